From an optimization exercise on the open Yosys and OpenROAD flow, aimed at small area, a short achievable clock period and few clock cycles; shortcuts taken in it are not production practice. RTL that was checked went through simulation tests only; none was proved equivalent to the original. Runs are listed by start time; runs that overlapped did not see each other's results, and the first one shown may already differ from the original design. Not every run is shown, and edits may drop behaviour that the tests do not exercise. The RTL of runs 2 to 7, 11, 13, 16 to 18, 20, 21, 26 to 29, 34, 38 and 39 was laid out without a check of its function.

$ cat flow/config.mk
export PLATFORM = sky130hd
export DESIGN_NAME = and_mxu_seq
export DESIGN_NICKNAME = and_mxu_seq
export VERILOG_FILES = /design/flow/design.v
export SDC_FILE = /design/flow/constraint.sdc
export NUM_CORES = 8
export LEC_CHECK = 0
export CAP_MARGIN = 20
export CORE_MARGIN = 2
export CORE_UTILIZATION = 40
export SLEW_MARGIN = 20
$ cat flow/constraint.sdc
create_clock -name core_clock -period 12.0 [get_ports {clk}]
set_input_delay 2.4000 -clock core_clock [delete_from_list [all_inputs] [get_ports {clk}]]
set_output_delay 2.4000 -clock core_clock [all_outputs]
set_load 0.01 [all_outputs]
$ cat flow/design.v
module mxu_pe #(
  parameter int WIDTH     = 8,
  parameter int ACC_WIDTH = 20
) (
  input  logic                 clk,
  input  logic                 reset,
  input  logic                 en,
  input  logic                 clr_acc,
  input  logic                 clr_fwd,
  input  logic                 signed_mode,
  input  logic [WIDTH-1:0]     a_in,
  input  logic [WIDTH-1:0]     b_in,
  output logic [WIDTH-1:0]     a_out,
  output logic [WIDTH-1:0]     b_out,
  output logic [ACC_WIDTH-1:0] acc
);
  localparam int PW = 2 * WIDTH;
  logic [PW-1:0]        a_ext;
  logic [PW-1:0]        pp [WIDTH];
  logic [PW-1:0]        prod;
  logic [ACC_WIDTH-1:0] prod_ext;
  logic [WIDTH-1:0]     a_reg;
  logic [WIDTH-1:0]     b_reg;
  logic [ACC_WIDTH-1:0] acc_reg;
  assign a_ext = signed_mode ? {{WIDTH{a_in[WIDTH-1]}}, a_in} : {{WIDTH{1'b0}}, a_in};
  genvar gi;
  for (gi = 0; gi < WIDTH; gi++) begin : g_pp
    assign pp[gi] = (a_ext & {PW{b_in[gi]}}) << gi;
  end
  always_comb begin
    prod = '0;
    for (int i = 0; i < WIDTH; i++) begin
      if (signed_mode && (i == WIDTH - 1)) begin
        prod = prod - pp[i];
      end else begin
        prod = prod + pp[i];
      end
    end
  end
  assign prod_ext = {{(ACC_WIDTH-PW){signed_mode & prod[PW-1]}}, prod};
  always_ff @(posedge clk or posedge reset) begin
    if (reset) begin
      a_reg <= '0;
      b_reg <= '0;
    end else if (clr_fwd) begin
      a_reg <= '0;
      b_reg <= '0;
    end else if (en) begin
      a_reg <= a_in;
      b_reg <= b_in;
    end
  end
  always_ff @(posedge clk or posedge reset) begin
    if (reset) begin
      acc_reg <= '0;
    end else if (clr_acc) begin
      acc_reg <= '0;
    end else if (en) begin
      acc_reg <= acc_reg + prod_ext;
    end
  end
  assign a_out = a_reg;
  assign b_out = b_reg;
  assign acc   = acc_reg;
endmodule
module and_mxu_seq #(
  parameter int DIM       = 8,
  parameter int WIDTH     = 8,
  parameter int ACC_WIDTH = 2 * WIDTH + $clog2(DIM) + 2
) (
  input  logic                         clk,
  input  logic                         reset,
  input  logic                         start,
  input  logic                         signed_mode,
  input  logic                         acc_mode,
  input  logic [DIM*DIM*WIDTH-1:0]     in0,
  input  logic [DIM*DIM*WIDTH-1:0]     in1,
  output logic [DIM*DIM*ACC_WIDTH-1:0] out,
  output logic                         busy,
  output logic                         finished
);
  localparam int              RUN_CYCLES = 3 * DIM - 2;
  localparam int              CNT_W    = $clog2(RUN_CYCLES);
  localparam logic [CNT_W-1:0] CNT_LAST = CNT_W'(RUN_CYCLES - 1);
  localparam logic [1:0]      IDLE = 2'd0;
  localparam logic [1:0]      RUN  = 2'd1;
  localparam logic [1:0]      DONE = 2'd2;
  logic [1:0]           state_reg;
  logic [1:0]           state_next;
  logic [CNT_W-1:0]     cnt_reg;
  logic [CNT_W-1:0]     cnt_next;
  logic                 accept;
  logic                 run_en;
  logic                 clr_acc;
  logic                 signed_reg;
  logic [WIDTH-1:0]     a_op  [DIM][DIM];
  logic [WIDTH-1:0]     b_op  [DIM][DIM];
  logic [WIDTH-1:0]     west  [DIM];
  logic [WIDTH-1:0]     north [DIM];
  logic [WIDTH-1:0]     a_fwd [DIM][DIM-1];
  logic [WIDTH-1:0]     b_fwd [DIM-1][DIM];
  logic [WIDTH-1:0]     a_drain_unused [DIM];
  logic [WIDTH-1:0]     b_drain_unused [DIM];
  logic [ACC_WIDTH-1:0] acc_q [DIM][DIM];
  always_ff @(posedge clk or posedge reset) begin
    if (reset) begin
      state_reg <= IDLE;
      cnt_reg   <= '0;
    end else begin
      state_reg <= state_next;
      cnt_reg   <= cnt_next;
    end
  end
  always_comb begin
    state_next = state_reg;
    cnt_next   = cnt_reg;
    accept     = 1'b0;
    run_en     = 1'b0;
    case (state_reg)
      IDLE: begin
        if (start) begin
          accept     = 1'b1;
          state_next = RUN;
          cnt_next   = '0;
        end
      end
      RUN: begin
        run_en   = 1'b1;
        cnt_next = cnt_reg + CNT_W'(1);
        if (cnt_reg == CNT_LAST) begin
          state_next = DONE;
        end
      end
      DONE: begin
        state_next = IDLE;
      end
      default: begin
        state_next = IDLE;
      end
    endcase
  end
  assign busy     = (state_reg != IDLE);
  assign finished = (state_reg == DONE);
  assign clr_acc      = accept & ~acc_mode;
  always_ff @(posedge clk or posedge reset) begin
    if (reset) begin
      signed_reg <= 1'b0;
      for (int r = 0; r < DIM; r++) begin
        for (int c = 0; c < DIM; c++) begin
          a_op[r][c] <= '0;
          b_op[r][c] <= '0;
        end
      end
    end else if (accept) begin
      signed_reg <= signed_mode;
      for (int r = 0; r < DIM; r++) begin
        for (int c = 0; c < DIM; c++) begin
          a_op[r][c] <= in0[(r*DIM+c)*WIDTH +: WIDTH];
          b_op[r][c] <= in1[(r*DIM+c)*WIDTH +: WIDTH];
        end
      end
    end
  end
  always_comb begin
    for (int r = 0; r < DIM; r++) begin
      west[r]  = '0;
      north[r] = '0;
    end
    for (int i = 0; i < DIM; i++) begin
      for (int k = 0; k < DIM; k++) begin
        if (int'(cnt_reg) == i + k) begin
          west[i]  = a_op[i][k];
          north[i] = b_op[k][i];
        end
      end
    end
  end
  genvar gi, gj;
  for (gi = 0; gi < DIM; gi++) begin : g_row
    for (gj = 0; gj < DIM; gj++) begin : g_col
      logic [WIDTH-1:0] a_src;
      logic [WIDTH-1:0] b_src;
      logic [WIDTH-1:0] a_dst;
      logic [WIDTH-1:0] b_dst;
      if (gj == 0) begin : g_a_edge
        assign a_src = west[gi];
      end else begin : g_a_link
        assign a_src = a_fwd[gi][gj-1];
      end
      if (gi == 0) begin : g_b_edge
        assign b_src = north[gj];
      end else begin : g_b_link
        assign b_src = b_fwd[gi-1][gj];
      end
      if (gj == DIM - 1) begin : g_a_drain
        assign a_drain_unused[gi] = a_dst;
      end else begin : g_a_pass
        assign a_fwd[gi][gj] = a_dst;
      end
      if (gi == DIM - 1) begin : g_b_drain
        assign b_drain_unused[gj] = b_dst;
      end else begin : g_b_pass
        assign b_fwd[gi][gj] = b_dst;
      end
      mxu_pe #(
        .WIDTH     (WIDTH),
        .ACC_WIDTH (ACC_WIDTH)
      ) u_pe (
        .clk         (clk),
        .reset       (reset),
        .en          (run_en),
        .clr_acc     (clr_acc),
        .clr_fwd     (accept),
        .signed_mode (signed_reg),
        .a_in        (a_src),
        .b_in        (b_src),
        .a_out       (a_dst),
        .b_out       (b_dst),
        .acc         (acc_q[gi][gj])
      );
      assign out[(gi*DIM+gj)*ACC_WIDTH +: ACC_WIDTH] = acc_q[gi][gj];
    end
  end
endmodule
$ cat flow/run.sh
#!/bin/bash
# synth_recipe.tcl (not shown) runs the flow's synth.tcl, then flattens the netlist and writes it again
# the make line also repeats each setting of config.mk as NAME=value (left out here)
make -C /OpenROAD-flow-scripts/flow DESIGN_CONFIG=/design/flow/config.mk WORK_HOME=/design/flow/orfs CLKGATE_MAP_FILE= SYNTH_SCRIPT=/design/flow/synth_recipe.tcl finish
==> results of run 1 <==
-- layer usage --
metal  global-route usage  vias up  wire length [um]
met5                    0        -               282
met3               0.0720     2596            114000
li1                     -   135000                 -
met2                0.496    10700            628000
met1                0.400   150000            564000
met4                0.247       46            138000
-- cells in the mapped netlist, types with 90 or more instances --
cell,number,share of area
inv_1,4063,0.044
xor2_1,1093,0.028
dfrtp_1,3272,0.24
a31oi_1,237,0.0043
ha_1,2948,0.11
nand2_1,9337,0.10
clkbuf_1,1956,0.021
o31ai_1,124,0.0027
a22o_1,129,0.0033
o21a_1,134,0.0029
buf_1,100,0.0011
and3_1,401,0.0072
fa_1,3456,0.20
o211ai_1,109,0.0024
a21oi_1,1755,0.025
a211oi_1,130,0.0028
o21bai_1,349,0.0075
nor3_1,413,0.0060
o21ai_0,2954,0.043
o22ai_1,153,0.0028
nor2_1,1388,0.015
a211o_1,90,0.0023
nand2b_1,351,0.0063
a22oi_1,112,0.0024
nand3_1,491,0.0071
a221oi_1,94,0.0024
and2_1,1245,0.022
or3_1,136,0.0025
a21o_1,628,0.014
xnor2_1,1657,0.042
nor2b_1,490,0.0088
-- per-stage QoR --
stage	hold WS [ps]	setup slack, ps	instances	util	instance area, um2
after CTS	472	586	53900	0.458	396000
after floorplan	437	-35960	41000	-	347000
after detailed placement	457	613	53100	0.440	381000
after global routing	491	57.5	54100	0.458	397000
after global placement	455	611	53100	0.440	381000
final	472	417	54100	0.458	397000
-- logic make-up after synthesis --
| family | Yosys count | share of synthesized area |
|---|---|---|
| simple gates | 14700 | 0.185 |
| compound gates | 7595 | 0.132 |
| fa+ha+maj | 6404 | 0.306 |
| buf+inv | 6225 | 0.0679 |
| flops | 3272 | 0.236 |
| xor+xnor | 2759 | 0.0700 |
| mux | 72 | 0.00300 |
-- area by class of cell --
class | instances | share of cell area
multi-input combinational | 31500 | 0.611
clock inverter | 204 | 0.00743
clock buffer | 571 | 0.0298
tap | 11500 | 0.0363
timing repair buffer | 2754 | 0.0689
sequential | 3272 | 0.206
inverter | 4071 | 0.0385
antenna | 215 | 0.00136
-- path summary, 6_finish.rpt --
check,end,slack (ps),cells past startpoint
worst min register to register,b_op[32][0],470,2
worst max-delay path,g_row[2].g_col[0].u_pe.acc_reg[20],420,39
min in group asynchronous,g_row[0].g_col[3].u_pe.b_reg[6],1760,2
worst min-delay path,b_op[32][0],470,2
max in group asynchronous,g_row[6].g_col[5].u_pe.acc_reg[4],7590,5
worst max register to register,g_row[2].g_col[0].u_pe.acc_reg[20],420,39
-- worst register-to-register path, delay by kind of cell, from the launching register on --
family | cells | cell delay, ps
DFF | 1 | 460
and+or+nand+nor | 7 | 2140
adders and majority gates | 8 | 3190
buffers and inverters | 4 | 480
AOI/OAI and AO/OA | 15 | 3940
xor gates and xnor gates | 5 | 1250
-- what timing repair did --
item                                    4_1_cts  5_1_grt
endpoints found under the setup margin        0        1
resized for setup                             0        2
endpoints found under the hold margin         0        0
==> impl_metrics.py, run 1 <==
metrics = {
    "outcome": {
        "status": "finished clean",
    },
    "worst_hold_path": {
        "min_from": "b_op[32][0]",
        "hold_path.class": "reg -> reg",
    },
    "synthesis": {
        "synth-seq-area-share": 0.236,
        "syn_area_per_cell_um2": 8.47,
        "ys_ff_latch": 3272,
        "syn-cell-area_mm2": 0.347,
        "synth_ff_type": "dfrtp_1",
        "synth_cells": 41000,
        "synth.distinct_cells": 117,
        "async_reset_ff_frac": 1.00,
        "synth_edf_count": 0,
        "synth-warning-count": 20,
    },
    "final_layout": {
        "drive_gt1_frac": 0.0336,
        "layout_common_cells": "9334 x nand2_1, 4061 x inv_1, 3456 x fa_1",
        "seq_area_mm2": 0.0819,
        "num-fill-cells": 83900,
        "mostFrequentLayoutCell": "nand2_1",
        "syn_to_final_growth_pct": 14.4,
        "multiInputGateArea_mm2": 0.243,
        "nets": 49400,
        "largest_register_ffs": 1344,
    },
    "sta": {
        "fmax_mhz": 86.3,
        "worst_pin_slew_ps": 1350,
        "tns_ps": 0,
        "rsz0062_at_grt": "false",
        "hold_violations": 0,
        "setup_viol_count_final": 0,
        "slew-limit-headroom": 0.103,
        "finalCriticalPeriod_ps": 11580,
        "slew_viol_final": 0,
        "fin_crit_sh": 0.965,
        "fin_skew_ps": 156,
    },
    "worst_setup_path": {
        "cp_max_fo": 32,
        "critPathSlowestCell": "o31ai_4",
        "crit_required_ps": 12960,
        "setup.worst_path.start": "cnt_reg[0]",
        "critPathKind": "reg -> reg",
        "path_buf_inv": 4,
        "cp.arrival_ps": 12540,
        "crit_family": "compound AO/OA/AOI/OAI gates",
        "critPathMaxStageDelay_ps": 940,
        "startpoint_type": "register",
        "end_kind": "register",
        "reg2reg_from": "cnt_reg[0]",
    },
    "clock_network": {
        "post_cts_buffers": 0,
        "clk_latency_ps": 1190,
        "cts_tree": "done",
        "clk_path_buf_depth": 4,
        "htreeDepth": 5,
        "cts_made_buffers": 420,
        "ctsHoldBuffers": 0,
        "clockRootBuffer": "clkbuf_16",
        "clkSinkCount": 3272,
        "cts.reportedPaths.clkPinSlew_ps": 60,
    },
    "routing": {
        "drt_iter0_drc": 25900,
        "vias": 298000,
        "ant_nets": 0,
        "drc_errors": 0,
        "drtPass1Iterations": 8,
        "avgRoutedWirePerCell_um": 26.7,
        "drt-total-wl_um": 1440000,
        "via_per_inst": 5.51,
    },
    "grt": {
        "grt-ovfl-total": 0,
        "grt_pass1_wl_um": 2090000,
        "grt_max_degree": 262,
        "grt_pass1_vias": 301000,
        "grtUsageTotal": 0.324,
        "antenna_found_initial": 220,
    },
    "flow_run": {
        "maxCapViolCount": 0,
    },
    "die": {
        "die-area_mm2": 0.875,
        "die_x_um": 936,
        "rows": 342,
        "die_h_um": 936,
        "core_area_mm2": 0.866,
        "initial_core_util": 0.401,
        "pin_count": 2375,
    },
    "placed_design": {
        "gp_congestion": 1.01,
        "numPortBuffers": 2374,
        "dp_hpwl_um": 1170000,
    },
}
Testbench counts, summed over its fixed seeds: cycles 12,288.
Power of run 1 is left out: the tool's default activity adds up to more than one toggle a clock period on the data nets, which glitch-free logic cannot reach.
==> inputs of run 2 (changes only) <==
==> flow/design.v (replaced) <==
module mxu_pe #(
  parameter int WIDTH     = 8,
  parameter int KSTEP     = 1,
  parameter int ACC_WIDTH = 21
) (
  input  logic                   signed_mode,
  input  logic [KSTEP*WIDTH-1:0] a,
  input  logic [KSTEP*WIDTH-1:0] b,
  input  logic [ACC_WIDTH-1:0]   acc_in,
  output logic [ACC_WIDTH-1:0]   sum
);
  localparam int AW = ACC_WIDTH;
  logic [AW-1:0] x0;
  logic [AW-1:0] x1;
  logic p1, p2, p3, p4, p5, p6, p7, p8, p9, p10, p11, p12, p13, p14, p15, p16, p17, p18, p19, p20, p21, p22, p23, p24, p25, p26, p27, p28, p29, p30, p31, p32, p33, p34, p35, p36, p37, p38, p39, p40, p41, p42, p43, p44, p45, p46, p47, p48, p49, p50, p51, p52, p53, p54, p55, p56, p57, p58, p59, p60, p61, p62, p63, p64, s65, c66, s67, c68, s69, c70, s71, c72, s73, c74, s75, c76, s77, c78, s79, c80, s81, c82, s83, c84, s85, c86, s87, c88, s89, c90, s91, c92, s93, c94, s95, c96, s97, c98, s99, c100, s101, c102, s103, c104, s105, c106, s107, c108, s109, c110, s111, c112, s113, c114, s115, c116, s117, c118, s119, c120, s121, c122, s123, c124, s125, c126, s127, c128, s129, c130, s131, c132, s133, c134, s135, c136, s137, c138, s139, c140, s141, c142, s143, c144, s145, c146, s147, c148, s149, c150, s151, c152, s153, c154, s155, c156, s157, c158, s159, c160, s161, c162, s163, c164, s165, c166, s167, c168, s169, c170, s171, c172, s173, c174, s175, c176, s177, c178, s179, c180, s181, c182, s183, c184, s185, c186, s187, c188, g189, pp190, g191, pp192, g193, pp194, g195, pp196, g197, pp198, g199, pp200, g201, pp202, g203, pp204, g205, pp206, g207, pp208, g209, pp210, g211, pp212, g213, pp214, g215, pp216, g217, pp218, g219, pp220, g221, pp222, g223, pp224, g225, pp226, g227, pp228, g229, pp230, g231, pp232, g233, pp234, g235, pp236, g237, pp238, g239, pp240, g241, pp242, g243, pp244, g245, pp246, g247, pp248, g249, pp250, g251, pp252, g253, pp254, g255, pp256, g257, pp258, g259, pp260, g261, pp262, g263, pp264, g265, pp266, g267, pp268, g269, pp270, g271, pp272, g273, pp274, g275, pp276, g277, pp278, g279, pp280, g281, pp282, g283, pp284, g285, pp286, g287, pp288, g289, pp290, g291, pp292, g293, pp294, g295, pp296, g297, pp298, g299, pp300, g301, pp302, g303, pp304, g305, pp306, g307, pp308, g309, pp310, g311, pp312, g313, pp314;
  assign p1 = a[0] & b[0];
  assign p2 = a[1] & b[0];
  assign p3 = a[2] & b[0];
  assign p4 = a[3] & b[0];
  assign p5 = a[4] & b[0];
  assign p6 = a[5] & b[0];
  assign p7 = a[6] & b[0];
  assign p8 = (a[7] & b[0]) ^ signed_mode;
  assign p9 = a[0] & b[1];
  assign p10 = a[1] & b[1];
  assign p11 = a[2] & b[1];
  assign p12 = a[3] & b[1];
  assign p13 = a[4] & b[1];
  assign p14 = a[5] & b[1];
  assign p15 = a[6] & b[1];
  assign p16 = (a[7] & b[1]) ^ signed_mode;
  assign p17 = a[0] & b[2];
  assign p18 = a[1] & b[2];
  assign p19 = a[2] & b[2];
  assign p20 = a[3] & b[2];
  assign p21 = a[4] & b[2];
  assign p22 = a[5] & b[2];
  assign p23 = a[6] & b[2];
  assign p24 = (a[7] & b[2]) ^ signed_mode;
  assign p25 = a[0] & b[3];
  assign p26 = a[1] & b[3];
  assign p27 = a[2] & b[3];
  assign p28 = a[3] & b[3];
  assign p29 = a[4] & b[3];
  assign p30 = a[5] & b[3];
  assign p31 = a[6] & b[3];
  assign p32 = (a[7] & b[3]) ^ signed_mode;
  assign p33 = a[0] & b[4];
  assign p34 = a[1] & b[4];
  assign p35 = a[2] & b[4];
  assign p36 = a[3] & b[4];
  assign p37 = a[4] & b[4];
  assign p38 = a[5] & b[4];
  assign p39 = a[6] & b[4];
  assign p40 = (a[7] & b[4]) ^ signed_mode;
  assign p41 = a[0] & b[5];
  assign p42 = a[1] & b[5];
  assign p43 = a[2] & b[5];
  assign p44 = a[3] & b[5];
  assign p45 = a[4] & b[5];
  assign p46 = a[5] & b[5];
  assign p47 = a[6] & b[5];
  assign p48 = (a[7] & b[5]) ^ signed_mode;
  assign p49 = a[0] & b[6];
  assign p50 = a[1] & b[6];
  assign p51 = a[2] & b[6];
  assign p52 = a[3] & b[6];
  assign p53 = a[4] & b[6];
  assign p54 = a[5] & b[6];
  assign p55 = a[6] & b[6];
  assign p56 = (a[7] & b[6]) ^ signed_mode;
  assign p57 = (a[0] & b[7]) ^ signed_mode;
  assign p58 = (a[1] & b[7]) ^ signed_mode;
  assign p59 = (a[2] & b[7]) ^ signed_mode;
  assign p60 = (a[3] & b[7]) ^ signed_mode;
  assign p61 = (a[4] & b[7]) ^ signed_mode;
  assign p62 = (a[5] & b[7]) ^ signed_mode;
  assign p63 = (a[6] & b[7]) ^ signed_mode;
  assign p64 = a[7] & b[7];
  mxu_ha u_s65 (.a(p6), .b(p13), .s(s65), .co(c66));
  mxu_fa u_s67 (.a(p7), .b(p14), .c(p21), .s(s67), .co(c68));
  mxu_ha u_s69 (.a(p28), .b(p35), .s(s69), .co(c70));
  mxu_fa u_s71 (.a(p8), .b(p15), .c(p22), .s(s71), .co(c72));
  mxu_fa u_s73 (.a(p29), .b(p36), .c(p43), .s(s73), .co(c74));
  mxu_ha u_s75 (.a(p50), .b(p57), .s(s75), .co(c76));
  mxu_fa u_s77 (.a(p16), .b(p23), .c(p30), .s(s77), .co(c78));
  mxu_fa u_s79 (.a(p37), .b(p44), .c(p51), .s(s79), .co(c80));
  mxu_fa u_s81 (.a(p58), .b(acc_in[8]), .c(signed_mode), .s(s81), .co(c82));
  mxu_fa u_s83 (.a(p24), .b(p31), .c(p38), .s(s83), .co(c84));
  mxu_fa u_s85 (.a(p45), .b(p52), .c(p59), .s(s85), .co(c86));
  mxu_fa u_s87 (.a(p32), .b(p39), .c(p46), .s(s87), .co(c88));
  mxu_ha u_s89 (.a(p4), .b(p11), .s(s89), .co(c90));
  mxu_fa u_s91 (.a(p5), .b(p12), .c(p19), .s(s91), .co(c92));
  mxu_ha u_s93 (.a(p26), .b(p33), .s(s93), .co(c94));
  mxu_fa u_s95 (.a(p20), .b(p27), .c(p34), .s(s95), .co(c96));
  mxu_fa u_s97 (.a(p41), .b(acc_in[5]), .c(s65), .s(s97), .co(c98));
  mxu_fa u_s99 (.a(p42), .b(p49), .c(acc_in[6]), .s(s99), .co(c100));
  mxu_fa u_s101 (.a(s67), .b(s69), .c(c66), .s(s101), .co(c102));
  mxu_fa u_s103 (.a(acc_in[7]), .b(s71), .c(s73), .s(s103), .co(c104));
  mxu_fa u_s105 (.a(s75), .b(c68), .c(c70), .s(s105), .co(c106));
  mxu_fa u_s107 (.a(s77), .b(s79), .c(s81), .s(s107), .co(c108));
  mxu_fa u_s109 (.a(c72), .b(c74), .c(c76), .s(s109), .co(c110));
  mxu_fa u_s111 (.a(acc_in[9]), .b(s83), .c(s85), .s(s111), .co(c112));
  mxu_fa u_s113 (.a(c78), .b(c80), .c(c82), .s(s113), .co(c114));
  mxu_fa u_s115 (.a(p53), .b(p60), .c(acc_in[10]), .s(s115), .co(c116));
  mxu_fa u_s117 (.a(s87), .b(c84), .c(c86), .s(s117), .co(c118));
  mxu_fa u_s119 (.a(p40), .b(p47), .c(p54), .s(s119), .co(c120));
  mxu_fa u_s121 (.a(p61), .b(acc_in[11]), .c(c88), .s(s121), .co(c122));
  mxu_fa u_s123 (.a(p48), .b(p55), .c(p62), .s(s123), .co(c124));
  mxu_ha u_s125 (.a(p3), .b(p10), .s(s125), .co(c126));
  mxu_fa u_s127 (.a(p18), .b(p25), .c(acc_in[3]), .s(s127), .co(c128));
  mxu_fa u_s129 (.a(acc_in[4]), .b(s91), .c(s93), .s(s129), .co(c130));
  mxu_fa u_s131 (.a(s95), .b(s97), .c(c92), .s(s131), .co(c132));
  mxu_fa u_s133 (.a(s99), .b(s101), .c(c96), .s(s133), .co(c134));
  mxu_fa u_s135 (.a(s103), .b(s105), .c(c100), .s(s135), .co(c136));
  mxu_fa u_s137 (.a(s107), .b(s109), .c(c104), .s(s137), .co(c138));
  mxu_fa u_s139 (.a(s111), .b(s113), .c(c108), .s(s139), .co(c140));
  mxu_fa u_s141 (.a(s115), .b(s117), .c(c112), .s(s141), .co(c142));
  mxu_fa u_s143 (.a(s119), .b(s121), .c(c116), .s(s143), .co(c144));
  mxu_fa u_s145 (.a(acc_in[12]), .b(s123), .c(c120), .s(s145), .co(c146));
  mxu_fa u_s147 (.a(p56), .b(p63), .c(acc_in[13]), .s(s147), .co(c148));
  mxu_ha u_s149 (.a(p2), .b(p9), .s(s149), .co(c150));
  mxu_fa u_s151 (.a(p17), .b(acc_in[2]), .c(s125), .s(s151), .co(c152));
  mxu_fa u_s153 (.a(s89), .b(s127), .c(c126), .s(s153), .co(c154));
  mxu_fa u_s155 (.a(c90), .b(s129), .c(c128), .s(s155), .co(c156));
  mxu_fa u_s157 (.a(c94), .b(s131), .c(c130), .s(s157), .co(c158));
  mxu_fa u_s159 (.a(c98), .b(s133), .c(c132), .s(s159), .co(c160));
  mxu_fa u_s161 (.a(c102), .b(s135), .c(c134), .s(s161), .co(c162));
  mxu_fa u_s163 (.a(c106), .b(s137), .c(c136), .s(s163), .co(c164));
  mxu_fa u_s165 (.a(c110), .b(s139), .c(c138), .s(s165), .co(c166));
  mxu_fa u_s167 (.a(c114), .b(s141), .c(c140), .s(s167), .co(c168));
  mxu_fa u_s169 (.a(c118), .b(s143), .c(c142), .s(s169), .co(c170));
  mxu_fa u_s171 (.a(c122), .b(s145), .c(c144), .s(s171), .co(c172));
  mxu_fa u_s173 (.a(c124), .b(s147), .c(c146), .s(s173), .co(c174));
  mxu_fa u_s175 (.a(p64), .b(acc_in[14]), .c(c148), .s(s175), .co(c176));
  mxu_ha u_s177 (.a(acc_in[15]), .b(signed_mode), .s(s177), .co(c178));
  mxu_ha u_s179 (.a(acc_in[16]), .b(signed_mode), .s(s179), .co(c180));
  mxu_ha u_s181 (.a(acc_in[17]), .b(signed_mode), .s(s181), .co(c182));
  mxu_ha u_s183 (.a(acc_in[18]), .b(signed_mode), .s(s183), .co(c184));
  mxu_ha u_s185 (.a(acc_in[19]), .b(signed_mode), .s(s185), .co(c186));
  mxu_ha u_s187 (.a(acc_in[20]), .b(signed_mode), .s(s187), .co(c188));
  assign x0 = {s187, s185, s183, s181, s179, s177, s175, s173, s171, s169, s167, s165, s163, s161, s159, s157, s155, s153, s151, acc_in[1], p1};
  assign x1 = {c186, c184, c182, c180, c178, c176, c174, c172, c170, c168, c166, c164, c162, c160, c158, c156, c154, c152, c150, s149, acc_in[0]};
  assign g189 = (x0[0] & x1[0]);
  assign pp190 = (x0[0] ^ x1[0]);
  assign g191 = (x0[1] & x1[1]);
  assign pp192 = (x0[1] ^ x1[1]);
  assign g193 = (x0[2] & x1[2]);
  assign pp194 = (x0[2] ^ x1[2]);
  assign g195 = (x0[3] & x1[3]);
  assign pp196 = (x0[3] ^ x1[3]);
  assign g197 = (x0[4] & x1[4]);
  assign pp198 = (x0[4] ^ x1[4]);
  assign g199 = (x0[5] & x1[5]);
  assign pp200 = (x0[5] ^ x1[5]);
  assign g201 = (x0[6] & x1[6]);
  assign pp202 = (x0[6] ^ x1[6]);
  assign g203 = (x0[7] & x1[7]);
  assign pp204 = (x0[7] ^ x1[7]);
  assign g205 = (x0[8] & x1[8]);
  assign pp206 = (x0[8] ^ x1[8]);
  assign g207 = (x0[9] & x1[9]);
  assign pp208 = (x0[9] ^ x1[9]);
  assign g209 = (x0[10] & x1[10]);
  assign pp210 = (x0[10] ^ x1[10]);
  assign g211 = (x0[11] & x1[11]);
  assign pp212 = (x0[11] ^ x1[11]);
  assign g213 = (x0[12] & x1[12]);
  assign pp214 = (x0[12] ^ x1[12]);
  assign g215 = (x0[13] & x1[13]);
  assign pp216 = (x0[13] ^ x1[13]);
  assign g217 = (x0[14] & x1[14]);
  assign pp218 = (x0[14] ^ x1[14]);
  assign g219 = (x0[15] & x1[15]);
  assign pp220 = (x0[15] ^ x1[15]);
  assign g221 = (x0[16] & x1[16]);
  assign pp222 = (x0[16] ^ x1[16]);
  assign g223 = (x0[17] & x1[17]);
  assign pp224 = (x0[17] ^ x1[17]);
  assign g225 = (x0[18] & x1[18]);
  assign pp226 = (x0[18] ^ x1[18]);
  assign g227 = (x0[19] & x1[19]);
  assign pp228 = (x0[19] ^ x1[19]);
  assign g229 = (x0[20] & x1[20]);
  assign pp230 = (x0[20] ^ x1[20]);
  assign g231 = g191 | (pp192 & g189);
  assign pp232 = pp192 & pp190;
  assign g233 = g195 | (pp196 & g193);
  assign pp234 = pp196 & pp194;
  assign g235 = g199 | (pp200 & g197);
  assign pp236 = pp200 & pp198;
  assign g237 = g203 | (pp204 & g201);
  assign pp238 = pp204 & pp202;
  assign g239 = g207 | (pp208 & g205);
  assign pp240 = pp208 & pp206;
  assign g241 = g211 | (pp212 & g209);
  assign pp242 = pp212 & pp210;
  assign g243 = g215 | (pp216 & g213);
  assign pp244 = pp216 & pp214;
  assign g245 = g219 | (pp220 & g217);
  assign pp246 = pp220 & pp218;
  assign g247 = g223 | (pp224 & g221);
  assign pp248 = pp224 & pp222;
  assign g249 = g227 | (pp228 & g225);
  assign pp250 = pp228 & pp226;
  assign g251 = g193 | (pp194 & g231);
  assign pp252 = pp194 & pp232;
  assign g253 = g233 | (pp234 & g231);
  assign pp254 = pp234 & pp232;
  assign g255 = g201 | (pp202 & g235);
  assign pp256 = pp202 & pp236;
  assign g257 = g237 | (pp238 & g235);
  assign pp258 = pp238 & pp236;
  assign g259 = g209 | (pp210 & g239);
  assign pp260 = pp210 & pp240;
  assign g261 = g241 | (pp242 & g239);
  assign pp262 = pp242 & pp240;
  assign g263 = g217 | (pp218 & g243);
  assign pp264 = pp218 & pp244;
  assign g265 = g245 | (pp246 & g243);
  assign pp266 = pp246 & pp244;
  assign g267 = g225 | (pp226 & g247);
  assign pp268 = pp226 & pp248;
  assign g269 = g249 | (pp250 & g247);
  assign pp270 = pp250 & pp248;
  assign g271 = g197 | (pp198 & g253);
  assign pp272 = pp198 & pp254;
  assign g273 = g235 | (pp236 & g253);
  assign pp274 = pp236 & pp254;
  assign g275 = g255 | (pp256 & g253);
  assign pp276 = pp256 & pp254;
  assign g277 = g257 | (pp258 & g253);
  assign pp278 = pp258 & pp254;
  assign g279 = g213 | (pp214 & g261);
  assign pp280 = pp214 & pp262;
  assign g281 = g243 | (pp244 & g261);
  assign pp282 = pp244 & pp262;
  assign g283 = g263 | (pp264 & g261);
  assign pp284 = pp264 & pp262;
  assign g285 = g265 | (pp266 & g261);
  assign pp286 = pp266 & pp262;
  assign g287 = g229 | (pp230 & g269);
  assign pp288 = pp230 & pp270;
  assign g289 = g205 | (pp206 & g277);
  assign pp290 = pp206 & pp278;
  assign g291 = g239 | (pp240 & g277);
  assign pp292 = pp240 & pp278;
  assign g293 = g259 | (pp260 & g277);
  assign pp294 = pp260 & pp278;
  assign g295 = g261 | (pp262 & g277);
  assign pp296 = pp262 & pp278;
  assign g297 = g279 | (pp280 & g277);
  assign pp298 = pp280 & pp278;
  assign g299 = g281 | (pp282 & g277);
  assign pp300 = pp282 & pp278;
  assign g301 = g283 | (pp284 & g277);
  assign pp302 = pp284 & pp278;
  assign g303 = g285 | (pp286 & g277);
  assign pp304 = pp286 & pp278;
  assign g305 = g221 | (pp222 & g303);
  assign pp306 = pp222 & pp304;
  assign g307 = g247 | (pp248 & g303);
  assign pp308 = pp248 & pp304;
  assign g309 = g267 | (pp268 & g303);
  assign pp310 = pp268 & pp304;
  assign g311 = g269 | (pp270 & g303);
  assign pp312 = pp270 & pp304;
  assign g313 = g287 | (pp288 & g303);
  assign pp314 = pp288 & pp304;
  assign sum[0] = pp190;
  assign sum[1] = pp192 ^ g189;
  assign sum[2] = pp194 ^ g231;
  assign sum[3] = pp196 ^ g251;
  assign sum[4] = pp198 ^ g253;
  assign sum[5] = pp200 ^ g271;
  assign sum[6] = pp202 ^ g273;
  assign sum[7] = pp204 ^ g275;
  assign sum[8] = pp206 ^ g277;
  assign sum[9] = pp208 ^ g289;
  assign sum[10] = pp210 ^ g291;
  assign sum[11] = pp212 ^ g293;
  assign sum[12] = pp214 ^ g295;
  assign sum[13] = pp216 ^ g297;
  assign sum[14] = pp218 ^ g299;
  assign sum[15] = pp220 ^ g301;
  assign sum[16] = pp222 ^ g303;
  assign sum[17] = pp224 ^ g305;
  assign sum[18] = pp226 ^ g307;
  assign sum[19] = pp228 ^ g309;
  assign sum[20] = pp230 ^ g311;
endmodule
module mxu_fa (
  input  logic a,
  input  logic b,
  input  logic c,
  output logic s,
  output logic co
);
  assign s  = a ^ b ^ c;
  assign co = (a & b) | (a & c) | (b & c);
endmodule
module mxu_ha (
  input  logic a,
  input  logic b,
  output logic s,
  output logic co
);
  assign s  = a ^ b;
  assign co = a & b;
endmodule
module and_mxu_seq #(
  parameter int DIM       = 8,
  parameter int WIDTH     = 8,
  parameter int ACC_WIDTH = 2 * WIDTH + $clog2(DIM) + 2
) (
  input  logic                         clk,
  input  logic                         reset,
  input  logic                         start,
  input  logic                         signed_mode,
  input  logic                         acc_mode,
  input  logic [DIM*DIM*WIDTH-1:0]     in0,
  input  logic [DIM*DIM*WIDTH-1:0]     in1,
  output logic [DIM*DIM*ACC_WIDTH-1:0] out,
  output logic                         busy,
  output logic                         finished
);
  localparam int KSTEP  = 1;                 
  localparam int NSTEP  = DIM / KSTEP;        
  localparam int NPOS   = NSTEP;              
  localparam int SW     = (NSTEP > 1) ? $clog2(NSTEP) : 1;
  logic          run_q;      
  logic          fin_q;
  logic          first_q;    
  logic          accm_q;     
  logic          sgn_q;      
  logic [SW-1:0] step_q;
  logic          accept;
  logic          last_step;
  assign accept    = start & ~run_q & ~fin_q;
  assign last_step = (step_q == SW'(NSTEP - 1));
  assign busy      = run_q | fin_q;
  assign finished  = fin_q;
  always_ff @(posedge clk or posedge reset) begin
    if (reset) begin
      run_q   <= 1'b0;
      fin_q   <= 1'b0;
      step_q  <= '0;
    end else begin
      fin_q <= run_q & last_step;
      if (accept) begin
        run_q  <= 1'b1;
        step_q <= '0;
      end else if (run_q) begin
        step_q <= step_q + SW'(1);
        if (last_step) run_q <= 1'b0;
      end
    end
  end
  always_ff @(posedge clk) begin
    if (accept) begin
      accm_q <= acc_mode;
      sgn_q  <= signed_mode;
    end
    first_q <= accept;
  end
  logic [WIDTH-1:0] a_sl [NPOS][KSTEP][DIM];    
  logic [WIDTH-1:0] b_sl [NPOS][KSTEP][DIM];    
  always_ff @(posedge clk) begin
    for (int p = 0; p < NPOS; p++) begin
      for (int kk = 0; kk < KSTEP; kk++) begin
        for (int x = 0; x < DIM; x++) begin
          if (accept || p == NPOS - 1) begin
            a_sl[p][kk][x] <= in0[(x*DIM + p*KSTEP + kk)*WIDTH +: WIDTH];
            b_sl[p][kk][x] <= in1[((p*KSTEP + kk)*DIM + x)*WIDTH +: WIDTH];
          end else begin
            a_sl[p][kk][x] <= a_sl[p+1][kk][x];
            b_sl[p][kk][x] <= b_sl[p+1][kk][x];
          end
        end
      end
    end
  end
  logic [WIDTH-1:0] a_cur [KSTEP][DIM];
  logic [WIDTH-1:0] b_cur [KSTEP][DIM];
  always_comb begin
    for (int kk = 0; kk < KSTEP; kk++) begin
      for (int x = 0; x < DIM; x++) begin
        a_cur[kk][x] = a_sl[0][kk][x] & {WIDTH{run_q}};
        b_cur[kk][x] = b_sl[0][kk][x];
      end
    end
  end
  logic keep_acc;
  assign keep_acc = ~(first_q & ~accm_q);
  genvar gi, gj;
  for (gi = 0; gi < DIM; gi++) begin : g_row
    for (gj = 0; gj < DIM; gj++) begin : g_col
      logic [KSTEP*WIDTH-1:0] a_v;
      logic [KSTEP*WIDTH-1:0] b_v;
      for (genvar gk = 0; gk < KSTEP; gk++) begin : g_k
        assign a_v[gk*WIDTH +: WIDTH] = a_cur[gk][gi];
        assign b_v[gk*WIDTH +: WIDTH] = b_cur[gk][gj];
      end
      logic [ACC_WIDTH-1:0] acc_q;
      logic [ACC_WIDTH-1:0] sum;
      mxu_pe #(
        .WIDTH     (WIDTH),
        .KSTEP     (KSTEP),
        .ACC_WIDTH (ACC_WIDTH)
      ) u_pe (
        .signed_mode (sgn_q),
        .a           (a_v),
        .b           (b_v),
        .acc_in      (acc_q & {ACC_WIDTH{keep_acc}}),
        .sum         (sum)
      );
      always_ff @(posedge clk or posedge reset) begin
        if (reset) acc_q <= '0;
        else       acc_q <= sum;
      end
      assign out[(gi*DIM+gj)*ACC_WIDTH +: ACC_WIDTH] = acc_q;
    end
  end
endmodule
--- a/flow/config.mk
+++ b/flow/config.mk
@@ -9,3 +9,4 @@
 export CORE_MARGIN = 2
 export CORE_UTILIZATION = 40
 export SLEW_MARGIN = 20
+export SYNTH_HIERARCHICAL = 1
==> impl_metrics.py, run 2 <==
metrics = {
    "outcome": {
        "status": "finished clean",
    },
    "routing": {
        "vias": 169000,
        "via_per_inst": 5.29,
        "drc_errors": 0,
        "drt-total-wl_um": 909000,
        "drtPass1Iterations": 5,
        "drt_iter0_drc": 11100,
        "avgRoutedWirePerCell_um": 28.4,
        "ant_nets": 0,
    },
    "die": {
        "die-area_mm2": 0.599,
        "die_h_um": 774,
        "rows": 282,
        "die_x_um": 774,
        "initial_core_util": 0.402,
        "core_area_mm2": 0.590,
        "pin_count": 2375,
    },
    "grt": {
        "antenna_found_initial": 161,
        "grt_pass1_vias": 180000,
        "grtUsageTotal": 0.300,
        "grt_max_degree": 148,
        "grt_pass1_wl_um": 1300000,
        "grt-ovfl-total": 0,
    },
    "final_layout": {
        "largest_register_ffs": 1344,
        "layout_common_cells": "4609 x and2_1, 3456 x fa_1, 2373 x clkdlybuf4s50_1",
        "num-fill-cells": 54200,
        "syn_to_final_growth_pct": 19.0,
        "drive_gt1_frac": 0.0859,
        "mostFrequentLayoutCell": "and2_1",
        "nets": 30200,
        "fin_util": 0.478,
    },
    "clock_network": {
        "cts.reportedPaths.clkPinSlew_ps": 70,
        "ctsHoldBuffers": 0,
        "htreeDepth": 5,
        "ctsResizeCount": 0,
        "cts_made_buffers": 317,
        "clockRootBuffer": "clkbuf_16",
        "post_cts_buffers": 0,
        "clk_latency_ps": 1020,
        "cts_tree": "done",
        "clk_path_buf_depth": 4,
        "clkSinkCount": 2376,
    },
    "sta": {
        "fmax_mhz": 138,
        "slew_viol_final": 0,
        "slew-limit-headroom": 0.210,
        "setup_viol_count_final": 0,
        "fin_skew_ps": 81.0,
        "fin_crit_sh": 0.604,
        "worst_pin_slew_ps": 1190,
        "tns_ps": 0,
        "hold_violations": 0,
        "rsz0062_at_grt": "false",
        "finalCriticalPeriod_ps": 7250,
    },
    "synthesis": {
        "synth-warning-count": 11,
        "synth_edf_count": 2,
        "synth_top_area_cell": "fa_1",
        "ys_top_cells_by_area": "fa_1 29%, dfrtp_1 14%, and2_1 12%, ha_1 11%, dfxtp_1 8.7%",
        "synth-seq-area-share": 0.229,
        "yosysTopAreaCellShare": 0.292,
        "syn_area_per_cell_um2": 11.2,
        "synth_ff_type": "dfrtp_1",
        "synthTopCellsByCount": "4673 x and2_1, 3456 x fa_1, 2050 x ha_1",
        "synth_cells": 21200,
        "yosysMostFrequentCell": "and2_1",
        "syn-cell-area_mm2": 0.237,
        "async_reset_ff_frac": 0.568,
        "ys_ff_latch": 2376,
        "synth.distinct_cells": 42,
    },
    "worst_setup_path": {
        "crit_chain": "buf_4 > and2_4 > buf_4 > nand2_1 > xnor2_1 > fa_1 > fa_1 > fa_1 > fa_1 > ha_1 > a21oi_1 > o21ai_1 > o21ai_1 > nand2_1 > nor2_1 > fa_1 > inv_1",
        "critPathKind": "reg -> reg",
        "critPathSlowestCell": "dfrtp_4",
        "startpoint_type": "register",
        "end_kind": "register",
        "crit_required_ps": 12900,
        "cp.arrival_ps": 8150,
        "path_common_cell": "fa_1",
        "critPathMaxStageDelay_ps": 870,
        "cp_max_fo": 42,
    },
    "placed_design": {
        "gp_congestion": 0.928,
        "numPortBuffers": 2374,
        "dp_hpwl_um": 704000,
    },
    "worst_hold_path": {
        "hold_path.class": "reg -> reg",
    },
    "flow_run": {
        "maxCapViolCount": 0,
    },
}
## run 2: cell types whose count changed after synthesis, moves of 1371 or more
cell / previous run / this run
nand2_1: 9337 / 1026
clkbuf_1: 1956 / 336
o21ai_0: 2954 / 67
inv_1: 4063 / 1026
a21oi_1: 1755 / 384
dfrtp_1: 3272 / 1349
and2_1: 1245 / 4673
## run 2: layout make-up
class / instances / area (um2) / area share
Antenna cell: 281 / 703 / 0.00249
Clock buffer: 457 / 9360 / 0.0332
Clock inverter: 127 / 1780 / 0.00631
Inverter: 1090 / 4100 / 0.0145
Multi-Input combinational cell: 17200 / 176000 / 0.624
Sequential cell: 2376 / 54500 / 0.193
Tap cell: 7810 / 9770 / 0.0346
Timing Repair Buffer: 2618 / 26000 / 0.0921
## run 2: cell families (layout without fill, tap and decap cells)
| logic type | after synthesis | after routing | share of synthesized area |
|---|---|---|---|
| other | 0 | 281 | 0 |
| buffers and inverters | 1603 | 4292 | 0.0290 |
| xor gates and xnor gates | 1600 | 1600 | 0.0591 |
| AOI/OAI and AO/OA | 1924 | 1924 | 0.0606 |
| DFF | 2376 | 2376 | 0.229 |
| adders and majority gates | 5506 | 5506 | 0.400 |
| and+or+nand+nor | 7243 | 7243 | 0.172 |
| muxes | 960 | 960 | 0.0500 |
## run 2: critical path, delay by kind of cell, from the launching register on
| kind | cells | cell delay, ps |
|---|---|---|
| flops | 1 | 870 |
| xor+xnor | 1 | 190 |
| simple gates | 4 | 1030 |
| buf+inv | 3 | 1120 |
| compound gates | 3 | 1070 |
| fa+ha+maj | 6 | 2840 |
## run 2: metrics by stage
step           hold slack [ps]  instances  area, um2  setup slack, ps
2_1_floorplan              434      21200     237000            -9060
3_3_place_gp               437      31100     270000             4600
3_5_place_dp               440      31100     270000             4650
4_1_cts                    414      31700     281000             4610
5_1_grt                    431      31900     282000             4380
6_report                   418      32000     282000             4750
## run 2: final timing paths
| check | startpoint | to | slack, ps | depth (start not counted) |
|---|---|---|---|---|
| max | run_q | g_row[6].g_col[4].acc_q[16] | 4750 | 17 |
| min reg2reg | b_sl[17][0] | b_sl[9][0] | 420 | 1 |
| min | b_sl[17][0] | b_sl[9][0] | 420 | 1 |
| max in group asynchronous | reset | g_row[3].g_col[3].acc_q[17] | 7640 | 5 |
| min in group asynchronous | reset | g_row[5].g_col[7].acc_q[10] | 1900 | 2 |
| max reg2reg | run_q | g_row[6].g_col[4].acc_q[16] | 4750 | 17 |
## run 2: per-module statistics from Yosys, one instance, submodules excluded, excerpt
module	area, um2	copies in the design	flops+latches
and_mxu_seq	76100	1	2376
mxu_fa	20.0	3136	0
mxu_ha	12.5	832	0
## run 2: per-layer routing
layer	up-vias	wire (um)	track usage
met4	40	66600	0.179
met5	-	262	0
met1	88000	359000	0.372
met2	5720	415000	0.480
met3	1344	68500	0.0681
li1	74300	-	-
Power of run 2 is left out for the same reason.
==> inputs of run 3 (changes only) <==
==> flow/design.v (replaced) <==
module mxu_pe #(
  parameter int WIDTH     = 8,
  parameter int KSTEP     = 1,
  parameter int ACC_WIDTH = 21
) (
  input  logic                   signed_mode,
  input  logic                   corr,
  input  logic [KSTEP*WIDTH-1:0] a,
  input  logic [KSTEP*WIDTH-1:0] b,
  input  logic [ACC_WIDTH-1:0]   acc_in,
  output logic [ACC_WIDTH-1:0]   sum
);
  localparam int AW = ACC_WIDTH;
  logic [AW-1:0] x0;
  logic [AW-1:0] x1;
  logic p1, p2, p3, p4, p5, p6, p7, p8, p9, p10, p11, p12, p13, p14, p15, p16, p17, p18, p19, p20, p21, p22, p23, p24, p25, p26, p27, p28, p29, p30, p31, p32, p33, p34, p35, p36, p37, p38, p39, p40, p41, p42, p43, p44, p45, p46, p47, p48, p49, p50, p51, p52, p53, p54, p55, p56, p57, p58, p59, p60, p61, p62, p63, p64, s65, c66, s67, c68, s69, c70, s71, c72, s73, c74, s75, c76, s77, c78, s79, c80, s81, c82, s83, c84, s85, c86, s87, c88, s89, c90, s91, c92, s93, c94, s95, c96, s97, c98, s99, c100, s101, c102, s103, c104, s105, c106, s107, c108, s109, c110, s111, c112, s113, c114, s115, c116, s117, c118, s119, c120, s121, c122, s123, c124, s125, c126, s127, c128, s129, c130, s131, c132, s133, c134, s135, c136, s137, c138, s139, c140, s141, c142, s143, c144, s145, c146, s147, c148, s149, c150, s151, c152, s153, c154, s155, c156, s157, c158, s159, c160, s161, c162, s163, c164, s165, c166, s167, c168, s169, c170, s171, c172, s173, c174, s175, c176, s177, c178, s179, c180, s181, c182, s183, c184, s185, c186, g187, t188, g189, t190, g191, t192, g193, t194, g195, t196, g197, t198, g199, t200, g201, t202, g203, t204, g205, t206, g207, t208, g209, t210, g211, t212, g213, t214, g215, t216, g217, t218, g219, t220, g221, t222, g223, t224, g225, t226, g227, t228, g229, t230, g231, t232, g233, t234, g235, t236, g237, t238, g239, t240, g241, t242, g243, t244, g245, t246, g247, t248, g249, t250, g251, t252, g253, t254, g255, t256, g257, t258, g259, t260, g261, t262, g263, t264, g265, t266, g267, t268, g269, t270, g271, t272, g273, t274, g275, t276, g277, t278, g279, t280, g281, t282, g283, t284, g285, t286, g287, t288, g289, t290, g291, t292, g293, t294, g295, t296, g297, t298, g299, t300, g301, t302, g303, t304, g305, t306, g307, t308, g309, t310, g311, t312;
  assign p1 = a[0] & b[0];
  assign p2 = a[1] & b[0];
  assign p3 = a[2] & b[0];
  assign p4 = a[3] & b[0];
  assign p5 = a[4] & b[0];
  assign p6 = a[5] & b[0];
  assign p7 = a[6] & b[0];
  assign p8 = (a[7] & b[0]) ^ signed_mode;
  assign p9 = a[0] & b[1];
  assign p10 = a[1] & b[1];
  assign p11 = a[2] & b[1];
  assign p12 = a[3] & b[1];
  assign p13 = a[4] & b[1];
  assign p14 = a[5] & b[1];
  assign p15 = a[6] & b[1];
  assign p16 = (a[7] & b[1]) ^ signed_mode;
  assign p17 = a[0] & b[2];
  assign p18 = a[1] & b[2];
  assign p19 = a[2] & b[2];
  assign p20 = a[3] & b[2];
  assign p21 = a[4] & b[2];
  assign p22 = a[5] & b[2];
  assign p23 = a[6] & b[2];
  assign p24 = (a[7] & b[2]) ^ signed_mode;
  assign p25 = a[0] & b[3];
  assign p26 = a[1] & b[3];
  assign p27 = a[2] & b[3];
  assign p28 = a[3] & b[3];
  assign p29 = a[4] & b[3];
  assign p30 = a[5] & b[3];
  assign p31 = a[6] & b[3];
  assign p32 = (a[7] & b[3]) ^ signed_mode;
  assign p33 = a[0] & b[4];
  assign p34 = a[1] & b[4];
  assign p35 = a[2] & b[4];
  assign p36 = a[3] & b[4];
  assign p37 = a[4] & b[4];
  assign p38 = a[5] & b[4];
  assign p39 = a[6] & b[4];
  assign p40 = (a[7] & b[4]) ^ signed_mode;
  assign p41 = a[0] & b[5];
  assign p42 = a[1] & b[5];
  assign p43 = a[2] & b[5];
  assign p44 = a[3] & b[5];
  assign p45 = a[4] & b[5];
  assign p46 = a[5] & b[5];
  assign p47 = a[6] & b[5];
  assign p48 = (a[7] & b[5]) ^ signed_mode;
  assign p49 = a[0] & b[6];
  assign p50 = a[1] & b[6];
  assign p51 = a[2] & b[6];
  assign p52 = a[3] & b[6];
  assign p53 = a[4] & b[6];
  assign p54 = a[5] & b[6];
  assign p55 = a[6] & b[6];
  assign p56 = (a[7] & b[6]) ^ signed_mode;
  assign p57 = (a[0] & b[7]) ^ signed_mode;
  assign p58 = (a[1] & b[7]) ^ signed_mode;
  assign p59 = (a[2] & b[7]) ^ signed_mode;
  assign p60 = (a[3] & b[7]) ^ signed_mode;
  assign p61 = (a[4] & b[7]) ^ signed_mode;
  assign p62 = (a[5] & b[7]) ^ signed_mode;
  assign p63 = (a[6] & b[7]) ^ signed_mode;
  assign p64 = a[7] & b[7];
  mxu_ha u_s65 (.a(p2), .b(p9), .s(s65), .co(c66));
  mxu_fa u_s67 (.a(p3), .b(p10), .c(p17), .s(s67), .co(c68));
  mxu_ha u_s69 (.a(acc_in[2]), .b(c66), .s(s69), .co(c70));
  mxu_fa u_s71 (.a(p4), .b(p11), .c(p18), .s(s71), .co(c72));
  mxu_fa u_s73 (.a(p25), .b(acc_in[3]), .c(c68), .s(s73), .co(c74));
  mxu_ha u_s75 (.a(c70), .b(s71), .s(s75), .co(c76));
  mxu_fa u_s77 (.a(p5), .b(p12), .c(p19), .s(s77), .co(c78));
  mxu_fa u_s79 (.a(p26), .b(p33), .c(acc_in[4]), .s(s79), .co(c80));
  mxu_fa u_s81 (.a(c72), .b(s77), .c(s79), .s(s81), .co(c82));
  mxu_ha u_s83 (.a(c76), .b(c74), .s(s83), .co(c84));
  mxu_fa u_s85 (.a(p6), .b(p13), .c(p20), .s(s85), .co(c86));
  mxu_fa u_s87 (.a(p27), .b(p34), .c(p41), .s(s87), .co(c88));
  mxu_fa u_s89 (.a(acc_in[5]), .b(c78), .c(c80), .s(s89), .co(c90));
  mxu_fa u_s91 (.a(s85), .b(s87), .c(c82), .s(s91), .co(c92));
  mxu_ha u_s93 (.a(s89), .b(c84), .s(s93), .co(c94));
  mxu_fa u_s95 (.a(p7), .b(p14), .c(p21), .s(s95), .co(c96));
  mxu_fa u_s97 (.a(p28), .b(p35), .c(p42), .s(s97), .co(c98));
  mxu_fa u_s99 (.a(p49), .b(acc_in[6]), .c(c86), .s(s99), .co(c100));
  mxu_fa u_s101 (.a(c88), .b(s95), .c(s97), .s(s101), .co(c102));
  mxu_fa u_s103 (.a(c90), .b(s99), .c(s101), .s(s103), .co(c104));
  mxu_ha u_s105 (.a(c92), .b(c94), .s(s105), .co(c106));
  mxu_fa u_s107 (.a(p15), .b(p22), .c(p29), .s(s107), .co(c108));
  mxu_fa u_s109 (.a(p36), .b(p43), .c(p50), .s(s109), .co(c110));
  mxu_fa u_s111 (.a(acc_in[7]), .b(p8), .c(p57), .s(s111), .co(c112));
  mxu_fa u_s113 (.a(c96), .b(c98), .c(s107), .s(s113), .co(c114));
  mxu_fa u_s115 (.a(s109), .b(s111), .c(c100), .s(s115), .co(c116));
  mxu_fa u_s117 (.a(c102), .b(s113), .c(s115), .s(s117), .co(c118));
  mxu_ha u_s119 (.a(c104), .b(c106), .s(s119), .co(c120));
  mxu_fa u_s121 (.a(p23), .b(p30), .c(p37), .s(s121), .co(c122));
  mxu_fa u_s123 (.a(p44), .b(p51), .c(acc_in[8]), .s(s123), .co(c124));
  mxu_fa u_s125 (.a(p16), .b(p58), .c(c108), .s(s125), .co(c126));
  mxu_fa u_s127 (.a(c110), .b(s121), .c(s123), .s(s127), .co(c128));
  mxu_fa u_s129 (.a(c112), .b(c114), .c(s125), .s(s129), .co(c130));
  mxu_fa u_s131 (.a(s127), .b(c116), .c(s129), .s(s131), .co(c132));
  mxu_ha u_s133 (.a(c118), .b(c120), .s(s133), .co(c134));
  mxu_fa u_s135 (.a(p31), .b(p38), .c(p45), .s(s135), .co(c136));
  mxu_fa u_s137 (.a(p52), .b(acc_in[9]), .c(p24), .s(s137), .co(c138));
  mxu_fa u_s139 (.a(p59), .b(c122), .c(c124), .s(s139), .co(c140));
  mxu_fa u_s141 (.a(s135), .b(s137), .c(c126), .s(s141), .co(c142));
  mxu_fa u_s143 (.a(c128), .b(s139), .c(c130), .s(s143), .co(c144));
  mxu_fa u_s145 (.a(s141), .b(c132), .c(s143), .s(s145), .co(c146));
  mxu_fa u_s147 (.a(p39), .b(p46), .c(p53), .s(s147), .co(c148));
  mxu_fa u_s149 (.a(acc_in[10]), .b(p32), .c(p60), .s(s149), .co(c150));
  mxu_fa u_s151 (.a(c136), .b(s147), .c(c138), .s(s151), .co(c152));
  mxu_fa u_s153 (.a(s149), .b(c140), .c(s151), .s(s153), .co(c154));
  mxu_fa u_s155 (.a(c142), .b(s153), .c(c144), .s(s155), .co(c156));
  mxu_fa u_s157 (.a(corr), .b(p47), .c(p54), .s(s157), .co(c158));
  mxu_fa u_s159 (.a(acc_in[11]), .b(p40), .c(p61), .s(s159), .co(c160));
  mxu_fa u_s161 (.a(c148), .b(s157), .c(c150), .s(s161), .co(c162));
  mxu_fa u_s163 (.a(s159), .b(c152), .c(s161), .s(s163), .co(c164));
  mxu_ha u_s165 (.a(c154), .b(s163), .s(s165), .co(c166));
  mxu_fa u_s167 (.a(p55), .b(acc_in[12]), .c(p48), .s(s167), .co(c168));
  mxu_fa u_s169 (.a(p62), .b(c158), .c(c160), .s(s169), .co(c170));
  mxu_fa u_s171 (.a(s167), .b(c162), .c(s169), .s(s171), .co(c172));
  mxu_ha u_s173 (.a(c164), .b(s171), .s(s173), .co(c174));
  mxu_fa u_s175 (.a(acc_in[13]), .b(p56), .c(p63), .s(s175), .co(c176));
  mxu_fa u_s177 (.a(c168), .b(s175), .c(c170), .s(s177), .co(c178));
  mxu_ha u_s179 (.a(c172), .b(s177), .s(s179), .co(c180));
  mxu_fa u_s181 (.a(p64), .b(acc_in[14]), .c(c176), .s(s181), .co(c182));
  mxu_ha u_s183 (.a(s181), .b(c178), .s(s183), .co(c184));
  mxu_ha u_s185 (.a(acc_in[15]), .b(c182), .s(s185), .co(c186));
  assign x0 = {acc_in[20], acc_in[19], acc_in[18], acc_in[17], acc_in[16], c184, c180, c174, c166, c156, c146, c134, s131, s117, s103, s91, s81, s73, s67, acc_in[1], p1};
  assign x1 = {corr, corr, corr, 1'b0, c186, s185, s183, s179, s173, s165, s155, s145, s133, s119, s105, s93, s83, s75, s69, s65, acc_in[0]};
  assign g187 = x0[0] & x1[0];
  assign t188 = x0[0] ^ x1[0];
  assign g189 = x0[1] & x1[1];
  assign t190 = x0[1] ^ x1[1];
  assign g191 = x0[2] & x1[2];
  assign t192 = x0[2] ^ x1[2];
  assign g193 = x0[3] & x1[3];
  assign t194 = x0[3] ^ x1[3];
  assign g195 = x0[4] & x1[4];
  assign t196 = x0[4] ^ x1[4];
  assign g197 = x0[5] & x1[5];
  assign t198 = x0[5] ^ x1[5];
  assign g199 = x0[6] & x1[6];
  assign t200 = x0[6] ^ x1[6];
  assign g201 = x0[7] & x1[7];
  assign t202 = x0[7] ^ x1[7];
  assign g203 = x0[8] & x1[8];
  assign t204 = x0[8] ^ x1[8];
  assign g205 = x0[9] & x1[9];
  assign t206 = x0[9] ^ x1[9];
  assign g207 = x0[10] & x1[10];
  assign t208 = x0[10] ^ x1[10];
  assign g209 = x0[11] & x1[11];
  assign t210 = x0[11] ^ x1[11];
  assign g211 = x0[12] & x1[12];
  assign t212 = x0[12] ^ x1[12];
  assign g213 = x0[13] & x1[13];
  assign t214 = x0[13] ^ x1[13];
  assign g215 = x0[14] & x1[14];
  assign t216 = x0[14] ^ x1[14];
  assign g217 = x0[15] & x1[15];
  assign t218 = x0[15] ^ x1[15];
  assign g219 = x0[16] & x1[16];
  assign t220 = x0[16] ^ x1[16];
  assign g221 = x0[17] & x1[17];
  assign t222 = x0[17] ^ x1[17];
  assign g223 = x0[18] & x1[18];
  assign t224 = x0[18] ^ x1[18];
  assign g225 = x0[19] & x1[19];
  assign t226 = x0[19] ^ x1[19];
  assign g227 = x0[20] & x1[20];
  assign t228 = x0[20] ^ x1[20];
  assign g229 = g189 | (t190 & g187);
  assign t230 = t190 & t188;
  assign g231 = g193 | (t194 & g191);
  assign t232 = t194 & t192;
  assign g233 = g197 | (t198 & g195);
  assign t234 = t198 & t196;
  assign g235 = g201 | (t202 & g199);
  assign t236 = t202 & t200;
  assign g237 = g205 | (t206 & g203);
  assign t238 = t206 & t204;
  assign g239 = g209 | (t210 & g207);
  assign t240 = t210 & t208;
  assign g241 = g213 | (t214 & g211);
  assign t242 = t214 & t212;
  assign g243 = g217 | (t218 & g215);
  assign t244 = t218 & t216;
  assign g245 = g221 | (t222 & g219);
  assign t246 = t222 & t220;
  assign g247 = g225 | (t226 & g223);
  assign t248 = t226 & t224;
  assign g249 = g191 | (t192 & g229);
  assign t250 = t192 & t230;
  assign g251 = g231 | (t232 & g229);
  assign t252 = t232 & t230;
  assign g253 = g199 | (t200 & g233);
  assign t254 = t200 & t234;
  assign g255 = g235 | (t236 & g233);
  assign t256 = t236 & t234;
  assign g257 = g207 | (t208 & g237);
  assign t258 = t208 & t238;
  assign g259 = g239 | (t240 & g237);
  assign t260 = t240 & t238;
  assign g261 = g215 | (t216 & g241);
  assign t262 = t216 & t242;
  assign g263 = g243 | (t244 & g241);
  assign t264 = t244 & t242;
  assign g265 = g223 | (t224 & g245);
  assign t266 = t224 & t246;
  assign g267 = g247 | (t248 & g245);
  assign t268 = t248 & t246;
  assign g269 = g195 | (t196 & g251);
  assign t270 = t196 & t252;
  assign g271 = g233 | (t234 & g251);
  assign t272 = t234 & t252;
  assign g273 = g253 | (t254 & g251);
  assign t274 = t254 & t252;
  assign g275 = g255 | (t256 & g251);
  assign t276 = t256 & t252;
  assign g277 = g211 | (t212 & g259);
  assign t278 = t212 & t260;
  assign g279 = g241 | (t242 & g259);
  assign t280 = t242 & t260;
  assign g281 = g261 | (t262 & g259);
  assign t282 = t262 & t260;
  assign g283 = g263 | (t264 & g259);
  assign t284 = t264 & t260;
  assign g285 = g227 | (t228 & g267);
  assign t286 = t228 & t268;
  assign g287 = g203 | (t204 & g275);
  assign t288 = t204 & t276;
  assign g289 = g237 | (t238 & g275);
  assign t290 = t238 & t276;
  assign g291 = g257 | (t258 & g275);
  assign t292 = t258 & t276;
  assign g293 = g259 | (t260 & g275);
  assign t294 = t260 & t276;
  assign g295 = g277 | (t278 & g275);
  assign t296 = t278 & t276;
  assign g297 = g279 | (t280 & g275);
  assign t298 = t280 & t276;
  assign g299 = g281 | (t282 & g275);
  assign t300 = t282 & t276;
  assign g301 = g283 | (t284 & g275);
  assign t302 = t284 & t276;
  assign g303 = g219 | (t220 & g301);
  assign t304 = t220 & t302;
  assign g305 = g245 | (t246 & g301);
  assign t306 = t246 & t302;
  assign g307 = g265 | (t266 & g301);
  assign t308 = t266 & t302;
  assign g309 = g267 | (t268 & g301);
  assign t310 = t268 & t302;
  assign g311 = g285 | (t286 & g301);
  assign t312 = t286 & t302;
  assign sum[0] = t188;
  assign sum[1] = t190 ^ g187;
  assign sum[2] = t192 ^ g229;
  assign sum[3] = t194 ^ g249;
  assign sum[4] = t196 ^ g251;
  assign sum[5] = t198 ^ g269;
  assign sum[6] = t200 ^ g271;
  assign sum[7] = t202 ^ g273;
  assign sum[8] = t204 ^ g275;
  assign sum[9] = t206 ^ g287;
  assign sum[10] = t208 ^ g289;
  assign sum[11] = t210 ^ g291;
  assign sum[12] = t212 ^ g293;
  assign sum[13] = t214 ^ g295;
  assign sum[14] = t216 ^ g297;
  assign sum[15] = t218 ^ g299;
  assign sum[16] = t220 ^ g301;
  assign sum[17] = t222 ^ g303;
  assign sum[18] = t224 ^ g305;
  assign sum[19] = t226 ^ g307;
  assign sum[20] = t228 ^ g309;
endmodule
module mxu_fa (
  input  logic a,
  input  logic b,
  input  logic c,
  output logic s,
  output logic co
);
  assign s  = a ^ b ^ c;
  assign co = (a & b) | (a & c) | (b & c);
endmodule
module mxu_ha (
  input  logic a,
  input  logic b,
  output logic s,
  output logic co
);
  assign s  = a ^ b;
  assign co = a & b;
endmodule
module and_mxu_seq #(
  parameter int DIM       = 8,
  parameter int WIDTH     = 8,
  parameter int ACC_WIDTH = 2 * WIDTH + $clog2(DIM) + 2
) (
  input  logic                         clk,
  input  logic                         reset,
  input  logic                         start,
  input  logic                         signed_mode,
  input  logic                         acc_mode,
  input  logic [DIM*DIM*WIDTH-1:0]     in0,
  input  logic [DIM*DIM*WIDTH-1:0]     in1,
  output logic [DIM*DIM*ACC_WIDTH-1:0] out,
  output logic                         busy,
  output logic                         finished
);
  localparam int KSTEP = 1;               
  localparam int NSTEP = DIM / KSTEP;           
  localparam int SW    = (NSTEP > 1) ? $clog2(NSTEP) : 1;
  logic          run_q;      
  logic          fin_q;
  logic          keep_q;     
  logic          corr_q;     
  logic          sgn_q;      
  logic [SW-1:0] step_q;
  logic          accept;
  logic          last_step;
  logic          cont;       
  assign accept    = start & ~run_q & ~fin_q;
  assign last_step = (NSTEP == 1) ? 1'b1 : (step_q == SW'(NSTEP - 1));
  assign cont      = run_q & ~last_step;
  assign busy      = run_q | fin_q;
  assign finished  = fin_q;
  always_ff @(posedge clk or posedge reset) begin
    if (reset) begin
      run_q  <= 1'b0;
      fin_q  <= 1'b0;
      step_q <= '0;
    end else begin
      fin_q <= run_q & last_step;
      if (accept) begin
        run_q  <= 1'b1;
        step_q <= '0;
      end else if (run_q) begin
        step_q <= step_q + SW'(1);
        if (last_step) run_q <= 1'b0;
      end
    end
  end
  always_ff @(posedge clk) begin
    keep_q <= ~(accept & ~acc_mode);
    corr_q <= accept & signed_mode;
    sgn_q  <= (accept & signed_mode) | (cont & sgn_q);
  end
  logic [WIDTH-1:0] a_sl [NSTEP][KSTEP][DIM];    
  logic [WIDTH-1:0] b_sl [NSTEP][KSTEP][DIM];    
  always_ff @(posedge clk) begin
    for (int p = 0; p < NSTEP; p++) begin
      for (int kk = 0; kk < KSTEP; kk++) begin
        for (int x = 0; x < DIM; x++) begin
          if (p == 0) begin
            a_sl[p][kk][x] <= ({WIDTH{accept}} & in0[(x*DIM + p*KSTEP + kk)*WIDTH +: WIDTH])
                            | ({WIDTH{cont}} & a_sl[(p+1) % NSTEP][kk][x]);
            b_sl[p][kk][x] <= ({WIDTH{accept}} & in1[((p*KSTEP + kk)*DIM + x)*WIDTH +: WIDTH])
                            | ({WIDTH{run_q}} & b_sl[(p+1) % NSTEP][kk][x]);
          end else if (p == NSTEP - 1) begin
            a_sl[p][kk][x] <= in0[(x*DIM + p*KSTEP + kk)*WIDTH +: WIDTH];
            b_sl[p][kk][x] <= in1[((p*KSTEP + kk)*DIM + x)*WIDTH +: WIDTH];
          end else begin
            a_sl[p][kk][x] <= ({WIDTH{accept}} & in0[(x*DIM + p*KSTEP + kk)*WIDTH +: WIDTH])
                            | ({WIDTH{run_q}} & a_sl[p+1][kk][x]);
            b_sl[p][kk][x] <= ({WIDTH{accept}} & in1[((p*KSTEP + kk)*DIM + x)*WIDTH +: WIDTH])
                            | ({WIDTH{run_q}} & b_sl[p+1][kk][x]);
          end
        end
      end
    end
  end
  genvar gi, gj, gk;
  for (gi = 0; gi < DIM; gi++) begin : g_row
    for (gj = 0; gj < DIM; gj++) begin : g_col
      logic [KSTEP*WIDTH-1:0] a_v;
      logic [KSTEP*WIDTH-1:0] b_v;
      logic [ACC_WIDTH-1:0]   acc_q;
      logic [ACC_WIDTH-1:0]   sum;
      for (gk = 0; gk < KSTEP; gk++) begin : g_k
        assign a_v[gk*WIDTH +: WIDTH] = a_sl[0][gk][gi];
        assign b_v[gk*WIDTH +: WIDTH] = b_sl[0][gk][gj];
      end
      mxu_pe #(
        .WIDTH     (WIDTH),
        .KSTEP     (KSTEP),
        .ACC_WIDTH (ACC_WIDTH)
      ) u_pe (
        .signed_mode (sgn_q),
        .corr        (corr_q),
        .a           (a_v),
        .b           (b_v),
        .acc_in      (acc_q & {ACC_WIDTH{keep_q}}),
        .sum         (sum)
      );
      always_ff @(posedge clk or posedge reset) begin
        if (reset) acc_q <= '0;
        else       acc_q <= sum;
      end
      assign out[(gi*DIM+gj)*ACC_WIDTH +: ACC_WIDTH] = acc_q;
    end
  end
endmodule
==> impl_metrics.py, run 3 <==
metrics = {
    "outcome": {
        "status": "finished clean",
    },
    "synthesis": {
        "synth_comb_area_leader": "adder cells",
        "synth.distinct_cells": 43,
        "ys_ff_latch": 2376,
        "synth_top_area_cell": "fa_1",
        "synth_mux_area_frac": 0.0000422,
        "ys_top_cells_by_area": "fa_1 29%, dfrtp_1 14%, and2_1 12%, ha_1 10%, dfxtp_1 8.7%",
        "synth_ff_type": "dfrtp_1",
        "syn-cell-area_mm2": 0.237,
        "synth_edf_count": 0,
        "syn_area_per_cell_um2": 10.4,
        "async_reset_ff_frac": 0.568,
        "yosys.area_share.adder": 0.391,
        "synth-xor-area-share": 0.0685,
        "yosysTopAreaCellShare": 0.286,
        "synth-warning-count": 9,
        "synth-seq-area-share": 0.229,
        "synth_cells": 22900,
        "yosys.area_share.simple": 0.201,
        "synthTopCellsByCount": "4545 x and2_1, 3392 x fa_1, 1987 x nand2_1",
        "yosysMostFrequentCell": "and2_1",
        "synth_compound_area_frac": 0.0763,
    },
    "clock_network": {
        "htreeDepth": 5,
        "clk_path_buf_depth": 4,
        "cts_made_buffers": 324,
        "post_cts_buffers": 0,
        "clkSinkCount": 2376,
        "clockRootBuffer": "clkbuf_16",
        "ctsHoldBuffers": 0,
        "ctsResizeCount": 0,
        "cts_tree": "done",
        "cts.reportedPaths.clkPinSlew_ps": 60,
        "clk_latency_ps": 1030,
    },
    "routing": {
        "wl_met3_um": 72000,
        "via_per_inst": 5.30,
        "drtPass1Iterations": 6,
        "topRoutingLayerUsed": "met5",
        "drt-total-wl_um": 967000,
        "drc_errors": 0,
        "vias": 177000,
        "ant_nets": 0,
        "wl_met2_um": 438000,
        "drt_iter0_drc": 12500,
        "avgRoutedWirePerCell_um": 29.0,
        "wl_met1_um": 371000,
    },
    "worst_setup_path": {
        "cp.arrival_ps": 7280,
        "startpoint_type": "register",
        "critPathKind": "reg -> reg",
        "crit_required_ps": 12930,
        "end_kind": "register",
        "cp_max_fo": 109,
    },
    "flow_run": {
        "maxCapViolCount": 0,
    },
    "grt": {
        "grt_pass1_vias": 189000,
        "grt_max_degree": 279,
        "grt_pass1_wl_um": 1380000,
        "grtUsageTotal": 0.320,
        "antenna_found_initial": 228,
        "grt-ovfl-total": 0,
    },
    "sta": {
        "whs_ps": 373,
        "worst_pin_slew_ps": 1230,
        "tns_ps": 0,
        "finalCriticalPeriod_ps": 6360,
        "slew_viol_final": 0,
        "fin_crit_sh": 0.530,
        "hold_violations": 0,
        "slew-limit-headroom": 0.172,
        "rsz0062_at_grt": "false",
        "fin_skew_ps": 97.5,
        "setup_viol_count_final": 0,
        "fmax_mhz": 157,
    },
    "placed_design": {
        "dp_hpwl_um": 759000,
        "numPortBuffers": 2374,
        "gp_congestion": 1.01,
    },
    "die": {
        "rows": 282,
        "die_h_um": 774,
        "core_area_mm2": 0.590,
        "pin_count": 2375,
        "die-area_mm2": 0.599,
        "initial_core_util": 0.402,
        "die_x_um": 774,
    },
    "final_layout": {
        "drive_gt1_frac": 0.0575,
        "nets": 31500,
        "largest_register_ffs": 1344,
        "mostFrequentLayoutCell": "and2_1",
        "fin_util": 0.478,
        "num-fill-cells": 54800,
        "layout_common_cells": "4545 x and2_1, 3392 x fa_1, 2374 x clkdlybuf4s50_1",
        "syn_to_final_growth_pct": 19.0,
    },
    "worst_hold_path": {
        "hold_path.class": "reg -> reg",
    },
}
[run 3: cell count changes after synthesis, moves of 257 or more]
cell      before   now
mux2_2       596     0
a21o_1       385   128
nor2_1       768   449
o21ai_1      128   472
mux2_4       300     0
o21ai_0       67   427
nand2b_1      69   966
nand2_1     1026  1987
a21oi_1      384   704
[run 3: per-stage QoR]
step	cell area [um2]	std cells	setup slack, ps
6_report	282000	33400	5640
5_1_grt	282000	33300	5330
4_1_cts	282000	33200	5710
3_5_place_dp	271000	32600	5730
3_3_place_gp	271000	32600	5090
2_1_floorplan	237000	22900	-9060
[run 3: Yosys stat by module (local to each module, per instance), a selection]
module / cell area, um2 / cells inside / times used / flops+latches
mxu_fa: 20.0 / 1 / 3072 / 0
and_mxu_seq: 78300 / 6886 / 1 / 2376
mxu_ha: 12.5 / 1 / 832 / 0
[run 3: layer usage]
layer / vias up / global-route usage
met3: 1657 / 0.0736
met4: 110 / 0.231
met2: 6078 / 0.506
met1: 90900 / 0.384
met5: - / 0.00303
li1: 78300 / -
[run 3: critical path, cell delays in order (launching register included)]
cell,delay (ps)
dfxtp_4,720
buf_4,680
buf_12,490
xnor2_1,220
fa_1,590
fa_1,430
fa_1,400
fa_1,480
ha_1,350
a21oi_1,270
nor2_1,90
o21bai_2,210
nand3_1,160
a21oi_1,220
fa_1,440
inv_1,60
[run 3: cell families after synthesis]
| family | after synthesis |
|---|---|
| xor gates and xnor gates | 1856 |
| muxes | 1 |
| AOI/OAI and AO/OA | 2628 |
| adders and majority gates | 5378 |
| DFF | 2376 |
| and+or+nand+nor | 8590 |
| buffers and inverters | 2057 |
[run 3: worst paths after layout]
path	startpoint	endpoint	slack, ps	cells past startpoint
setup reg to reg	sgn_q	g_row[5].g_col[6].acc_q[16]	5640	15
setup / recovery	sgn_q	g_row[5].g_col[6].acc_q[16]	5640	15
max in group asynchronous	reset	g_row[4].g_col[1].acc_q[12]	7530	5
hold / removal	a_sl[27][1]	a_sl[19][1]	370	2
hold reg to reg	a_sl[27][1]	a_sl[19][1]	370	2
min in group asynchronous	reset	g_row[5].g_col[6].acc_q[12]	1840	2
[run 3: area by class of cell]
| cell class | instances | area [um2] | area share |
|---|---|---|---|
| flip-flops and latches | 2376 | 54800 | 0.194 |
| multi-input cells | 18500 | 175000 | 0.620 |
| clock inverters | 142 | 1990 | 0.00706 |
| well taps | 7810 | 9770 | 0.0346 |
| repair buffers | 2632 | 26100 | 0.0923 |
| clock buffers | 450 | 9280 | 0.0328 |
| diodes | 191 | 478 | 0.00169 |
| inverters | 1345 | 5050 | 0.0179 |
Power of run 3 is left out for the same reason.
==> inputs of run 4 (changes only) <==
--- a/flow/design.v
+++ b/flow/design.v
@@ -13,7 +13,7 @@
   localparam int AW = ACC_WIDTH;
   logic [AW-1:0] x0;
   logic [AW-1:0] x1;
-  logic p1, p2, p3, p4, p5, p6, p7, p8, p9, p10, p11, p12, p13, p14, p15, p16, p17, p18, p19, p20, p21, p22, p23, p24, p25, p26, p27, p28, p29, p30, p31, p32, p33, p34, p35, p36, p37, p38, p39, p40, p41, p42, p43, p44, p45, p46, p47, p48, p49, p50, p51, p52, p53, p54, p55, p56, p57, p58, p59, p60, p61, p62, p63, p64, s65, c66, s67, c68, s69, c70, s71, c72, s73, c74, s75, c76, s77, c78, s79, c80, s81, c82, s83, c84, s85, c86, s87, c88, s89, c90, s91, c92, s93, c94, s95, c96, s97, c98, s99, c100, s101, c102, s103, c104, s105, c106, s107, c108, s109, c110, s111, c112, s113, c114, s115, c116, s117, c118, s119, c120, s121, c122, s123, c124, s125, c126, s127, c128, s129, c130, s131, c132, s133, c134, s135, c136, s137, c138, s139, c140, s141, c142, s143, c144, s145, c146, s147, c148, s149, c150, s151, c152, s153, c154, s155, c156, s157, c158, s159, c160, s161, c162, s163, c164, s165, c166, s167, c168, s169, c170, s171, c172, s173, c174, s175, c176, s177, c178, s179, c180, s181, c182, s183, c184, s185, c186, g187, t188, g189, t190, g191, t192, g193, t194, g195, t196, g197, t198, g199, t200, g201, t202, g203, t204, g205, t206, g207, t208, g209, t210, g211, t212, g213, t214, g215, t216, g217, t218, g219, t220, g221, t222, g223, t224, g225, t226, g227, t228, g229, t230, g231, t232, g233, t234, g235, t236, g237, t238, g239, t240, g241, t242, g243, t244, g245, t246, g247, t248, g249, t250, g251, t252, g253, t254, g255, t256, g257, t258, g259, t260, g261, t262, g263, t264, g265, t266, g267, t268, g269, t270, g271, t272, g273, t274, g275, t276, g277, t278, g279, t280, g281, t282, g283, t284, g285, t286, g287, t288, g289, t290, g291, t292, g293, t294, g295, t296, g297, t298, g299, t300, g301, t302, g303, t304, g305, t306, g307, t308, g309, t310, g311, t312;
+  logic p1, p2, p3, p4, p5, p6, p7, p8, p9, p10, p11, p12, p13, p14, p15, p16, p17, p18, p19, p20, p21, p22, p23, p24, p25, p26, p27, p28, p29, p30, p31, p32, p33, p34, p35, p36, p37, p38, p39, p40, p41, p42, p43, p44, p45, p46, p47, p48, p49, p50, p51, p52, p53, p54, p55, p56, p57, p58, p59, p60, p61, p62, p63, p64, s65, c66, s67, c68, s69, c70, s71, c72, s73, c74, s75, c76, s77, c78, s79, c80, s81, c82, s83, c84, s85, c86, s87, c88, s89, c90, s91, c92, s93, c94, s95, c96, s97, c98, s99, c100, s101, c102, s103, c104, s105, c106, s107, c108, s109, c110, s111, c112, s113, c114, s115, c116, s117, c118, s119, c120, s121, c122, s123, c124, s125, c126, s127, c128, s129, c130, s131, c132, s133, c134, s135, c136, s137, c138, s139, c140, s141, c142, s143, c144, s145, c146, s147, c148, s149, c150, s151, c152, s153, c154, s155, c156, s157, c158, s159, c160, s161, c162, s163, c164, s165, c166, s167, c168, s169, c170, s171, c172, s173, c174, s175, c176, s177, c178, s179, c180, s181, c182, s183, c184, s185, c186, g187, t188, g189, t190, g191, t192, g193, t194, g195, t196, g197, t198, g199, t200, g201, t202, g203, t204, g205, t206, g207, t208, g209, t210, g211, t212, g213, t214, g215, t216, g217, t218, g219, t220, g221, t222, g223, t224, g225, t226, g227, t228, g229, t230, g231, t232, g233, t234, g235, t236, g237, t238, g239, t240, g241, t242, g243, t244, g245, t246, g247, t248, g249, t250, g251, t252, g253, t254, g255, t256, g257, t258, g259, t260, g261, t262, g263, t264, g265, t266, g267, t268, g269, t270, g271, t272, g273, t274, g275, t276, g277, t278, g279, t280, g281, t282, g283, t284, g285, t286, g287, t288, g289, t290, g291, t292, g293, t294, g295, t296;
   assign p1 = a[0] & b[0];
   assign p2 = a[1] & b[0];
   assign p3 = a[2] & b[0];
@@ -203,91 +203,75 @@
   assign t246 = t222 & t220;
   assign g247 = g225 | (t226 & g223);
   assign t248 = t226 & t224;
-  assign g249 = g191 | (t192 & g229);
-  assign t250 = t192 & t230;
-  assign g251 = g231 | (t232 & g229);
-  assign t252 = t232 & t230;
-  assign g253 = g199 | (t200 & g233);
-  assign t254 = t200 & t234;
-  assign g255 = g235 | (t236 & g233);
-  assign t256 = t236 & t234;
-  assign g257 = g207 | (t208 & g237);
-  assign t258 = t208 & t238;
-  assign g259 = g239 | (t240 & g237);
-  assign t260 = t240 & t238;
-  assign g261 = g215 | (t216 & g241);
-  assign t262 = t216 & t242;
-  assign g263 = g243 | (t244 & g241);
-  assign t264 = t244 & t242;
-  assign g265 = g223 | (t224 & g245);
-  assign t266 = t224 & t246;
-  assign g267 = g247 | (t248 & g245);
-  assign t268 = t248 & t246;
-  assign g269 = g195 | (t196 & g251);
-  assign t270 = t196 & t252;
-  assign g271 = g233 | (t234 & g251);
-  assign t272 = t234 & t252;
-  assign g273 = g253 | (t254 & g251);
-  assign t274 = t254 & t252;
-  assign g275 = g255 | (t256 & g251);
-  assign t276 = t256 & t252;
-  assign g277 = g211 | (t212 & g259);
-  assign t278 = t212 & t260;
-  assign g279 = g241 | (t242 & g259);
-  assign t280 = t242 & t260;
-  assign g281 = g261 | (t262 & g259);
-  assign t282 = t262 & t260;
-  assign g283 = g263 | (t264 & g259);
-  assign t284 = t264 & t260;
-  assign g285 = g227 | (t228 & g267);
-  assign t286 = t228 & t268;
-  assign g287 = g203 | (t204 & g275);
-  assign t288 = t204 & t276;
-  assign g289 = g237 | (t238 & g275);
-  assign t290 = t238 & t276;
-  assign g291 = g257 | (t258 & g275);
-  assign t292 = t258 & t276;
-  assign g293 = g259 | (t260 & g275);
-  assign t294 = t260 & t276;
-  assign g295 = g277 | (t278 & g275);
-  assign t296 = t278 & t276;
-  assign g297 = g279 | (t280 & g275);
-  assign t298 = t280 & t276;
-  assign g299 = g281 | (t282 & g275);
-  assign t300 = t282 & t276;
-  assign g301 = g283 | (t284 & g275);
-  assign t302 = t284 & t276;
-  assign g303 = g219 | (t220 & g301);
-  assign t304 = t220 & t302;
-  assign g305 = g245 | (t246 & g301);
-  assign t306 = t246 & t302;
-  assign g307 = g265 | (t266 & g301);
-  assign t308 = t266 & t302;
-  assign g309 = g267 | (t268 & g301);
-  assign t310 = t268 & t302;
-  assign g311 = g285 | (t286 & g301);
-  assign t312 = t286 & t302;
+  assign g249 = g231 | (t232 & g229);
+  assign t250 = t232 & t230;
+  assign g251 = g235 | (t236 & g233);
+  assign t252 = t236 & t234;
+  assign g253 = g239 | (t240 & g237);
+  assign t254 = t240 & t238;
+  assign g255 = g243 | (t244 & g241);
+  assign t256 = t244 & t242;
+  assign g257 = g247 | (t248 & g245);
+  assign t258 = t248 & t246;
+  assign g259 = g251 | (t252 & g249);
+  assign t260 = t252 & t250;
+  assign g261 = g255 | (t256 & g253);
+  assign t262 = t256 & t254;
+  assign g263 = g261 | (t262 & g259);
+  assign t264 = t262 & t260;
+  assign g265 = g253 | (t254 & g259);
+  assign t266 = t254 & t260;
+  assign g267 = g257 | (t258 & g263);
+  assign t268 = t258 & t264;
+  assign g269 = g233 | (t234 & g249);
+  assign t270 = t234 & t250;
+  assign g271 = g237 | (t238 & g259);
+  assign t272 = t238 & t260;
+  assign g273 = g241 | (t242 & g265);
+  assign t274 = t242 & t266;
+  assign g275 = g245 | (t246 & g263);
+  assign t276 = t246 & t264;
+  assign g277 = g191 | (t192 & g229);
+  assign t278 = t192 & t230;
+  assign g279 = g195 | (t196 & g249);
+  assign t280 = t196 & t250;
+  assign g281 = g199 | (t200 & g269);
+  assign t282 = t200 & t270;
+  assign g283 = g203 | (t204 & g259);
+  assign t284 = t204 & t260;
+  assign g285 = g207 | (t208 & g271);
+  assign t286 = t208 & t272;
+  assign g287 = g211 | (t212 & g265);
+  assign t288 = t212 & t266;
+  assign g289 = g215 | (t216 & g273);
+  assign t290 = t216 & t274;
+  assign g291 = g219 | (t220 & g263);
+  assign t292 = t220 & t264;
+  assign g293 = g223 | (t224 & g275);
+  assign t294 = t224 & t276;
+  assign g295 = g227 | (t228 & g267);
+  assign t296 = t228 & t268;
   assign sum[0] = t188;
   assign sum[1] = t190 ^ g187;
   assign sum[2] = t192 ^ g229;
-  assign sum[3] = t194 ^ g249;
-  assign sum[4] = t196 ^ g251;
-  assign sum[5] = t198 ^ g269;
-  assign sum[6] = t200 ^ g271;
-  assign sum[7] = t202 ^ g273;
-  assign sum[8] = t204 ^ g275;
-  assign sum[9] = t206 ^ g287;
-  assign sum[10] = t208 ^ g289;
-  assign sum[11] = t210 ^ g291;
-  assign sum[12] = t212 ^ g293;
-  assign sum[13] = t214 ^ g295;
-  assign sum[14] = t216 ^ g297;
-  assign sum[15] = t218 ^ g299;
-  assign sum[16] = t220 ^ g301;
-  assign sum[17] = t222 ^ g303;
-  assign sum[18] = t224 ^ g305;
-  assign sum[19] = t226 ^ g307;
-  assign sum[20] = t228 ^ g309;
+  assign sum[3] = t194 ^ g277;
+  assign sum[4] = t196 ^ g249;
+  assign sum[5] = t198 ^ g279;
+  assign sum[6] = t200 ^ g269;
+  assign sum[7] = t202 ^ g281;
+  assign sum[8] = t204 ^ g259;
+  assign sum[9] = t206 ^ g283;
+  assign sum[10] = t208 ^ g271;
+  assign sum[11] = t210 ^ g285;
+  assign sum[12] = t212 ^ g265;
+  assign sum[13] = t214 ^ g287;
+  assign sum[14] = t216 ^ g273;
+  assign sum[15] = t218 ^ g289;
+  assign sum[16] = t220 ^ g263;
+  assign sum[17] = t222 ^ g291;
+  assign sum[18] = t224 ^ g275;
+  assign sum[19] = t226 ^ g293;
+  assign sum[20] = t228 ^ g267;
 endmodule
 module mxu_fa (
   input  logic a,
==> impl_metrics.py, run 4 <==
metrics = {
    "die": {
        "rows": 280,
        "die_x_um": 767,
        "die-area_mm2": 0.589,
        "die_h_um": 767,
        "pin_count": 2375,
        "initial_core_util": 0.401,
        "core_area_mm2": 0.581,
    },
    "final_layout": {
        "nets": 31000,
        "multiInputGateArea_mm2": 0.171,
        "drive_gt1_frac": 0.0409,
        "seq_area_mm2": 0.0547,
        "final_area_mm2": 0.278,
        "largest_register_ffs": 1344,
        "mostFrequentLayoutCell": "and2_1",
        "num-fill-cells": 53900,
        "layout_common_cells": "4545 x and2_1, 3712 x fa_1, 2372 x clkdlybuf4s50_1",
        "syn_to_final_growth_pct": 19.1,
    },
    "grt": {
        "grtUsageTotal": 0.310,
        "grt-ovfl-total": 0,
        "grt_max_degree": 229,
        "grt_pass1_vias": 183000,
        "grt_pass1_wl_um": 1320000,
        "antenna_found_initial": 240,
    },
    "routing": {
        "drt-total-wl_um": 917000,
        "drt_iter0_drc": 12100,
        "ant_nets": 0,
        "drtPass1Iterations": 5,
        "via_per_inst": 5.25,
        "vias": 170000,
        "drc_errors": 0,
        "avgRoutedWirePerCell_um": 28.3,
    },
    "worst_setup_path": {
        "rrSetupSlack_ps": 5310,
        "cp_max_fo": 118,
        "end_kind": "register",
        "crit_required_ps": 12850,
        "cp.arrival_ps": 7540,
        "startpoint_type": "register",
        "critPathKind": "reg -> reg",
    },
    "synthesis": {
        "synth-warning-count": 9,
        "ys_top_cells_by_area": "fa_1 32%, dfrtp_1 14%, and2_1 12%, ha_1 11%, dfxtp_1 8.8%",
        "synth_ff_type": "dfrtp_1",
        "async_reset_ff_frac": 0.568,
        "synth-seq-area-share": 0.233,
        "syn-cell-area_mm2": 0.233,
        "ys_ff_latch": 2376,
        "synth_cells": 22000,
        "synth.distinct_cells": 33,
        "yosysMostFrequentCell": "and2_1",
        "yosysTopAreaCellShare": 0.319,
        "synth_edf_count": 0,
        "syn_area_per_cell_um2": 10.6,
        "synth_top_area_cell": "fa_1",
        "synthTopCellsByCount": "4545 x and2_1, 3712 x fa_1, 2243 x nand2_1",
    },
    "sta": {
        "whs_ps": 403,
        "fmax_mhz": 149,
        "tns_ps": 0,
        "setup_viol_count_final": 0,
        "setup_slack_ps": 5310,
        "slew_viol_final": 0,
        "fin_skew_ps": 107,
        "worst_pin_slew_ps": 1200,
        "fin_crit_sh": 0.557,
        "slew-limit-headroom": 0.192,
        "rsz0062_at_grt": "false",
        "hold_violations": 0,
        "finalCriticalPeriod_ps": 6690,
    },
    "flow_run": {
        "maxCapViolCount": 0,
    },
    "clock_network": {
        "post_cts_buffers": 0,
        "htreeDepth": 5,
        "clk_path_buf_depth": 4,
        "clkSinkCount": 2376,
        "cts_tree": "done",
        "ctsHoldBuffers": 0,
        "cts_made_buffers": 316,
        "clk_latency_ps": 1030,
        "clockRootBuffer": "clkbuf_16",
        "ctsResizeCount": 0,
        "cts.reportedPaths.clkPinSlew_ps": 60,
    },
    "outcome": {
        "status": "finished clean",
    },
    "placed_design": {
        "dp_hpwl_um": 716000,
        "place_area_mm2": 0.266,
        "gp_congestion": 0.924,
        "numPortBuffers": 2374,
        "post-place-ws_ps": 5320,
    },
    "worst_hold_path": {
        "hold_path.class": "reg -> reg",
    },
}
run 4: cells by family after synthesis:
group / synth area share
and+or+nand+nor: 0.188
adders and majority gates: 0.426
AOI/OAI and AO/OA: 0.0592
buffers and inverters: 0.0339
muxes: 0.0000430
DFF: 0.233
xor gates and xnor gates: 0.0601
run 4: through the flow:
| stage | util | cells |
|---|---|---|
| final | 0.478 | 32400 |
| after detailed placement | 0.459 | 31700 |
| after CTS | 0.477 | 32300 |
| after global routing | 0.478 | 32300 |
| after floorplan | - | 22000 |
| after global placement | 0.459 | 31700 |
run 4: area by class of cell:
class | instances | share of cell area
multi-input cells | 17600 | 0.616
flip-flops and latches | 2376 | 0.197
repair buffers | 2646 | 0.0941
well taps | 7755 | 0.0350
clock buffers | 463 | 0.0336
inverters | 1281 | 0.0173
clock inverters | 110 | 0.00536
diodes | 162 | 0.00146
run 4: routing by layer:
layer  up-vias  share of wire  GRT usage
li1      74600              -          -
met1     88000           0.39      0.379
met2      5985           0.46      0.495
met3      1532          0.074     0.0689
met4       114          0.082      0.206
met5         -        0.00087          0
run 4: per-module statistics from Yosys (local to each module, per instance), excerpt:
module	area (um2)	times used	cells	flops+latches
mxu_fa	20.0	3072	1	0
mxu_ha	12.5	832	1	0
and_mxu_seq	78300	1	6886	2376
run 4: critical path, cell delays in order, from the launching register on:
cell	delay, ps
dfxtp_4	640
buf_12	560
buf_4	880
xnor2_1	220
fa_1	600
fa_1	430
fa_1	400
fa_1	470
ha_1	340
a21oi_1	220
o21ai_0	130
a21oi_1	150
o41a_1	420
o21ai_0	200
fa_1	400
xor2_1	150
run 4: final timing paths:
| check | cells past startpoint | start | end |
|---|---|---|---|
| worst min register to register | 2 | b_sl[10][0] | b_sl[2][0] |
| min in group asynchronous | 2 | reset | g_row[0].g_col[0].acc_q[20] |
| worst min-delay path | 2 | b_sl[10][0] | b_sl[2][0] |
| max in group asynchronous | 5 | reset | g_row[2].g_col[7].acc_q[18] |
| worst max-delay path | 15 | sgn_q | g_row[4].g_col[4].acc_q[19] |
| worst max register to register | 15 | sgn_q | g_row[4].g_col[4].acc_q[19] |
Power of run 4 is left out for the same reason.
==> run 5: too many edits to list; what changed since run 4 <==
flow/design.v: 403 -> 662 lines; modules unchanged: 2
  mxu_pe: edited, 275 -> 294 lines, shown in part
  mxu_cpa: new, 223 lines, not shown
  and_mxu_seq: edited, 109 -> 126 lines, not shown
==> module mxu_pe, changes in run 5, first 21 of 560 lines <==
@@ -1,275 +1,294 @@
 module mxu_pe #(
   parameter int WIDTH     = 8,
-  parameter int KSTEP     = 1,
+  parameter int KSTEP     = 2,
   parameter int ACC_WIDTH = 21
 ) (
   input  logic                   signed_mode,
   input  logic                   corr,
   input  logic [KSTEP*WIDTH-1:0] a,
   input  logic [KSTEP*WIDTH-1:0] b,
-  input  logic [ACC_WIDTH-1:0]   acc_in,
-  output logic [ACC_WIDTH-1:0]   sum
+  input  logic [ACC_WIDTH-1:0]   s_in,
+  input  logic [ACC_WIDTH-1:0]   c_in,
+  output logic [ACC_WIDTH-1:0]   s_out,
+  output logic [ACC_WIDTH-1:0]   c_out
 );
-  localparam int AW = ACC_WIDTH;
-  logic [AW-1:0] x0;
-  logic [AW-1:0] x1;
==> impl_metrics.py, run 5 <==
metrics = {
    "die": {
        "pin_count": 2375,
        "die_x_um": 1040,
        "initial_core_util": 0.401,
        "core_area_mm2": 1.07,
        "die_h_um": 1040,
        "die-area_mm2": 1.08,
        "rows": 379,
    },
    "final_layout": {
        "drive_gt1_frac": 0.0630,
        "largest_register_ffs": 1344,
        "finalNonFillerCells": 53000,
        "layout_common_cells": "9152 x fa_1, 8705 x and2_1, 2753 x nand2_1",
        "nets": 49700,
        "mostFrequentLayoutCell": "fa_1",
        "num-fill-cells": 97600,
        "syn_to_final_growth_pct": 10.7,
        "final_area_mm2": 0.473,
    },
    "clock_network": {
        "cts_tree": "done",
        "clkSinkCount": 3271,
        "cts.reportedPaths.clkPinSlew_ps": 70,
        "ctsResizeCount": 0,
        "clk_latency_ps": 1210,
        "ctsHoldBuffers": 0,
        "cts_made_buffers": 445,
        "clk_path_buf_depth": 5,
        "htreeDepth": 5,
        "clockRootBuffer": "clkbuf_16",
        "post_cts_buffers": 0,
    },
    "synthesis": {
        "synth-warning-count": 12,
        "syn-cell-area_mm2": 0.428,
        "synth_cells": 36400,
        "syn_area_per_cell_um2": 11.8,
    },
    "worst_setup_path": {
        "ff2ff_path_depth": 11,
        "critPathKind": "reg -> out",
        "rrSetupSlack_ps": 5940,
        "startpoint_type": "register",
        "crit_required_ps": 9600,
        "cp_max_fo": 3,
        "cp.arrival_ps": 5380,
        "end_kind": "output pin",
        "r2r_end": "g_row[6].g_col[1].s_q[6]",
        "reg2reg_from": "keep_q",
    },
    "worst_hold_path": {
        "hold_end": "b_sl[27][4]",
        "holdPathStages": 2,
        "min_from": "b_sl[43][4]",
        "hold_path.class": "reg -> reg",
    },
    "routing": {
        "drt_iter0_drc": 25400,
        "drtPass1Iterations": 9,
        "drt-total-wl_um": 1760000,
        "avgRoutedWirePerCell_um": 33.1,
        "drc_errors": 0,
        "ant_nets": 1,
        "vias": 290000,
        "via_per_inst": 5.47,
    },
    "sta": {
        "whs_ps": 395,
        "hold_violations": 0,
        "fin_crit_sh": 0.648,
        "slew-limit-headroom": 0.0957,
        "tns_ps": 0,
        "fin_skew_ps": 190,
        "setup_viol_count_final": 0,
        "slew_viol_final": 0,
        "rsz0062_at_grt": "false",
        "finalCriticalPeriod_ps": 7780,
        "fmax_mhz": 129,
        "worst_pin_slew_ps": 1350,
    },
    "placed_design": {
        "numPortBuffers": 2374,
        "dp_hpwl_um": 1350000,
        "place_area_mm2": 0.456,
        "post-place-cells": 51500,
        "gp_congestion": 0.953,
    },
    "grt": {
        "antenna_found_initial": 455,
        "grt_use_met1": 0.380,
        "grt_use_met3": 0.119,
        "grt_max_degree": 208,
        "grt-ovfl-total": 0,
        "grt_pass1_wl_um": 2480000,
        "grt_pass1_vias": 324000,
        "grt_util_met2": 0.485,
        "gr-max-usage-layer": "met2",
        "grtUsageTotal": 0.327,
    },
    "outcome": {
        "status": "failed layout checks",
        "failed_checks": "antenna violations",
    },
    "flow_run": {
        "maxCapViolCount": 0,
    },
}
==> run 5: final cells by class <==
class | instances | area [um2] | area share
diodes | 747 | 1870 | 0.00395
inverters | 450 | 1700 | 0.00359
repair buffers | 2973 | 28800 | 0.0608
flip-flops and latches | 3271 | 77500 | 0.164
well taps | 14100 | 17600 | 0.0373
clock buffers | 608 | 12700 | 0.0268
clock inverters | 218 | 2920 | 0.00618
multi-input cells | 30700 | 330000 | 0.698
==> run 5: per-layer routing <==
layer	up-vias	wire length, um
li1	116000	-
met1	154000	622000
met2	15600	764000
met3	4139	195000
met4	184	174000
met5	-	1290
==> run 5: worst max path at each step <==
stage,from,end,slack (ps),cells after the start
final,g_row[0].g_col[3].s_q[0],out[80],4220,9
after global routing,g_row[0].g_col[3].s_q[0],out[80],4190,9
after CTS,g_row[0].g_col[3].s_q[0],out[80],4260,9
after detailed placement,g_row[0].g_col[3].s_q[0],out[80],5560,9
after global placement,g_row[0].g_col[3].s_q[0],out[80],5540,9
after floorplan,reset,fin_q,-21580,1
==> run 5: worst max-delay path: stages, from the launching register on <==
cell and delay [ps]:
dfrtp_1 380, ha_1 210, fa_1 410, a21o_2 260, nand4_4 130, a2111oi_4 110, or3_2 500, fa_1 390
xor2_1 1030, clkdlybuf4s50_1 790
==> run 5: stage by stage <==
stage | util | setup WS, ps
after floorplan | - | -21580
after global placement | 0.428 | 5540
after detailed placement | 0.428 | 5560
after CTS | 0.443 | 4260
after global routing | 0.443 | 4190
final | 0.444 | 4220
Power of run 5 is left out for the same reason.
==> run 6: too many edits to list; what changed since run 5 <==
flow/design.v: 662 -> 534 lines; modules unchanged: 3
  mxu_pe: edited, 294 -> 166 lines, shown in part
  and_mxu_seq: edited, 126 -> 126 lines
==> module mxu_pe, changes in run 6, first 53 of 321 lines <==
@@ -1,6 +1,6 @@
 module mxu_pe #(
   parameter int WIDTH     = 8,
-  parameter int KSTEP     = 2,
+  parameter int KSTEP     = 1,
   parameter int ACC_WIDTH = 21
 ) (
   input  logic                   signed_mode,
@@ -12,9 +12,9 @@
   output logic [ACC_WIDTH-1:0]   s_out,
   output logic [ACC_WIDTH-1:0]   c_out
 );
-  logic [127:0] p;
-  logic [145:0] s;
-  logic [145:0] c;
+  logic [63:0] p;
+  logic [81:0] s;
+  logic [81:0] c;
   assign p[0] = a[0] & b[0];
   assign p[1] = a[1] & b[0];
   assign p[2] = a[2] & b[0];
@@ -79,216 +79,88 @@
   assign p[61] = (a[5] & b[7]) ^ signed_mode;
   assign p[62] = (a[6] & b[7]) ^ signed_mode;
   assign p[63] = a[7] & b[7];
-  assign p[64] = a[8] & b[8];
-  assign p[65] = a[9] & b[8];
-  assign p[66] = a[10] & b[8];
-  assign p[67] = a[11] & b[8];
-  assign p[68] = a[12] & b[8];
-  assign p[69] = a[13] & b[8];
-  assign p[70] = a[14] & b[8];
-  assign p[71] = (a[15] & b[8]) ^ signed_mode;
-  assign p[72] = a[8] & b[9];
-  assign p[73] = a[9] & b[9];
-  assign p[74] = a[10] & b[9];
-  assign p[75] = a[11] & b[9];
-  assign p[76] = a[12] & b[9];
-  assign p[77] = a[13] & b[9];
-  assign p[78] = a[14] & b[9];
-  assign p[79] = (a[15] & b[9]) ^ signed_mode;
-  assign p[80] = a[8] & b[10];
-  assign p[81] = a[9] & b[10];
-  assign p[82] = a[10] & b[10];
-  assign p[83] = a[11] & b[10];
-  assign p[84] = a[12] & b[10];
-  assign p[85] = a[13] & b[10];
-  assign p[86] = a[14] & b[10];
-  assign p[87] = (a[15] & b[10]) ^ signed_mode;
-  assign p[88] = a[8] & b[11];
-  assign p[89] = a[9] & b[11];
-  assign p[90] = a[10] & b[11];
-  assign p[91] = a[11] & b[11];
==> module and_mxu_seq, changes in run 6 <==
@@ -14,10 +14,10 @@
   output logic                         busy,
   output logic                         finished
 );
-  localparam int KSTEP = 2;               
+  localparam int KSTEP = 1;               
   localparam int NSTEP = DIM / KSTEP;           
   localparam int SW    = (NSTEP > 1) ? $clog2(NSTEP) : 1;
-  localparam logic [ACC_WIDTH-1:0] CMASK = 21'h1eff81;   
+  localparam logic [ACC_WIDTH-1:0] CMASK = 21'h1dffa0;   
   logic          run_q;      
   logic          fin_q;
   logic          keep_q;     
==> impl_metrics.py, run 6 <==
metrics = {
    "outcome": {
        "status": "finished clean",
    },
    "clock_network": {
        "htreeDepth": 5,
        "cts.reportedPaths.clkPinSlew_ps": 60,
        "ctsHoldBuffers": 0,
        "cts_tree": "done",
        "clockRootBuffer": "clkbuf_16",
        "clkSinkCount": 3272,
        "clk_path_buf_depth": 4,
        "clk_latency_ps": 1120,
        "cts_made_buffers": 421,
        "ctsResizeCount": 0,
        "post_cts_buffers": 0,
    },
    "routing": {
        "via_per_inst": 5.19,
        "drt-total-wl_um": 1120000,
        "drtPass1Iterations": 6,
        "avgRoutedWirePerCell_um": 27.2,
        "ant_nets": 0,
        "wl_met3_um": 71500,
        "wl_met2_um": 524000,
        "topRoutingLayerUsed": "met5",
        "drt_iter0_drc": 14600,
        "wl_met1_um": 434000,
        "vias": 213000,
        "drc_errors": 0,
    },
    "sta": {
        "slew_viol_final": 0,
        "hold_violations": 0,
        "finalCriticalPeriod_ps": 7410,
        "setup_viol_count_final": 0,
        "worst_pin_slew_ps": 1270,
        "fmax_mhz": 135,
        "whs_ps": 406,
        "tns_ps": 0,
        "fin_crit_sh": 0.617,
        "fin_skew_ps": 113,
        "rsz0062_at_grt": "false",
        "slew-limit-headroom": 0.145,
    },
    "placed_design": {
        "dp_hpwl_um": 874000,
        "numPortBuffers": 2374,
        "gp_congestion": 0.934,
        "place_area_mm2": 0.344,
        "post-place-cells": 40100,
    },
    "final_layout": {
        "mostFrequentLayoutCell": "and2_1",
        "drive_gt1_frac": 0.0674,
        "finalNonFillerCells": 41100,
        "syn_to_final_growth_pct": 11.7,
        "layout_common_cells": "5633 x and2_1, 5056 x fa_1, 2370 x clkdlybuf4s50_1",
        "final_area_mm2": 0.360,
        "largest_register_ffs": 1344,
        "nets": 37800,
    },
    "die": {
        "rows": 329,
        "die_x_um": 901,
        "initial_core_util": 0.401,
        "pin_count": 2375,
        "core_area_mm2": 0.802,
        "die_h_um": 901,
        "die-area_mm2": 0.812,
    },
    "worst_setup_path": {
        "crit_required_ps": 9600,
        "crit_chain": "ha_1 > a21oi_2 > o221ai_2 > a22o_4 > or3_2 > fa_1 > xor2_1 > clkdlybuf4s50_1",
        "startpoint_type": "register",
        "critPathKind": "reg -> out",
        "end_kind": "output pin",
        "critPathMaxStageDelay_ps": 900,
        "critPathSlowestCell": "xor2_1",
        "path_buf_inv": 1,
        "crit_family": "XOR/XNOR gates",
        "cp.arrival_ps": 5010,
        "cp_max_fo": 6,
    },
    "worst_hold_path": {
        "hold_path.class": "reg -> reg",
    },
    "grt": {
        "grtUsageTotal": 0.275,
        "antenna_found_initial": 187,
        "grt_max_degree": 251,
        "grt_pass1_wl_um": 1630000,
        "grt_pass1_vias": 232000,
        "grt-ovfl-total": 0,
    },
    "synthesis": {
        "synth_cells": 28900,
        "syn-cell-area_mm2": 0.322,
        "syn_area_per_cell_um2": 11.1,
        "synth-warning-count": 12,
    },
    "flow_run": {
        "maxCapViolCount": 0,
    },
}
-- run 6: area by class of cell --
cell class / instances / area (um2)
Timing Repair Buffer: 2680 / 26400
Clock buffer: 576 / 12300
Sequential cell: 3272 / 77100
Antenna cell: 196 / 490
Fill cell: 74200 / 443000
Multi-Input combinational cell: 23100 / 225000
Inverter: 513 / 1930
Tap cell: 10600 / 13300
Clock inverter: 211 / 2760
-- run 6: tightest hold or removal path: stages, from the launching register on --
cell and delay, ps:
dfxtp_1 300, nand2_1 40, o21ai_0 50
-- run 6: worst paths after layout --
kind,cells after the start,from,slack [ps],to
worst max-delay path,8,g_row[5].g_col[1].s_q[13],4590,out[878]
worst min-delay path,2,a_sl[46][4],410,a_sl[38][4]
worst max register to register,8,corr_q,6790,g_row[1].g_col[4].c_q[12]
worst min register to register,2,a_sl[46][4],410,a_sl[38][4]
max in group asynchronous,5,reset,7620,g_row[1].g_col[1].c_q[8]
min in group asynchronous,3,reset,2280,g_row[6].g_col[6].s_q[20]
-- run 6: metrics by stage --
stage                      util  setup WS [ps]
after floorplan               -         -21590
after global placement    0.429           5770
after detailed placement  0.429           5770
after CTS                 0.448           4530
after global routing      0.448           4470
final                     0.448           4590
-- run 6: layer usage --
layer,vias to the layer above,global-route usage
met5,-,0
met3,1755,0.0544
met4,44,0.181
met1,112000,0.338
met2,6341,0.443
li1,93300,-
Power of run 6 is not shown: the default activity estimate is doubtful for this run.
## Run 7: large edit since run 6, in outline
flow/design.v: 534 -> 548 lines; modules unchanged: 2
  mxu_pe: edited, 166 -> 420 lines, shown in part
  and_mxu_seq: edited, 126 -> 109 lines, not shown
  removed: mxu_cpa
==> module mxu_pe as of run 7, first 15 of 420 lines <==
module mxu_pe #(
  parameter int WIDTH     = 8,
  parameter int KSTEP     = 2,
  parameter int ACC_WIDTH = 21
) (
  input  logic                   signed_mode,
  input  logic                   corr,
  input  logic [KSTEP*WIDTH-1:0] a,
  input  logic [KSTEP*WIDTH-1:0] b,
  input  logic [ACC_WIDTH-1:0]   acc_in,
  output logic [ACC_WIDTH-1:0]   sum
);
  localparam int AW = ACC_WIDTH;
  logic [AW-1:0] x0;
  logic [AW-1:0] x1;
==> impl_metrics.py, run 7 <==
metrics = {
    "outcome": {
        "status": "finished clean",
    },
    "synthesis": {
        "synth-warning-count": 9,
        "async_reset_ff_frac": 0.568,
        "synthTopCellsByCount": "7809 x and2_1, 7424 x fa_1, 2561 x nand2_1",
        "ys_ff_latch": 2375,
        "yosysTopAreaCellShare": 0.426,
        "synth_top_area_cell": "fa_1",
        "yosysMostFrequentCell": "and2_1",
        "synth.distinct_cells": 42,
        "synth-seq-area-share": 0.156,
        "syn-cell-area_mm2": 0.349,
        "synth_cells": 31600,
        "synth_edf_count": 0,
        "ys_top_cells_by_area": "fa_1 43%, and2_1 14%, dfrtp_1 9.7%, ha_1 7.8%, xnor2_1 5.9%",
        "synth_ff_type": "dfrtp_1",
        "syn_area_per_cell_um2": 11.0,
    },
    "routing": {
        "drc_errors": 0,
        "ant_nets": 0,
        "via_per_inst": 5.58,
        "drt-total-wl_um": 1550000,
        "avgRoutedWirePerCell_um": 33.2,
        "drt_iter0_drc": 24200,
        "vias": 260000,
        "drtPass1Iterations": 5,
    },
    "sta": {
        "fin_crit_sh": 0.614,
        "hold_violations": 0,
        "tns_ps": 0,
        "finalCriticalPeriod_ps": 7360,
        "slew-limit-headroom": 0.151,
        "setup_slack_ps": 4640,
        "fin_skew_ps": 106,
        "slew_viol_final": 0,
        "rsz0062_at_grt": "false",
        "worst_pin_slew_ps": 1270,
        "setup_viol_count_final": 0,
        "fmax_mhz": 136,
    },
    "die": {
        "die_x_um": 938,
        "die-area_mm2": 0.880,
        "pin_count": 2375,
        "rows": 343,
        "core_area_mm2": 0.871,
        "initial_core_util": 0.401,
        "die_h_um": 938,
    },
    "clock_network": {
        "ctsHoldBuffers": 0,
        "htreeDepth": 5,
        "cts_tree": "done",
        "clkSinkCount": 2375,
        "cts_made_buffers": 332,
        "post_cts_buffers": 0,
        "cts.reportedPaths.clkPinSlew_ps": 70,
        "clk_path_buf_depth": 4,
        "ctsResizeCount": 0,
        "clockRootBuffer": "clkbuf_16",
        "clk_latency_ps": 1120,
    },
    "grt": {
        "grt_max_degree": 183,
        "grt-ovfl-total": 0,
        "grt_pass1_wl_um": 2170000,
        "antenna_found_initial": 385,
        "grt_pass1_vias": 285000,
        "grtUsageTotal": 0.350,
    },
    "final_layout": {
        "largest_register_ffs": 1344,
        "final_area_mm2": 0.403,
        "nets": 44800,
        "finalNonFillerCells": 46600,
        "drive_gt1_frac": 0.0467,
        "syn_to_final_growth_pct": 15.3,
        "mostFrequentLayoutCell": "and2_1",
        "layout_common_cells": "7809 x and2_1, 7424 x fa_1, 2561 x nand2_1",
    },
    "worst_setup_path": {
        "cp.arrival_ps": 8370,
        "crit_required_ps": 13010,
        "critPathKind": "reg -> reg",
        "cp_max_fo": 83,
        "startpoint_type": "register",
        "end_kind": "register",
    },
    "placed_design": {
        "gp_congestion": 0.984,
        "numPortBuffers": 2374,
        "place_area_mm2": 0.389,
        "post-place-ws_ps": 4800,
        "post-place-cells": 45300,
        "dp_hpwl_um": 1190000,
    },
    "flow_run": {
        "maxCapViolCount": 0,
    },
    "worst_hold_path": {
        "hold_path.class": "reg -> reg",
    },
}
[run 7: final cells by class]
type | instances | area [um2]
inverters | 1090 | 4100
multi-input cells | 27400 | 287000
diodes | 644 | 1610
well taps | 11600 | 14500
flip-flops and latches | 2375 | 55000
repair buffers | 2917 | 28700
fillers | 80700 | 469000
clock buffers | 466 | 9580
clock inverters | 143 | 1990
[run 7: per-layer routing]
metal | vias up | global-route usage | wire [um]
met1 | 137000 | 0.421 | 565000
li1 | 106000 | - | -
met5 | - | 0 | 751
met3 | 3383 | 0.105 | 158000
met4 | 112 | 0.289 | 152000
met2 | 13400 | 0.519 | 672000
[run 7: logic make-up after synthesis]
logic type	share of synthesized area
AND/OR/NAND/NOR	0.201
adder cells (fa/ha/maj)	0.504
AO/OA/AOI/OAI	0.0533
XOR/XNOR	0.0626
flip-flops	0.156
buffers and inverters	0.0221
multiplexers	0.00183
[run 7: worst paths after layout]
| check | from | end | slack, ps | cells after the start |
|---|---|---|---|---|
| min in group asynchronous | reset | g_row[6].g_col[7].acc_q[17] | 1700 | 2 |
| hold / removal | a_sl[44][5] | a_sl[28][5] | 410 | 2 |
| setup / recovery | sgn_q | g_row[4].g_col[3].acc_q[16] | 4640 | 18 |
| hold reg to reg | a_sl[44][5] | a_sl[28][5] | 410 | 2 |
| max in group asynchronous | reset | g_row[4].g_col[2].acc_q[19] | 7500 | 5 |
| setup reg to reg | sgn_q | g_row[4].g_col[3].acc_q[16] | 4640 | 18 |
[run 7: metrics by stage]
step                hold slack, ps  utilization
floorplan                      406            -
global placement               413        0.447
detailed placement             415        0.447
CTS                            408        0.460
global route                   414        0.462
finish                         409        0.462
[run 7: critical path, stage by stage (launching register included)]
cell      delay, ps
dfxtp_4         750
buf_12          560
buf_4           800
xnor2_1         190
fa_1            560
fa_1            460
fa_1            440
fa_1            470
fa_1            400
fa_1            390
ha_1            370
a21oi_1         190
inv_2            60
a21oi_1         140
nand2b_1        330
nand2_1         180
nor2_1          220
fa_1            440
inv_1            60
[run 7: per-module statistics from Yosys, one instance, submodules excluded, a selection]
module / times used / area (um2)
mxu_fa: 7104 / 20.0
mxu_ha: 960 / 12.5
and_mxu_seq: 1 / 75800
Power of run 7 is left out: the tool's default activity adds up to more than one toggle a clock period on the data nets, which glitch-free logic cannot reach.
==> inputs of run 8 (changes only) <==
==> flow/design.v (replaced) <==
module mxu_pe #(
  parameter int WIDTH     = 8,
  parameter int KSTEP     = 1,
  parameter int ACC_WIDTH = 21
) (
  input  logic                   signed_mode,
  input  logic                   corr,
  input  logic [KSTEP*WIDTH-1:0] a,
  input  logic [KSTEP*WIDTH-1:0] b,
  input  logic [ACC_WIDTH-1:0]   acc_in,
  output logic [ACC_WIDTH-1:0]   sum
);
  localparam int AW = ACC_WIDTH;
  logic [AW-1:0] x0;
  logic [AW-1:0] x1;
  logic p1, p2, p3, p4, p5, p6, p7, p8, p9, p10, p11, p12, p13, p14, p15, p16, p17, p18, p19, p20, p21, p22, p23, p24, p25, p26, p27, p28, p29, p30, p31, p32, p33, p34, p35, p36, p37, p38, p39, p40, p41, p42, p43, p44, p45, p46, p47, p48, p49, p50, p51, p52, p53, p54, p55, p56, p57, p58, p59, p60, p61, p62, p63, p64, s65, c66, s67, c68, s69, c70, s71, c72, s73, c74, s75, c76, s77, c78, s79, c80, s81, c82, s83, c84, s85, c86, s87, c88, s89, c90, s91, c92, s93, c94, s95, c96, s97, c98, s99, c100, s101, c102, s103, c104, s105, c106, s107, c108, s109, c110, s111, c112, s113, c114, s115, c116, s117, c118, s119, c120, s121, c122, s123, c124, s125, c126, s127, c128, s129, c130, s131, c132, s133, c134, s135, c136, s137, c138, s139, c140, s141, c142, s143, c144, s145, c146, s147, c148, s149, c150, s151, c152, s153, c154, s155, c156, s157, c158, s159, c160, s161, c162, s163, c164, s165, c166, s167, c168, s169, c170, s171, c172, s173, c174, s175, c176, s177, c178, s179, c180, s181, c182, s183, c184, s185, c186, g187, t188, g189, t190, g191, t192, g193, t194, g195, t196, g197, t198, g199, t200, g201, t202, g203, t204, g205, t206, g207, t208, g209, t210, g211, t212, g213, t214, g215, t216, g217, t218, g219, t220, g221, t222, g223, t224, g225, t226, g227, t228, g229, t230, g231, t232, g233, t234, g235, t236, g237, t238, g239, t240, g241, t242, g243, t244, g245, t246, g247, t248, g249, t250, g251, t252, g253, t254, g255, t256, g257, t258, g259, t260, g261, t262, g263, t264, g265, t266, g267, t268, g269, t270, g271, t272, g273, t274, g275, t276, g277, t278, g279, t280, g281, t282, g283, t284, g285, t286, g287, t288, g289, t290, g291, t292, g293, t294, g295, t296, g297, t298, g299, t300, g301, t302, g303, t304, g305, t306, g307, t308, g309, t310, g311, t312;
  assign p1 = a[0] & b[0];
  assign p2 = a[1] & b[0];
  assign p3 = a[2] & b[0];
  assign p4 = a[3] & b[0];
  assign p5 = a[4] & b[0];
  assign p6 = a[5] & b[0];
  assign p7 = a[6] & b[0];
  assign p8 = (a[7] & b[0]) ^ signed_mode;
  assign p9 = a[0] & b[1];
  assign p10 = a[1] & b[1];
  assign p11 = a[2] & b[1];
  assign p12 = a[3] & b[1];
  assign p13 = a[4] & b[1];
  assign p14 = a[5] & b[1];
  assign p15 = a[6] & b[1];
  assign p16 = (a[7] & b[1]) ^ signed_mode;
  assign p17 = a[0] & b[2];
  assign p18 = a[1] & b[2];
  assign p19 = a[2] & b[2];
  assign p20 = a[3] & b[2];
  assign p21 = a[4] & b[2];
  assign p22 = a[5] & b[2];
  assign p23 = a[6] & b[2];
  assign p24 = (a[7] & b[2]) ^ signed_mode;
  assign p25 = a[0] & b[3];
  assign p26 = a[1] & b[3];
  assign p27 = a[2] & b[3];
  assign p28 = a[3] & b[3];
  assign p29 = a[4] & b[3];
  assign p30 = a[5] & b[3];
  assign p31 = a[6] & b[3];
  assign p32 = (a[7] & b[3]) ^ signed_mode;
  assign p33 = a[0] & b[4];
  assign p34 = a[1] & b[4];
  assign p35 = a[2] & b[4];
  assign p36 = a[3] & b[4];
  assign p37 = a[4] & b[4];
  assign p38 = a[5] & b[4];
  assign p39 = a[6] & b[4];
  assign p40 = (a[7] & b[4]) ^ signed_mode;
  assign p41 = a[0] & b[5];
  assign p42 = a[1] & b[5];
  assign p43 = a[2] & b[5];
  assign p44 = a[3] & b[5];
  assign p45 = a[4] & b[5];
  assign p46 = a[5] & b[5];
  assign p47 = a[6] & b[5];
  assign p48 = (a[7] & b[5]) ^ signed_mode;
  assign p49 = a[0] & b[6];
  assign p50 = a[1] & b[6];
  assign p51 = a[2] & b[6];
  assign p52 = a[3] & b[6];
  assign p53 = a[4] & b[6];
  assign p54 = a[5] & b[6];
  assign p55 = a[6] & b[6];
  assign p56 = (a[7] & b[6]) ^ signed_mode;
  assign p57 = (a[0] & b[7]) ^ signed_mode;
  assign p58 = (a[1] & b[7]) ^ signed_mode;
  assign p59 = (a[2] & b[7]) ^ signed_mode;
  assign p60 = (a[3] & b[7]) ^ signed_mode;
  assign p61 = (a[4] & b[7]) ^ signed_mode;
  assign p62 = (a[5] & b[7]) ^ signed_mode;
  assign p63 = (a[6] & b[7]) ^ signed_mode;
  assign p64 = a[7] & b[7];
  mxu_ha u_s65 (.a(acc_in[1]), .b(p2), .s(s65), .co(c66));
  mxu_fa u_s67 (.a(acc_in[2]), .b(p3), .c(p10), .s(s67), .co(c68));
  mxu_ha u_s69 (.a(p17), .b(c66), .s(s69), .co(c70));
  mxu_fa u_s71 (.a(acc_in[3]), .b(p4), .c(p11), .s(s71), .co(c72));
  mxu_fa u_s73 (.a(p18), .b(p25), .c(c68), .s(s73), .co(c74));
  mxu_ha u_s75 (.a(c70), .b(s71), .s(s75), .co(c76));
  mxu_fa u_s77 (.a(acc_in[4]), .b(p5), .c(p12), .s(s77), .co(c78));
  mxu_fa u_s79 (.a(p19), .b(p26), .c(p33), .s(s79), .co(c80));
  mxu_fa u_s81 (.a(c72), .b(s77), .c(s79), .s(s81), .co(c82));
  mxu_ha u_s83 (.a(c76), .b(c74), .s(s83), .co(c84));
  mxu_fa u_s85 (.a(acc_in[5]), .b(p6), .c(p13), .s(s85), .co(c86));
  mxu_fa u_s87 (.a(p20), .b(p27), .c(p34), .s(s87), .co(c88));
  mxu_fa u_s89 (.a(p41), .b(c78), .c(c80), .s(s89), .co(c90));
  mxu_fa u_s91 (.a(s85), .b(s87), .c(c82), .s(s91), .co(c92));
  mxu_ha u_s93 (.a(s89), .b(c84), .s(s93), .co(c94));
  mxu_fa u_s95 (.a(acc_in[6]), .b(p7), .c(p14), .s(s95), .co(c96));
  mxu_fa u_s97 (.a(p21), .b(p28), .c(p35), .s(s97), .co(c98));
  mxu_fa u_s99 (.a(p42), .b(p49), .c(c86), .s(s99), .co(c100));
  mxu_fa u_s101 (.a(c88), .b(s95), .c(s97), .s(s101), .co(c102));
  mxu_fa u_s103 (.a(c90), .b(s99), .c(s101), .s(s103), .co(c104));
  mxu_ha u_s105 (.a(c94), .b(c92), .s(s105), .co(c106));
  mxu_fa u_s107 (.a(acc_in[7]), .b(p15), .c(p22), .s(s107), .co(c108));
  mxu_fa u_s109 (.a(p29), .b(p36), .c(p43), .s(s109), .co(c110));
  mxu_fa u_s111 (.a(p50), .b(p8), .c(p57), .s(s111), .co(c112));
  mxu_fa u_s113 (.a(c96), .b(c98), .c(s107), .s(s113), .co(c114));
  mxu_fa u_s115 (.a(s109), .b(c100), .c(s111), .s(s115), .co(c116));
  mxu_fa u_s117 (.a(c102), .b(s113), .c(s115), .s(s117), .co(c118));
  mxu_ha u_s119 (.a(c104), .b(c106), .s(s119), .co(c120));
  mxu_fa u_s121 (.a(acc_in[8]), .b(p23), .c(p30), .s(s121), .co(c122));
  mxu_fa u_s123 (.a(p37), .b(p44), .c(p51), .s(s123), .co(c124));
  mxu_fa u_s125 (.a(p16), .b(p58), .c(c108), .s(s125), .co(c126));
  mxu_fa u_s127 (.a(c110), .b(s121), .c(s123), .s(s127), .co(c128));
  mxu_fa u_s129 (.a(c112), .b(c114), .c(s125), .s(s129), .co(c130));
  mxu_fa u_s131 (.a(s127), .b(c116), .c(s129), .s(s131), .co(c132));
  mxu_ha u_s133 (.a(c120), .b(c118), .s(s133), .co(c134));
  mxu_fa u_s135 (.a(acc_in[9]), .b(p31), .c(p38), .s(s135), .co(c136));
  mxu_fa u_s137 (.a(p45), .b(p52), .c(p24), .s(s137), .co(c138));
  mxu_fa u_s139 (.a(p59), .b(c122), .c(c124), .s(s139), .co(c140));
  mxu_fa u_s141 (.a(s135), .b(c126), .c(s137), .s(s141), .co(c142));
  mxu_fa u_s143 (.a(c128), .b(s139), .c(c130), .s(s143), .co(c144));
  mxu_fa u_s145 (.a(s141), .b(c132), .c(s143), .s(s145), .co(c146));
  mxu_fa u_s147 (.a(acc_in[10]), .b(p39), .c(p46), .s(s147), .co(c148));
  mxu_fa u_s149 (.a(p53), .b(p32), .c(p60), .s(s149), .co(c150));
  mxu_fa u_s151 (.a(c136), .b(s147), .c(c138), .s(s151), .co(c152));
  mxu_fa u_s153 (.a(c140), .b(s149), .c(c142), .s(s153), .co(c154));
  mxu_fa u_s155 (.a(s151), .b(c144), .c(s153), .s(s155), .co(c156));
  mxu_fa u_s157 (.a(acc_in[11]), .b(p47), .c(p54), .s(s157), .co(c158));
  mxu_fa u_s159 (.a(p40), .b(p61), .c(c148), .s(s159), .co(c160));
  mxu_fa u_s161 (.a(corr), .b(s157), .c(c150), .s(s161), .co(c162));
  mxu_fa u_s163 (.a(s159), .b(c152), .c(s161), .s(s163), .co(c164));
  mxu_ha u_s165 (.a(c154), .b(s163), .s(s165), .co(c166));
  mxu_fa u_s167 (.a(acc_in[12]), .b(p55), .c(p48), .s(s167), .co(c168));
  mxu_fa u_s169 (.a(p62), .b(c158), .c(c160), .s(s169), .co(c170));
  mxu_fa u_s171 (.a(s167), .b(c162), .c(s169), .s(s171), .co(c172));
  mxu_ha u_s173 (.a(c164), .b(s171), .s(s173), .co(c174));
  mxu_fa u_s175 (.a(acc_in[13]), .b(p56), .c(p63), .s(s175), .co(c176));
  mxu_fa u_s177 (.a(c168), .b(s175), .c(c170), .s(s177), .co(c178));
  mxu_ha u_s179 (.a(c172), .b(s177), .s(s179), .co(c180));
  mxu_fa u_s181 (.a(acc_in[14]), .b(p64), .c(c176), .s(s181), .co(c182));
  mxu_ha u_s183 (.a(s181), .b(c178), .s(s183), .co(c184));
  mxu_ha u_s185 (.a(acc_in[15]), .b(c182), .s(s185), .co(c186));
  assign x0 = {acc_in[20], acc_in[19], acc_in[18], acc_in[17], acc_in[16], c184, c180, c174, c166, c156, c146, c134, s131, s117, s103, s91, s81, s73, s67, p9, p1};
  assign x1 = {corr, corr, corr, 1'b0, c186, s185, s183, s179, s173, s165, s155, s145, s133, s119, s105, s93, s83, s75, s69, s65, acc_in[0]};
  assign g187 = x0[0] & x1[0];
  assign t188 = x0[0] ^ x1[0];
  assign g189 = x0[1] & x1[1];
  assign t190 = x0[1] ^ x1[1];
  assign g191 = x0[2] & x1[2];
  assign t192 = x0[2] ^ x1[2];
  assign g193 = x0[3] & x1[3];
  assign t194 = x0[3] ^ x1[3];
  assign g195 = x0[4] & x1[4];
  assign t196 = x0[4] ^ x1[4];
  assign g197 = x0[5] & x1[5];
  assign t198 = x0[5] ^ x1[5];
  assign g199 = x0[6] & x1[6];
  assign t200 = x0[6] ^ x1[6];
  assign g201 = x0[7] & x1[7];
  assign t202 = x0[7] ^ x1[7];
  assign g203 = x0[8] & x1[8];
  assign t204 = x0[8] ^ x1[8];
  assign g205 = x0[9] & x1[9];
  assign t206 = x0[9] ^ x1[9];
  assign g207 = x0[10] & x1[10];
  assign t208 = x0[10] ^ x1[10];
  assign g209 = x0[11] & x1[11];
  assign t210 = x0[11] ^ x1[11];
  assign g211 = x0[12] & x1[12];
  assign t212 = x0[12] ^ x1[12];
  assign g213 = x0[13] & x1[13];
  assign t214 = x0[13] ^ x1[13];
  assign g215 = x0[14] & x1[14];
  assign t216 = x0[14] ^ x1[14];
  assign g217 = x0[15] & x1[15];
  assign t218 = x0[15] ^ x1[15];
  assign g219 = x0[16] & x1[16];
  assign t220 = x0[16] ^ x1[16];
  assign g221 = x0[17] & x1[17];
  assign t222 = x0[17] ^ x1[17];
  assign g223 = x0[18] & x1[18];
  assign t224 = x0[18] ^ x1[18];
  assign g225 = x0[19] & x1[19];
  assign t226 = x0[19] ^ x1[19];
  assign g227 = x0[20] & x1[20];
  assign t228 = x0[20] ^ x1[20];
  assign g229 = g189 | (t190 & g187);
  assign t230 = t190 & t188;
  assign g231 = g193 | (t194 & g191);
  assign t232 = t194 & t192;
  assign g233 = g197 | (t198 & g195);
  assign t234 = t198 & t196;
  assign g235 = g201 | (t202 & g199);
  assign t236 = t202 & t200;
  assign g237 = g205 | (t206 & g203);
  assign t238 = t206 & t204;
  assign g239 = g209 | (t210 & g207);
  assign t240 = t210 & t208;
  assign g241 = g213 | (t214 & g211);
  assign t242 = t214 & t212;
  assign g243 = g217 | (t218 & g215);
  assign t244 = t218 & t216;
  assign g245 = g221 | (t222 & g219);
  assign t246 = t222 & t220;
  assign g247 = g225 | (t226 & g223);
  assign t248 = t226 & t224;
  assign g249 = g191 | (t192 & g229);
  assign t250 = t192 & t230;
  assign g251 = g231 | (t232 & g229);
  assign t252 = t232 & t230;
  assign g253 = g199 | (t200 & g233);
  assign t254 = t200 & t234;
  assign g255 = g235 | (t236 & g233);
  assign t256 = t236 & t234;
  assign g257 = g207 | (t208 & g237);
  assign t258 = t208 & t238;
  assign g259 = g239 | (t240 & g237);
  assign t260 = t240 & t238;
  assign g261 = g215 | (t216 & g241);
  assign t262 = t216 & t242;
  assign g263 = g243 | (t244 & g241);
  assign t264 = t244 & t242;
  assign g265 = g223 | (t224 & g245);
  assign t266 = t224 & t246;
  assign g267 = g247 | (t248 & g245);
  assign t268 = t248 & t246;
  assign g269 = g195 | (t196 & g251);
  assign t270 = t196 & t252;
  assign g271 = g233 | (t234 & g251);
  assign t272 = t234 & t252;
  assign g273 = g253 | (t254 & g251);
  assign t274 = t254 & t252;
  assign g275 = g255 | (t256 & g251);
  assign t276 = t256 & t252;
  assign g277 = g211 | (t212 & g259);
  assign t278 = t212 & t260;
  assign g279 = g241 | (t242 & g259);
  assign t280 = t242 & t260;
  assign g281 = g261 | (t262 & g259);
  assign t282 = t262 & t260;
  assign g283 = g263 | (t264 & g259);
  assign t284 = t264 & t260;
  assign g285 = g227 | (t228 & g267);
  assign t286 = t228 & t268;
  assign g287 = g203 | (t204 & g275);
  assign t288 = t204 & t276;
  assign g289 = g237 | (t238 & g275);
  assign t290 = t238 & t276;
  assign g291 = g257 | (t258 & g275);
  assign t292 = t258 & t276;
  assign g293 = g259 | (t260 & g275);
  assign t294 = t260 & t276;
  assign g295 = g277 | (t278 & g275);
  assign t296 = t278 & t276;
  assign g297 = g279 | (t280 & g275);
  assign t298 = t280 & t276;
  assign g299 = g281 | (t282 & g275);
  assign t300 = t282 & t276;
  assign g301 = g283 | (t284 & g275);
  assign t302 = t284 & t276;
  assign g303 = g219 | (t220 & g301);
  assign t304 = t220 & t302;
  assign g305 = g245 | (t246 & g301);
  assign t306 = t246 & t302;
  assign g307 = g265 | (t266 & g301);
  assign t308 = t266 & t302;
  assign g309 = g267 | (t268 & g301);
  assign t310 = t268 & t302;
  assign g311 = g285 | (t286 & g301);
  assign t312 = t286 & t302;
  assign sum[0] = t188;
  assign sum[1] = t190 ^ g187;
  assign sum[2] = t192 ^ g229;
  assign sum[3] = t194 ^ g249;
  assign sum[4] = t196 ^ g251;
  assign sum[5] = t198 ^ g269;
  assign sum[6] = t200 ^ g271;
  assign sum[7] = t202 ^ g273;
  assign sum[8] = t204 ^ g275;
  assign sum[9] = t206 ^ g287;
  assign sum[10] = t208 ^ g289;
  assign sum[11] = t210 ^ g291;
  assign sum[12] = t212 ^ g293;
  assign sum[13] = t214 ^ g295;
  assign sum[14] = t216 ^ g297;
  assign sum[15] = t218 ^ g299;
  assign sum[16] = t220 ^ g301;
  assign sum[17] = t222 ^ g303;
  assign sum[18] = t224 ^ g305;
  assign sum[19] = t226 ^ g307;
  assign sum[20] = t228 ^ g309;
endmodule
module mxu_fa (
  input  logic a,
  input  logic b,
  input  logic c,
  output logic s,
  output logic co
);
  assign s  = a ^ b ^ c;
  assign co = (a & b) | (a & c) | (b & c);
endmodule
module mxu_ha (
  input  logic a,
  input  logic b,
  output logic s,
  output logic co
);
  assign s  = a ^ b;
  assign co = a & b;
endmodule
module and_mxu_seq #(
  parameter int DIM       = 8,
  parameter int WIDTH     = 8,
  parameter int ACC_WIDTH = 2 * WIDTH + $clog2(DIM) + 2
) (
  input  logic                         clk,
  input  logic                         reset,
  input  logic                         start,
  input  logic                         signed_mode,
  input  logic                         acc_mode,
  input  logic [DIM*DIM*WIDTH-1:0]     in0,
  input  logic [DIM*DIM*WIDTH-1:0]     in1,
  output logic [DIM*DIM*ACC_WIDTH-1:0] out,
  output logic                         busy,
  output logic                         finished
);
  localparam int KSTEP = 1;               
  localparam int NSTEP = DIM / KSTEP;           
  localparam int SW    = (NSTEP > 1) ? $clog2(NSTEP) : 1;
  logic          run_q;      
  logic          fin_q;
  logic          first_q;    
  logic          clear;      
  logic [SW-1:0] step_q;
  logic          accept;
  logic          last_step;
  logic          cont;       
  assign accept    = start & ~run_q & ~fin_q;
  assign last_step = (NSTEP == 1) ? 1'b1 : (step_q == SW'(NSTEP - 1));
  assign cont      = run_q & ~last_step;
  assign busy      = run_q | fin_q;
  assign finished  = fin_q;
  always_ff @(posedge clk or posedge reset) begin
    if (reset) begin
      run_q  <= 1'b0;
      fin_q  <= 1'b0;
      step_q <= '0;
    end else begin
      fin_q <= run_q & last_step;
      if (accept) begin
        run_q  <= 1'b1;
        step_q <= '0;
      end else if (run_q) begin
        step_q <= step_q + SW'(1);
        if (last_step) run_q <= 1'b0;
      end
    end
  end
  assign clear = accept & ~acc_mode;
  always_ff @(posedge clk) begin
    first_q <= accept;
  end
  logic [WIDTH-1:0] a_sl [NSTEP][KSTEP][DIM];    
  logic [WIDTH-1:0] b_sl [NSTEP][KSTEP][DIM];    
  always_ff @(posedge clk) begin
    for (int p = 0; p < NSTEP; p++) begin
      for (int kk = 0; kk < KSTEP; kk++) begin
        for (int x = 0; x < DIM; x++) begin
          if (p == 0) begin
            a_sl[p][kk][x] <= ({WIDTH{accept}} & in0[(x*DIM + p*KSTEP + kk)*WIDTH +: WIDTH])
                            | ({WIDTH{cont}} & a_sl[(p+1) % NSTEP][kk][x]);
            b_sl[p][kk][x] <= ({WIDTH{accept}} & in1[((p*KSTEP + kk)*DIM + x)*WIDTH +: WIDTH])
                            | ({WIDTH{run_q}} & b_sl[(p+1) % NSTEP][kk][x]);
          end else if (p == NSTEP - 1) begin
            a_sl[p][kk][x] <= in0[(x*DIM + p*KSTEP + kk)*WIDTH +: WIDTH];
            b_sl[p][kk][x] <= in1[((p*KSTEP + kk)*DIM + x)*WIDTH +: WIDTH];
          end else begin
            a_sl[p][kk][x] <= ({WIDTH{accept}} & in0[(x*DIM + p*KSTEP + kk)*WIDTH +: WIDTH])
                            | ({WIDTH{run_q}} & a_sl[p+1][kk][x]);
            b_sl[p][kk][x] <= ({WIDTH{accept}} & in1[((p*KSTEP + kk)*DIM + x)*WIDTH +: WIDTH])
                            | ({WIDTH{run_q}} & b_sl[p+1][kk][x]);
          end
        end
      end
    end
  end
  genvar gi, gj, gk;
  for (gi = 0; gi < DIM; gi++) begin : g_row
    for (gj = 0; gj < DIM; gj++) begin : g_col
      logic [KSTEP*WIDTH-1:0] a_v;
      logic [KSTEP*WIDTH-1:0] b_v;
      logic [ACC_WIDTH-1:0]   acc_q;
      logic [ACC_WIDTH-1:0]   sum;
      for (gk = 0; gk < KSTEP; gk++) begin : g_k
        assign a_v[gk*WIDTH +: WIDTH] = a_sl[0][gk][gi];
        assign b_v[gk*WIDTH +: WIDTH] = b_sl[0][gk][gj];
      end
      logic sgn_q;
      always_ff @(posedge clk) begin
        sgn_q <= (accept & signed_mode) | (cont & sgn_q);
      end
      mxu_pe #(
        .WIDTH     (WIDTH),
        .KSTEP     (KSTEP),
        .ACC_WIDTH (ACC_WIDTH)
      ) u_pe (
        .signed_mode (sgn_q),
        .corr        (sgn_q & first_q),
        .a           (a_v),
        .b           (b_v),
        .acc_in      (acc_q),
        .sum         (sum)
      );
      always_ff @(posedge clk or posedge reset) begin
        if (reset)      acc_q <= '0;
        else if (clear) acc_q <= '0;
        else            acc_q <= sum;
      end
      assign out[(gi*DIM+gj)*ACC_WIDTH +: ACC_WIDTH] = acc_q;
    end
  end
endmodule
==> impl_metrics.py, run 8 <==
metrics = {
    "outcome": {
        "status": "finished clean",
    },
    "worst_setup_path": {
        "critPathMaxStageDelay_ps": 670,
        "cp_max_fo": 47,
        "end_kind": "register",
        "critPathKind": "reg -> reg",
        "critPathSlowestCell": "buf_4",
        "crit_chain": "buf_4 > and2_1 > fa_1 > fa_1 > fa_1 > fa_1 > fa_1 > ha_1 > a21o_2 > nand3_2 > a21oi_2 > nand4bb_2 > a221oi_2 > xnor2_1 > and2_1",
        "cp.arrival_ps": 6810,
        "startpoint_type": "register",
        "crit_required_ps": 12880,
        "path_common_cell": "fa_1",
    },
    "placed_design": {
        "dp_hpwl_um": 781000,
        "numPortBuffers": 2374,
        "gp_congestion": 0.968,
    },
    "sta": {
        "fin_skew_ps": 97.8,
        "tns_ps": 0,
        "slew-limit-headroom": 0.0797,
        "slew_viol_final": 0,
        "rsz0062_at_grt": "false",
        "worst_pin_slew_ps": 1370,
        "finalCriticalPeriod_ps": 5930,
        "fmax_mhz": 169,
        "whs_ps": 375,
        "hold_violations": 0,
        "setup_viol_count_final": 0,
        "fin_crit_sh": 0.494,
    },
    "grt": {
        "grtUsageTotal": 0.326,
        "antenna_found_initial": 180,
        "grt_max_degree": 232,
        "grt_pass1_vias": 186000,
        "grt-ovfl-total": 0,
        "grt_pass1_wl_um": 1400000,
    },
    "clock_network": {
        "clk_latency_ps": 1040,
        "clk_path_buf_depth": 4,
        "cts.reportedPaths.clkPinSlew_ps": 60,
        "htreeDepth": 5,
        "clkSinkCount": 2438,
        "cts_made_buffers": 332,
        "cts_tree": "done",
        "ctsHoldBuffers": 0,
        "ctsResizeCount": 0,
        "clockRootBuffer": "clkbuf_16",
        "post_cts_buffers": 0,
    },
    "synthesis": {
        "ys_top_cells_by_area": "fa_1 29%, dfrtp_1 14%, and2_1 12%, ha_1 10%, dfxtp_1 9.2%",
        "synth_top_area_cell": "fa_1",
        "synth_cells": 22700,
        "synth_comb_area_leader": "adder cells",
        "ys_ff_latch": 2438,
        "yosys.area_share.simple": 0.206,
        "synth-warning-count": 9,
        "yosysMostFrequentCell": "and2_1",
        "synth-xor-area-share": 0.0659,
        "synth_compound_area_frac": 0.0747,
        "synth_ff_type": "dfrtp_1",
        "syn-cell-area_mm2": 0.238,
        "async_reset_ff_frac": 0.553,
        "synth_mux_area_frac": 0,
        "syn_area_per_cell_um2": 10.5,
        "yosys.area_share.adder": 0.390,
        "synth_edf_count": 0,
        "synth.distinct_cells": 41,
        "synthTopCellsByCount": "4673 x and2_1, 3392 x fa_1, 2050 x nand2_1",
        "synth-seq-area-share": 0.233,
        "yosysTopAreaCellShare": 0.285,
    },
    "die": {
        "die_h_um": 776,
        "pin_count": 2375,
        "die-area_mm2": 0.602,
        "core_area_mm2": 0.593,
        "initial_core_util": 0.401,
        "die_x_um": 776,
        "rows": 283,
    },
    "routing": {
        "via_per_inst": 5.29,
        "vias": 177000,
        "drt-total-wl_um": 990000,
        "drt_iter0_drc": 12500,
        "drc_errors": 0,
        "drtPass1Iterations": 5,
        "ant_nets": 0,
        "avgRoutedWirePerCell_um": 29.7,
    },
    "final_layout": {
        "layout_common_cells": "4673 x and2_1, 3392 x fa_1, 2373 x clkdlybuf4s50_1",
        "drive_gt1_frac": 0.0706,
        "mostFrequentLayoutCell": "and2_1",
        "largest_register_ffs": 1344,
        "nets": 31400,
        "syn_to_final_growth_pct": 18.9,
    },
    "flow_run": {
        "maxCapViolCount": 0,
    },
    "worst_hold_path": {
        "hold_path.class": "reg -> reg",
    },
}
run 8: logic make-up after synthesis:
kind of cell,count (synthesis)
XOR/XNOR,1792
AND/OR/NAND/NOR,8782
flip-flops,2438
adder cells (fa/ha/maj),5378
AO/OA/AOI/OAI,2500
buffers and inverters,1822
run 8: Yosys stat by module (local to each module, per instance), excerpt:
module       cells inside  area, um2
mxu_fa                  1       20.0
mxu_ha                  1       12.5
and_mxu_seq          7096      80400
run 8: critical path: cells and delay by family, from the launching register on:
family	cells	cell delay (ps)
xor+xnor	1	100
fa+ha+maj	6	2610
buf+inv	1	670
compound gates	3	720
flops	1	650
simple gates	4	1030
run 8: area by class of cell:
| cell class | count | area, um2 |
|---|---|---|
| clock inverters | 144 | 1690 |
| diodes | 314 | 786 |
| fillers | 55100 | 310000 |
| flip-flops and latches | 2438 | 55900 |
| multi-input cells | 18500 | 175000 |
| repair buffers | 2630 | 25800 |
| well taps | 7837 | 9810 |
| inverters | 1089 | 4090 |
| clock buffers | 475 | 9610 |
run 8: path summary, 6_finish.rpt:
check | start | endpoint | slack [ps] | cells after the start
setup reg to reg | a_sl[0][6] | g_row[0].g_col[0].acc_q[20] | 6070 | 15
setup / recovery | a_sl[0][6] | g_row[0].g_col[0].acc_q[20] | 6070 | 15
max in group asynchronous | reset | g_row[3].g_col[2].acc_q[9] | 7590 | 5
hold / removal | a_sl[47][7] | a_sl[39][7] | 380 | 2
hold reg to reg | a_sl[47][7] | a_sl[39][7] | 380 | 2
min in group asynchronous | reset | g_row[7].g_col[5].acc_q[10] | 1860 | 2
run 8: routing by layer:
metal | vias to the layer above | track usage | share of wire
met5 | - | 0 | 0.00035
met1 | 90900 | 0.402 | 0.39
met2 | 6328 | 0.497 | 0.44
met3 | 1571 | 0.0890 | 0.088
met4 | 54 | 0.229 | 0.086
li1 | 77900 | - | -
run 8: metrics by stage:
step | area [um2] | setup slack [ps] | instances | util
floorplan | 238000 | -9060 | 22700 | -
global placement | 271000 | 5720 | 32400 | 0.457
detailed placement | 271000 | 5790 | 32400 | 0.457
CTS | 282000 | 6170 | 33100 | 0.476
global route | 283000 | 5860 | 33300 | 0.477
finish | 283000 | 6070 | 33400 | 0.477
Testbench counts for the RTL of run 8, summed over its fixed seeds: cycles 5,120.
Power of run 8 is left out for the same reason.
==> inputs of run 9 (changes only) <==
--- a/flow/config.mk
+++ b/flow/config.mk
@@ -5,6 +5,7 @@
 export SDC_FILE = /design/flow/constraint.sdc
 export NUM_CORES = 8
 export LEC_CHECK = 0
+export ABC_CLOCK_PERIOD_IN_PS = 1500
 export CAP_MARGIN = 20
 export CORE_MARGIN = 2
 export CORE_UTILIZATION = 40
==> impl_metrics.py, run 9 <==
metrics = {
    "worst_setup_path": {
        "cp.arrival_ps": 6810,
        "critPathKind": "reg -> reg",
        "rrSetupSlack_ps": 6070,
        "ff2ff_path_depth": 15,
        "reg2reg_from": "a_sl[0][6]",
        "cp_max_fo": 47,
        "startpoint_type": "register",
        "end_kind": "register",
        "crit_required_ps": 12880,
        "r2r_end": "g_row[0].g_col[0].acc_q[20]",
    },
    "routing": {
        "vias": 177000,
        "wl_met2_um": 433000,
        "drt_iter0_drc": 12500,
        "via_per_inst": 5.29,
        "drc_errors": 0,
        "drtPass1Iterations": 5,
        "ant_nets": 0,
        "wl_met3_um": 86600,
        "drt-total-wl_um": 990000,
        "wl_met1_um": 384000,
        "topRoutingLayerUsed": "met5",
        "avgRoutedWirePerCell_um": 29.7,
    },
    "clock_network": {
        "cts_made_buffers": 332,
        "clockRootBuffer": "clkbuf_16",
        "cts_tree": "done",
        "clk_path_buf_depth": 4,
        "ctsResizeCount": 0,
        "post_cts_buffers": 0,
        "ctsHoldBuffers": 0,
        "clkSinkCount": 2438,
        "htreeDepth": 5,
        "cts.reportedPaths.clkPinSlew_ps": 60,
        "clk_latency_ps": 1040,
    },
    "placed_design": {
        "gp_congestion": 0.968,
        "dp_hpwl_um": 781000,
        "numPortBuffers": 2374,
        "place_area_mm2": 0.271,
        "post-place-ws_ps": 5790,
    },
    "final_layout": {
        "largest_register_ffs": 1344,
        "drive_gt1_frac": 0.0706,
        "syn_to_final_growth_pct": 18.9,
        "layout_common_cells": "4673 x and2_1, 3392 x fa_1, 2373 x clkdlybuf4s50_1",
        "num-fill-cells": 55100,
        "nets": 31400,
        "final_area_mm2": 0.283,
        "multiInputGateArea_mm2": 0.175,
        "seq_area_mm2": 0.0559,
        "fin_util": 0.477,
        "mostFrequentLayoutCell": "and2_1",
    },
    "synthesis": {
        "synth.distinct_cells": 41,
        "synth_cells": 22700,
        "syn-cell-area_mm2": 0.238,
        "ys_ff_latch": 2438,
        "synth-seq-area-share": 0.233,
        "yosysMostFrequentCell": "and2_1",
        "synth_top_area_cell": "fa_1",
        "syn_area_per_cell_um2": 10.5,
        "synth_ff_type": "dfrtp_1",
        "synthTopCellsByCount": "4673 x and2_1, 3392 x fa_1, 2050 x nand2_1",
        "synth_edf_count": 0,
        "ys_top_cells_by_area": "fa_1 29%, dfrtp_1 14%, and2_1 12%, ha_1 10%, dfxtp_1 9.2%",
        "synth-warning-count": 9,
        "async_reset_ff_frac": 0.553,
        "yosysTopAreaCellShare": 0.285,
    },
    "die": {
        "rows": 283,
        "die_h_um": 776,
        "core_area_mm2": 0.593,
        "die_x_um": 776,
        "die-area_mm2": 0.602,
        "initial_core_util": 0.401,
        "pin_count": 2375,
    },
    "worst_hold_path": {
        "holdPathStages": 2,
        "hold_end": "a_sl[39][7]",
        "min_from": "a_sl[47][7]",
        "hold_path.class": "reg -> reg",
    },
    "grt": {
        "antenna_found_initial": 180,
        "grt_max_degree": 232,
        "grtUsageTotal": 0.326,
        "grt_pass1_wl_um": 1400000,
        "grt_pass1_vias": 186000,
        "grt-ovfl-total": 0,
    },
    "sta": {
        "worst_pin_slew_ps": 1370,
        "fmax_mhz": 169,
        "setup_viol_count_final": 0,
        "finalCriticalPeriod_ps": 5930,
        "slew-limit-headroom": 0.0797,
        "hold_violations": 0,
        "setup_slack_ps": 6070,
        "fin_crit_sh": 0.494,
        "rsz0062_at_grt": "false",
        "tns_ps": 0,
        "slew_viol_final": 0,
        "fin_skew_ps": 97.8,
    },
    "flow_run": {
        "maxCapViolCount": 0,
    },
    "outcome": {
        "status": "finished clean",
    },
}
-- run 9: cell counts after synthesis --
Identical to the previous run, type by type.
-- run 9: worst max-delay path, stage by stage, from the launching register on --
cell and delay (ps):
dfxtp_2 650, buf_4 670, and2_1 250, fa_1 440, fa_1 410, fa_1 500, fa_1 420, fa_1 490
ha_1 350, a21o_2 240, nand3_2 80, a21oi_2 60, nand4bb_2 560, a221oi_2 420, xnor2_1 100, and2_1 140
-- run 9: through the flow --
step,hold WS [ps],instances
global route,428,33300
detailed placement,414,32400
finish,375,33400
global placement,407,32400
floorplan,406,22700
CTS,380,33100
-- run 9: worst max-delay path by stage --
stage,startpoint,end,slack [ps],depth (start not counted)
after global placement,start,a_sl[0][6],5720,5
final,a_sl[0][6],g_row[0].g_col[0].acc_q[20],6070,15
after CTS,a_sl[0][6],g_row[0].g_col[0].acc_q[20],6170,15
after global routing,a_sl[6][5],g_row[6].g_col[2].acc_q[16],5860,17
after floorplan,reset,fin_q,-9060,1
after detailed placement,start,g_row[2].g_col[3].acc_q[17],5790,5
-- run 9: kinds of logic (layout without fill, tap and decap cells) --
| group | after synthesis | after routing | share of synthesized area |
|---|---|---|---|
| adder cells (fa/ha/maj) | 5378 | 5378 | 0.390 |
| XOR/XNOR | 1792 | 1792 | 0.0659 |
| flip-flops | 2438 | 2438 | 0.233 |
| buffers and inverters | 1822 | 4338 | 0.0304 |
| AO/OA/AOI/OAI | 2500 | 2500 | 0.0747 |
| AND/OR/NAND/NOR | 8782 | 8782 | 0.206 |
| other | 0 | 314 | 0 |
-- run 9: Yosys stat by module, one instance, submodules excluded, excerpt --
| module | times used | flip-flops and latches | area [um2] |
|---|---|---|---|
| mxu_ha | 832 | 0 | 12.5 |
| mxu_fa | 3072 | 0 | 20.0 |
| and_mxu_seq | 1 | 2438 | 80400 |
-- run 9: layout make-up --
class                   count  share of cell area
multi-input cells       18500               0.620
clock inverters           144             0.00595
clock buffers             475              0.0339
inverters                1089              0.0144
diodes                    314             0.00277
repair buffers           2630              0.0912
flip-flops and latches   2438               0.198
well taps                7837              0.0346
-- run 9: metal layers --
layer	vias to the layer above	global-route usage
met5	-	0
met4	54	0.229
met3	1571	0.0890
met2	6328	0.497
met1	90900	0.402
li1	77900	-
Power of run 9 is left out for the same reason.
==> inputs of run 10 (changes only) <==
--- a/flow/config.mk
+++ b/flow/config.mk
@@ -5,9 +5,9 @@
 export SDC_FILE = /design/flow/constraint.sdc
 export NUM_CORES = 8
 export LEC_CHECK = 0
-export ABC_CLOCK_PERIOD_IN_PS = 1500
 export CAP_MARGIN = 20
 export CORE_MARGIN = 2
-export CORE_UTILIZATION = 40
+export CORE_UTILIZATION = 65
+export PLACE_DENSITY = 0.75
 export SLEW_MARGIN = 20
 export SYNTH_HIERARCHICAL = 1
==> impl_metrics.py, run 10 <==
metrics = {
    "outcome": {
        "status": "aborted with a tool error",
        "stop_stage": "3_2_place_iop",
        "toolErrorMsg": "[ERROR PPL-0024] Number of IO pins (2375) exceeds maximum number of available positions (2208). Increase the die perimeter from 2437.10um to 3230.00um.",
    },
    "die": {
        "rows": 222,
        "die_h_um": 609,
        "initial_core_util": 0.652,
        "die_x_um": 609,
    },
    "synthesis": {
        "synth-warning-count": 9,
        "syn-cell-area_mm2": 0.238,
        "synthTopCellsByCount": "4673 x and2_1, 3392 x fa_1, 2050 x nand2_1",
        "synth-seq-area-share": 0.233,
        "yosysMostFrequentCell": "and2_1",
        "ys_ff_latch": 2438,
        "synth_cells": 22700,
        "synth_ff_type": "dfrtp_1",
        "yosysTopAreaCellShare": 0.285,
        "syn_area_per_cell_um2": 10.5,
        "async_reset_ff_frac": 0.553,
        "synth_edf_count": 0,
        "synth.distinct_cells": 41,
        "ys_top_cells_by_area": "fa_1 29%, dfrtp_1 14%, and2_1 12%, ha_1 10%, dfxtp_1 9.2%",
        "synth_top_area_cell": "fa_1",
    },
}
run 10: per-module statistics from Yosys, one instance, submodules excluded, a selection:
module	area [um2]	flops+latches	times used	cells inside
and_mxu_seq	80400	2438	1	7096
mxu_fa	20.0	0	3072	1
mxu_ha	12.5	0	832	1
run 10: logic make-up after synthesis:
group           synth area share
compound gates            0.0747
simple gates               0.206
fa+ha+maj                  0.390
buf+inv                   0.0304
xor+xnor                  0.0659
flops                      0.233
==> run 11: too many edits to list; what changed since run 10 <==
flow/design.v: 422 -> 464 lines; modules unchanged: 1
  mxu_pe: edited, 291 -> 319 lines, shown in part
  mxu_hn: new, 9 lines
  mxu_xnor: new, 7 lines
  mxu_or: new, 7 lines
  and_mxu_seq: edited, 112 -> 112 lines, not shown
  removed: mxu_ha
==> module mxu_pe as of run 11, first 17 of 319 lines <==
module mxu_pe #(
  parameter int WIDTH     = 8,
  parameter int KSTEP     = 1,
  parameter int ACC_WIDTH = 21
) (
  input  logic                   signed_mode,
  input  logic                   first,
  input  logic                   keep,
  input  logic [KSTEP*WIDTH-1:0] a,
  input  logic [KSTEP*WIDTH-1:0] b,
  input  logic [ACC_WIDTH-1:0]   acc,
  output logic [ACC_WIDTH-1:0]   sum
);
  logic                 cr;
  logic [ACC_WIDTH-1:0] y0;
  logic [ACC_WIDTH-1:0] y1;
  logic [63:0] pp;
==> module mxu_hn as of run 11 <==
module mxu_hn (
  input  logic a,
  input  logic b,
  output logic s,
  output logic co
);
  mxu_xnor u_s  (.a(a), .b(b), .y(s));
  mxu_or   u_co (.a(a), .b(b), .y(co));
endmodule
==> module mxu_xnor as of run 11 <==
module mxu_xnor (
  input  logic a,
  input  logic b,
  output logic y
);
  assign y = ~(a ^ b);
endmodule
==> module mxu_or as of run 11 <==
module mxu_or (
  input  logic a,
  input  logic b,
  output logic y
);
  assign y = a | b;
endmodule
removed: flow/run.sh
==> flow/flow/run.sh (new file) <==
#!/bin/bash
# Layout flow: the standard ORFS flow (standard.sh, unchanged synthesis and steps) with
#  - port buffers of type buf_2 instead of the default pick (a slow clock-delay buffer), and
#  - repair_timing asked for more setup slack than the 12 ns clock needs, so that sizing and
#    buffering also shorten the design's longest paths (the clock and constraints are unchanged).
# The full make output goes to flow_make.log here; ORFS keeps each step's log under orfs/logs/.
set -euo pipefail
cd "$(dirname "$0")/.."
export SETUP_SLACK_MARGIN=7.0
export BUFFER_PORTS_ARGS="-buffer_cell sky130_fd_sc_hd__buf_2"
bash standard.sh > flow_make.log 2>&1
==> flow/standard.sh (new file) <==
#!/bin/bash
# synth_recipe.tcl (not shown) runs the flow's synth.tcl, then flattens the netlist and writes it again
# the make line also repeats each setting of config.mk as NAME=value (left out here)
make -C /OpenROAD-flow-scripts/flow DESIGN_CONFIG=/design/flow/config.mk WORK_HOME=/design/flow/orfs CLKGATE_MAP_FILE= SYNTH_SCRIPT=/design/flow/synth_recipe.tcl "${@:-finish}"
--- a/flow/config.mk
+++ b/flow/config.mk
@@ -7,7 +7,6 @@
 export LEC_CHECK = 0
 export CAP_MARGIN = 20
 export CORE_MARGIN = 2
-export CORE_UTILIZATION = 65
-export PLACE_DENSITY = 0.75
+export CORE_UTILIZATION = 40
 export SLEW_MARGIN = 20
 export SYNTH_HIERARCHICAL = 1
==> impl_metrics.py, run 11 <==
metrics = {
    "outcome": {
        "status": "failed layout checks",
        "failed_checks": "max-slew violations",
    },
    "sta": {
        "slew-limit-headroom": -0.0429,
        "rsz0062_at_grt": "true",
        "setup_viol_count_final": 0,
        "hold_violations": 0,
        "fmax_mhz": 198,
        "tns_ps": 0,
        "slew_viol_final": 31,
        "worst_pin_slew_ps": 1560,
        "fin_crit_sh": 0.421,
        "fin_skew_ps": 101,
        "finalCriticalPeriod_ps": 5050,
        "setup_slack_ps": 6950,
    },
    "synthesis": {
        "synth_top_area_cell": "fa_1",
        "ys_ff_latch": 2502,
        "synth-warning-count": 9,
        "synth_cells": 24500,
        "synth.distinct_cells": 45,
        "syn-cell-area_mm2": 0.234,
        "ys_top_cells_by_area": "fa_1 29%, dfrtp_1 14%, nand2_1 11%, dfxtp_1 9.9%, ha_1 6.2%",
        "synth_ff_type": "dfrtp_1",
        "synth_edf_count": 0,
        "yosysMostFrequentCell": "nand2_1",
        "yosysTopAreaCellShare": 0.291,
        "async_reset_ff_frac": 0.539,
        "syn_area_per_cell_um2": 9.54,
        "synthTopCellsByCount": "6786 x nand2_1, 3392 x fa_1, 1408 x xnor2_1",
        "synth-seq-area-share": 0.243,
    },
    "final_layout": {
        "seq_area_mm2": 0.0574,
        "largest_register_ffs": 1344,
        "nets": 32400,
        "drive_gt1_frac": 0.190,
        "final_area_mm2": 0.281,
        "multiInputGateArea_mm2": 0.171,
        "num-fill-cells": 54400,
        "finalNonFillerCells": 35200,
        "layout_common_cells": "6774 x nand2_1, 3265 x fa_1, 2374 x buf_2",
        "syn_to_final_growth_pct": 20.3,
        "mostFrequentLayoutCell": "nand2_1",
    },
    "die": {
        "pin_count": 2375,
        "die-area_mm2": 0.591,
        "core_area_mm2": 0.582,
        "initial_core_util": 0.402,
        "die_x_um": 768,
        "rows": 280,
        "die_h_um": 768,
    },
    "clock_network": {
        "clockRootBuffer": "clkbuf_16",
        "clk_latency_ps": 1050,
        "cts.reportedPaths.clkPinSlew_ps": 60,
        "clk_path_buf_depth": 4,
        "htreeDepth": 5,
        "cts_made_buffers": 327,
        "cts_tree": "done",
        "clkSinkCount": 2502,
    },
    "worst_setup_path": {
        "crit_required_ps": 12870,
        "cp.arrival_ps": 5920,
        "end_kind": "register",
        "cp_max_fo": 7,
        "critPathKind": "reg -> reg",
        "startpoint_type": "register",
    },
    "placed_design": {
        "post-place-ws_ps": 5930,
        "gp_congestion": 0.969,
        "place_area_mm2": 0.252,
        "post-place-cells": 33400,
        "dp_hpwl_um": 763000,
        "numPortBuffers": 2374,
    },
    "grt": {
        "grt_pass1_vias": 194000,
        "antenna_found_initial": 274,
        "grt-ovfl-total": 0,
        "grt_pass1_wl_um": 1480000,
        "grt_max_degree": 269,
        "grtUsageTotal": 0.356,
    },
    "routing": {
        "drtPass1Iterations": 6,
        "ant_nets": 0,
        "drt-total-wl_um": 1140000,
        "avgRoutedWirePerCell_um": 32.3,
        "via_per_inst": 5.56,
        "vias": 196000,
        "drc_errors": 0,
        "drt_iter0_drc": 19700,
    },
    "flow_run": {
        "maxCapViolCount": 0,
    },
    "worst_hold_path": {
        "hold_path.class": "reg -> reg",
    },
}
==> run 11: cell types whose count changed after synthesis, moves of 448 or more <==
| cell | delta |
|---|---|
| xor2_1 | +1024 |
| inv_1 | -448 |
| clkbuf_1 | +650 |
| nand2_1 | +4736 |
| or2_1 | +832 |
| ha_1 | -832 |
| and2_1 | -4416 |
==> run 11: area by class of cell <==
type,instances,share of cell area
antenna,376,0.00335
tap,7755,0.0345
timing repair buffer,3444,0.0996
clock inverter,149,0.00767
clock buffer,452,0.0330
multi-input combinational,19900,0.609
inverter,641,0.00857
sequential,2502,0.204
==> run 11: path summary, 6_finish.rpt <==
| check | startpoint | end | slack, ps | cells after the start |
|---|---|---|---|---|
| worst max-delay path | b_sl[7][1] | g_row[0].g_col[7].acc_q[17] | 6950 | 17 |
| worst min-delay path | a_sl[20][4] | a_sl[12][4] | 390 | 2 |
| worst max register to register | b_sl[7][1] | g_row[0].g_col[7].acc_q[17] | 6950 | 17 |
| worst min register to register | a_sl[20][4] | a_sl[12][4] | 390 | 2 |
| max in group asynchronous | reset | g_row[0].g_col[3].acc_q[7] | 7720 | 5 |
| min in group asynchronous | reset | g_row[6].g_col[4].acc_q[2] | 1870 | 3 |
==> run 11: kinds of logic after synthesis <==
| family | share of synthesized area |
|---|---|
| xor+xnor | 0.101 |
| flops | 0.243 |
| fa+ha+maj | 0.352 |
| compound gates | 0.0818 |
| simple gates | 0.186 |
| buf+inv | 0.0360 |
==> run 11: critical path, stage by stage (launching register included) <==
cell	delay [ps]
dfxtp_4	350
buf_12	180
clkbuf_16	250
buf_12	140
nand2_1	80
fa_2	400
fa_1	540
fa_2	440
fa_1	380
fa_1	480
ha_4	300
nand2_1	60
a211oi_1	180
o21ai_1	180
a21oi_2	250
nor2_1	90
fa_1	380
xnor2_1	140
==> run 11: routing by layer <==
layer,track usage,wire (um),part of all wire
met5,0.00438,1440,0.0013
met4,0.313,136000,0.12
met3,0.113,141000,0.12
met2,0.526,470000,0.41
met1,0.417,387000,0.34
==> run 11: through the flow <==
stage | utilization | hold WS (ps)
global placement | 0.433 | 411
global route | 0.483 | 428
finish | 0.483 | 394
detailed placement | 0.434 | 414
CTS | 0.467 | 396
floorplan | - | 406
==> run 11: Yosys stat by module, one instance, submodules excluded, excerpt <==
module       flip-flops and latches  times used  cell area, um2  cells
and_mxu_seq                    2502           1           73200   5739
mxu_fa                            0        3072            20.0      1
mxu_or                            0         832            6.26      1
mxu_xnor                          0         832            8.76      1
==> run 11: timing repair <==
action / in CTS / in global routing
pin swaps: 18 / 140
setup buffers: 342 / 324
gates cloned: 48 / 98
gates resized for setup: 558 / 560
hold buffers: 0 / 0
endpoints found under the hold margin: 0 / 0
setup endpoints to repair: 644 / 302
Power of run 11 is left out for the same reason.
--- run 12: outline of the changes from run 11 ---
flow/design.v: 464 -> 421 lines; modules unchanged: 1
  mxu_pe: edited, 319 -> 291 lines, shown in part
  mxu_ha: new, 9 lines
  and_mxu_seq: edited, 112 -> 111 lines, not shown
  removed: mxu_hn, mxu_xnor, mxu_or
==> module mxu_pe as of run 12, first 15 of 291 lines <==
module mxu_pe #(
  parameter int WIDTH     = 8,
  parameter int KSTEP     = 1,
  parameter int ACC_WIDTH = 21
) (
  input  logic                   signed_mode,
  input  logic                   corr,
  input  logic [KSTEP*WIDTH-1:0] a,
  input  logic [KSTEP*WIDTH-1:0] b,
  input  logic [ACC_WIDTH-1:0]   acc_in,
  output logic [ACC_WIDTH-1:0]   sum
);
  localparam int AW = ACC_WIDTH;
  logic [AW-1:0] x0;
  logic [AW-1:0] x1;
==> module mxu_ha as of run 12 <==
module mxu_ha (
  input  logic a,
  input  logic b,
  output logic s,
  output logic co
);
  assign s  = a ^ b;
  assign co = a & b;
endmodule
--- a/flow/flow/run.sh
+++ b/flow/flow/run.sh
@@ -6,6 +6,6 @@
 # The full make output goes to flow_make.log here; ORFS keeps each step's log under orfs/logs/.
 set -euo pipefail
 cd "$(dirname "$0")/.."
-export SETUP_SLACK_MARGIN=7.0
+export SETUP_SLACK_MARGIN=6.5
 export BUFFER_PORTS_ARGS="-buffer_cell sky130_fd_sc_hd__buf_2"
 bash standard.sh > flow_make.log 2>&1
==> impl_metrics.py, run 12 <==
metrics = {
    "outcome": {
        "status": "finished clean",
    },
    "die": {
        "rows": 285,
        "initial_core_util": 0.401,
        "die-area_mm2": 0.611,
        "pin_count": 2375,
        "core_area_mm2": 0.602,
        "die_x_um": 781,
        "die_h_um": 781,
    },
    "worst_setup_path": {
        "crit_required_ps": 12900,
        "critPathKind": "reg -> reg",
        "cp.arrival_ps": 6260,
        "critPathMaxStageDelay_ps": 490,
        "crit_family": "adder cells",
        "critPathSlowestCell": "fa_1",
        "end_kind": "register",
        "crit_chain": "buf_4 > buf_6 > and2_1 > fa_1 > fa_1 > fa_1 > fa_1 > fa_1 > ha_1 > nand4_1 > a211oi_2 > o21ai_2 > nand3_1 > a21oi_1 > fa_1 > xnor2_1",
        "cp_max_fo": 31,
        "startpoint_type": "register",
        "path_common_cell": "fa_1",
        "path_buf_inv": 2,
    },
    "synthesis": {
        "yosys.area_share.adder": 0.384,
        "synth_cells": 23300,
        "yosysMostFrequentCell": "fa_1",
        "synth_mux_area_frac": 0,
        "synthTopCellsByCount": "3392 x fa_1, 3265 x and2_1, 1986 x ha_1, 1986 x nand2_1, 1600 x xnor2_1",
        "synth-seq-area-share": 0.235,
        "syn_area_per_cell_um2": 10.4,
        "synth_top_area_cell": "fa_1",
        "synth_compound_area_frac": 0.0788,
        "synth.distinct_cells": 44,
        "yosysTopAreaCellShare": 0.281,
        "synth_edf_count": 0,
        "synth-xor-area-share": 0.0672,
        "syn-cell-area_mm2": 0.242,
        "yosys.area_share.simple": 0.199,
        "synth_comb_area_leader": "adder cells",
        "ys_top_cells_by_area": "fa_1 28%, dfrtp_1 14%, ha_1 10%, dfxtp_1 9.5%, and2_1 8.4%",
        "synth-warning-count": 9,
        "ys_ff_latch": 2502,
        "synth_ff_type": "dfrtp_1",
        "async_reset_ff_frac": 0.539,
    },
    "clock_network": {
        "clk_latency_ps": 1050,
        "cts_made_buffers": 335,
        "cts_tree": "done",
        "clockRootBuffer": "clkbuf_16",
        "ctsHoldBuffers": 0,
        "htreeDepth": 5,
        "clkSinkCount": 2502,
        "cts.reportedPaths.clkPinSlew_ps": 70,
        "clk_path_buf_depth": 4,
    },
    "worst_hold_path": {
        "hold_path.class": "reg -> reg",
    },
    "final_layout": {
        "seq_area_mm2": 0.0572,
        "finalNonFillerCells": 34200,
        "nets": 32000,
        "num-fill-cells": 56800,
        "layout_common_cells": "3392 x fa_1, 3265 x and2_1, 2374 x buf_2",
        "multiInputGateArea_mm2": 0.176,
        "syn_to_final_growth_pct": 14.7,
        "mostFrequentLayoutCell": "fa_1",
        "final_area_mm2": 0.277,
        "drive_gt1_frac": 0.153,
        "largest_register_ffs": 1344,
    },
    "placed_design": {
        "place_area_mm2": 0.263,
        "numPortBuffers": 2374,
        "gp_congestion": 1.03,
        "dp_hpwl_um": 785000,
        "post-place-cells": 33200,
    },
    "routing": {
        "avgRoutedWirePerCell_um": 29.7,
        "drt_iter0_drc": 14800,
        "drc_errors": 0,
        "drt-total-wl_um": 1020000,
        "ant_nets": 0,
        "via_per_inst": 5.30,
        "drtPass1Iterations": 6,
        "vias": 182000,
    },
    "sta": {
        "worst_pin_slew_ps": 1210,
        "tns_ps": 0,
        "fin_crit_sh": 0.446,
        "slew-limit-headroom": 0.188,
        "setup_viol_count_final": 0,
        "finalCriticalPeriod_ps": 5350,
        "whs_ps": 388,
        "fmax_mhz": 187,
        "fin_skew_ps": 114,
        "slew_viol_final": 0,
        "rsz0062_at_grt": "true",
        "hold_violations": 0,
    },
    "grt": {
        "grt_pass1_vias": 189000,
        "grt_max_degree": 244,
        "grt_use_met3": 0.0786,
        "grt_pass1_wl_um": 1410000,
        "grt_use_met1": 0.390,
        "grt_util_met2": 0.497,
        "grtUsageTotal": 0.324,
        "antenna_found_initial": 265,
        "grt-ovfl-total": 0,
        "gr-max-usage-layer": "met2",
    },
    "flow_run": {
        "maxCapViolCount": 0,
    },
}
-- run 12: cell count changes after synthesis, moves of 125 or more --
cell	before	now
inv_1	641	1345
ha_1	1154	1986
o21ai_0	689	814
o21ai_1	338	85
a211oi_1	128	0
xnor2_1	1408	1600
clkbuf_1	1188	423
nor2b_1	130	1474
nand3_1	0	192
nand2_1	6786	1986
xor2_1	1280	256
and2_1	257	3265
or2_1	832	0
-- run 12: cell type report --
type                    instances  share of cell area
multi-input cells           18600               0.636
flip-flops and latches       2502               0.206
repair buffers               2709              0.0569
well taps                    8036              0.0363
clock buffers                 461              0.0345
inverters                    1409              0.0191
clock inverters               157             0.00742
diodes                        323             0.00292
-- run 12: worst paths after layout --
path,cells past startpoint,startpoint,slack (ps),end
worst max-delay path,16,b_sl[1][4],6650,g_row[7].g_col[1].acc_q[17]
worst min-delay path,2,a_sl[46][6],390,a_sl[38][6]
worst max register to register,16,b_sl[1][4],6650,g_row[7].g_col[1].acc_q[17]
worst min register to register,2,a_sl[46][6],390,a_sl[38][6]
max in group asynchronous,5,reset,7980,g_row[1].g_col[5].acc_q[3]
min in group asynchronous,2,reset,1410,g_row[6].g_col[5].acc_q[7]
-- run 12: modules after synthesis (local to each module, per instance), a selection --
module / area [um2] / times used / cells / flops+latches
and_mxu_seq: 82700 / 1 / 7282 / 2502
mxu_fa: 20.0 / 3072 / 1 / 0
mxu_ha: 12.5 / 832 / 1 / 0
-- run 12: tightest hold or removal path: stages, from the launching register on --
cell,delay [ps]
dfxtp_1,310
nand2_1,40
o21ai_0,50
-- run 12: metrics by stage --
step | util | setup WS (ps)
finish | 0.460 | 6650
global route | 0.460 | 6470
CTS | 0.457 | 6500
detailed placement | 0.437 | 6190
global placement | 0.437 | 5700
floorplan | - | -9060
-- run 12: cell families after synthesis --
family / Yosys count
fa+ha+maj: 5378
buf+inv: 2136
flops: 2502
simple gates: 8654
compound gates: 2756
xor+xnor: 1856
-- run 12: what timing repair did --
action | 4_1_cts | 5_1_grt
pin swaps | 0 | 1
setup buffers | 24 | 45
gates resized for setup | 35 | 160
setup endpoints to repair | 115 | 180
-- run 12: per-layer routing --
metal | up-vias | routed length [um]
met5 | - | 474
met4 | 82 | 103000
met3 | 1902 | 90800
met2 | 7336 | 444000
met1 | 92300 | 380000
li1 | 79900 | -
Testbench counts for the RTL of run 12, summed over its fixed seeds: cycles 5,120.
Power of run 12 is left out for the same reason.
==> run 13: too many edits to list; what changed since run 12 <==
flow/design.v: 421 -> 530 lines; modules unchanged: 1
  mxu_pe: edited, 291 -> 319 lines, shown in part
  mxu_fx: new, 12 lines, not shown
  mxu_xor2: new, 7 lines
  mxu_maj3: new, 8 lines
  mxu_hn: new, 9 lines, not shown
  mxu_xnor: new, 7 lines
  mxu_or: new, 7 lines
  and_mxu_seq: edited, 111 -> 140 lines, not shown
  mxu_ld: new, 11 lines, not shown
  removed: mxu_ha
==> module mxu_pe as of run 13, first 28 of 319 lines <==
module mxu_pe #(
  parameter int WIDTH     = 8,
  parameter int KSTEP     = 1,
  parameter int ACC_WIDTH = 21
) (
  input  logic                   signed_mode,
  input  logic                   first,
  input  logic                   keep,
  input  logic [KSTEP*WIDTH-1:0] a,
  input  logic [KSTEP*WIDTH-1:0] b,
  input  logic [ACC_WIDTH-1:0]   acc,
  output logic [ACC_WIDTH-1:0]   sum
);
  logic                 cr;
  logic [ACC_WIDTH-1:0] y0;
  logic [ACC_WIDTH-1:0] y1;
  logic [63:0] pp;
  logic [20:0] ac;
  logic [60:0] s;
  logic [60:0] c;
  logic [62:0] g;
  logic [62:0] t;
  assign pp[0] = ~(a[0] & b[0]);
  assign pp[1] = ~(a[1] & b[0]);
  assign pp[2] = ~(a[2] & b[0]);
  assign pp[3] = ~(a[3] & b[0]);
  assign pp[4] = ~(a[4] & b[0]);
  assign pp[5] = ~(a[5] & b[0]);
==> module mxu_xor2 as of run 13 <==
module mxu_xor2 (
  input  logic a,
  input  logic b,
  output logic y
);
  assign y = a ^ b;
endmodule
==> module mxu_maj3 as of run 13 <==
module mxu_maj3 (
  input  logic a,
  input  logic b,
  input  logic c,
  output logic y
);
  assign y = (a & b) | (a & c) | (b & c);
endmodule
==> module mxu_xnor as of run 13 <==
module mxu_xnor (
  input  logic a,
  input  logic b,
  output logic y
);
  assign y = ~(a ^ b);
endmodule
==> module mxu_or as of run 13 <==
module mxu_or (
  input  logic a,
  input  logic b,
  output logic y
);
  assign y = a | b;
endmodule
--- a/flow/flow/run.sh
+++ b/flow/flow/run.sh
@@ -6,6 +6,6 @@
 # The full make output goes to flow_make.log here; ORFS keeps each step's log under orfs/logs/.
 set -euo pipefail
 cd "$(dirname "$0")/.."
-export SETUP_SLACK_MARGIN=6.5
+export SETUP_SLACK_MARGIN=7.0
 export BUFFER_PORTS_ARGS="-buffer_cell sky130_fd_sc_hd__buf_2"
 bash standard.sh > flow_make.log 2>&1
--- a/flow/config.mk
+++ b/flow/config.mk
@@ -8,5 +8,5 @@
 export CAP_MARGIN = 20
 export CORE_MARGIN = 2
 export CORE_UTILIZATION = 40
-export SLEW_MARGIN = 20
+export SLEW_MARGIN = 40
 export SYNTH_HIERARCHICAL = 1
==> impl_metrics.py, run 13 <==
metrics = {
    "final_layout": {
        "layout_common_cells": "5890 x nand2_1, 4223 x xor2_1, 2374 x buf_2",
        "drive_gt1_frac": 0.197,
        "nets": 31600,
        "largest_register_ffs": 1344,
        "mostFrequentLayoutCell": "nand2_1",
        "syn_to_final_growth_pct": 13.0,
    },
    "clock_network": {
        "clk_path_buf_depth": 4,
        "cts.reportedPaths.clkPinSlew_ps": 60,
        "clockRootBuffer": "clkbuf_16",
        "clk_latency_ps": 1050,
        "htreeDepth": 5,
        "clkSinkCount": 2630,
        "cts_made_buffers": 337,
        "ctsHoldBuffers": 0,
        "cts_tree": "done",
    },
    "routing": {
        "avgRoutedWirePerCell_um": 28.1,
        "drc_errors": 0,
        "vias": 198000,
        "drt_iter0_drc": 16300,
        "drt-total-wl_um": 1010000,
        "ant_nets": 0,
        "drtPass1Iterations": 6,
        "via_per_inst": 5.50,
    },
    "placed_design": {
        "numPortBuffers": 2374,
        "dp_hpwl_um": 789000,
        "gp_congestion": 1.06,
    },
    "synthesis": {
        "synth_mux_area_frac": 0,
        "yosysMostFrequentCell": "nand2_1",
        "synth-xor-area-share": 0.201,
        "syn_area_per_cell_um2": 9.49,
        "synth_compound_area_frac": 0.0948,
        "async_reset_ff_frac": 0.513,
        "syn-cell-area_mm2": 0.245,
        "synth_cells": 25800,
        "synth_comb_area_leader": "adder cells",
        "ys_ff_latch": 2630,
        "synthTopCellsByCount": "5890 x nand2_1, 4224 x xor2_1, 1920 x fa_1",
        "ys_top_cells_by_area": "fa_1 16%, xor2_1 15%, dfrtp_1 14%, dfxtp_1 10%, nand2_1 9.0%",
        "yosys.area_share.simple": 0.142,
        "yosys.area_share.adder": 0.283,
        "synth.distinct_cells": 46,
        "synth-warning-count": 47,
        "yosysTopAreaCellShare": 0.157,
        "synth_top_area_cell": "fa_1",
        "synth_ff_type": "dfrtp_1",
        "synth_edf_count": 0,
        "synth-seq-area-share": 0.242,
    },
    "sta": {
        "fin_skew_ps": 110,
        "rsz0062_at_grt": "false",
        "setup_viol_count_final": 0,
        "slew_viol_final": 0,
        "worst_pin_slew_ps": 951,
        "tns_ps": 0,
        "finalCriticalPeriod_ps": 4870,
        "hold_violations": 0,
        "fin_crit_sh": 0.406,
        "slew-limit-headroom": 0.366,
        "fmax_mhz": 205,
    },
    "worst_setup_path": {
        "rrSetupSlack_ps": 7130,
        "crit_family": "adder cells",
        "crit_chain": "buf_4 > nand2_1 > fa_1 > xor2_1 > xor2_1 > maj3_2 > maj3_2 > maj3_2 > ha_1 > nand2_1 > a211oi_1 > o21ai_1 > a21oi_1 > nor2_1 > fa_1 > xnor2_1",
        "end_kind": "register",
        "reg2reg_from": "a_s0[6][2]",
        "path_buf_inv": 1,
        "cp.arrival_ps": 5720,
        "critPathKind": "reg -> reg",
        "critPathMaxStageDelay_ps": 480,
        "critPathSlowestCell": "buf_4",
        "r2r_end": "g_row[6].g_col[3].acc_q[17]",
        "ff2ff_path_depth": 16,
        "startpoint_type": "register",
        "cp_max_fo": 32,
        "crit_required_ps": 12850,
        "cp_num_cells": 16,
        "path_common_cell": "maj3_2",
    },
    "flow_run": {
        "maxCapViolCount": 0,
    },
    "grt": {
        "grt_pass1_vias": 198000,
        "grt_max_degree": 202,
        "grtUsageTotal": 0.316,
        "grt-ovfl-total": 0,
        "grt_pass1_wl_um": 1430000,
        "antenna_found_initial": 246,
    },
    "die": {
        "initial_core_util": 0.401,
        "rows": 287,
        "die_h_um": 787,
        "die_x_um": 787,
        "pin_count": 2375,
        "die-area_mm2": 0.619,
        "core_area_mm2": 0.611,
    },
    "worst_hold_path": {
        "holdPathStages": 1,
        "min_from": "a_sl[28][2]",
        "hold_path.class": "reg -> reg",
        "hold_end": "a_sl[20][2]",
    },
    "outcome": {
        "status": "finished clean",
    },
}
[run 13: changes by cell type after synthesis, sizes merged, moves of 1024 or more]
cell	before	now
xor2	256	4224
nand2	1986	5890
and2	3265	257
fa	3392	1920
maj3	0	1472
nor2b	1474	129
a22o	0	1024
[run 13: worst max path at each step]
stage	startpoint	to	slack, ps
after floorplan	reset	fin_q	-9060
after global placement	first_q	g_row[6].g_col[3].acc_q[17]	6280
after detailed placement	first_q	g_row[7].g_col[6].acc_q[17]	6230
after CTS	b_s0[3][2]	g_row[0].g_col[3].acc_q[17]	7010
after global routing	b_s0[2][6]	g_row[0].g_col[2].acc_q[16]	7000
final	a_s0[6][2]	g_row[6].g_col[3].acc_q[17]	7130
[run 13: per-layer routing]
metal	part of all wire	wire (um)	GRT usage	up-vias
li1	-	-	-	87900
met1	0.40	404000	0.404	99500
met2	0.41	415000	0.459	8435
met3	0.11	115000	0.106	1948
met4	0.077	78100	0.198	86
met5	0.00052	528	0	-
[run 13: logic make-up after synthesis]
group                      count (synthesis)
AOI/OAI and AO/OA                       3012
xor gates and xnor gates                5632
adders and majority gates               4546
buffers and inverters                   2014
DFF                                     2630
and+or+nand+nor                         8014
[run 13: per-stage QoR]
step	std cells	instance area [um2]	setup WS, ps	hold slack [ps]	util
floorplan	25800	245000	-9060	416	-
finish	36000	277000	7130	419	0.454
global route	35900	277000	7000	436	0.453
global placement	35200	263000	6280	417	0.431
detailed placement	35200	263000	6230	421	0.431
CTS	35800	276000	7010	425	0.451
[run 13: Yosys stat by module (local to each module, per instance), a selection]
module / flops+latches / copies in the design / cell area [um2] / cells inside
mxu_xor2: 0 / 2944 / 8.76 / 1
mxu_or: 0 / 832 / 6.26 / 1
mxu_fa: 0 / 1600 / 20.0 / 1
mxu_maj3: 0 / 1472 / 11.3 / 1
mxu_xnor: 0 / 832 / 8.76 / 1
and_mxu_seq: 2630 / 1 / 60700 / 2872
[run 13: layout make-up]
class                      count  area, um2
tap                         8092      10100
timing repair buffer        2699      15400
clock buffer                 482       9870
sequential                  2630      59800
antenna                      180        450
clock inverter               147       2220
multi-input combinational  21200     177000
fill                       58500     334000
inverter                     577       2170
[run 13: repair_timing]
action,4_1_cts,5_1_grt
endpoints found under the setup margin,225,194
setup buffers,2,9
pin swaps,0,1
resized for setup,15,193
[run 13: worst register-to-register path: stages, from the launching register on]
cell      delay, ps
dfxtp_1         340
buf_4           480
nand2_1         220
fa_1            480
xor2_1          190
xor2_1          170
maj3_2          350
maj3_2          340
maj3_2          320
ha_1            330
nand2_1          80
a211oi_1        200
o21ai_1         170
a21oi_1         390
nor2_1          110
fa_1            390
xnor2_1         140
Power of run 13 is left out for the same reason.
==> inputs of run 14 (changes only) <==
--- a/flow/design.v
+++ b/flow/design.v
@@ -110,64 +110,64 @@
   mxu_fa u_fa1 (.a(pp[2]), .b(pp[9]), .c(pp[16]), .s(s[1]), .co(c[1]));
   mxu_hn u_ha2 (.a(ac[2]), .b(c[0]), .s(s[2]), .co(c[2]));
   mxu_fa u_fa2 (.a(pp[3]), .b(pp[10]), .c(pp[17]), .s(s[3]), .co(c[3]));
-  mxu_fx u_fx1 (.a(pp[24]), .b(ac[3]), .c(c[1]), .s(s[4]), .co(c[4]));
+  mxu_fa u_fa3 (.a(pp[24]), .b(ac[3]), .c(c[1]), .s(s[4]), .co(c[4]));
   mxu_hn u_ha3 (.a(c[2]), .b(s[3]), .s(s[5]), .co(c[5]));
-  mxu_fa u_fa3 (.a(pp[4]), .b(pp[11]), .c(pp[18]), .s(s[6]), .co(c[6]));
-  mxu_fa u_fa4 (.a(pp[25]), .b(pp[32]), .c(ac[4]), .s(s[7]), .co(c[7]));
-  mxu_fa u_fa5 (.a(c[3]), .b(s[6]), .c(s[7]), .s(s[8]), .co(c[8]));
+  mxu_fa u_fa4 (.a(pp[4]), .b(pp[11]), .c(pp[18]), .s(s[6]), .co(c[6]));
+  mxu_fa u_fa5 (.a(pp[25]), .b(pp[32]), .c(ac[4]), .s(s[7]), .co(c[7]));
+  mxu_fa u_fa6 (.a(c[3]), .b(s[6]), .c(s[7]), .s(s[8]), .co(c[8]));
   mxu_hn u_ha4 (.a(c[5]), .b(c[4]), .s(s[9]), .co(c[9]));
-  mxu_fa u_fa6 (.a(pp[5]), .b(pp[12]), .c(pp[19]), .s(s[10]), .co(c[10]));
-  mxu_fa u_fa7 (.a(pp[26]), .b(pp[33]), .c(pp[40]), .s(s[11]), .co(c[11]));
-  mxu_fa u_fa8 (.a(ac[5]), .b(c[6]), .c(c[7]), .s(s[12]), .co(c[12]));
-  mxu_fx u_fx2 (.a(s[10]), .b(s[11]), .c(c[8]), .s(s[13]), .co(c[13]));
+  mxu_fa u_fa7 (.a(pp[5]), .b(pp[12]), .c(pp[19]), .s(s[10]), .co(c[10]));
+  mxu_fa u_fa8 (.a(pp[26]), .b(pp[33]), .c(pp[40]), .s(s[11]), .co(c[11]));
+  mxu_fa u_fa9 (.a(ac[5]), .b(c[6]), .c(c[7]), .s(s[12]), .co(c[12]));
+  mxu_fa u_fa10 (.a(s[10]), .b(s[11]), .c(c[8]), .s(s[13]), .co(c[13]));
   mxu_hn u_ha5 (.a(s[12]), .b(c[9]), .s(s[14]), .co(c[14]));
-  mxu_fa u_fa9 (.a(pp[6]), .b(pp[13]), .c(pp[20]), .s(s[15]), .co(c[15]));
-  mxu_fa u_fa10 (.a(pp[27]), .b(pp[34]), .c(pp[41]), .s(s[16]), .co(c[16]));
-  mxu_fx u_fx3 (.a(pp[48]), .b(ac[6]), .c(c[10]), .s(s[17]), .co(c[17]));
-  mxu_fa u_fa11 (.a(c[11]), .b(s[15]), .c(s[16]), .s(s[18]), .co(c[18]));
-  mxu_fx u_fx4 (.a(s[17]), .b(c[12]), .c(s[18]), .s(s[19]), .co(c[19]));
-  mxu_hn u_ha6 (.a(c[14]), .b(s[19]), .s(s[20]), .co(c[20]));
-  mxu_fa u_fa12 (.a(pp[14]), .b(pp[21]), .c(pp[28]), .s(s[21]), .co(c[21]));
-  mxu_fa u_fa13 (.a(pp[35]), .b(pp[42]), .c(pp[49]), .s(s[22]), .co(c[22]));
-  mxu_fa u_fa14 (.a(ac[7]), .b(pp[7]), .c(pp[56]), .s(s[23]), .co(c[23]));
-  mxu_fx u_fx5 (.a(c[15]), .b(c[16]), .c(s[21]), .s(s[24]), .co(c[24]));
-  mxu_fx u_fx6 (.a(s[22]), .b(c[17]), .c(s[24]), .s(s[25]), .co(c[25]));
-  mxu_fx u_fx7 (.a(s[23]), .b(c[18]), .c(s[25]), .s(s[26]), .co(c[26]));
-  mxu_hn u_ha7 (.a(c[19]), .b(s[26]), .s(s[27]), .co(c[27]));
-  mxu_fa u_fa15 (.a(pp[22]), .b(pp[29]), .c(pp[36]), .s(s[28]), .co(c[28]));
-  mxu_fa u_fa16 (.a(pp[43]), .b(pp[50]), .c(ac[8]), .s(s[29]), .co(c[29]));
-  mxu_fa u_fa17 (.a(pp[15]), .b(pp[57]), .c(c[21]), .s(s[30]), .co(c[30]));
-  mxu_fa u_fa18 (.a(c[22]), .b(s[28]), .c(s[29]), .s(s[31]), .co(c[31]));
-  mxu_fx u_fx8 (.a(c[23]), .b(c[24]), .c(s[30]), .s(s[32]), .co(c[32]));
-  mxu_fx u_fx9 (.a(s[31]), .b(c[25]), .c(s[32]), .s(s[33]), .co(c[33]));
-  mxu_hn u_ha8 (.a(c[26]), .b(s[33]), .s(s[34]), .co(c[34]));
-  mxu_fa u_fa19 (.a(pp[30]), .b(pp[37]), .c(pp[44]), .s(s[35]), .co(c[35]));
-  mxu_fx u_fx10 (.a(pp[51]), .b(ac[9]), .c(pp[23]), .s(s[36]), .co(c[36]));
-  mxu_fa u_fa20 (.a(pp[58]), .b(c[28]), .c(c[29]), .s(s[37]), .co(c[37]));
-  mxu_fx u_fx11 (.a(s[35]), .b(s[36]), .c(c[30]), .s(s[38]), .co(c[38]));
-  mxu_fx u_fx12 (.a(c[31]), .b(s[37]), .c(s[38]), .s(s[39]), .co(c[39]));
-  mxu_fx u_fx13 (.a(c[32]), .b(s[39]), .c(c[33]), .s(s[40]), .co(c[40]));
-  mxu_fa u_fa21 (.a(pp[38]), .b(pp[45]), .c(pp[52]), .s(s[41]), .co(c[41]));
-  mxu_fa u_fa22 (.a(ac[10]), .b(pp[31]), .c(pp[59]), .s(s[42]), .co(c[42]));
-  mxu_fx u_fx14 (.a(c[35]), .b(s[41]), .c(c[36]), .s(s[43]), .co(c[43]));
-  mxu_fx u_fx15 (.a(c[37]), .b(s[42]), .c(s[43]), .s(s[44]), .co(c[44]));
-  mxu_fx u_fx16 (.a(c[38]), .b(s[44]), .c(c[39]), .s(s[45]), .co(c[45]));
-  mxu_fa u_fa23 (.a(pp[46]), .b(pp[53]), .c(ac[11]), .s(s[46]), .co(c[46]));
-  mxu_fa u_fa24 (.a(pp[39]), .b(pp[60]), .c(c[41]), .s(s[47]), .co(c[47]));
-  mxu_fx u_fx17 (.a(cr), .b(s[46]), .c(c[42]), .s(s[48]), .co(c[48]));
-  mxu_fx u_fx18 (.a(s[47]), .b(s[48]), .c(c[43]), .s(s[49]), .co(c[49]));
+  mxu_fa u_fa11 (.a(pp[6]), .b(pp[13]), .c(pp[20]), .s(s[15]), .co(c[15]));
+  mxu_fa u_fa12 (.a(pp[27]), .b(pp[34]), .c(pp[41]), .s(s[16]), .co(c[16]));
+  mxu_fa u_fa13 (.a(pp[48]), .b(ac[6]), .c(c[10]), .s(s[17]), .co(c[17]));
+  mxu_fa u_fa14 (.a(c[11]), .b(s[15]), .c(s[16]), .s(s[18]), .co(c[18]));
+  mxu_fa u_fa15 (.a(c[12]), .b(s[17]), .c(s[18]), .s(s[19]), .co(c[19]));
+  mxu_hn u_ha6 (.a(c[14]), .b(c[13]), .s(s[20]), .co(c[20]));
+  mxu_fa u_fa16 (.a(pp[14]), .b(pp[21]), .c(pp[28]), .s(s[21]), .co(c[21]));
+  mxu_fa u_fa17 (.a(pp[35]), .b(pp[42]), .c(pp[49]), .s(s[22]), .co(c[22]));
+  mxu_fa u_fa18 (.a(ac[7]), .b(pp[7]), .c(pp[56]), .s(s[23]), .co(c[23]));
+  mxu_fa u_fa19 (.a(c[15]), .b(c[16]), .c(s[21]), .s(s[24]), .co(c[24]));
+  mxu_fa u_fa20 (.a(s[22]), .b(c[17]), .c(s[23]), .s(s[25]), .co(c[25]));
+  mxu_fa u_fa21 (.a(c[18]), .b(s[24]), .c(s[25]), .s(s[26]), .co(c[26]));
+  mxu_hn u_ha7 (.a(c[19]), .b(c[20]), .s(s[27]), .co(c[27]));
+  mxu_fa u_fa22 (.a(pp[22]), .b(pp[29]), .c(pp[36]), .s(s[28]), .co(c[28]));
+  mxu_fa u_fa23 (.a(pp[43]), .b(pp[50]), .c(ac[8]), .s(s[29]), .co(c[29]));
+  mxu_fa u_fa24 (.a(pp[15]), .b(pp[57]), .c(c[21]), .s(s[30]), .co(c[30]));
+  mxu_fa u_fa25 (.a(c[22]), .b(s[28]), .c(s[29]), .s(s[31]), .co(c[31]));
+  mxu_fa u_fa26 (.a(c[23]), .b(c[24]), .c(s[30]), .s(s[32]), .co(c[32]));
+  mxu_fa u_fa27 (.a(s[31]), .b(c[25]), .c(s[32]), .s(s[33]), .co(c[33]));
+  mxu_hn u_ha8 (.a(c[27]), .b(c[26]), .s(s[34]), .co(c[34]));
+  mxu_fa u_fa28 (.a(pp[30]), .b(pp[37]), .c(pp[44]), .s(s[35]), .co(c[35]));
+  mxu_fa u_fa29 (.a(pp[51]), .b(ac[9]), .c(pp[23]), .s(s[36]), .co(c[36]));
+  mxu_fa u_fa30 (.a(pp[58]), .b(c[28]), .c(c[29]), .s(s[37]), .co(c[37]));
+  mxu_fa u_fa31 (.a(s[35]), .b(c[30]), .c(s[36]), .s(s[38]), .co(c[38]));
+  mxu_fa u_fa32 (.a(c[31]), .b(s[37]), .c(c[32]), .s(s[39]), .co(c[39]));
+  mxu_fa u_fa33 (.a(s[38]), .b(c[33]), .c(s[39]), .s(s[40]), .co(c[40]));
+  mxu_fa u_fa34 (.a(pp[38]), .b(pp[45]), .c(pp[52]), .s(s[41]), .co(c[41]));
+  mxu_fa u_fa35 (.a(ac[10]), .b(pp[31]), .c(pp[59]), .s(s[42]), .co(c[42]));
+  mxu_fa u_fa36 (.a(c[35]), .b(s[41]), .c(c[36]), .s(s[43]), .co(c[43]));
+  mxu_fa u_fa37 (.a(c[37]), .b(s[42]), .c(c[38]), .s(s[44]), .co(c[44]));
+  mxu_fa u_fa38 (.a(s[43]), .b(c[39]), .c(s[44]), .s(s[45]), .co(c[45]));
+  mxu_fa u_fa39 (.a(pp[46]), .b(pp[53]), .c(ac[11]), .s(s[46]), .co(c[46]));
+  mxu_fa u_fa40 (.a(pp[39]), .b(pp[60]), .c(c[41]), .s(s[47]), .co(c[47]));
+  mxu_fa u_fa41 (.a(cr), .b(s[46]), .c(c[42]), .s(s[48]), .co(c[48]));
+  mxu_fa u_fa42 (.a(s[47]), .b(c[43]), .c(s[48]), .s(s[49]), .co(c[49]));
   mxu_hn u_ha9 (.a(c[44]), .b(s[49]), .s(s[50]), .co(c[50]));
-  mxu_fx u_fx19 (.a(pp[54]), .b(ac[12]), .c(pp[47]), .s(s[51]), .co(c[51]));
-  mxu_fx u_fx20 (.a(pp[61]), .b(c[46]), .c(s[51]), .s(s[52]), .co(c[52]));
-  mxu_fx u_fx21 (.a(c[47]), .b(s[52]), .c(c[48]), .s(s[53]), .co(c[53]));
-  mxu_hn u_ha10 (.a(s[53]), .b(c[49]), .s(s[54]), .co(c[54]));
-  mxu_fa u_fa25 (.a(ac[13]), .b(pp[55]), .c(pp[62]), .s(s[55]), .co(c[55]));
-  mxu_fx u_fx22 (.a(c[51]), .b(s[55]), .c(c[52]), .s(s[56]), .co(c[56]));
-  mxu_hn u_ha11 (.a(s[56]), .b(c[53]), .s(s[57]), .co(c[57]));
-  mxu_fx u_fx23 (.a(pp[63]), .b(ac[14]), .c(c[55]), .s(s[58]), .co(c[58]));
+  mxu_fa u_fa43 (.a(pp[54]), .b(ac[12]), .c(pp[47]), .s(s[51]), .co(c[51]));
+  mxu_fa u_fa44 (.a(pp[61]), .b(c[46]), .c(c[47]), .s(s[52]), .co(c[52]));
+  mxu_fa u_fa45 (.a(s[51]), .b(c[48]), .c(s[52]), .s(s[53]), .co(c[53]));
+  mxu_hn u_ha10 (.a(c[49]), .b(s[53]), .s(s[54]), .co(c[54]));
+  mxu_fa u_fa46 (.a(ac[13]), .b(pp[55]), .c(pp[62]), .s(s[55]), .co(c[55]));
+  mxu_fa u_fa47 (.a(c[51]), .b(s[55]), .c(c[52]), .s(s[56]), .co(c[56]));
+  mxu_hn u_ha11 (.a(c[53]), .b(s[56]), .s(s[57]), .co(c[57]));
+  mxu_fa u_fa48 (.a(pp[63]), .b(ac[14]), .c(c[55]), .s(s[58]), .co(c[58]));
   mxu_hn u_ha12 (.a(s[58]), .b(c[56]), .s(s[59]), .co(c[59]));
   mxu_hn u_ha13 (.a(ac[15]), .b(c[58]), .s(s[60]), .co(c[60]));
-  assign y0 = {ac[20], ac[19], ac[18], ac[17], ac[16], c[59], c[57], c[54], c[50], c[45], c[40], c[34], c[27], c[20], c[13], s[13], s[8], s[4], s[1], ac[1], pp[0]};
+  assign y0 = {ac[20], ac[19], ac[18], ac[17], ac[16], c[59], c[57], c[54], c[50], c[45], c[40], c[34], s[33], s[26], s[19], s[13], s[8], s[4], s[1], ac[1], pp[0]};
   assign y1 = {cr, cr, cr, 1'b1, c[60], s[60], s[59], s[57], s[54], s[50], s[45], s[40], s[34], s[27], s[20], s[14], s[9], s[5], s[2], s[0], ac[0]};
   assign g[0] = y0[0] | y1[0];
   assign t[0] = y0[0] ^ y1[0];
==> impl_metrics.py, run 14 <==
metrics = {
    "synthesis": {
        "synth_ff_type": "dfrtp_1",
        "synth_comb_area_leader": "adder cells",
        "synth-xor-area-share": 0.101,
        "async_reset_ff_frac": 0.513,
        "syn-cell-area_mm2": 0.232,
        "syn_area_per_cell_um2": 10.1,
        "synth.distinct_cells": 45,
        "yosysMostFrequentCell": "nand2_1",
        "synth_compound_area_frac": 0.100,
        "yosys.area_share.simple": 0.150,
        "synthTopCellsByCount": "5890 x nand2_1, 3392 x fa_1, 1408 x xnor2_1",
        "synth_mux_area_frac": 0,
        "ys_top_cells_by_area": "fa_1 29%, dfrtp_1 15%, dfxtp_1 11%, nand2_1 9.5%, ha_1 6.2%",
        "yosys.area_share.adder": 0.354,
        "ys_ff_latch": 2630,
        "synth_top_area_cell": "fa_1",
        "synth_edf_count": 0,
        "synth-seq-area-share": 0.256,
        "yosysTopAreaCellShare": 0.292,
        "synth-warning-count": 47,
        "synth_cells": 22900,
    },
    "worst_hold_path": {
        "hold_path.class": "reg -> reg",
    },
    "final_layout": {
        "mostFrequentLayoutCell": "nand2_1",
        "syn_to_final_growth_pct": 16.6,
        "layout_common_cells": "5890 x nand2_1, 3377 x fa_1, 2374 x buf_2",
        "nets": 30400,
        "drive_gt1_frac": 0.180,
        "largest_register_ffs": 1344,
        "num-fill-cells": 54000,
    },
    "die": {
        "die_x_um": 766,
        "pin_count": 2375,
        "die_h_um": 766,
        "core_area_mm2": 0.578,
        "die-area_mm2": 0.587,
        "initial_core_util": 0.402,
        "rows": 279,
    },
    "sta": {
        "setup_viol_count_final": 0,
        "slew-limit-headroom": 0.382,
        "fmax_mhz": 202,
        "slew_viol_final": 0,
        "fin_crit_sh": 0.412,
        "finalCriticalPeriod_ps": 4950,
        "worst_pin_slew_ps": 927,
        "rsz0062_at_grt": "true",
        "fin_skew_ps": 76.4,
        "tns_ps": 0,
        "hold_violations": 0,
    },
    "flow_run": {
        "maxCapViolCount": 0,
    },
    "grt": {
        "grtUsageTotal": 0.312,
        "grt-ovfl-total": 0,
        "grt_pass1_vias": 186000,
        "antenna_found_initial": 199,
        "grt_pass1_wl_um": 1330000,
        "grt_max_degree": 183,
    },
    "worst_setup_path": {
        "cp.arrival_ps": 5860,
        "startpoint_type": "register",
        "crit_required_ps": 12910,
        "rrSetupSlack_ps": 7050,
        "critPathKind": "reg -> reg",
        "end_kind": "register",
        "cp_max_fo": 16,
        "crit_chain": "buf_4 > clkbuf_16 > nand2_1 > fa_1 > fa_1 > fa_1 > or2_1 > or2_1 > or2_1 > ha_1 > nand2_1 > a211oi_1 > o21ai_1 > a21oi_2 > nor2_1 > fa_1 > xnor2_1",
        "critPathMaxStageDelay_ps": 460,
        "critPathSlowestCell": "fa_1",
        "path_common_cell": "fa_1",
    },
    "routing": {
        "drt-total-wl_um": 1000000,
        "drt_iter0_drc": 16300,
        "avgRoutedWirePerCell_um": 30.4,
        "via_per_inst": 5.55,
        "vias": 183000,
        "drtPass1Iterations": 8,
        "drc_errors": 0,
        "ant_nets": 0,
    },
    "placed_design": {
        "numPortBuffers": 2374,
        "dp_hpwl_um": 725000,
        "gp_congestion": 1.00,
    },
    "clock_network": {
        "clockRootBuffer": "clkbuf_16",
        "htreeDepth": 5,
        "clk_latency_ps": 1040,
        "clkSinkCount": 2630,
        "ctsHoldBuffers": 0,
        "cts.reportedPaths.clkPinSlew_ps": 60,
        "clk_path_buf_depth": 4,
        "cts_tree": "done",
        "cts_made_buffers": 334,
    },
    "outcome": {
        "status": "finished clean",
    },
}
==> run 14: critical path, delay by kind of cell (launching register included) <==
kind / cells / cell delay, ps
flip-flops: 1 / 360
adder cells (fa/ha/maj): 5 / 2050
AO/OA/AOI/OAI: 3 / 630
buffers and inverters: 2 / 520
AND/OR/NAND/NOR: 6 / 1090
XOR/XNOR: 1 / 130
==> run 14: area by class of cell <==
type                            count  area [um2]  share of cell area
Inverter                          577        2170             0.00801
Clock inverter                    123        1690             0.00626
Clock buffer                      498       10100              0.0373
Timing Repair Buffer             3071       22000              0.0811
Antenna cell                      112         280             0.00103
Tap cell                         7727        9670              0.0357
Sequential cell                  2630       60000               0.222
Multi-Input combinational cell  18300      165000               0.609
==> run 14: through the flow <==
| step | setup WS, ps | util | area [um2] | hold WS, ps | instances |
|---|---|---|---|---|---|
| after global routing | 6890 | 0.468 | 271000 | 418 | 32900 |
| final | 7050 | 0.469 | 271000 | 403 | 33000 |
| after CTS | 7000 | 0.456 | 264000 | 391 | 32500 |
| after floorplan | -9060 | - | 232000 | 416 | 22900 |
| after global placement | 6460 | 0.432 | 250000 | 418 | 31900 |
| after detailed placement | 6410 | 0.432 | 250000 | 421 | 31900 |
==> run 14: layer usage <==
layer  GRT usage  part of all wire  vias to the layer above
met4       0.202             0.084                      126
met1       0.382              0.37                    94000
met3       0.109              0.13                     2090
li1            -                 -                    78100
met2       0.469              0.42                     8871
met5     0.00114           0.00093                        -
==> run 14: worst paths after layout <==
path / start / endpoint / cells past startpoint
max: b_s0[3][0] / g_row[0].g_col[3].acc_q[17] / 17
min: a_sl[47][3] / a_sl[39][3] / 1
max reg2reg: b_s0[3][0] / g_row[0].g_col[3].acc_q[17] / 17
min reg2reg: a_sl[47][3] / a_sl[39][3] / 1
max in group asynchronous: reset / g_row[5].g_col[3].acc_q[11] / 8
min in group asynchronous: reset / g_row[0].g_col[4].acc_q[0] / 2
==> run 14: kinds of logic after synthesis <==
kind of cell / Yosys count
fa+ha+maj: 4546
simple gates: 8014
xor+xnor: 2688
compound gates: 3012
flops: 2630
buf+inv: 2014
==> run 14: what timing repair did <==
| item | in CTS | in global routing |
|---|---|---|
| gates resized for setup | 268 | 538 |
| cloned | 0 | 55 |
| setup endpoints to repair | 246 | 190 |
| setup buffers | 51 | 288 |
| pin swaps | 1 | 59 |
| hold endpoints to repair | 0 | 0 |
==> run 14: Yosys stat by module, one instance, submodules excluded, excerpt <==
module,cells inside,flip-flops and latches
and_mxu_seq,2872,2630
mxu_fa,1,0
mxu_or,1,0
mxu_xnor,1,0
Testbench counts for the RTL of run 14, summed over its fixed seeds: cycles 5,120.
Power of run 14 is left out for the same reason.
==> inputs of run 15 (changes only) <==
--- a/flow/config.mk
+++ b/flow/config.mk
@@ -8,5 +8,6 @@
 export CAP_MARGIN = 20
 export CORE_MARGIN = 2
 export CORE_UTILIZATION = 40
+export CTS_BUF_LIST = sky130_fd_sc_hd__clkbuf_4 sky130_fd_sc_hd__clkbuf_8
 export SLEW_MARGIN = 40
 export SYNTH_HIERARCHICAL = 1
==> impl_metrics.py, run 15 <==
metrics = {
    "clock_network": {
        "ctsHoldBuffers": 0,
        "clk_latency_ps": 1330,
        "cts_tree": "done",
        "htreeDepth": 6,
        "clk_path_buf_depth": 4,
        "clkSinkCount": 2630,
        "cts_made_buffers": 530,
        "cts.reportedPaths.clkPinSlew_ps": 60,
        "clockRootBuffer": "clkbuf_8",
    },
    "worst_setup_path": {
        "cp_max_fo": 16,
        "ff2ff_path_depth": 15,
        "endpoint": "g_row[4].g_col[3].acc_q[17]",
        "crit_required_ps": 13140,
        "cp_num_cells": 15,
        "cp.arrival_ps": 6060,
        "setup.worst_path.start": "a_s0[4][6]",
        "path_common_cell": "fa_1",
        "startpoint_type": "register",
        "critPathSlowestCell": "fa_1",
        "path_buf_inv": 1,
        "crit_chain": "buf_12 > nand2_1 > fa_1 > fa_1 > fa_1 > fa_1 > fa_1 > ha_1 > nand2_1 > a211oi_1 > o21ai_2 > a21oi_2 > nor2_1 > fa_1 > xnor2_1",
        "reg2reg_from": "a_s0[4][6]",
        "critPathKind": "reg -> reg",
        "end_kind": "register",
        "rrSetupSlack_ps": 7080,
        "critPathMaxStageDelay_ps": 510,
        "crit_family": "adder cells",
        "r2r_end": "g_row[4].g_col[3].acc_q[17]",
    },
    "synthesis": {
        "synth_comb_area_leader": "adder cells",
        "synth-seq-area-share": 0.256,
        "yosys.area_share.simple": 0.150,
        "synth_edf_count": 0,
        "synth-xor-area-share": 0.101,
        "ys_ff_latch": 2630,
        "synth-warning-count": 47,
        "synth_ff_type": "dfrtp_1",
        "syn_area_per_cell_um2": 10.1,
        "synth_compound_area_frac": 0.100,
        "syn-cell-area_mm2": 0.232,
        "yosys.area_share.adder": 0.354,
        "synth_top_area_cell": "fa_1",
        "yosysTopAreaCellShare": 0.292,
        "async_reset_ff_frac": 0.513,
        "synth.distinct_cells": 45,
        "ys_top_cells_by_area": "fa_1 29%, dfrtp_1 15%, dfxtp_1 11%, nand2_1 9.5%, ha_1 6.2%",
        "yosysMostFrequentCell": "nand2_1",
        "synth_cells": 22900,
        "synthTopCellsByCount": "5890 x nand2_1, 3392 x fa_1, 1408 x xnor2_1",
        "synth_mux_area_frac": 0,
    },
    "routing": {
        "vias": 184000,
        "drt_iter0_drc": 15400,
        "drtPass1Iterations": 6,
        "via_per_inst": 5.52,
        "avgRoutedWirePerCell_um": 30.3,
        "drc_errors": 0,
        "drt-total-wl_um": 1010000,
        "ant_nets": 0,
    },
    "grt": {
        "gr-max-usage-layer": "met2",
        "grt_use_met3": 0.116,
        "grt-ovfl-total": 0,
        "grt_pass1_wl_um": 1340000,
        "antenna_found_initial": 189,
        "grtUsageTotal": 0.314,
        "grt_pass1_vias": 188000,
        "grt_use_met1": 0.380,
        "grt_max_degree": 183,
        "grt_util_met2": 0.471,
    },
    "final_layout": {
        "syn_to_final_growth_pct": 16.8,
        "layout_common_cells": "5890 x nand2_1, 3387 x fa_1, 2374 x buf_2",
        "nets": 30700,
        "final_area_mm2": 0.271,
        "mostFrequentLayoutCell": "nand2_1",
        "finalNonFillerCells": 33400,
        "largest_register_ffs": 1344,
        "drive_gt1_frac": 0.194,
    },
    "placed_design": {
        "place_area_mm2": 0.250,
        "gp_congestion": 1.00,
        "numPortBuffers": 2374,
        "dp_hpwl_um": 725000,
        "post-place-cells": 31900,
    },
    "die": {
        "die_x_um": 766,
        "rows": 279,
        "die-area_mm2": 0.587,
        "initial_core_util": 0.402,
        "die_h_um": 766,
        "pin_count": 2375,
        "core_area_mm2": 0.578,
    },
    "flow_run": {
        "maxCapViolCount": 0,
    },
    "sta": {
        "slew_viol_final": 0,
        "tns_ps": 0,
        "rsz0062_at_grt": "true",
        "hold_violations": 0,
        "slew-limit-headroom": 0.377,
        "worst_pin_slew_ps": 934,
        "fin_skew_ps": 114,
        "fmax_mhz": 203,
        "fin_crit_sh": 0.410,
        "finalCriticalPeriod_ps": 4920,
        "setup_viol_count_final": 0,
    },
    "outcome": {
        "status": "finished clean",
    },
    "worst_hold_path": {
        "hold_path.class": "reg -> reg",
    },
}
-- run 15: how the worst min path moves through the flow --
stage | from | to | slack [ps] | depth (start not counted)
floorplan | a_sl[18][0] | a_sl[10][0] | 420 | 1
global placement | b_sl[57][1] | b_sl[49][1] | 420 | 1
detailed placement | a_sl[45][2] | a_sl[37][2] | 420 | 1
CTS | a_sl[31][0] | a_sl[23][0] | 370 | 1
global route | b_sl[32][4] | b_sl[24][4] | 400 | 1
finish | a_sl[31][0] | a_sl[23][0] | 390 | 1
-- run 15: metrics by stage --
stage	setup slack, ps	util	hold slack (ps)
after global routing	6920	0.469	405
after global placement	6460	0.432	418
final	7080	0.469	387
after floorplan	-9060	-	416
after detailed placement	6410	0.432	421
after CTS	6990	0.456	373
-- run 15: Yosys stat by module (local to each module, per instance), excerpt --
module       flops+latches  cells inside  times used
mxu_xnor                 0             1         832
mxu_fa                   0             1        3072
mxu_or                   0             1         832
and_mxu_seq           2630          2872           1
-- run 15: cell families after synthesis --
kind of cell,Yosys count
xor+xnor,2688
flops,2630
fa+ha+maj,4546
simple gates,8014
buf+inv,2014
compound gates,3012
-- run 15: layout make-up --
| cell class | count | area [um2] |
|---|---|---|
| sequential | 2630 | 60000 |
| antenna | 107 | 268 |
| clock buffer | 817 | 10200 |
| clock inverter | 145 | 1880 |
| inverter | 577 | 2170 |
| multi-input combinational | 18300 | 165000 |
| timing repair buffer | 3091 | 22200 |
| tap | 7727 | 9670 |
| fill | 54200 | 307000 |
-- run 15: timing repair --
action	CTS	global route
gates resized for setup	260	542
pin swaps	0	58
setup endpoints to repair	222	186
gates cloned	0	64
setup buffers	53	299
-- run 15: metal layers --
metal	routed length, um	up-vias
met5	767	-
met4	87700	108
met3	132000	2238
met2	424000	8971
met1	365000	94200
li1	-	78600
Power of run 15 is left out for the same reason.
==> run 16: too many edits to list; what changed since run 15 <==
flow/design.v: 530 -> 610 lines; modules unchanged: 9
  mxu_pe: edited, 319 -> 175 lines, shown in part
  mxu_pfx: new, 224 lines, not shown
==> module mxu_pe as of run 16, first 54 of 175 lines <==
module mxu_pe #(
  parameter int WIDTH     = 8,
  parameter int KSTEP     = 1,
  parameter int ACC_WIDTH = 21
) (
  input  logic                   signed_mode,
  input  logic                   first,
  input  logic                   keep,
  input  logic [KSTEP*WIDTH-1:0] a,
  input  logic [KSTEP*WIDTH-1:0] b,
  input  logic [ACC_WIDTH-1:0]   acc,
  output logic [ACC_WIDTH-1:0]   sum
);
  logic                 cr;
  logic [ACC_WIDTH-1:0] y0;
  logic [ACC_WIDTH-1:0] y1;
  logic [ACC_WIDTH-1:0] gv;
  logic [ACC_WIDTH-1:0] pv;
  logic [63:0] pp;
  logic [20:0] ac;
  logic [60:0] s;
  logic [60:0] c;
  assign pp[0] = ~(a[0] & b[0]);
  assign pp[1] = ~(a[1] & b[0]);
  assign pp[2] = ~(a[2] & b[0]);
  assign pp[3] = ~(a[3] & b[0]);
  assign pp[4] = ~(a[4] & b[0]);
  assign pp[5] = ~(a[5] & b[0]);
  assign pp[6] = ~(a[6] & b[0]);
  assign pp[7] = ~((a[7] & b[0]) ^ signed_mode);
  assign pp[8] = ~(a[0] & b[1]);
  assign pp[9] = ~(a[1] & b[1]);
  assign pp[10] = ~(a[2] & b[1]);
  assign pp[11] = ~(a[3] & b[1]);
  assign pp[12] = ~(a[4] & b[1]);
  assign pp[13] = ~(a[5] & b[1]);
  assign pp[14] = ~(a[6] & b[1]);
  assign pp[15] = ~((a[7] & b[1]) ^ signed_mode);
  assign pp[16] = ~(a[0] & b[2]);
  assign pp[17] = ~(a[1] & b[2]);
  assign pp[18] = ~(a[2] & b[2]);
  assign pp[19] = ~(a[3] & b[2]);
  assign pp[20] = ~(a[4] & b[2]);
  assign pp[21] = ~(a[5] & b[2]);
  assign pp[22] = ~(a[6] & b[2]);
  assign pp[23] = ~((a[7] & b[2]) ^ signed_mode);
  assign pp[24] = ~(a[0] & b[3]);
  assign pp[25] = ~(a[1] & b[3]);
  assign pp[26] = ~(a[2] & b[3]);
  assign pp[27] = ~(a[3] & b[3]);
  assign pp[28] = ~(a[4] & b[3]);
  assign pp[29] = ~(a[5] & b[3]);
  assign pp[30] = ~(a[6] & b[3]);
  assign pp[31] = ~((a[7] & b[3]) ^ signed_mode);
--- a/flow/config.mk
+++ b/flow/config.mk
@@ -8,6 +8,5 @@
 export CAP_MARGIN = 20
 export CORE_MARGIN = 2
 export CORE_UTILIZATION = 40
-export CTS_BUF_LIST = sky130_fd_sc_hd__clkbuf_4 sky130_fd_sc_hd__clkbuf_8
 export SLEW_MARGIN = 40
 export SYNTH_HIERARCHICAL = 1
==> impl_metrics.py, run 16 <==
metrics = {
    "synthesis": {
        "synth_cells": 23200,
        "syn_area_per_cell_um2": 10.1,
        "synth-warning-count": 50,
        "syn-cell-area_mm2": 0.234,
    },
    "die": {
        "die_h_um": 769,
        "die-area_mm2": 0.591,
        "die_x_um": 769,
        "initial_core_util": 0.402,
        "rows": 280,
        "pin_count": 2375,
        "core_area_mm2": 0.582,
    },
    "final_layout": {
        "nets": 30400,
        "drive_gt1_frac": 0.175,
        "fin_util": 0.458,
        "syn_to_final_growth_pct": 14.1,
        "final_area_mm2": 0.267,
        "layout_common_cells": "5570 x nand2_1, 3069 x fa_1, 2374 x buf_2",
        "mostFrequentLayoutCell": "nand2_1",
        "largest_register_ffs": 1344,
    },
    "worst_setup_path": {
        "cp_max_fo": 15,
        "startpoint_type": "register",
        "cp.arrival_ps": 5810,
        "path_common_cell": "fa_1",
        "end_kind": "register",
        "critPathKind": "reg -> reg",
        "critPathMaxStageDelay_ps": 600,
        "crit_chain": "buf_12 > nand2_1 > fa_1 > fa_2 > fa_1 > fa_1 > ha_1 > a21oi_1 > o21ai_0 > nor3_4 > a211oi_2 > or2_1 > a21o_1 > ha_1 > nor2_1 > xor2_1",
        "crit_required_ps": 12940,
        "critPathSlowestCell": "fa_1",
    },
    "grt": {
        "grt_pass1_wl_um": 1290000,
        "grt_pass1_vias": 184000,
        "grt-ovfl-total": 0,
        "grt_max_degree": 185,
        "grtUsageTotal": 0.301,
        "antenna_found_initial": 128,
    },
    "clock_network": {
        "clkSinkCount": 2630,
        "cts_made_buffers": 331,
        "ctsHoldBuffers": 0,
        "clk_path_buf_depth": 4,
        "clockRootBuffer": "clkbuf_16",
        "clk_latency_ps": 1010,
        "htreeDepth": 5,
        "cts_tree": "done",
        "cts.reportedPaths.clkPinSlew_ps": 70,
    },
    "sta": {
        "setup_viol_count_final": 0,
        "tns_ps": 0,
        "hold_violations": 0,
        "whs_ps": 412,
        "worst_pin_slew_ps": 997,
        "finalCriticalPeriod_ps": 4870,
        "fin_skew_ps": 62.5,
        "slew-limit-headroom": 0.336,
        "rsz0062_at_grt": "true",
        "slew_viol_final": 0,
        "fin_crit_sh": 0.406,
        "fmax_mhz": 205,
    },
    "routing": {
        "drtPass1Iterations": 6,
        "vias": 179000,
        "avgRoutedWirePerCell_um": 28.5,
        "drc_errors": 0,
        "ant_nets": 0,
        "drt-total-wl_um": 942000,
        "via_per_inst": 5.42,
        "drt_iter0_drc": 13800,
    },
    "placed_design": {
        "gp_congestion": 0.950,
        "place_area_mm2": 0.249,
        "numPortBuffers": 2374,
        "dp_hpwl_um": 697000,
    },
    "worst_hold_path": {
        "hold_path.class": "reg -> reg",
    },
    "flow_run": {
        "maxCapViolCount": 0,
    },
    "outcome": {
        "status": "finished clean",
    },
}
## run 16: worst paths after layout
check                                  from                          end  slack [ps]  cells after the start
worst min-delay path            a_sl[21][2]                  a_sl[13][2]         410                      1
min in group asynchronous             reset   g_row[5].g_col[5].acc_q[2]        1410                      2
worst max register to register   b_s0[3][3]  g_row[3].g_col[3].acc_q[17]        7130                     16
worst min register to register  a_sl[21][2]                  a_sl[13][2]         410                      1
max in group asynchronous             reset   g_row[3].g_col[5].acc_q[2]        8260                      6
worst max-delay path             b_s0[3][3]  g_row[3].g_col[3].acc_q[17]        7130                     16
## run 16: per-layer routing
layer / wire length, um / up-vias / GRT usage
met5: 214 / - / 0
met4: 81600 / 34 / 0.207
li1: - / 78300 / -
met1: 356000 / 91500 / 0.366
met3: 108000 / 1894 / 0.101
met2: 396000 / 7740 / 0.450
## run 16: cell type report
class / instances / area (um2)
Fill cell: 54800 / 315000
Clock inverter: 134 / 1530
Inverter: 833 / 3130
Timing Repair Buffer: 3025 / 20700
Clock buffer: 482 / 9990
Tap cell: 7755 / 9700
Antenna cell: 147 / 368
Sequential cell: 2630 / 59900
Multi-Input combinational cell: 18100 / 162000
## run 16: worst max-delay path, delay by kind of cell, from the launching register on
family	cells	cell delay, ps
adders and majority gates	6	2430
and+or+nand+nor	4	890
AOI/OAI and AO/OA	4	640
DFF	1	430
buffers and inverters	1	190
xor gates and xnor gates	1	160
## run 16: through the flow
stage	setup WS, ps	cells
3_3_place_gp	6230	32000
3_5_place_dp	6610	32000
4_1_cts	7000	32700
5_1_grt	6960	33000
2_1_floorplan	-9060	23200
6_report	7130	33100
## run 16: what timing repair did
item                                    4_1_cts  5_1_grt
setup buffers                                50      200
cloned                                        0       45
pin swaps                                     8       46
gates resized for setup                     148      647
endpoints found under the setup margin      223      203
Power of run 16 is left out for the same reason.
==> inputs of run 17 (changes only) <==
--- a/flow/config.mk
+++ b/flow/config.mk
@@ -5,6 +5,7 @@
 export SDC_FILE = /design/flow/constraint.sdc
 export NUM_CORES = 8
 export LEC_CHECK = 0
+export ABC_AREA = 1
 export CAP_MARGIN = 20
 export CORE_MARGIN = 2
 export CORE_UTILIZATION = 40
==> impl_metrics.py, run 17 <==
metrics = {
    "outcome": {
        "status": "finished clean",
    },
    "die": {
        "rows": 297,
        "die_h_um": 815,
        "initial_core_util": 0.402,
        "pin_count": 2375,
        "core_area_mm2": 0.655,
        "die-area_mm2": 0.665,
        "die_x_um": 815,
    },
    "sta": {
        "setup_viol_count_final": 0,
        "hold_violations": 0,
        "tns_ps": 0,
        "fin_skew_ps": 73.2,
        "fin_crit_sh": 0.402,
        "rsz0062_at_grt": "true",
        "fmax_mhz": 207,
        "slew-limit-headroom": 0.333,
        "slew_viol_final": 0,
        "finalCriticalPeriod_ps": 4830,
        "worst_pin_slew_ps": 1000,
    },
    "routing": {
        "avgRoutedWirePerCell_um": 21.8,
        "ant_nets": 0,
        "drtPass1Iterations": 7,
        "vias": 230000,
        "drc_errors": 0,
        "via_per_inst": 4.93,
        "drt_iter0_drc": 17700,
        "drt-total-wl_um": 1020000,
    },
    "clock_network": {
        "cts.reportedPaths.clkPinSlew_ps": 60,
        "cts_tree": "done",
        "clkSinkCount": 2630,
        "ctsHoldBuffers": 0,
        "clk_path_buf_depth": 4,
        "clockRootBuffer": "clkbuf_16",
        "cts_made_buffers": 341,
        "htreeDepth": 5,
        "clk_latency_ps": 1030,
    },
    "worst_setup_path": {
        "critPathSlowestCell": "dfxtp_2",
        "cp_max_fo": 27,
        "path_buf_inv": 1,
        "cp_num_cells": 16,
        "critPathMaxStageDelay_ps": 710,
        "endpoint": "g_row[3].g_col[1].acc_q[17]",
        "crit_family": "adder cells",
        "critPathKind": "reg -> reg",
        "crit_chain": "buf_6 > nand2_1 > fa_1 > fa_1 > fa_1 > fa_1 > ha_1 > nand2_1 > nand2_1 > nand2_1 > nand2_1 > a21oi_2 > nand2_4 > ha_1 > nor2_1 > xor2_1",
        "cp.arrival_ps": 5740,
        "reg2reg_from": "b_s0[1][1]",
        "end_kind": "register",
        "startpoint_type": "register",
        "crit_required_ps": 12920,
        "setup.worst_path.start": "b_s0[1][1]",
        "path_common_cell": "nand2_1",
        "r2r_end": "g_row[3].g_col[1].acc_q[17]",
        "rrSetupSlack_ps": 7170,
        "ff2ff_path_depth": 16,
    },
    "final_layout": {
        "drive_gt1_frac": 0.125,
        "final_area_mm2": 0.291,
        "nets": 43100,
        "largest_register_ffs": 1344,
        "finalNonFillerCells": 46600,
        "num-fill-cells": 65900,
        "layout_common_cells": "16900 x nand2_1, 5444 x inv_1, 3072 x fa_1",
        "syn_to_final_growth_pct": 10.7,
        "mostFrequentLayoutCell": "nand2_1",
    },
    "flow_run": {
        "maxCapViolCount": 0,
    },
    "placed_design": {
        "numPortBuffers": 2374,
        "post-place-cells": 45900,
        "dp_hpwl_um": 805000,
        "gp_congestion": 0.986,
        "place_area_mm2": 0.279,
    },
    "grt": {
        "grt_util_met2": 0.464,
        "grt_pass1_wl_um": 1490000,
        "grt_use_met1": 0.368,
        "grt_max_degree": 191,
        "grt-ovfl-total": 0,
        "antenna_found_initial": 135,
        "gr-max-usage-layer": "met2",
        "grt_use_met3": 0.0844,
        "grt_pass1_vias": 226000,
        "grtUsageTotal": 0.301,
    },
    "synthesis": {
        "syn-cell-area_mm2": 0.263,
        "synth_cells": 36200,
        "synth-warning-count": 50,
        "syn_area_per_cell_um2": 7.28,
    },
    "worst_hold_path": {
        "hold_path.class": "reg -> reg",
    },
}
## run 17: layout make-up
type / instances / area (um2) / share of cell area
multi-input cells: 26100 / 172000 / 0.589
flip-flops and latches: 2630 / 59700 / 0.205
inverters: 5766 / 21800 / 0.0749
repair buffers: 2750 / 15300 / 0.0525
well taps: 8671 / 10800 / 0.0372
clock buffers: 503 / 10100 / 0.0345
clock inverters: 130 / 1770 / 0.00606
diodes: 63 / 158 / 0.000541
## run 17: worst register-to-register path: stages, from the launching register on
cell and delay (ps):
dfxtp_2 710, buf_6 460, nand2_1 210, fa_1 450
fa_1 480, fa_1 570, fa_1 420, ha_1 330
nand2_1 80, nand2_1 90, nand2_1 80, nand2_1 150
a21oi_2 210, nand2_4 90, ha_1 180, nor2_1 120
xor2_1 150
## run 17: per-stage QoR
stage	utilization	worst slack (ps)	hold WS, ps
after global placement	0.426	6170	396
after floorplan	-	-9060	392
final	0.445	7170	398
after detailed placement	0.426	6310	398
after global routing	0.445	6940	405
after CTS	0.444	7010	385
## run 17: worst min path at each step
stage                        to  slack (ps)  cells past startpoint         from
floorplan           a_sl[10][5]         390                      2  a_sl[18][5]
global placement    b_sl[30][5]         400                      2  b_sl[38][5]
detailed placement  b_sl[47][5]         400                      2  b_sl[55][5]
CTS                 a_sl[14][2]         380                      2  a_sl[22][2]
global route        b_sl[18][0]         400                      2  b_sl[26][0]
finish              a_sl[22][1]         400                      2  a_sl[30][1]
## run 17: repair_timing
action	4_1_cts	5_1_grt
resized for setup	8	28
setup buffers	2	0
endpoints found under the setup margin	108	47
## run 17: layer usage
layer	wire length, um	vias to the layer above
li1	-	109000
met1	396000	111000
met2	437000	8056
met3	97800	1840
met4	86400	32
met5	216	-
Power of run 17 is left out for the same reason.
==> inputs of run 18 (changes only) <==
--- a/flow/design.v
+++ b/flow/design.v
@@ -476,7 +476,7 @@
   localparam int KSTEP = 1;               
   localparam int NSTEP = DIM / KSTEP;           
   localparam int SW    = (NSTEP > 1) ? $clog2(NSTEP) : 1;
-  localparam int NDUP  = 2;                
+  localparam int NDUP  = 4;                
   logic          run_q;      
   logic          fin_q;
   logic          first_q;    
--- a/flow/config.mk
+++ b/flow/config.mk
@@ -5,7 +5,6 @@
 export SDC_FILE = /design/flow/constraint.sdc
 export NUM_CORES = 8
 export LEC_CHECK = 0
-export ABC_AREA = 1
 export CAP_MARGIN = 20
 export CORE_MARGIN = 2
 export CORE_UTILIZATION = 40
==> impl_metrics.py, run 18 <==
metrics = {
    "outcome": {
        "status": "finished clean",
    },
    "worst_setup_path": {
        "startpoint_type": "register",
        "critPathSlowestCell": "fa_1",
        "rrSetupSlack_ps": 7140,
        "path_common_cell": "fa_1",
        "crit_chain": "nand2_1 > fa_1 > fa_1 > fa_1 > fa_1 > ha_1 > a21oi_1 > o21ai_0 > nor3_2 > a211oi_2 > or2_1 > a21o_1 > ha_1 > nor2_1 > xor2_1",
        "cp.arrival_ps": 5800,
        "critPathMaxStageDelay_ps": 580,
        "crit_required_ps": 12950,
        "ff2ff_path_depth": 15,
        "cp_max_fo": 4,
        "critPathKind": "reg -> reg",
        "end_kind": "register",
    },
    "grt": {
        "grt_pass1_wl_um": 1350000,
        "grt_max_degree": 172,
        "grt_pass1_vias": 187000,
        "grt-ovfl-total": 0,
        "grtUsageTotal": 0.305,
        "antenna_found_initial": 215,
    },
    "sta": {
        "slew-limit-headroom": 0.383,
        "fin_crit_sh": 0.405,
        "worst_pin_slew_ps": 925,
        "hold_violations": 0,
        "tns_ps": 0,
        "rsz0062_at_grt": "true",
        "fin_skew_ps": 93.7,
        "slew_viol_final": 0,
        "finalCriticalPeriod_ps": 4860,
        "setup_viol_count_final": 0,
        "fmax_mhz": 206,
        "whs_ps": 411,
    },
    "die": {
        "die-area_mm2": 0.611,
        "core_area_mm2": 0.602,
        "pin_count": 2375,
        "rows": 285,
        "die_h_um": 782,
        "initial_core_util": 0.402,
        "die_x_um": 782,
    },
    "flow_run": {
        "maxCapViolCount": 0,
    },
    "final_layout": {
        "nets": 30600,
        "mostFrequentLayoutCell": "nand2_1",
        "syn_to_final_growth_pct": 11.8,
        "layout_common_cells": "5570 x nand2_1, 3072 x fa_1, 2374 x buf_2",
        "drive_gt1_frac": 0.173,
        "largest_register_ffs": 1344,
    },
    "synthesis": {
        "synth_cells": 23800,
        "syn-cell-area_mm2": 0.242,
        "syn_area_per_cell_um2": 10.2,
        "synth-warning-count": 50,
    },
    "clock_network": {
        "htreeDepth": 5,
        "clk_path_buf_depth": 4,
        "cts_made_buffers": 356,
        "clockRootBuffer": "clkbuf_16",
        "clkSinkCount": 2886,
        "clk_latency_ps": 1020,
        "cts_tree": "done",
        "cts.reportedPaths.clkPinSlew_ps": 60,
    },
    "routing": {
        "via_per_inst": 5.40,
        "vias": 182000,
        "drtPass1Iterations": 8,
        "ant_nets": 0,
        "drc_errors": 0,
        "drt_iter0_drc": 13800,
        "drt-total-wl_um": 950000,
        "avgRoutedWirePerCell_um": 28.3,
    },
    "worst_hold_path": {
        "hold_path.class": "reg -> reg",
        "holdPathStages": 1,
    },
    "placed_design": {
        "numPortBuffers": 2374,
        "gp_congestion": 0.968,
        "dp_hpwl_um": 764000,
    },
}
-- run 18: final timing paths --
kind                                             from                           to
min in group asynchronous                       reset   g_row[0].g_col[5].acc_q[6]
hold reg to reg                           a_sl[26][7]                  a_sl[18][7]
setup / recovery           g_row[6].g_col[5].acc_q[7]  g_row[6].g_col[5].acc_q[17]
hold / removal                            a_sl[26][7]                  a_sl[18][7]
setup reg to reg           g_row[6].g_col[5].acc_q[7]  g_row[6].g_col[5].acc_q[17]
max in group asynchronous                       reset  g_row[4].g_col[1].acc_q[14]
-- run 18: metal layers --
metal,wire length [um],GRT usage,part of all wire
met1,361000,0.367,0.38
met2,418000,0.469,0.44
met3,84600,0.0842,0.089
met4,85900,0.223,0.090
met5,621,0,0.00065
-- run 18: repair_timing --
action	CTS	global route
setup buffers	10	83
resized for setup	216	326
hold buffers	0	0
pin swaps	3	43
cloned	0	0
endpoints found under the setup margin	306	210
-- run 18: critical path, delay by kind of cell (launching register included) --
kind | cells | cell delay (ps)
XOR/XNOR | 1 | 160
adder cells (fa/ha/maj) | 6 | 2520
AO/OA/AOI/OAI | 4 | 720
flip-flops | 1 | 450
AND/OR/NAND/NOR | 4 | 930
-- run 18: cell type report --
cell class / instances / area, um2
diodes: 177 / 443
fillers: 57200 / 332000
multi-input cells: 18300 / 164000
flip-flops and latches: 2886 / 65600
clock buffers: 518 / 10700
inverters: 833 / 3130
repair buffers: 2707 / 15000
well taps: 8036 / 10100
clock inverters: 148 / 1840
-- run 18: stage by stage --
stage / setup slack, ps / util / std cells / area (um2)
floorplan: -9060 / - / 23800 / 242000
global placement: 6220 / 0.424 / 32700 / 255000
detailed placement: 6170 / 0.424 / 32700 / 255000
CTS: 6970 / 0.446 / 33400 / 268000
global route: 6910 / 0.449 / 33600 / 270000
finish: 7140 / 0.449 / 33600 / 271000
Power of run 18 is left out for the same reason.
==> inputs of run 19 (changes only) <==
--- a/flow/design.v
+++ b/flow/design.v
@@ -14,12 +14,12 @@
   logic                 cr;
   logic [ACC_WIDTH-1:0] y0;
   logic [ACC_WIDTH-1:0] y1;
-  logic [ACC_WIDTH-1:0] gv;
-  logic [ACC_WIDTH-1:0] pv;
   logic [63:0] pp;
   logic [20:0] ac;
   logic [60:0] s;
   logic [60:0] c;
+  logic [62:0] g;
+  logic [62:0] t;
   assign pp[0] = ~(a[0] & b[0]);
   assign pp[1] = ~(a[1] & b[0]);
   assign pp[2] = ~(a[2] & b[0]);
@@ -169,233 +169,153 @@
   mxu_hn u_ha13 (.a(ac[15]), .b(c[45]), .s(s[60]), .co(c[60]));
   assign y0 = {ac[20], ac[19], ac[18], ac[17], ac[16], s[60], s[59], s[58], s[57], s[56], c[54], c[53], c[52], c[51], c[50], c[49], c[48], c[47], c[46], pp[8], ac[0]};
   assign y1 = {cr, cr, cr, 1'b1, c[60], c[59], c[58], c[57], c[56], c[55], s[55], s[54], s[53], s[52], s[51], s[50], s[49], s[48], s[47], s[46], pp[0]};
-  assign gv = {y0[ACC_WIDTH-1:1] & y1[ACC_WIDTH-1:1], y0[0] | y1[0]};
-  assign pv = y0 ^ y1;
-  mxu_pfx #(.N(ACC_WIDTH), .INV(1)) u_pfx (.g(gv), .p(pv), .sum(sum));
-endmodule
-module mxu_pfx #(
-  parameter int N   = 21,
-  parameter int INV = 1
-) (
-  input  logic [N-1:0] g,
-  input  logic [N-1:0] p,
-  output logic [N-1:0] sum
-);
-  logic [N-1:0] gs [6];
-  logic [N-1:0] ps [6];
-  assign gs[0] = g;
-  assign ps[0] = p;
-  assign gs[1][0] = gs[0][0];
-  assign ps[1][0] = ps[0][0];
-  assign gs[1][1] = gs[0][1] | (ps[0][1] & gs[0][0]);
-  assign ps[1][1] = ps[0][1] & ps[0][0];
-  assign gs[1][2] = gs[0][2];
-  assign ps[1][2] = ps[0][2];
-  assign gs[1][3] = gs[0][3] | (ps[0][3] & gs[0][2]);
-  assign ps[1][3] = ps[0][3] & ps[0][2];
-  assign gs[1][4] = gs[0][4];
-  assign ps[1][4] = ps[0][4];
-  assign gs[1][5] = gs[0][5] | (ps[0][5] & gs[0][4]);
-  assign ps[1][5] = ps[0][5] & ps[0][4];
-  assign gs[1][6] = gs[0][6];
-  assign ps[1][6] = ps[0][6];
-  assign gs[1][7] = gs[0][7] | (ps[0][7] & gs[0][6]);
-  assign ps[1][7] = ps[0][7] & ps[0][6];
-  assign gs[1][8] = gs[0][8];
-  assign ps[1][8] = ps[0][8];
-  assign gs[1][9] = gs[0][9] | (ps[0][9] & gs[0][8]);
-  assign ps[1][9] = ps[0][9] & ps[0][8];
-  assign gs[1][10] = gs[0][10];
-  assign ps[1][10] = ps[0][10];
-  assign gs[1][11] = gs[0][11] | (ps[0][11] & gs[0][10]);
-  assign ps[1][11] = ps[0][11] & ps[0][10];
-  assign gs[1][12] = gs[0][12];
-  assign ps[1][12] = ps[0][12];
-  assign gs[1][13] = gs[0][13] | (ps[0][13] & gs[0][12]);
-  assign ps[1][13] = ps[0][13] & ps[0][12];
-  assign gs[1][14] = gs[0][14];
-  assign ps[1][14] = ps[0][14];
-  assign gs[1][15] = gs[0][15] | (ps[0][15] & gs[0][14]);
-  assign ps[1][15] = ps[0][15] & ps[0][14];
-  assign gs[1][16] = gs[0][16];
-  assign ps[1][16] = ps[0][16];
-  assign gs[1][17] = gs[0][17] | (ps[0][17] & gs[0][16]);
-  assign ps[1][17] = ps[0][17] & ps[0][16];
-  assign gs[1][18] = gs[0][18];
-  assign ps[1][18] = ps[0][18];
-  assign gs[1][19] = gs[0][19] | (ps[0][19] & gs[0][18]);
-  assign ps[1][19] = ps[0][19] & ps[0][18];
-  assign gs[1][20] = gs[0][20];
-  assign ps[1][20] = ps[0][20];
-  assign gs[2][0] = gs[1][0];
-  assign ps[2][0] = ps[1][0];
-  assign gs[2][1] = gs[1][1];
-  assign ps[2][1] = ps[1][1];
-  assign gs[2][2] = gs[1][2] | (ps[1][2] & gs[1][1]);
-  assign ps[2][2] = ps[1][2] & ps[1][1];
-  assign gs[2][3] = gs[1][3] | (ps[1][3] & gs[1][1]);
-  assign ps[2][3] = ps[1][3] & ps[1][1];
-  assign gs[2][4] = gs[1][4];
-  assign ps[2][4] = ps[1][4];
-  assign gs[2][5] = gs[1][5];
-  assign ps[2][5] = ps[1][5];
-  assign gs[2][6] = gs[1][6] | (ps[1][6] & gs[1][5]);
-  assign ps[2][6] = ps[1][6] & ps[1][5];
-  assign gs[2][7] = gs[1][7] | (ps[1][7] & gs[1][5]);
-  assign ps[2][7] = ps[1][7] & ps[1][5];
-  assign gs[2][8] = gs[1][8];
-  assign ps[2][8] = ps[1][8];
-  assign gs[2][9] = gs[1][9];
-  assign ps[2][9] = ps[1][9];
-  assign gs[2][10] = gs[1][10] | (ps[1][10] & gs[1][9]);
-  assign ps[2][10] = ps[1][10] & ps[1][9];
-  assign gs[2][11] = gs[1][11] | (ps[1][11] & gs[1][9]);
-  assign ps[2][11] = ps[1][11] & ps[1][9];
-  assign gs[2][12] = gs[1][12];
-  assign ps[2][12] = ps[1][12];
-  assign gs[2][13] = gs[1][13];
-  assign ps[2][13] = ps[1][13];
-  assign gs[2][14] = gs[1][14] | (ps[1][14] & gs[1][13]);
-  assign ps[2][14] = ps[1][14] & ps[1][13];
-  assign gs[2][15] = gs[1][15] | (ps[1][15] & gs[1][13]);
-  assign ps[2][15] = ps[1][15] & ps[1][13];
-  assign gs[2][16] = gs[1][16];
-  assign ps[2][16] = ps[1][16];
-  assign gs[2][17] = gs[1][17];
-  assign ps[2][17] = ps[1][17];
-  assign gs[2][18] = gs[1][18] | (ps[1][18] & gs[1][17]);
-  assign ps[2][18] = ps[1][18] & ps[1][17];
-  assign gs[2][19] = gs[1][19] | (ps[1][19] & gs[1][17]);
-  assign ps[2][19] = ps[1][19] & ps[1][17];
-  assign gs[2][20] = gs[1][20];
-  assign ps[2][20] = ps[1][20];
-  assign gs[3][0] = gs[2][0];
-  assign ps[3][0] = ps[2][0];
-  assign gs[3][1] = gs[2][1];
-  assign ps[3][1] = ps[2][1];
-  assign gs[3][2] = gs[2][2];
-  assign ps[3][2] = ps[2][2];
-  assign gs[3][3] = gs[2][3];
-  assign ps[3][3] = ps[2][3];
-  assign gs[3][4] = gs[2][4] | (ps[2][4] & gs[2][3]);
-  assign ps[3][4] = ps[2][4] & ps[2][3];
-  assign gs[3][5] = gs[2][5] | (ps[2][5] & gs[2][3]);
-  assign ps[3][5] = ps[2][5] & ps[2][3];
-  assign gs[3][6] = gs[2][6] | (ps[2][6] & gs[2][3]);
-  assign ps[3][6] = ps[2][6] & ps[2][3];
-  assign gs[3][7] = gs[2][7] | (ps[2][7] & gs[2][3]);
-  assign ps[3][7] = ps[2][7] & ps[2][3];
-  assign gs[3][8] = gs[2][8];
-  assign ps[3][8] = ps[2][8];
-  assign gs[3][9] = gs[2][9];
-  assign ps[3][9] = ps[2][9];
-  assign gs[3][10] = gs[2][10];
-  assign ps[3][10] = ps[2][10];
-  assign gs[3][11] = gs[2][11];
-  assign ps[3][11] = ps[2][11];
-  assign gs[3][12] = gs[2][12] | (ps[2][12] & gs[2][11]);
-  assign ps[3][12] = ps[2][12] & ps[2][11];
-  assign gs[3][13] = gs[2][13] | (ps[2][13] & gs[2][11]);
-  assign ps[3][13] = ps[2][13] & ps[2][11];
-  assign gs[3][14] = gs[2][14] | (ps[2][14] & gs[2][11]);
-  assign ps[3][14] = ps[2][14] & ps[2][11];
-  assign gs[3][15] = gs[2][15] | (ps[2][15] & gs[2][11]);
-  assign ps[3][15] = ps[2][15] & ps[2][11];
-  assign gs[3][16] = gs[2][16];
-  assign ps[3][16] = ps[2][16];
-  assign gs[3][17] = gs[2][17];
-  assign ps[3][17] = ps[2][17];
-  assign gs[3][18] = gs[2][18];
-  assign ps[3][18] = ps[2][18];
-  assign gs[3][19] = gs[2][19];
-  assign ps[3][19] = ps[2][19];
-  assign gs[3][20] = gs[2][20] | (ps[2][20] & gs[2][19]);
-  assign ps[3][20] = ps[2][20] & ps[2][19];
-  assign gs[4][0] = gs[3][0];
-  assign ps[4][0] = ps[3][0];
-  assign gs[4][1] = gs[3][1];
-  assign ps[4][1] = ps[3][1];
-  assign gs[4][2] = gs[3][2];
-  assign ps[4][2] = ps[3][2];
-  assign gs[4][3] = gs[3][3];
-  assign ps[4][3] = ps[3][3];
-  assign gs[4][4] = gs[3][4];
-  assign ps[4][4] = ps[3][4];
-  assign gs[4][5] = gs[3][5];
-  assign ps[4][5] = ps[3][5];
-  assign gs[4][6] = gs[3][6];
-  assign ps[4][6] = ps[3][6];
-  assign gs[4][7] = gs[3][7];
-  assign ps[4][7] = ps[3][7];
-  assign gs[4][8] = gs[3][8] | (ps[3][8] & gs[3][7]);
-  assign ps[4][8] = ps[3][8] & ps[3][7];
-  assign gs[4][9] = gs[3][9] | (ps[3][9] & gs[3][7]);
-  assign ps[4][9] = ps[3][9] & ps[3][7];
-  assign gs[4][10] = gs[3][10] | (ps[3][10] & gs[3][7]);
-  assign ps[4][10] = ps[3][10] & ps[3][7];
-  assign gs[4][11] = gs[3][11] | (ps[3][11] & gs[3][7]);
-  assign ps[4][11] = ps[3][11] & ps[3][7];
-  assign gs[4][12] = gs[3][12] | (ps[3][12] & gs[3][7]);
-  assign ps[4][12] = ps[3][12] & ps[3][7];
-  assign gs[4][13] = gs[3][13] | (ps[3][13] & gs[3][7]);
-  assign ps[4][13] = ps[3][13] & ps[3][7];
-  assign gs[4][14] = gs[3][14] | (ps[3][14] & gs[3][7]);
-  assign ps[4][14] = ps[3][14] & ps[3][7];
-  assign gs[4][15] = gs[3][15] | (ps[3][15] & gs[3][7]);
-  assign ps[4][15] = ps[3][15] & ps[3][7];
-  assign gs[4][16] = gs[3][16];
-  assign ps[4][16] = ps[3][16];
-  assign gs[4][17] = gs[3][17];
-  assign ps[4][17] = ps[3][17];
-  assign gs[4][18] = gs[3][18];
-  assign ps[4][18] = ps[3][18];
-  assign gs[4][19] = gs[3][19];
-  assign ps[4][19] = ps[3][19];
-  assign gs[4][20] = gs[3][20];
-  assign ps[4][20] = ps[3][20];
-  assign gs[5][0] = gs[4][0];
-  assign ps[5][0] = ps[4][0];
-  assign gs[5][1] = gs[4][1];
-  assign ps[5][1] = ps[4][1];
-  assign gs[5][2] = gs[4][2];
-  assign ps[5][2] = ps[4][2];
-  assign gs[5][3] = gs[4][3];
-  assign ps[5][3] = ps[4][3];
-  assign gs[5][4] = gs[4][4];
-  assign ps[5][4] = ps[4][4];
-  assign gs[5][5] = gs[4][5];
-  assign ps[5][5] = ps[4][5];
-  assign gs[5][6] = gs[4][6];
-  assign ps[5][6] = ps[4][6];
-  assign gs[5][7] = gs[4][7];
-  assign ps[5][7] = ps[4][7];
-  assign gs[5][8] = gs[4][8];
-  assign ps[5][8] = ps[4][8];
-  assign gs[5][9] = gs[4][9];
-  assign ps[5][9] = ps[4][9];
-  assign gs[5][10] = gs[4][10];
-  assign ps[5][10] = ps[4][10];
-  assign gs[5][11] = gs[4][11];
-  assign ps[5][11] = ps[4][11];
-  assign gs[5][12] = gs[4][12];
-  assign ps[5][12] = ps[4][12];
-  assign gs[5][13] = gs[4][13];
-  assign ps[5][13] = ps[4][13];
-  assign gs[5][14] = gs[4][14];
-  assign ps[5][14] = ps[4][14];
-  assign gs[5][15] = gs[4][15];
-  assign ps[5][15] = ps[4][15];
-  assign gs[5][16] = gs[4][16] | (ps[4][16] & gs[4][15]);
-  assign ps[5][16] = ps[4][16] & ps[4][15];
-  assign gs[5][17] = gs[4][17] | (ps[4][17] & gs[4][15]);
-  assign ps[5][17] = ps[4][17] & ps[4][15];
-  assign gs[5][18] = gs[4][18] | (ps[4][18] & gs[4][15]);
-  assign ps[5][18] = ps[4][18] & ps[4][15];
-  assign gs[5][19] = gs[4][19] | (ps[4][19] & gs[4][15]);
-  assign ps[5][19] = ps[4][19] & ps[4][15];
-  assign gs[5][20] = gs[4][20] | (ps[4][20] & gs[4][15]);
-  assign ps[5][20] = ps[4][20] & ps[4][15];
-  assign sum = {~(p[N-1:1] ^ gs[5][N-2:0]), p[0]};
+  assign g[0] = y0[0] | y1[0];
+  assign t[0] = y0[0] ^ y1[0];
+  assign g[1] = y0[1] & y1[1];
+  assign t[1] = y0[1] ^ y1[1];
+  assign g[2] = y0[2] & y1[2];
+  assign t[2] = y0[2] ^ y1[2];
+  assign g[3] = y0[3] & y1[3];
+  assign t[3] = y0[3] ^ y1[3];
+  assign g[4] = y0[4] & y1[4];
+  assign t[4] = y0[4] ^ y1[4];
+  assign g[5] = y0[5] & y1[5];
+  assign t[5] = y0[5] ^ y1[5];
+  assign g[6] = y0[6] & y1[6];
+  assign t[6] = y0[6] ^ y1[6];
+  assign g[7] = y0[7] & y1[7];
+  assign t[7] = y0[7] ^ y1[7];
+  assign g[8] = y0[8] & y1[8];
+  assign t[8] = y0[8] ^ y1[8];
+  assign g[9] = y0[9] & y1[9];
+  assign t[9] = y0[9] ^ y1[9];
+  assign g[10] = y0[10] & y1[10];
+  assign t[10] = y0[10] ^ y1[10];
+  assign g[11] = y0[11] & y1[11];
+  assign t[11] = y0[11] ^ y1[11];
+  assign g[12] = y0[12] & y1[12];
+  assign t[12] = y0[12] ^ y1[12];
+  assign g[13] = y0[13] & y1[13];
+  assign t[13] = y0[13] ^ y1[13];
+  assign g[14] = y0[14] & y1[14];
+  assign t[14] = y0[14] ^ y1[14];
+  assign g[15] = y0[15] & y1[15];
+  assign t[15] = y0[15] ^ y1[15];
+  assign g[16] = y0[16] & y1[16];
+  assign t[16] = y0[16] ^ y1[16];
+  assign g[17] = y0[17] & y1[17];
+  assign t[17] = y0[17] ^ y1[17];
+  assign g[18] = y0[18] & y1[18];
+  assign t[18] = y0[18] ^ y1[18];
+  assign g[19] = y0[19] & y1[19];
+  assign t[19] = y0[19] ^ y1[19];
+  assign g[20] = y0[20] & y1[20];
+  assign t[20] = y0[20] ^ y1[20];
+  assign g[21] = g[1] | (t[1] & g[0]);
+  assign t[21] = t[1] & t[0];
+  assign g[22] = g[3] | (t[3] & g[2]);
+  assign t[22] = t[3] & t[2];
+  assign g[23] = g[5] | (t[5] & g[4]);
+  assign t[23] = t[5] & t[4];
+  assign g[24] = g[7] | (t[7] & g[6]);
+  assign t[24] = t[7] & t[6];
+  assign g[25] = g[9] | (t[9] & g[8]);
+  assign t[25] = t[9] & t[8];
+  assign g[26] = g[11] | (t[11] & g[10]);
+  assign t[26] = t[11] & t[10];
+  assign g[27] = g[13] | (t[13] & g[12]);
+  assign t[27] = t[13] & t[12];
+  assign g[28] = g[15] | (t[15] & g[14]);
+  assign t[28] = t[15] & t[14];
+  assign g[29] = g[17] | (t[17] & g[16]);
+  assign t[29] = t[17] & t[16];
+  assign g[30] = g[19] | (t[19] & g[18]);
+  assign t[30] = t[19] & t[18];
+  assign g[31] = g[2] | (t[2] & g[21]);
+  assign t[31] = t[2] & t[21];
+  assign g[32] = g[22] | (t[22] & g[21]);
+  assign t[32] = t[22] & t[21];
+  assign g[33] = g[6] | (t[6] & g[23]);
+  assign t[33] = t[6] & t[23];
+  assign g[34] = g[24] | (t[24] & g[23]);
+  assign t[34] = t[24] & t[23];
+  assign g[35] = g[10] | (t[10] & g[25]);
+  assign t[35] = t[10] & t[25];
+  assign g[36] = g[26] | (t[26] & g[25]);
+  assign t[36] = t[26] & t[25];
+  assign g[37] = g[14] | (t[14] & g[27]);
+  assign t[37] = t[14] & t[27];
+  assign g[38] = g[28] | (t[28] & g[27]);
+  assign t[38] = t[28] & t[27];
+  assign g[39] = g[18] | (t[18] & g[29]);
+  assign t[39] = t[18] & t[29];
+  assign g[40] = g[30] | (t[30] & g[29]);
+  assign t[40] = t[30] & t[29];
+  assign g[41] = g[4] | (t[4] & g[32]);
+  assign t[41] = t[4] & t[32];
+  assign g[42] = g[23] | (t[23] & g[32]);
+  assign t[42] = t[23] & t[32];
+  assign g[43] = g[33] | (t[33] & g[32]);
+  assign t[43] = t[33] & t[32];
+  assign g[44] = g[34] | (t[34] & g[32]);
+  assign t[44] = t[34] & t[32];
+  assign g[45] = g[12] | (t[12] & g[36]);
+  assign t[45] = t[12] & t[36];
+  assign g[46] = g[27] | (t[27] & g[36]);
+  assign t[46] = t[27] & t[36];
+  assign g[47] = g[37] | (t[37] & g[36]);
+  assign t[47] = t[37] & t[36];
+  assign g[48] = g[38] | (t[38] & g[36]);
+  assign t[48] = t[38] & t[36];
+  assign g[49] = g[20] | (t[20] & g[40]);
+  assign t[49] = t[20] & t[40];
+  assign g[50] = g[8] | (t[8] & g[44]);
+  assign t[50] = t[8] & t[44];
+  assign g[51] = g[25] | (t[25] & g[44]);
+  assign t[51] = t[25] & t[44];
+  assign g[52] = g[35] | (t[35] & g[44]);
+  assign t[52] = t[35] & t[44];
+  assign g[53] = g[36] | (t[36] & g[44]);
+  assign t[53] = t[36] & t[44];
+  assign g[54] = g[45] | (t[45] & g[44]);
+  assign t[54] = t[45] & t[44];
+  assign g[55] = g[46] | (t[46] & g[44]);
+  assign t[55] = t[46] & t[44];
+  assign g[56] = g[47] | (t[47] & g[44]);
+  assign t[56] = t[47] & t[44];
+  assign g[57] = g[48] | (t[48] & g[44]);
+  assign t[57] = t[48] & t[44];
+  assign g[58] = g[16] | (t[16] & g[57]);
+  assign t[58] = t[16] & t[57];
+  assign g[59] = g[29] | (t[29] & g[57]);
+  assign t[59] = t[29] & t[57];
+  assign g[60] = g[39] | (t[39] & g[57]);
+  assign t[60] = t[39] & t[57];
+  assign g[61] = g[40] | (t[40] & g[57]);
+  assign t[61] = t[40] & t[57];
+  assign g[62] = g[49] | (t[49] & g[57]);
+  assign t[62] = t[49] & t[57];
+  assign sum[0] = t[0];
+  assign sum[1] = ~(t[1] ^ g[0]);
+  assign sum[2] = ~(t[2] ^ g[21]);
+  assign sum[3] = ~(t[3] ^ g[31]);
+  assign sum[4] = ~(t[4] ^ g[32]);
+  assign sum[5] = ~(t[5] ^ g[41]);
+  assign sum[6] = ~(t[6] ^ g[42]);
+  assign sum[7] = ~(t[7] ^ g[43]);
+  assign sum[8] = ~(t[8] ^ g[44]);
+  assign sum[9] = ~(t[9] ^ g[50]);
+  assign sum[10] = ~(t[10] ^ g[51]);
+  assign sum[11] = ~(t[11] ^ g[52]);
+  assign sum[12] = ~(t[12] ^ g[53]);
+  assign sum[13] = ~(t[13] ^ g[54]);
+  assign sum[14] = ~(t[14] ^ g[55]);
+  assign sum[15] = ~(t[15] ^ g[56]);
+  assign sum[16] = ~(t[16] ^ g[57]);
+  assign sum[17] = ~(t[17] ^ g[58]);
+  assign sum[18] = ~(t[18] ^ g[59]);
+  assign sum[19] = ~(t[19] ^ g[60]);
+  assign sum[20] = ~(t[20] ^ g[61]);
 endmodule
 module mxu_fa (
   input  logic a,
@@ -476,7 +396,7 @@
   localparam int KSTEP = 1;               
   localparam int NSTEP = DIM / KSTEP;           
   localparam int SW    = (NSTEP > 1) ? $clog2(NSTEP) : 1;
-  localparam int NDUP  = 4;                
+  localparam int NDUP  = 2;                
   logic          run_q;      
   logic          fin_q;
   logic          first_q;    
--- a/flow/flow/run.sh
+++ b/flow/flow/run.sh
@@ -6,6 +6,6 @@
 # The full make output goes to flow_make.log here; ORFS keeps each step's log under orfs/logs/.
 set -euo pipefail
 cd "$(dirname "$0")/.."
-export SETUP_SLACK_MARGIN=7.0
+export SETUP_SLACK_MARGIN=7.4
 export BUFFER_PORTS_ARGS="-buffer_cell sky130_fd_sc_hd__buf_2"
 bash standard.sh > flow_make.log 2>&1
==> impl_metrics.py, run 19 <==
metrics = {
    "final_layout": {
        "nets": 30600,
        "largest_register_ffs": 1344,
        "seq_area_mm2": 0.0602,
        "layout_common_cells": "5818 x nand2_1, 3307 x fa_1, 2374 x buf_2",
        "multiInputGateArea_mm2": 0.168,
        "syn_to_final_growth_pct": 19.5,
        "drive_gt1_frac": 0.202,
        "num-fill-cells": 53200,
        "mostFrequentLayoutCell": "nand2_1",
        "fin_util": 0.480,
    },
    "synthesis": {
        "ys_top_cells_by_area": "fa_1 29%, dfrtp_1 15%, dfxtp_1 11%, nand2_1 9.5%, ha_1 6.2%",
        "synth-seq-area-share": 0.256,
        "synth_edf_count": 0,
        "synth-xor-area-share": 0.101,
        "synth_top_area_cell": "fa_1",
        "synth_cells": 22800,
        "synth.distinct_cells": 44,
        "synth_mux_area_frac": 0,
        "yosysTopAreaCellShare": 0.293,
        "synth_comb_area_leader": "adder cells",
        "yosys.area_share.adder": 0.355,
        "async_reset_ff_frac": 0.513,
        "synth-warning-count": 47,
        "ys_ff_latch": 2630,
        "syn-cell-area_mm2": 0.232,
        "synth_compound_area_frac": 0.100,
        "yosysMostFrequentCell": "nand2_1",
        "syn_area_per_cell_um2": 10.2,
        "yosys.area_share.simple": 0.150,
        "synth_ff_type": "dfrtp_1",
        "synthTopCellsByCount": "5890 x nand2_1, 3392 x fa_1, 1408 x xnor2_1",
    },
    "clock_network": {
        "cts_tree": "done",
        "clkSinkCount": 2630,
        "cts.reportedPaths.clkPinSlew_ps": 60,
        "clk_latency_ps": 1060,
        "clk_path_buf_depth": 4,
        "ctsHoldBuffers": 0,
        "clockRootBuffer": "clkbuf_16",
        "cts_made_buffers": 336,
        "htreeDepth": 5,
    },
    "routing": {
        "drc_errors": 0,
        "vias": 187000,
        "drt-total-wl_um": 1060000,
        "via_per_inst": 5.60,
        "drtPass1Iterations": 6,
        "avgRoutedWirePerCell_um": 31.8,
        "drt_iter0_drc": 17900,
        "ant_nets": 0,
    },
    "die": {
        "die_x_um": 766,
        "initial_core_util": 0.402,
        "core_area_mm2": 0.578,
        "rows": 279,
        "pin_count": 2375,
        "die-area_mm2": 0.586,
        "die_h_um": 766,
    },
    "sta": {
        "hold_violations": 0,
        "setup_viol_count_final": 0,
        "fin_crit_sh": 0.386,
        "slew-limit-headroom": 0.326,
        "setup_slack_ps": 7360,
        "rsz0062_at_grt": "true",
        "whs_ps": 418,
        "slew_viol_final": 0,
        "fmax_mhz": 216,
        "tns_ps": 0,
        "finalCriticalPeriod_ps": 4640,
        "fin_skew_ps": 91.4,
        "worst_pin_slew_ps": 1010,
    },
    "grt": {
        "grt-ovfl-total": 0,
        "grtUsageTotal": 0.327,
        "antenna_found_initial": 284,
        "grt_pass1_vias": 186000,
        "grt_pass1_wl_um": 1370000,
        "grt_max_degree": 182,
    },
    "placed_design": {
        "gp_congestion": 1.01,
        "post-place-ws_ps": 6260,
        "numPortBuffers": 2374,
        "dp_hpwl_um": 748000,
    },
    "worst_setup_path": {
        "cp_max_fo": 8,
        "cp.arrival_ps": 5540,
        "critPathKind": "reg -> reg",
        "end_kind": "register",
        "crit_required_ps": 12900,
        "startpoint_type": "register",
    },
    "flow_run": {
        "maxCapViolCount": 0,
    },
    "outcome": {
        "status": "finished clean",
    },
    "worst_hold_path": {
        "hold_path.class": "reg -> reg",
    },
}
[run 19: cell type report]
class	instances	share of cell area
Sequential cell	2630	0.217
Clock inverter	131	0.00613
Antenna cell	309	0.00279
Clock buffer	493	0.0361
Tap cell	7727	0.0348
Inverter	577	0.00782
Timing Repair Buffer	3268	0.0909
Multi-Input combinational cell	18300	0.604
[run 19: worst max-delay path: stages, from the launching register on]
cell and delay [ps]:
dfxtp_4 380, buf_16 190, clkbuf_16 280, buf_12 120, nand2_4 80, xnor2_2 180, fa_1 510, fa_1 560
fa_1 450, ha_4 300, nand2_1 70, a211oi_2 230, o21ai_2 110, a21oi_2 240, nor2_1 80, fa_1 390
xnor2_1 130
[run 19: worst paths after layout]
path	start	endpoint	slack, ps	cells after the start
worst max-delay path	first_q	g_row[3].g_col[7].acc_q[17]	7360	16
worst min-delay path	b_sl[20][5]	b_sl[12][5]	420	1
worst max register to register	first_q	g_row[3].g_col[7].acc_q[17]	7360	16
worst min register to register	b_sl[20][5]	b_sl[12][5]	420	1
max in group asynchronous	reset	g_row[2].g_col[7].acc_q[5]	8550	7
min in group asynchronous	reset	g_row[4].g_col[4].acc_q[8]	1720	4
[run 19: layer usage]
layer	global-route usage	vias to the layer above	part of all wire	routed length, um
li1	-	78800	-	-
met1	0.405	95700	0.37	390000
met2	0.464	9956	0.40	428000
met3	0.130	2455	0.14	146000
met4	0.231	120	0.090	95300
met5	0	-	0.00075	797
[run 19: modules after synthesis (local to each module, per instance), excerpt]
module,flip-flops and latches,cells,times used,cell area [um2]
mxu_fa,0,1,3072,20.0
mxu_xnor,0,1,832,8.76
mxu_or,0,1,832,6.26
and_mxu_seq,2630,2872,1,60700
[run 19: logic make-up (layout without fill, tap and decap cells)]
| group | count (synthesis) | in the layout |
|---|---|---|
| AO/OA/AOI/OAI | 3012 | 3012 |
| XOR/XNOR | 2688 | 2688 |
| adder cells (fa/ha/maj) | 4546 | 4546 |
| buffers and inverters | 1950 | 4469 |
| flip-flops | 2630 | 2630 |
| other | 0 | 309 |
| AND/OR/NAND/NOR | 8014 | 8014 |
[run 19: through the flow]
step	area, um2	std cells
final	277000	33400
after global routing	277000	33300
after CTS	265000	32600
after detailed placement	250000	31900
after global placement	250000	31900
after floorplan	232000	22800
[run 19: what timing repair did]
action                                  in CTS  in global routing
endpoints found under the setup margin     551                273
setup buffers                               75                382
gates cloned                                13                103
pin swaps                                   21                239
gates resized for setup                    552               1081
Testbench counts for the RTL of run 19, summed over its fixed seeds: cycles 5,120.
Power of run 19 is left out for the same reason.
==> inputs of run 20 (changes only) <==
==> flow/design.v: back to that of run 16 <==
==> impl_metrics.py, run 20 <==
metrics = {
    "die": {
        "initial_core_util": 0.402,
        "die_x_um": 769,
        "rows": 280,
        "die-area_mm2": 0.591,
        "die_h_um": 769,
        "pin_count": 2375,
        "core_area_mm2": 0.582,
    },
    "worst_setup_path": {
        "cp.arrival_ps": 5640,
        "critPathKind": "reg -> reg",
        "crit_chain": "buf_12 > buf_16 > buf_16 > and2_4 > inv_1 > xnor2_2 > fa_1 > fa_1 > fa_1 > ha_1 > nor2_4 > o2bb2ai_2 > a211oi_4 > or2_1 > a21o_1 > ha_1 > nor2_2 > xor2_1",
        "reg2reg_from": "first_q",
        "critPathSlowestCell": "fa_1",
        "end_kind": "register",
        "crit_required_ps": 12970,
        "setup.worst_path.start": "first_q",
        "path_common_cell": "fa_1",
        "cp_max_fo": 10,
        "critPathMaxStageDelay_ps": 590,
        "startpoint_type": "register",
    },
    "outcome": {
        "status": "finished clean",
    },
    "clock_network": {
        "htreeDepth": 5,
        "clkSinkCount": 2630,
        "cts_tree": "done",
        "clockRootBuffer": "clkbuf_16",
        "clk_latency_ps": 1040,
        "cts_made_buffers": 331,
        "clk_path_buf_depth": 4,
        "cts.reportedPaths.clkPinSlew_ps": 70,
    },
    "routing": {
        "drt_iter0_drc": 18900,
        "drc_errors": 0,
        "drtPass1Iterations": 8,
        "ant_nets": 0,
        "drt-total-wl_um": 1130000,
        "via_per_inst": 5.63,
        "avgRoutedWirePerCell_um": 32.7,
        "vias": 195000,
    },
    "sta": {
        "slew_viol_final": 0,
        "slew-limit-headroom": 0.351,
        "finalCriticalPeriod_ps": 4680,
        "hold_violations": 0,
        "worst_pin_slew_ps": 974,
        "fmax_mhz": 214,
        "tns_ps": 0,
        "setup_viol_count_final": 0,
        "whs_ps": 396,
        "fin_skew_ps": 80.1,
        "fin_crit_sh": 0.390,
        "rsz0062_at_grt": "true",
    },
    "grt": {
        "antenna_found_initial": 179,
        "grt_max_degree": 185,
        "grt_pass1_wl_um": 1460000,
        "grt-ovfl-total": 0,
        "grtUsageTotal": 0.351,
        "grt_pass1_vias": 192000,
    },
    "final_layout": {
        "drive_gt1_frac": 0.275,
        "finalNonFillerCells": 34600,
        "mostFrequentLayoutCell": "nand2_1",
        "layout_common_cells": "5489 x nand2_1, 2654 x fa_1, 2374 x buf_2",
        "syn_to_final_growth_pct": 26.8,
        "nets": 31900,
        "largest_register_ffs": 1344,
        "num-fill-cells": 51600,
    },
    "synthesis": {
        "synth_cells": 23200,
        "synth-warning-count": 50,
        "syn-cell-area_mm2": 0.234,
        "syn_area_per_cell_um2": 10.1,
    },
    "placed_design": {
        "gp_congestion": 0.950,
        "dp_hpwl_um": 697000,
        "numPortBuffers": 2374,
        "post-place-cells": 32000,
    },
    "worst_hold_path": {
        "min_from": "a_sl[21][2]",
        "hold_path.class": "reg -> reg",
    },
    "flow_run": {
        "maxCapViolCount": 0,
    },
}
-- run 20: worst max-delay path, delay by kind of cell, from the launching register on --
family	cells	cell delay (ps)
AOI/OAI and AO/OA	3	430
xor gates and xnor gates	2	300
adders and majority gates	5	2000
buffers and inverters	4	620
DFF	1	370
and+or+nand+nor	4	730
-- run 20: layer usage --
metal | GRT usage | share of wire
met1 | 0.426 | 0.36
met4 | 0.272 | 0.10
met5 | 0 | 0.00061
met2 | 0.499 | 0.40
met3 | 0.135 | 0.14
-- run 20: worst paths after layout --
| check | to | slack (ps) | depth (start not counted) |
|---|---|---|---|
| setup / recovery | g_row[3].g_col[3].acc_q[17] | 7320 | 18 |
| hold / removal | a_sl[13][2] | 400 | 1 |
| setup reg to reg | g_row[3].g_col[3].acc_q[17] | 7320 | 18 |
| hold reg to reg | a_sl[13][2] | 400 | 1 |
| max in group asynchronous | g_row[1].g_col[7].acc_q[11] | 8280 | 8 |
| min in group asynchronous | g_row[5].g_col[5].acc_q[2] | 1400 | 2 |
-- run 20: through the flow --
| stage | cell area [um2] | worst slack [ps] | util |
|---|---|---|---|
| after floorplan | 234000 | -9060 | - |
| after global placement | 249000 | 6230 | 0.427 |
| after detailed placement | 249000 | 6610 | 0.427 |
| after CTS | 280000 | 7370 | 0.481 |
| after global routing | 297000 | 7230 | 0.509 |
| final | 297000 | 7320 | 0.510 |
-- run 20: cell type report --
type | count | area, um2 | area share
Tap cell | 7755 | 9700 | 0.0327
Antenna cell | 183 | 458 | 0.00154
Multi-Input combinational cell | 18100 | 170000 | 0.573
Inverter | 833 | 3140 | 0.0106
Clock inverter | 134 | 1530 | 0.00515
Timing Repair Buffer | 4497 | 41400 | 0.140
Sequential cell | 2630 | 60500 | 0.204
Clock buffer | 482 | 9990 | 0.0337
-- run 20: repair_timing --
action / CTS / global route
hold buffers: 0 / 0
gates cloned: 183 / 92
pin swaps: 170 / 901
resized for setup: 1351 / 1631
setup buffers: 859 / 633
setup endpoints to repair: 532 / 357
Power of run 20 is left out for the same reason.
==> inputs of run 21 (changes only) <==
--- a/flow/design.v
+++ b/flow/design.v
@@ -476,7 +476,7 @@
   localparam int KSTEP = 1;               
   localparam int NSTEP = DIM / KSTEP;           
   localparam int SW    = (NSTEP > 1) ? $clog2(NSTEP) : 1;
-  localparam int NDUP  = 2;                
+  localparam int NDUP  = 4;                
   logic          run_q;      
   logic          fin_q;
   logic          first_q;    
--- a/flow/flow/run.sh
+++ b/flow/flow/run.sh
@@ -6,6 +6,6 @@
 # The full make output goes to flow_make.log here; ORFS keeps each step's log under orfs/logs/.
 set -euo pipefail
 cd "$(dirname "$0")/.."
-export SETUP_SLACK_MARGIN=7.4
+export SETUP_SLACK_MARGIN=7.6
 export BUFFER_PORTS_ARGS="-buffer_cell sky130_fd_sc_hd__buf_2"
 bash standard.sh > flow_make.log 2>&1
==> impl_metrics.py, run 21 <==
metrics = {
    "outcome": {
        "status": "finished clean",
    },
    "final_layout": {
        "nets": 32700,
        "multiInputGateArea_mm2": 0.176,
        "final_area_mm2": 0.304,
        "largest_register_ffs": 1344,
        "layout_common_cells": "5419 x nand2_1, 2502 x fa_1, 2365 x buf_2",
        "drive_gt1_frac": 0.310,
        "num-fill-cells": 53800,
        "mostFrequentLayoutCell": "nand2_1",
        "seq_area_mm2": 0.0666,
        "syn_to_final_growth_pct": 25.7,
    },
    "worst_setup_path": {
        "crit_required_ps": 12920,
        "critPathKind": "reg -> reg",
        "cp_max_fo": 5,
        "end_kind": "register",
        "crit_chain": "buf_16 > buf_12 > buf_16 > buf_12 > buf_12 > and2_4 > inv_4 > or2_4 > fa_2 > fa_1 > fa_1 > ha_4 > a21o_1 > a21o_2 > or2_4 > a21o_1 > ha_4 > nor2_2 > xor2_1",
        "cp.arrival_ps": 5490,
        "critPathMaxStageDelay_ps": 530,
        "critPathSlowestCell": "fa_1",
        "path_buf_inv": 6,
        "path_common_cell": "buf_12",
        "crit_family": "adder cells",
        "startpoint_type": "register",
    },
    "synthesis": {
        "syn_area_per_cell_um2": 10.2,
        "synth_cells": 23800,
        "syn-cell-area_mm2": 0.242,
        "synth-warning-count": 50,
    },
    "routing": {
        "avgRoutedWirePerCell_um": 28.6,
        "drtPass1Iterations": 6,
        "via_per_inst": 5.42,
        "ant_nets": 0,
        "drt-total-wl_um": 1020000,
        "vias": 194000,
        "drc_errors": 0,
        "drt_iter0_drc": 15100,
    },
    "clock_network": {
        "clk_path_buf_depth": 4,
        "clk_latency_ps": 1030,
        "cts_made_buffers": 356,
        "clkSinkCount": 2886,
        "ctsHoldBuffers": 0,
        "htreeDepth": 5,
        "cts.reportedPaths.clkPinSlew_ps": 70,
        "cts_tree": "done",
        "clockRootBuffer": "clkbuf_16",
    },
    "placed_design": {
        "numPortBuffers": 2374,
        "place_area_mm2": 0.255,
        "dp_hpwl_um": 764000,
        "gp_congestion": 0.968,
    },
    "grt": {
        "antenna_found_initial": 207,
        "grtUsageTotal": 0.321,
        "grt_pass1_wl_um": 1420000,
        "grt-ovfl-total": 0,
        "grt_max_degree": 172,
        "grt_pass1_vias": 197000,
    },
    "sta": {
        "slew-limit-headroom": 0.369,
        "slew_viol_final": 0,
        "whs_ps": 413,
        "fmax_mhz": 219,
        "fin_skew_ps": 91.5,
        "setup_viol_count_final": 0,
        "worst_pin_slew_ps": 946,
        "hold_violations": 0,
        "rsz0062_at_grt": "true",
        "tns_ps": 0,
        "finalCriticalPeriod_ps": 4570,
        "fin_crit_sh": 0.381,
    },
    "die": {
        "core_area_mm2": 0.602,
        "die_h_um": 782,
        "pin_count": 2375,
        "die_x_um": 782,
        "die-area_mm2": 0.611,
        "initial_core_util": 0.402,
        "rows": 285,
    },
    "flow_run": {
        "maxCapViolCount": 0,
    },
    "worst_hold_path": {
        "hold_path.class": "reg -> reg",
    },
}
==> run 21: layer usage <==
metal	routed length, um	vias up	track usage
met3	96600	2500	0.0923
li1	-	83900	-
met2	447000	8547	0.492
met1	373000	98500	0.380
met4	102000	90	0.251
met5	656	-	0
==> run 21: per-stage QoR <==
stage | cells | worst slack [ps] | utilization
after floorplan | 23800 | -9060 | -
after global placement | 32700 | 6220 | 0.424
after detailed placement | 32700 | 6170 | 0.424
after CTS | 34800 | 7410 | 0.481
after global routing | 35600 | 7350 | 0.505
final | 35700 | 7430 | 0.505
==> run 21: final timing paths <==
check / startpoint / to / slack, ps / depth (start not counted)
setup / recovery: first_q / g_row[1].g_col[6].acc_q[17] / 7430 / 19
hold / removal: a_sl[26][7] / a_sl[18][7] / 410 / 1
setup reg to reg: first_q / g_row[1].g_col[6].acc_q[17] / 7430 / 19
hold reg to reg: a_sl[26][7] / a_sl[18][7] / 410 / 1
max in group asynchronous: reset / g_row[4].g_col[0].acc_q[13] / 7980 / 6
min in group asynchronous: reset / g_row[0].g_col[5].acc_q[6] / 1800 / 3
==> run 21: final cells by class <==
type | count | share of cell area
Clock buffer | 518 | 0.0352
Tap cell | 8036 | 0.0331
Inverter | 833 | 0.0104
Clock inverter | 148 | 0.00604
Antenna cell | 171 | 0.00141
Multi-Input combinational cell | 18300 | 0.579
Sequential cell | 2886 | 0.219
Timing Repair Buffer | 4780 | 0.116
==> run 21: timing repair <==
action | in CTS | in global routing
pin swaps | 670 | 1228
setup buffers | 1453 | 675
endpoints found under the setup margin | 638 | 396
gates cloned | 35 | 4
gates resized for setup | 2288 | 1677
Power of run 21 is left out for the same reason.
==> inputs of run 22 (changes only) <==
==> flow/design.v: back to that of run 19 <==
--- a/flow/flow/run.sh
+++ b/flow/flow/run.sh
@@ -6,6 +6,6 @@
 # The full make output goes to flow_make.log here; ORFS keeps each step's log under orfs/logs/.
 set -euo pipefail
 cd "$(dirname "$0")/.."
-export SETUP_SLACK_MARGIN=7.6
+export SETUP_SLACK_MARGIN=7.0
 export BUFFER_PORTS_ARGS="-buffer_cell sky130_fd_sc_hd__buf_2"
 bash standard.sh > flow_make.log 2>&1
==> impl_metrics.py, run 22 <==
metrics = {
    "die": {
        "initial_core_util": 0.402,
        "rows": 279,
        "die_x_um": 766,
        "die-area_mm2": 0.586,
        "pin_count": 2375,
        "die_h_um": 766,
        "core_area_mm2": 0.578,
    },
    "routing": {
        "drtPass1Iterations": 7,
        "drc_errors": 0,
        "via_per_inst": 5.47,
        "drt_iter0_drc": 14900,
        "ant_nets": 0,
        "avgRoutedWirePerCell_um": 29.2,
        "drt-total-wl_um": 960000,
        "vias": 180000,
    },
    "sta": {
        "tns_ps": 0,
        "finalCriticalPeriod_ps": 4860,
        "worst_pin_slew_ps": 963,
        "hold_violations": 0,
        "slew-limit-headroom": 0.358,
        "rsz0062_at_grt": "true",
        "fmax_mhz": 206,
        "fin_crit_sh": 0.405,
        "setup_viol_count_final": 0,
        "fin_skew_ps": 95.1,
        "slew_viol_final": 0,
    },
    "worst_setup_path": {
        "critPathSlowestCell": "fa_1",
        "end_kind": "register",
        "cp.arrival_ps": 5770,
        "path_common_cell": "fa_1",
        "cp_max_fo": 32,
        "endpoint": "g_row[3].g_col[2].acc_q[17]",
        "setup.worst_path.start": "a_s0[3][7]",
        "critPathMaxStageDelay_ps": 510,
        "r2r_end": "g_row[3].g_col[2].acc_q[17]",
        "rrSetupSlack_ps": 7140,
        "crit_chain": "buf_4 > nand2_1 > xor2_1 > fa_1 > fa_1 > fa_1 > fa_1 > ha_1 > nand2_1 > a211oi_1 > o21ai_1 > a21oi_1 > nor2_1 > fa_1 > xnor2_1",
        "critPathKind": "reg -> reg",
        "ff2ff_path_depth": 15,
        "reg2reg_from": "a_s0[3][7]",
        "crit_required_ps": 12910,
        "startpoint_type": "register",
    },
    "clock_network": {
        "cts_tree": "done",
        "htreeDepth": 5,
        "cts.reportedPaths.clkPinSlew_ps": 60,
        "clk_latency_ps": 1050,
        "cts_made_buffers": 336,
        "clockRootBuffer": "clkbuf_16",
        "ctsHoldBuffers": 0,
        "clkSinkCount": 2630,
        "clk_path_buf_depth": 4,
    },
    "final_layout": {
        "nets": 30100,
        "drive_gt1_frac": 0.160,
        "seq_area_mm2": 0.0598,
        "syn_to_final_growth_pct": 13.7,
        "num-fill-cells": 54500,
        "layout_common_cells": "5886 x nand2_1, 3392 x fa_1, 2374 x buf_2",
        "final_area_mm2": 0.264,
        "multiInputGateArea_mm2": 0.164,
        "mostFrequentLayoutCell": "nand2_1",
        "largest_register_ffs": 1344,
        "finalNonFillerCells": 32900,
    },
    "grt": {
        "grt_pass1_vias": 185000,
        "grt_max_degree": 182,
        "grtUsageTotal": 0.322,
        "grt-ovfl-total": 0,
        "antenna_found_initial": 263,
        "grt_pass1_wl_um": 1350000,
    },
    "synthesis": {
        "synth-warning-count": 47,
        "synth-seq-area-share": 0.256,
        "yosysMostFrequentCell": "nand2_1",
        "synth_edf_count": 0,
        "synth_cells": 22800,
        "synth.distinct_cells": 44,
        "ys_top_cells_by_area": "fa_1 29%, dfrtp_1 15%, dfxtp_1 11%, nand2_1 9.5%, ha_1 6.2%",
        "synthTopCellsByCount": "5890 x nand2_1, 3392 x fa_1, 1408 x xnor2_1",
        "synth_top_area_cell": "fa_1",
        "yosysTopAreaCellShare": 0.293,
        "syn-cell-area_mm2": 0.232,
        "async_reset_ff_frac": 0.513,
        "synth_ff_type": "dfrtp_1",
        "ys_ff_latch": 2630,
        "syn_area_per_cell_um2": 10.2,
    },
    "worst_hold_path": {
        "hold_path.class": "reg -> reg",
    },
    "placed_design": {
        "gp_congestion": 1.01,
        "numPortBuffers": 2374,
        "dp_hpwl_um": 748000,
        "place_area_mm2": 0.250,
        "post-place-cells": 31900,
    },
    "outcome": {
        "status": "finished clean",
    },
    "flow_run": {
        "maxCapViolCount": 0,
    },
}
run 22: what timing repair did:
action                                  4_1_cts  5_1_grt
pin swaps                                     0        2
setup buffers                                 9        6
gates cloned                                  0        1
gates resized for setup                      45      218
endpoints found under the setup margin      375      124
run 22: area by class of cell:
class,instances,area share
multi-input cells,18300,0.622
flip-flops and latches,2630,0.227
repair buffers,2711,0.0586
clock buffers,493,0.0380
well taps,7727,0.0366
inverters,577,0.00822
clock inverters,131,0.00644
diodes,344,0.00326
run 22: worst min path at each step:
stage                start           to  slack [ps]  cells past startpoint
2_1_floorplan  a_sl[18][0]  a_sl[10][0]         420                      1
6_report       a_sl[48][1]  a_sl[40][1]         420                      1
3_5_place_dp   b_sl[50][3]  b_sl[42][3]         420                      1
5_1_grt        b_sl[20][5]  b_sl[12][5]         430                      1
3_3_place_gp   a_sl[27][5]  a_sl[19][5]         420                      1
4_1_cts        a_sl[39][4]  a_sl[31][4]         430                      1
run 22: metal layers:
metal / vias to the layer above / routed length, um / track usage
li1: 77600 / - / -
met1: 91900 / 367000 / 0.399
met2: 8160 / 400000 / 0.463
met3: 1967 / 116000 / 0.125
met4: 118 / 76600 / 0.216
met5: - / 791 / 0
run 22: Yosys stat by module (local to each module, per instance), excerpt:
module / cell area, um2 / times used
mxu_xnor: 8.76 / 832
mxu_or: 6.26 / 832
mxu_fa: 20.0 / 3072
and_mxu_seq: 60700 / 1
run 22: stage by stage:
| stage | setup slack [ps] | hold WS (ps) | utilization |
|---|---|---|---|
| floorplan | -9060 | 416 | - |
| CTS | 7000 | 431 | 0.454 |
| global route | 6920 | 428 | 0.456 |
| detailed placement | 6260 | 421 | 0.433 |
| finish | 7140 | 417 | 0.457 |
| global placement | 6160 | 418 | 0.432 |
run 22: kinds of logic after synthesis:
| group | Yosys count | share of synthesized area |
|---|---|---|
| AND/OR/NAND/NOR | 8014 | 0.150 |
| AO/OA/AOI/OAI | 3012 | 0.100 |
| XOR/XNOR | 2688 | 0.101 |
| adder cells (fa/ha/maj) | 4546 | 0.355 |
| flip-flops | 2630 | 0.256 |
| buffers and inverters | 1950 | 0.0372 |
run 22: critical path, delay by kind of cell (launching register included):
family,cells,cell delay [ps]
xor+xnor,2,330
buf+inv,1,450
fa+ha+maj,6,2550
compound gates,3,730
simple gates,3,320
flops,1,310
Testbench counts for the RTL of run 22, summed over its fixed seeds: cycles 5,120.
Power of run 22 is left out for the same reason.
==> inputs of run 23 (changes only) <==
==> flow/flow/run.sh (replaced) <==
#!/bin/bash
# Layout flow: the standard ORFS flow (standard.sh, unchanged synthesis and steps) with
#  - port buffers of type buf_1 instead of the default pick (a slow clock-delay buffer), and
#  - repair_timing asked for more setup slack than the 12 ns clock needs, so that sizing and
#    buffering also shorten the design's longest paths (the clock and constraints are unchanged).
# The full make output goes to flow_make.log here; ORFS keeps each step's log under orfs/logs/.
set -euo pipefail
cd "$(dirname "$0")/.."
export SETUP_SLACK_MARGIN=7.2
export BUFFER_PORTS_ARGS="-buffer_cell sky130_fd_sc_hd__buf_1"
bash standard.sh > flow_make.log 2>&1
--- a/flow/config.mk
+++ b/flow/config.mk
@@ -8,5 +8,7 @@
 export CAP_MARGIN = 20
 export CORE_MARGIN = 2
 export CORE_UTILIZATION = 40
+export CTS_CLUSTER_DIAMETER = 200
+export CTS_CLUSTER_SIZE = 20
 export SLEW_MARGIN = 40
 export SYNTH_HIERARCHICAL = 1
==> impl_metrics.py, run 23 <==
metrics = {
    "synthesis": {
        "synth-warning-count": 47,
        "synth_ff_type": "dfrtp_1",
        "yosysTopAreaCellShare": 0.293,
        "synth_cells": 22800,
        "syn-cell-area_mm2": 0.232,
        "syn_area_per_cell_um2": 10.2,
        "synth-xor-area-share": 0.101,
        "synth_compound_area_frac": 0.100,
        "yosysMostFrequentCell": "nand2_1",
        "synth_mux_area_frac": 0,
        "yosys.area_share.adder": 0.355,
        "synth-seq-area-share": 0.256,
        "async_reset_ff_frac": 0.513,
        "synth.distinct_cells": 44,
        "synth_edf_count": 0,
        "synthTopCellsByCount": "5890 x nand2_1, 3392 x fa_1, 1408 x xnor2_1",
        "yosys.area_share.simple": 0.150,
        "synth_top_area_cell": "fa_1",
        "synth_comb_area_leader": "adder cells",
        "ys_top_cells_by_area": "fa_1 29%, dfrtp_1 15%, dfxtp_1 11%, nand2_1 9.5%, ha_1 6.2%",
        "ys_ff_latch": 2630,
    },
    "clock_network": {
        "clkSinkCount": 2630,
        "htreeDepth": 4,
        "clockRootBuffer": "clkbuf_16",
        "cts_made_buffers": 155,
        "clk_path_buf_depth": 4,
        "cts_tree": "done",
        "ctsHoldBuffers": 0,
        "clk_latency_ps": 990,
        "cts.reportedPaths.clkPinSlew_ps": 100,
    },
    "sta": {
        "slew-limit-headroom": 0.363,
        "setup_viol_count_final": 0,
        "finalCriticalPeriod_ps": 4730,
        "worst_pin_slew_ps": 959,
        "fin_skew_ps": 94.4,
        "fmax_mhz": 211,
        "rsz0062_at_grt": "true",
        "fin_crit_sh": 0.394,
        "tns_ps": 0,
        "hold_violations": 0,
        "slew_viol_final": 0,
    },
    "worst_setup_path": {
        "critPathKind": "reg -> reg",
        "end_kind": "register",
        "crit_required_ps": 12810,
        "startpoint_type": "register",
        "cp_max_fo": 12,
        "cp.arrival_ps": 5530,
    },
    "routing": {
        "drc_errors": 0,
        "vias": 180000,
        "drt_iter0_drc": 15200,
        "drtPass1Iterations": 6,
        "avgRoutedWirePerCell_um": 30.1,
        "drt-total-wl_um": 976000,
        "ant_nets": 0,
        "via_per_inst": 5.53,
    },
    "grt": {
        "grt-ovfl-total": 0,
        "grt_pass1_vias": 184000,
        "antenna_found_initial": 165,
        "grt_max_degree": 218,
        "grt_pass1_wl_um": 1340000,
        "grtUsageTotal": 0.317,
    },
    "final_layout": {
        "fin_util": 0.445,
        "mostFrequentLayoutCell": "nand2_1",
        "largest_register_ffs": 1344,
        "layout_common_cells": "5840 x nand2_1, 3389 x fa_1, 2333 x buf_1",
        "drive_gt1_frac": 0.0639,
        "syn_to_final_growth_pct": 10.9,
        "nets": 30100,
    },
    "placed_design": {
        "gp_congestion": 1.01,
        "dp_hpwl_um": 743000,
        "numPortBuffers": 2374,
    },
    "die": {
        "pin_count": 2375,
        "die_x_um": 766,
        "rows": 279,
        "initial_core_util": 0.402,
        "die-area_mm2": 0.586,
        "core_area_mm2": 0.578,
        "die_h_um": 766,
    },
    "outcome": {
        "status": "finished clean",
    },
    "worst_hold_path": {
        "hold_path.class": "reg -> reg",
    },
    "flow_run": {
        "maxCapViolCount": 0,
    },
}
[run 23: cell counts after synthesis]
No cell type changed its count.
[run 23: Yosys stat by module, one instance, submodules excluded, excerpt]
module,flip-flops and latches,cells inside,area (um2),times used
and_mxu_seq,2630,2872,60700,1
mxu_fa,0,1,20.0,3072
mxu_xnor,0,1,8.76,832
mxu_or,0,1,6.26,832
[run 23: worst max-delay path, stage by stage (launching register included)]
cell and delay [ps]:
dfxtp_4 500, buf_16 210, nand2_1 90, xor2_1 170
fa_1 400, fa_1 470, fa_1 530, fa_1 420
ha_1 340, nand2_1 90, a211oi_1 290, o21ai_2 160
a21oi_2 280, nor2_1 100, fa_1 380, xnor2_1 140
[run 23: cell type report]
type                    count  area, um2
multi-input cells       18300     165000
diodes                    152        380
clock buffers             249       4240
inverters                 577       2170
repair buffers           2852      15800
well taps                7727       9670
fillers                 55300     320000
clock inverters            16        194
flip-flops and latches   2630      60000
[run 23: stage by stage]
stage          setup WS [ps]  cells  hold WS, ps  instance area [um2]
6_report                7270  32500          384               257000
5_1_grt                 7100  32400          425               257000
4_1_cts                 7110  32200          398               253000
3_5_place_dp            6510  31900          421               247000
3_3_place_gp            6280  31900          418               247000
2_1_floorplan          -9060  22800          416               232000
[run 23: final timing paths]
kind                                   from                           to  slack [ps]  cells past startpoint
worst max-delay path            b_s0[14][2]  g_row[7].g_col[6].acc_q[17]        7270                     15
worst min-delay path            a_sl[16][7]                   a_sl[8][7]         380                      1
worst max register to register  b_s0[14][2]  g_row[7].g_col[6].acc_q[17]        7270                     15
worst min register to register  a_sl[16][7]                   a_sl[8][7]         380                      1
max in group asynchronous             reset  g_row[3].g_col[6].acc_q[17]        7810                      8
min in group asynchronous             reset  g_row[0].g_col[1].acc_q[10]        1820                      3
[run 23: repair_timing]
action | 4_1_cts | 5_1_grt
setup buffers | 22 | 112
pin swaps | 0 | 28
setup endpoints to repair | 426 | 170
resized for setup | 263 | 568
gates cloned | 0 | 30
[run 23: cells by family after synthesis]
family,after synthesis
simple gates,8014
fa+ha+maj,4546
compound gates,3012
xor+xnor,2688
flops,2630
buf+inv,1950
[run 23: metal layers]
layer / GRT usage / up-vias / share of wire
met3: 0.120 / 1847 / 0.13
li1: - / 77200 / -
met5: 0 / - / 0.00069
met4: 0.210 / 98 / 0.082
met2: 0.461 / 8304 / 0.41
met1: 0.393 / 92200 / 0.38
Power of run 23 is left out for the same reason.
==> inputs of run 24 (changes only) <==
--- a/flow/config.mk
+++ b/flow/config.mk
@@ -8,7 +8,7 @@
 export CAP_MARGIN = 20
 export CORE_MARGIN = 2
 export CORE_UTILIZATION = 40
-export CTS_CLUSTER_DIAMETER = 200
+export CTS_CLUSTER_DIAMETER = 100
 export CTS_CLUSTER_SIZE = 20
 export SLEW_MARGIN = 40
 export SYNTH_HIERARCHICAL = 1
==> impl_metrics.py, run 24 <==
metrics = {
    "synthesis": {
        "synth_ff_type": "dfrtp_1",
        "synth_edf_count": 0,
        "async_reset_ff_frac": 0.513,
        "synth-seq-area-share": 0.256,
        "yosysTopAreaCellShare": 0.293,
        "synth.distinct_cells": 44,
        "syn-cell-area_mm2": 0.232,
        "ys_top_cells_by_area": "fa_1 29%, dfrtp_1 15%, dfxtp_1 11%, nand2_1 9.5%, ha_1 6.2%",
        "synth_top_area_cell": "fa_1",
        "synthTopCellsByCount": "5890 x nand2_1, 3392 x fa_1, 1408 x xnor2_1",
        "yosysMostFrequentCell": "nand2_1",
        "synth-warning-count": 47,
        "syn_area_per_cell_um2": 10.2,
        "synth_cells": 22800,
        "ys_ff_latch": 2630,
    },
    "sta": {
        "finalCriticalPeriod_ps": 4710,
        "fin_crit_sh": 0.393,
        "worst_pin_slew_ps": 989,
        "fin_skew_ps": 114,
        "hold_violations": 0,
        "slew_viol_final": 0,
        "setup_viol_count_final": 0,
        "fmax_mhz": 212,
        "tns_ps": 0,
        "rsz0062_at_grt": "true",
        "slew-limit-headroom": 0.343,
    },
    "clock_network": {
        "clockRootBuffer": "clkbuf_16",
        "cts.reportedPaths.clkPinSlew_ps": 80,
        "cts_made_buffers": 189,
        "clk_path_buf_depth": 4,
        "clkSinkCount": 2630,
        "htreeDepth": 4,
        "cts_tree": "done",
        "ctsHoldBuffers": 0,
        "clk_latency_ps": 1050,
    },
    "routing": {
        "avgRoutedWirePerCell_um": 29.8,
        "wl_met1_um": 369000,
        "wl_met2_um": 400000,
        "ant_nets": 0,
        "drc_errors": 0,
        "wl_met3_um": 119000,
        "drt_iter0_drc": 15100,
        "via_per_inst": 5.52,
        "vias": 180000,
        "drtPass1Iterations": 8,
        "drt-total-wl_um": 970000,
        "topRoutingLayerUsed": "met5",
    },
    "grt": {
        "grt_pass1_vias": 184000,
        "grt_max_degree": 218,
        "grt_pass1_wl_um": 1340000,
        "grtUsageTotal": 0.317,
        "antenna_found_initial": 165,
        "grt-ovfl-total": 0,
    },
    "die": {
        "die_h_um": 766,
        "pin_count": 2375,
        "die-area_mm2": 0.586,
        "die_x_um": 766,
        "core_area_mm2": 0.578,
        "rows": 279,
        "initial_core_util": 0.402,
    },
    "worst_setup_path": {
        "critPathKind": "reg -> reg",
        "startpoint_type": "register",
        "cp.arrival_ps": 5560,
        "cp_max_fo": 32,
        "rrSetupSlack_ps": 7290,
        "end_kind": "register",
        "crit_required_ps": 12840,
    },
    "final_layout": {
        "layout_common_cells": "5839 x nand2_1, 3388 x fa_1, 2336 x buf_1",
        "mostFrequentLayoutCell": "nand2_1",
        "nets": 30100,
        "largest_register_ffs": 1344,
        "drive_gt1_frac": 0.0668,
        "syn_to_final_growth_pct": 11.5,
    },
    "placed_design": {
        "dp_hpwl_um": 743000,
        "numPortBuffers": 2374,
        "gp_congestion": 1.01,
    },
    "worst_hold_path": {
        "hold_path.class": "reg -> reg",
    },
    "outcome": {
        "status": "finished clean",
    },
    "flow_run": {
        "maxCapViolCount": 0,
    },
}
## run 24: Yosys stat by module, one instance, submodules excluded, excerpt
| module | flops+latches | cells inside | area (um2) |
|---|---|---|---|
| and_mxu_seq | 2630 | 2872 | 60700 |
| mxu_xnor | 0 | 1 | 8.76 |
| mxu_or | 0 | 1 | 6.26 |
| mxu_fa | 0 | 1 | 20.0 |
## run 24: final timing paths
check / depth (start not counted) / endpoint / start
max in group asynchronous: 8 / g_row[3].g_col[7].acc_q[18] / reset
min: 1 / b_sl[9][2] / b_sl[17][2]
min reg2reg: 1 / b_sl[9][2] / b_sl[17][2]
min in group asynchronous: 3 / g_row[0].g_col[1].acc_q[12] / reset
max reg2reg: 14 / g_row[2].g_col[7].acc_q[17] / b_s0[7][0]
max: 14 / g_row[2].g_col[7].acc_q[17] / b_s0[7][0]
## run 24: critical path, cell delays in order, from the launching register on
cell      delay, ps
dfxtp_1         360
buf_12          180
nand2_1         150
fa_1            440
fa_1            480
fa_1            530
fa_1            420
ha_1            360
o21ai_1         150
a211oi_1        290
o21ai_1         180
a21oi_2         230
nor2_1           80
fa_1            390
xnor2_1         130
## run 24: through the flow
stage | instance area, um2 | setup WS [ps] | std cells | hold WS (ps) | utilization
floorplan | 232000 | -9060 | 22800 | 416 | -
global placement | 247000 | 6280 | 31900 | 418 | 0.427
detailed placement | 247000 | 6510 | 31900 | 421 | 0.428
CTS | 254000 | 7090 | 32200 | 400 | 0.440
global route | 259000 | 7090 | 32500 | 411 | 0.448
finish | 259000 | 7290 | 32500 | 384 | 0.448
## run 24: timing repair
| item | 4_1_cts | 5_1_grt |
|---|---|---|
| setup buffers | 21 | 96 |
| pin swaps | 0 | 29 |
| gates cloned | 0 | 22 |
| resized for setup | 252 | 548 |
| endpoints found under the setup margin | 438 | 162 |
## run 24: cell type report
| class | instances | area (um2) |
|---|---|---|
| multi-input cells | 18300 | 165000 |
| fillers | 55200 | 319000 |
| flip-flops and latches | 2630 | 60000 |
| well taps | 7727 | 9670 |
| inverters | 577 | 2170 |
| clock inverters | 83 | 1100 |
| diodes | 163 | 408 |
| repair buffers | 2827 | 15300 |
| clock buffers | 252 | 5190 |
## run 24: cell families after synthesis
group | share of synthesized area
xor+xnor | 0.101
flops | 0.256
buf+inv | 0.0372
compound gates | 0.100
fa+ha+maj | 0.355
simple gates | 0.150
## run 24: per-layer routing
layer / track usage / up-vias
li1: - / 77300
met1: 0.396 / 92200
met2: 0.461 / 8177
met3: 0.116 / 1802
met4: 0.210 / 80
met5: 0 / -
Power of run 24 is left out for the same reason.
==> inputs of run 25 (changes only) <==
--- a/flow/config.mk
+++ b/flow/config.mk
@@ -10,5 +10,6 @@
 export CORE_UTILIZATION = 40
 export CTS_CLUSTER_DIAMETER = 100
 export CTS_CLUSTER_SIZE = 20
+export PLACE_DENSITY = 0.7
 export SLEW_MARGIN = 40
 export SYNTH_HIERARCHICAL = 1
==> impl_metrics.py, run 25 <==
metrics = {
    "die": {
        "core_area_mm2": 0.578,
        "die_h_um": 766,
        "initial_core_util": 0.402,
        "die-area_mm2": 0.586,
        "die_x_um": 766,
        "rows": 279,
        "pin_count": 2375,
    },
    "synthesis": {
        "synth_top_area_cell": "fa_1",
        "ys_ff_latch": 2630,
        "yosysTopAreaCellShare": 0.293,
        "syn_area_per_cell_um2": 10.2,
        "syn-cell-area_mm2": 0.232,
        "synthTopCellsByCount": "5890 x nand2_1, 3392 x fa_1, 1408 x xnor2_1",
        "synth-seq-area-share": 0.256,
        "ys_top_cells_by_area": "fa_1 29%, dfrtp_1 15%, dfxtp_1 11%, nand2_1 9.5%, ha_1 6.2%",
        "synth_ff_type": "dfrtp_1",
        "synth-warning-count": 47,
        "synth_edf_count": 0,
        "async_reset_ff_frac": 0.513,
        "synth_cells": 22800,
        "yosysMostFrequentCell": "nand2_1",
        "synth.distinct_cells": 44,
    },
    "sta": {
        "slew_viol_final": 0,
        "fin_crit_sh": 0.393,
        "fmax_mhz": 212,
        "worst_pin_slew_ps": 1080,
        "tns_ps": 0,
        "slew-limit-headroom": 0.281,
        "setup_viol_count_final": 0,
        "rsz0062_at_grt": "true",
        "fin_skew_ps": 84.5,
        "hold_violations": 0,
        "finalCriticalPeriod_ps": 4720,
    },
    "flow_run": {
        "maxCapViolCount": 0,
    },
    "routing": {
        "drtPass1Iterations": 8,
        "drt_iter0_drc": 16700,
        "drt-total-wl_um": 977000,
        "avgRoutedWirePerCell_um": 30.0,
        "via_per_inst": 5.59,
        "ant_nets": 0,
        "drc_errors": 0,
        "vias": 182000,
    },
    "worst_hold_path": {
        "hold_path.class": "reg -> reg",
        "min_from": "a_sl[24][2]",
    },
    "worst_setup_path": {
        "critPathKind": "reg -> reg",
        "cp.arrival_ps": 5570,
        "end_kind": "register",
        "cp_max_fo": 32,
        "critPathMaxStageDelay_ps": 570,
        "setup.worst_path.start": "b_s0[4][4]",
        "r2r_end": "g_row[0].g_col[4].acc_q[17]",
        "reg2reg_from": "b_s0[4][4]",
        "endpoint": "g_row[0].g_col[4].acc_q[17]",
        "crit_family": "adder cells",
        "path_common_cell": "fa_1",
        "crit_chain": "buf_12 > nand2_1 > fa_1 > fa_1 > fa_1 > fa_1 > ha_1 > nand2_1 > a211oi_1 > o21ai_2 > a21oi_2 > nor2_1 > fa_1 > xnor2_1",
        "critPathSlowestCell": "fa_1",
        "crit_required_ps": 12850,
        "ff2ff_path_depth": 14,
        "startpoint_type": "register",
        "rrSetupSlack_ps": 7280,
        "path_buf_inv": 1,
        "cp_num_cells": 14,
    },
    "outcome": {
        "status": "finished clean",
    },
    "final_layout": {
        "multiInputGateArea_mm2": 0.165,
        "drive_gt1_frac": 0.0668,
        "syn_to_final_growth_pct": 11.3,
        "nets": 30000,
        "layout_common_cells": "5850 x nand2_1, 3392 x fa_1, 2320 x buf_1",
        "seq_area_mm2": 0.0599,
        "largest_register_ffs": 1344,
        "num-fill-cells": 54400,
        "mostFrequentLayoutCell": "nand2_1",
    },
    "clock_network": {
        "clk_path_buf_depth": 4,
        "cts.reportedPaths.clkPinSlew_ps": 80,
        "clockRootBuffer": "clkbuf_16",
        "cts_tree": "done",
        "clk_latency_ps": 970,
        "clkSinkCount": 2630,
        "cts_made_buffers": 194,
        "htreeDepth": 4,
    },
    "grt": {
        "antenna_found_initial": 219,
        "grt_pass1_vias": 187000,
        "grt-ovfl-total": 0,
        "grt_pass1_wl_um": 1350000,
        "grtUsageTotal": 0.321,
        "grt_max_degree": 229,
    },
    "placed_design": {
        "numPortBuffers": 2374,
        "dp_hpwl_um": 756000,
        "gp_congestion": 1.01,
    },
}
==> run 25: changes by cell type in the layout (fill, tap and decap cells not counted), sizes merged <==
cell      previous run  this run
diode              163       247
buf               2781      2749
clkbuf             298       312
bufinv               2         7
inv                612       617
clkinv              39        36
clkinvlp             7         6
==> run 25: final cells by class <==
| cell class | instances | area share |
|---|---|---|
| flip-flops and latches | 2630 | 0.232 |
| clock buffers | 261 | 0.0203 |
| multi-input cells | 18300 | 0.638 |
| diodes | 247 | 0.00239 |
| inverters | 577 | 0.00840 |
| clock inverters | 89 | 0.00489 |
| well taps | 7727 | 0.0374 |
| repair buffers | 2800 | 0.0568 |
==> run 25: timing repair <==
item                       4_1_cts  5_1_grt
cloned                           0       12
setup endpoints to repair      430      156
setup buffers                    9       80
hold buffers                     0        0
resized for setup              234      489
pin swaps                        0       23
==> run 25: Yosys stat by module (local to each module, per instance), excerpt <==
module | cells inside | copies in the design | area, um2 | flip-flops and latches
and_mxu_seq | 2872 | 1 | 60700 | 2630
mxu_fa | 1 | 3072 | 20.0 | 0
mxu_or | 1 | 832 | 6.26 | 0
mxu_xnor | 1 | 832 | 8.76 | 0
==> run 25: how the worst min path moves through the flow <==
stage	slack, ps	to	depth (start not counted)
finish	360	a_sl[16][2]	1
global route	380	a_sl[16][2]	1
CTS	380	a_sl[16][2]	1
detailed placement	420	a_sl[44][3]	1
global placement	420	b_sl[48][4]	1
floorplan	420	a_sl[10][0]	1
==> run 25: cell families after synthesis <==
kind of cell | count (synthesis) | share of synthesized area
XOR/XNOR | 2688 | 0.101
AND/OR/NAND/NOR | 8014 | 0.150
adder cells (fa/ha/maj) | 4546 | 0.355
flip-flops | 2630 | 0.256
AO/OA/AOI/OAI | 3012 | 0.100
buffers and inverters | 1950 | 0.0372
==> run 25: metrics by stage <==
step,setup WS [ps],area (um2),hold slack [ps],util,std cells
4_1_cts,7190,254000,378,0.440,32200
5_1_grt,7100,258000,379,0.447,32500
6_report,7280,258000,360,0.447,32600
3_3_place_gp,6020,247000,418,0.427,31900
2_1_floorplan,-9060,232000,416,-,22800
3_5_place_dp,6370,247000,421,0.428,31900
==> run 25: layer usage <==
metal	up-vias	global-route usage	wire, um
met5	-	0	688
met4	112	0.216	80800
met3	2422	0.159	150000
met2	9591	0.449	394000
met1	92600	0.386	352000
li1	77300	-	-
Power of run 25 is left out for the same reason.
## Run 26: large edit since run 25, in outline
flow/design.v: 530 -> 731 lines; modules unchanged: 8
  mxu_pe: edited, 319 -> 520 lines, shown in part
  and_mxu_seq: edited, 140 -> 140 lines
==> module mxu_pe, changes in run 26, first 40 of 659 lines <==
@@ -1,6 +1,6 @@
 module mxu_pe #(
   parameter int WIDTH     = 8,
-  parameter int KSTEP     = 1,
+  parameter int KSTEP     = 2,
   parameter int ACC_WIDTH = 21
 ) (
   input  logic                   signed_mode,
@@ -14,12 +14,12 @@
   logic                 cr;
   logic [ACC_WIDTH-1:0] y0;
   logic [ACC_WIDTH-1:0] y1;
-  logic [63:0] pp;
+  logic [ACC_WIDTH-1:0] gv;
+  logic [ACC_WIDTH-1:0] pv;
+  logic [127:0] pp;
   logic [20:0] ac;
-  logic [60:0] s;
-  logic [60:0] c;
-  logic [62:0] g;
-  logic [62:0] t;
+  logic [127:0] s;
+  logic [127:0] c;
   assign pp[0] = ~(a[0] & b[0]);
   assign pp[1] = ~(a[1] & b[0]);
   assign pp[2] = ~(a[2] & b[0]);
@@ -84,6 +84,70 @@
   assign pp[61] = ~((a[5] & b[7]) ^ signed_mode);
   assign pp[62] = ~((a[6] & b[7]) ^ signed_mode);
   assign pp[63] = ~(a[7] & b[7]);
+  assign pp[64] = ~(a[8] & b[8]);
+  assign pp[65] = ~(a[9] & b[8]);
+  assign pp[66] = ~(a[10] & b[8]);
+  assign pp[67] = ~(a[11] & b[8]);
+  assign pp[68] = ~(a[12] & b[8]);
+  assign pp[69] = ~(a[13] & b[8]);
+  assign pp[70] = ~(a[14] & b[8]);
+  assign pp[71] = ~((a[15] & b[8]) ^ signed_mode);
+  assign pp[72] = ~(a[8] & b[9]);
+  assign pp[73] = ~(a[9] & b[9]);
==> module and_mxu_seq, changes in run 26 <==
@@ -14,7 +14,7 @@
   output logic                         busy,
   output logic                         finished
 );
-  localparam int KSTEP = 1;               
+  localparam int KSTEP = 2;               
   localparam int NSTEP = DIM / KSTEP;           
   localparam int SW    = (NSTEP > 1) ? $clog2(NSTEP) : 1;
   localparam int NDUP  = 2;                
--- a/flow/flow/run.sh
+++ b/flow/flow/run.sh
@@ -6,6 +6,6 @@
 # The full make output goes to flow_make.log here; ORFS keeps each step's log under orfs/logs/.
 set -euo pipefail
 cd "$(dirname "$0")/.."
-export SETUP_SLACK_MARGIN=7.2
+export SETUP_SLACK_MARGIN=6.4
 export BUFFER_PORTS_ARGS="-buffer_cell sky130_fd_sc_hd__buf_1"
 bash standard.sh > flow_make.log 2>&1
--- a/flow/config.mk
+++ b/flow/config.mk
@@ -10,6 +10,5 @@
 export CORE_UTILIZATION = 40
 export CTS_CLUSTER_DIAMETER = 100
 export CTS_CLUSTER_SIZE = 20
-export PLACE_DENSITY = 0.7
 export SLEW_MARGIN = 40
 export SYNTH_HIERARCHICAL = 1
==> impl_metrics.py, run 26 <==
metrics = {
    "outcome": {
        "status": "finished clean",
    },
    "synthesis": {
        "synth-seq-area-share": 0.179,
        "synthTopCellsByCount": "9729 x nand2_1, 7424 x fa_1, 2368 x xor2_1",
        "yosys.area_share.simple": 0.149,
        "synth.distinct_cells": 42,
        "synth_ff_type": "dfxtp_1",
        "synth_mux_area_frac": 0,
        "ys_top_cells_by_area": "fa_1 43%, nand2_1 11%, dfrtp_1 9.7%, dfxtp_1 8.1%, xor2_1 6.0%",
        "synth-warning-count": 82,
        "syn-cell-area_mm2": 0.346,
        "async_reset_ff_frac": 0.489,
        "yosys.area_share.adder": 0.473,
        "synth_edf_count": 0,
        "synth_cells": 33600,
        "ys_ff_latch": 2757,
        "yosysTopAreaCellShare": 0.429,
        "synth_compound_area_frac": 0.0639,
        "synth-xor-area-share": 0.0955,
        "syn_area_per_cell_um2": 10.3,
        "synth_top_area_cell": "fa_1",
        "yosysMostFrequentCell": "nand2_1",
        "synth_comb_area_leader": "adder cells",
    },
    "worst_setup_path": {
        "critPathMaxStageDelay_ps": 550,
        "path_common_cell": "fa_1",
        "crit_chain": "buf_12 > buf_12 > nand2_1 > fa_1 > fa_1 > fa_1 > fa_1 > fa_1 > fa_1 > ha_4 > nand4_1 > a211oi_2 > nor2_2 > a31oi_4 > fa_1 > inv_1",
        "cp.arrival_ps": 6540,
        "cp_max_fo": 7,
        "critPathSlowestCell": "fa_1",
        "crit_required_ps": 12990,
        "startpoint_type": "register",
        "critPathKind": "reg -> reg",
        "end_kind": "register",
    },
    "sta": {
        "fin_crit_sh": 0.463,
        "slew-limit-headroom": 0.321,
        "whs_ps": 389,
        "fin_skew_ps": 142,
        "rsz0062_at_grt": "true",
        "setup_slack_ps": 6450,
        "slew_viol_final": 0,
        "finalCriticalPeriod_ps": 5550,
        "worst_pin_slew_ps": 1020,
        "fmax_mhz": 180,
        "hold_violations": 0,
        "tns_ps": 0,
        "setup_viol_count_final": 0,
    },
    "clock_network": {
        "cts_made_buffers": 231,
        "cts.reportedPaths.clkPinSlew_ps": 90,
        "ctsHoldBuffers": 0,
        "clkSinkCount": 2757,
        "clockRootBuffer": "clkbuf_16",
        "cts_tree": "done",
        "clk_path_buf_depth": 4,
        "htreeDepth": 4,
        "clk_latency_ps": 1140,
    },
    "die": {
        "die-area_mm2": 0.873,
        "rows": 341,
        "initial_core_util": 0.402,
        "core_area_mm2": 0.862,
        "die_h_um": 934,
        "die_x_um": 934,
        "pin_count": 2375,
    },
    "final_layout": {
        "nets": 44500,
        "drive_gt1_frac": 0.0764,
        "finalNonFillerCells": 46700,
        "num-fill-cells": 80600,
        "layout_common_cells": "9682 x nand2_1, 7380 x fa_1, 2367 x xor2_1",
        "multiInputGateArea_mm2": 0.273,
        "mostFrequentLayoutCell": "nand2_1",
        "syn_to_final_growth_pct": 11.8,
        "largest_register_ffs": 1344,
        "seq_area_mm2": 0.0629,
    },
    "grt": {
        "grtUsageTotal": 0.328,
        "grt_max_degree": 179,
        "grt_pass1_vias": 285000,
        "antenna_found_initial": 201,
        "grt-ovfl-total": 0,
        "grt_pass1_wl_um": 2060000,
    },
    "placed_design": {
        "gp_congestion": 0.991,
        "post-place-cells": 45500,
        "post-place-ws_ps": 5530,
        "dp_hpwl_um": 1090000,
        "numPortBuffers": 2374,
    },
    "routing": {
        "via_per_inst": 5.71,
        "vias": 267000,
        "drc_errors": 0,
        "ant_nets": 0,
        "avgRoutedWirePerCell_um": 32.4,
        "drtPass1Iterations": 8,
        "drt_iter0_drc": 26100,
        "drt-total-wl_um": 1510000,
    },
    "flow_run": {
        "maxCapViolCount": 0,
    },
    "worst_hold_path": {
        "hold_path.class": "reg -> reg",
    },
}
## run 26: cell count changes after synthesis, moves of 131 or more
| cell | change |
|---|---|
| nor2b_1 | +193 |
| xor2_1 | +1088 |
| nand2_1 | +3839 |
| clkbuf_1 | +962 |
| or2_1 | +256 |
| buf_1 | +131 |
| fa_1 | +4032 |
## run 26: repair_timing
item / in CTS / in global routing
setup buffers: 61 / 352
pin swaps: 33 / 158
setup endpoints to repair: 574 / 481
gates cloned: 13 / 96
endpoints found under the hold margin: 0 / 0
resized for setup: 906 / 910
## run 26: final cells by class
class | count | area share
Multi-Input combinational cell | 27600 | 0.706
Tap cell | 11500 | 0.0371
Clock inverter | 138 | 0.00504
Inverter | 641 | 0.00623
Sequential cell | 2757 | 0.163
Clock buffer | 272 | 0.0158
Antenna cell | 265 | 0.00171
Timing Repair Buffer | 3576 | 0.0655
## run 26: routing by layer
| layer | global-route usage | part of all wire |
|---|---|---|
| met3 | 0.118 | 0.14 |
| met4 | 0.257 | 0.11 |
| met2 | 0.484 | 0.41 |
| met5 | 0 | 0.00054 |
| met1 | 0.389 | 0.34 |
## run 26: final timing paths
kind	start	to	slack (ps)	cells past startpoint
setup reg to reg	b_s0[5][1]	g_row[2].g_col[5].acc_q[16]	6450	16
hold reg to reg	a_sl[56][2]	a_sl[40][2]	390	1
min in group asynchronous	reset	g_row[4].g_col[7].acc_q[20]	1340	2
hold / removal	a_sl[56][2]	a_sl[40][2]	390	1
max in group asynchronous	reset	g_row[2].g_col[7].acc_q[8]	8120	6
setup / recovery	b_s0[5][1]	g_row[2].g_col[5].acc_q[16]	6450	16
## run 26: worst max-delay path: cells and delay by family (launching register included)
| kind | cells | cell delay (ps) |
|---|---|---|
| compound gates | 2 | 510 |
| buf+inv | 3 | 420 |
| flops | 1 | 470 |
| fa+ha+maj | 8 | 3600 |
| simple gates | 3 | 380 |
## run 26: through the flow
| step | util | cell area (um2) |
|---|---|---|
| 2_1_floorplan | - | 346000 |
| 3_3_place_gp | 0.422 | 364000 |
| 3_5_place_dp | 0.422 | 364000 |
| 4_1_cts | 0.437 | 377000 |
| 5_1_grt | 0.449 | 387000 |
| 6_report | 0.449 | 387000 |
## run 26: kinds of logic after synthesis
group | after synthesis
simple gates | 12300
fa+ha+maj | 8641
xor+xnor | 3776
buf+inv | 3230
compound gates | 2883
flops | 2757
## run 26: per-module statistics from Yosys (local to each module, per instance), a selection
module	area, um2	flip-flops and latches	copies in the design	cells inside
and_mxu_seq	63200	2757	1	2995
mxu_fa	20.0	0	7104	1
mxu_xnor	8.76	0	1088	1
mxu_or	6.26	0	1088	1
Power of run 26 is left out for the same reason.
--- run 27: outline of the changes from run 26 ---
flow/design.v: 731 -> 530 lines; modules unchanged: 8
  mxu_pe: edited, 520 -> 319 lines, shown in part
  and_mxu_seq: edited, 140 -> 140 lines
==> module mxu_pe, changes in run 27, first 38 of 659 lines <==
@@ -1,6 +1,6 @@
 module mxu_pe #(
   parameter int WIDTH     = 8,
-  parameter int KSTEP     = 2,
+  parameter int KSTEP     = 1,
   parameter int ACC_WIDTH = 21
 ) (
   input  logic                   signed_mode,
@@ -14,12 +14,12 @@
   logic                 cr;
   logic [ACC_WIDTH-1:0] y0;
   logic [ACC_WIDTH-1:0] y1;
-  logic [ACC_WIDTH-1:0] gv;
-  logic [ACC_WIDTH-1:0] pv;
-  logic [127:0] pp;
+  logic [63:0] pp;
   logic [20:0] ac;
-  logic [127:0] s;
-  logic [127:0] c;
+  logic [60:0] s;
+  logic [60:0] c;
+  logic [62:0] g;
+  logic [62:0] t;
   assign pp[0] = ~(a[0] & b[0]);
   assign pp[1] = ~(a[1] & b[0]);
   assign pp[2] = ~(a[2] & b[0]);
@@ -84,70 +84,6 @@
   assign pp[61] = ~((a[5] & b[7]) ^ signed_mode);
   assign pp[62] = ~((a[6] & b[7]) ^ signed_mode);
   assign pp[63] = ~(a[7] & b[7]);
-  assign pp[64] = ~(a[8] & b[8]);
-  assign pp[65] = ~(a[9] & b[8]);
-  assign pp[66] = ~(a[10] & b[8]);
-  assign pp[67] = ~(a[11] & b[8]);
-  assign pp[68] = ~(a[12] & b[8]);
-  assign pp[69] = ~(a[13] & b[8]);
-  assign pp[70] = ~(a[14] & b[8]);
-  assign pp[71] = ~((a[15] & b[8]) ^ signed_mode);
==> module and_mxu_seq, changes in run 27 <==
@@ -14,10 +14,10 @@
   output logic                         busy,
   output logic                         finished
 );
-  localparam int KSTEP = 2;               
+  localparam int KSTEP = 1;               
   localparam int NSTEP = DIM / KSTEP;           
   localparam int SW    = (NSTEP > 1) ? $clog2(NSTEP) : 1;
-  localparam int NDUP  = 2;                
+  localparam int NDUP  = 1;                
   logic          run_q;      
   logic          fin_q;
   logic          first_q;    
--- a/flow/flow/run.sh
+++ b/flow/flow/run.sh
@@ -6,6 +6,6 @@
 # The full make output goes to flow_make.log here; ORFS keeps each step's log under orfs/logs/.
 set -euo pipefail
 cd "$(dirname "$0")/.."
-export SETUP_SLACK_MARGIN=6.4
+export SETUP_SLACK_MARGIN=7.2
 export BUFFER_PORTS_ARGS="-buffer_cell sky130_fd_sc_hd__buf_1"
 bash standard.sh > flow_make.log 2>&1
--- a/flow/config.mk
+++ b/flow/config.mk
@@ -10,5 +10,5 @@
 export CORE_UTILIZATION = 40
 export CTS_CLUSTER_DIAMETER = 100
 export CTS_CLUSTER_SIZE = 20
-export SLEW_MARGIN = 40
+export SLEW_MARGIN = 30
 export SYNTH_HIERARCHICAL = 1
==> impl_metrics.py, run 27 <==
metrics = {
    "synthesis": {
        "async_reset_ff_frac": 0.539,
        "syn-cell-area_mm2": 0.228,
        "synth_top_area_cell": "fa_1",
        "synth_cells": 22600,
        "ys_ff_latch": 2502,
        "synth.distinct_cells": 44,
        "synth_ff_type": "dfrtp_1",
        "synth-seq-area-share": 0.249,
        "syn_area_per_cell_um2": 10.1,
        "ys_top_cells_by_area": "fa_1 30%, dfrtp_1 15%, dfxtp_1 10%, nand2_1 9.7%, ha_1 6.3%",
        "synth_edf_count": 0,
        "yosysMostFrequentCell": "nand2_1",
        "synth-warning-count": 47,
        "yosysTopAreaCellShare": 0.298,
        "synthTopCellsByCount": "5890 x nand2_1, 3392 x fa_1, 1408 x xnor2_1",
    },
    "final_layout": {
        "nets": 30200,
        "syn_to_final_growth_pct": 14.5,
        "mostFrequentLayoutCell": "nand2_1",
        "num-fill-cells": 53600,
        "largest_register_ffs": 1344,
        "layout_common_cells": "5844 x nand2_1, 3390 x fa_1, 2349 x buf_1",
        "drive_gt1_frac": 0.0843,
    },
    "worst_setup_path": {
        "crit_family": "buffers and inverters",
        "critPathSlowestCell": "nor2_4",
        "setup.worst_path.start": "start",
        "critPathKind": "in -> reg",
        "cp_max_fo": 188,
        "cp.arrival_ps": 5770,
        "crit_required_ps": 12870,
        "path_common_cell": "buf_12",
        "crit_chain": "buf_1 > nand2b_1 > nor2_4 > buf_12 > buf_12 > a22o_1",
        "reg2reg_from": "first_q",
        "path_buf_inv": 3,
        "startpoint_type": "primary input",
        "end_kind": "register",
        "critPathMaxStageDelay_ps": 780,
    },
    "routing": {
        "drc_errors": 0,
        "vias": 182000,
        "via_per_inst": 5.62,
        "drt-total-wl_um": 1040000,
        "drt_iter0_drc": 16300,
        "drtPass1Iterations": 6,
        "ant_nets": 0,
        "avgRoutedWirePerCell_um": 32.2,
    },
    "flow_run": {
        "maxCapViolCount": 0,
    },
    "die": {
        "die_x_um": 759,
        "die_h_um": 759,
        "core_area_mm2": 0.569,
        "pin_count": 2375,
        "initial_core_util": 0.401,
        "rows": 277,
        "die-area_mm2": 0.576,
    },
    "clock_network": {
        "ctsHoldBuffers": 0,
        "htreeDepth": 4,
        "cts_made_buffers": 180,
        "clkSinkCount": 2502,
        "clk_latency_ps": 1000,
        "cts_tree": "done",
        "cts.reportedPaths.clkPinSlew_ps": 90,
        "clockRootBuffer": "clkbuf_16",
        "clk_path_buf_depth": 4,
    },
    "grt": {
        "grtUsageTotal": 0.330,
        "grt_max_degree": 189,
        "grt-ovfl-total": 0,
        "antenna_found_initial": 117,
        "grt_pass1_vias": 185000,
        "grt_pass1_wl_um": 1360000,
    },
    "outcome": {
        "status": "finished clean",
    },
    "sta": {
        "worst_pin_slew_ps": 1170,
        "fmax_mhz": 204,
        "slew_viol_final": 0,
        "fin_crit_sh": 0.408,
        "finalCriticalPeriod_ps": 4900,
        "tns_ps": 0,
        "slew-limit-headroom": 0.225,
        "rsz0062_at_grt": "true",
        "setup_viol_count_final": 0,
        "hold_violations": 0,
        "fin_skew_ps": 94.3,
    },
    "placed_design": {
        "dp_hpwl_um": 701000,
        "numPortBuffers": 2374,
        "gp_congestion": 0.939,
    },
    "worst_hold_path": {
        "hold_path.class": "reg -> reg",
        "min_from": "a_sl[17][6]",
    },
}
==> run 27: worst paths after layout <==
| kind | end | slack [ps] | cells past startpoint |
|---|---|---|---|
| worst min-delay path | a_sl[9][6] | 410 | 1 |
| worst max-delay path | a_s0[2][5] | 7100 | 6 |
| max in group asynchronous | g_row[5].g_col[3].acc_q[4] | 8140 | 6 |
| worst min register to register | a_sl[9][6] | 410 | 1 |
| worst max register to register | g_row[4].g_col[0].acc_q[17] | 7200 | 14 |
| min in group asynchronous | g_row[6].g_col[6].acc_q[20] | 1520 | 3 |
==> run 27: per-module statistics from Yosys (local to each module, per instance), a selection <==
module       cell area, um2  flops+latches
and_mxu_seq           58200           2502
mxu_or                 6.26              0
mxu_fa                 20.0              0
mxu_xnor               8.76              0
==> run 27: cells by family (layout without fill, tap and decap cells) <==
| family | after synthesis | after routing | synth area share |
|---|---|---|---|
| xor+xnor | 2688 | 2688 | 0.103 |
| simple gates | 8014 | 8014 | 0.153 |
| other cells | 0 | 60 | 0 |
| fa+ha+maj | 4546 | 4546 | 0.361 |
| buf+inv | 1918 | 4148 | 0.0367 |
| flops | 2502 | 2502 | 0.249 |
| compound gates | 2884 | 2884 | 0.0970 |
==> run 27: area by class of cell <==
class                      count  area [um2]  share of cell area
timing repair buffer        3247       22000              0.0843
clock buffer                 244        4880              0.0187
sequential                  2502       57500               0.220
inverter                     577        2170             0.00830
antenna                       60         150            0.000575
clock inverter                80        1090             0.00418
tap                         7533        9430              0.0361
multi-input combinational  18100      164000               0.628
==> run 27: repair_timing <==
item | 4_1_cts | 5_1_grt
cloned | 7 | 93
endpoints found under the setup margin | 726 | 197
pin swaps | 0 | 58
resized for setup | 483 | 422
setup buffers | 299 | 233
==> run 27: routing by layer <==
layer / global-route usage / routed length (um)
met1: 0.387 / 362000
met2: 0.495 / 438000
met4: 0.254 / 107000
met3: 0.116 / 133000
met5: 0.00198 / 1050
==> run 27: worst reg2reg max path, delay by kind of cell, from the launching register on <==
family / cells / cell delay (ps)
xor+xnor: 2 / 400
simple gates: 3 / 870
buf+inv: 1 / 240
compound gates: 3 / 550
flops: 1 / 430
fa+ha+maj: 5 / 2240
==> run 27: per-stage QoR <==
stage               worst slack [ps]  hold slack [ps]   util  instance area, um2  instances
floorplan                      -9060              416      -              228000      22600
global placement                6120              418  0.427              243000      31400
detailed placement              6050              421  0.427              243000      31400
CTS                             7150              400  0.448              255000      32000
global route                    7050              434  0.459              261000      32300
finish                          7100              411  0.459              261000      32400
Power of run 27 is left out for the same reason.
==> inputs of run 28 (changes only) <==
--- a/flow/design.v
+++ b/flow/design.v
@@ -396,7 +396,7 @@
   localparam int KSTEP = 1;               
   localparam int NSTEP = DIM / KSTEP;           
   localparam int SW    = (NSTEP > 1) ? $clog2(NSTEP) : 1;
-  localparam int NDUP  = 1;                
+  localparam int NDUP  = 4;                
   logic          run_q;      
   logic          fin_q;
   logic          first_q;    
==> impl_metrics.py, run 28 <==
metrics = {
    "routing": {
        "via_per_inst": 5.48,
        "ant_nets": 0,
        "drtPass1Iterations": 6,
        "avgRoutedWirePerCell_um": 29.7,
        "drt_iter0_drc": 14800,
        "drt-total-wl_um": 988000,
        "drc_errors": 0,
        "vias": 182000,
    },
    "worst_setup_path": {
        "critPathKind": "reg -> out",
        "crit_family": "flip-flops",
        "crit_chain": "buf_1",
        "crit_required_ps": 9600,
        "startpoint_type": "register",
        "end_kind": "output pin",
        "path_buf_inv": 1,
        "critPathMaxStageDelay_ps": 800,
        "cp.arrival_ps": 2340,
        "critPathSlowestCell": "dfrtp_1",
        "cp_max_fo": 2,
    },
    "grt": {
        "grtUsageTotal": 0.319,
        "grt_util_met2": 0.459,
        "gr-max-usage-layer": "met2",
        "grt_use_met1": 0.400,
        "grt_use_met3": 0.126,
        "grt_max_degree": 233,
        "grt_pass1_vias": 186000,
        "antenna_found_initial": 211,
        "grt-ovfl-total": 0,
        "grt_pass1_wl_um": 1380000,
    },
    "final_layout": {
        "drive_gt1_frac": 0.0714,
        "layout_common_cells": "5845 x nand2_1, 3392 x fa_1, 2326 x buf_1",
        "fin_util": 0.442,
        "syn_to_final_growth_pct": 10.1,
        "final_area_mm2": 0.264,
        "largest_register_ffs": 1344,
        "nets": 30500,
        "mostFrequentLayoutCell": "nand2_1",
    },
    "clock_network": {
        "clockRootBuffer": "clkbuf_16",
        "cts_made_buffers": 203,
        "cts_tree": "done",
        "clk_path_buf_depth": 4,
        "htreeDepth": 4,
        "ctsHoldBuffers": 0,
        "clkSinkCount": 2886,
        "cts.reportedPaths.clkPinSlew_ps": 90,
        "clk_latency_ps": 1010,
    },
    "flow_run": {
        "maxCapViolCount": 0,
    },
    "sta": {
        "hold_violations": 0,
        "setup_viol_count_final": 0,
        "rsz0062_at_grt": "true",
        "finalCriticalPeriod_ps": 4740,
        "slew-limit-headroom": 0.250,
        "tns_ps": 0,
        "slew_viol_final": 0,
        "fmax_mhz": 211,
        "fin_crit_sh": 0.395,
        "fin_skew_ps": 66.3,
        "worst_pin_slew_ps": 1120,
    },
    "synthesis": {
        "synth-warning-count": 47,
        "synth-seq-area-share": 0.269,
        "synth.distinct_cells": 44,
        "async_reset_ff_frac": 0.467,
        "synthTopCellsByCount": "5890 x nand2_1, 3392 x fa_1, 1537 x dfxtp_1",
        "synth_top_area_cell": "fa_1",
        "syn_area_per_cell_um2": 10.2,
        "synth_ff_type": "dfxtp_1",
        "yosysMostFrequentCell": "nand2_1",
        "syn-cell-area_mm2": 0.240,
        "ys_top_cells_by_area": "fa_1 28%, dfrtp_1 14%, dfxtp_1 13%, nand2_1 9.2%, ha_1 6.0%",
        "yosysTopAreaCellShare": 0.283,
        "ys_ff_latch": 2886,
        "synth_cells": 23400,
        "synth_edf_count": 0,
    },
    "outcome": {
        "status": "finished clean",
    },
    "placed_design": {
        "numPortBuffers": 2374,
        "gp_congestion": 1.03,
        "place_area_mm2": 0.254,
        "dp_hpwl_um": 803000,
    },
    "die": {
        "pin_count": 2375,
        "rows": 284,
        "die_x_um": 779,
        "core_area_mm2": 0.598,
        "die-area_mm2": 0.606,
        "initial_core_util": 0.401,
        "die_h_um": 779,
    },
    "worst_hold_path": {
        "hold_path.class": "reg -> reg",
    },
}
-- run 28: layout make-up --
type / count / area (um2)
timing repair buffer: 2713 / 12200
sequential: 2886 / 65300
inverter: 577 / 2170
tap: 8008 / 10000
clock buffer: 267 / 5430
multi-input combinational: 18500 / 167000
antenna: 163 / 408
clock inverter: 99 / 1270
fill: 57400 / 334000
-- run 28: per-stage QoR --
| step | std cells | hold WS [ps] | worst slack, ps |
|---|---|---|---|
| after CTS | 33000 | 430 | 7120 |
| after global routing | 33200 | 432 | 7060 |
| after detailed placement | 32600 | 421 | 6180 |
| after floorplan | 23400 | 416 | -9060 |
| final | 33200 | 430 | 7260 |
| after global placement | 32600 | 418 | 5930 |
-- run 28: logic make-up (layout without fill, tap and decap cells) --
family	count (synthesis)	count (layout)	synth area share
simple gates	8014	8014	0.146
buf+inv	2014	3656	0.0382
fa+ha+maj	4546	4546	0.343
xor+xnor	2688	2688	0.0981
compound gates	3268	3268	0.106
other cells	0	163	0
flops	2886	2886	0.269
-- run 28: per-module statistics from Yosys, one instance, submodules excluded, excerpt --
| module | flops+latches | cells inside | cell area, um2 |
|---|---|---|---|
| mxu_or | 0 | 1 | 6.26 |
| and_mxu_seq | 2886 | 3128 | 65900 |
| mxu_xnor | 0 | 1 | 8.76 |
| mxu_fa | 0 | 1 | 20.0 |
-- run 28: final timing paths --
kind                                                 start                     endpoint  slack, ps  cells after the start
worst max-delay path            g_row[5].g_col[6].acc_q[5]                     out[971]       7260                      1
worst min-delay path                           b_sl[26][7]                  b_sl[18][7]        430                      1
worst max register to register                     first_q  g_row[4].g_col[5].acc_q[17]       7260                     16
worst min register to register                 b_sl[26][7]                  b_sl[18][7]        430                      1
max in group asynchronous                            reset  g_row[0].g_col[0].acc_q[15]       7850                      5
min in group asynchronous                            reset   g_row[0].g_col[2].acc_q[6]       1470                      2
-- run 28: routing by layer --
| metal | share of wire | up-vias |
|---|---|---|
| met1 | 0.39 | 93600 |
| met3 | 0.12 | 1717 |
| met2 | 0.42 | 7678 |
| met5 | 0.00052 | - |
| li1 | - | 79100 |
| met4 | 0.076 | 80 |
-- run 28: what timing repair did --
action | 4_1_cts | 5_1_grt
setup buffers | 14 | 49
setup endpoints to repair | 466 | 256
pin swaps | 0 | 39
cloned | 1 | 3
resized for setup | 315 | 420
Power of run 28 is left out for the same reason.
## Run 29: large edit since run 28, in outline
flow/design.v: 530 -> 629 lines; modules unchanged: 8
  mxu_pe: edited, 319 -> 409 lines, shown in part
  mxu_ha: new, 9 lines
  and_mxu_seq: edited, 140 -> 140 lines
==> module mxu_pe as of run 29, first 50 of 409 lines <==
module mxu_pe #(
  parameter int WIDTH     = 8,
  parameter int KSTEP     = 1,
  parameter int ACC_WIDTH = 21
) (
  input  logic                   signed_mode,
  input  logic                   first,
  input  logic                   keep,
  input  logic [KSTEP*WIDTH-1:0] a,
  input  logic [KSTEP*WIDTH-1:0] b,
  input  logic [ACC_WIDTH-1:0]   acc,
  output logic [ACC_WIDTH-1:0]   sum
);
  logic                 cr;
  logic [ACC_WIDTH-1:0] y0;
  logic [ACC_WIDTH-1:0] y1;
  logic [ACC_WIDTH-1:0] gv;
  logic [ACC_WIDTH-1:0] pv;
  logic [63:0] pp;
  logic [20:0] ac;
  logic [60:0] s;
  logic [60:0] c;
  assign pp[0] = ~(a[0] & b[0]);
  assign pp[1] = ~(a[1] & b[0]);
  assign pp[2] = ~(a[2] & b[0]);
  assign pp[3] = ~(a[3] & b[0]);
  assign pp[4] = ~(a[4] & b[0]);
  assign pp[5] = ~(a[5] & b[0]);
  assign pp[6] = ~(a[6] & b[0]);
  assign pp[7] = ~((a[7] & b[0]) ^ signed_mode);
  assign pp[8] = ~(a[0] & b[1]);
  assign pp[9] = ~(a[1] & b[1]);
  assign pp[10] = ~(a[2] & b[1]);
  assign pp[11] = ~(a[3] & b[1]);
  assign pp[12] = ~(a[4] & b[1]);
  assign pp[13] = ~(a[5] & b[1]);
  assign pp[14] = ~(a[6] & b[1]);
  assign pp[15] = ~((a[7] & b[1]) ^ signed_mode);
  assign pp[16] = ~(a[0] & b[2]);
  assign pp[17] = ~(a[1] & b[2]);
  assign pp[18] = ~(a[2] & b[2]);
  assign pp[19] = ~(a[3] & b[2]);
  assign pp[20] = ~(a[4] & b[2]);
  assign pp[21] = ~(a[5] & b[2]);
  assign pp[22] = ~(a[6] & b[2]);
  assign pp[23] = ~((a[7] & b[2]) ^ signed_mode);
  assign pp[24] = ~(a[0] & b[3]);
  assign pp[25] = ~(a[1] & b[3]);
  assign pp[26] = ~(a[2] & b[3]);
  assign pp[27] = ~(a[3] & b[3]);
==> module mxu_ha as of run 29 <==
module mxu_ha (
  input  logic a,
  input  logic b,
  output logic s,
  output logic co
);
  assign s  = a ^ b;
  assign co = a & b;
endmodule
==> module and_mxu_seq, changes in run 29 <==
@@ -17,7 +17,7 @@
   localparam int KSTEP = 1;               
   localparam int NSTEP = DIM / KSTEP;           
   localparam int SW    = (NSTEP > 1) ? $clog2(NSTEP) : 1;
-  localparam int NDUP  = 4;                
+  localparam int NDUP  = 2;                
   logic          run_q;      
   logic          fin_q;
   logic          first_q;    
==> impl_metrics.py, run 29 <==
metrics = {
    "worst_setup_path": {
        "rrSetupSlack_ps": 7240,
        "critPathMaxStageDelay_ps": 570,
        "cp_max_fo": 8,
        "crit_required_ps": 12850,
        "cp.arrival_ps": 5600,
        "crit_chain": "buf_12 > clkbuf_16 > nand2_1 > fa_1 > fa_1 > fa_1 > fa_1 > ha_4 > nand3_1 > a211oi_1 > nor3_2 > buf_4 > buf_4 > a21oi_1 > a21o_1 > a21oi_1 > xor2_1",
        "critPathKind": "reg -> reg",
        "end_kind": "register",
        "path_buf_inv": 4,
        "critPathSlowestCell": "fa_1",
        "r2r_end": "g_row[5].g_col[1].acc_q[14]",
        "ff2ff_path_depth": 17,
        "crit_family": "adder cells",
        "path_common_cell": "fa_1",
        "startpoint_type": "register",
        "reg2reg_from": "b_s0[9][2]",
    },
    "grt": {
        "antenna_found_initial": 129,
        "grt_max_degree": 179,
        "grtUsageTotal": 0.312,
        "grt_pass1_vias": 182000,
        "grt-ovfl-total": 0,
        "grt_pass1_wl_um": 1310000,
    },
    "worst_hold_path": {
        "hold_path.class": "reg -> reg",
        "hold_end": "a_sl[32][5]",
        "min_from": "a_sl[40][5]",
        "holdPathStages": 1,
    },
    "synthesis": {
        "synth_cells": 22900,
        "syn-cell-area_mm2": 0.230,
        "async_reset_ff_frac": 0.513,
        "syn_area_per_cell_um2": 10.0,
        "synth-seq-area-share": 0.258,
        "yosysMostFrequentCell": "nand2_1",
        "synthTopCellsByCount": "5634 x nand2_1, 3072 x fa_1, 1666 x ha_1",
        "synth-warning-count": 50,
        "synth.distinct_cells": 45,
        "synth_edf_count": 0,
        "ys_ff_latch": 2630,
        "synth_top_area_cell": "fa_1",
        "yosysTopAreaCellShare": 0.267,
        "synth_ff_type": "dfrtp_1",
        "ys_top_cells_by_area": "fa_1 27%, dfrtp_1 15%, dfxtp_1 11%, nand2_1 9.2%, ha_1 9.1%",
    },
    "routing": {
        "drtPass1Iterations": 7,
        "drc_errors": 0,
        "ant_nets": 0,
        "drt-total-wl_um": 1030000,
        "vias": 184000,
        "via_per_inst": 5.60,
        "drt_iter0_drc": 17300,
        "avgRoutedWirePerCell_um": 31.3,
    },
    "die": {
        "die_h_um": 762,
        "die_x_um": 762,
        "initial_core_util": 0.401,
        "pin_count": 2375,
        "rows": 278,
        "core_area_mm2": 0.573,
        "die-area_mm2": 0.581,
    },
    "outcome": {
        "status": "finished clean",
    },
    "final_layout": {
        "largest_register_ffs": 1344,
        "drive_gt1_frac": 0.0903,
        "syn_to_final_growth_pct": 15.5,
        "nets": 30800,
        "layout_common_cells": "5599 x nand2_1, 3052 x fa_1, 2336 x buf_1",
        "mostFrequentLayoutCell": "nand2_1",
    },
    "flow_run": {
        "maxCapViolCount": 0,
    },
    "clock_network": {
        "ctsHoldBuffers": 0,
        "clk_latency_ps": 1030,
        "clkSinkCount": 2630,
        "clk_path_buf_depth": 4,
        "cts_made_buffers": 186,
        "cts_tree": "done",
        "htreeDepth": 4,
        "clockRootBuffer": "clkbuf_16",
        "cts.reportedPaths.clkPinSlew_ps": 90,
    },
    "sta": {
        "fin_skew_ps": 137,
        "hold_violations": 0,
        "slew-limit-headroom": 0.273,
        "finalCriticalPeriod_ps": 4760,
        "rsz0062_at_grt": "true",
        "fmax_mhz": 210,
        "worst_pin_slew_ps": 1100,
        "slew_viol_final": 0,
        "setup_viol_count_final": 0,
        "tns_ps": 0,
        "fin_crit_sh": 0.396,
    },
    "placed_design": {
        "gp_congestion": 0.960,
        "dp_hpwl_um": 695000,
        "numPortBuffers": 2374,
    },
}
run 29: timing repair:
action	4_1_cts	5_1_grt
pin swaps	48	91
setup endpoints to repair	453	298
resized for setup	506	862
gates cloned	10	135
hold endpoints to repair	0	0
setup buffers	177	444
run 29: worst max-delay path by stage:
stage / slack, ps / depth (start not counted) / startpoint / to
detailed placement: 6280 / 16 / first_q / g_row[3].g_col[6].acc_q[17]
floorplan: -9060 / 1 / reset / fin_q
global route: 7120 / 16 / a_s0[11][4] / g_row[3].g_col[6].acc_q[17]
CTS: 7150 / 16 / first_q / g_row[5].g_col[0].acc_q[17]
finish: 7240 / 17 / b_s0[9][2] / g_row[5].g_col[1].acc_q[14]
global placement: 6380 / 16 / first_q / g_row[4].g_col[2].acc_q[17]
run 29: through the flow:
step	cell area, um2	hold slack [ps]	worst slack, ps	std cells	utilization
6_report	266000	396	7240	32800	0.464
5_1_grt	266000	436	7120	32800	0.463
3_3_place_gp	244000	418	6380	31700	0.426
4_1_cts	254000	426	7150	32200	0.444
2_1_floorplan	230000	416	-9060	22900	-
3_5_place_dp	244000	421	6280	31700	0.426
run 29: layout make-up:
type	instances	area, um2
diodes	49	123
clock buffers	256	5090
clock inverters	77	985
fillers	53900	307000
inverters	705	2650
multi-input cells	18100	162000
flip-flops and latches	2630	60400
well taps	7560	9460
repair buffers	3459	24600
run 29: cells by family (layout without fill, tap and decap cells):
| group | after synthesis | after routing | share of synthesized area |
|---|---|---|---|
| AND/OR/NAND/NOR | 8078 | 8078 | 0.153 |
| adder cells (fa/ha/maj) | 4738 | 4738 | 0.358 |
| XOR/XNOR | 2560 | 2560 | 0.0975 |
| other | 64 | 113 | 0.00104 |
| multiplexers | 64 | 64 | 0.00279 |
| flip-flops | 2630 | 2630 | 0.258 |
| AO/OA/AOI/OAI | 2564 | 2564 | 0.0868 |
| buffers and inverters | 2206 | 4497 | 0.0424 |
run 29: worst reg2reg max path, delay by kind of cell (launching register included):
family | cells | cell delay, ps
compound gates | 4 | 860
xor+xnor | 1 | 150
fa+ha+maj | 5 | 2260
buf+inv | 4 | 620
flops | 1 | 420
simple gates | 3 | 310
run 29: modules after synthesis, one instance, submodules excluded, excerpt:
module,area (um2),flops+latches,cells,copies in the design
mxu_xnor,8.76,0,1,832
and_mxu_seq,60700,2630,2872,1
mxu_fa,20.0,0,1,3072
mxu_ha,12.5,0,1,1280
mxu_or,6.26,0,1,832
run 29: per-layer routing:
layer / global-route usage / up-vias / part of all wire / routed length [um]
met3: 0.108 / 2186 / 0.14 / 141000
met5: 0.00254 / - / 0.0011 / 1100
met1: 0.386 / 93600 / 0.37 / 375000
met2: 0.464 / 9563 / 0.41 / 419000
li1: - / 78300 / - / -
met4: 0.201 / 54 / 0.088 / 90400
Power of run 29 is left out for the same reason.
==> inputs of run 30 (changes only) <==
==> flow/design.v: back to that of run 19 <==
==> impl_metrics.py, run 30 <==
metrics = {
    "synthesis": {
        "ys_ff_latch": 2630,
        "yosys.area_share.simple": 0.150,
        "synth_compound_area_frac": 0.100,
        "yosysTopAreaCellShare": 0.293,
        "yosysMostFrequentCell": "nand2_1",
        "syn-cell-area_mm2": 0.232,
        "yosys.area_share.adder": 0.355,
        "synth_edf_count": 0,
        "async_reset_ff_frac": 0.513,
        "synth.distinct_cells": 44,
        "synth_comb_area_leader": "adder cells",
        "syn_area_per_cell_um2": 10.2,
        "synth_cells": 22800,
        "synthTopCellsByCount": "5890 x nand2_1, 3392 x fa_1, 1408 x xnor2_1",
        "synth-warning-count": 47,
        "ys_top_cells_by_area": "fa_1 29%, dfrtp_1 15%, dfxtp_1 11%, nand2_1 9.5%, ha_1 6.2%",
        "synth_mux_area_frac": 0,
        "synth_ff_type": "dfrtp_1",
        "synth-seq-area-share": 0.256,
        "synth_top_area_cell": "fa_1",
        "synth-xor-area-share": 0.101,
    },
    "grt": {
        "grt_max_degree": 218,
        "grt_pass1_vias": 184000,
        "grtUsageTotal": 0.317,
        "antenna_found_initial": 159,
        "grt_pass1_wl_um": 1340000,
        "grt-ovfl-total": 0,
    },
    "sta": {
        "fin_skew_ps": 115,
        "hold_violations": 0,
        "fin_crit_sh": 0.391,
        "finalCriticalPeriod_ps": 4690,
        "setup_viol_count_final": 0,
        "slew_viol_final": 0,
        "tns_ps": 0,
        "rsz0062_at_grt": "true",
        "worst_pin_slew_ps": 1110,
        "slew-limit-headroom": 0.259,
        "fmax_mhz": 213,
    },
    "outcome": {
        "status": "finished clean",
    },
    "worst_setup_path": {
        "cp.arrival_ps": 5590,
        "critPathKind": "reg -> reg",
        "cp_max_fo": 16,
        "end_kind": "register",
        "crit_required_ps": 12890,
        "startpoint_type": "register",
    },
    "die": {
        "rows": 279,
        "core_area_mm2": 0.578,
        "pin_count": 2375,
        "die_h_um": 766,
        "die_x_um": 766,
        "die-area_mm2": 0.586,
        "initial_core_util": 0.402,
    },
    "worst_hold_path": {
        "hold_path.class": "reg -> reg",
    },
    "final_layout": {
        "num-fill-cells": 55100,
        "drive_gt1_frac": 0.0670,
        "mostFrequentLayoutCell": "nand2_1",
        "largest_register_ffs": 1344,
        "layout_common_cells": "5838 x nand2_1, 3392 x fa_1, 2358 x buf_1",
        "multiInputGateArea_mm2": 0.165,
        "syn_to_final_growth_pct": 11.5,
        "seq_area_mm2": 0.0600,
        "nets": 30100,
    },
    "clock_network": {
        "cts.reportedPaths.clkPinSlew_ps": 100,
        "clkSinkCount": 2630,
        "ctsHoldBuffers": 0,
        "cts_made_buffers": 189,
        "clk_path_buf_depth": 4,
        "clockRootBuffer": "clkbuf_16",
        "cts_tree": "done",
        "htreeDepth": 4,
        "clk_latency_ps": 1040,
    },
    "routing": {
        "ant_nets": 0,
        "avgRoutedWirePerCell_um": 29.8,
        "drtPass1Iterations": 8,
        "via_per_inst": 5.53,
        "drt_iter0_drc": 15900,
        "drt-total-wl_um": 970000,
        "vias": 180000,
        "drc_errors": 0,
    },
    "placed_design": {
        "dp_hpwl_um": 741000,
        "gp_congestion": 1.01,
        "numPortBuffers": 2374,
    },
    "flow_run": {
        "maxCapViolCount": 0,
    },
}
-- run 30: cell count changes after synthesis, sizes merged, moves of 256 or more --
cell and delta:
nand2 +256, ha -512, a21oi +320, fa +320
nand3 -256
-- run 30: cells by family after synthesis --
kind of cell | Yosys count
fa+ha+maj | 4546
compound gates | 3012
flops | 2630
buf+inv | 1950
simple gates | 8014
xor+xnor | 2688
-- run 30: worst paths after layout --
check / start / to / slack, ps / depth (start not counted)
hold reg to reg: b_sl[17][2] / b_sl[9][2] / 400 / 1
setup / recovery: b_s0[10][2] / g_row[7].g_col[2].acc_q[17] / 7310 / 16
hold / removal: b_sl[17][2] / b_sl[9][2] / 400 / 1
min in group asynchronous: reset / g_row[0].g_col[1].acc_q[15] / 2050 / 3
max in group asynchronous: reset / g_row[3].g_col[6].acc_q[18] / 7770 / 5
setup reg to reg: b_s0[10][2] / g_row[7].g_col[2].acc_q[17] / 7310 / 16
-- run 30: stage by stage --
| step | utilization | hold slack (ps) | setup slack [ps] | area [um2] | instances |
|---|---|---|---|---|---|
| 4_1_cts | 0.440 | 407 | 7040 | 254000 | 32200 |
| 2_1_floorplan | - | 416 | -9060 | 232000 | 22800 |
| 3_3_place_gp | 0.427 | 418 | 6280 | 247000 | 31900 |
| 3_5_place_dp | 0.427 | 421 | 6240 | 247000 | 31900 |
| 6_report | 0.448 | 396 | 7310 | 259000 | 32500 |
| 5_1_grt | 0.448 | 436 | 7120 | 259000 | 32500 |
-- run 30: per-layer routing --
metal / GRT usage / up-vias / routed length (um)
li1: - / 77300 / -
met1: 0.396 / 92200 / 369000
met2: 0.461 / 8282 / 399000
met3: 0.118 / 1829 / 121000
met4: 0.207 / 72 / 80300
met5: 0 / - / 463
-- run 30: Yosys stat by module, one instance, submodules excluded, a selection --
module / copies in the design / cell area (um2) / cells / flip-flops and latches
and_mxu_seq: 1 / 60700 / 2872 / 2630
mxu_fa: 3072 / 20.0 / 1 / 0
mxu_or: 832 / 6.26 / 1 / 0
mxu_xnor: 832 / 8.76 / 1 / 0
-- run 30: worst max-delay path, stage by stage (launching register included) --
cell and delay, ps:
dfxtp_4 360, buf_12 180, buf_16 190, nand2_1 90
xor2_1 170, fa_1 440, fa_1 520, fa_1 430
fa_1 430, ha_1 370, nand2_1 90, a211oi_1 270
o21ai_2 140, a21oi_2 210, nor2_1 80, fa_1 380
xnor2_1 130
-- run 30: layout make-up --
cell class | instances | area share
clock buffer | 250 | 0.0200
inverter | 577 | 0.00838
sequential | 2630 | 0.232
clock inverter | 85 | 0.00429
tap | 7727 | 0.0374
timing repair buffer | 2837 | 0.0590
antenna | 146 | 0.00141
multi-input combinational | 18300 | 0.638
-- run 30: timing repair --
action	in CTS	in global routing
pin swaps	0	37
endpoints found under the setup margin	475	181
gates resized for setup	274	621
setup buffers	16	119
gates cloned	0	24
hold endpoints to repair	0	0
Testbench counts for the RTL of run 30, summed over its fixed seeds: cycles 5,120.
Power of run 30 is left out for the same reason.
==> inputs of run 31 (changes only) <==
--- a/flow/flow/run.sh
+++ b/flow/flow/run.sh
@@ -6,6 +6,6 @@
 # The full make output goes to flow_make.log here; ORFS keeps each step's log under orfs/logs/.
 set -euo pipefail
 cd "$(dirname "$0")/.."
-export SETUP_SLACK_MARGIN=7.2
+export SETUP_SLACK_MARGIN=7.35
 export BUFFER_PORTS_ARGS="-buffer_cell sky130_fd_sc_hd__buf_1"
 bash standard.sh > flow_make.log 2>&1
==> impl_metrics.py, run 31 <==
metrics = {
    "outcome": {
        "status": "finished clean",
    },
    "clock_network": {
        "htreeDepth": 4,
        "cts_made_buffers": 189,
        "clk_latency_ps": 1060,
        "clockRootBuffer": "clkbuf_16",
        "clk_path_buf_depth": 4,
        "ctsHoldBuffers": 0,
        "cts.reportedPaths.clkPinSlew_ps": 90,
        "clkSinkCount": 2630,
        "cts_tree": "done",
    },
    "sta": {
        "hold_violations": 0,
        "tns_ps": 0,
        "fmax_mhz": 214,
        "fin_crit_sh": 0.389,
        "setup_viol_count_final": 0,
        "slew-limit-headroom": 0.184,
        "fin_skew_ps": 118,
        "rsz0062_at_grt": "true",
        "worst_pin_slew_ps": 1230,
        "slew_viol_final": 0,
        "finalCriticalPeriod_ps": 4670,
    },
    "synthesis": {
        "async_reset_ff_frac": 0.513,
        "yosysMostFrequentCell": "nand2_1",
        "ys_top_cells_by_area": "fa_1 29%, dfrtp_1 15%, dfxtp_1 11%, nand2_1 9.5%, ha_1 6.2%",
        "yosys.area_share.adder": 0.355,
        "syn-cell-area_mm2": 0.232,
        "synth-warning-count": 47,
        "synth_top_area_cell": "fa_1",
        "synth_mux_area_frac": 0,
        "synth_ff_type": "dfrtp_1",
        "yosys.area_share.simple": 0.150,
        "syn_area_per_cell_um2": 10.2,
        "synth_compound_area_frac": 0.100,
        "synth-xor-area-share": 0.101,
        "synth_comb_area_leader": "adder cells",
        "synth-seq-area-share": 0.256,
        "synth.distinct_cells": 44,
        "synth_edf_count": 0,
        "synth_cells": 22800,
        "yosysTopAreaCellShare": 0.293,
        "ys_ff_latch": 2630,
        "synthTopCellsByCount": "5890 x nand2_1, 3392 x fa_1, 1408 x xnor2_1",
    },
    "worst_setup_path": {
        "crit_family": "buffers and inverters",
        "startpoint_type": "register",
        "r2r_end": "g_row[7].g_col[6].acc_q[17]",
        "crit_required_ps": 9600,
        "critPathSlowestCell": "buf_1",
        "ff2ff_path_depth": 15,
        "path_buf_inv": 1,
        "reg2reg_from": "b_s0[14][2]",
        "critPathKind": "reg -> out",
        "setup.worst_path.start": "g_row[4].g_col[3].acc_q[17]",
        "crit_chain": "buf_1",
        "end_kind": "output pin",
        "critPathMaxStageDelay_ps": 900,
        "cp.arrival_ps": 2270,
        "rrSetupSlack_ps": 7380,
        "cp_max_fo": 2,
    },
    "routing": {
        "via_per_inst": 5.58,
        "wl_met1_um": 380000,
        "wl_met2_um": 415000,
        "drtPass1Iterations": 6,
        "vias": 183000,
        "drt-total-wl_um": 1030000,
        "ant_nets": 0,
        "drt_iter0_drc": 17500,
        "wl_met3_um": 139000,
        "avgRoutedWirePerCell_um": 31.4,
        "topRoutingLayerUsed": "met5",
        "drc_errors": 0,
    },
    "die": {
        "rows": 279,
        "core_area_mm2": 0.578,
        "die-area_mm2": 0.586,
        "initial_core_util": 0.402,
        "pin_count": 2375,
        "die_x_um": 766,
        "die_h_um": 766,
    },
    "grt": {
        "grtUsageTotal": 0.319,
        "grt_max_degree": 218,
        "antenna_found_initial": 168,
        "grt_pass1_vias": 184000,
        "grt-ovfl-total": 0,
        "grt_pass1_wl_um": 1340000,
    },
    "final_layout": {
        "syn_to_final_growth_pct": 14.1,
        "largest_register_ffs": 1344,
        "multiInputGateArea_mm2": 0.166,
        "seq_area_mm2": 0.0602,
        "mostFrequentLayoutCell": "nand2_1",
        "nets": 30300,
        "num-fill-cells": 54500,
        "layout_common_cells": "5827 x nand2_1, 3383 x fa_1, 2360 x buf_1",
        "drive_gt1_frac": 0.0847,
    },
    "worst_hold_path": {
        "hold_end": "b_sl[9][2]",
        "holdPathStages": 1,
        "min_from": "b_sl[17][2]",
        "hold_path.class": "reg -> reg",
    },
    "placed_design": {
        "gp_congestion": 1.01,
        "numPortBuffers": 2374,
        "dp_hpwl_um": 741000,
    },
    "flow_run": {
        "maxCapViolCount": 0,
    },
}
[run 31: cell counts after synthesis]
Identical to the previous run, type by type.
[run 31: timing repair]
item                       4_1_cts  5_1_grt
pin swaps                        9      120
setup endpoints to repair      563      289
setup buffers                   53      274
gates resized for setup        522      854
gates cloned                     3       86
[run 31: cells by family after synthesis]
group,Yosys count
fa+ha+maj,4546
xor+xnor,2688
simple gates,8014
flops,2630
buf+inv,1950
compound gates,3012
[run 31: area by class of cell]
| type | count | share of cell area |
|---|---|---|
| clock buffer | 250 | 0.0195 |
| multi-input combinational | 18300 | 0.628 |
| inverter | 577 | 0.00819 |
| timing repair buffer | 3095 | 0.0748 |
| clock inverter | 85 | 0.00420 |
| antenna | 153 | 0.00145 |
| sequential | 2630 | 0.227 |
| tap | 7727 | 0.0365 |
[run 31: worst max-delay path by stage]
stage               cells after the start  slack, ps                          end
CTS                                    15       7270  g_row[3].g_col[7].acc_q[17]
global route                           15       7220  g_row[7].g_col[4].acc_q[17]
finish                                  1       7330                     out[752]
floorplan                               1      -9060                        fin_q
detailed placement                     14       6240  g_row[7].g_col[0].acc_q[17]
global placement                       14       6280  g_row[4].g_col[7].acc_q[17]
[run 31: layer usage]
layer	vias to the layer above	track usage
li1	77800	-
met1	93700	0.402
met2	9165	0.462
met3	2034	0.114
met4	80	0.210
met5	-	0
[run 31: Yosys stat by module, one instance, submodules excluded, excerpt]
| module | cell area [um2] | flip-flops and latches | cells inside |
|---|---|---|---|
| mxu_xnor | 8.76 | 0 | 1 |
| mxu_fa | 20.0 | 0 | 1 |
| and_mxu_seq | 60700 | 2630 | 2872 |
| mxu_or | 6.26 | 0 | 1 |
[run 31: worst reg2reg max path, stage by stage, from the launching register on]
cell and delay, ps:
dfxtp_4 480, buf_16 220, nand2_1 160, xor2_1 160, fa_1 410, fa_1 480, fa_1 530, fa_1 420
ha_1 340, nand2_1 80, a211oi_1 260, o21ai_2 150, a21oi_2 230, nor2_1 90, fa_1 380, xnor2_1 140
[run 31: through the flow]
step	setup slack, ps	hold slack, ps	cells	util	instance area [um2]
after detailed placement	6240	421	31900	0.427	247000
after global placement	6280	418	31900	0.427	247000
after floorplan	-9060	416	22800	-	232000
final	7330	380	32800	0.458	265000
after CTS	7270	407	32300	0.442	256000
after global routing	7220	437	32700	0.458	265000
Power of run 31 is left out for the same reason.
==> inputs of run 32 (changes only) <==
--- a/flow/design.v
+++ b/flow/design.v
@@ -404,7 +404,7 @@
   logic          accept;
   logic          last_step;
   logic          cont;       
-  assign accept    = start & ~run_q & ~fin_q;
+  assign accept    = start & ~reset & ~run_q & ~fin_q;
   assign last_step = (NSTEP == 1) ? 1'b1 : (step_q == SW'(NSTEP - 1));
   assign cont      = run_q & ~last_step;
   assign busy      = run_q | fin_q;
@@ -457,8 +457,6 @@
           b_sl[p][kk][x] <= b_d;
         end
       end
-      assign a_sl[0][kk][x] = a_s0[0][kk][x];
-      assign b_sl[0][kk][x] = b_s0[0][kk][x];
       for (genvar c = 0; c < NDUP; c++) begin : g_dup
         logic [WIDTH-1:0] a_d;
         logic [WIDTH-1:0] b_d;
--- a/flow/flow/run.sh
+++ b/flow/flow/run.sh
@@ -6,6 +6,6 @@
 # The full make output goes to flow_make.log here; ORFS keeps each step's log under orfs/logs/.
 set -euo pipefail
 cd "$(dirname "$0")/.."
-export SETUP_SLACK_MARGIN=7.35
+export SETUP_SLACK_MARGIN=7.2
 export BUFFER_PORTS_ARGS="-buffer_cell sky130_fd_sc_hd__buf_1"
 bash standard.sh > flow_make.log 2>&1
==> impl_metrics.py, run 32 <==
metrics = {
    "sta": {
        "rsz0062_at_grt": "true",
        "tns_ps": 0,
        "setup_viol_count_final": 0,
        "fmax_mhz": 210,
        "fin_crit_sh": 0.396,
        "hold_violations": 0,
        "fin_skew_ps": 88.4,
        "slew_viol_final": 0,
        "slew-limit-headroom": 0.266,
        "worst_pin_slew_ps": 1100,
        "finalCriticalPeriod_ps": 4750,
    },
    "final_layout": {
        "drive_gt1_frac": 0.0611,
        "nets": 30000,
        "layout_common_cells": "5873 x nand2_1, 3392 x fa_1, 2326 x buf_1",
        "largest_register_ffs": 1344,
        "syn_to_final_growth_pct": 10.7,
        "mostFrequentLayoutCell": "nand2_1",
    },
    "routing": {
        "drt-total-wl_um": 937000,
        "avgRoutedWirePerCell_um": 28.9,
        "drt_iter0_drc": 13200,
        "via_per_inst": 5.48,
        "drtPass1Iterations": 5,
        "ant_nets": 0,
        "vias": 178000,
        "drc_errors": 0,
    },
    "grt": {
        "grt-ovfl-total": 0,
        "antenna_found_initial": 113,
        "grt_max_degree": 230,
        "grt_pass1_vias": 184000,
        "grt_pass1_wl_um": 1330000,
        "grtUsageTotal": 0.312,
    },
    "outcome": {
        "status": "finished clean",
    },
    "clock_network": {
        "clkSinkCount": 2630,
        "htreeDepth": 4,
        "clk_latency_ps": 1010,
        "clockRootBuffer": "clkbuf_16",
        "cts_made_buffers": 192,
        "clk_path_buf_depth": 4,
        "cts.reportedPaths.clkPinSlew_ps": 80,
        "ctsHoldBuffers": 0,
        "cts_tree": "done",
    },
    "die": {
        "pin_count": 2375,
        "core_area_mm2": 0.578,
        "die_x_um": 766,
        "rows": 279,
        "die_h_um": 766,
        "die-area_mm2": 0.587,
        "initial_core_util": 0.402,
    },
    "worst_setup_path": {
        "path_common_cell": "fa_1",
        "end_kind": "register",
        "crit_chain": "buf_12 > nand2_1 > fa_1 > fa_1 > fa_1 > fa_1 > ha_1 > nand2_1 > a211oi_1 > o21ai_2 > a21oi_2 > nor2_1 > fa_1 > xnor2_1",
        "startpoint_type": "register",
        "critPathKind": "reg -> reg",
        "critPathMaxStageDelay_ps": 550,
        "cp.arrival_ps": 5650,
        "path_buf_inv": 1,
        "critPathSlowestCell": "fa_1",
        "crit_family": "adder cells",
        "crit_required_ps": 12890,
        "cp_max_fo": 23,
    },
    "synthesis": {
        "synth_cells": 22900,
        "synth_top_area_cell": "fa_1",
        "ys_ff_latch": 2630,
        "synth_edf_count": 0,
        "synth.distinct_cells": 43,
        "synthTopCellsByCount": "5890 x nand2_1, 3392 x fa_1, 1408 x xnor2_1",
        "ys_top_cells_by_area": "fa_1 29%, dfrtp_1 15%, dfxtp_1 11%, nand2_1 9.5%, ha_1 6.2%",
        "synth-warning-count": 15,
        "synth-seq-area-share": 0.256,
        "async_reset_ff_frac": 0.513,
        "syn_area_per_cell_um2": 10.2,
        "yosysTopAreaCellShare": 0.292,
        "synth_ff_type": "dfrtp_1",
        "syn-cell-area_mm2": 0.232,
        "yosysMostFrequentCell": "nand2_1",
    },
    "flow_run": {
        "maxCapViolCount": 0,
    },
    "worst_hold_path": {
        "hold_path.class": "reg -> reg",
    },
    "placed_design": {
        "gp_congestion": 0.971,
        "numPortBuffers": 2374,
        "dp_hpwl_um": 725000,
    },
}
==> run 32: cell count changes after synthesis, moves of 8 or more <==
cell      previous run  this run
nor2_1             385       320
buf_6              140       128
buf_2              204       212
a21oi_1            768       832
clkbuf_1          1026      1044
a22o_1            1024      1088
a21o_1             192       128
==> run 32: timing repair <==
action,CTS,global route
pin swaps,0,18
endpoints found under the setup margin,481,138
cloned,1,6
endpoints found under the hold margin,0,0
gates resized for setup,233,471
setup buffers,9,62
==> run 32: kinds of logic (layout without fill, tap and decap cells) <==
family / after synthesis / count (layout) / share of synthesized area
and+or+nand+nor: 7947 / 7947 / 0.149
buffers and inverters: 1964 / 3700 / 0.0370
AOI/OAI and AO/OA: 3075 / 3075 / 0.102
xor gates and xnor gates: 2688 / 2688 / 0.101
DFF: 2630 / 2630 / 0.256
other: 0 / 108 / 0
adders and majority gates: 4546 / 4546 / 0.355
==> run 32: per-layer routing <==
metal | wire (um) | GRT usage | vias to the layer above
met3 | 96900 | 0.0991 | 1742
li1 | - | - | 77200
met1 | 349000 | 0.375 | 91600
met5 | 364 | 0 | -
met4 | 81800 | 0.208 | 56
met2 | 409000 | 0.481 | 7113
==> run 32: worst reg2reg max path, stage by stage (launching register included) <==
cell and delay, ps:
dfxtp_4 510, buf_12 250, nand2_1 130, fa_1 550, fa_1 450, fa_1 520
fa_1 430, ha_1 360, nand2_1 110, a211oi_1 340, o21ai_2 190, a21oi_2 250
nor2_1 80, fa_1 380, xnor2_1 140
==> run 32: area by class of cell <==
type,count,area [um2]
Antenna cell,108,270
Clock buffer,255,5200
Clock inverter,88,1130
Fill cell,55300,321000
Inverter,578,2180
Multi-Input combinational cell,18300,165000
Sequential cell,2630,59800
Tap cell,7727,9670
Timing Repair Buffer,2779,14200
==> run 32: worst paths after layout <==
check	startpoint	to	slack, ps	cells after the start
max	a_s0[9][6]	g_row[1].g_col[7].acc_q[17]	7250	14
max reg2reg	a_s0[9][6]	g_row[1].g_col[7].acc_q[17]	7250	14
min	a_sl[44][1]	a_sl[36][1]	400	1
max in group asynchronous	reset	g_row[3].g_col[1].acc_q[16]	7980	5
min reg2reg	a_sl[44][1]	a_sl[36][1]	400	1
min in group asynchronous	reset	fin_q	1590	2
==> run 32: modules after synthesis, one instance, submodules excluded, excerpt <==
| module | cell area, um2 | cells | copies in the design | flops+latches |
|---|---|---|---|---|
| and_mxu_seq | 60800 | 2882 | 1 | 2630 |
| mxu_fa | 20.0 | 1 | 3072 | 0 |
| mxu_xnor | 8.76 | 1 | 832 | 0 |
| mxu_or | 6.26 | 1 | 832 | 0 |
==> run 32: stage by stage <==
step           utilization  instances  cell area [um2]  hold slack (ps)  setup WS (ps)
2_1_floorplan            -      22900           232000              416          -9060
3_3_place_gp         0.428      31900           247000              418           6140
3_5_place_dp         0.428      31900           247000              421           6330
4_1_cts              0.440      32200           254000              409           7130
5_1_grt              0.445      32400           257000              421           7100
6_report             0.445      32400           257000              402           7250
Testbench counts for the RTL of run 32, summed over its fixed seeds: cycles 5,120.
Power of run 32 is not shown: the default activity estimate is doubtful for this run.
==> inputs of run 33 (changes only) <==
--- a/flow/design.v
+++ b/flow/design.v
@@ -397,6 +397,7 @@
   localparam int NSTEP = DIM / KSTEP;           
   localparam int SW    = (NSTEP > 1) ? $clog2(NSTEP) : 1;
   localparam int NDUP  = 2;                
+  localparam int NFLAG = 8;               
   logic          run_q;      
   logic          fin_q;
   logic          first_q;    
@@ -477,6 +478,14 @@
       end
     end
   end
+  logic [NFLAG-1:0] sgn_f;
+  logic [NFLAG-1:0] keep_f;
+  always_ff @(posedge clk) begin
+    for (int f = 0; f < NFLAG; f++) begin
+      sgn_f[f]  <= (accept & signed_mode) | (cont & sgn_f[f]);
+      keep_f[f] <= ~(accept & ~acc_mode) & (keep_f[f] | run_q);
+    end
+  end
   genvar gi, gj, gk;
   for (gi = 0; gi < DIM; gi++) begin : g_row
     for (gj = 0; gj < DIM; gj++) begin : g_col
@@ -490,10 +499,8 @@
       end
       logic sgn_q;
       logic keep_q;
-      always_ff @(posedge clk) begin
-        sgn_q  <= (accept & signed_mode) | (cont & sgn_q);
-        keep_q <= ~(accept & ~acc_mode) & (keep_q | run_q);
-      end
+      assign sgn_q  = sgn_f[(gi*DIM + gj) * NFLAG / (DIM*DIM)];
+      assign keep_q = keep_f[(gi*DIM + gj) * NFLAG / (DIM*DIM)];
       mxu_pe #(
         .WIDTH     (WIDTH),
         .KSTEP     (KSTEP),
==> impl_metrics.py, run 33 <==
metrics = {
    "final_layout": {
        "nets": 30000,
        "num-fill-cells": 54200,
        "layout_common_cells": "5811 x nand2_1, 3385 x fa_1, 2336 x buf_1",
        "largest_register_ffs": 1344,
        "syn_to_final_growth_pct": 11.9,
        "drive_gt1_frac": 0.0504,
        "final_area_mm2": 0.255,
        "mostFrequentLayoutCell": "nand2_1",
    },
    "clock_network": {
        "clkSinkCount": 2518,
        "clk_path_buf_depth": 4,
        "htreeDepth": 4,
        "ctsHoldBuffers": 0,
        "clk_latency_ps": 1030,
        "cts.reportedPaths.clkPinSlew_ps": 90,
        "clockRootBuffer": "clkbuf_16",
        "cts_made_buffers": 191,
        "cts_tree": "done",
    },
    "sta": {
        "worst_pin_slew_ps": 1130,
        "slew_viol_final": 0,
        "fmax_mhz": 212,
        "rsz0062_at_grt": "true",
        "hold_violations": 0,
        "fin_skew_ps": 93.4,
        "setup_viol_count_final": 0,
        "slew-limit-headroom": 0.246,
        "tns_ps": 0,
        "finalCriticalPeriod_ps": 4720,
        "fin_crit_sh": 0.394,
    },
    "die": {
        "die-area_mm2": 0.576,
        "core_area_mm2": 0.568,
        "rows": 277,
        "die_x_um": 759,
        "pin_count": 2375,
        "die_h_um": 759,
        "initial_core_util": 0.401,
    },
    "outcome": {
        "status": "finished clean",
    },
    "synthesis": {
        "synth_top_area_cell": "fa_1",
        "synth-seq-area-share": 0.251,
        "ys_ff_latch": 2518,
        "synth_cells": 22700,
        "syn_area_per_cell_um2": 10.0,
        "synth_edf_count": 0,
        "ys_top_cells_by_area": "fa_1 30%, dfrtp_1 15%, dfxtp_1 10%, nand2_1 9.6%, ha_1 6.3%",
        "async_reset_ff_frac": 0.536,
        "synth.distinct_cells": 39,
        "synth-warning-count": 15,
        "synth_ff_type": "dfrtp_1",
        "synthTopCellsByCount": "5826 x nand2_1, 3392 x fa_1, 1349 x dfrtp_1",
        "yosysMostFrequentCell": "nand2_1",
        "syn-cell-area_mm2": 0.228,
        "yosysTopAreaCellShare": 0.298,
    },
    "worst_setup_path": {
        "end_kind": "register",
        "startpoint_type": "register",
        "crit_family": "adder cells",
        "critPathSlowestCell": "fa_1",
        "crit_chain": "buf_12 > buf_12 > clkbuf_16 > buf_12 > nand2_1 > fa_1 > fa_1 > fa_1 > ha_1 > o211ai_1 > a21oi_1 > o2111ai_4 > a21oi_2 > nor2_1 > fa_2",
        "cp_max_fo": 13,
        "crit_required_ps": 12900,
        "critPathMaxStageDelay_ps": 530,
        "cp.arrival_ps": 5630,
        "critPathKind": "reg -> reg",
        "path_buf_inv": 4,
    },
    "placed_design": {
        "gp_congestion": 1.00,
        "place_area_mm2": 0.243,
        "dp_hpwl_um": 701000,
        "numPortBuffers": 2374,
    },
    "grt": {
        "grt-ovfl-total": 0,
        "antenna_found_initial": 142,
        "grt_max_degree": 211,
        "grt_pass1_wl_um": 1320000,
        "grtUsageTotal": 0.315,
        "grt_pass1_vias": 185000,
    },
    "routing": {
        "drtPass1Iterations": 8,
        "ant_nets": 0,
        "drt_iter0_drc": 15800,
        "via_per_inst": 5.59,
        "drt-total-wl_um": 940000,
        "drc_errors": 0,
        "vias": 180000,
        "avgRoutedWirePerCell_um": 29.2,
    },
    "worst_hold_path": {
        "hold_path.class": "reg -> reg",
    },
    "flow_run": {
        "maxCapViolCount": 0,
    },
}
run 33: changes by cell type in the layout (fill, tap and decap cells not counted), sizes merged, moves of 112 or more:
cell    change
nand3     +256
a221oi    +128
a31oi     -128
nor3      +320
dfxtp     -112
a211oi    -192
run 33: repair_timing:
action / in CTS / in global routing
setup buffers: 75 / 85
endpoints found under the hold margin: 0 / 0
gates resized for setup: 250 / 439
pin swaps: 7 / 71
setup endpoints to repair: 706 / 262
cloned: 13 / 25
run 33: cells by family after synthesis:
group | Yosys count | synth area share
muxes | 64 | 0.00281
xor gates and xnor gates | 2624 | 0.101
and+or+nand+nor | 8531 | 0.163
adders and majority gates | 4546 | 0.361
buffers and inverters | 1863 | 0.0363
DFF | 2518 | 0.251
AOI/OAI and AO/OA | 2579 | 0.0848
run 33: per-module statistics from Yosys (local to each module, per instance), a selection:
module       cells inside  area [um2]
and_mxu_seq          2565       57500
mxu_xnor                1        8.76
mxu_fa                  1        20.0
mxu_or                  1        6.26
run 33: worst reg2reg max path, cell delays in order, from the launching register on:
cell and delay, ps:
dfxtp_4 410, buf_12 200, buf_12 170, clkbuf_16 180
buf_12 160, nand2_1 120, fa_1 460, fa_1 530
fa_1 420, ha_1 350, o211ai_1 100, a21oi_1 440
o2111ai_4 240, a21oi_2 260, nor2_1 90, fa_2 530
run 33: through the flow:
step | std cells | util | hold WS, ps | setup slack, ps
finish | 32200 | 0.449 | 405 | 7280
global route | 32200 | 0.449 | 422 | 7100
CTS | 32000 | 0.443 | 405 | 7140
detailed placement | 31600 | 0.427 | 421 | 5980
global placement | 31600 | 0.427 | 418 | 5940
floorplan | 22700 | - | 416 | -9060
run 33: cell type report:
| type | instances | area, um2 | area share |
|---|---|---|---|
| timing repair buffer | 2900 | 16400 | 0.0642 |
| antenna | 104 | 260 | 0.00102 |
| multi-input combinational | 18300 | 164000 | 0.641 |
| clock buffer | 240 | 5090 | 0.0199 |
| tap | 7533 | 9430 | 0.0369 |
| clock inverter | 95 | 1170 | 0.00457 |
| inverter | 514 | 1930 | 0.00758 |
| sequential | 2518 | 57300 | 0.225 |
run 33: path summary, 6_finish.rpt:
kind / startpoint / cells past startpoint / slack, ps / to
setup / recovery: keep_f[5] / 15 / 7280 / g_row[5].g_col[7].acc_q[16]
hold / removal: b_sl[32][5] / 1 / 410 / b_sl[24][5]
setup reg to reg: keep_f[5] / 15 / 7280 / g_row[5].g_col[7].acc_q[16]
hold reg to reg: b_sl[32][5] / 1 / 410 / b_sl[24][5]
max in group asynchronous: reset / 5 / 7990 / g_row[5].g_col[1].acc_q[5]
min in group asynchronous: reset / 2 / 1520 / g_row[5].g_col[4].acc_q[3]
run 33: layer usage:
| metal | up-vias | track usage | wire length [um] |
|---|---|---|---|
| met3 | 1872 | 0.119 | 116000 |
| li1 | 77400 | - | - |
| met2 | 8223 | 0.475 | 401000 |
| met5 | - | 0 | 385 |
| met4 | 60 | 0.197 | 74300 |
| met1 | 92600 | 0.380 | 349000 |
Testbench counts for the RTL of run 33, summed over its fixed seeds: cycles 5,120.
Power of run 33 is not shown: the default activity estimate is doubtful for this run.
==> inputs of run 34 (changes only) <==
--- a/flow/design.v
+++ b/flow/design.v
@@ -397,7 +397,7 @@
   localparam int NSTEP = DIM / KSTEP;           
   localparam int SW    = (NSTEP > 1) ? $clog2(NSTEP) : 1;
   localparam int NDUP  = 2;                
-  localparam int NFLAG = 8;               
+  localparam int NFLAG = 4;               
   logic          run_q;      
   logic          fin_q;
   logic          first_q;    
==> impl_metrics.py, run 34 <==
metrics = {
    "sta": {
        "fin_crit_sh": 0.421,
        "hold_violations": 0,
        "slew_viol_final": 0,
        "worst_pin_slew_ps": 1290,
        "setup_viol_count_final": 0,
        "rsz0062_at_grt": "true",
        "finalCriticalPeriod_ps": 5050,
        "tns_ps": 0,
        "fmax_mhz": 198,
        "slew-limit-headroom": 0.145,
        "fin_skew_ps": 87.3,
    },
    "die": {
        "pin_count": 2375,
        "core_area_mm2": 0.568,
        "die_h_um": 759,
        "initial_core_util": 0.401,
        "rows": 277,
        "die_x_um": 759,
        "die-area_mm2": 0.575,
    },
    "synthesis": {
        "ys_ff_latch": 2510,
        "synth-warning-count": 15,
        "synth_cells": 22700,
        "yosysTopAreaCellShare": 0.298,
        "syn_area_per_cell_um2": 10.0,
        "synth-seq-area-share": 0.250,
        "synthTopCellsByCount": "5826 x nand2_1, 3392 x fa_1, 1349 x dfrtp_1",
        "synth_edf_count": 0,
        "syn-cell-area_mm2": 0.228,
        "synth_top_area_cell": "fa_1",
        "synth_ff_type": "dfrtp_1",
        "yosysMostFrequentCell": "nand2_1",
        "synth.distinct_cells": 40,
        "ys_top_cells_by_area": "fa_1 30%, dfrtp_1 15%, dfxtp_1 10%, nand2_1 9.6%, ha_1 6.3%",
        "async_reset_ff_frac": 0.537,
    },
    "clock_network": {
        "clockRootBuffer": "clkbuf_16",
        "clkSinkCount": 2510,
        "cts_made_buffers": 182,
        "cts.reportedPaths.clkPinSlew_ps": 80,
        "clk_latency_ps": 1000,
        "clk_path_buf_depth": 4,
        "htreeDepth": 4,
        "cts_tree": "done",
    },
    "worst_setup_path": {
        "cp.arrival_ps": 5940,
        "end_kind": "register",
        "startpoint_type": "primary input",
        "crit_required_ps": 12890,
        "rrSetupSlack_ps": 7220,
        "cp_max_fo": 173,
        "critPathKind": "in -> reg",
        "reg2reg_from": "sgn_f[1]",
        "setup.worst_path.start": "reset",
    },
    "grt": {
        "antenna_found_initial": 133,
        "grt-ovfl-total": 0,
        "grt_pass1_vias": 185000,
        "grtUsageTotal": 0.317,
        "grt_max_degree": 174,
        "grt_pass1_wl_um": 1320000,
    },
    "routing": {
        "drt-total-wl_um": 941000,
        "avgRoutedWirePerCell_um": 29.1,
        "drtPass1Iterations": 6,
        "drc_errors": 0,
        "via_per_inst": 5.57,
        "vias": 180000,
        "ant_nets": 0,
        "drt_iter0_drc": 15000,
    },
    "placed_design": {
        "numPortBuffers": 2374,
        "post-place-cells": 31600,
        "dp_hpwl_um": 692000,
        "gp_congestion": 0.989,
    },
    "flow_run": {
        "maxCapViolCount": 0,
    },
    "final_layout": {
        "mostFrequentLayoutCell": "nand2_1",
        "layout_common_cells": "5800 x nand2_1, 3344 x fa_1, 2341 x buf_1",
        "drive_gt1_frac": 0.0624,
        "finalNonFillerCells": 32300,
        "nets": 30000,
        "syn_to_final_growth_pct": 12.6,
        "largest_register_ffs": 1344,
    },
    "worst_hold_path": {
        "hold_path.class": "reg -> reg",
        "min_from": "b_sl[21][5]",
    },
    "outcome": {
        "status": "finished clean",
    },
}
==> run 34: cell count changes after synthesis, sizes merged, moves of 4 or more <==
cell   previous run  this run
a21oi           776       768
a22o           1032      1028
nor2            392       384
buf             453       448
o22a              0         4
dfxtp          1169      1161
==> run 34: layout make-up <==
class,count,area [um2]
diodes,208,520
multi-input cells,18300,165000
inverters,514,1960
well taps,7533,9430
flip-flops and latches,2510,57300
clock inverters,78,985
fillers,54100,312000
repair buffers,2935,16700
clock buffers,240,5010
==> run 34: metal layers <==
layer / wire length (um) / GRT usage / up-vias
met5: 264 / 0 / -
met4: 100000 / 0.266 / 40
met3: 97600 / 0.0956 / 2072
met2: 404000 / 0.476 / 8256
met1: 339000 / 0.372 / 92300
li1: - / - / 77500
==> run 34: worst max-delay path, stage by stage <==
cell and delay [ps]:
buf_1 210, or4b_4 740, clkinv_16 300, buf_4 710, buf_4 690, a22o_1 260
==> run 34: Yosys stat by module, one instance, submodules excluded, a selection <==
module,flip-flops and latches,cells
and_mxu_seq,2510,2537
mxu_fa,0,1
mxu_or,0,1
mxu_xnor,0,1
==> run 34: cells by family (layout without fill, tap and decap cells) <==
logic type	after synthesis	after routing	synth area share
fa+ha+maj	4546	4546	0.362
other cells	0	208	0
mux	64	64	0.00281
buf+inv	1859	3767	0.0363
simple gates	8523	8523	0.163
flops	2510	2510	0.250
xor+xnor	2624	2624	0.101
compound gates	2571	2571	0.0848
==> run 34: path summary, 6_finish.rpt <==
kind | to | depth (start not counted)
worst min register to register | b_sl[13][5] | 1
worst min-delay path | b_sl[13][5] | 1
min in group asynchronous | g_row[1].g_col[4].acc_q[3] | 2
max in group asynchronous | g_row[3].g_col[6].acc_q[6] | 5
worst max-delay path | b_sl[46][3] | 6
worst max register to register | g_row[2].g_col[3].acc_q[17] | 15
==> run 34: per-stage QoR <==
step | area (um2) | util | setup WS, ps | hold WS, ps
2_1_floorplan | 228000 | - | -9060 | 416
6_report | 256000 | 0.451 | 6950 | 405
3_5_place_dp | 243000 | 0.427 | 5790 | 421
5_1_grt | 256000 | 0.451 | 7050 | 429
3_3_place_gp | 243000 | 0.427 | 5850 | 418
4_1_cts | 252000 | 0.443 | 7140 | 379
==> run 34: timing repair <==
action	CTS	global route
pin swaps	19	172
setup endpoints to repair	806	311
hold buffers	0	0
gates resized for setup	287	494
gates cloned	35	29
setup buffers	75	107
Power of run 34 is not shown: the default activity estimate is doubtful for this run.
==> inputs of run 35 (changes only) <==
--- a/flow/design.v
+++ b/flow/design.v
@@ -397,7 +397,7 @@
   localparam int NSTEP = DIM / KSTEP;           
   localparam int SW    = (NSTEP > 1) ? $clog2(NSTEP) : 1;
   localparam int NDUP  = 2;                
-  localparam int NFLAG = 4;               
+  localparam int NFLAG = 8;               
   logic          run_q;      
   logic          fin_q;
   logic          first_q;    
--- a/flow/config.mk
+++ b/flow/config.mk
@@ -9,6 +9,6 @@
 export CORE_MARGIN = 2
 export CORE_UTILIZATION = 40
 export CTS_CLUSTER_DIAMETER = 100
-export CTS_CLUSTER_SIZE = 20
+export CTS_CLUSTER_SIZE = 24
 export SLEW_MARGIN = 30
 export SYNTH_HIERARCHICAL = 1
==> impl_metrics.py, run 35 <==
metrics = {
    "outcome": {
        "status": "finished clean",
    },
    "synthesis": {
        "synth-seq-area-share": 0.251,
        "synth_compound_area_frac": 0.0848,
        "synth-xor-area-share": 0.101,
        "yosysTopAreaCellShare": 0.298,
        "synth_ff_type": "dfrtp_1",
        "ys_ff_latch": 2518,
        "synth.distinct_cells": 39,
        "yosysMostFrequentCell": "nand2_1",
        "yosys.area_share.simple": 0.163,
        "syn_area_per_cell_um2": 10.0,
        "synth_top_area_cell": "fa_1",
        "synth-warning-count": 15,
        "synth_cells": 22700,
        "synthTopCellsByCount": "5826 x nand2_1, 3392 x fa_1, 1349 x dfrtp_1",
        "synth_edf_count": 0,
        "synth_comb_area_leader": "adder cells",
        "synth_mux_area_frac": 0.00281,
        "syn-cell-area_mm2": 0.228,
        "ys_top_cells_by_area": "fa_1 30%, dfrtp_1 15%, dfxtp_1 10%, nand2_1 9.6%, ha_1 6.3%",
        "async_reset_ff_frac": 0.536,
        "yosys.area_share.adder": 0.361,
    },
    "placed_design": {
        "gp_congestion": 1.00,
        "numPortBuffers": 2374,
        "post-place-ws_ps": 5980,
        "dp_hpwl_um": 701000,
    },
    "routing": {
        "drt_iter0_drc": 15800,
        "drc_errors": 0,
        "drt-total-wl_um": 940000,
        "vias": 180000,
        "ant_nets": 0,
        "drtPass1Iterations": 7,
        "avgRoutedWirePerCell_um": 29.2,
        "via_per_inst": 5.59,
    },
    "grt": {
        "grt-ovfl-total": 0,
        "grt_use_met1": 0.379,
        "antenna_found_initial": 154,
        "grt_pass1_wl_um": 1320000,
        "grt_use_met3": 0.121,
        "gr-max-usage-layer": "met2",
        "grt_util_met2": 0.475,
        "grt_pass1_vias": 185000,
        "grt_max_degree": 211,
        "grtUsageTotal": 0.315,
    },
    "clock_network": {
        "clkSinkCount": 2518,
        "clk_path_buf_depth": 4,
        "clockRootBuffer": "clkbuf_16",
        "cts_made_buffers": 182,
        "htreeDepth": 4,
        "ctsHoldBuffers": 0,
        "cts_tree": "done",
        "cts.reportedPaths.clkPinSlew_ps": 110,
        "clk_latency_ps": 1020,
    },
    "die": {
        "rows": 277,
        "die_h_um": 759,
        "pin_count": 2375,
        "core_area_mm2": 0.568,
        "die_x_um": 759,
        "initial_core_util": 0.401,
        "die-area_mm2": 0.576,
    },
    "sta": {
        "fmax_mhz": 212,
        "rsz0062_at_grt": "true",
        "tns_ps": 0,
        "fin_skew_ps": 96.6,
        "setup_viol_count_final": 0,
        "hold_violations": 0,
        "fin_crit_sh": 0.394,
        "worst_pin_slew_ps": 1100,
        "slew-limit-headroom": 0.269,
        "slew_viol_final": 0,
        "setup_slack_ps": 7270,
        "finalCriticalPeriod_ps": 4730,
    },
    "flow_run": {
        "maxCapViolCount": 0,
    },
    "final_layout": {
        "layout_common_cells": "5814 x nand2_1, 3379 x fa_1, 2336 x buf_1",
        "nets": 30000,
        "syn_to_final_growth_pct": 12.0,
        "drive_gt1_frac": 0.0515,
        "largest_register_ffs": 1344,
        "mostFrequentLayoutCell": "nand2_1",
    },
    "worst_setup_path": {
        "end_kind": "register",
        "cp_max_fo": 6,
        "crit_required_ps": 12870,
        "critPathKind": "reg -> reg",
        "startpoint_type": "register",
        "cp.arrival_ps": 5600,
    },
    "worst_hold_path": {
        "hold_path.class": "reg -> reg",
    },
}
-- run 35: modules after synthesis, one instance, submodules excluded, a selection --
module,cell area (um2),flops+latches
and_mxu_seq,57500,2518
mxu_fa,20.0,0
mxu_or,6.26,0
mxu_xnor,8.76,0
-- run 35: per-layer routing --
metal	vias to the layer above	wire, um
met4	80	73200
met1	92400	348000
met5	-	529
met3	1872	117000
met2	8242	402000
li1	77400	-
-- run 35: final timing paths --
| check | startpoint | endpoint | slack (ps) | cells past startpoint |
|---|---|---|---|---|
| setup / recovery | keep_f[4] | g_row[4].g_col[6].acc_q[17] | 7270 | 15 |
| hold / removal | a_sl[54][3] | a_sl[46][3] | 410 | 1 |
| setup reg to reg | keep_f[4] | g_row[4].g_col[6].acc_q[17] | 7270 | 15 |
| hold reg to reg | a_sl[54][3] | a_sl[46][3] | 410 | 1 |
| max in group asynchronous | reset | g_row[0].g_col[1].acc_q[0] | 7970 | 5 |
| min in group asynchronous | reset | g_row[5].g_col[4].acc_q[3] | 1530 | 2 |
-- run 35: cell families (layout without fill, tap and decap cells) --
logic type / count (synthesis) / count (layout)
other cells: 0 / 69
compound gates: 2579 / 2579
xor+xnor: 2624 / 2624
buf+inv: 1863 / 3747
mux: 64 / 64
flops: 2518 / 2518
simple gates: 8531 / 8531
fa+ha+maj: 4546 / 4546
-- run 35: metrics by stage --
stage | hold WS [ps] | utilization | std cells | instance area (um2)
finish | 405 | 0.449 | 32200 | 255000
global route | 421 | 0.449 | 32200 | 255000
CTS | 404 | 0.443 | 32000 | 252000
detailed placement | 421 | 0.427 | 31600 | 243000
global placement | 418 | 0.427 | 31600 | 243000
floorplan | 416 | - | 22700 | 228000
-- run 35: cell type report --
| cell class | instances | area, um2 |
|---|---|---|
| fillers | 54100 | 313000 |
| diodes | 69 | 173 |
| multi-input cells | 18300 | 164000 |
| repair buffers | 2910 | 16700 |
| clock buffers | 219 | 4790 |
| clock inverters | 104 | 1460 |
| well taps | 7533 | 9430 |
| flip-flops and latches | 2518 | 57300 |
| inverters | 514 | 1930 |
-- run 35: critical path, cell delays in order (launching register included) --
cell       delay, ps
dfxtp_4          450
buf_4            200
clkbuf_16        190
nand2_1           80
fa_1             450
fa_1             490
fa_1             570
fa_1             420
ha_1             340
o211ai_1         110
nor2_1           180
o2111ai_2        240
a21oi_2          280
nor2_1           100
fa_1             380
xnor2_1          130
-- run 35: repair_timing --
action                                 4_1_cts  5_1_grt
endpoints found under the hold margin        0        0
setup endpoints to repair                  705      258
setup buffers                               68      101
gates cloned                                15       25
gates resized for setup                    265      502
pin swaps                                    8       87
Testbench counts for the RTL of run 35, summed over its fixed seeds: cycles 5,120.
Power of run 35 is not shown: the default activity estimate is doubtful for this run.
==> inputs of run 36 (changes only) <==
--- a/flow/flow/run.sh
+++ b/flow/flow/run.sh
@@ -6,6 +6,6 @@
 # The full make output goes to flow_make.log here; ORFS keeps each step's log under orfs/logs/.
 set -euo pipefail
 cd "$(dirname "$0")/.."
-export SETUP_SLACK_MARGIN=7.2
+export SETUP_SLACK_MARGIN=7.1
 export BUFFER_PORTS_ARGS="-buffer_cell sky130_fd_sc_hd__buf_1"
 bash standard.sh > flow_make.log 2>&1
--- a/flow/config.mk
+++ b/flow/config.mk
@@ -9,6 +9,6 @@
 export CORE_MARGIN = 2
 export CORE_UTILIZATION = 40
 export CTS_CLUSTER_DIAMETER = 100
-export CTS_CLUSTER_SIZE = 24
+export CTS_CLUSTER_SIZE = 20
 export SLEW_MARGIN = 30
 export SYNTH_HIERARCHICAL = 1
==> impl_metrics.py, run 36 <==
metrics = {
    "worst_setup_path": {
        "critPathKind": "reg -> reg",
        "crit_required_ps": 12860,
        "startpoint_type": "register",
        "cp.arrival_ps": 5650,
        "cp_max_fo": 32,
        "end_kind": "register",
    },
    "sta": {
        "rsz0062_at_grt": "true",
        "fmax_mhz": 209,
        "worst_pin_slew_ps": 1100,
        "fin_crit_sh": 0.400,
        "setup_viol_count_final": 0,
        "slew-limit-headroom": 0.266,
        "finalCriticalPeriod_ps": 4790,
        "fin_skew_ps": 99.5,
        "tns_ps": 0,
        "slew_viol_final": 0,
        "hold_violations": 0,
    },
    "synthesis": {
        "synth_edf_count": 0,
        "yosysTopAreaCellShare": 0.298,
        "synth_ff_type": "dfrtp_1",
        "syn-cell-area_mm2": 0.228,
        "yosysMostFrequentCell": "nand2_1",
        "synth-warning-count": 15,
        "synth.distinct_cells": 39,
        "synth-seq-area-share": 0.251,
        "syn_area_per_cell_um2": 10.0,
        "ys_top_cells_by_area": "fa_1 30%, dfrtp_1 15%, dfxtp_1 10%, nand2_1 9.6%, ha_1 6.3%",
        "async_reset_ff_frac": 0.536,
        "synthTopCellsByCount": "5826 x nand2_1, 3392 x fa_1, 1349 x dfrtp_1",
        "synth_top_area_cell": "fa_1",
        "ys_ff_latch": 2518,
        "synth_cells": 22700,
    },
    "final_layout": {
        "syn_to_final_growth_pct": 11.1,
        "largest_register_ffs": 1344,
        "mostFrequentLayoutCell": "nand2_1",
        "num-fill-cells": 54300,
        "drive_gt1_frac": 0.0456,
        "nets": 30000,
        "fin_util": 0.446,
        "layout_common_cells": "5815 x nand2_1, 3391 x fa_1, 2336 x buf_1",
        "finalNonFillerCells": 32200,
    },
    "die": {
        "pin_count": 2375,
        "die_x_um": 759,
        "rows": 277,
        "die-area_mm2": 0.576,
        "initial_core_util": 0.401,
        "core_area_mm2": 0.568,
        "die_h_um": 759,
    },
    "grt": {
        "antenna_found_initial": 152,
        "grt_max_degree": 211,
        "grt_pass1_wl_um": 1320000,
        "grt-ovfl-total": 0,
        "grtUsageTotal": 0.313,
        "grt_pass1_vias": 185000,
    },
    "routing": {
        "drt_iter0_drc": 15200,
        "ant_nets": 0,
        "vias": 179000,
        "drtPass1Iterations": 9,
        "avgRoutedWirePerCell_um": 28.8,
        "via_per_inst": 5.56,
        "drc_errors": 0,
        "drt-total-wl_um": 929000,
    },
    "clock_network": {
        "cts_tree": "done",
        "ctsHoldBuffers": 0,
        "cts_made_buffers": 191,
        "clkSinkCount": 2518,
        "clockRootBuffer": "clkbuf_16",
        "htreeDepth": 4,
        "clk_path_buf_depth": 4,
        "clk_latency_ps": 1030,
        "cts.reportedPaths.clkPinSlew_ps": 90,
    },
    "worst_hold_path": {
        "hold_path.class": "reg -> reg",
    },
    "placed_design": {
        "gp_congestion": 1.00,
        "dp_hpwl_um": 701000,
        "numPortBuffers": 2374,
        "post-place-cells": 31600,
    },
    "flow_run": {
        "maxCapViolCount": 0,
    },
    "outcome": {
        "status": "finished clean",
    },
}
## run 36: cell count changes in the layout (fill, tap and decap cells not counted), sizes merged
cell,before,now
buf,2840,2805
bufbuf,11,6
clkbuf,278,290
clkinv,40,34
clkinvlp,7,5
diode,69,111
inv,570,569
## run 36: cell families after synthesis
family,count (synthesis),share of synthesized area
AO/OA/AOI/OAI,2579,0.0848
XOR/XNOR,2624,0.101
adder cells (fa/ha/maj),4546,0.361
buffers and inverters,1863,0.0363
flip-flops,2518,0.251
multiplexers,64,0.00281
AND/OR/NAND/NOR,8531,0.163
## run 36: layout make-up
| type | count | area, um2 | share of cell area |
|---|---|---|---|
| clock buffer | 240 | 5090 | 0.0201 |
| timing repair buffer | 2861 | 15200 | 0.0598 |
| antenna | 111 | 278 | 0.00110 |
| inverter | 514 | 1930 | 0.00763 |
| multi-input combinational | 18300 | 163000 | 0.643 |
| sequential | 2518 | 57300 | 0.226 |
| clock inverter | 95 | 1170 | 0.00460 |
| tap | 7533 | 9430 | 0.0372 |
## run 36: routing by layer
layer / GRT usage / vias to the layer above / share of wire
li1: - / 77400 / -
met1: 0.374 / 91700 / 0.37
met2: 0.473 / 7981 / 0.43
met3: 0.122 / 1805 / 0.12
met4: 0.195 / 86 / 0.079
met5: 0 / - / 0.00061
## run 36: modules after synthesis (local to each module, per instance), excerpt
| module | cells inside | flip-flops and latches | cell area, um2 | times used |
|---|---|---|---|---|
| mxu_xnor | 1 | 0 | 8.76 | 832 |
| mxu_or | 1 | 0 | 6.26 | 832 |
| mxu_fa | 1 | 0 | 20.0 | 3072 |
| and_mxu_seq | 2565 | 2518 | 57500 | 1 |
## run 36: worst paths after layout
check	start	endpoint	slack (ps)	cells past startpoint
worst max-delay path	b_s0[14][4]	g_row[5].g_col[6].acc_q[17]	7210	14
worst max register to register	b_s0[14][4]	g_row[5].g_col[6].acc_q[17]	7210	14
max in group asynchronous	reset	g_row[0].g_col[1].acc_q[0]	7980	5
min in group asynchronous	reset	g_row[5].g_col[4].acc_q[3]	1530	2
worst min register to register	a_sl[54][3]	a_sl[46][3]	410	1
worst min-delay path	a_sl[54][3]	a_sl[46][3]	410	1
## run 36: per-stage QoR
stage / hold WS, ps / worst slack, ps / cell area, um2
finish: 405 / 7210 / 253000
global route: 422 / 7060 / 253000
CTS: 405 / 7100 / 251000
detailed placement: 421 / 5980 / 243000
global placement: 418 / 5940 / 243000
floorplan: 416 / -9060 / 228000
## run 36: repair_timing
| item | in CTS | in global routing |
|---|---|---|
| endpoints found under the setup margin | 651 | 217 |
| setup buffers | 50 | 81 |
| pin swaps | 3 | 24 |
| cloned | 6 | 23 |
| gates resized for setup | 157 | 273 |
## run 36: critical path: stages, from the launching register on
cell and delay (ps):
dfxtp_2 330, buf_6 370, nand2_1 160, fa_1 520, fa_1 430, fa_1 510, fa_1 420, ha_1 340
o211ai_1 100, nor2_1 190, o2111ai_1 320, a21oi_2 320, nor2_1 100, fa_1 380, xnor2_1 130
Power of run 36 is not shown: the default activity estimate is doubtful for this run.
==> inputs of run 37 (changes only) <==
--- a/flow/flow/run.sh
+++ b/flow/flow/run.sh
@@ -6,6 +6,6 @@
 # The full make output goes to flow_make.log here; ORFS keeps each step's log under orfs/logs/.
 set -euo pipefail
 cd "$(dirname "$0")/.."
-export SETUP_SLACK_MARGIN=7.1
+export SETUP_SLACK_MARGIN=7.3
 export BUFFER_PORTS_ARGS="-buffer_cell sky130_fd_sc_hd__buf_1"
 bash standard.sh > flow_make.log 2>&1
==> impl_metrics.py, run 37 <==
metrics = {
    "outcome": {
        "status": "finished clean",
    },
    "final_layout": {
        "nets": 30200,
        "num-fill-cells": 53900,
        "largest_register_ffs": 1344,
        "multiInputGateArea_mm2": 0.165,
        "finalNonFillerCells": 32400,
        "fin_util": 0.455,
        "mostFrequentLayoutCell": "nand2_1",
        "layout_common_cells": "5786 x nand2_1, 3323 x fa_1, 2333 x buf_1",
        "seq_area_mm2": 0.0574,
        "drive_gt1_frac": 0.0649,
        "syn_to_final_growth_pct": 13.5,
    },
    "flow_run": {
        "maxCapViolCount": 0,
    },
    "grt": {
        "grt-ovfl-total": 0,
        "grtUsageTotal": 0.317,
        "grt_max_degree": 211,
        "grt_pass1_vias": 186000,
        "grt_pass1_wl_um": 1330000,
        "antenna_found_initial": 151,
    },
    "placed_design": {
        "numPortBuffers": 2374,
        "post-place-ws_ps": 5980,
        "dp_hpwl_um": 701000,
        "gp_congestion": 1.00,
        "post-place-cells": 31600,
    },
    "die": {
        "initial_core_util": 0.401,
        "pin_count": 2375,
        "rows": 277,
        "die_h_um": 759,
        "die_x_um": 759,
        "die-area_mm2": 0.576,
        "core_area_mm2": 0.568,
    },
    "synthesis": {
        "synth_edf_count": 0,
        "ys_ff_latch": 2518,
        "synth_top_area_cell": "fa_1",
        "synthTopCellsByCount": "5826 x nand2_1, 3392 x fa_1, 1349 x dfrtp_1",
        "ys_top_cells_by_area": "fa_1 30%, dfrtp_1 15%, dfxtp_1 10%, nand2_1 9.6%, ha_1 6.3%",
        "syn-cell-area_mm2": 0.228,
        "synth.distinct_cells": 39,
        "synth-warning-count": 15,
        "synth-seq-area-share": 0.251,
        "syn_area_per_cell_um2": 10.0,
        "yosysTopAreaCellShare": 0.298,
        "async_reset_ff_frac": 0.536,
        "yosysMostFrequentCell": "nand2_1",
        "synth_ff_type": "dfrtp_1",
        "synth_cells": 22700,
    },
    "clock_network": {
        "cts.reportedPaths.clkPinSlew_ps": 90,
        "clkSinkCount": 2518,
        "clk_path_buf_depth": 4,
        "cts_tree": "done",
        "clockRootBuffer": "clkbuf_16",
        "cts_made_buffers": 191,
        "htreeDepth": 4,
        "clk_latency_ps": 990,
    },
    "routing": {
        "drt_iter0_drc": 16200,
        "drc_errors": 0,
        "avgRoutedWirePerCell_um": 29.6,
        "ant_nets": 0,
        "vias": 182000,
        "drtPass1Iterations": 6,
        "drt-total-wl_um": 959000,
        "via_per_inst": 5.61,
    },
    "sta": {
        "fin_skew_ps": 91.2,
        "setup_slack_ps": 7330,
        "worst_pin_slew_ps": 1130,
        "rsz0062_at_grt": "true",
        "hold_violations": 0,
        "fmax_mhz": 214,
        "finalCriticalPeriod_ps": 4670,
        "tns_ps": 0,
        "fin_crit_sh": 0.389,
        "slew-limit-headroom": 0.249,
        "slew_viol_final": 0,
        "setup_viol_count_final": 0,
    },
    "worst_setup_path": {
        "cp_max_fo": 7,
        "startpoint_type": "register",
        "end_kind": "register",
        "critPathKind": "reg -> reg",
        "cp.arrival_ps": 5520,
        "crit_required_ps": 12840,
    },
    "worst_hold_path": {
        "hold_path.class": "reg -> reg",
    },
}
-- run 37: cell counts after synthesis --
Identical to the previous run, type by type.
-- run 37: final timing paths --
check	startpoint	end	slack (ps)	cells after the start
max in group asynchronous	reset	g_row[0].g_col[1].acc_q[0]	7970	5
max reg2reg	keep_f[1]	g_row[1].g_col[3].acc_q[16]	7330	14
max	keep_f[1]	g_row[1].g_col[3].acc_q[16]	7330	14
min reg2reg	b_sl[32][5]	b_sl[24][5]	400	1
min	b_sl[32][5]	b_sl[24][5]	400	1
min in group asynchronous	reset	g_row[5].g_col[4].acc_q[3]	1530	2
-- run 37: final cells by class --
type	count	share of cell area
flip-flops and latches	2518	0.222
multi-input cells	18300	0.637
inverters	514	0.00747
repair buffers	3024	0.0722
diodes	106	0.00102
clock buffers	240	0.0197
clock inverters	95	0.00451
well taps	7533	0.0364
-- run 37: cell families (layout without fill, tap and decap cells) --
| group | Yosys count | in the layout | share of synthesized area |
|---|---|---|---|
| AOI/OAI and AO/OA | 2579 | 2579 | 0.0848 |
| adders and majority gates | 4546 | 4546 | 0.361 |
| and+or+nand+nor | 8531 | 8531 | 0.163 |
| muxes | 64 | 64 | 0.00281 |
| other | 0 | 106 | 0 |
| xor gates and xnor gates | 2624 | 2624 | 0.101 |
| DFF | 2518 | 2518 | 0.251 |
| buffers and inverters | 1863 | 3873 | 0.0363 |
-- run 37: repair_timing --
item,4_1_cts,5_1_grt
gates resized for setup,361,809
setup endpoints to repair,746,357
pin swaps,19,217
hold buffers,0,0
setup buffers,100,156
cloned,19,48
-- run 37: per-layer routing --
| layer | part of all wire | wire length, um | GRT usage |
|---|---|---|---|
| met1 | 0.37 | 354000 | 0.381 |
| met2 | 0.42 | 408000 | 0.477 |
| met3 | 0.13 | 120000 | 0.123 |
| met4 | 0.081 | 77400 | 0.198 |
| met5 | 0.00056 | 537 | 0 |
-- run 37: worst max-delay path, cell delays in order (launching register included) --
cell       delay (ps)
dfxtp_4           470
buf_12            180
clkbuf_16         180
nand2_1            80
fa_1              440
fa_1              470
fa_1              540
fa_1              430
ha_1              340
a21oi_2           180
nand2_1           120
o2111ai_4         370
a21oi_4           120
nor2_1            150
fa_1              430
-- run 37: stage by stage --
stage	hold WS [ps]	area, um2
finish	399	259000
global route	422	259000
global placement	418	243000
CTS	405	252000
detailed placement	421	243000
floorplan	416	228000
-- run 37: Yosys stat by module, one instance, submodules excluded, excerpt --
module	area, um2	flip-flops and latches	times used
and_mxu_seq	57500	2518	1
mxu_fa	20.0	0	3072
mxu_or	6.26	0	832
mxu_xnor	8.76	0	832
Power of run 37 is not shown: the default activity estimate is doubtful for this run.
==> inputs of run 38 (changes only) <==
--- a/flow/design.v
+++ b/flow/design.v
@@ -116,59 +116,59 @@
   mxu_fa u_fa5 (.a(pp[36]), .b(pp[43]), .c(pp[50]), .s(s[7]), .co(c[7]));
   mxu_hn u_ha4 (.a(pp[15]), .b(pp[57]), .s(s[8]), .co(c[8]));
   mxu_fa u_fa6 (.a(ac[9]), .b(pp[30]), .c(pp[37]), .s(s[9]), .co(c[9]));
-  mxu_fa u_fa7 (.a(pp[44]), .b(pp[51]), .c(pp[23]), .s(s[10]), .co(c[10]));
-  mxu_fa u_fa8 (.a(ac[10]), .b(pp[38]), .c(pp[45]), .s(s[11]), .co(c[11]));
+  mxu_fx u_fx1 (.a(pp[44]), .b(pp[51]), .c(pp[23]), .s(s[10]), .co(c[10]));
+  mxu_fa u_fa7 (.a(ac[10]), .b(pp[38]), .c(pp[45]), .s(s[11]), .co(c[11]));
   mxu_hn u_ha5 (.a(ac[11]), .b(cr), .s(s[12]), .co(c[12]));
   mxu_hn u_ha6 (.a(ac[3]), .b(pp[3]), .s(s[13]), .co(c[13]));
-  mxu_fa u_fa9 (.a(ac[4]), .b(pp[4]), .c(pp[11]), .s(s[14]), .co(c[14]));
+  mxu_fa u_fa8 (.a(ac[4]), .b(pp[4]), .c(pp[11]), .s(s[14]), .co(c[14]));
   mxu_hn u_ha7 (.a(pp[18]), .b(pp[25]), .s(s[15]), .co(c[15]));
-  mxu_fa u_fa10 (.a(pp[12]), .b(pp[19]), .c(pp[26]), .s(s[16]), .co(c[16]));
-  mxu_fa u_fa11 (.a(pp[33]), .b(pp[40]), .c(s[0]), .s(s[17]), .co(c[17]));
-  mxu_fa u_fa12 (.a(pp[34]), .b(pp[41]), .c(pp[48]), .s(s[18]), .co(c[18]));
-  mxu_fa u_fa13 (.a(s[2]), .b(c[0]), .c(s[1]), .s(s[19]), .co(c[19]));
-  mxu_fa u_fa14 (.a(pp[56]), .b(c[2]), .c(c[1]), .s(s[20]), .co(c[20]));
-  mxu_fa u_fa15 (.a(s[5]), .b(s[3]), .c(s[4]), .s(s[21]), .co(c[21]));
-  mxu_fa u_fa16 (.a(c[3]), .b(c[4]), .c(s[8]), .s(s[22]), .co(c[22]));
-  mxu_fa u_fa17 (.a(s[6]), .b(s[7]), .c(c[5]), .s(s[23]), .co(c[23]));
-  mxu_fa u_fa18 (.a(pp[58]), .b(c[6]), .c(c[7]), .s(s[24]), .co(c[24]));
-  mxu_fa u_fa19 (.a(s[9]), .b(c[8]), .c(s[10]), .s(s[25]), .co(c[25]));
-  mxu_fa u_fa20 (.a(pp[52]), .b(pp[31]), .c(pp[59]), .s(s[26]), .co(c[26]));
-  mxu_fa u_fa21 (.a(c[9]), .b(s[11]), .c(c[10]), .s(s[27]), .co(c[27]));
-  mxu_fa u_fa22 (.a(s[12]), .b(pp[46]), .c(pp[53]), .s(s[28]), .co(c[28]));
-  mxu_fa u_fa23 (.a(pp[39]), .b(pp[60]), .c(c[11]), .s(s[29]), .co(c[29]));
-  mxu_fa u_fa24 (.a(ac[12]), .b(pp[54]), .c(c[12]), .s(s[30]), .co(c[30]));
+  mxu_fa u_fa9 (.a(pp[12]), .b(pp[19]), .c(pp[26]), .s(s[16]), .co(c[16]));
+  mxu_fx u_fx2 (.a(pp[33]), .b(pp[40]), .c(s[0]), .s(s[17]), .co(c[17]));
+  mxu_fa u_fa10 (.a(pp[34]), .b(pp[41]), .c(pp[48]), .s(s[18]), .co(c[18]));
+  mxu_fx u_fx3 (.a(s[2]), .b(c[0]), .c(s[1]), .s(s[19]), .co(c[19]));
+  mxu_fx u_fx4 (.a(pp[56]), .b(c[2]), .c(c[1]), .s(s[20]), .co(c[20]));
+  mxu_fa u_fa11 (.a(s[5]), .b(s[3]), .c(s[4]), .s(s[21]), .co(c[21]));
+  mxu_fx u_fx5 (.a(c[3]), .b(c[4]), .c(s[8]), .s(s[22]), .co(c[22]));
+  mxu_fx u_fx6 (.a(s[6]), .b(s[7]), .c(c[5]), .s(s[23]), .co(c[23]));
+  mxu_fa u_fa12 (.a(pp[58]), .b(c[6]), .c(c[7]), .s(s[24]), .co(c[24]));
+  mxu_fx u_fx7 (.a(s[10]), .b(s[9]), .c(c[8]), .s(s[25]), .co(c[25]));
+  mxu_fa u_fa13 (.a(pp[52]), .b(pp[31]), .c(pp[59]), .s(s[26]), .co(c[26]));
+  mxu_fx u_fx8 (.a(c[9]), .b(s[11]), .c(c[10]), .s(s[27]), .co(c[27]));
+  mxu_fa u_fa14 (.a(s[12]), .b(pp[46]), .c(pp[53]), .s(s[28]), .co(c[28]));
+  mxu_fx u_fx9 (.a(pp[39]), .b(pp[60]), .c(c[11]), .s(s[29]), .co(c[29]));
+  mxu_fx u_fx10 (.a(ac[12]), .b(pp[54]), .c(c[12]), .s(s[30]), .co(c[30]));
   mxu_hn u_ha8 (.a(pp[47]), .b(pp[61]), .s(s[31]), .co(c[31]));
   mxu_hn u_ha9 (.a(ac[13]), .b(pp[55]), .s(s[32]), .co(c[32]));
   mxu_hn u_ha10 (.a(ac[2]), .b(pp[2]), .s(s[33]), .co(c[33]));
-  mxu_fa u_fa25 (.a(pp[10]), .b(pp[17]), .c(pp[24]), .s(s[34]), .co(c[34]));
-  mxu_fa u_fa26 (.a(pp[32]), .b(s[15]), .c(c[13]), .s(s[35]), .co(c[35]));
-  mxu_fa u_fa27 (.a(c[15]), .b(c[14]), .c(s[16]), .s(s[36]), .co(c[36]));
-  mxu_fa u_fa28 (.a(c[16]), .b(s[18]), .c(c[17]), .s(s[37]), .co(c[37]));
-  mxu_fa u_fa29 (.a(c[18]), .b(s[20]), .c(c[19]), .s(s[38]), .co(c[38]));
-  mxu_fa u_fa30 (.a(c[20]), .b(c[21]), .c(s[22]), .s(s[39]), .co(c[39]));
-  mxu_fa u_fa31 (.a(c[22]), .b(s[24]), .c(c[23]), .s(s[40]), .co(c[40]));
-  mxu_fa u_fa32 (.a(s[26]), .b(c[24]), .c(s[27]), .s(s[41]), .co(c[41]));
-  mxu_fa u_fa33 (.a(s[28]), .b(c[26]), .c(s[29]), .s(s[42]), .co(c[42]));
-  mxu_fa u_fa34 (.a(c[28]), .b(s[31]), .c(s[30]), .s(s[43]), .co(c[43]));
-  mxu_fa u_fa35 (.a(pp[62]), .b(s[32]), .c(c[30]), .s(s[44]), .co(c[44]));
+  mxu_fa u_fa15 (.a(pp[10]), .b(pp[17]), .c(pp[24]), .s(s[34]), .co(c[34]));
+  mxu_fx u_fx11 (.a(pp[32]), .b(s[15]), .c(c[13]), .s(s[35]), .co(c[35]));
+  mxu_fa u_fa16 (.a(c[15]), .b(s[17]), .c(c[14]), .s(s[36]), .co(c[36]));
+  mxu_fx u_fx12 (.a(c[16]), .b(s[18]), .c(c[17]), .s(s[37]), .co(c[37]));
+  mxu_fx u_fx13 (.a(c[18]), .b(s[20]), .c(c[19]), .s(s[38]), .co(c[38]));
+  mxu_fx u_fx14 (.a(c[20]), .b(s[22]), .c(s[23]), .s(s[39]), .co(c[39]));
+  mxu_fx u_fx15 (.a(c[22]), .b(c[23]), .c(s[24]), .s(s[40]), .co(c[40]));
+  mxu_fx u_fx16 (.a(s[26]), .b(c[24]), .c(c[25]), .s(s[41]), .co(c[41]));
+  mxu_fa u_fa17 (.a(s[28]), .b(s[29]), .c(c[26]), .s(s[42]), .co(c[42]));
+  mxu_fx u_fx17 (.a(s[30]), .b(c[28]), .c(s[31]), .s(s[43]), .co(c[43]));
+  mxu_fx u_fx18 (.a(pp[62]), .b(c[30]), .c(s[32]), .s(s[44]), .co(c[44]));
   mxu_hn u_ha11 (.a(ac[14]), .b(pp[63]), .s(s[45]), .co(c[45]));
   mxu_hn u_ha12 (.a(ac[1]), .b(pp[1]), .s(s[46]), .co(c[46]));
-  mxu_fa u_fa36 (.a(pp[9]), .b(pp[16]), .c(s[33]), .s(s[47]), .co(c[47]));
-  mxu_fa u_fa37 (.a(s[13]), .b(c[33]), .c(s[34]), .s(s[48]), .co(c[48]));
-  mxu_fa u_fa38 (.a(c[34]), .b(s[14]), .c(s[35]), .s(s[49]), .co(c[49]));
-  mxu_fa u_fa39 (.a(s[17]), .b(c[35]), .c(s[36]), .s(s[50]), .co(c[50]));
-  mxu_fa u_fa40 (.a(c[36]), .b(s[19]), .c(s[37]), .s(s[51]), .co(c[51]));
-  mxu_fa u_fa41 (.a(s[21]), .b(c[37]), .c(s[38]), .s(s[52]), .co(c[52]));
-  mxu_fa u_fa42 (.a(s[23]), .b(c[38]), .c(s[39]), .s(s[53]), .co(c[53]));
-  mxu_fa u_fa43 (.a(s[25]), .b(c[39]), .c(s[40]), .s(s[54]), .co(c[54]));
-  mxu_fa u_fa44 (.a(c[25]), .b(c[40]), .c(s[41]), .s(s[55]), .co(c[55]));
-  mxu_fa u_fa45 (.a(c[27]), .b(s[42]), .c(c[41]), .s(s[56]), .co(c[56]));
-  mxu_fa u_fa46 (.a(c[29]), .b(s[43]), .c(c[42]), .s(s[57]), .co(c[57]));
-  mxu_fa u_fa47 (.a(c[31]), .b(s[44]), .c(c[43]), .s(s[58]), .co(c[58]));
-  mxu_fa u_fa48 (.a(s[45]), .b(c[32]), .c(c[44]), .s(s[59]), .co(c[59]));
+  mxu_fx u_fx19 (.a(pp[9]), .b(pp[16]), .c(s[33]), .s(s[47]), .co(c[47]));
+  mxu_fx u_fx20 (.a(s[13]), .b(c[33]), .c(s[34]), .s(s[48]), .co(c[48]));
+  mxu_fx u_fx21 (.a(c[34]), .b(s[14]), .c(s[35]), .s(s[49]), .co(c[49]));
+  mxu_fx u_fx22 (.a(s[16]), .b(c[35]), .c(s[36]), .s(s[50]), .co(c[50]));
+  mxu_fx u_fx23 (.a(s[19]), .b(c[36]), .c(s[37]), .s(s[51]), .co(c[51]));
+  mxu_fx u_fx24 (.a(c[37]), .b(s[21]), .c(s[38]), .s(s[52]), .co(c[52]));
+  mxu_fx u_fx25 (.a(c[21]), .b(c[38]), .c(s[39]), .s(s[53]), .co(c[53]));
+  mxu_fx u_fx26 (.a(s[25]), .b(c[39]), .c(s[40]), .s(s[54]), .co(c[54]));
+  mxu_fx u_fx27 (.a(s[27]), .b(s[41]), .c(c[40]), .s(s[55]), .co(c[55]));
+  mxu_fx u_fx28 (.a(c[27]), .b(s[42]), .c(c[41]), .s(s[56]), .co(c[56]));
+  mxu_fx u_fx29 (.a(c[29]), .b(s[43]), .c(c[42]), .s(s[57]), .co(c[57]));
+  mxu_fa u_fa18 (.a(c[31]), .b(s[44]), .c(c[43]), .s(s[58]), .co(c[58]));
+  mxu_fx u_fx30 (.a(s[45]), .b(c[32]), .c(c[44]), .s(s[59]), .co(c[59]));
   mxu_hn u_ha13 (.a(ac[15]), .b(c[45]), .s(s[60]), .co(c[60]));
-  assign y0 = {ac[20], ac[19], ac[18], ac[17], ac[16], s[60], s[59], s[58], s[57], s[56], c[54], c[53], c[52], c[51], c[50], c[49], c[48], c[47], c[46], pp[8], ac[0]};
-  assign y1 = {cr, cr, cr, 1'b1, c[60], c[59], c[58], c[57], c[56], c[55], s[55], s[54], s[53], s[52], s[51], s[50], s[49], s[48], s[47], s[46], pp[0]};
+  assign y0 = {ac[20], ac[19], ac[18], ac[17], ac[16], s[60], s[59], s[58], s[57], s[56], c[54], c[53], c[52], c[51], s[51], c[49], c[48], c[47], c[46], pp[8], ac[0]};
+  assign y1 = {cr, cr, cr, 1'b1, c[60], c[59], c[58], c[57], c[56], c[55], s[55], s[54], s[53], s[52], c[50], s[50], s[49], s[48], s[47], s[46], pp[0]};
   assign g[0] = y0[0] | y1[0];
   assign t[0] = y0[0] ^ y1[0];
   assign g[1] = y0[1] & y1[1];
--- a/flow/flow/run.sh
+++ b/flow/flow/run.sh
@@ -6,6 +6,6 @@
 # The full make output goes to flow_make.log here; ORFS keeps each step's log under orfs/logs/.
 set -euo pipefail
 cd "$(dirname "$0")/.."
-export SETUP_SLACK_MARGIN=7.3
+export SETUP_SLACK_MARGIN=7.2
 export BUFFER_PORTS_ARGS="-buffer_cell sky130_fd_sc_hd__buf_1"
 bash standard.sh > flow_make.log 2>&1
==> impl_metrics.py, run 38 <==
metrics = {
    "outcome": {
        "status": "finished clean",
    },
    "routing": {
        "via_per_inst": 5.53,
        "drt_iter0_drc": 16000,
        "drc_errors": 0,
        "ant_nets": 0,
        "vias": 202000,
        "drt-total-wl_um": 989000,
        "drtPass1Iterations": 6,
        "avgRoutedWirePerCell_um": 27.1,
    },
    "grt": {
        "grt_max_degree": 178,
        "grt-ovfl-total": 0,
        "grtUsageTotal": 0.307,
        "grt_pass1_wl_um": 1390000,
        "antenna_found_initial": 133,
        "grt_pass1_vias": 200000,
    },
    "clock_network": {
        "cts.reportedPaths.clkPinSlew_ps": 100,
        "clk_path_buf_depth": 4,
        "clkSinkCount": 2518,
        "clockRootBuffer": "clkbuf_16",
        "clk_latency_ps": 1010,
        "cts_made_buffers": 187,
        "cts_tree": "done",
        "ctsHoldBuffers": 0,
        "htreeDepth": 4,
    },
    "synthesis": {
        "synth_cells": 26600,
        "yosysMostFrequentCell": "nand2_1",
        "ys_ff_latch": 2518,
        "synthTopCellsByCount": "5826 x nand2_1, 5120 x xor2_1, 1920 x maj3_2",
        "syn-cell-area_mm2": 0.245,
        "ys_top_cells_by_area": "xor2_1 18%, dfrtp_1 14%, fa_1 12%, dfxtp_1 9.6%, nand2_1 8.9%",
        "synth_edf_count": 0,
        "synth-seq-area-share": 0.233,
        "yosysTopAreaCellShare": 0.183,
        "synth_top_area_cell": "xor2_1",
        "synth.distinct_cells": 40,
        "synth-warning-count": 15,
        "syn_area_per_cell_um2": 9.22,
        "async_reset_ff_frac": 0.536,
        "synth_ff_type": "dfrtp_1",
    },
    "sta": {
        "worst_pin_slew_ps": 1140,
        "fmax_mhz": 208,
        "hold_violations": 0,
        "fin_skew_ps": 82.4,
        "setup_slack_ps": 7180,
        "slew-limit-headroom": 0.244,
        "tns_ps": 0,
        "slew_viol_final": 0,
        "rsz0062_at_grt": "true",
        "finalCriticalPeriod_ps": 4820,
        "fin_crit_sh": 0.401,
        "setup_viol_count_final": 0,
    },
    "worst_setup_path": {
        "critPathKind": "reg -> out",
        "end_kind": "output pin",
        "critPathMaxStageDelay_ps": 890,
        "cp_max_fo": 2,
        "crit_family": "buffers and inverters",
        "critPathSlowestCell": "buf_1",
        "startpoint_type": "register",
        "cp.arrival_ps": 2420,
        "crit_required_ps": 9600,
        "path_buf_inv": 1,
        "crit_chain": "buf_1",
    },
    "final_layout": {
        "syn_to_final_growth_pct": 10.2,
        "largest_register_ffs": 1344,
        "mostFrequentLayoutCell": "nand2_1",
        "drive_gt1_frac": 0.108,
        "nets": 31900,
        "layout_common_cells": "5809 x nand2_1, 5120 x xor2_1, 2347 x buf_1",
    },
    "die": {
        "core_area_mm2": 0.610,
        "die-area_mm2": 0.618,
        "die_h_um": 786,
        "die_x_um": 786,
        "pin_count": 2375,
        "initial_core_util": 0.401,
        "rows": 287,
    },
    "placed_design": {
        "post-place-ws_ps": 6380,
        "gp_congestion": 0.952,
        "numPortBuffers": 2374,
        "dp_hpwl_um": 746000,
    },
    "flow_run": {
        "maxCapViolCount": 0,
    },
    "worst_hold_path": {
        "hold_path.class": "reg -> reg",
    },
}
-- run 38: through the flow --
step | hold slack, ps | utilization | std cells | cell area [um2]
2_1_floorplan | 416 | - | 26600 | 245000
5_1_grt | 425 | 0.442 | 36500 | 270000
3_5_place_dp | 421 | 0.427 | 36000 | 261000
6_report | 424 | 0.442 | 36500 | 270000
3_3_place_gp | 418 | 0.427 | 36000 | 261000
4_1_cts | 414 | 0.439 | 36400 | 268000
-- run 38: what timing repair did --
action	in CTS	in global routing
cloned	8	10
pin swaps	0	9
gates resized for setup	94	231
setup buffers	48	33
endpoints found under the setup margin	530	213
-- run 38: path summary, 6_finish.rpt --
| path | from | to | slack, ps | depth (start not counted) |
|---|---|---|---|---|
| max in group asynchronous | reset | g_row[3].g_col[5].acc_q[10] | 8040 | 5 |
| setup reg to reg | first_q | g_row[4].g_col[1].acc_q[17] | 7240 | 14 |
| min in group asynchronous | reset | g_row[7].g_col[1].acc_q[17] | 1710 | 3 |
| hold / removal | b_sl[28][4] | b_sl[20][4] | 420 | 1 |
| setup / recovery | g_row[3].g_col[2].acc_q[9] | out[555] | 7180 | 1 |
| hold reg to reg | b_sl[28][4] | b_sl[20][4] | 420 | 1 |
-- run 38: final cells by class --
class | count | area [um2]
Fill cell | 59300 | 341000
Multi-Input combinational cell | 22200 | 180000
Sequential cell | 2518 | 57400
Timing Repair Buffer | 2820 | 14200
Tap cell | 8092 | 10100
Clock buffer | 246 | 5130
Inverter | 514 | 1930
Clock inverter | 88 | 1150
Antenna cell | 82 | 205
-- run 38: cell families (layout without fill, tap and decap cells) --
family                     Yosys count  count (layout)  synth area share
adders and majority gates         4546            4546             0.268
other                                0              82                 0
AOI/OAI and AO/OA                 2579            2579            0.0790
and+or+nand+nor                   8531            8531             0.152
xor gates and xnor gates          6464            6464             0.231
DFF                               2518            2518             0.233
buffers and inverters             1863            3668            0.0338
muxes                               64              64           0.00262
-- run 38: modules after synthesis, one instance, submodules excluded, a selection --
module | times used | cells | flip-flops and latches
mxu_xor2 | 3840 | 1 | 0
mxu_xnor | 832 | 1 | 0
and_mxu_seq | 1 | 2565 | 2518
mxu_maj3 | 1920 | 1 | 0
mxu_fa | 1152 | 1 | 0
mxu_or | 832 | 1 | 0
-- run 38: per-layer routing --
layer / vias to the layer above / global-route usage / share of wire
li1: 91000 / - / -
met1: 101000 / 0.361 / 0.37
met2: 7624 / 0.472 / 0.43
met3: 2108 / 0.0792 / 0.093
met4: 66 / 0.253 / 0.10
met5: - / 0 / 0.00046
Power of run 38 is not shown: the default activity estimate is doubtful for this run.
==> inputs of run 39 (changes only) <==
--- a/flow/flow/run.sh
+++ b/flow/flow/run.sh
@@ -6,6 +6,6 @@
 # The full make output goes to flow_make.log here; ORFS keeps each step's log under orfs/logs/.
 set -euo pipefail
 cd "$(dirname "$0")/.."
-export SETUP_SLACK_MARGIN=7.2
+export SETUP_SLACK_MARGIN=7.5
 export BUFFER_PORTS_ARGS="-buffer_cell sky130_fd_sc_hd__buf_1"
 bash standard.sh > flow_make.log 2>&1
==> impl_metrics.py, run 39 <==
metrics = {
    "synthesis": {
        "synth_edf_count": 0,
        "syn-cell-area_mm2": 0.245,
        "syn_area_per_cell_um2": 9.22,
        "synth-warning-count": 15,
        "async_reset_ff_frac": 0.536,
        "synth_top_area_cell": "xor2_1",
        "yosysTopAreaCellShare": 0.183,
        "synth_cells": 26600,
        "ys_ff_latch": 2518,
        "synth.distinct_cells": 40,
        "ys_top_cells_by_area": "xor2_1 18%, dfrtp_1 14%, fa_1 12%, dfxtp_1 9.6%, nand2_1 8.9%",
        "yosysMostFrequentCell": "nand2_1",
        "synth_ff_type": "dfrtp_1",
        "synth-seq-area-share": 0.233,
        "synthTopCellsByCount": "5826 x nand2_1, 5120 x xor2_1, 1920 x maj3_2",
    },
    "sta": {
        "rsz0062_at_grt": "true",
        "worst_pin_slew_ps": 1060,
        "setup_slack_ps": 7520,
        "whs_ps": 413,
        "fin_skew_ps": 81.3,
        "fin_crit_sh": 0.373,
        "tns_ps": 0,
        "finalCriticalPeriod_ps": 4480,
        "setup_viol_count_final": 0,
        "slew-limit-headroom": 0.294,
        "fmax_mhz": 223,
        "slew_viol_final": 0,
        "hold_violations": 0,
    },
    "placed_design": {
        "post-place-cells": 36000,
        "gp_congestion": 0.952,
        "numPortBuffers": 2374,
        "post-place-ws_ps": 6380,
        "dp_hpwl_um": 746000,
    },
    "worst_setup_path": {
        "setup.worst_path.start": "g_row[3].g_col[1].acc_q[3]",
        "cp.arrival_ps": 2080,
        "cp_max_fo": 2,
        "critPathMaxStageDelay_ps": 690,
        "crit_required_ps": 9600,
        "crit_chain": "buf_1",
        "crit_family": "buffers and inverters",
        "path_buf_inv": 1,
        "startpoint_type": "register",
        "critPathKind": "reg -> out",
        "critPathSlowestCell": "buf_1",
        "reg2reg_from": "a_s0[5][2]",
        "end_kind": "output pin",
    },
    "final_layout": {
        "syn_to_final_growth_pct": 12.5,
        "largest_register_ffs": 1344,
        "layout_common_cells": "5771 x nand2_1, 5102 x xor2_1, 2305 x buf_1",
        "drive_gt1_frac": 0.124,
        "mostFrequentLayoutCell": "nand2_1",
        "finalNonFillerCells": 36700,
        "nets": 32100,
    },
    "routing": {
        "wl_met1_um": 375000,
        "drtPass1Iterations": 8,
        "drt_iter0_drc": 16700,
        "wl_met2_um": 438000,
        "vias": 204000,
        "via_per_inst": 5.56,
        "drc_errors": 0,
        "drt-total-wl_um": 1020000,
        "ant_nets": 0,
        "avgRoutedWirePerCell_um": 27.7,
        "topRoutingLayerUsed": "met5",
        "wl_met3_um": 97500,
    },
    "clock_network": {
        "clk_path_buf_depth": 4,
        "cts_made_buffers": 187,
        "clkSinkCount": 2518,
        "clockRootBuffer": "clkbuf_16",
        "cts.reportedPaths.clkPinSlew_ps": 90,
        "cts_tree": "done",
        "clk_latency_ps": 1010,
        "htreeDepth": 4,
    },
    "die": {
        "core_area_mm2": 0.610,
        "initial_core_util": 0.401,
        "pin_count": 2375,
        "die_h_um": 786,
        "rows": 287,
        "die_x_um": 786,
        "die-area_mm2": 0.618,
    },
    "grt": {
        "grt_max_degree": 178,
        "grt_pass1_vias": 201000,
        "antenna_found_initial": 129,
        "grt-ovfl-total": 0,
        "grt_pass1_wl_um": 1400000,
        "grtUsageTotal": 0.310,
    },
    "flow_run": {
        "maxCapViolCount": 0,
    },
    "worst_hold_path": {
        "hold_path.class": "reg -> reg",
        "min_from": "b_sl[28][4]",
    },
    "outcome": {
        "status": "finished clean",
    },
}
## run 39: cell counts after synthesis
Identical to the previous run, type by type.
## run 39: per-stage QoR
stage                     instance area, um2  utilization
after floorplan                       245000            -
after global placement                261000        0.427
after detailed placement              261000        0.427
after CTS                             270000        0.443
after global routing                  275000        0.451
final                                 275000        0.451
## run 39: path summary, 6_finish.rpt
kind	slack, ps	cells past startpoint	end
max	7520	1	out[528]
min	410	1	b_sl[20][4]
max reg2reg	7560	16	g_row[5].g_col[3].acc_q[17]
min reg2reg	410	1	b_sl[20][4]
max in group asynchronous	8020	5	g_row[1].g_col[7].acc_q[7]
min in group asynchronous	1700	3	g_row[7].g_col[1].acc_q[17]
## run 39: cells by family after synthesis
kind of cell / share of synthesized area
DFF: 0.233
and+or+nand+nor: 0.152
adders and majority gates: 0.268
xor gates and xnor gates: 0.231
muxes: 0.00262
buffers and inverters: 0.0338
AOI/OAI and AO/OA: 0.0790
## run 39: final cells by class
type | instances | area [um2]
clock inverter | 88 | 1150
timing repair buffer | 3018 | 18200
tap | 8092 | 10100
clock buffer | 246 | 5130
multi-input combinational | 22200 | 181000
sequential | 2518 | 57500
antenna | 75 | 188
fill | 58800 | 335000
inverter | 514 | 1930
## run 39: what timing repair did
item | CTS | global route
resized for setup | 431 | 652
pin swaps | 3 | 129
gates cloned | 21 | 40
hold buffers | 0 | 0
endpoints found under the hold margin | 0 | 0
setup endpoints to repair | 761 | 457
setup buffers | 91 | 144
## run 39: modules after synthesis, one instance, submodules excluded, excerpt
module,times used,flip-flops and latches,cells inside,area (um2)
and_mxu_seq,1,2518,2565,57500
mxu_fa,1152,0,1,20.0
mxu_maj3,1920,0,1,11.3
mxu_or,832,0,1,6.26
mxu_xnor,832,0,1,8.76
mxu_xor2,3840,0,1,8.76
## run 39: per-layer routing
layer	global-route usage	vias up
met5	0	-
met4	0.254	56
met3	0.0845	2255
met2	0.478	8131
met1	0.361	102000
li1	-	91400
Power of run 39 is not shown: the default activity estimate is doubtful for this run.

static timing again, ports no longer ideal:
No port has a modelled driver above. Below, the same layouts with a new extraction and two added sets of constraints.
Step 1, drivers: a clkbuf_16 drives clk and a buf_2 each remaining input, both assumed.
Step 2 times the ports against the registers' clock, not the clock port: input delays grow and output delays shrink by t, the midpoint of the rising clock arrivals with the driver on.
Three values: ideal, step 1, step 2; two values: the first two.
| run | t (ns) | slack for setup (ns) | slew at the worst register clock pin (ns) |
|---|---|---|---|
| run 1 | 1.266 | 0.417 / 0.417 / 0.417 | 0.07 / 0.07 |
| run 2 | 1.118 | 4.752 / 4.752 / 4.752 | 0.07 / 0.07 |
| run 3 | 1.134 | 5.645 / 5.645 / 5.645 | 0.07 / 0.07 |
| run 4 | 1.128 | 5.311 / 5.311 / 5.311 | 0.07 / 0.07 |
| run 5 | 1.280 | 4.220 / 4.053 / 5.332 | 0.08 / 0.08 |
| run 6 | 1.212 | 4.591 / 4.445 / 5.657 | 0.07 / 0.07 |
| run 7 | 1.234 | 4.637 / 4.637 / 4.637 | 0.07 / 0.07 |
| run 8 | 1.125 | 6.069 / 6.069 / 5.522 | 0.08 / 0.08 |
| run 9 | 1.125 | 6.069 / 6.069 / 5.522 | 0.08 / 0.08 |
| run 11 | 1.141 | 6.954 / 6.954 / 6.261 | 0.07 / 0.07 |
| run 12 | 1.132 | 6.646 / 6.646 / 6.428 | 0.08 / 0.08 |
| run 13 | 1.120 | 7.129 / 7.129 / 6.468 | 0.07 / 0.07 |
| run 14 | 1.142 | 7.052 / 7.052 / 6.487 | 0.07 / 0.07 |
| run 15 | 1.408 | 7.085 / 7.033 / 6.426 | 0.08 / 0.08 |
| run 16 | 1.120 | 7.131 / 7.131 / 6.399 | 0.07 / 0.07 |
| run 17 | 1.126 | 7.173 / 7.099 / 6.508 | 0.08 / 0.08 |
| run 18 | 1.105 | 7.143 / 7.143 / 6.555 | 0.07 / 0.07 |
| run 19 | 1.145 | 7.364 / 7.351 / 6.469 | 0.08 / 0.08 |
| run 20 | 1.141 | 7.325 / 7.325 / 6.381 | 0.07 / 0.07 |
| run 21 | 1.115 | 7.432 / 7.432 / 6.585 | 0.07 / 0.07 |
| run 22 | 1.138 | 7.141 / 7.141 / 6.414 | 0.07 / 0.07 |
| run 23 | 1.063 | 7.271 / 7.240 / 6.380 | 0.12 / 0.12 |
| run 24 | 1.113 | 7.287 / 7.238 / 6.189 | 0.10 / 0.10 |
| run 25 | 1.071 | 7.279 / 7.217 / 6.514 | 0.10 / 0.10 |
| run 26 | 1.230 | 6.447 / 6.447 / 5.974 | 0.10 / 0.10 |
| run 27 | 1.091 | 7.101 / 7.029 / 5.998 | 0.11 / 0.11 |
| run 28 | 1.128 | 7.255 / 7.108 / 6.272 | 0.10 / 0.10 |
| run 29 | 1.099 | 7.243 / 7.233 / 6.503 | 0.11 / 0.11 |
| run 30 | 1.115 | 7.307 / 7.242 / 6.224 | 0.10 / 0.10 |
| run 31 | 1.124 | 7.332 / 7.200 / 6.447 | 0.10 / 0.10 |
| run 32 | 1.103 | 7.246 / 7.212 / 6.296 | 0.11 / 0.11 |
| run 33 | 1.092 | 7.276 / 7.253 / 6.741 | 0.10 / 0.10 |
| run 34 | 1.104 | 6.948 / 6.932 / 5.963 | 0.10 / 0.10 |
| run 35 | 1.112 | 7.273 / 7.212 / 6.751 | 0.11 / 0.11 |
| run 36 | 1.095 | 7.205 / 7.205 / 6.776 | 0.10 / 0.10 |
| run 37 | 1.091 | 7.327 / 7.236 / 6.774 | 0.10 / 0.10 |
| run 38 | 1.101 | 7.185 / 7.049 / 6.472 | 0.10 / 0.10 |
| run 39 | 1.102 | 7.520 / 7.383 / 6.609 | 0.10 / 0.10 |
The setup slack of run 27, which loses most, moves by -0.072 ns with the drivers and by -1.103 ns with both steps.
